What follows belongs to an exercise in optimizing a design on an open flow for small area and few clock cycles per item; a production flow would make more cautious choices. RTL that was checked went through simulation tests only; none was proved equivalent to the original. Runs are listed by start time; runs that overlapped did not see each other's results, and the first one shown may already differ from the original design. Not every run is shown, and edits may drop behaviour that the tests do not exercise. No functional check of the RTL was part of runs 2 to 6, 12 and 13.

## flow/design.v

```verilog
module fp_mul_pipe #(
   parameter int EXP_W = 8,
   parameter int MAN_W = 23
) (
   input  logic                     clk,
   input  logic                     rst,
   input  logic                     in_valid,
   output logic                     in_ready,
   input  logic [EXP_W+MAN_W:0]     in_a,
   input  logic [EXP_W+MAN_W:0]     in_b,
   output logic                     out_valid,
   input  logic                     out_ready,
   output logic [EXP_W+MAN_W:0]     out_z,
   output logic [3:0]               out_flags
);
   localparam int W    = 1 + EXP_W + MAN_W;
   localparam int BIAS = 2 ** (EXP_W - 1) - 1;
   localparam int EMAX = 2 ** EXP_W - 1;
   localparam int EW2  = EXP_W + 2;
   localparam int PW   = 2 * MAN_W + 2;
   localparam logic [W-1:0] QNAN = {1'b0, {EXP_W{1'b1}}, 1'b1, {(MAN_W-1){1'b0}}};
   logic adv;
   logic [EXP_W-1:0] ea, eb;
   logic [MAN_W-1:0] fa, fb;
   logic a_nan, b_nan, a_inf, b_inf, a_zero, b_zero, any_nan, any_inf, any_zero, snan, sgn, spec;
   logic [W-1:0] spec_z;
   logic [3:0] spec_f;
   logic [EW2-1:0] esum;
   logic v1, s1, sp1;
   logic [EW2-1:0] e1;
   logic [MAN_W:0] ma1, mb1;
   logic [W-1:0] spz1;
   logic [3:0] spf1;
   logic v2, s2, sp2;
   logic [EW2-1:0] e2;
   logic [PW-1:0] p2;
   logic [W-1:0] spz2;
   logic [3:0] spf2;
   logic [PW-1:0] nrm;
   logic [MAN_W-1:0] frac, frac_r;
   logic guard, sticky, rnd, cy, ovf, unf;
   logic [EW2-1:0] exp_f;
   logic [W-1:0] res_z;
   logic [3:0] res_f;
   logic ov;
   logic [W-1:0] oz;
   logic [3:0] of;
   assign adv = !ov || out_ready;
   assign in_ready = adv;
   assign out_valid = ov;
   assign out_z = oz;
   assign out_flags = of;
   assign ea = in_a[W-2:MAN_W];
   assign eb = in_b[W-2:MAN_W];
   assign fa = in_a[MAN_W-1:0];
   assign fb = in_b[MAN_W-1:0];
   assign a_nan = &ea && |fa;
   assign b_nan = &eb && |fb;
   assign a_inf = &ea && !(|fa);
   assign b_inf = &eb && !(|fb);
   assign a_zero = ~|ea;
   assign b_zero = ~|eb;
   assign any_nan = a_nan || b_nan;
   assign any_inf = a_inf || b_inf;
   assign any_zero = a_zero || b_zero;
   assign snan = (a_nan && !fa[MAN_W-1]) || (b_nan && !fb[MAN_W-1]);
   assign sgn = in_a[W-1] ^ in_b[W-1];
   assign spec = any_nan || any_inf || any_zero;
   assign spec_z = any_nan ? QNAN :
                   (any_inf && any_zero) ? QNAN :
                   any_inf ? {sgn, {EXP_W{1'b1}}, {MAN_W{1'b0}}} :
                   {sgn, {(W-1){1'b0}}};
   assign spec_f = any_nan ? {snan, 3'b000} : (any_inf && any_zero) ? 4'b1000 : 4'b0000;
   assign esum = EW2'(ea) + EW2'(eb) - EW2'(BIAS);
   assign nrm = p2[PW-1] ? p2 : p2 << 1;
   assign frac = nrm[PW-2:MAN_W+1];
   assign guard = nrm[MAN_W];
   assign sticky = |nrm[MAN_W-1:0];
   assign rnd = guard && (sticky || frac[0]);
   assign {cy, frac_r} = {1'b0, frac} + (MAN_W+1)'(rnd);
   assign exp_f = e2 + EW2'(p2[PW-1]) + EW2'(cy);
   assign ovf = !exp_f[EW2-1] && (exp_f[EW2-2:0] >= (EW2-1)'(EMAX));
   assign unf = exp_f[EW2-1] || (exp_f == '0);
   assign res_z = sp2 ? spz2 :
                  ovf ? {s2, {EXP_W{1'b1}}, {MAN_W{1'b0}}} :
                  unf ? {s2, {(W-1){1'b0}}} :
                  {s2, exp_f[EXP_W-1:0], frac_r};
   assign res_f = sp2 ? spf2 : ovf ? 4'b0101 : unf ? 4'b0011 : {3'b000, guard || sticky};
   always_ff @(posedge clk) begin
      if (rst) begin
         v1 <= 1'b0;
         v2 <= 1'b0;
         ov <= 1'b0;
         oz <= '0;
         of <= '0;
      end else if (adv) begin
         v1 <= in_valid;
         s1 <= sgn;
         e1 <= esum;
         ma1 <= {1'b1, fa};
         mb1 <= {1'b1, fb};
         sp1 <= spec;
         spz1 <= spec_z;
         spf1 <= spec_f;
         v2 <= v1;
         s2 <= s1;
         e2 <= e1;
         p2 <= PW'(ma1) * PW'(mb1);
         sp2 <= sp1;
         spz2 <= spz1;
         spf2 <= spf1;
         ov <= v2;
         oz <= res_z;
         of <= res_f;
      end
   end
endmodule
```

## flow/run.sh

```bash
#!/bin/bash
# synth_recipe.tcl (not shown) runs the flow's synth.tcl, then flattens the netlist and writes it again
# the make line also repeats each setting of config.mk as NAME=value (left out here)
make -C /OpenROAD-flow-scripts/flow DESIGN_CONFIG=/design/flow/config.mk WORK_HOME=/design/flow/orfs CLKGATE_MAP_FILE= SYNTH_SCRIPT=/design/flow/synth_recipe.tcl finish
```

## flow/config.mk

```make
export PLATFORM = sky130hd
export DESIGN_NAME = fp_mul_pipe
export DESIGN_NICKNAME = fp_mul_pipe
export VERILOG_FILES = /design/flow/design.v
export SDC_FILE = /design/flow/constraint.sdc
export NUM_CORES = 4
export LEC_CHECK = 0
export CAP_MARGIN = 20
export CORE_MARGIN = 2
export CORE_UTILIZATION = 40
export SLEW_MARGIN = 20
```

## flow/constraint.sdc

```tcl
create_clock -name core_clock -period 8.5 [get_ports {clk}]
set_input_delay 1.7000 -clock core_clock [delete_from_list [all_inputs] [get_ports {clk}]]
set_output_delay 1.7000 -clock core_clock [all_outputs]
set_load 0.01 [all_outputs]
```

==> summary.txt, run 1 <==
Status = timing/DRC/antenna clean
Vias in the first global route = 19,810
Seq/Total Area, Yosys = 17.6%
Synthesized flop and latch total = 165
Mean Syn Cell Area = 9.55 um2
# H-tree levels = 4
Critical Path Sink Type = flop
Synth top area share = 37.3%
CTS Buf Count = 17
# port buffers = 105
Clock latency (worst-skew pair) = 0.50 ns
Hold Path Depth = 0
Die area = 0.0671 mm2
Period utilization = 92.4%
Synth area leaders = fa_1, edfxtp_1, ha_1
Relative slew slack = 24.2%
Leading area contributor after synthesis = fa_1
R2r worst-path depth = 22
RSZ-0062 raised after global routing = no
Final setup fails = 0
Sink Count = 165
Arr. time, crit path = 8.10 ns
Avg WL per Cell = 19.9 um
Distinct cells, synth = 76
Starting density of the core = 40.4%
Critical Path Start Type = flop
Crit path cell chain = buf_4 > nand2_1 > fa_1 > fa_1 > inv_1 > fa_1 > fa_1 > fa_1 > fa_1 > inv_1 > fa_1 > inv_1 > ha_1 > nand2_1 > o31ai_1 > a22oi_1 > a21oi_1 > nor2_1 > o311ai_1 > a21boi_1 > a221oi_2 > xnor2_1
Most used cell, CP = fa_1
Ports = 106
Setup TNS = 0 ns
FF-to-FF setup slack = 0.65 ns
Most frequent cells after synthesis = inv_1, fa_1, nand2_1
Kind of critical path = reg -> reg
Share of cells above drive strength 1 = 4.34%
Compound-gate portion of the synthesized area = 5.90%
Final Slew Violations = 0
Mapped Cells = 2,722
Layout area overhead = 10.3%
Adder-cell area share of the yosys netlist = 46.5%
Reg2reg end = p2[47]$_DFFE_PP_
First-pass GRT wire length = 113,000 um
Largest net degree at the start of global routing = 60
FF-to-FF Start = ma1[15]$_DFFE_PP_
Clock transition at the registers of the reported paths = 0.10 ns
Cell area after synthesis = 0.0260 mm2
CTS Hold Bufs = 0
Area share of and/or/nand/nor cells after synthesis = 15.8%
CP max FO = 20
Initial antenna violation count = 0
GR Util All Layers = 22.3%
Actual slew at the worst max-slew pin = 1.14 ns
Vias/cell = 5.13
Slowest stage delay, CP = 1.06 ns
Fraction of registers with async set/reset = 0%
Via count = 18,691
Cell row count = 93
CTS tree = built
Final Hold Viols = 0
Max Root-Sink Buffers = 2
# fillers = 6,127
Slowest CP cell = edfxtp_1
DRT antenna net count = 0
Count leader, synth = inv_1
Clock Tree Root = clkbuf_16
Main combinational cell family by area after synthesis = adder cells
Ys flop type = edfxtp_1
Routed wire length = 72,400 um
Total gr overflow = 0
Hold EP = sp2$_DFFE_PP_
F_max = 0.127 GHz
Worst Skew = 0.0232 ns
Layout net count = 3,516
Xor and xnor fraction of the mapped netlist area = 2.86%
Core ar. = 0.0643 mm2
GP Congestion = 0.941
Residual DRC = 0
Hold Path Class = reg -> reg
Number of synthesized flops with an enable pin = 126
DR pass1 iterations = 5
Hold_sp = sp1$_DFFE_PP_
Multiplexer share of the synthesized area = 0.760%
Fin crit period = 7.85 ns
Yosys Warn Count = 1
Ant. Diodes = 0
Die Ht = 259 um
Crit path required time = 8.75 ns
Die width = 259 um
Max_cap viols = 0
DR iter-0 viols = 1,006
Final HPWL DP = 59,100 um
repair_timing:
action	4_1_cts	5_1_grt
setup endpoints to repair	0	6
setup buffers	0	1
resized for setup	0	1
how the worst max path moves through the flow:
stage | to | cells after the start | start | slack, ns
after floorplan | e1[0]$_DFFE_PP_ | 4 | out_ready | 0.57
after global placement | p2[42]$_DFFE_PP_ | 23 | mb1[0]$_DFFE_PP_ | 0.42
after detailed placement | p2[45]$_DFFE_PP_ | 23 | mb1[0]$_DFFE_PP_ | 0.34
after CTS | p2[45]$_DFFE_PP_ | 23 | mb1[0]$_DFFE_PP_ | 0.30
after global routing | p2[47]$_DFFE_PP_ | 23 | mb1[9]$_DFFE_PP_ | 0.23
final | p2[47]$_DFFE_PP_ | 22 | ma1[15]$_DFFE_PP_ | 0.65
layout by cell type, fill, tap and decap left out, types with 54 or more instances in the layout:
cell type / instances
fa_1: 484
a21oi_1: 75
nor2_1: 98
buf_4: 54
ha_1: 191
nand2_1: 322
edfxtp_1: 126
clkdlybuf4s50_1: 105
inv_1: 601
and2_1: 257
stage by stage:
step / worst slack, ns / hold slack, ns / util (%) / cells / instance area [um2]
after floorplan: 0.569 / 0.400 / - / 2722 / 26000
after global placement: 0.419 / 0.403 / 43.5 / 3608 / 28000
after detailed placement: 0.344 / 0.405 / 43.6 / 3608 / 28000
after CTS: 0.297 / 0.414 / 44.5 / 3640 / 28700
after global routing: 0.228 / 0.420 / 44.6 / 3641 / 28700
final: 0.648 / 0.414 / 44.6 / 3641 / 28700
cell type report:
cell class                 count  area (um2)  area share [%]
timing repair buffer         159        1460            5.08
clock inverter                15         211           0.737
sequential                   165        4560            15.9
clock buffer                  17         425            1.48
inverter                     604        2270            7.92
tap                          855        1070            3.73
multi-input combinational   1826       18700            65.1
state kept, by name (all words and copies together), names as in the netlist:
name	flops
e1	10
e2	10
ma1	23
mb1	23
of	4
ov	1
oz	32
p2	48
s1	1
s2	1
sp1	1
sp2	1
spf1	1
spf2	1
spz1	3
spz2	3
v1	1
v2	1
cells by family after synthesis:
group                      count (synthesis)
AOI/OAI and AO/OA                        226
xor gates and xnor gates                  85
adders and majority gates                675
buffers and inverters                    731
DFF                                      165
muxes                                     19
and+or+nand+nor                          821
worst max-delay path: cells and delay by family (launching register included):
family | cells | cell delay, ns
and+or+nand+nor | 3 | 0.28
xor gates and xnor gates | 1 | 0.11
buffers and inverters | 4 | 0.42
AOI/OAI and AO/OA | 6 | 1.76
adders and majority gates | 8 | 3.96
DFF | 1 | 1.06
layer usage:
metal	track usage [%]	part of all wire [%]
met4	9.10	3.7
met1	29.8	43
met3	3.44	5.6
met2	36.3	48
met5	0	0
Testbench counts, summed over its fixed seeds: cycles 12,024, items 12,000.
Power of run 1 is left out: the tool's default activity adds up to more than one toggle a clock period on the data nets, which glitch-free logic cannot reach.
==> inputs of run 2 (changes only) <==
==> flow/design.v (replaced) <==
module fp_mul_pipe #(
   parameter int EXP_W = 8,
   parameter int MAN_W = 23
) (
   input  logic                     clk,
   input  logic                     rst,
   input  logic                     in_valid,
   output logic                     in_ready,
   input  logic [EXP_W+MAN_W:0]     in_a,
   input  logic [EXP_W+MAN_W:0]     in_b,
   output logic                     out_valid,
   input  logic                     out_ready,
   output logic [EXP_W+MAN_W:0]     out_z,
   output logic [3:0]               out_flags
);
   localparam int W    = 1 + EXP_W + MAN_W;
   localparam int BIAS = 2 ** (EXP_W - 1) - 1;
   localparam int EMAX = 2 ** EXP_W - 1;
   localparam int EW2  = EXP_W + 2;
   localparam int PW   = 2 * MAN_W + 2;
   localparam logic [W-1:0] QNAN = {1'b0, {EXP_W{1'b1}}, 1'b1, {(MAN_W-1){1'b0}}};
   logic adv;
   logic [EXP_W-1:0] ea, eb;
   logic [MAN_W-1:0] fa, fb;
   logic a_nan, b_nan, a_inf, b_inf, a_zero, b_zero, any_nan, any_inf, any_zero, snan, sgn, spec;
   logic [W-1:0] spec_z;
   logic [3:0] spec_f;
   logic [EW2-1:0] esum;
   logic [47:0] px, py;
   logic [23:0] za, zb;
   logic nz22, nz23, p47;
   logic [47:0] psum;
   logic [25:0] u;
   logic [24:0] mm;
   logic [MAN_W-1:0] frac_r;
   logic guard, sticky, rnd, cy, ovf, unf;
   logic [EW2-1:0] exp_f;
   logic [W-1:0] res_z;
   logic [3:0] res_f;
   logic ov;
   logic [W-1:0] oz;
   logic [3:0] of;
   assign adv = !ov || out_ready;
   assign in_ready = adv;
   assign out_valid = ov;
   assign out_z = oz;
   assign out_flags = of;
   assign ea = in_a[W-2:MAN_W];
   assign eb = in_b[W-2:MAN_W];
   assign fa = in_a[MAN_W-1:0];
   assign fb = in_b[MAN_W-1:0];
   assign a_nan = &ea && |fa;
   assign b_nan = &eb && |fb;
   assign a_inf = &ea && !(|fa);
   assign b_inf = &eb && !(|fb);
   assign a_zero = ~|ea;
   assign b_zero = ~|eb;
   assign any_nan = a_nan || b_nan;
   assign any_inf = a_inf || b_inf;
   assign any_zero = a_zero || b_zero;
   assign snan = (a_nan && !fa[MAN_W-1]) || (b_nan && !fb[MAN_W-1]);
   assign sgn = in_a[W-1] ^ in_b[W-1];
   assign spec = any_nan || any_inf || any_zero;
   assign spec_z = any_nan ? QNAN :
                   (any_inf && any_zero) ? QNAN :
                   any_inf ? {sgn, {EXP_W{1'b1}}, {MAN_W{1'b0}}} :
                   {sgn, {(W-1){1'b0}}};
   assign spec_f = any_nan ? {snan, 3'b000} : (any_inf && any_zero) ? 4'b1000 : 4'b0000;
   assign esum = EW2'(ea) + EW2'(eb) - EW2'(BIAS);
   logic bone1;
   logic btwo2;
   logic bneg3;
   logic pp4;
   logic pp5;
   logic pp6;
   logic pp7;
   logic pp8;
   logic pp9;
   logic pp10;
   logic pp11;
   logic pp12;
   logic pp13;
   logic pp14;
   logic pp15;
   logic pp16;
   logic pp17;
   logic pp18;
   logic pp19;
   logic pp20;
   logic pp21;
   logic pp22;
   logic pp23;
   logic pp24;
   logic pp25;
   logic pp26;
   logic pp27;
   logic pp28;
   logic nneg29;
   logic bone30;
   logic btwo31;
   logic bneg32;
   logic pp33;
   logic pp34;
   logic pp35;
   logic pp36;
   logic pp37;
   logic pp38;
   logic pp39;
   logic pp40;
   logic pp41;
   logic pp42;
   logic pp43;
   logic pp44;
   logic pp45;
   logic pp46;
   logic pp47;
   logic pp48;
   logic pp49;
   logic pp50;
   logic pp51;
   logic pp52;
   logic pp53;
   logic pp54;
   logic pp55;
   logic pp56;
   logic pp57;
   logic nneg58;
   logic bone59;
   logic btwo60;
   logic bneg61;
   logic pp62;
   logic pp63;
   logic pp64;
   logic pp65;
   logic pp66;
   logic pp67;
   logic pp68;
   logic pp69;
   logic pp70;
   logic pp71;
   logic pp72;
   logic pp73;
   logic pp74;
   logic pp75;
   logic pp76;
   logic pp77;
   logic pp78;
   logic pp79;
   logic pp80;
   logic pp81;
   logic pp82;
   logic pp83;
   logic pp84;
   logic pp85;
   logic pp86;
   logic nneg87;
   logic bone88;
   logic btwo89;
   logic bneg90;
   logic pp91;
   logic pp92;
   logic pp93;
   logic pp94;
   logic pp95;
   logic pp96;
   logic pp97;
   logic pp98;
   logic pp99;
   logic pp100;
   logic pp101;
   logic pp102;
   logic pp103;
   logic pp104;
   logic pp105;
   logic pp106;
   logic pp107;
   logic pp108;
   logic pp109;
   logic pp110;
   logic pp111;
   logic pp112;
   logic pp113;
   logic pp114;
   logic pp115;
   logic nneg116;
   logic bone117;
   logic btwo118;
   logic bneg119;
   logic pp120;
   logic pp121;
   logic pp122;
   logic pp123;
   logic pp124;
   logic pp125;
   logic pp126;
   logic pp127;
   logic pp128;
   logic pp129;
   logic pp130;
   logic pp131;
   logic pp132;
   logic pp133;
   logic pp134;
   logic pp135;
   logic pp136;
   logic pp137;
   logic pp138;
   logic pp139;
   logic pp140;
   logic pp141;
   logic pp142;
   logic pp143;
   logic pp144;
   logic nneg145;
   logic bone146;
   logic btwo147;
   logic bneg148;
   logic pp149;
   logic pp150;
   logic pp151;
   logic pp152;
   logic pp153;
   logic pp154;
   logic pp155;
   logic pp156;
   logic pp157;
   logic pp158;
   logic pp159;
   logic pp160;
   logic pp161;
   logic pp162;
   logic pp163;
   logic pp164;
   logic pp165;
   logic pp166;
   logic pp167;
   logic pp168;
   logic pp169;
   logic pp170;
   logic pp171;
   logic pp172;
   logic pp173;
   logic nneg174;
   logic bone175;
   logic btwo176;
   logic bneg177;
   logic pp178;
   logic pp179;
   logic pp180;
   logic pp181;
   logic pp182;
   logic pp183;
   logic pp184;
   logic pp185;
   logic pp186;
   logic pp187;
   logic pp188;
   logic pp189;
   logic pp190;
   logic pp191;
   logic pp192;
   logic pp193;
   logic pp194;
   logic pp195;
   logic pp196;
   logic pp197;
   logic pp198;
   logic pp199;
   logic pp200;
   logic pp201;
   logic pp202;
   logic nneg203;
   logic bone204;
   logic btwo205;
   logic bneg206;
   logic pp207;
   logic pp208;
   logic pp209;
   logic pp210;
   logic pp211;
   logic pp212;
   logic pp213;
   logic pp214;
   logic pp215;
   logic pp216;
   logic pp217;
   logic pp218;
   logic pp219;
   logic pp220;
   logic pp221;
   logic pp222;
   logic pp223;
   logic pp224;
   logic pp225;
   logic pp226;
   logic pp227;
   logic pp228;
   logic pp229;
   logic pp230;
   logic pp231;
   logic nneg232;
   logic bone233;
   logic btwo234;
   logic bneg235;
   logic pp236;
   logic pp237;
   logic pp238;
   logic pp239;
   logic pp240;
   logic pp241;
   logic pp242;
   logic pp243;
   logic pp244;
   logic pp245;
   logic pp246;
   logic pp247;
   logic pp248;
   logic pp249;
   logic pp250;
   logic pp251;
   logic pp252;
   logic pp253;
   logic pp254;
   logic pp255;
   logic pp256;
   logic pp257;
   logic pp258;
   logic pp259;
   logic pp260;
   logic nneg261;
   logic bone262;
   logic btwo263;
   logic bneg264;
   logic pp265;
   logic pp266;
   logic pp267;
   logic pp268;
   logic pp269;
   logic pp270;
   logic pp271;
   logic pp272;
   logic pp273;
   logic pp274;
   logic pp275;
   logic pp276;
   logic pp277;
   logic pp278;
   logic pp279;
   logic pp280;
   logic pp281;
   logic pp282;
   logic pp283;
   logic pp284;
   logic pp285;
   logic pp286;
   logic pp287;
   logic pp288;
   logic pp289;
   logic nneg290;
   logic bone291;
   logic btwo292;
   logic bneg293;
   logic pp294;
   logic pp295;
   logic pp296;
   logic pp297;
   logic pp298;
   logic pp299;
   logic pp300;
   logic pp301;
   logic pp302;
   logic pp303;
   logic pp304;
   logic pp305;
   logic pp306;
   logic pp307;
   logic pp308;
   logic pp309;
   logic pp310;
   logic pp311;
   logic pp312;
   logic pp313;
   logic pp314;
   logic pp315;
   logic pp316;
   logic pp317;
   logic pp318;
   logic nneg319;
   logic bone320;
   logic btwo321;
   logic bneg322;
   logic pp323;
   logic pp324;
   logic pp325;
   logic pp326;
   logic pp327;
   logic pp328;
   logic pp329;
   logic pp330;
   logic pp331;
   logic pp332;
   logic pp333;
   logic pp334;
   logic pp335;
   logic pp336;
   logic pp337;
   logic pp338;
   logic pp339;
   logic pp340;
   logic pp341;
   logic pp342;
   logic pp343;
   logic pp344;
   logic pp345;
   logic pp346;
   logic pp347;
   logic s348;
   logic c349;
   logic s350;
   logic c351;
   logic s352;
   logic c353;
   logic s354;
   logic c355;
   logic s356;
   logic c357;
   logic s358;
   logic c359;
   logic s360;
   logic c361;
   logic s362;
   logic c363;
   logic s364;
   logic c365;
   logic s366;
   logic c367;
   logic s368;
   logic c369;
   logic s370;
   logic c371;
   logic s372;
   logic c373;
   logic s374;
   logic c375;
   logic s376;
   logic c377;
   logic s378;
   logic c379;
   logic s380;
   logic c381;
   logic s382;
   logic c383;
   logic s384;
   logic c385;
   logic s386;
   logic c387;
   logic s388;
   logic c389;
   logic s390;
   logic c391;
   logic s392;
   logic c393;
   logic s394;
   logic c395;
   logic s396;
   logic c397;
   logic s398;
   logic c399;
   logic s400;
   logic c401;
   logic s402;
   logic c403;
   logic s404;
   logic c405;
   logic s406;
   logic c407;
   logic s408;
   logic c409;
   logic s410;
   logic c411;
   logic s412;
   logic c413;
   logic s414;
   logic c415;
   logic s416;
   logic c417;
   logic s418;
   logic c419;
   logic s420;
   logic c421;
   logic s422;
   logic c423;
   logic s424;
   logic c425;
   logic s426;
   logic c427;
   logic s428;
   logic c429;
   logic s430;
   logic c431;
   logic s432;
   logic c433;
   logic s434;
   logic c435;
   logic s436;
   logic c437;
   logic s438;
   logic c439;
   logic s440;
   logic c441;
   logic s442;
   logic c443;
   logic s444;
   logic c445;
   logic s446;
   logic c447;
   logic s448;
   logic c449;
   logic s450;
   logic c451;
   logic s452;
   logic c453;
   logic s454;
   logic c455;
   logic s456;
   logic c457;
   logic s458;
   logic c459;
   logic s460;
   logic c461;
   logic s462;
   logic c463;
   logic s464;
   logic c465;
   logic s466;
   logic c467;
   logic s468;
   logic c469;
   logic s470;
   logic c471;
   logic s472;
   logic c473;
   logic s474;
   logic c475;
   logic s476;
   logic c477;
   logic s478;
   logic c479;
   logic s480;
   logic c481;
   logic s482;
   logic c483;
   logic s484;
   logic c485;
   logic s486;
   logic c487;
   logic s488;
   logic c489;
   logic s490;
   logic c491;
   logic s492;
   logic c493;
   logic s494;
   logic c495;
   logic s496;
   logic c497;
   logic s498;
   logic c499;
   logic s500;
   logic c501;
   logic s502;
   logic c503;
   logic s504;
   logic c505;
   logic s506;
   logic c507;
   logic s508;
   logic c509;
   logic s510;
   logic c511;
   logic s512;
   logic c513;
   logic s514;
   logic c515;
   logic s516;
   logic c517;
   logic s518;
   logic c519;
   logic s520;
   logic c521;
   logic s522;
   logic c523;
   logic s524;
   logic c525;
   logic s526;
   logic c527;
   logic s528;
   logic c529;
   logic s530;
   logic c531;
   logic s532;
   logic c533;
   logic s534;
   logic c535;
   logic s536;
   logic c537;
   logic s538;
   logic c539;
   logic s540;
   logic c541;
   logic s542;
   logic c543;
   logic s544;
   logic c545;
   logic s546;
   logic c547;
   logic s548;
   logic c549;
   logic s550;
   logic c551;
   logic s552;
   logic c553;
   logic s554;
   logic c555;
   logic s556;
   logic c557;
   logic s558;
   logic c559;
   logic s560;
   logic c561;
   logic s562;
   logic c563;
   logic s564;
   logic c565;
   logic s566;
   logic c567;
   logic s568;
   logic c569;
   logic s570;
   logic c571;
   logic s572;
   logic c573;
   logic s574;
   logic c575;
   logic s576;
   logic c577;
   logic s578;
   logic c579;
   logic s580;
   logic c581;
   logic s582;
   logic c583;
   logic s584;
   logic c585;
   logic s586;
   logic c587;
   logic s588;
   logic c589;
   logic s590;
   logic c591;
   logic s592;
   logic c593;
   logic s594;
   logic c595;
   logic s596;
   logic c597;
   logic s598;
   logic c599;
   logic s600;
   logic c601;
   logic s602;
   logic c603;
   logic s604;
   logic c605;
   logic s606;
   logic c607;
   logic s608;
   logic c609;
   logic s610;
   logic c611;
   logic s612;
   logic c613;
   logic s614;
   logic c615;
   logic s616;
   logic c617;
   logic s618;
   logic c619;
   logic s620;
   logic c621;
   logic s622;
   logic c623;
   logic s624;
   logic c625;
   logic s626;
   logic c627;
   logic s628;
   logic c629;
   logic s630;
   logic c631;
   logic s632;
   logic c633;
   logic s634;
   logic c635;
   logic s636;
   logic c637;
   logic s638;
   logic c639;
   logic s640;
   logic c641;
   logic s642;
   logic c643;
   logic s644;
   logic c645;
   logic s646;
   logic c647;
   logic s648;
   logic c649;
   logic s650;
   logic c651;
   logic s652;
   logic c653;
   logic s654;
   logic c655;
   logic s656;
   logic c657;
   logic s658;
   logic c659;
   logic s660;
   logic c661;
   logic s662;
   logic c663;
   logic s664;
   logic c665;
   logic s666;
   logic c667;
   logic s668;
   logic c669;
   logic s670;
   logic c671;
   logic s672;
   logic c673;
   logic s674;
   logic c675;
   logic s676;
   logic c677;
   logic s678;
   logic c679;
   logic s680;
   logic c681;
   logic s682;
   logic c683;
   logic s684;
   logic c685;
   logic s686;
   logic c687;
   logic s688;
   logic c689;
   logic s690;
   logic c691;
   logic s692;
   logic c693;
   logic s694;
   logic c695;
   logic s696;
   logic c697;
   logic s698;
   logic c699;
   logic s700;
   logic c701;
   logic s702;
   logic c703;
   logic s704;
   logic c705;
   logic s706;
   logic c707;
   logic s708;
   logic c709;
   logic s710;
   logic c711;
   logic s712;
   logic c713;
   logic s714;
   logic c715;
   logic s716;
   logic c717;
   logic s718;
   logic c719;
   logic s720;
   logic c721;
   logic s722;
   logic c723;
   logic s724;
   logic c725;
   logic s726;
   logic c727;
   logic s728;
   logic c729;
   logic s730;
   logic c731;
   logic s732;
   logic c733;
   logic s734;
   logic c735;
   logic s736;
   logic c737;
   logic s738;
   logic c739;
   logic s740;
   logic c741;
   logic s742;
   logic c743;
   logic s744;
   logic c745;
   logic s746;
   logic c747;
   logic s748;
   logic c749;
   logic s750;
   logic c751;
   logic s752;
   logic c753;
   logic s754;
   logic c755;
   logic s756;
   logic c757;
   logic s758;
   logic c759;
   logic s760;
   logic c761;
   logic s762;
   logic c763;
   logic s764;
   logic c765;
   logic s766;
   logic c767;
   logic s768;
   logic c769;
   logic s770;
   logic c771;
   logic s772;
   logic c773;
   logic s774;
   logic c775;
   logic s776;
   logic c777;
   logic s778;
   logic c779;
   logic s780;
   logic c781;
   logic s782;
   logic c783;
   logic s784;
   logic c785;
   logic s786;
   logic c787;
   logic s788;
   logic c789;
   logic s790;
   logic c791;
   logic s792;
   logic c793;
   logic s794;
   logic c795;
   logic s796;
   logic c797;
   logic s798;
   logic c799;
   logic s800;
   logic c801;
   logic s802;
   logic c803;
   logic s804;
   logic c805;
   logic s806;
   logic c807;
   logic s808;
   logic c809;
   logic s810;
   logic c811;
   logic s812;
   logic c813;
   logic s814;
   logic c815;
   logic s816;
   logic c817;
   logic s818;
   logic c819;
   logic s820;
   logic c821;
   logic s822;
   logic c823;
   logic s824;
   logic c825;
   logic s826;
   logic c827;
   logic s828;
   logic c829;
   logic s830;
   logic c831;
   logic s832;
   logic c833;
   logic s834;
   logic c835;
   logic s836;
   logic c837;
   logic s838;
   logic c839;
   logic s840;
   logic c841;
   logic s842;
   logic c843;
   logic s844;
   logic c845;
   logic s846;
   logic c847;
   logic s848;
   logic c849;
   logic s850;
   logic c851;
   logic s852;
   logic c853;
   logic s854;
   logic c855;
   logic s856;
   logic c857;
   logic s858;
   logic c859;
   logic s860;
   logic c861;
   logic s862;
   logic c863;
   logic s864;
   logic c865;
   logic s866;
   logic c867;
   logic s868;
   logic c869;
   logic s870;
   logic c871;
   logic s872;
   logic c873;
   logic s874;
   logic c875;
   logic s876;
   logic c877;
   logic s878;
   logic c879;
   logic s880;
   logic c881;
   logic s882;
   logic c883;
   logic s884;
   logic c885;
   logic s886;
   logic c887;
   logic s888;
   logic c889;
   logic s890;
   logic c891;
   logic s892;
   logic c893;
   logic s894;
   logic c895;
   logic s896;
   logic c897;
   logic s898;
   logic c899;
   logic s900;
   logic c901;
   logic s902;
   logic c903;
   logic s904;
   logic c905;
   logic s906;
   logic c907;
   logic s908;
   logic c909;
   logic s910;
   logic c911;
   logic s912;
   logic c913;
   logic s914;
   logic c915;
   logic s916;
   logic c917;
   logic s918;
   logic c919;
   logic s920;
   logic c921;
   logic s922;
   logic c923;
   logic s924;
   logic c925;
   logic s926;
   logic c927;
   logic s928;
   logic c929;
   logic s930;
   logic c931;
   logic s932;
   logic c933;
   logic s934;
   logic c935;
   logic s936;
   logic c937;
   assign bone1 = fb[0] ^ 1'b0;
   assign btwo2 = (fb[1] & ~fb[0] & ~1'b0) | (~fb[1] & fb[0] & 1'b0);
   assign bneg3 = fb[1];
   assign pp4 = ((bone1 & fa[0]) | (btwo2 & 1'b0)) ^ bneg3;
   assign pp5 = ((bone1 & fa[1]) | (btwo2 & fa[0])) ^ bneg3;
   assign pp6 = ((bone1 & fa[2]) | (btwo2 & fa[1])) ^ bneg3;
   assign pp7 = ((bone1 & fa[3]) | (btwo2 & fa[2])) ^ bneg3;
   assign pp8 = ((bone1 & fa[4]) | (btwo2 & fa[3])) ^ bneg3;
   assign pp9 = ((bone1 & fa[5]) | (btwo2 & fa[4])) ^ bneg3;
   assign pp10 = ((bone1 & fa[6]) | (btwo2 & fa[5])) ^ bneg3;
   assign pp11 = ((bone1 & fa[7]) | (btwo2 & fa[6])) ^ bneg3;
   assign pp12 = ((bone1 & fa[8]) | (btwo2 & fa[7])) ^ bneg3;
   assign pp13 = ((bone1 & fa[9]) | (btwo2 & fa[8])) ^ bneg3;
   assign pp14 = ((bone1 & fa[10]) | (btwo2 & fa[9])) ^ bneg3;
   assign pp15 = ((bone1 & fa[11]) | (btwo2 & fa[10])) ^ bneg3;
   assign pp16 = ((bone1 & fa[12]) | (btwo2 & fa[11])) ^ bneg3;
   assign pp17 = ((bone1 & fa[13]) | (btwo2 & fa[12])) ^ bneg3;
   assign pp18 = ((bone1 & fa[14]) | (btwo2 & fa[13])) ^ bneg3;
   assign pp19 = ((bone1 & fa[15]) | (btwo2 & fa[14])) ^ bneg3;
   assign pp20 = ((bone1 & fa[16]) | (btwo2 & fa[15])) ^ bneg3;
   assign pp21 = ((bone1 & fa[17]) | (btwo2 & fa[16])) ^ bneg3;
   assign pp22 = ((bone1 & fa[18]) | (btwo2 & fa[17])) ^ bneg3;
   assign pp23 = ((bone1 & fa[19]) | (btwo2 & fa[18])) ^ bneg3;
   assign pp24 = ((bone1 & fa[20]) | (btwo2 & fa[19])) ^ bneg3;
   assign pp25 = ((bone1 & fa[21]) | (btwo2 & fa[20])) ^ bneg3;
   assign pp26 = ((bone1 & fa[22]) | (btwo2 & fa[21])) ^ bneg3;
   assign pp27 = ((bone1 & 1'b1) | (btwo2 & fa[22])) ^ bneg3;
   assign pp28 = ((bone1 & 1'b0) | (btwo2 & 1'b1)) ^ bneg3;
   assign nneg29 = ~bneg3;
   assign bone30 = fb[2] ^ fb[1];
   assign btwo31 = (fb[3] & ~fb[2] & ~fb[1]) | (~fb[3] & fb[2] & fb[1]);
   assign bneg32 = fb[3];
   assign pp33 = ((bone30 & fa[0]) | (btwo31 & 1'b0)) ^ bneg32;
   assign pp34 = ((bone30 & fa[1]) | (btwo31 & fa[0])) ^ bneg32;
   assign pp35 = ((bone30 & fa[2]) | (btwo31 & fa[1])) ^ bneg32;
   assign pp36 = ((bone30 & fa[3]) | (btwo31 & fa[2])) ^ bneg32;
   assign pp37 = ((bone30 & fa[4]) | (btwo31 & fa[3])) ^ bneg32;
   assign pp38 = ((bone30 & fa[5]) | (btwo31 & fa[4])) ^ bneg32;
   assign pp39 = ((bone30 & fa[6]) | (btwo31 & fa[5])) ^ bneg32;
   assign pp40 = ((bone30 & fa[7]) | (btwo31 & fa[6])) ^ bneg32;
   assign pp41 = ((bone30 & fa[8]) | (btwo31 & fa[7])) ^ bneg32;
   assign pp42 = ((bone30 & fa[9]) | (btwo31 & fa[8])) ^ bneg32;
   assign pp43 = ((bone30 & fa[10]) | (btwo31 & fa[9])) ^ bneg32;
   assign pp44 = ((bone30 & fa[11]) | (btwo31 & fa[10])) ^ bneg32;
   assign pp45 = ((bone30 & fa[12]) | (btwo31 & fa[11])) ^ bneg32;
   assign pp46 = ((bone30 & fa[13]) | (btwo31 & fa[12])) ^ bneg32;
   assign pp47 = ((bone30 & fa[14]) | (btwo31 & fa[13])) ^ bneg32;
   assign pp48 = ((bone30 & fa[15]) | (btwo31 & fa[14])) ^ bneg32;
   assign pp49 = ((bone30 & fa[16]) | (btwo31 & fa[15])) ^ bneg32;
   assign pp50 = ((bone30 & fa[17]) | (btwo31 & fa[16])) ^ bneg32;
   assign pp51 = ((bone30 & fa[18]) | (btwo31 & fa[17])) ^ bneg32;
   assign pp52 = ((bone30 & fa[19]) | (btwo31 & fa[18])) ^ bneg32;
   assign pp53 = ((bone30 & fa[20]) | (btwo31 & fa[19])) ^ bneg32;
   assign pp54 = ((bone30 & fa[21]) | (btwo31 & fa[20])) ^ bneg32;
   assign pp55 = ((bone30 & fa[22]) | (btwo31 & fa[21])) ^ bneg32;
   assign pp56 = ((bone30 & 1'b1) | (btwo31 & fa[22])) ^ bneg32;
   assign pp57 = ((bone30 & 1'b0) | (btwo31 & 1'b1)) ^ bneg32;
   assign nneg58 = ~bneg32;
   assign bone59 = fb[4] ^ fb[3];
   assign btwo60 = (fb[5] & ~fb[4] & ~fb[3]) | (~fb[5] & fb[4] & fb[3]);
   assign bneg61 = fb[5];
   assign pp62 = ((bone59 & fa[0]) | (btwo60 & 1'b0)) ^ bneg61;
   assign pp63 = ((bone59 & fa[1]) | (btwo60 & fa[0])) ^ bneg61;
   assign pp64 = ((bone59 & fa[2]) | (btwo60 & fa[1])) ^ bneg61;
   assign pp65 = ((bone59 & fa[3]) | (btwo60 & fa[2])) ^ bneg61;
   assign pp66 = ((bone59 & fa[4]) | (btwo60 & fa[3])) ^ bneg61;
   assign pp67 = ((bone59 & fa[5]) | (btwo60 & fa[4])) ^ bneg61;
   assign pp68 = ((bone59 & fa[6]) | (btwo60 & fa[5])) ^ bneg61;
   assign pp69 = ((bone59 & fa[7]) | (btwo60 & fa[6])) ^ bneg61;
   assign pp70 = ((bone59 & fa[8]) | (btwo60 & fa[7])) ^ bneg61;
   assign pp71 = ((bone59 & fa[9]) | (btwo60 & fa[8])) ^ bneg61;
   assign pp72 = ((bone59 & fa[10]) | (btwo60 & fa[9])) ^ bneg61;
   assign pp73 = ((bone59 & fa[11]) | (btwo60 & fa[10])) ^ bneg61;
   assign pp74 = ((bone59 & fa[12]) | (btwo60 & fa[11])) ^ bneg61;
   assign pp75 = ((bone59 & fa[13]) | (btwo60 & fa[12])) ^ bneg61;
   assign pp76 = ((bone59 & fa[14]) | (btwo60 & fa[13])) ^ bneg61;
   assign pp77 = ((bone59 & fa[15]) | (btwo60 & fa[14])) ^ bneg61;
   assign pp78 = ((bone59 & fa[16]) | (btwo60 & fa[15])) ^ bneg61;
   assign pp79 = ((bone59 & fa[17]) | (btwo60 & fa[16])) ^ bneg61;
   assign pp80 = ((bone59 & fa[18]) | (btwo60 & fa[17])) ^ bneg61;
   assign pp81 = ((bone59 & fa[19]) | (btwo60 & fa[18])) ^ bneg61;
   assign pp82 = ((bone59 & fa[20]) | (btwo60 & fa[19])) ^ bneg61;
   assign pp83 = ((bone59 & fa[21]) | (btwo60 & fa[20])) ^ bneg61;
   assign pp84 = ((bone59 & fa[22]) | (btwo60 & fa[21])) ^ bneg61;
   assign pp85 = ((bone59 & 1'b1) | (btwo60 & fa[22])) ^ bneg61;
   assign pp86 = ((bone59 & 1'b0) | (btwo60 & 1'b1)) ^ bneg61;
   assign nneg87 = ~bneg61;
   assign bone88 = fb[6] ^ fb[5];
   assign btwo89 = (fb[7] & ~fb[6] & ~fb[5]) | (~fb[7] & fb[6] & fb[5]);
   assign bneg90 = fb[7];
   assign pp91 = ((bone88 & fa[0]) | (btwo89 & 1'b0)) ^ bneg90;
   assign pp92 = ((bone88 & fa[1]) | (btwo89 & fa[0])) ^ bneg90;
   assign pp93 = ((bone88 & fa[2]) | (btwo89 & fa[1])) ^ bneg90;
   assign pp94 = ((bone88 & fa[3]) | (btwo89 & fa[2])) ^ bneg90;
   assign pp95 = ((bone88 & fa[4]) | (btwo89 & fa[3])) ^ bneg90;
   assign pp96 = ((bone88 & fa[5]) | (btwo89 & fa[4])) ^ bneg90;
   assign pp97 = ((bone88 & fa[6]) | (btwo89 & fa[5])) ^ bneg90;
   assign pp98 = ((bone88 & fa[7]) | (btwo89 & fa[6])) ^ bneg90;
   assign pp99 = ((bone88 & fa[8]) | (btwo89 & fa[7])) ^ bneg90;
   assign pp100 = ((bone88 & fa[9]) | (btwo89 & fa[8])) ^ bneg90;
   assign pp101 = ((bone88 & fa[10]) | (btwo89 & fa[9])) ^ bneg90;
   assign pp102 = ((bone88 & fa[11]) | (btwo89 & fa[10])) ^ bneg90;
   assign pp103 = ((bone88 & fa[12]) | (btwo89 & fa[11])) ^ bneg90;
   assign pp104 = ((bone88 & fa[13]) | (btwo89 & fa[12])) ^ bneg90;
   assign pp105 = ((bone88 & fa[14]) | (btwo89 & fa[13])) ^ bneg90;
   assign pp106 = ((bone88 & fa[15]) | (btwo89 & fa[14])) ^ bneg90;
   assign pp107 = ((bone88 & fa[16]) | (btwo89 & fa[15])) ^ bneg90;
   assign pp108 = ((bone88 & fa[17]) | (btwo89 & fa[16])) ^ bneg90;
   assign pp109 = ((bone88 & fa[18]) | (btwo89 & fa[17])) ^ bneg90;
   assign pp110 = ((bone88 & fa[19]) | (btwo89 & fa[18])) ^ bneg90;
   assign pp111 = ((bone88 & fa[20]) | (btwo89 & fa[19])) ^ bneg90;
   assign pp112 = ((bone88 & fa[21]) | (btwo89 & fa[20])) ^ bneg90;
   assign pp113 = ((bone88 & fa[22]) | (btwo89 & fa[21])) ^ bneg90;
   assign pp114 = ((bone88 & 1'b1) | (btwo89 & fa[22])) ^ bneg90;
   assign pp115 = ((bone88 & 1'b0) | (btwo89 & 1'b1)) ^ bneg90;
   assign nneg116 = ~bneg90;
   assign bone117 = fb[8] ^ fb[7];
   assign btwo118 = (fb[9] & ~fb[8] & ~fb[7]) | (~fb[9] & fb[8] & fb[7]);
   assign bneg119 = fb[9];
   assign pp120 = ((bone117 & fa[0]) | (btwo118 & 1'b0)) ^ bneg119;
   assign pp121 = ((bone117 & fa[1]) | (btwo118 & fa[0])) ^ bneg119;
   assign pp122 = ((bone117 & fa[2]) | (btwo118 & fa[1])) ^ bneg119;
   assign pp123 = ((bone117 & fa[3]) | (btwo118 & fa[2])) ^ bneg119;
   assign pp124 = ((bone117 & fa[4]) | (btwo118 & fa[3])) ^ bneg119;
   assign pp125 = ((bone117 & fa[5]) | (btwo118 & fa[4])) ^ bneg119;
   assign pp126 = ((bone117 & fa[6]) | (btwo118 & fa[5])) ^ bneg119;
   assign pp127 = ((bone117 & fa[7]) | (btwo118 & fa[6])) ^ bneg119;
   assign pp128 = ((bone117 & fa[8]) | (btwo118 & fa[7])) ^ bneg119;
   assign pp129 = ((bone117 & fa[9]) | (btwo118 & fa[8])) ^ bneg119;
   assign pp130 = ((bone117 & fa[10]) | (btwo118 & fa[9])) ^ bneg119;
   assign pp131 = ((bone117 & fa[11]) | (btwo118 & fa[10])) ^ bneg119;
   assign pp132 = ((bone117 & fa[12]) | (btwo118 & fa[11])) ^ bneg119;
   assign pp133 = ((bone117 & fa[13]) | (btwo118 & fa[12])) ^ bneg119;
   assign pp134 = ((bone117 & fa[14]) | (btwo118 & fa[13])) ^ bneg119;
   assign pp135 = ((bone117 & fa[15]) | (btwo118 & fa[14])) ^ bneg119;
   assign pp136 = ((bone117 & fa[16]) | (btwo118 & fa[15])) ^ bneg119;
   assign pp137 = ((bone117 & fa[17]) | (btwo118 & fa[16])) ^ bneg119;
   assign pp138 = ((bone117 & fa[18]) | (btwo118 & fa[17])) ^ bneg119;
   assign pp139 = ((bone117 & fa[19]) | (btwo118 & fa[18])) ^ bneg119;
   assign pp140 = ((bone117 & fa[20]) | (btwo118 & fa[19])) ^ bneg119;
   assign pp141 = ((bone117 & fa[21]) | (btwo118 & fa[20])) ^ bneg119;
   assign pp142 = ((bone117 & fa[22]) | (btwo118 & fa[21])) ^ bneg119;
   assign pp143 = ((bone117 & 1'b1) | (btwo118 & fa[22])) ^ bneg119;
   assign pp144 = ((bone117 & 1'b0) | (btwo118 & 1'b1)) ^ bneg119;
   assign nneg145 = ~bneg119;
   assign bone146 = fb[10] ^ fb[9];
   assign btwo147 = (fb[11] & ~fb[10] & ~fb[9]) | (~fb[11] & fb[10] & fb[9]);
   assign bneg148 = fb[11];
   assign pp149 = ((bone146 & fa[0]) | (btwo147 & 1'b0)) ^ bneg148;
   assign pp150 = ((bone146 & fa[1]) | (btwo147 & fa[0])) ^ bneg148;
   assign pp151 = ((bone146 & fa[2]) | (btwo147 & fa[1])) ^ bneg148;
   assign pp152 = ((bone146 & fa[3]) | (btwo147 & fa[2])) ^ bneg148;
   assign pp153 = ((bone146 & fa[4]) | (btwo147 & fa[3])) ^ bneg148;
   assign pp154 = ((bone146 & fa[5]) | (btwo147 & fa[4])) ^ bneg148;
   assign pp155 = ((bone146 & fa[6]) | (btwo147 & fa[5])) ^ bneg148;
   assign pp156 = ((bone146 & fa[7]) | (btwo147 & fa[6])) ^ bneg148;
   assign pp157 = ((bone146 & fa[8]) | (btwo147 & fa[7])) ^ bneg148;
   assign pp158 = ((bone146 & fa[9]) | (btwo147 & fa[8])) ^ bneg148;
   assign pp159 = ((bone146 & fa[10]) | (btwo147 & fa[9])) ^ bneg148;
   assign pp160 = ((bone146 & fa[11]) | (btwo147 & fa[10])) ^ bneg148;
   assign pp161 = ((bone146 & fa[12]) | (btwo147 & fa[11])) ^ bneg148;
   assign pp162 = ((bone146 & fa[13]) | (btwo147 & fa[12])) ^ bneg148;
   assign pp163 = ((bone146 & fa[14]) | (btwo147 & fa[13])) ^ bneg148;
   assign pp164 = ((bone146 & fa[15]) | (btwo147 & fa[14])) ^ bneg148;
   assign pp165 = ((bone146 & fa[16]) | (btwo147 & fa[15])) ^ bneg148;
   assign pp166 = ((bone146 & fa[17]) | (btwo147 & fa[16])) ^ bneg148;
   assign pp167 = ((bone146 & fa[18]) | (btwo147 & fa[17])) ^ bneg148;
   assign pp168 = ((bone146 & fa[19]) | (btwo147 & fa[18])) ^ bneg148;
   assign pp169 = ((bone146 & fa[20]) | (btwo147 & fa[19])) ^ bneg148;
   assign pp170 = ((bone146 & fa[21]) | (btwo147 & fa[20])) ^ bneg148;
   assign pp171 = ((bone146 & fa[22]) | (btwo147 & fa[21])) ^ bneg148;
   assign pp172 = ((bone146 & 1'b1) | (btwo147 & fa[22])) ^ bneg148;
   assign pp173 = ((bone146 & 1'b0) | (btwo147 & 1'b1)) ^ bneg148;
   assign nneg174 = ~bneg148;
   assign bone175 = fb[12] ^ fb[11];
   assign btwo176 = (fb[13] & ~fb[12] & ~fb[11]) | (~fb[13] & fb[12] & fb[11]);
   assign bneg177 = fb[13];
   assign pp178 = ((bone175 & fa[0]) | (btwo176 & 1'b0)) ^ bneg177;
   assign pp179 = ((bone175 & fa[1]) | (btwo176 & fa[0])) ^ bneg177;
   assign pp180 = ((bone175 & fa[2]) | (btwo176 & fa[1])) ^ bneg177;
   assign pp181 = ((bone175 & fa[3]) | (btwo176 & fa[2])) ^ bneg177;
   assign pp182 = ((bone175 & fa[4]) | (btwo176 & fa[3])) ^ bneg177;
   assign pp183 = ((bone175 & fa[5]) | (btwo176 & fa[4])) ^ bneg177;
   assign pp184 = ((bone175 & fa[6]) | (btwo176 & fa[5])) ^ bneg177;
   assign pp185 = ((bone175 & fa[7]) | (btwo176 & fa[6])) ^ bneg177;
   assign pp186 = ((bone175 & fa[8]) | (btwo176 & fa[7])) ^ bneg177;
   assign pp187 = ((bone175 & fa[9]) | (btwo176 & fa[8])) ^ bneg177;
   assign pp188 = ((bone175 & fa[10]) | (btwo176 & fa[9])) ^ bneg177;
   assign pp189 = ((bone175 & fa[11]) | (btwo176 & fa[10])) ^ bneg177;
   assign pp190 = ((bone175 & fa[12]) | (btwo176 & fa[11])) ^ bneg177;
   assign pp191 = ((bone175 & fa[13]) | (btwo176 & fa[12])) ^ bneg177;
   assign pp192 = ((bone175 & fa[14]) | (btwo176 & fa[13])) ^ bneg177;
   assign pp193 = ((bone175 & fa[15]) | (btwo176 & fa[14])) ^ bneg177;
   assign pp194 = ((bone175 & fa[16]) | (btwo176 & fa[15])) ^ bneg177;
   assign pp195 = ((bone175 & fa[17]) | (btwo176 & fa[16])) ^ bneg177;
   assign pp196 = ((bone175 & fa[18]) | (btwo176 & fa[17])) ^ bneg177;
   assign pp197 = ((bone175 & fa[19]) | (btwo176 & fa[18])) ^ bneg177;
   assign pp198 = ((bone175 & fa[20]) | (btwo176 & fa[19])) ^ bneg177;
   assign pp199 = ((bone175 & fa[21]) | (btwo176 & fa[20])) ^ bneg177;
   assign pp200 = ((bone175 & fa[22]) | (btwo176 & fa[21])) ^ bneg177;
   assign pp201 = ((bone175 & 1'b1) | (btwo176 & fa[22])) ^ bneg177;
   assign pp202 = ((bone175 & 1'b0) | (btwo176 & 1'b1)) ^ bneg177;
   assign nneg203 = ~bneg177;
   assign bone204 = fb[14] ^ fb[13];
   assign btwo205 = (fb[15] & ~fb[14] & ~fb[13]) | (~fb[15] & fb[14] & fb[13]);
   assign bneg206 = fb[15];
   assign pp207 = ((bone204 & fa[0]) | (btwo205 & 1'b0)) ^ bneg206;
   assign pp208 = ((bone204 & fa[1]) | (btwo205 & fa[0])) ^ bneg206;
   assign pp209 = ((bone204 & fa[2]) | (btwo205 & fa[1])) ^ bneg206;
   assign pp210 = ((bone204 & fa[3]) | (btwo205 & fa[2])) ^ bneg206;
   assign pp211 = ((bone204 & fa[4]) | (btwo205 & fa[3])) ^ bneg206;
   assign pp212 = ((bone204 & fa[5]) | (btwo205 & fa[4])) ^ bneg206;
   assign pp213 = ((bone204 & fa[6]) | (btwo205 & fa[5])) ^ bneg206;
   assign pp214 = ((bone204 & fa[7]) | (btwo205 & fa[6])) ^ bneg206;
   assign pp215 = ((bone204 & fa[8]) | (btwo205 & fa[7])) ^ bneg206;
   assign pp216 = ((bone204 & fa[9]) | (btwo205 & fa[8])) ^ bneg206;
   assign pp217 = ((bone204 & fa[10]) | (btwo205 & fa[9])) ^ bneg206;
   assign pp218 = ((bone204 & fa[11]) | (btwo205 & fa[10])) ^ bneg206;
   assign pp219 = ((bone204 & fa[12]) | (btwo205 & fa[11])) ^ bneg206;
   assign pp220 = ((bone204 & fa[13]) | (btwo205 & fa[12])) ^ bneg206;
   assign pp221 = ((bone204 & fa[14]) | (btwo205 & fa[13])) ^ bneg206;
   assign pp222 = ((bone204 & fa[15]) | (btwo205 & fa[14])) ^ bneg206;
   assign pp223 = ((bone204 & fa[16]) | (btwo205 & fa[15])) ^ bneg206;
   assign pp224 = ((bone204 & fa[17]) | (btwo205 & fa[16])) ^ bneg206;
   assign pp225 = ((bone204 & fa[18]) | (btwo205 & fa[17])) ^ bneg206;
   assign pp226 = ((bone204 & fa[19]) | (btwo205 & fa[18])) ^ bneg206;
   assign pp227 = ((bone204 & fa[20]) | (btwo205 & fa[19])) ^ bneg206;
   assign pp228 = ((bone204 & fa[21]) | (btwo205 & fa[20])) ^ bneg206;
   assign pp229 = ((bone204 & fa[22]) | (btwo205 & fa[21])) ^ bneg206;
   assign pp230 = ((bone204 & 1'b1) | (btwo205 & fa[22])) ^ bneg206;
   assign pp231 = ((bone204 & 1'b0) | (btwo205 & 1'b1)) ^ bneg206;
   assign nneg232 = ~bneg206;
   assign bone233 = fb[16] ^ fb[15];
   assign btwo234 = (fb[17] & ~fb[16] & ~fb[15]) | (~fb[17] & fb[16] & fb[15]);
   assign bneg235 = fb[17];
   assign pp236 = ((bone233 & fa[0]) | (btwo234 & 1'b0)) ^ bneg235;
   assign pp237 = ((bone233 & fa[1]) | (btwo234 & fa[0])) ^ bneg235;
   assign pp238 = ((bone233 & fa[2]) | (btwo234 & fa[1])) ^ bneg235;
   assign pp239 = ((bone233 & fa[3]) | (btwo234 & fa[2])) ^ bneg235;
   assign pp240 = ((bone233 & fa[4]) | (btwo234 & fa[3])) ^ bneg235;
   assign pp241 = ((bone233 & fa[5]) | (btwo234 & fa[4])) ^ bneg235;
   assign pp242 = ((bone233 & fa[6]) | (btwo234 & fa[5])) ^ bneg235;
   assign pp243 = ((bone233 & fa[7]) | (btwo234 & fa[6])) ^ bneg235;
   assign pp244 = ((bone233 & fa[8]) | (btwo234 & fa[7])) ^ bneg235;
   assign pp245 = ((bone233 & fa[9]) | (btwo234 & fa[8])) ^ bneg235;
   assign pp246 = ((bone233 & fa[10]) | (btwo234 & fa[9])) ^ bneg235;
   assign pp247 = ((bone233 & fa[11]) | (btwo234 & fa[10])) ^ bneg235;
   assign pp248 = ((bone233 & fa[12]) | (btwo234 & fa[11])) ^ bneg235;
   assign pp249 = ((bone233 & fa[13]) | (btwo234 & fa[12])) ^ bneg235;
   assign pp250 = ((bone233 & fa[14]) | (btwo234 & fa[13])) ^ bneg235;
   assign pp251 = ((bone233 & fa[15]) | (btwo234 & fa[14])) ^ bneg235;
   assign pp252 = ((bone233 & fa[16]) | (btwo234 & fa[15])) ^ bneg235;
   assign pp253 = ((bone233 & fa[17]) | (btwo234 & fa[16])) ^ bneg235;
   assign pp254 = ((bone233 & fa[18]) | (btwo234 & fa[17])) ^ bneg235;
   assign pp255 = ((bone233 & fa[19]) | (btwo234 & fa[18])) ^ bneg235;
   assign pp256 = ((bone233 & fa[20]) | (btwo234 & fa[19])) ^ bneg235;
   assign pp257 = ((bone233 & fa[21]) | (btwo234 & fa[20])) ^ bneg235;
   assign pp258 = ((bone233 & fa[22]) | (btwo234 & fa[21])) ^ bneg235;
   assign pp259 = ((bone233 & 1'b1) | (btwo234 & fa[22])) ^ bneg235;
   assign pp260 = ((bone233 & 1'b0) | (btwo234 & 1'b1)) ^ bneg235;
   assign nneg261 = ~bneg235;
   assign bone262 = fb[18] ^ fb[17];
   assign btwo263 = (fb[19] & ~fb[18] & ~fb[17]) | (~fb[19] & fb[18] & fb[17]);
   assign bneg264 = fb[19];
   assign pp265 = ((bone262 & fa[0]) | (btwo263 & 1'b0)) ^ bneg264;
   assign pp266 = ((bone262 & fa[1]) | (btwo263 & fa[0])) ^ bneg264;
   assign pp267 = ((bone262 & fa[2]) | (btwo263 & fa[1])) ^ bneg264;
   assign pp268 = ((bone262 & fa[3]) | (btwo263 & fa[2])) ^ bneg264;
   assign pp269 = ((bone262 & fa[4]) | (btwo263 & fa[3])) ^ bneg264;
   assign pp270 = ((bone262 & fa[5]) | (btwo263 & fa[4])) ^ bneg264;
   assign pp271 = ((bone262 & fa[6]) | (btwo263 & fa[5])) ^ bneg264;
   assign pp272 = ((bone262 & fa[7]) | (btwo263 & fa[6])) ^ bneg264;
   assign pp273 = ((bone262 & fa[8]) | (btwo263 & fa[7])) ^ bneg264;
   assign pp274 = ((bone262 & fa[9]) | (btwo263 & fa[8])) ^ bneg264;
   assign pp275 = ((bone262 & fa[10]) | (btwo263 & fa[9])) ^ bneg264;
   assign pp276 = ((bone262 & fa[11]) | (btwo263 & fa[10])) ^ bneg264;
   assign pp277 = ((bone262 & fa[12]) | (btwo263 & fa[11])) ^ bneg264;
   assign pp278 = ((bone262 & fa[13]) | (btwo263 & fa[12])) ^ bneg264;
   assign pp279 = ((bone262 & fa[14]) | (btwo263 & fa[13])) ^ bneg264;
   assign pp280 = ((bone262 & fa[15]) | (btwo263 & fa[14])) ^ bneg264;
   assign pp281 = ((bone262 & fa[16]) | (btwo263 & fa[15])) ^ bneg264;
   assign pp282 = ((bone262 & fa[17]) | (btwo263 & fa[16])) ^ bneg264;
   assign pp283 = ((bone262 & fa[18]) | (btwo263 & fa[17])) ^ bneg264;
   assign pp284 = ((bone262 & fa[19]) | (btwo263 & fa[18])) ^ bneg264;
   assign pp285 = ((bone262 & fa[20]) | (btwo263 & fa[19])) ^ bneg264;
   assign pp286 = ((bone262 & fa[21]) | (btwo263 & fa[20])) ^ bneg264;
   assign pp287 = ((bone262 & fa[22]) | (btwo263 & fa[21])) ^ bneg264;
   assign pp288 = ((bone262 & 1'b1) | (btwo263 & fa[22])) ^ bneg264;
   assign pp289 = ((bone262 & 1'b0) | (btwo263 & 1'b1)) ^ bneg264;
   assign nneg290 = ~bneg264;
   assign bone291 = fb[20] ^ fb[19];
   assign btwo292 = (fb[21] & ~fb[20] & ~fb[19]) | (~fb[21] & fb[20] & fb[19]);
   assign bneg293 = fb[21];
   assign pp294 = ((bone291 & fa[0]) | (btwo292 & 1'b0)) ^ bneg293;
   assign pp295 = ((bone291 & fa[1]) | (btwo292 & fa[0])) ^ bneg293;
   assign pp296 = ((bone291 & fa[2]) | (btwo292 & fa[1])) ^ bneg293;
   assign pp297 = ((bone291 & fa[3]) | (btwo292 & fa[2])) ^ bneg293;
   assign pp298 = ((bone291 & fa[4]) | (btwo292 & fa[3])) ^ bneg293;
   assign pp299 = ((bone291 & fa[5]) | (btwo292 & fa[4])) ^ bneg293;
   assign pp300 = ((bone291 & fa[6]) | (btwo292 & fa[5])) ^ bneg293;
   assign pp301 = ((bone291 & fa[7]) | (btwo292 & fa[6])) ^ bneg293;
   assign pp302 = ((bone291 & fa[8]) | (btwo292 & fa[7])) ^ bneg293;
   assign pp303 = ((bone291 & fa[9]) | (btwo292 & fa[8])) ^ bneg293;
   assign pp304 = ((bone291 & fa[10]) | (btwo292 & fa[9])) ^ bneg293;
   assign pp305 = ((bone291 & fa[11]) | (btwo292 & fa[10])) ^ bneg293;
   assign pp306 = ((bone291 & fa[12]) | (btwo292 & fa[11])) ^ bneg293;
   assign pp307 = ((bone291 & fa[13]) | (btwo292 & fa[12])) ^ bneg293;
   assign pp308 = ((bone291 & fa[14]) | (btwo292 & fa[13])) ^ bneg293;
   assign pp309 = ((bone291 & fa[15]) | (btwo292 & fa[14])) ^ bneg293;
   assign pp310 = ((bone291 & fa[16]) | (btwo292 & fa[15])) ^ bneg293;
   assign pp311 = ((bone291 & fa[17]) | (btwo292 & fa[16])) ^ bneg293;
   assign pp312 = ((bone291 & fa[18]) | (btwo292 & fa[17])) ^ bneg293;
   assign pp313 = ((bone291 & fa[19]) | (btwo292 & fa[18])) ^ bneg293;
   assign pp314 = ((bone291 & fa[20]) | (btwo292 & fa[19])) ^ bneg293;
   assign pp315 = ((bone291 & fa[21]) | (btwo292 & fa[20])) ^ bneg293;
   assign pp316 = ((bone291 & fa[22]) | (btwo292 & fa[21])) ^ bneg293;
   assign pp317 = ((bone291 & 1'b1) | (btwo292 & fa[22])) ^ bneg293;
   assign pp318 = ((bone291 & 1'b0) | (btwo292 & 1'b1)) ^ bneg293;
   assign nneg319 = ~bneg293;
   assign bone320 = fb[22] ^ fb[21];
   assign btwo321 = (1'b0 & ~fb[22] & ~fb[21]) | (~1'b0 & fb[22] & fb[21]);
   assign bneg322 = 1'b0;
   assign pp323 = (bone320 & fa[0]) | (btwo321 & 1'b0);
   assign pp324 = (bone320 & fa[1]) | (btwo321 & fa[0]);
   assign pp325 = (bone320 & fa[2]) | (btwo321 & fa[1]);
   assign pp326 = (bone320 & fa[3]) | (btwo321 & fa[2]);
   assign pp327 = (bone320 & fa[4]) | (btwo321 & fa[3]);
   assign pp328 = (bone320 & fa[5]) | (btwo321 & fa[4]);
   assign pp329 = (bone320 & fa[6]) | (btwo321 & fa[5]);
   assign pp330 = (bone320 & fa[7]) | (btwo321 & fa[6]);
   assign pp331 = (bone320 & fa[8]) | (btwo321 & fa[7]);
   assign pp332 = (bone320 & fa[9]) | (btwo321 & fa[8]);
   assign pp333 = (bone320 & fa[10]) | (btwo321 & fa[9]);
   assign pp334 = (bone320 & fa[11]) | (btwo321 & fa[10]);
   assign pp335 = (bone320 & fa[12]) | (btwo321 & fa[11]);
   assign pp336 = (bone320 & fa[13]) | (btwo321 & fa[12]);
   assign pp337 = (bone320 & fa[14]) | (btwo321 & fa[13]);
   assign pp338 = (bone320 & fa[15]) | (btwo321 & fa[14]);
   assign pp339 = (bone320 & fa[16]) | (btwo321 & fa[15]);
   assign pp340 = (bone320 & fa[17]) | (btwo321 & fa[16]);
   assign pp341 = (bone320 & fa[18]) | (btwo321 & fa[17]);
   assign pp342 = (bone320 & fa[19]) | (btwo321 & fa[18]);
   assign pp343 = (bone320 & fa[20]) | (btwo321 & fa[19]);
   assign pp344 = (bone320 & fa[21]) | (btwo321 & fa[20]);
   assign pp345 = (bone320 & fa[22]) | (btwo321 & fa[21]);
   assign pp346 = (bone320 & 1'b1) | (btwo321 & fa[22]);
   assign pp347 = (bone320 & 1'b0) | (btwo321 & 1'b1);
   assign s348 = ~fa[2];
   assign c349 = fa[2];
   assign s350 = ~fa[3];
   assign c351 = fa[3];
   fpm_ha u_s352 (.a(bneg235), .b(pp20), .s(s352), .co(c353));
   fpm_ha u_s354 (.a(pp21), .b(pp48), .s(s354), .co(c355));
   fpm_fa u_s356 (.a(bneg264), .b(pp22), .c(pp49), .s(s356), .co(c357));
   fpm_ha u_s358 (.a(pp76), .b(pp103), .s(s358), .co(c359));
   fpm_fa u_s360 (.a(pp23), .b(pp50), .c(pp77), .s(s360), .co(c361));
   fpm_ha u_s362 (.a(pp104), .b(pp131), .s(s362), .co(c363));
   fpm_fa u_s364 (.a(bneg293), .b(pp24), .c(pp51), .s(s364), .co(c365));
   fpm_fa u_s366 (.a(pp78), .b(pp105), .c(pp132), .s(s366), .co(c367));
   fpm_ha u_s368 (.a(pp159), .b(pp186), .s(s368), .co(c369));
   fpm_fa u_s370 (.a(pp25), .b(pp52), .c(pp79), .s(s370), .co(c371));
   fpm_fa u_s372 (.a(pp106), .b(pp133), .c(pp160), .s(s372), .co(c373));
   fpm_ha u_s374 (.a(pp187), .b(pp214), .s(s374), .co(c375));
   fpm_fa u_s376 (.a(pp26), .b(pp53), .c(pp80), .s(s376), .co(c377));
   fpm_fa u_s378 (.a(pp107), .b(pp134), .c(pp161), .s(s378), .co(c379));
   fpm_fa u_s380 (.a(pp188), .b(pp215), .c(pp242), .s(s380), .co(c381));
   fpm_fa u_s382 (.a(fa[0]), .b(pp27), .c(pp54), .s(s382), .co(c383));
   fpm_fa u_s384 (.a(pp81), .b(pp108), .c(pp135), .s(s384), .co(c385));
   fpm_fa u_s386 (.a(pp162), .b(pp189), .c(pp216), .s(s386), .co(c387));
   fpm_ha u_s388 (.a(pp243), .b(pp270), .s(s388), .co(c389));
   fpm_fa u_s390 (.a(fa[1]), .b(pp28), .c(pp55), .s(s390), .co(c391));
   fpm_fa u_s392 (.a(pp82), .b(pp109), .c(pp136), .s(s392), .co(c393));
   fpm_fa u_s394 (.a(pp163), .b(pp190), .c(pp217), .s(s394), .co(c395));
   fpm_fa u_s396 (.a(pp244), .b(pp271), .c(pp298), .s(s396), .co(c397));
   fpm_fa u_s398 (.a(nneg29), .b(s348), .c(pp56), .s(s398), .co(c399));
   fpm_fa u_s400 (.a(pp83), .b(pp110), .c(pp137), .s(s400), .co(c401));
   fpm_fa u_s402 (.a(pp164), .b(pp191), .c(pp218), .s(s402), .co(c403));
   fpm_fa u_s404 (.a(pp245), .b(pp272), .c(pp299), .s(s404), .co(c405));
   fpm_fa u_s406 (.a(c349), .b(s350), .c(pp57), .s(s406), .co(c407));
   fpm_fa u_s408 (.a(pp84), .b(pp111), .c(pp138), .s(s408), .co(c409));
   fpm_fa u_s410 (.a(pp165), .b(pp192), .c(pp219), .s(s410), .co(c411));
   fpm_fa u_s412 (.a(pp246), .b(pp273), .c(pp300), .s(s412), .co(c413));
   fpm_fa u_s414 (.a(fa[4]), .b(nneg58), .c(c351), .s(s414), .co(c415));
   fpm_fa u_s416 (.a(pp85), .b(pp112), .c(pp139), .s(s416), .co(c417));
   fpm_fa u_s418 (.a(pp166), .b(pp193), .c(pp220), .s(s418), .co(c419));
   fpm_fa u_s420 (.a(pp247), .b(pp274), .c(pp301), .s(s420), .co(c421));
   assign s422 = ~(fa[5] ^ pp86);
   assign c423 = fa[5] | pp86;
   fpm_fa u_s424 (.a(pp113), .b(pp140), .c(pp167), .s(s424), .co(c425));
   fpm_fa u_s426 (.a(pp194), .b(pp221), .c(pp248), .s(s426), .co(c427));
   fpm_ha u_s428 (.a(pp275), .b(pp302), .s(s428), .co(c429));
   fpm_fa u_s430 (.a(fa[6]), .b(nneg87), .c(pp114), .s(s430), .co(c431));
   fpm_fa u_s432 (.a(pp141), .b(pp168), .c(pp195), .s(s432), .co(c433));
   fpm_fa u_s434 (.a(pp222), .b(pp249), .c(pp276), .s(s434), .co(c435));
   assign s436 = ~(fa[7] ^ pp115);
   assign c437 = fa[7] | pp115;
   fpm_fa u_s438 (.a(pp142), .b(pp169), .c(pp196), .s(s438), .co(c439));
   fpm_ha u_s440 (.a(pp223), .b(pp250), .s(s440), .co(c441));
   fpm_fa u_s442 (.a(fa[8]), .b(nneg116), .c(pp143), .s(s442), .co(c443));
   fpm_fa u_s444 (.a(pp170), .b(pp197), .c(pp224), .s(s444), .co(c445));
   assign s446 = ~(fa[9] ^ pp144);
   assign c447 = fa[9] | pp144;
   fpm_ha u_s448 (.a(pp171), .b(pp198), .s(s448), .co(c449));
   fpm_fa u_s450 (.a(fa[10]), .b(nneg145), .c(pp172), .s(s450), .co(c451));
   assign s452 = ~fa[11];
   assign c453 = fa[11];
   fpm_ha u_s454 (.a(bneg148), .b(pp14), .s(s454), .co(c455));
   fpm_ha u_s456 (.a(pp15), .b(pp42), .s(s456), .co(c457));
   fpm_fa u_s458 (.a(bneg177), .b(pp16), .c(pp43), .s(s458), .co(c459));
   fpm_ha u_s460 (.a(pp70), .b(pp97), .s(s460), .co(c461));
   fpm_fa u_s462 (.a(pp17), .b(pp44), .c(pp71), .s(s462), .co(c463));
   fpm_ha u_s464 (.a(pp98), .b(pp125), .s(s464), .co(c465));
   fpm_fa u_s466 (.a(bneg206), .b(pp18), .c(pp45), .s(s466), .co(c467));
   fpm_fa u_s468 (.a(pp72), .b(pp99), .c(pp126), .s(s468), .co(c469));
   fpm_ha u_s470 (.a(pp153), .b(pp180), .s(s470), .co(c471));
   fpm_fa u_s472 (.a(pp19), .b(pp46), .c(pp73), .s(s472), .co(c473));
   fpm_fa u_s474 (.a(pp100), .b(pp127), .c(pp154), .s(s474), .co(c475));
   fpm_ha u_s476 (.a(pp181), .b(pp208), .s(s476), .co(c477));
   fpm_fa u_s478 (.a(pp47), .b(pp74), .c(pp101), .s(s478), .co(c479));
   fpm_fa u_s480 (.a(pp128), .b(pp155), .c(pp182), .s(s480), .co(c481));
   fpm_fa u_s482 (.a(pp209), .b(pp236), .c(s352), .s(s482), .co(c483));
   fpm_fa u_s484 (.a(pp75), .b(pp102), .c(pp129), .s(s484), .co(c485));
   fpm_fa u_s486 (.a(pp156), .b(pp183), .c(pp210), .s(s486), .co(c487));
   fpm_fa u_s488 (.a(pp237), .b(c353), .c(s354), .s(s488), .co(c489));
   fpm_fa u_s490 (.a(pp130), .b(pp157), .c(pp184), .s(s490), .co(c491));
   fpm_fa u_s492 (.a(pp211), .b(pp238), .c(pp265), .s(s492), .co(c493));
   fpm_fa u_s494 (.a(c355), .b(s358), .c(s356), .s(s494), .co(c495));
   fpm_fa u_s496 (.a(pp158), .b(pp185), .c(pp212), .s(s496), .co(c497));
   fpm_fa u_s498 (.a(pp239), .b(pp266), .c(c359), .s(s498), .co(c499));
   fpm_fa u_s500 (.a(s362), .b(c357), .c(s360), .s(s500), .co(c501));
   fpm_fa u_s502 (.a(pp213), .b(pp240), .c(pp267), .s(s502), .co(c503));
   fpm_fa u_s504 (.a(pp294), .b(c363), .c(s368), .s(s504), .co(c505));
   fpm_fa u_s506 (.a(c361), .b(s364), .c(s366), .s(s506), .co(c507));
   fpm_fa u_s508 (.a(pp241), .b(pp268), .c(pp295), .s(s508), .co(c509));
   fpm_fa u_s510 (.a(c369), .b(s374), .c(c365), .s(s510), .co(c511));
   fpm_fa u_s512 (.a(c367), .b(s370), .c(s372), .s(s512), .co(c513));
   fpm_fa u_s514 (.a(pp269), .b(pp296), .c(pp323), .s(s514), .co(c515));
   fpm_fa u_s516 (.a(c375), .b(c371), .c(c373), .s(s516), .co(c517));
   fpm_fa u_s518 (.a(s376), .b(s378), .c(s380), .s(s518), .co(c519));
   fpm_fa u_s520 (.a(pp297), .b(pp324), .c(s388), .s(s520), .co(c521));
   fpm_fa u_s522 (.a(c377), .b(c379), .c(c381), .s(s522), .co(c523));
   fpm_fa u_s524 (.a(s382), .b(s384), .c(s386), .s(s524), .co(c525));
   fpm_fa u_s526 (.a(pp325), .b(c389), .c(c383), .s(s526), .co(c527));
   fpm_fa u_s528 (.a(c385), .b(c387), .c(s390), .s(s528), .co(c529));
   fpm_fa u_s530 (.a(s392), .b(s394), .c(s396), .s(s530), .co(c531));
   fpm_fa u_s532 (.a(pp326), .b(c391), .c(c393), .s(s532), .co(c533));
   fpm_fa u_s534 (.a(c395), .b(c397), .c(s398), .s(s534), .co(c535));
   fpm_fa u_s536 (.a(s400), .b(s402), .c(s404), .s(s536), .co(c537));
   fpm_fa u_s538 (.a(pp327), .b(c399), .c(c401), .s(s538), .co(c539));
   fpm_fa u_s540 (.a(c403), .b(c405), .c(s406), .s(s540), .co(c541));
   fpm_fa u_s542 (.a(s408), .b(s410), .c(s412), .s(s542), .co(c543));
   fpm_fa u_s544 (.a(pp328), .b(s414), .c(c407), .s(s544), .co(c545));
   fpm_fa u_s546 (.a(c409), .b(c411), .c(c413), .s(s546), .co(c547));
   fpm_fa u_s548 (.a(s416), .b(s418), .c(s420), .s(s548), .co(c549));
   fpm_fa u_s550 (.a(pp329), .b(c415), .c(s428), .s(s550), .co(c551));
   fpm_fa u_s552 (.a(c417), .b(c419), .c(c421), .s(s552), .co(c553));
   fpm_fa u_s554 (.a(s422), .b(s424), .c(s426), .s(s554), .co(c555));
   fpm_fa u_s556 (.a(pp303), .b(pp330), .c(c429), .s(s556), .co(c557));
   fpm_fa u_s558 (.a(c423), .b(c425), .c(c427), .s(s558), .co(c559));
   fpm_fa u_s560 (.a(s430), .b(s432), .c(s434), .s(s560), .co(c561));
   fpm_fa u_s562 (.a(pp277), .b(pp304), .c(pp331), .s(s562), .co(c563));
   fpm_fa u_s564 (.a(s440), .b(c431), .c(c433), .s(s564), .co(c565));
   fpm_fa u_s566 (.a(c435), .b(s436), .c(s438), .s(s566), .co(c567));
   fpm_fa u_s568 (.a(pp251), .b(pp278), .c(pp305), .s(s568), .co(c569));
   fpm_fa u_s570 (.a(pp332), .b(c441), .c(c437), .s(s570), .co(c571));
   fpm_fa u_s572 (.a(c439), .b(s442), .c(s444), .s(s572), .co(c573));
   fpm_fa u_s574 (.a(pp225), .b(pp252), .c(pp279), .s(s574), .co(c575));
   fpm_fa u_s576 (.a(pp306), .b(pp333), .c(s448), .s(s576), .co(c577));
   fpm_fa u_s578 (.a(c443), .b(c445), .c(s446), .s(s578), .co(c579));
   fpm_fa u_s580 (.a(pp199), .b(pp226), .c(pp253), .s(s580), .co(c581));
   fpm_fa u_s582 (.a(pp280), .b(pp307), .c(pp334), .s(s582), .co(c583));
   fpm_fa u_s584 (.a(c449), .b(c447), .c(s450), .s(s584), .co(c585));
   fpm_fa u_s586 (.a(s452), .b(pp173), .c(pp200), .s(s586), .co(c587));
   fpm_fa u_s588 (.a(pp227), .b(pp254), .c(pp281), .s(s588), .co(c589));
   fpm_fa u_s590 (.a(pp308), .b(pp335), .c(c451), .s(s590), .co(c591));
   fpm_fa u_s592 (.a(fa[12]), .b(nneg174), .c(c453), .s(s592), .co(c593));
   fpm_fa u_s594 (.a(pp201), .b(pp228), .c(pp255), .s(s594), .co(c595));
   fpm_fa u_s596 (.a(pp282), .b(pp309), .c(pp336), .s(s596), .co(c597));
   assign s598 = ~(fa[13] ^ pp202);
   assign c599 = fa[13] | pp202;
   fpm_fa u_s600 (.a(pp229), .b(pp256), .c(pp283), .s(s600), .co(c601));
   fpm_ha u_s602 (.a(pp310), .b(pp337), .s(s602), .co(c603));
   fpm_fa u_s604 (.a(fa[14]), .b(nneg203), .c(pp230), .s(s604), .co(c605));
   fpm_fa u_s606 (.a(pp257), .b(pp284), .c(pp311), .s(s606), .co(c607));
   assign s608 = ~(fa[15] ^ pp231);
   assign c609 = fa[15] | pp231;
   fpm_ha u_s610 (.a(pp258), .b(pp285), .s(s610), .co(c611));
   fpm_fa u_s612 (.a(fa[16]), .b(nneg232), .c(pp259), .s(s612), .co(c613));
   assign s614 = ~fa[17];
   assign c615 = fa[17];
   fpm_ha u_s616 (.a(bneg90), .b(pp10), .s(s616), .co(c617));
   fpm_ha u_s618 (.a(pp11), .b(pp38), .s(s618), .co(c619));
   fpm_fa u_s620 (.a(bneg119), .b(pp12), .c(pp39), .s(s620), .co(c621));
   fpm_ha u_s622 (.a(pp66), .b(pp93), .s(s622), .co(c623));
   fpm_fa u_s624 (.a(pp13), .b(pp40), .c(pp67), .s(s624), .co(c625));
   fpm_ha u_s626 (.a(pp94), .b(pp121), .s(s626), .co(c627));
   fpm_fa u_s628 (.a(pp41), .b(pp68), .c(pp95), .s(s628), .co(c629));
   fpm_fa u_s630 (.a(pp122), .b(pp149), .c(s454), .s(s630), .co(c631));
   fpm_fa u_s632 (.a(pp69), .b(pp96), .c(pp123), .s(s632), .co(c633));
   fpm_fa u_s634 (.a(pp150), .b(c455), .c(s456), .s(s634), .co(c635));
   fpm_fa u_s636 (.a(pp124), .b(pp151), .c(pp178), .s(s636), .co(c637));
   fpm_fa u_s638 (.a(c457), .b(s460), .c(s458), .s(s638), .co(c639));
   fpm_fa u_s640 (.a(pp152), .b(pp179), .c(c461), .s(s640), .co(c641));
   fpm_fa u_s642 (.a(s464), .b(c459), .c(s462), .s(s642), .co(c643));
   fpm_fa u_s644 (.a(pp207), .b(c465), .c(s470), .s(s644), .co(c645));
   fpm_fa u_s646 (.a(c463), .b(s466), .c(s468), .s(s646), .co(c647));
   fpm_fa u_s648 (.a(c471), .b(s476), .c(c467), .s(s648), .co(c649));
   fpm_fa u_s650 (.a(c469), .b(s472), .c(s474), .s(s650), .co(c651));
   fpm_fa u_s652 (.a(c477), .b(c473), .c(c475), .s(s652), .co(c653));
   fpm_fa u_s654 (.a(s478), .b(s480), .c(s482), .s(s654), .co(c655));
   fpm_fa u_s656 (.a(c479), .b(c481), .c(s484), .s(s656), .co(c657));
   fpm_fa u_s658 (.a(s486), .b(c483), .c(s488), .s(s658), .co(c659));
   fpm_fa u_s660 (.a(c485), .b(c487), .c(s490), .s(s660), .co(c661));
   fpm_fa u_s662 (.a(s492), .b(c489), .c(s494), .s(s662), .co(c663));
   fpm_fa u_s664 (.a(c491), .b(c493), .c(s496), .s(s664), .co(c665));
   fpm_fa u_s666 (.a(s498), .b(c495), .c(s500), .s(s666), .co(c667));
   fpm_fa u_s668 (.a(c497), .b(s502), .c(c499), .s(s668), .co(c669));
   fpm_fa u_s670 (.a(s504), .b(c501), .c(s506), .s(s670), .co(c671));
   fpm_fa u_s672 (.a(c503), .b(s508), .c(c505), .s(s672), .co(c673));
   fpm_fa u_s674 (.a(c507), .b(s510), .c(s512), .s(s674), .co(c675));
   fpm_fa u_s676 (.a(c509), .b(s514), .c(c511), .s(s676), .co(c677));
   fpm_fa u_s678 (.a(c513), .b(s516), .c(s518), .s(s678), .co(c679));
   fpm_fa u_s680 (.a(c515), .b(s520), .c(c517), .s(s680), .co(c681));
   fpm_fa u_s682 (.a(c519), .b(s522), .c(s524), .s(s682), .co(c683));
   fpm_fa u_s684 (.a(c521), .b(c523), .c(c525), .s(s684), .co(c685));
   fpm_fa u_s686 (.a(s526), .b(s528), .c(s530), .s(s686), .co(c687));
   fpm_fa u_s688 (.a(c527), .b(c529), .c(c531), .s(s688), .co(c689));
   fpm_fa u_s690 (.a(s532), .b(s534), .c(s536), .s(s690), .co(c691));
   fpm_fa u_s692 (.a(c533), .b(c535), .c(c537), .s(s692), .co(c693));
   fpm_fa u_s694 (.a(s538), .b(s540), .c(s542), .s(s694), .co(c695));
   fpm_fa u_s696 (.a(c539), .b(c541), .c(c543), .s(s696), .co(c697));
   fpm_fa u_s698 (.a(s544), .b(s546), .c(s548), .s(s698), .co(c699));
   fpm_fa u_s700 (.a(s550), .b(c545), .c(c547), .s(s700), .co(c701));
   fpm_fa u_s702 (.a(c549), .b(s552), .c(s554), .s(s702), .co(c703));
   fpm_fa u_s704 (.a(c551), .b(s556), .c(c553), .s(s704), .co(c705));
   fpm_fa u_s706 (.a(c555), .b(s558), .c(s560), .s(s706), .co(c707));
   fpm_fa u_s708 (.a(s562), .b(c557), .c(c559), .s(s708), .co(c709));
   fpm_fa u_s710 (.a(c561), .b(s564), .c(s566), .s(s710), .co(c711));
   fpm_fa u_s712 (.a(c563), .b(s568), .c(c565), .s(s712), .co(c713));
   fpm_fa u_s714 (.a(c567), .b(s570), .c(s572), .s(s714), .co(c715));
   fpm_fa u_s716 (.a(c569), .b(s574), .c(s576), .s(s716), .co(c717));
   fpm_fa u_s718 (.a(c571), .b(c573), .c(s578), .s(s718), .co(c719));
   fpm_fa u_s720 (.a(c575), .b(s580), .c(s582), .s(s720), .co(c721));
   fpm_fa u_s722 (.a(c577), .b(c579), .c(s584), .s(s722), .co(c723));
   fpm_fa u_s724 (.a(c581), .b(c583), .c(s586), .s(s724), .co(c725));
   fpm_fa u_s726 (.a(s588), .b(c585), .c(s590), .s(s726), .co(c727));
   fpm_fa u_s728 (.a(s592), .b(c587), .c(c589), .s(s728), .co(c729));
   fpm_fa u_s730 (.a(s594), .b(s596), .c(c591), .s(s730), .co(c731));
   fpm_fa u_s732 (.a(c593), .b(s602), .c(c595), .s(s732), .co(c733));
   fpm_fa u_s734 (.a(c597), .b(s598), .c(s600), .s(s734), .co(c735));
   fpm_fa u_s736 (.a(pp338), .b(c603), .c(c599), .s(s736), .co(c737));
   fpm_fa u_s738 (.a(c601), .b(s604), .c(s606), .s(s738), .co(c739));
   fpm_fa u_s740 (.a(pp312), .b(pp339), .c(s610), .s(s740), .co(c741));
   fpm_fa u_s742 (.a(c605), .b(c607), .c(s608), .s(s742), .co(c743));
   fpm_fa u_s744 (.a(pp286), .b(pp313), .c(pp340), .s(s744), .co(c745));
   fpm_fa u_s746 (.a(c611), .b(c609), .c(s612), .s(s746), .co(c747));
   fpm_fa u_s748 (.a(s614), .b(pp260), .c(pp287), .s(s748), .co(c749));
   fpm_fa u_s750 (.a(pp314), .b(pp341), .c(c613), .s(s750), .co(c751));
   fpm_fa u_s752 (.a(fa[18]), .b(nneg261), .c(c615), .s(s752), .co(c753));
   fpm_fa u_s754 (.a(pp288), .b(pp315), .c(pp342), .s(s754), .co(c755));
   assign s756 = ~(fa[19] ^ pp289);
   assign c757 = fa[19] | pp289;
   fpm_ha u_s758 (.a(pp316), .b(pp343), .s(s758), .co(c759));
   fpm_fa u_s760 (.a(fa[20]), .b(nneg290), .c(pp317), .s(s760), .co(c761));
   assign s762 = ~fa[21];
   assign c763 = fa[21];
   fpm_ha u_s764 (.a(bneg61), .b(pp8), .s(s764), .co(c765));
   fpm_ha u_s766 (.a(pp9), .b(pp36), .s(s766), .co(c767));
   fpm_fa u_s768 (.a(pp37), .b(pp64), .c(pp91), .s(s768), .co(c769));
   fpm_fa u_s770 (.a(pp65), .b(pp92), .c(c617), .s(s770), .co(c771));
   fpm_fa u_s772 (.a(pp120), .b(c619), .c(s622), .s(s772), .co(c773));
   fpm_fa u_s774 (.a(c623), .b(s626), .c(c621), .s(s774), .co(c775));
   fpm_fa u_s776 (.a(c627), .b(c625), .c(s628), .s(s776), .co(c777));
   fpm_fa u_s778 (.a(c629), .b(s632), .c(c631), .s(s778), .co(c779));
   fpm_fa u_s780 (.a(c633), .b(s636), .c(c635), .s(s780), .co(c781));
   fpm_fa u_s782 (.a(c637), .b(s640), .c(c639), .s(s782), .co(c783));
   fpm_fa u_s784 (.a(c641), .b(s644), .c(c643), .s(s784), .co(c785));
   fpm_fa u_s786 (.a(c645), .b(c647), .c(s648), .s(s786), .co(c787));
   fpm_fa u_s788 (.a(c649), .b(c651), .c(s652), .s(s788), .co(c789));
   fpm_fa u_s790 (.a(c653), .b(s656), .c(c655), .s(s790), .co(c791));
   fpm_fa u_s792 (.a(c657), .b(s660), .c(c659), .s(s792), .co(c793));
   fpm_fa u_s794 (.a(c661), .b(s664), .c(c663), .s(s794), .co(c795));
   fpm_fa u_s796 (.a(c665), .b(s668), .c(c667), .s(s796), .co(c797));
   fpm_fa u_s798 (.a(c669), .b(s672), .c(c671), .s(s798), .co(c799));
   fpm_fa u_s800 (.a(c673), .b(s676), .c(c675), .s(s800), .co(c801));
   fpm_fa u_s802 (.a(c677), .b(s680), .c(c679), .s(s802), .co(c803));
   fpm_fa u_s804 (.a(c681), .b(c683), .c(s684), .s(s804), .co(c805));
   fpm_fa u_s806 (.a(c685), .b(c687), .c(s688), .s(s806), .co(c807));
   fpm_fa u_s808 (.a(c689), .b(c691), .c(s692), .s(s808), .co(c809));
   fpm_fa u_s810 (.a(c693), .b(c695), .c(s696), .s(s810), .co(c811));
   fpm_fa u_s812 (.a(c697), .b(s700), .c(c699), .s(s812), .co(c813));
   fpm_fa u_s814 (.a(c701), .b(s704), .c(c703), .s(s814), .co(c815));
   fpm_fa u_s816 (.a(c705), .b(s708), .c(c707), .s(s816), .co(c817));
   fpm_fa u_s818 (.a(c709), .b(s712), .c(c711), .s(s818), .co(c819));
   fpm_fa u_s820 (.a(c713), .b(s716), .c(c715), .s(s820), .co(c821));
   fpm_fa u_s822 (.a(s720), .b(c717), .c(c719), .s(s822), .co(c823));
   fpm_fa u_s824 (.a(c721), .b(s724), .c(c723), .s(s824), .co(c825));
   fpm_fa u_s826 (.a(c725), .b(s728), .c(c727), .s(s826), .co(c827));
   fpm_fa u_s828 (.a(c729), .b(s732), .c(s734), .s(s828), .co(c829));
   fpm_fa u_s830 (.a(c733), .b(c735), .c(s736), .s(s830), .co(c831));
   fpm_fa u_s832 (.a(s740), .b(c737), .c(c739), .s(s832), .co(c833));
   fpm_fa u_s834 (.a(s744), .b(c741), .c(c743), .s(s834), .co(c835));
   fpm_fa u_s836 (.a(c745), .b(s748), .c(c747), .s(s836), .co(c837));
   fpm_fa u_s838 (.a(s752), .b(c749), .c(s754), .s(s838), .co(c839));
   fpm_fa u_s840 (.a(c753), .b(s758), .c(c755), .s(s840), .co(c841));
   fpm_fa u_s842 (.a(pp344), .b(c759), .c(c757), .s(s842), .co(c843));
   fpm_fa u_s844 (.a(s762), .b(pp318), .c(pp345), .s(s844), .co(c845));
   fpm_fa u_s846 (.a(fa[22]), .b(nneg319), .c(c763), .s(s846), .co(c847));
   fpm_ha u_s848 (.a(bneg32), .b(pp6), .s(s848), .co(c849));
   fpm_ha u_s850 (.a(pp7), .b(pp34), .s(s850), .co(c851));
   fpm_fa u_s852 (.a(pp35), .b(pp62), .c(s764), .s(s852), .co(c853));
   fpm_fa u_s854 (.a(pp63), .b(c765), .c(s766), .s(s854), .co(c855));
   fpm_fa u_s856 (.a(c767), .b(s616), .c(s768), .s(s856), .co(c857));
   fpm_fa u_s858 (.a(s618), .b(c769), .c(s770), .s(s858), .co(c859));
   fpm_fa u_s860 (.a(s620), .b(c771), .c(s772), .s(s860), .co(c861));
   fpm_fa u_s862 (.a(s624), .b(c773), .c(s774), .s(s862), .co(c863));
   fpm_fa u_s864 (.a(s630), .b(c775), .c(s776), .s(s864), .co(c865));
   fpm_fa u_s866 (.a(s634), .b(c777), .c(s778), .s(s866), .co(c867));
   fpm_fa u_s868 (.a(s638), .b(c779), .c(s780), .s(s868), .co(c869));
   fpm_fa u_s870 (.a(s642), .b(c781), .c(s782), .s(s870), .co(c871));
   fpm_fa u_s872 (.a(s646), .b(c783), .c(s784), .s(s872), .co(c873));
   fpm_fa u_s874 (.a(s650), .b(c785), .c(s786), .s(s874), .co(c875));
   fpm_fa u_s876 (.a(s654), .b(c787), .c(s788), .s(s876), .co(c877));
   fpm_fa u_s878 (.a(s658), .b(c789), .c(s790), .s(s878), .co(c879));
   fpm_fa u_s880 (.a(s662), .b(c791), .c(s792), .s(s880), .co(c881));
   fpm_fa u_s882 (.a(s666), .b(c793), .c(s794), .s(s882), .co(c883));
   fpm_fa u_s884 (.a(s670), .b(c795), .c(s796), .s(s884), .co(c885));
   fpm_fa u_s886 (.a(s674), .b(c797), .c(s798), .s(s886), .co(c887));
   fpm_fa u_s888 (.a(s678), .b(c799), .c(s800), .s(s888), .co(c889));
   fpm_fa u_s890 (.a(s682), .b(c801), .c(s802), .s(s890), .co(c891));
   fpm_fa u_s892 (.a(s686), .b(c803), .c(s804), .s(s892), .co(c893));
   fpm_fa u_s894 (.a(s690), .b(c805), .c(s806), .s(s894), .co(c895));
   fpm_fa u_s896 (.a(s694), .b(c807), .c(s808), .s(s896), .co(c897));
   fpm_fa u_s898 (.a(s698), .b(c809), .c(s810), .s(s898), .co(c899));
   fpm_fa u_s900 (.a(s702), .b(c811), .c(s812), .s(s900), .co(c901));
   fpm_fa u_s902 (.a(s706), .b(c813), .c(s814), .s(s902), .co(c903));
   fpm_fa u_s904 (.a(s710), .b(c815), .c(s816), .s(s904), .co(c905));
   fpm_fa u_s906 (.a(s714), .b(c817), .c(s818), .s(s906), .co(c907));
   fpm_fa u_s908 (.a(s718), .b(c819), .c(s820), .s(s908), .co(c909));
   fpm_fa u_s910 (.a(s722), .b(c821), .c(s822), .s(s910), .co(c911));
   fpm_fa u_s912 (.a(s726), .b(c823), .c(s824), .s(s912), .co(c913));
   fpm_fa u_s914 (.a(s730), .b(c825), .c(s826), .s(s914), .co(c915));
   fpm_fa u_s916 (.a(c731), .b(s828), .c(c827), .s(s916), .co(c917));
   fpm_fa u_s918 (.a(s738), .b(c829), .c(s830), .s(s918), .co(c919));
   fpm_fa u_s920 (.a(s742), .b(c831), .c(s832), .s(s920), .co(c921));
   fpm_fa u_s922 (.a(s746), .b(c833), .c(s834), .s(s922), .co(c923));
   fpm_fa u_s924 (.a(s750), .b(c835), .c(s836), .s(s924), .co(c925));
   fpm_fa u_s926 (.a(c751), .b(s838), .c(c837), .s(s926), .co(c927));
   fpm_fa u_s928 (.a(s756), .b(c839), .c(s840), .s(s928), .co(c929));
   fpm_fa u_s930 (.a(s760), .b(c841), .c(s842), .s(s930), .co(c931));
   fpm_fa u_s932 (.a(c761), .b(s844), .c(c843), .s(s932), .co(c933));
   fpm_fa u_s934 (.a(pp346), .b(s846), .c(c845), .s(s934), .co(c935));
   fpm_ha u_s936 (.a(pp347), .b(c847), .s(s936), .co(c937));
   assign px = {c937, c935, c933, c931, c929, c927, c925, c923, c921, c919, c917, c915, c913, c911, c909, c907, c905, c903, c901, c899, c897, c895, c893, c891, c889, c887, c885, c883, c881, c879, c877, c875, c873, c871, c869, c867, c865, c863, c861, c859, c857, c855, c853, c851, c849, s848, pp5, bneg3};
   assign py = {1'b0, s936, s934, s932, s930, s928, s926, s924, s922, s920, s918, s916, s914, s912, s910, s908, s906, s904, s902, s900, s898, s896, s894, s892, s890, s888, s886, s884, s882, s880, s878, s876, s874, s872, s870, s868, s866, s864, s862, s860, s858, s856, s854, s852, s850, pp33, 1'b0, pp4};
   always_comb begin
      za[0] = 1'b1;
      zb[0] = 1'b1;
      for (int i = 1; i <= MAN_W; i++) begin
         za[i] = za[i-1] & !fa[i-1];
         zb[i] = zb[i-1] & !fb[i-1];
      end
      nz22 = 1'b0;
      nz23 = 1'b0;
      for (int i = 0; i <= 22; i++) nz22 = nz22 | (za[i] & zb[22-i]);
      for (int i = 0; i <= 23; i++) nz23 = nz23 | (za[i] & zb[23-i]);
   end
   assign psum = px + py;
   assign u = psum[47:22];
   assign p47 = u[25];
   assign mm = p47 ? u[25:1] : u[24:0];
   assign guard = mm[0];
   assign sticky = p47 ? !nz23 : !nz22;
   assign rnd = guard && (sticky || mm[1]);
   assign {cy, frac_r} = {1'b0, mm[23:1]} + 24'(rnd);
   assign exp_f = esum + EW2'(p47) + EW2'(cy);
   assign ovf = !exp_f[EW2-1] && (exp_f[EW2-2:0] >= (EW2-1)'(EMAX));
   assign unf = exp_f[EW2-1] || (exp_f == '0);
   assign res_z = spec ? spec_z :
                  ovf ? {sgn, {EXP_W{1'b1}}, {MAN_W{1'b0}}} :
                  unf ? {sgn, {(W-1){1'b0}}} :
                  {sgn, exp_f[EXP_W-1:0], frac_r};
   assign res_f = spec ? spec_f : ovf ? 4'b0101 : unf ? 4'b0011 : {3'b000, guard || sticky};
   always_ff @(posedge clk) begin
      if (rst) begin
         ov <= 1'b0;
      end else if (adv) begin
         ov <= in_valid;
      end
      if (adv) begin
         oz <= res_z;
         of <= res_f;
      end
   end
endmodule
module fpm_fa (
   input  logic a,
   input  logic b,
   input  logic c,
   output logic s,
   output logic co
);
   assign s = a ^ b ^ c;
   assign co = (a & b) | (a & c) | (b & c);
endmodule
module fpm_ha (
   input  logic a,
   input  logic b,
   output logic s,
   output logic co
);
   assign s = a ^ b;
   assign co = a & b;
endmodule
--- a/flow/config.mk
+++ b/flow/config.mk
@@ -7,2 +7,3 @@
 export LEC_CHECK = 0
+export ABC_AREA = 1
 export CAP_MARGIN = 20
@@ -11 +12,2 @@
 export SLEW_MARGIN = 20
+export SYNTH_HIERARCHICAL = 1
==> run 2 against run 1 <==
  * The layout now fails its checks (setup timing)
  * Cell count up 4.1%
  * Critical endpoint is now oz[22]$_DFFE_PP_
  * Clock skew down 0.020 ns
  * Via count increased by 13%
  * Worst setup slack worse by 1.9 ns
  * First-iteration DRC count is 96% higher
  * Critical path depth grew 29
  * Clock-buffer cell count shrank 11
==> summary.txt, run 2 <==
Status = complete, but fails checks
Failed Checks = setup timing
Synthesized flop and latch total = 37
Hold Path Class = reg -> reg
Max Root-Sink Buffers = 2
GP Congestion = 1.02
Final worst slack = -1.24 ns
Clock transition at the registers of the reported paths = 0.05 ns
Actual slew at the worst max-slew pin = 0.635 ns
Most used cell, CP = buf_4
Critical Path Sink Type = flop
Most frequent cells in the layout = nand2_1, buf_4, inv_1
F_max = 0.103 GHz
Initial antenna violation count = 1
RSZ-0062 raised after global routing = yes
Die width = 220 um
Register area = 0.00110 mm2
Relative slew slack = 57.3%
Non-Filler Cell Area, Final = 0.0273 mm2
Residual DRC = 0
Synth top area share = 27.8%
Clock latency (worst-skew pair) = 0.29 ns
Avg WL per Cell = 21.8 um
Total gr overflow = 0
Area post-placement = 0.0247 mm2
Worst Skew = 0.00315 ns
Area of the multi-input gates = 0.0175 mm2
Sink Count = 37
Leading area contributor after synthesis = fa_1
Number of synthesized flops with an enable pin = 36
Crit path required time = 8.53 ns
Ports = 106
Ys flop type = edfxtp_1
Final Hold Viols = 0
WP buf/inv = 25
Count leader, synth = nand2_1
Layout area overhead = 46.7%
Final HPWL DP = 66,200 um
Mapped Cells = 2,585
DR pass1 iterations = 8
Kind of critical path = in -> reg
Max_cap viols = 0
Layout net count = 3,610
DRT antenna net count = 0
Vias/cell = 5.58
Routed wire length = 82,700 um
DR iter-0 viols = 1,972
Starting density of the core = 40.7%
Placed Cells = 3,687
Final core utilization = 59.7%
CTS Buf Count = 5
Share of cells above drive strength 1 = 34.4%
Synth area leaders = fa_1, nand2_1, xor2_1
Vias in the first global route = 21,728
Final Slew Violations = 0
Most frequent cells after synthesis = nand2_1, inv_1, xor2_1
Largest regs = oz x32, of x4, ov x1
GR Util All Layers = 34.0%
# H-tree levels = 2
Distinct cells, synth = 48
Period utilization = 115%
CTS tree = built
CP max FO = 5
Via count = 21,144
Slowest stage delay, CP = 0.55 ns
Die Ht = 220 um
Yosys Warn Count = 7
Final setup fails = 34
Cell row count = 78
Clock Tree Root = clkbuf_16
Ant. Diodes = 0
Cell area after synthesis = 0.0186 mm2
First-pass GRT wire length = 125,000 um
Pre-CTS setup slack = -2.06 ns
Top reg by flops = oz
Core ar. = 0.0457 mm2
Mean Syn Cell Area = 7.19 um2
Slowest CP cell = fa_2
Critical Path Start Type = primary input
Fraction of registers with async set/reset = 0%
CP top delay family = buffers and inverters
Seq/Total Area, Yosys = 5.92%
# port buffers = 105
Non-Filler Instances = 3,789
Fin crit period = 9.74 ns
Die area = 0.0482 mm2
# fillers = 4,128
Commonest non-fill, non-tap cell in the layout = nand2_1
Arr. time, crit path = 9.77 ns
Largest net degree at the start of global routing = 39
Max reg flops = 32
==> run 2: per-layer routing <==
metal	global-route usage, %	part of all wire [%]	wire, um	vias to the layer above
met5	0	0.0097	8	-
met4	14.9	5.7	4730	2
met3	6.27	8.5	7060	308
met2	56.6	46	37900	1122
met1	43.0	40	32900	10131
li1	-	-	-	9581
==> run 2: path summary, 6_finish.rpt <==
check / start / cells past startpoint / to / slack (ns)
hold / removal: ov$_SDFFE_PP0P_ / 3 / ov$_SDFFE_PP0P_ / 0.88
hold reg to reg: ov$_SDFFE_PP0P_ / 3 / ov$_SDFFE_PP0P_ / 0.88
setup / recovery: in_b[17] / 51 / oz[22]$_DFFE_PP_ / -1.24
setup reg to reg: ov$_SDFFE_PP0P_ / 2 / oz[7]$_SDFFCE_PP0P_ / 7.35
==> run 2: cell families after synthesis <==
group                    synth area share, %
AND/OR/NAND/NOR                         23.7
buffers and inverters                   10.0
AO/OA/AOI/OAI                           13.4
adder cells (fa/ha/maj)                 34.2
XOR/XNOR                                12.7
flip-flops                              5.92
==> run 2: metrics by stage <==
step	setup TNS (ns)	hold WS (ns)
finish	-39.29	0.877
global route	-51.02	0.942
CTS	-37.61	0.888
detailed placement	-67.23	0.868
global placement	-63.59	0.840
floorplan	-20.72	1.36
==> run 2: tightest hold or removal path, stage by stage, from the launching register on <==
cell	delay, ns
dfxtp_1	0.33
nand2_1	0.05
buf_4	0.28
a21oi_1	0.18
==> run 2: per-module statistics from Yosys (local to each module, per instance) <==
module       times used  cells
fp_mul_pipe           1   2301
fpm_ha               28      1
fpm_fa              256      1
==> run 2: repair_timing <==
action / CTS / global route
pin swaps: 131 / 87
setup endpoints to repair: 34 / 34
hold buffers: 0 / 0
setup buffers: 71 / 13
cloned: 9 / 1
resized for setup: 339 / 136
hold endpoints to repair: 0 / 0
==> run 2: final cells by class <==
type                       instances  share of cell area (%)
clock buffer                       6                   0.472
clock inverter                     2                  0.0367
inverter                         339                    4.93
multi-input combinational       2074                    64.2
sequential                        37                    4.04
tap                              600                    2.75
timing repair buffer             729                    23.5
timing repair inverter             2                  0.0550
Power of run 2 is left out for the same reason.
==> inputs of run 3 (changes only) <==
--- a/flow/design.v
+++ b/flow/design.v
@@ -27,3 +27,2 @@
    logic [3:0] spec_f;
-   logic [EW2-1:0] esum;
    logic [47:0] px, py;
@@ -31,4 +30,9 @@
    logic nz22, nz23, p47;
-   logic [47:0] psum;
    logic [25:0] u;
+   logic [8:0] esum0;
+   logic [2:0] ovf_k, unf_k, kill_k;
+   logic [EXP_W-1:0] ek [3];
+   logic [EXP_W-1:0] ez_k [3];
+   logic [3:0] fl_k [3];
+   logic inc1, inc2, kill;
    logic [24:0] mm;
@@ -36,3 +40,2 @@
    logic guard, sticky, rnd, cy, ovf, unf;
-   logic [EW2-1:0] exp_f;
    logic [W-1:0] res_z;
@@ -68,3 +71,2 @@
    assign spec_f = any_nan ? {snan, 3'b000} : (any_inf && any_zero) ? 4'b1000 : 4'b0000;
-   assign esum = EW2'(ea) + EW2'(eb) - EW2'(BIAS);
    logic bone1;
@@ -1006,2 +1008,402 @@
    logic c937;
+   logic pg_g0_0;
+   logic pg_p0_0;
+   logic ps_p0;
+   logic pg_g0_1;
+   logic pg_p0_1;
+   logic ps_p1;
+   logic pg_g0_2;
+   logic pg_p0_2;
+   logic ps_p2;
+   logic pg_g0_3;
+   logic pg_p0_3;
+   logic ps_p3;
+   logic pg_g0_4;
+   logic pg_p0_4;
+   logic ps_p4;
+   logic pg_g0_5;
+   logic pg_p0_5;
+   logic ps_p5;
+   logic pg_g0_6;
+   logic pg_p0_6;
+   logic ps_p6;
+   logic pg_g0_7;
+   logic pg_p0_7;
+   logic ps_p7;
+   logic pg_g0_8;
+   logic pg_p0_8;
+   logic ps_p8;
+   logic pg_g0_9;
+   logic pg_p0_9;
+   logic ps_p9;
+   logic pg_g0_10;
+   logic pg_p0_10;
+   logic ps_p10;
+   logic pg_g0_11;
+   logic pg_p0_11;
+   logic ps_p11;
+   logic pg_g0_12;
+   logic pg_p0_12;
+   logic ps_p12;
+   logic pg_g0_13;
+   logic pg_p0_13;
+   logic ps_p13;
+   logic pg_g0_14;
+   logic pg_p0_14;
+   logic ps_p14;
+   logic pg_g0_15;
+   logic pg_p0_15;
+   logic ps_p15;
+   logic pg_g0_16;
+   logic pg_p0_16;
+   logic ps_p16;
+   logic pg_g0_17;
+   logic pg_p0_17;
+   logic ps_p17;
+   logic pg_g0_18;
+   logic pg_p0_18;
+   logic ps_p18;
+   logic pg_g0_19;
+   logic pg_p0_19;
+   logic ps_p19;
+   logic pg_g0_20;
+   logic pg_p0_20;
+   logic ps_p20;
+   logic pg_g0_21;
+   logic pg_p0_21;
+   logic ps_p21;
+   logic pg_g0_22;
+   logic pg_p0_22;
+   logic ps_p22;
+   logic pg_g0_23;
+   logic pg_p0_23;
+   logic ps_p23;
+   logic pg_g0_24;
+   logic pg_p0_24;
+   logic ps_p24;
+   logic pg_g0_25;
+   logic pg_p0_25;
+   logic ps_p25;
+   logic pg_g0_26;
+   logic pg_p0_26;
+   logic ps_p26;
+   logic pg_g0_27;
+   logic pg_p0_27;
+   logic ps_p27;
+   logic pg_g0_28;
+   logic pg_p0_28;
+   logic ps_p28;
+   logic pg_g0_29;
+   logic pg_p0_29;
+   logic ps_p29;
+   logic pg_g0_30;
+   logic pg_p0_30;
+   logic ps_p30;
+   logic pg_g0_31;
+   logic pg_p0_31;
+   logic ps_p31;
+   logic pg_g0_32;
+   logic pg_p0_32;
+   logic ps_p32;
+   logic pg_g0_33;
+   logic pg_p0_33;
+   logic ps_p33;
+   logic pg_g0_34;
+   logic pg_p0_34;
+   logic ps_p34;
+   logic pg_g0_35;
+   logic pg_p0_35;
+   logic ps_p35;
+   logic pg_g0_36;
+   logic pg_p0_36;
+   logic ps_p36;
+   logic pg_g0_37;
+   logic pg_p0_37;
+   logic ps_p37;
+   logic pg_g0_38;
+   logic pg_p0_38;
+   logic ps_p38;
+   logic pg_g0_39;
+   logic pg_p0_39;
+   logic ps_p39;
+   logic pg_g0_40;
+   logic pg_p0_40;
+   logic ps_p40;
+   logic pg_g0_41;
+   logic pg_p0_41;
+   logic ps_p41;
+   logic pg_g0_42;
+   logic pg_p0_42;
+   logic ps_p42;
+   logic pg_g0_43;
+   logic pg_p0_43;
+   logic ps_p43;
+   logic pg_g0_44;
+   logic pg_p0_44;
+   logic ps_p44;
+   logic pg_g0_45;
+   logic pg_p0_45;
+   logic ps_p45;
+   logic pg_g0_46;
+   logic pg_p0_46;
+   logic ps_p46;
+   logic pg_g0_47;
+   logic pg_p0_47;
+   logic ps_p47;
+   logic pg_g1_1;
+   logic pg_p1_1;
+   logic pg_g1_3;
+   logic pg_p1_3;
+   logic pg_g1_5;
+   logic pg_p1_5;
+   logic pg_g1_7;
+   logic pg_p1_7;
+   logic pg_g1_9;
+   logic pg_p1_9;
+   logic pg_g1_11;
+   logic pg_p1_11;
+   logic pg_g1_13;
+   logic pg_p1_13;
+   logic pg_g1_15;
+   logic pg_p1_15;
+   logic pg_g1_17;
+   logic pg_p1_17;
+   logic pg_g1_19;
+   logic pg_p1_19;
+   logic pg_g1_21;
+   logic pg_p1_21;
+   logic pg_g1_23;
+   logic pg_p1_23;
+   logic pg_g1_25;
+   logic pg_p1_25;
+   logic pg_g1_27;
+   logic pg_p1_27;
+   logic pg_g1_29;
+   logic pg_p1_29;
+   logic pg_g1_31;
+   logic pg_p1_31;
+   logic pg_g1_33;
+   logic pg_p1_33;
+   logic pg_g1_35;
+   logic pg_p1_35;
+   logic pg_g1_37;
+   logic pg_p1_37;
+   logic pg_g1_39;
+   logic pg_p1_39;
+   logic pg_g1_41;
+   logic pg_p1_41;
+   logic pg_g1_43;
+   logic pg_p1_43;
+   logic pg_g1_45;
+   logic pg_p1_45;
+   logic pg_g1_47;
+   logic pg_p1_47;
+   logic pg_g2_2;
+   logic pg_p2_2;
+   logic pg_g2_3;
+   logic pg_p2_3;
+   logic pg_g2_6;
+   logic pg_p2_6;
+   logic pg_g2_7;
+   logic pg_p2_7;
+   logic pg_g2_10;
+   logic pg_p2_10;
+   logic pg_g2_11;
+   logic pg_p2_11;
+   logic pg_g2_14;
+   logic pg_p2_14;
+   logic pg_g2_15;
+   logic pg_p2_15;
+   logic pg_g2_18;
+   logic pg_p2_18;
+   logic pg_g2_19;
+   logic pg_p2_19;
+   logic pg_g2_22;
+   logic pg_p2_22;
+   logic pg_g2_23;
+   logic pg_p2_23;
+   logic pg_g2_26;
+   logic pg_p2_26;
+   logic pg_g2_27;
+   logic pg_p2_27;
+   logic pg_g2_30;
+   logic pg_p2_30;
+   logic pg_g2_31;
+   logic pg_p2_31;
+   logic pg_g2_34;
+   logic pg_p2_34;
+   logic pg_g2_35;
+   logic pg_p2_35;
+   logic pg_g2_38;
+   logic pg_p2_38;
+   logic pg_g2_39;
+   logic pg_p2_39;
+   logic pg_g2_42;
+   logic pg_p2_42;
+   logic pg_g2_43;
+   logic pg_p2_43;
+   logic pg_g2_46;
+   logic pg_p2_46;
+   logic pg_g2_47;
+   logic pg_p2_47;
+   logic pg_g3_4;
+   logic pg_p3_4;
+   logic pg_g3_5;
+   logic pg_p3_5;
+   logic pg_g3_6;
+   logic pg_p3_6;
+   logic pg_g3_7;
+   logic pg_p3_7;
+   logic pg_g3_12;
+   logic pg_p3_12;
+   logic pg_g3_13;
+   logic pg_p3_13;
+   logic pg_g3_14;
+   logic pg_p3_14;
+   logic pg_g3_15;
+   logic pg_p3_15;
+   logic pg_g3_20;
+   logic pg_p3_20;
+   logic pg_g3_21;
+   logic pg_p3_21;
+   logic pg_g3_22;
+   logic pg_p3_22;
+   logic pg_g3_23;
+   logic pg_p3_23;
+   logic pg_g3_28;
+   logic pg_p3_28;
+   logic pg_g3_29;
+   logic pg_p3_29;
+   logic pg_g3_30;
+   logic pg_p3_30;
+   logic pg_g3_31;
+   logic pg_p3_31;
+   logic pg_g3_36;
+   logic pg_p3_36;
+   logic pg_g3_37;
+   logic pg_p3_37;
+   logic pg_g3_38;
+   logic pg_p3_38;
+   logic pg_g3_39;
+   logic pg_p3_39;
+   logic pg_g3_44;
+   logic pg_p3_44;
+   logic pg_g3_45;
+   logic pg_p3_45;
+   logic pg_g3_46;
+   logic pg_p3_46;
+   logic pg_g3_47;
+   logic pg_p3_47;
+   logic pg_g4_8;
+   logic pg_p4_8;
+   logic pg_g4_9;
+   logic pg_p4_9;
+   logic pg_g4_10;
+   logic pg_p4_10;
+   logic pg_g4_11;
+   logic pg_p4_11;
+   logic pg_g4_12;
+   logic pg_p4_12;
+   logic pg_g4_13;
+   logic pg_p4_13;
+   logic pg_g4_14;
+   logic pg_p4_14;
+   logic pg_g4_15;
+   logic pg_p4_15;
+   logic pg_g4_24;
+   logic pg_p4_24;
+   logic pg_g4_25;
+   logic pg_p4_25;
+   logic pg_g4_26;
+   logic pg_p4_26;
+   logic pg_g4_27;
+   logic pg_p4_27;
+   logic pg_g4_28;
+   logic pg_p4_28;
+   logic pg_g4_29;
+   logic pg_p4_29;
+   logic pg_g4_30;
+   logic pg_p4_30;
+   logic pg_g4_31;
+   logic pg_p4_31;
+   logic pg_g4_40;
+   logic pg_p4_40;
+   logic pg_g4_41;
+   logic pg_p4_41;
+   logic pg_g4_42;
+   logic pg_p4_42;
+   logic pg_g4_43;
+   logic pg_p4_43;
+   logic pg_g4_44;
+   logic pg_p4_44;
+   logic pg_g4_45;
+   logic pg_p4_45;
+   logic pg_g4_46;
+   logic pg_p4_46;
+   logic pg_g4_47;
+   logic pg_p4_47;
+   logic pg_g5_16;
+   logic pg_p5_16;
+   logic pg_g5_17;
+   logic pg_p5_17;
+   logic pg_g5_18;
+   logic pg_p5_18;
+   logic pg_g5_19;
+   logic pg_p5_19;
+   logic pg_g5_20;
+   logic pg_p5_20;
+   logic pg_g5_21;
+   logic pg_p5_21;
+   logic pg_g5_22;
+   logic pg_p5_22;
+   logic pg_g5_23;
+   logic pg_p5_23;
+   logic pg_g5_24;
+   logic pg_p5_24;
+   logic pg_g5_25;
+   logic pg_p5_25;
+   logic pg_g5_26;
+   logic pg_p5_26;
+   logic pg_g5_27;
+   logic pg_p5_27;
+   logic pg_g5_28;
+   logic pg_p5_28;
+   logic pg_g5_29;
+   logic pg_p5_29;
+   logic pg_g5_30;
+   logic pg_p5_30;
+   logic pg_g5_31;
+   logic pg_p5_31;
+   logic pg_g6_32;
+   logic pg_p6_32;
+   logic pg_g6_33;
+   logic pg_p6_33;
+   logic pg_g6_34;
+   logic pg_p6_34;
+   logic pg_g6_35;
+   logic pg_p6_35;
+   logic pg_g6_36;
+   logic pg_p6_36;
+   logic pg_g6_37;
+   logic pg_p6_37;
+   logic pg_g6_38;
+   logic pg_p6_38;
+   logic pg_g6_39;
+   logic pg_p6_39;
+   logic pg_g6_40;
+   logic pg_p6_40;
+   logic pg_g6_41;
+   logic pg_p6_41;
+   logic pg_g6_42;
+   logic pg_p6_42;
+   logic pg_g6_43;
+   logic pg_p6_43;
+   logic pg_g6_44;
+   logic pg_p6_44;
+   logic pg_g6_45;
+   logic pg_p6_45;
+   logic pg_g6_46;
+   logic pg_p6_46;
+   logic pg_g6_47;
+   logic pg_p6_47;
    assign bone1 = fb[0] ^ 1'b0;
@@ -1659,2 +2061,428 @@
    fpm_ha u_s936 (.a(pp347), .b(c847), .s(s936), .co(c937));
+   assign pg_g0_0 = px[0] & py[0];
+   assign ps_p0 = px[0] ^ py[0];
+   assign pg_p0_0 = px[0] | py[0];
+   assign pg_g0_1 = px[1] & py[1];
+   assign ps_p1 = px[1] ^ py[1];
+   assign pg_p0_1 = px[1] | py[1];
+   assign pg_g0_2 = px[2] & py[2];
+   assign ps_p2 = px[2] ^ py[2];
+   assign pg_p0_2 = px[2] | py[2];
+   assign pg_g0_3 = px[3] & py[3];
+   assign ps_p3 = px[3] ^ py[3];
+   assign pg_p0_3 = px[3] | py[3];
+   assign pg_g0_4 = px[4] & py[4];
+   assign ps_p4 = px[4] ^ py[4];
+   assign pg_p0_4 = px[4] | py[4];
+   assign pg_g0_5 = px[5] & py[5];
+   assign ps_p5 = px[5] ^ py[5];
+   assign pg_p0_5 = px[5] | py[5];
+   assign pg_g0_6 = px[6] & py[6];
+   assign ps_p6 = px[6] ^ py[6];
+   assign pg_p0_6 = px[6] | py[6];
+   assign pg_g0_7 = px[7] & py[7];
+   assign ps_p7 = px[7] ^ py[7];
+   assign pg_p0_7 = px[7] | py[7];
+   assign pg_g0_8 = px[8] & py[8];
+   assign ps_p8 = px[8] ^ py[8];
+   assign pg_p0_8 = px[8] | py[8];
+   assign pg_g0_9 = px[9] & py[9];
+   assign ps_p9 = px[9] ^ py[9];
+   assign pg_p0_9 = px[9] | py[9];
+   assign pg_g0_10 = px[10] & py[10];
+   assign ps_p10 = px[10] ^ py[10];
+   assign pg_p0_10 = px[10] | py[10];
+   assign pg_g0_11 = px[11] & py[11];
+   assign ps_p11 = px[11] ^ py[11];
+   assign pg_p0_11 = px[11] | py[11];
+   assign pg_g0_12 = px[12] & py[12];
+   assign ps_p12 = px[12] ^ py[12];
+   assign pg_p0_12 = px[12] | py[12];
+   assign pg_g0_13 = px[13] & py[13];
+   assign ps_p13 = px[13] ^ py[13];
+   assign pg_p0_13 = px[13] | py[13];
+   assign pg_g0_14 = px[14] & py[14];
+   assign ps_p14 = px[14] ^ py[14];
+   assign pg_p0_14 = px[14] | py[14];
+   assign pg_g0_15 = px[15] & py[15];
+   assign ps_p15 = px[15] ^ py[15];
+   assign pg_p0_15 = px[15] | py[15];
+   assign pg_g0_16 = px[16] & py[16];
+   assign ps_p16 = px[16] ^ py[16];
+   assign pg_p0_16 = px[16] | py[16];
+   assign pg_g0_17 = px[17] & py[17];
+   assign ps_p17 = px[17] ^ py[17];
+   assign pg_p0_17 = px[17] | py[17];
+   assign pg_g0_18 = px[18] & py[18];
+   assign ps_p18 = px[18] ^ py[18];
+   assign pg_p0_18 = px[18] | py[18];
+   assign pg_g0_19 = px[19] & py[19];
+   assign ps_p19 = px[19] ^ py[19];
+   assign pg_p0_19 = px[19] | py[19];
+   assign pg_g0_20 = px[20] & py[20];
+   assign ps_p20 = px[20] ^ py[20];
+   assign pg_p0_20 = px[20] | py[20];
+   assign pg_g0_21 = px[21] & py[21];
+   assign ps_p21 = px[21] ^ py[21];
+   assign pg_p0_21 = px[21] | py[21];
+   assign pg_g0_22 = px[22] & py[22];
+   assign ps_p22 = px[22] ^ py[22];
+   assign pg_p0_22 = px[22] | py[22];
+   assign pg_g0_23 = px[23] & py[23];
+   assign ps_p23 = px[23] ^ py[23];
+   assign pg_p0_23 = px[23] | py[23];
+   assign pg_g0_24 = px[24] & py[24];
+   assign ps_p24 = px[24] ^ py[24];
+   assign pg_p0_24 = px[24] | py[24];
+   assign pg_g0_25 = px[25] & py[25];
+   assign ps_p25 = px[25] ^ py[25];
+   assign pg_p0_25 = px[25] | py[25];
+   assign pg_g0_26 = px[26] & py[26];
+   assign ps_p26 = px[26] ^ py[26];
+   assign pg_p0_26 = px[26] | py[26];
+   assign pg_g0_27 = px[27] & py[27];
+   assign ps_p27 = px[27] ^ py[27];
+   assign pg_p0_27 = px[27] | py[27];
+   assign pg_g0_28 = px[28] & py[28];
+   assign ps_p28 = px[28] ^ py[28];
+   assign pg_p0_28 = px[28] | py[28];
+   assign pg_g0_29 = px[29] & py[29];
+   assign ps_p29 = px[29] ^ py[29];
+   assign pg_p0_29 = px[29] | py[29];
+   assign pg_g0_30 = px[30] & py[30];
+   assign ps_p30 = px[30] ^ py[30];
+   assign pg_p0_30 = px[30] | py[30];
+   assign pg_g0_31 = px[31] & py[31];
+   assign ps_p31 = px[31] ^ py[31];
+   assign pg_p0_31 = px[31] | py[31];
+   assign pg_g0_32 = px[32] & py[32];
+   assign ps_p32 = px[32] ^ py[32];
+   assign pg_p0_32 = px[32] | py[32];
+   assign pg_g0_33 = px[33] & py[33];
+   assign ps_p33 = px[33] ^ py[33];
+   assign pg_p0_33 = px[33] | py[33];
+   assign pg_g0_34 = px[34] & py[34];
+   assign ps_p34 = px[34] ^ py[34];
+   assign pg_p0_34 = px[34] | py[34];
+   assign pg_g0_35 = px[35] & py[35];
+   assign ps_p35 = px[35] ^ py[35];
+   assign pg_p0_35 = px[35] | py[35];
+   assign pg_g0_36 = px[36] & py[36];
+   assign ps_p36 = px[36] ^ py[36];
+   assign pg_p0_36 = px[36] | py[36];
+   assign pg_g0_37 = px[37] & py[37];
+   assign ps_p37 = px[37] ^ py[37];
+   assign pg_p0_37 = px[37] | py[37];
+   assign pg_g0_38 = px[38] & py[38];
+   assign ps_p38 = px[38] ^ py[38];
+   assign pg_p0_38 = px[38] | py[38];
+   assign pg_g0_39 = px[39] & py[39];
+   assign ps_p39 = px[39] ^ py[39];
+   assign pg_p0_39 = px[39] | py[39];
+   assign pg_g0_40 = px[40] & py[40];
+   assign ps_p40 = px[40] ^ py[40];
+   assign pg_p0_40 = px[40] | py[40];
+   assign pg_g0_41 = px[41] & py[41];
+   assign ps_p41 = px[41] ^ py[41];
+   assign pg_p0_41 = px[41] | py[41];
+   assign pg_g0_42 = px[42] & py[42];
+   assign ps_p42 = px[42] ^ py[42];
+   assign pg_p0_42 = px[42] | py[42];
+   assign pg_g0_43 = px[43] & py[43];
+   assign ps_p43 = px[43] ^ py[43];
+   assign pg_p0_43 = px[43] | py[43];
+   assign pg_g0_44 = px[44] & py[44];
+   assign ps_p44 = px[44] ^ py[44];
+   assign pg_p0_44 = px[44] | py[44];
+   assign pg_g0_45 = px[45] & py[45];
+   assign ps_p45 = px[45] ^ py[45];
+   assign pg_p0_45 = px[45] | py[45];
+   assign pg_g0_46 = px[46] & py[46];
+   assign ps_p46 = px[46] ^ py[46];
+   assign pg_p0_46 = px[46] | py[46];
+   assign pg_g0_47 = px[47] & py[47];
+   assign ps_p47 = px[47] ^ py[47];
+   assign pg_p0_47 = px[47] | py[47];
+   assign pg_g1_1 = pg_g0_1 | (pg_p0_1 & pg_g0_0);
+   assign pg_p1_1 = pg_p0_1 & pg_p0_0;
+   assign pg_g1_3 = pg_g0_3 | (pg_p0_3 & pg_g0_2);
+   assign pg_p1_3 = pg_p0_3 & pg_p0_2;
+   assign pg_g1_5 = pg_g0_5 | (pg_p0_5 & pg_g0_4);
+   assign pg_p1_5 = pg_p0_5 & pg_p0_4;
+   assign pg_g1_7 = pg_g0_7 | (pg_p0_7 & pg_g0_6);
+   assign pg_p1_7 = pg_p0_7 & pg_p0_6;
+   assign pg_g1_9 = pg_g0_9 | (pg_p0_9 & pg_g0_8);
+   assign pg_p1_9 = pg_p0_9 & pg_p0_8;
+   assign pg_g1_11 = pg_g0_11 | (pg_p0_11 & pg_g0_10);
+   assign pg_p1_11 = pg_p0_11 & pg_p0_10;
+   assign pg_g1_13 = pg_g0_13 | (pg_p0_13 & pg_g0_12);
+   assign pg_p1_13 = pg_p0_13 & pg_p0_12;
+   assign pg_g1_15 = pg_g0_15 | (pg_p0_15 & pg_g0_14);
+   assign pg_p1_15 = pg_p0_15 & pg_p0_14;
+   assign pg_g1_17 = pg_g0_17 | (pg_p0_17 & pg_g0_16);
+   assign pg_p1_17 = pg_p0_17 & pg_p0_16;
+   assign pg_g1_19 = pg_g0_19 | (pg_p0_19 & pg_g0_18);
+   assign pg_p1_19 = pg_p0_19 & pg_p0_18;
+   assign pg_g1_21 = pg_g0_21 | (pg_p0_21 & pg_g0_20);
+   assign pg_p1_21 = pg_p0_21 & pg_p0_20;
+   assign pg_g1_23 = pg_g0_23 | (pg_p0_23 & pg_g0_22);
+   assign pg_p1_23 = pg_p0_23 & pg_p0_22;
+   assign pg_g1_25 = pg_g0_25 | (pg_p0_25 & pg_g0_24);
+   assign pg_p1_25 = pg_p0_25 & pg_p0_24;
+   assign pg_g1_27 = pg_g0_27 | (pg_p0_27 & pg_g0_26);
+   assign pg_p1_27 = pg_p0_27 & pg_p0_26;
+   assign pg_g1_29 = pg_g0_29 | (pg_p0_29 & pg_g0_28);
+   assign pg_p1_29 = pg_p0_29 & pg_p0_28;
+   assign pg_g1_31 = pg_g0_31 | (pg_p0_31 & pg_g0_30);
+   assign pg_p1_31 = pg_p0_31 & pg_p0_30;
+   assign pg_g1_33 = pg_g0_33 | (pg_p0_33 & pg_g0_32);
+   assign pg_p1_33 = pg_p0_33 & pg_p0_32;
+   assign pg_g1_35 = pg_g0_35 | (pg_p0_35 & pg_g0_34);
+   assign pg_p1_35 = pg_p0_35 & pg_p0_34;
+   assign pg_g1_37 = pg_g0_37 | (pg_p0_37 & pg_g0_36);
+   assign pg_p1_37 = pg_p0_37 & pg_p0_36;
+   assign pg_g1_39 = pg_g0_39 | (pg_p0_39 & pg_g0_38);
+   assign pg_p1_39 = pg_p0_39 & pg_p0_38;
+   assign pg_g1_41 = pg_g0_41 | (pg_p0_41 & pg_g0_40);
+   assign pg_p1_41 = pg_p0_41 & pg_p0_40;
+   assign pg_g1_43 = pg_g0_43 | (pg_p0_43 & pg_g0_42);
+   assign pg_p1_43 = pg_p0_43 & pg_p0_42;
+   assign pg_g1_45 = pg_g0_45 | (pg_p0_45 & pg_g0_44);
+   assign pg_p1_45 = pg_p0_45 & pg_p0_44;
+   assign pg_g1_47 = pg_g0_47 | (pg_p0_47 & pg_g0_46);
+   assign pg_p1_47 = pg_p0_47 & pg_p0_46;
+   assign pg_g2_2 = pg_g0_2 | (pg_p0_2 & pg_g1_1);
+   assign pg_p2_2 = pg_p0_2 & pg_p1_1;
+   assign pg_g2_3 = pg_g1_3 | (pg_p1_3 & pg_g1_1);
+   assign pg_p2_3 = pg_p1_3 & pg_p1_1;
+   assign pg_g2_6 = pg_g0_6 | (pg_p0_6 & pg_g1_5);
+   assign pg_p2_6 = pg_p0_6 & pg_p1_5;
+   assign pg_g2_7 = pg_g1_7 | (pg_p1_7 & pg_g1_5);
+   assign pg_p2_7 = pg_p1_7 & pg_p1_5;
+   assign pg_g2_10 = pg_g0_10 | (pg_p0_10 & pg_g1_9);
+   assign pg_p2_10 = pg_p0_10 & pg_p1_9;
+   assign pg_g2_11 = pg_g1_11 | (pg_p1_11 & pg_g1_9);
+   assign pg_p2_11 = pg_p1_11 & pg_p1_9;
+   assign pg_g2_14 = pg_g0_14 | (pg_p0_14 & pg_g1_13);
+   assign pg_p2_14 = pg_p0_14 & pg_p1_13;
+   assign pg_g2_15 = pg_g1_15 | (pg_p1_15 & pg_g1_13);
+   assign pg_p2_15 = pg_p1_15 & pg_p1_13;
+   assign pg_g2_18 = pg_g0_18 | (pg_p0_18 & pg_g1_17);
+   assign pg_p2_18 = pg_p0_18 & pg_p1_17;
+   assign pg_g2_19 = pg_g1_19 | (pg_p1_19 & pg_g1_17);
+   assign pg_p2_19 = pg_p1_19 & pg_p1_17;
+   assign pg_g2_22 = pg_g0_22 | (pg_p0_22 & pg_g1_21);
+   assign pg_p2_22 = pg_p0_22 & pg_p1_21;
+   assign pg_g2_23 = pg_g1_23 | (pg_p1_23 & pg_g1_21);
+   assign pg_p2_23 = pg_p1_23 & pg_p1_21;
+   assign pg_g2_26 = pg_g0_26 | (pg_p0_26 & pg_g1_25);
+   assign pg_p2_26 = pg_p0_26 & pg_p1_25;
+   assign pg_g2_27 = pg_g1_27 | (pg_p1_27 & pg_g1_25);
+   assign pg_p2_27 = pg_p1_27 & pg_p1_25;
+   assign pg_g2_30 = pg_g0_30 | (pg_p0_30 & pg_g1_29);
+   assign pg_p2_30 = pg_p0_30 & pg_p1_29;
+   assign pg_g2_31 = pg_g1_31 | (pg_p1_31 & pg_g1_29);
+   assign pg_p2_31 = pg_p1_31 & pg_p1_29;
+   assign pg_g2_34 = pg_g0_34 | (pg_p0_34 & pg_g1_33);
+   assign pg_p2_34 = pg_p0_34 & pg_p1_33;
+   assign pg_g2_35 = pg_g1_35 | (pg_p1_35 & pg_g1_33);
+   assign pg_p2_35 = pg_p1_35 & pg_p1_33;
+   assign pg_g2_38 = pg_g0_38 | (pg_p0_38 & pg_g1_37);
+   assign pg_p2_38 = pg_p0_38 & pg_p1_37;
+   assign pg_g2_39 = pg_g1_39 | (pg_p1_39 & pg_g1_37);
+   assign pg_p2_39 = pg_p1_39 & pg_p1_37;
+   assign pg_g2_42 = pg_g0_42 | (pg_p0_42 & pg_g1_41);
+   assign pg_p2_42 = pg_p0_42 & pg_p1_41;
+   assign pg_g2_43 = pg_g1_43 | (pg_p1_43 & pg_g1_41);
+   assign pg_p2_43 = pg_p1_43 & pg_p1_41;
+   assign pg_g2_46 = pg_g0_46 | (pg_p0_46 & pg_g1_45);
+   assign pg_p2_46 = pg_p0_46 & pg_p1_45;
+   assign pg_g2_47 = pg_g1_47 | (pg_p1_47 & pg_g1_45);
+   assign pg_p2_47 = pg_p1_47 & pg_p1_45;
+   assign pg_g3_4 = pg_g0_4 | (pg_p0_4 & pg_g2_3);
+   assign pg_p3_4 = pg_p0_4 & pg_p2_3;
+   assign pg_g3_5 = pg_g1_5 | (pg_p1_5 & pg_g2_3);
+   assign pg_p3_5 = pg_p1_5 & pg_p2_3;
+   assign pg_g3_6 = pg_g2_6 | (pg_p2_6 & pg_g2_3);
+   assign pg_p3_6 = pg_p2_6 & pg_p2_3;
+   assign pg_g3_7 = pg_g2_7 | (pg_p2_7 & pg_g2_3);
+   assign pg_p3_7 = pg_p2_7 & pg_p2_3;
+   assign pg_g3_12 = pg_g0_12 | (pg_p0_12 & pg_g2_11);
+   assign pg_p3_12 = pg_p0_12 & pg_p2_11;
+   assign pg_g3_13 = pg_g1_13 | (pg_p1_13 & pg_g2_11);
+   assign pg_p3_13 = pg_p1_13 & pg_p2_11;
+   assign pg_g3_14 = pg_g2_14 | (pg_p2_14 & pg_g2_11);
+   assign pg_p3_14 = pg_p2_14 & pg_p2_11;
+   assign pg_g3_15 = pg_g2_15 | (pg_p2_15 & pg_g2_11);
+   assign pg_p3_15 = pg_p2_15 & pg_p2_11;
+   assign pg_g3_20 = pg_g0_20 | (pg_p0_20 & pg_g2_19);
+   assign pg_p3_20 = pg_p0_20 & pg_p2_19;
+   assign pg_g3_21 = pg_g1_21 | (pg_p1_21 & pg_g2_19);
+   assign pg_p3_21 = pg_p1_21 & pg_p2_19;
+   assign pg_g3_22 = pg_g2_22 | (pg_p2_22 & pg_g2_19);
+   assign pg_p3_22 = pg_p2_22 & pg_p2_19;
+   assign pg_g3_23 = pg_g2_23 | (pg_p2_23 & pg_g2_19);
+   assign pg_p3_23 = pg_p2_23 & pg_p2_19;
+   assign pg_g3_28 = pg_g0_28 | (pg_p0_28 & pg_g2_27);
+   assign pg_p3_28 = pg_p0_28 & pg_p2_27;
+   assign pg_g3_29 = pg_g1_29 | (pg_p1_29 & pg_g2_27);
+   assign pg_p3_29 = pg_p1_29 & pg_p2_27;
+   assign pg_g3_30 = pg_g2_30 | (pg_p2_30 & pg_g2_27);
+   assign pg_p3_30 = pg_p2_30 & pg_p2_27;
+   assign pg_g3_31 = pg_g2_31 | (pg_p2_31 & pg_g2_27);
+   assign pg_p3_31 = pg_p2_31 & pg_p2_27;
+   assign pg_g3_36 = pg_g0_36 | (pg_p0_36 & pg_g2_35);
+   assign pg_p3_36 = pg_p0_36 & pg_p2_35;
+   assign pg_g3_37 = pg_g1_37 | (pg_p1_37 & pg_g2_35);
+   assign pg_p3_37 = pg_p1_37 & pg_p2_35;
+   assign pg_g3_38 = pg_g2_38 | (pg_p2_38 & pg_g2_35);
+   assign pg_p3_38 = pg_p2_38 & pg_p2_35;
+   assign pg_g3_39 = pg_g2_39 | (pg_p2_39 & pg_g2_35);
+   assign pg_p3_39 = pg_p2_39 & pg_p2_35;
+   assign pg_g3_44 = pg_g0_44 | (pg_p0_44 & pg_g2_43);
+   assign pg_p3_44 = pg_p0_44 & pg_p2_43;
+   assign pg_g3_45 = pg_g1_45 | (pg_p1_45 & pg_g2_43);
+   assign pg_p3_45 = pg_p1_45 & pg_p2_43;
+   assign pg_g3_46 = pg_g2_46 | (pg_p2_46 & pg_g2_43);
+   assign pg_p3_46 = pg_p2_46 & pg_p2_43;
+   assign pg_g3_47 = pg_g2_47 | (pg_p2_47 & pg_g2_43);
+   assign pg_p3_47 = pg_p2_47 & pg_p2_43;
+   assign pg_g4_8 = pg_g0_8 | (pg_p0_8 & pg_g3_7);
+   assign pg_p4_8 = pg_p0_8 & pg_p3_7;
+   assign pg_g4_9 = pg_g1_9 | (pg_p1_9 & pg_g3_7);
+   assign pg_p4_9 = pg_p1_9 & pg_p3_7;
+   assign pg_g4_10 = pg_g2_10 | (pg_p2_10 & pg_g3_7);
+   assign pg_p4_10 = pg_p2_10 & pg_p3_7;
+   assign pg_g4_11 = pg_g2_11 | (pg_p2_11 & pg_g3_7);
+   assign pg_p4_11 = pg_p2_11 & pg_p3_7;
+   assign pg_g4_12 = pg_g3_12 | (pg_p3_12 & pg_g3_7);
+   assign pg_p4_12 = pg_p3_12 & pg_p3_7;
+   assign pg_g4_13 = pg_g3_13 | (pg_p3_13 & pg_g3_7);
+   assign pg_p4_13 = pg_p3_13 & pg_p3_7;
+   assign pg_g4_14 = pg_g3_14 | (pg_p3_14 & pg_g3_7);
+   assign pg_p4_14 = pg_p3_14 & pg_p3_7;
+   assign pg_g4_15 = pg_g3_15 | (pg_p3_15 & pg_g3_7);
+   assign pg_p4_15 = pg_p3_15 & pg_p3_7;
+   assign pg_g4_24 = pg_g0_24 | (pg_p0_24 & pg_g3_23);
+   assign pg_p4_24 = pg_p0_24 & pg_p3_23;
+   assign pg_g4_25 = pg_g1_25 | (pg_p1_25 & pg_g3_23);
+   assign pg_p4_25 = pg_p1_25 & pg_p3_23;
+   assign pg_g4_26 = pg_g2_26 | (pg_p2_26 & pg_g3_23);
+   assign pg_p4_26 = pg_p2_26 & pg_p3_23;
+   assign pg_g4_27 = pg_g2_27 | (pg_p2_27 & pg_g3_23);
+   assign pg_p4_27 = pg_p2_27 & pg_p3_23;
+   assign pg_g4_28 = pg_g3_28 | (pg_p3_28 & pg_g3_23);
+   assign pg_p4_28 = pg_p3_28 & pg_p3_23;
+   assign pg_g4_29 = pg_g3_29 | (pg_p3_29 & pg_g3_23);
+   assign pg_p4_29 = pg_p3_29 & pg_p3_23;
+   assign pg_g4_30 = pg_g3_30 | (pg_p3_30 & pg_g3_23);
+   assign pg_p4_30 = pg_p3_30 & pg_p3_23;
+   assign pg_g4_31 = pg_g3_31 | (pg_p3_31 & pg_g3_23);
+   assign pg_p4_31 = pg_p3_31 & pg_p3_23;
+   assign pg_g4_40 = pg_g0_40 | (pg_p0_40 & pg_g3_39);
+   assign pg_p4_40 = pg_p0_40 & pg_p3_39;
+   assign pg_g4_41 = pg_g1_41 | (pg_p1_41 & pg_g3_39);
+   assign pg_p4_41 = pg_p1_41 & pg_p3_39;
+   assign pg_g4_42 = pg_g2_42 | (pg_p2_42 & pg_g3_39);
+   assign pg_p4_42 = pg_p2_42 & pg_p3_39;
+   assign pg_g4_43 = pg_g2_43 | (pg_p2_43 & pg_g3_39);
+   assign pg_p4_43 = pg_p2_43 & pg_p3_39;
+   assign pg_g4_44 = pg_g3_44 | (pg_p3_44 & pg_g3_39);
+   assign pg_p4_44 = pg_p3_44 & pg_p3_39;
+   assign pg_g4_45 = pg_g3_45 | (pg_p3_45 & pg_g3_39);
+   assign pg_p4_45 = pg_p3_45 & pg_p3_39;
+   assign pg_g4_46 = pg_g3_46 | (pg_p3_46 & pg_g3_39);
+   assign pg_p4_46 = pg_p3_46 & pg_p3_39;
+   assign pg_g4_47 = pg_g3_47 | (pg_p3_47 & pg_g3_39);
+   assign pg_p4_47 = pg_p3_47 & pg_p3_39;
+   assign pg_g5_16 = pg_g0_16 | (pg_p0_16 & pg_g4_15);
+   assign pg_p5_16 = pg_p0_16 & pg_p4_15;
+   assign pg_g5_17 = pg_g1_17 | (pg_p1_17 & pg_g4_15);
+   assign pg_p5_17 = pg_p1_17 & pg_p4_15;
+   assign pg_g5_18 = pg_g2_18 | (pg_p2_18 & pg_g4_15);
+   assign pg_p5_18 = pg_p2_18 & pg_p4_15;
+   assign pg_g5_19 = pg_g2_19 | (pg_p2_19 & pg_g4_15);
+   assign pg_p5_19 = pg_p2_19 & pg_p4_15;
+   assign pg_g5_20 = pg_g3_20 | (pg_p3_20 & pg_g4_15);
+   assign pg_p5_20 = pg_p3_20 & pg_p4_15;
+   assign pg_g5_21 = pg_g3_21 | (pg_p3_21 & pg_g4_15);
+   assign pg_p5_21 = pg_p3_21 & pg_p4_15;
+   assign pg_g5_22 = pg_g3_22 | (pg_p3_22 & pg_g4_15);
+   assign pg_p5_22 = pg_p3_22 & pg_p4_15;
+   assign pg_g5_23 = pg_g3_23 | (pg_p3_23 & pg_g4_15);
+   assign pg_p5_23 = pg_p3_23 & pg_p4_15;
+   assign pg_g5_24 = pg_g4_24 | (pg_p4_24 & pg_g4_15);
+   assign pg_p5_24 = pg_p4_24 & pg_p4_15;
+   assign pg_g5_25 = pg_g4_25 | (pg_p4_25 & pg_g4_15);
+   assign pg_p5_25 = pg_p4_25 & pg_p4_15;
+   assign pg_g5_26 = pg_g4_26 | (pg_p4_26 & pg_g4_15);
+   assign pg_p5_26 = pg_p4_26 & pg_p4_15;
+   assign pg_g5_27 = pg_g4_27 | (pg_p4_27 & pg_g4_15);
+   assign pg_p5_27 = pg_p4_27 & pg_p4_15;
+   assign pg_g5_28 = pg_g4_28 | (pg_p4_28 & pg_g4_15);
+   assign pg_p5_28 = pg_p4_28 & pg_p4_15;
+   assign pg_g5_29 = pg_g4_29 | (pg_p4_29 & pg_g4_15);
+   assign pg_p5_29 = pg_p4_29 & pg_p4_15;
+   assign pg_g5_30 = pg_g4_30 | (pg_p4_30 & pg_g4_15);
+   assign pg_p5_30 = pg_p4_30 & pg_p4_15;
+   assign pg_g5_31 = pg_g4_31 | (pg_p4_31 & pg_g4_15);
+   assign pg_p5_31 = pg_p4_31 & pg_p4_15;
+   assign pg_g6_32 = pg_g0_32 | (pg_p0_32 & pg_g5_31);
+   assign pg_p6_32 = pg_p0_32 & pg_p5_31;
+   assign pg_g6_33 = pg_g1_33 | (pg_p1_33 & pg_g5_31);
+   assign pg_p6_33 = pg_p1_33 & pg_p5_31;
+   assign pg_g6_34 = pg_g2_34 | (pg_p2_34 & pg_g5_31);
+   assign pg_p6_34 = pg_p2_34 & pg_p5_31;
+   assign pg_g6_35 = pg_g2_35 | (pg_p2_35 & pg_g5_31);
+   assign pg_p6_35 = pg_p2_35 & pg_p5_31;
+   assign pg_g6_36 = pg_g3_36 | (pg_p3_36 & pg_g5_31);
+   assign pg_p6_36 = pg_p3_36 & pg_p5_31;
+   assign pg_g6_37 = pg_g3_37 | (pg_p3_37 & pg_g5_31);
+   assign pg_p6_37 = pg_p3_37 & pg_p5_31;
+   assign pg_g6_38 = pg_g3_38 | (pg_p3_38 & pg_g5_31);
+   assign pg_p6_38 = pg_p3_38 & pg_p5_31;
+   assign pg_g6_39 = pg_g3_39 | (pg_p3_39 & pg_g5_31);
+   assign pg_p6_39 = pg_p3_39 & pg_p5_31;
+   assign pg_g6_40 = pg_g4_40 | (pg_p4_40 & pg_g5_31);
+   assign pg_p6_40 = pg_p4_40 & pg_p5_31;
+   assign pg_g6_41 = pg_g4_41 | (pg_p4_41 & pg_g5_31);
+   assign pg_p6_41 = pg_p4_41 & pg_p5_31;
+   assign pg_g6_42 = pg_g4_42 | (pg_p4_42 & pg_g5_31);
+   assign pg_p6_42 = pg_p4_42 & pg_p5_31;
+   assign pg_g6_43 = pg_g4_43 | (pg_p4_43 & pg_g5_31);
+   assign pg_p6_43 = pg_p4_43 & pg_p5_31;
+   assign pg_g6_44 = pg_g4_44 | (pg_p4_44 & pg_g5_31);
+   assign pg_p6_44 = pg_p4_44 & pg_p5_31;
+   assign pg_g6_45 = pg_g4_45 | (pg_p4_45 & pg_g5_31);
+   assign pg_p6_45 = pg_p4_45 & pg_p5_31;
+   assign pg_g6_46 = pg_g4_46 | (pg_p4_46 & pg_g5_31);
+   assign pg_p6_46 = pg_p4_46 & pg_p5_31;
+   assign pg_g6_47 = pg_g4_47 | (pg_p4_47 & pg_g5_31);
+   assign pg_p6_47 = pg_p4_47 & pg_p5_31;
+   assign u[0] = ps_p22 ^ pg_g5_21;
+   assign u[1] = ps_p23 ^ pg_g5_22;
+   assign u[2] = ps_p24 ^ pg_g5_23;
+   assign u[3] = ps_p25 ^ pg_g5_24;
+   assign u[4] = ps_p26 ^ pg_g5_25;
+   assign u[5] = ps_p27 ^ pg_g5_26;
+   assign u[6] = ps_p28 ^ pg_g5_27;
+   assign u[7] = ps_p29 ^ pg_g5_28;
+   assign u[8] = ps_p30 ^ pg_g5_29;
+   assign u[9] = ps_p31 ^ pg_g5_30;
+   assign u[10] = ps_p32 ^ pg_g5_31;
+   assign u[11] = ps_p33 ^ pg_g6_32;
+   assign u[12] = ps_p34 ^ pg_g6_33;
+   assign u[13] = ps_p35 ^ pg_g6_34;
+   assign u[14] = ps_p36 ^ pg_g6_35;
+   assign u[15] = ps_p37 ^ pg_g6_36;
+   assign u[16] = ps_p38 ^ pg_g6_37;
+   assign u[17] = ps_p39 ^ pg_g6_38;
+   assign u[18] = ps_p40 ^ pg_g6_39;
+   assign u[19] = ps_p41 ^ pg_g6_40;
+   assign u[20] = ps_p42 ^ pg_g6_41;
+   assign u[21] = ps_p43 ^ pg_g6_42;
+   assign u[22] = ps_p44 ^ pg_g6_43;
+   assign u[23] = ps_p45 ^ pg_g6_44;
+   assign u[24] = ps_p46 ^ pg_g6_45;
+   assign u[25] = ps_p47 ^ pg_g6_46;
    assign px = {c937, c935, c933, c931, c929, c927, c925, c923, c921, c919, c917, c915, c913, c911, c909, c907, c905, c903, c901, c899, c897, c895, c893, c891, c889, c887, c885, c883, c881, c879, c877, c875, c873, c871, c869, c867, c865, c863, c861, c859, c857, c855, c853, c851, c849, s848, pp5, bneg3};
@@ -1673,4 +2501,2 @@
    end
-   assign psum = px + py;
-   assign u = psum[47:22];
    assign p47 = u[25];
@@ -1681,10 +2507,22 @@
    assign {cy, frac_r} = {1'b0, mm[23:1]} + 24'(rnd);
-   assign exp_f = esum + EW2'(p47) + EW2'(cy);
-   assign ovf = !exp_f[EW2-1] && (exp_f[EW2-2:0] >= (EW2-1)'(EMAX));
-   assign unf = exp_f[EW2-1] || (exp_f == '0);
-   assign res_z = spec ? spec_z :
-                  ovf ? {sgn, {EXP_W{1'b1}}, {MAN_W{1'b0}}} :
-                  unf ? {sgn, {(W-1){1'b0}}} :
-                  {sgn, exp_f[EXP_W-1:0], frac_r};
-   assign res_f = spec ? spec_f : ovf ? 4'b0101 : unf ? 4'b0011 : {3'b000, guard || sticky};
+   assign esum0 = 9'(ea) + 9'(eb);
+   always_comb begin
+      for (int k = 0; k < 3; k++) begin
+         ovf_k[k] = esum0 >= 9'(EMAX + BIAS - k);
+         unf_k[k] = esum0 <= 9'(BIAS - k);
+         ek[k] = EXP_W'(esum0 + 9'(k + 2 ** EXP_W - BIAS));
+         kill_k[k] = spec || ovf_k[k] || unf_k[k];
+         ez_k[k] = spec ? spec_z[W-2:MAN_W] : ovf_k[k] ? {EXP_W{1'b1}} : unf_k[k] ? '0 : ek[k];
+         fl_k[k] = spec ? spec_f : ovf_k[k] ? 4'b0101 : unf_k[k] ? 4'b0011 : 4'b0000;
+      end
+   end
+   assign inc2 = p47 && cy;
+   assign inc1 = p47 ^ cy;
+   assign ovf = inc2 ? ovf_k[2] : inc1 ? ovf_k[1] : ovf_k[0];
+   assign unf = inc2 ? unf_k[2] : inc1 ? unf_k[1] : unf_k[0];
+   assign kill = inc2 ? kill_k[2] : inc1 ? kill_k[1] : kill_k[0];
+   assign res_z = {spec ? spec_z[W-1] : sgn,
+                   inc2 ? ez_k[2] : inc1 ? ez_k[1] : ez_k[0],
+                   kill ? spec_z[MAN_W-1:0] : frac_r};
+   assign res_f = (inc2 ? fl_k[2] : inc1 ? fl_k[1] : fl_k[0]) | {3'b000, !spec && (guard || sticky)};
    always_ff @(posedge clk) begin
==> run 3 against run 2 <==
  * Still fails the layout checks on setup timing
  * Critical path type unchanged
  * Highest routed layer is now met4
  * Clock-buffer cell count shrank 1
  * Core utilization shrank 3.6 points
  * Synthesized area shrank 6.5%
  * Register-to-register slack is essentially flat
  * Maximum frequency grew 13%
==> summary.txt, run 3 <==
Status = complete, but fails checks
Failed Checks = setup timing
Hold Path Class = reg -> reg
Die Ht = 212 um
Leading area contributor after synthesis = fa_1
Synthesized flop and latch total = 37
Final setup fails = 22
Fin crit period = 8.62 ns
First-pass GRT wire length = 98,900 um
Arr. time, crit path = 8.65 ns
# port buffers = 105
Top reg by flops = oz
Cell row count = 76
Actual slew at the worst max-slew pin = 0.703 ns
Max reg flops = 32
Kind of critical path = in -> reg
F_max = 0.116 GHz
Adder-cell area share of the yosys netlist = 36.9%
Crit path required time = 8.53 ns
CP max FO = 8
Ports = 106
Hold_sp = ov$_SDFFE_PP0P_
Most frequent cells in the layout = buf_4, nand2_1, xor2_1
CTS Buf Count = 5
Final Slew Violations = 0
Sink Count = 37
Final HPWL DP = 51,700 um
# fillers = 3,997
Share of cells above drive strength 1 = 31.2%
Cell area after synthesis = 0.0174 mm2
Avg WL per Cell = 19.7 um
Fraction of registers with async set/reset = 0%
Vias/cell = 5.46
Period utilization = 101%
Via count = 17,835
Worst Skew = 0.00700 ns
R2r worst-path depth = 2
DRT antenna net count = 0
Clock latency (worst-skew pair) = 0.29 ns
Max Root-Sink Buffers = 2
Mapped Cells = 2,225
Seq/Total Area, Yosys = 6.33%
Max_cap viols = 0
Residual DRC = 0
Slowest CP cell = fa_1
GP Congestion = 0.964
Number of synthesized flops with an enable pin = 36
Count leader, synth = nand2_1
Layout net count = 3,107
Most frequent cells after synthesis = nand2_1, xor2_1, o22ai_1
# H-tree levels = 2
Core ar. = 0.0430 mm2
RSZ-0062 raised after global routing = yes
Hold Path Depth = 3
Largest regs = oz x32, of x4, ov x1
Layout area overhead = 38.8%
Ant. Diodes = 0
CTS tree = built
Pre-CTS setup slack = -1.06 ns
Distinct cells, synth = 54
Total gr overflow = 0
Initial antenna violation count = 0
Commonest non-fill, non-tap cell in the layout = buf_4
Final Hold Viols = 0
Clock Tree Root = clkbuf_16
Die area = 0.0451 mm2
Die width = 212 um
Main combinational cell family by area after synthesis = adder cells
Synth area leaders = fa_1, xor2_1, o22ai_1
Synth top area share = 29.7%
Multiplexer share of the synthesized area = 0%
Vias in the first global route = 17,793
Critical Path Start Type = primary input
GR Util All Layers = 28.4%
Mean Syn Cell Area = 7.81 um2
Area share of and/or/nand/nor cells after synthesis = 17.5%
DR iter-0 viols = 1,494
Compound-gate portion of the synthesized area = 15.9%
Starting density of the core = 40.4%
CP startpoint = in_b[2]
DR pass1 iterations = 5
Critical Path Sink Type = flop
FF-to-FF Start = ov$_SDFFE_PP0P_
Largest net degree at the start of global routing = 39
Final worst slack = -0.116 ns
Ys flop type = edfxtp_1
Slowest stage delay, CP = 0.52 ns
Yosys Warn Count = 10
Xor and xnor fraction of the mapped netlist area = 14.5%
Relative slew slack = 53.0%
Routed wire length = 64,300 um
Clock transition at the registers of the reported paths = 0.06 ns
## run 3: cell types whose count changed in the layout (fill, tap and decap cells not counted), moves of 14 or more
cell	delta
nand2_1	-239
buf_4	-123
inv_1	-90
o22ai_1	+33
nand4_1	-32
xor2_1	+29
o22ai_2	-24
ha_1	+15
xor2_2	-15
fa_1	+14
fa_2	-14
## run 3: area by class of cell
type	count	area [um2]	area share, %
clock buffers	5	125	0.518
clock inverters	3	17.5	0.0726
well taps	585	732	3.03
repair buffers	587	5220	21.6
flip-flops and latches	37	1100	4.56
inverters	248	1010	4.20
multi-input cells	1802	15900	66.0
## run 3: per-module statistics from Yosys (local to each module, per instance)
| module | cell area, um2 | cells inside |
|---|---|---|
| fp_mul_pipe | 11900 | 1941 |
| fpm_ha | 12.5 | 1 |
| fpm_fa | 20.0 | 1 |
## run 3: cell families (layout without fill, tap and decap cells)
group	count (synthesis)	count (layout)
adder cells (fa/ha/maj)	358	358
buffers and inverters	388	843
AND/OR/NAND/NOR	704	706
AO/OA/AOI/OAI	451	451
flip-flops	37	37
XOR/XNOR	287	287
## run 3: critical path: cells and delay by family
family / cells / cell delay, ns
and+or+nand+nor: 17 / 1.34
AOI/OAI and AO/OA: 6 / 0.89
buffers and inverters: 9 / 1.15
adders and majority gates: 8 / 3.14
xor gates and xnor gates: 2 / 0.38
## run 3: what timing repair did
item | CTS | global route
gates resized for setup | 221 | 170
endpoints found under the setup margin | 34 | 34
pin swaps | 64 | 90
cloned | 7 | 0
setup buffers | 69 | 21
hold buffers | 0 | 0
## run 3: stage by stage
step / TNS [ns] / hold WS [ns] / utilization [%] / cells / area [um2]
global route: -13.57 / 0.938 / 56.2 / 3267 / 24100
global placement: -30.18 / 0.840 / 51.3 / 3166 / 22100
finish: -1.91 / 0.854 / 56.2 / 3267 / 24100
CTS: -0.584 / 0.882 / 54.2 / 3249 / 23300
detailed placement: -31.93 / 0.865 / 51.3 / 3166 / 22100
floorplan: -0.202 / 1.36 / - / 2225 / 17900
## run 3: worst paths after layout
path / endpoint / slack (ns)
hold reg to reg: ov$_SDFFE_PP0P_ / 0.85
setup reg to reg: oz[7]$_SDFFCE_PN0P_ / 7.35
hold / removal: ov$_SDFFE_PP0P_ / 0.85
setup / recovery: oz[7]$_SDFFCE_PN0P_ / -0.12
## run 3: metal layers
metal | global-route usage (%) | routed length (um) | up-vias
met2 | 45.4 | 29100 | 827
met3 | 3.62 | 4990 | 147
met4 | 10.3 | 2470 | 0
met5 | 0 | 0 | -
li1 | - | - | 8253
met1 | 39.4 | 27700 | 8608
Power of run 3 is left out for the same reason.
==> inputs of run 4 (changes only) <==
--- a/flow/config.mk
+++ b/flow/config.mk
@@ -11,2 +11,3 @@
 export CORE_UTILIZATION = 40
+export GPL_TIMING_DRIVEN = 0
 export SLEW_MARGIN = 20
==> run 4 against run 3 <==
  * Still fails the layout checks on setup timing
  * First-iteration DRC count is 11% higher
  * Non-clock buffer count is 149 lower
  * Largest cell class unchanged
  * Maximum frequency is 4.5% lower
  * Die area stayed put
  * Global-route usage is 2.2 points higher
  * Clock-buffer cell count stayed put
  * Critical endpoint is now oz[14]$_SDFFCE_PN0P_
==> summary.txt, run 4 <==
Max_cap viols = 0
DRT antenna net count = 0
R2r worst-path depth = 1
Number of synthesized flops with an enable pin = 36
Synth area leaders = fa_1, xor2_1, o22ai_1
Die width = 212 um
Slowest CP cell = fa_1
Mapped Cells = 2,225
Clock transition at the registers of the reported paths = 0.06 ns
FF-to-FF setup slack = 7.18 ns
Relative slew slack = 41.7%
Fin crit period = 9.03 ns
Final worst slack = -0.526 ns
Non-Filler Instances = 3,116
Core ar. = 0.0430 mm2
Distinct cells, synth = 54
Synthesized flop and latch total = 37
Crit path required time = 8.53 ns
Fraction of registers with async set/reset = 0%
Synth top area share = 29.7%
Count leader, synth = nand2_1
Most used cell, CP = buf_4
Final Slew Violations = 0
Initial antenna violation count = 1
Vias/cell = 5.68
Ant. Diodes = 0
Hold EP = ov$_SDFFE_PP0P_
CP max FO = 10
# fillers = 4,013
Placed Cells = 2,914
Routed wire length = 70,500 um
Most frequent cells after synthesis = nand2_1, xor2_1, o22ai_1
F_max = 0.111 GHz
CP top delay family = adder cells
Critical Path Start Type = primary input
Ports = 106
Critical Path Sink Type = flop
WP buf/inv = 12
Avg WL per Cell = 22.6 um
Die area = 0.0451 mm2
Failed Checks = setup timing
Top reg by flops = oz
Via count = 17,685
Seq/Total Area, Yosys = 6.33%
GR Util All Layers = 30.6%
Clock latency (worst-skew pair) = 0.28 ns
CTS tree = built
Max Root-Sink Buffers = 2
Leading area contributor after synthesis = fa_1
Final setup fails = 34
Mean Syn Cell Area = 7.81 um2
Sink Count = 37
Period utilization = 106%
Hold Path Class = reg -> reg
Status = complete, but fails checks
Hold Path Depth = 2
CTS Buf Count = 5
DR iter-0 viols = 1,664
Actual slew at the worst max-slew pin = 0.875 ns
FF-to-FF Start = ov$_SDFFE_PP0P_
Commonest non-fill, non-tap cell in the layout = nand2_1
Largest regs = oz x32, of x4, ov x1
# port buffers = 104
Final HPWL DP = 55,100 um
Hold_sp = ov$_SDFFE_PP0P_
Vias in the first global route = 17,525
Starting density of the core = 40.4%
Cell area after synthesis = 0.0174 mm2
Kind of critical path = in -> reg
GP Congestion = 1.07
Final Hold Viols = 0
Yosys Warn Count = 10
Worst Skew = 0.00664 ns
Total gr overflow = 0
Cell row count = 76
Share of cells above drive strength 1 = 30.5%
Most frequent cells in the layout = nand2_1, xor2_1, fa_1
Reg2reg end = oz[10]$_SDFFCE_PN0P_
# H-tree levels = 2
Clock Tree Root = clkbuf_16
Layout net count = 2,956
Largest net degree at the start of global routing = 39
Slowest stage delay, CP = 0.57 ns
Residual DRC = 0
First-pass GRT wire length = 104,000 um
Die Ht = 212 um
Arr. time, crit path = 9.05 ns
Max reg flops = 32
Ys flop type = edfxtp_1
Layout area overhead = 34.8%
RSZ-0062 raised after global routing = yes
DR pass1 iterations = 8
run 4: stage by stage:
| stage | hold slack [ns] | area, um2 | TNS (ns) | utilization (%) | setup slack (ns) |
|---|---|---|---|---|---|
| floorplan | 1.36 | 17900 | -0.202 | - | -0.0271 |
| global placement | 1.53 | 19700 | -80.73 | 45.8 | -2.49 |
| detailed placement | 1.13 | 19700 | -83.09 | 45.8 | -2.58 |
| CTS | 1.14 | 22100 | -15.04 | 51.4 | -0.496 |
| global route | 1.23 | 23400 | -26.01 | 54.5 | -0.830 |
| finish | 1.10 | 23400 | -15.83 | 54.5 | -0.526 |
run 4: cell type report:
class | count | area [um2] | area share, %
clock buffer | 5 | 125 | 0.534
multi-input combinational | 1800 | 16500 | 70.2
timing repair buffer | 301 | 2560 | 10.9
buffer | 137 | 1380 | 5.88
sequential | 37 | 1100 | 4.70
inverter | 248 | 1030 | 4.41
clock inverter | 3 | 41.3 | 0.176
tap | 585 | 732 | 3.12
run 4: logic make-up (layout without fill, tap and decap cells):
logic type,after synthesis,in the layout,share of synthesized area [%]
and+or+nand+nor,704,704,17.5
AOI/OAI and AO/OA,451,451,15.9
buffers and inverters,388,694,8.82
adders and majority gates,358,358,36.9
xor gates and xnor gates,287,287,14.5
DFF,37,37,6.33
run 4: tightest hold or removal path: cells and delay by family, from the launching register on:
family / cells / cell delay [ns]
AOI/OAI and AO/OA: 1 / 0.13
DFF: 1 / 0.31
and+or+nand+nor: 1 / 0.61
run 4: how the worst max path moves through the flow:
stage | from | to | depth (start not counted)
2_1_floorplan | in_b[5] | oz[29]$_DFFE_PP_ | 46
3_3_place_gp | in_b[21] | oz[9]$_SDFFCE_PN0P_ | 40
3_5_place_dp | in_b[21] | oz[3]$_SDFFCE_PN0P_ | 41
4_1_cts | in_b[13] | oz[0]$_SDFFCE_PN0P_ | 48
5_1_grt | in_b[3] | oz[6]$_SDFFCE_PN0P_ | 49
6_report | in_b[15] | oz[14]$_SDFFCE_PN0P_ | 39
run 4: routing by layer:
metal	share of wire, %	track usage [%]	vias to the layer above
met5	0.014	0	-
met4	5.4	13.6	2
met3	10	5.39	207
met2	43	47.0	1006
met1	42	42.3	8506
li1	-	-	7964
run 4: modules after synthesis (local to each module, per instance):
module	cells	area, um2	flops+latches
fp_mul_pipe	1941	11900	37
fpm_ha	1	12.5	0
fpm_fa	1	20.0	0
run 4: timing repair:
action / CTS / global route
cloned: 4 / 2
gates resized for setup: 503 / 263
pin swaps: 91 / 125
setup buffers: 139 / 53
setup endpoints to repair: 34 / 34
hold buffers: 0 / 0
Power of run 4 is left out for the same reason.
==> inputs of run 5 (changes only) <==
--- a/flow/design.v
+++ b/flow/design.v
@@ -2063,144 +2063,144 @@
    assign ps_p0 = px[0] ^ py[0];
-   assign pg_p0_0 = px[0] | py[0];
+   assign pg_p0_0 = ps_p0;
    assign pg_g0_1 = px[1] & py[1];
    assign ps_p1 = px[1] ^ py[1];
-   assign pg_p0_1 = px[1] | py[1];
+   assign pg_p0_1 = ps_p1;
    assign pg_g0_2 = px[2] & py[2];
    assign ps_p2 = px[2] ^ py[2];
-   assign pg_p0_2 = px[2] | py[2];
+   assign pg_p0_2 = ps_p2;
    assign pg_g0_3 = px[3] & py[3];
    assign ps_p3 = px[3] ^ py[3];
-   assign pg_p0_3 = px[3] | py[3];
+   assign pg_p0_3 = ps_p3;
    assign pg_g0_4 = px[4] & py[4];
    assign ps_p4 = px[4] ^ py[4];
-   assign pg_p0_4 = px[4] | py[4];
+   assign pg_p0_4 = ps_p4;
    assign pg_g0_5 = px[5] & py[5];
    assign ps_p5 = px[5] ^ py[5];
-   assign pg_p0_5 = px[5] | py[5];
+   assign pg_p0_5 = ps_p5;
    assign pg_g0_6 = px[6] & py[6];
    assign ps_p6 = px[6] ^ py[6];
-   assign pg_p0_6 = px[6] | py[6];
+   assign pg_p0_6 = ps_p6;
    assign pg_g0_7 = px[7] & py[7];
    assign ps_p7 = px[7] ^ py[7];
-   assign pg_p0_7 = px[7] | py[7];
+   assign pg_p0_7 = ps_p7;
    assign pg_g0_8 = px[8] & py[8];
    assign ps_p8 = px[8] ^ py[8];
-   assign pg_p0_8 = px[8] | py[8];
+   assign pg_p0_8 = ps_p8;
    assign pg_g0_9 = px[9] & py[9];
    assign ps_p9 = px[9] ^ py[9];
-   assign pg_p0_9 = px[9] | py[9];
+   assign pg_p0_9 = ps_p9;
    assign pg_g0_10 = px[10] & py[10];
    assign ps_p10 = px[10] ^ py[10];
-   assign pg_p0_10 = px[10] | py[10];
+   assign pg_p0_10 = ps_p10;
    assign pg_g0_11 = px[11] & py[11];
    assign ps_p11 = px[11] ^ py[11];
-   assign pg_p0_11 = px[11] | py[11];
+   assign pg_p0_11 = ps_p11;
    assign pg_g0_12 = px[12] & py[12];
    assign ps_p12 = px[12] ^ py[12];
-   assign pg_p0_12 = px[12] | py[12];
+   assign pg_p0_12 = ps_p12;
    assign pg_g0_13 = px[13] & py[13];
    assign ps_p13 = px[13] ^ py[13];
-   assign pg_p0_13 = px[13] | py[13];
+   assign pg_p0_13 = ps_p13;
    assign pg_g0_14 = px[14] & py[14];
    assign ps_p14 = px[14] ^ py[14];
-   assign pg_p0_14 = px[14] | py[14];
+   assign pg_p0_14 = ps_p14;
    assign pg_g0_15 = px[15] & py[15];
    assign ps_p15 = px[15] ^ py[15];
-   assign pg_p0_15 = px[15] | py[15];
+   assign pg_p0_15 = ps_p15;
    assign pg_g0_16 = px[16] & py[16];
    assign ps_p16 = px[16] ^ py[16];
-   assign pg_p0_16 = px[16] | py[16];
+   assign pg_p0_16 = ps_p16;
    assign pg_g0_17 = px[17] & py[17];
    assign ps_p17 = px[17] ^ py[17];
-   assign pg_p0_17 = px[17] | py[17];
+   assign pg_p0_17 = ps_p17;
    assign pg_g0_18 = px[18] & py[18];
    assign ps_p18 = px[18] ^ py[18];
-   assign pg_p0_18 = px[18] | py[18];
+   assign pg_p0_18 = ps_p18;
    assign pg_g0_19 = px[19] & py[19];
    assign ps_p19 = px[19] ^ py[19];
-   assign pg_p0_19 = px[19] | py[19];
+   assign pg_p0_19 = ps_p19;
    assign pg_g0_20 = px[20] & py[20];
    assign ps_p20 = px[20] ^ py[20];
-   assign pg_p0_20 = px[20] | py[20];
+   assign pg_p0_20 = ps_p20;
    assign pg_g0_21 = px[21] & py[21];
    assign ps_p21 = px[21] ^ py[21];
-   assign pg_p0_21 = px[21] | py[21];
+   assign pg_p0_21 = ps_p21;
    assign pg_g0_22 = px[22] & py[22];
    assign ps_p22 = px[22] ^ py[22];
-   assign pg_p0_22 = px[22] | py[22];
+   assign pg_p0_22 = ps_p22;
    assign pg_g0_23 = px[23] & py[23];
    assign ps_p23 = px[23] ^ py[23];
-   assign pg_p0_23 = px[23] | py[23];
+   assign pg_p0_23 = ps_p23;
    assign pg_g0_24 = px[24] & py[24];
    assign ps_p24 = px[24] ^ py[24];
-   assign pg_p0_24 = px[24] | py[24];
+   assign pg_p0_24 = ps_p24;
    assign pg_g0_25 = px[25] & py[25];
    assign ps_p25 = px[25] ^ py[25];
-   assign pg_p0_25 = px[25] | py[25];
+   assign pg_p0_25 = ps_p25;
    assign pg_g0_26 = px[26] & py[26];
    assign ps_p26 = px[26] ^ py[26];
-   assign pg_p0_26 = px[26] | py[26];
+   assign pg_p0_26 = ps_p26;
    assign pg_g0_27 = px[27] & py[27];
    assign ps_p27 = px[27] ^ py[27];
-   assign pg_p0_27 = px[27] | py[27];
+   assign pg_p0_27 = ps_p27;
    assign pg_g0_28 = px[28] & py[28];
    assign ps_p28 = px[28] ^ py[28];
-   assign pg_p0_28 = px[28] | py[28];
+   assign pg_p0_28 = ps_p28;
    assign pg_g0_29 = px[29] & py[29];
    assign ps_p29 = px[29] ^ py[29];
-   assign pg_p0_29 = px[29] | py[29];
+   assign pg_p0_29 = ps_p29;
    assign pg_g0_30 = px[30] & py[30];
    assign ps_p30 = px[30] ^ py[30];
-   assign pg_p0_30 = px[30] | py[30];
+   assign pg_p0_30 = ps_p30;
    assign pg_g0_31 = px[31] & py[31];
    assign ps_p31 = px[31] ^ py[31];
-   assign pg_p0_31 = px[31] | py[31];
+   assign pg_p0_31 = ps_p31;
    assign pg_g0_32 = px[32] & py[32];
    assign ps_p32 = px[32] ^ py[32];
-   assign pg_p0_32 = px[32] | py[32];
+   assign pg_p0_32 = ps_p32;
    assign pg_g0_33 = px[33] & py[33];
    assign ps_p33 = px[33] ^ py[33];
-   assign pg_p0_33 = px[33] | py[33];
+   assign pg_p0_33 = ps_p33;
    assign pg_g0_34 = px[34] & py[34];
    assign ps_p34 = px[34] ^ py[34];
-   assign pg_p0_34 = px[34] | py[34];
+   assign pg_p0_34 = ps_p34;
    assign pg_g0_35 = px[35] & py[35];
    assign ps_p35 = px[35] ^ py[35];
-   assign pg_p0_35 = px[35] | py[35];
+   assign pg_p0_35 = ps_p35;
    assign pg_g0_36 = px[36] & py[36];
    assign ps_p36 = px[36] ^ py[36];
-   assign pg_p0_36 = px[36] | py[36];
+   assign pg_p0_36 = ps_p36;
    assign pg_g0_37 = px[37] & py[37];
    assign ps_p37 = px[37] ^ py[37];
-   assign pg_p0_37 = px[37] | py[37];
+   assign pg_p0_37 = ps_p37;
    assign pg_g0_38 = px[38] & py[38];
    assign ps_p38 = px[38] ^ py[38];
-   assign pg_p0_38 = px[38] | py[38];
+   assign pg_p0_38 = ps_p38;
    assign pg_g0_39 = px[39] & py[39];
    assign ps_p39 = px[39] ^ py[39];
-   assign pg_p0_39 = px[39] | py[39];
+   assign pg_p0_39 = ps_p39;
    assign pg_g0_40 = px[40] & py[40];
    assign ps_p40 = px[40] ^ py[40];
-   assign pg_p0_40 = px[40] | py[40];
+   assign pg_p0_40 = ps_p40;
    assign pg_g0_41 = px[41] & py[41];
    assign ps_p41 = px[41] ^ py[41];
-   assign pg_p0_41 = px[41] | py[41];
+   assign pg_p0_41 = ps_p41;
    assign pg_g0_42 = px[42] & py[42];
    assign ps_p42 = px[42] ^ py[42];
-   assign pg_p0_42 = px[42] | py[42];
+   assign pg_p0_42 = ps_p42;
    assign pg_g0_43 = px[43] & py[43];
    assign ps_p43 = px[43] ^ py[43];
-   assign pg_p0_43 = px[43] | py[43];
+   assign pg_p0_43 = ps_p43;
    assign pg_g0_44 = px[44] & py[44];
    assign ps_p44 = px[44] ^ py[44];
-   assign pg_p0_44 = px[44] | py[44];
+   assign pg_p0_44 = ps_p44;
    assign pg_g0_45 = px[45] & py[45];
    assign ps_p45 = px[45] ^ py[45];
-   assign pg_p0_45 = px[45] | py[45];
+   assign pg_p0_45 = ps_p45;
    assign pg_g0_46 = px[46] & py[46];
    assign ps_p46 = px[46] ^ py[46];
-   assign pg_p0_46 = px[46] | py[46];
+   assign pg_p0_46 = ps_p46;
    assign pg_g0_47 = px[47] & py[47];
    assign ps_p47 = px[47] ^ py[47];
-   assign pg_p0_47 = px[47] | py[47];
+   assign pg_p0_47 = ps_p47;
    assign pg_g1_1 = pg_g0_1 | (pg_p0_1 & pg_g0_0);
--- a/flow/config.mk
+++ b/flow/config.mk
@@ -10,4 +10,3 @@
 export CORE_MARGIN = 2
-export CORE_UTILIZATION = 40
-export GPL_TIMING_DRIVEN = 0
+export CORE_UTILIZATION = 65
 export SLEW_MARGIN = 20
==> run 5 against run 4 <==
  * Synthesized area shrank 3.7%
  * Synthesized cell count decreased by 5.8%
  * The run now fails in global routing
==> summary.txt, run 5 <==
Count leader, synth = nand2_1
Synthesized flop and latch total = 37
Status = did not finish
Mean Syn Cell Area = 7.99 um2
Ys flop type = edfxtp_1
Post-GRT worst EP = oz[9]$_SDFFCE_PN0P_/D
Failing step = global routing
GR Util All Layers = 77.9%
Seq/Total Area, Yosys = 6.58%
Distinct cells, synth = 52
CTS Buf Count = 5
Mapped Cells = 2,096
Clock Tree Root = clkbuf_16
Cell area after synthesis = 0.0167 mm2
Final HPWL DP = 47,000 um
Max Root-Sink Buffers = 2
Sink Count = 37
Total gr overflow = 120
Most frequent cells after synthesis = nand2_1, xor2_1, o22ai_1
# port buffers = 105
Yosys Warn Count = 10
Number of synthesized flops with an enable pin = 36
Cell row count = 58
Largest net degree at the start of global routing = 39
Starting density of the core = 66.3%
Leading area contributor after synthesis = fa_1
CTS Hold Bufs = 0
Ports = 106
Fraction of registers with async set/reset = 0%
Synth area leaders = fa_1, xor2_1, o22ai_1
Kind of the worst endpoint = sequential cell input
Run Error = [ERROR GRT-0232] Routing congestion too high. Check the congestion heatmap in the GUI.
Die width = 164 um
Die Ht = 164 um
# H-tree levels = 2
Synth top area share = 30.8%
GP Congestion = 0.995
run 5: cell types whose count changed after synthesis, moves of 7 or more:
cell and delta:
inv_1 -51, nand2_1 -33, inv_2 -11, nor2_1 -11, buf_1 -7, a21oi_1 +9, clkbuf_1 +11
run 5: through the flow:
step           instances  utilization (%)  cell area [um2]  worst slack, ns
2_1_floorplan       2096                -            17300         0.000975
3_3_place_gp        2769             83.1            21000           -0.706
3_5_place_dp        2769             83.1            21000            -1.04
4_1_cts             2836             88.5            22400         0.000304
run 5: kinds of logic after synthesis:
kind of cell,after synthesis,synth area share [%]
adders and majority gates,353,37.9
DFF,37,6.58
AOI/OAI and AO/OA,445,16.0
and+or+nand+nor,650,16.9
buffers and inverters,329,7.70
xor gates and xnor gates,282,14.8
run 5: per-layer routing:
metal  GRT overflow  global-route usage [%]
met5              0                    21.0
met4             54                    78.0
met3              2                    62.2
met2             64                    94.7
met1              0                    78.4
run 5: worst max path at each step:
stage,from,cells after the start,end,slack [ns]
3_3_place_gp,in_b[12],39,oz[22]$_DFFE_PP_,-0.71
2_1_floorplan,in_b[15],40,oz[14]$_SDFFCE_PN0P_,0.001
3_5_place_dp,in_b[8],39,oz[22]$_DFFE_PP_,-1.04
4_1_cts,in_b[4],42,oz[4]$_SDFFCE_PN0P_,0.0003
run 5: Yosys stat by module, one instance, submodules excluded:
module	cell area, um2	flip-flops and latches	copies in the design
fp_mul_pipe	11300	37	1
fpm_fa	20.0	0	256
fpm_ha	12.5	0	28
run 5: what timing repair did:
action | CTS
pin swaps | 95
endpoints found under the setup margin | 34
gates cloned | 6
setup buffers | 54
resized for setup | 215
==> inputs of run 6 (changes only) <==
--- a/flow/config.mk
+++ b/flow/config.mk
@@ -8,6 +8,6 @@
 export ABC_AREA = 1
-export CAP_MARGIN = 20
+export CAP_MARGIN = 0
 export CORE_MARGIN = 2
 export CORE_UTILIZATION = 65
-export SLEW_MARGIN = 20
+export SLEW_MARGIN = 0
 export SYNTH_HIERARCHICAL = 1
==> run 6 against run 5 <==
  * The flow again stops in global routing
  * Synthesized area unchanged
  * Synthesized cell count unchanged
==> summary.txt, run 6 <==
Status = did not finish
Failing step = global routing
Run Error = [ERROR GRT-0232] Routing congestion too high. Check the congestion heatmap in the GUI.
Fraction of registers with async set/reset = 0%
Kind of the worst endpoint = sequential cell input
Synth top area share = 30.8%
# H-tree levels = 2
Max Root-Sink Buffers = 2
CTS Buf Count = 5
Most frequent cells after synthesis = nand2_1, xor2_1, o22ai_1
Leading area contributor after synthesis = fa_1
Synthesized flop and latch total = 37
# port buffers = 105
Sink Count = 37
Ys flop type = edfxtp_1
Post-GRT worst EP = oz[9]$_SDFFCE_PN0P_/D
Count leader, synth = nand2_1
Cell row count = 58
Mapped Cells = 2,096
GR Util All Layers = 77.9%
Largest net degree at the start of global routing = 39
Distinct cells, synth = 52
Die width = 164 um
Cell area after synthesis = 0.0167 mm2
Mean Syn Cell Area = 7.99 um2
Clock Tree Root = clkbuf_16
Yosys Warn Count = 10
Total gr overflow = 120
GP Congestion = 0.995
Starting density of the core = 66.3%
Synth area leaders = fa_1, xor2_1, o22ai_1
Seq/Total Area, Yosys = 6.58%
Ports = 106
Final HPWL DP = 47,000 um
Die Ht = 164 um
Number of synthesized flops with an enable pin = 36
-- run 6: cell counts after synthesis --
Identical to the previous run, type by type.
-- run 6: cell families after synthesis --
logic type,count (synthesis),synth area share [%]
XOR/XNOR,282,14.8
buffers and inverters,329,7.70
adder cells (fa/ha/maj),353,37.9
flip-flops,37,6.58
AND/OR/NAND/NOR,650,16.9
AO/OA/AOI/OAI,445,16.0
-- run 6: how the worst max path moves through the flow --
| stage | from | to | cells past startpoint |
|---|---|---|---|
| after detailed placement | in_b[8] | oz[22]$_DFFE_PP_ | 39 |
| after CTS | in_b[4] | oz[4]$_SDFFCE_PN0P_ | 42 |
| after floorplan | in_b[15] | oz[14]$_SDFFCE_PN0P_ | 40 |
| after global placement | in_b[12] | oz[22]$_DFFE_PP_ | 39 |
-- run 6: repair_timing --
item                       in CTS
setup buffers                  54
resized for setup             215
setup endpoints to repair      34
hold buffers                    0
cloned                          6
pin swaps                      95
-- run 6: stage by stage --
step	std cells	setup WS, ns	TNS (ns)	hold WS (ns)	cell area [um2]
2_1_floorplan	2096	0.000975	0	1.36	17300
3_3_place_gp	2769	-0.706	-20.60	1.15	21000
3_5_place_dp	2769	-1.04	-31.52	1.23	21000
4_1_cts	2836	0.000304	0	1.22	22400
-- run 6: modules after synthesis, one instance, submodules excluded --
module,times used,cells
fpm_ha,28,1
fp_mul_pipe,1,1812
fpm_fa,256,1
-- run 6: routing by layer --
layer	GRT overflow	global-route usage, %
met1	0	78.4
met2	64	94.7
met3	2	62.2
met4	54	78.0
met5	0	21.0
==> run 7: too many edits to list; what changed since run 6 <==
flow/design.v: 2558 -> 2502 lines; modules unchanged: 2
  fp_mul_pipe: edited, 2539 -> 2483 lines, shown in part
==> module fp_mul_pipe, changes in run 7, first 85 of 2260 lines <==
@@ -30,3 +30,6 @@
    logic nz22, nz23, p47;
-   logic [25:0] u;
+   logic c22, c23, c24, lx22, lx23, ua0, p22, p23, p24, rnd0, rnd1, k1one, k1two, k0one, k0two, c1_1, c1_0;
+   logic [23:1] up_p;
+   logic [22:1] up_G, up_P;
+   logic [23:0] m1, m0;
    logic [8:0] esum0;
@@ -37,5 +40,4 @@
    logic inc1, inc2, kill;
-   logic [24:0] mm;
    logic [MAN_W-1:0] frac_r;
-   logic guard, sticky, rnd, cy, ovf, unf;
+   logic guard, sticky, ovf, unf;
    logic [W-1:0] res_z;
@@ -1004,406 +1006,344 @@
    logic c933;
-   logic s934;
-   logic c935;
-   logic s936;
-   logic c937;
-   logic pg_g0_0;
-   logic pg_p0_0;
-   logic ps_p0;
-   logic pg_g0_1;
-   logic pg_p0_1;
-   logic ps_p1;
-   logic pg_g0_2;
-   logic pg_p0_2;
-   logic ps_p2;
-   logic pg_g0_3;
-   logic pg_p0_3;
-   logic ps_p3;
-   logic pg_g0_4;
-   logic pg_p0_4;
-   logic ps_p4;
-   logic pg_g0_5;
-   logic pg_p0_5;
-   logic ps_p5;
-   logic pg_g0_6;
-   logic pg_p0_6;
-   logic ps_p6;
-   logic pg_g0_7;
-   logic pg_p0_7;
-   logic ps_p7;
-   logic pg_g0_8;
-   logic pg_p0_8;
-   logic ps_p8;
-   logic pg_g0_9;
-   logic pg_p0_9;
-   logic ps_p9;
-   logic pg_g0_10;
-   logic pg_p0_10;
-   logic ps_p10;
-   logic pg_g0_11;
-   logic pg_p0_11;
-   logic ps_p11;
-   logic pg_g0_12;
-   logic pg_p0_12;
-   logic ps_p12;
-   logic pg_g0_13;
-   logic pg_p0_13;
-   logic ps_p13;
-   logic pg_g0_14;
-   logic pg_p0_14;
-   logic ps_p14;
-   logic pg_g0_15;
-   logic pg_p0_15;
-   logic ps_p15;
-   logic pg_g0_16;
-   logic pg_p0_16;
-   logic ps_p16;
-   logic pg_g0_17;
-   logic pg_p0_17;
-   logic ps_p17;
-   logic pg_g0_18;
-   logic pg_p0_18;
-   logic ps_p18;
-   logic pg_g0_19;
-   logic pg_p0_19;
-   logic ps_p19;
-   logic pg_g0_20;
-   logic pg_p0_20;
-   logic ps_p20;
-   logic pg_g0_21;
--- a/flow/config.mk
+++ b/flow/config.mk
@@ -8,6 +8,6 @@
 export ABC_AREA = 1
-export CAP_MARGIN = 0
+export CAP_MARGIN = 20
 export CORE_MARGIN = 2
-export CORE_UTILIZATION = 65
-export SLEW_MARGIN = 0
+export CORE_UTILIZATION = 50
+export SLEW_MARGIN = 20
 export SYNTH_HIERARCHICAL = 1
==> run 7 against run 6 <==
  * The run now finishes clean
  * Synthesized cell count decreased by 3.0%
  * Synthesized area increased by 1.4%
==> summary.txt, run 7 <==
Final HPWL DP = 48,800 um
Status = timing/DRC/antenna clean
Area post-placement = 0.0204 mm2
DR iter-0 viols = 1,523
CTS tree = built
Critical Path Sink Type = flop
Hold Path Class = reg -> reg
Relative slew slack = 40.3%
Cell area after synthesis = 0.0170 mm2
Layout net count = 2,754
Max_cap viols = 0
Arr. time, crit path = 8.24 ns
FF-to-FF Start = ov$_SDFFE_PP0P_
GP Congestion = 1.00
Core ar. = 0.0334 mm2
Sink Count = 37
Slowest stage delay, CP = 0.54 ns
Largest net degree at the start of global routing = 39
Yosys Warn Count = 10
Synthesized flop and latch total = 37
Routed wire length = 59,200 um
Synth top area share = 30.7%
Initial antenna violation count = 1
Cell row count = 67
Die width = 188 um
Layout area overhead = 23.7%
Die area = 0.0354 mm2
F_max = 0.122 GHz
Largest regs = oz x32, of x4, ov x1
Leading area contributor after synthesis = fa_1
DR pass1 iterations = 6
Mean Syn Cell Area = 8.35 um2
M1 wire length = 24,500 um
Period utilization = 96.5%
Seq/Total Area, Yosys = 6.49%
Max Root-Sink Buffers = 2
Top reg by flops = oz
Most frequent cells in the layout = xor2_1, buf_4, nand2_1
Distinct cells, synth = 56
Number of synthesized flops with an enable pin = 36
R2r worst-path depth = 2
CP max FO = 13
Crit path required time = 8.54 ns
Setup crit end = oz[29]$_DFFE_PP_
Wire length on met3 = 5040 um
Final setup fails = 0
Fraction of registers with async set/reset = 0%
Vias in the first global route = 16,012
CP startpoint = in_b[16]
Avg WL per Cell = 21.5 um
Kind of critical path = in -> reg
Starting density of the core = 50.7%
Commonest non-fill, non-tap cell in the layout = xor2_1
GR Util All Layers = 33.4%
Final Slew Violations = 0
Via count = 16,213
Residual DRC = 0
Final Hold Viols = 0
Reg2reg end = oz[20]$_SDFFCE_PP0P_
DRT antenna net count = 0
First-pass GRT wire length = 91,100 um
Ys flop type = edfxtp_1
Non-Filler Cell Area, Final = 0.0210 mm2
WP buf/inv = 6
Max reg flops = 32
CTS Buf Count = 5
Clock latency (worst-skew pair) = 0.28 ns
Vias/cell = 5.88
Total gr overflow = 0
Most used cell, CP = nand2_1
Ant. Diodes = 0
Ports = 106
FF-to-FF setup slack = 7.38 ns
Die Ht = 188 um
CP top delay family = adder cells
Most frequent cells after synthesis = xor2_1, nand2_1, o22ai_1
Clock Tree Root = clkbuf_16
Critical Path Start Type = primary input
Fin crit period = 8.20 ns
Stages on worst setup path = 32
Actual slew at the worst max-slew pin = 0.895 ns
Count leader, synth = xor2_1
# port buffers = 105
Top routing layer in use = met5
Clock transition at the registers of the reported paths = 0.05 ns
Worst Skew = 0.00352 ns
Met2 wire length = 27,100 um
Slowest CP cell = fa_1
CTS Hold Bufs = 0
Mapped Cells = 2,033
Share of cells above drive strength 1 = 20.6%
Synth area leaders = fa_1, xor2_1, o22ai_1
# H-tree levels = 2
## run 7: cell count changes after synthesis, sizes merged, moves of 5 or more
cell    delta
nand2     -98
nand3     -24
nor2      -24
ha        +21
inv       -21
xor2      +20
a21oi     +18
o21ai     +17
buf       +16
clkbuf     -8
o21a       +5
## run 7: modules after synthesis (local to each module, per instance)
module | cells inside | flops+latches | times used
fp_mul_pipe | 1749 | 37 | 1
fpm_fa | 1 | 0 | 256
fpm_ha | 1 | 0 | 28
## run 7: layout make-up
class / instances / area (um2)
Clock inverter: 3 / 12.5
Fill cell: 2985 / 12400
Sequential cell: 37 / 1100
Clock buffer: 5 / 125
Inverter: 171 / 653
Multi-Input combinational cell: 1678 / 14900
Timing Repair Buffer: 417 / 3650
Tap cell: 448 / 561
## run 7: worst min-delay path, delay by kind of cell, from the launching register on
kind	cells	cell delay, ns
DFF	1	0.32
buffers and inverters	1	0.26
AOI/OAI and AO/OA	1	0.17
and+or+nand+nor	1	0.06
## run 7: per-stage QoR
stage	utilization (%)	setup slack [ns]	TNS, ns	cells	hold slack (ns)
after floorplan	-	0.0499	0	2033	1.36
after global placement	61.1	-0.183	-4.24	2742	0.830
after detailed placement	61.1	-0.196	-5.45	2742	0.854
after CTS	61.5	0.0818	0	2750	0.865
after global routing	62.8	-0.0190	-0.0457	2759	0.930
final	62.8	0.295	0	2759	0.865
## run 7: cells by family after synthesis
kind of cell	synth area share (%)
compound gates	17.2
xor+xnor	15.8
fa+ha+maj	39.2
buf+inv	7.37
flops	6.49
mux	0.236
simple gates	13.7
## run 7: how the worst min path moves through the flow
stage / end / cells after the start / slack, ns / from
global route: oz[25]$_DFFE_PP_ / 2 / 0.93 / ov$_SDFFE_PP0P_
CTS: oz[25]$_DFFE_PP_ / 2 / 0.87 / ov$_SDFFE_PP0P_
detailed placement: ov$_SDFFE_PP0P_ / 3 / 0.85 / ov$_SDFFE_PP0P_
finish: ov$_SDFFE_PP0P_ / 3 / 0.87 / ov$_SDFFE_PP0P_
floorplan: ov$_SDFFE_PP0P_ / 2 / 1.36 / ov$_SDFFE_PP0P_
global placement: ov$_SDFFE_PP0P_ / 3 / 0.83 / ov$_SDFFE_PP0P_
## run 7: timing repair
| action | CTS | global route |
|---|---|---|
| gates resized for setup | 0 | 98 |
| setup buffers | 0 | 8 |
| endpoints found under the setup margin | 0 | 34 |
## run 7: per-layer routing
layer	global-route usage (%)	vias to the layer above
li1	-	7446
met1	44.8	7803
met5	0	-
met3	5.07	139
met4	13.7	2
met2	54.4	823
Testbench counts for the RTL of run 7, summed over its fixed seeds: cycles 12,008, items 12,000.
Power of run 7 is left out for the same reason.
==> inputs of run 8 (changes only) <==
--- a/flow/config.mk
+++ b/flow/config.mk
@@ -10,3 +10,3 @@
 export CORE_MARGIN = 2
-export CORE_UTILIZATION = 50
+export CORE_UTILIZATION = 40
 export SLEW_MARGIN = 20
==> run 8 against run 7 <==
  * Critical path depth is 2 lower
  * Global-route usage down 6.3 points
  * Hold slack better by 0.0094 ns
==> summary.txt, run 8 <==
# port buffers = 105
GP Congestion = 0.971
Most frequent cells after synthesis = xor2_1, nand2_1, o22ai_1
Synth top area share = 30.7%
Total gr overflow = 0
Fraction of registers with async set/reset = 0%
Routed wire length = 60,200 um
DR pass1 iterations = 6
Actual slew at the worst max-slew pin = 0.921 ns
Slowest CP cell = fa_1
Period utilization = 96.0%
Largest regs = oz x32, of x4, ov x1
Share of cells above drive strength 1 = 19.2%
Final HPWL DP = 49,600 um
Yosys Warn Count = 10
Ant. Diodes = 0
Mapped Cells = 2,033
WP buf/inv = 8
Avg WL per Cell = 21.4 um
Count leader, synth = xor2_1
Register area = 0.00110 mm2
Distinct cells, synth = 56
Setup crit end = oz[4]$_SDFFCE_PP0P_
Worst Skew = 0.00499 ns
Vias in the first global route = 16,129
Arr. time, crit path = 8.20 ns
CP top delay family = adder cells
Leading area contributor after synthesis = fa_1
Die area = 0.0441 mm2
Vias/cell = 5.68
Core ar. = 0.0419 mm2
Starting density of the core = 40.5%
Max_cap viols = 0
Reg2reg end = of[1]$_DFFE_PP_
Max reg flops = 32
First-pass GRT wire length = 92,900 um
CP startpoint = in_b[10]
Multiplexer share of the synthesized area = 0.236%
F_max = 0.123 GHz
Relative slew slack = 38.0%
DR iter-0 viols = 1,329
DRT antenna net count = 0
CTS Buf Count = 5
Stages on worst setup path = 30
Sink Count = 37
Area of the multi-input gates = 0.0149 mm2
Kind of critical path = in -> reg
Area post-placement = 0.0202 mm2
CP max FO = 12
Pre-CTS setup slack = -0.450 ns
Compound-gate portion of the synthesized area = 17.2%
Clock transition at the registers of the reported paths = 0.05 ns
Layout area overhead = 22.3%
Fin crit period = 8.16 ns
Cell row count = 75
Synth area leaders = fa_1, xor2_1, o22ai_1
Final worst slack = 0.339 ns
Die width = 210 um
Residual DRC = 0
Area share of and/or/nand/nor cells after synthesis = 13.7%
Most frequent cells in the layout = xor2_1, nand2_1, buf_4
# H-tree levels = 2
Crit path required time = 8.53 ns
Layout net count = 2,723
Top reg by flops = oz
Xor and xnor fraction of the mapped netlist area = 15.8%
CTS tree = built
Cell area after synthesis = 0.0170 mm2
Synthesized flop and latch total = 37
Main combinational cell family by area after synthesis = adder cells
Number of synthesized flops with an enable pin = 36
GR Util All Layers = 27.1%
Critical Path Start Type = primary input
FF-to-FF setup slack = 7.36 ns
Adder-cell area share of the yosys netlist = 39.2%
Clock Tree Root = clkbuf_16
Critical Path Sink Type = flop
Setup TNS = 0 ns
Final Slew Violations = 0
Final setup fails = 0
Die Ht = 210 um
Commonest non-fill, non-tap cell in the layout = xor2_1
Final Hold Viols = 0
Ports = 106
FF-to-FF Start = ov$_SDFFE_PP0P_
Slowest stage delay, CP = 0.55 ns
R2r worst-path depth = 2
Via count = 16,010
Hold_sp = ov$_SDFFE_PP0P_
Max Root-Sink Buffers = 2
Initial antenna violation count = 1
# fillers = 4,002
Clock latency (worst-skew pair) = 0.28 ns
Hold Path Class = reg -> reg
Largest net degree at the start of global routing = 38
Mean Syn Cell Area = 8.35 um2
Seq/Total Area, Yosys = 6.49%
Non-Filler Cell Area, Final = 0.0208 mm2
Status = timing/DRC/antenna clean
Ys flop type = edfxtp_1
CTS Hold Bufs = 0
==> run 8: changes by cell type in the layout (fill, tap and decap cells not counted), sizes merged <==
| cell | previous run | this run |
|---|---|---|
| dlymetal6s2s | 12 | 9 |
| nand2 | 286 | 288 |
| clkinv | 10 | 13 |
| clkinvlp | 3 | 2 |
| clkbuf | 5 | 6 |
| inv | 161 | 158 |
| buf | 320 | 290 |
==> run 8: cell families after synthesis <==
| group | after synthesis |
|---|---|
| xor+xnor | 305 |
| fa+ha+maj | 376 |
| compound gates | 486 |
| flops | 37 |
| simple gates | 507 |
| mux | 4 |
| buf+inv | 318 |
==> run 8: cell type report <==
cell class / count / area share [%]
Multi-Input combinational cell: 1680 / 71.7
Timing Repair Buffer: 384 / 16.0
Sequential cell: 37 / 5.31
Tap cell: 539 / 3.25
Inverter: 171 / 3.13
Clock buffer: 6 / 0.621
Clock inverter: 2 / 0.0482
==> run 8: stage by stage <==
| step | hold WS (ns) | utilization (%) | instances |
|---|---|---|---|
| after CTS | 0.902 | 48.6 | 2806 |
| after global placement | 0.850 | 48.2 | 2798 |
| after detailed placement | 0.884 | 48.2 | 2798 |
| after floorplan | 1.36 | - | 2033 |
| after global routing | 0.944 | 49.5 | 2819 |
| final | 0.875 | 49.5 | 2819 |
==> run 8: repair_timing <==
item                                    4_1_cts  5_1_grt
pin swaps                                     0       18
gates resized for setup                       1       92
endpoints found under the hold margin         0        0
endpoints found under the setup margin       34       34
cloned                                        0        3
setup buffers                                 0       10
==> run 8: per-module statistics from Yosys, one instance, submodules excluded <==
module,times used,area (um2),cells inside
fpm_ha,28,12.5,1
fp_mul_pipe,1,11500,1749
fpm_fa,256,20.0,1
==> run 8: worst min-delay path: cells and delay by family (launching register included) <==
kind,cells,cell delay (ns)
flops,1,0.33
buf+inv,1,0.26
compound gates,1,0.17
simple gates,1,0.08
==> run 8: worst min path at each step <==
stage,to,slack [ns],cells after the start
finish,ov$_SDFFE_PP0P_,0.87,3
global route,oz[15]$_SDFFCE_PP0P_,0.94,2
CTS,oz[13]$_SDFFCE_PP0P_,0.90,2
detailed placement,oz[13]$_SDFFCE_PP0P_,0.88,2
global placement,ov$_SDFFE_PP0P_,0.85,3
floorplan,ov$_SDFFE_PP0P_,1.36,2
==> run 8: layer usage <==
metal / part of all wire, % / vias up / GRT usage (%)
li1: - / 7394 / -
met1: 43 / 7766 / 37.6
met2: 47 / 756 / 45.0
met3: 7.6 / 94 / 3.16
met4: 2.9 / 0 / 7.41
met5: 0 / - / 0
Power of run 8 is left out for the same reason.
==> inputs of run 9 (changes only) <==
--- a/flow/config.mk
+++ b/flow/config.mk
@@ -11,2 +11,3 @@
 export CORE_UTILIZATION = 40
+export GPL_TIMING_DRIVEN = 0
 export SLEW_MARGIN = 20
==> run 9 against run 8 <==
  * Hold slack better by 0.27 ns
  * Still clean on timing, DRC and antenna
  * Global-route usage rose by 2.7 points
  * Sequential share of layout area rose by 0.10 points
  * Via count increased by 0.60%
  * Synthesized cell count unchanged
  * Clock skew up 0.0011 ns
  * Critical path depth rose by 4
  * Maximum frequency decreased by 2.0%
  * Non-clock buffer count down 96
==> summary.txt, run 9 <==
Status = timing/DRC/antenna clean
Synth top area share = 30.7%
Kind of critical path = in -> reg
Crit path required time = 8.53 ns
GP Congestion = 1.02
Cell row count = 75
Critical Path Sink Type = flop
Ys flop type = edfxtp_1
Most frequent cells in the layout = xor2_1, nand2_1, o22ai_1
Total gr overflow = 0
Avg WL per Cell = 24.4 um
Count leader, synth = xor2_1
Synth area leaders = fa_1, xor2_1, o22ai_1
CTS Hold Bufs = 0
Die Ht = 210 um
# H-tree levels = 2
Most frequent cells after synthesis = xor2_1, nand2_1, o22ai_1
Final setup fails = 0
DR pass1 iterations = 5
Sink Count = 37
Cell area after synthesis = 0.0170 mm2
Die width = 210 um
Clock Tree Root = clkbuf_16
Final HPWL DP = 53,700 um
Actual slew at the worst max-slew pin = 0.874 ns
Final Slew Violations = 0
Max_cap viols = 0
Fin crit period = 8.33 ns
CP max FO = 10
Top reg by flops = oz
Max reg flops = 32
Mean Syn Cell Area = 8.35 um2
Fraction of registers with async set/reset = 0%
Largest net degree at the start of global routing = 39
Layout net count = 2,625
Clock transition at the registers of the reported paths = 0.06 ns
Vias in the first global route = 16,272
Leading area contributor after synthesis = fa_1
Vias/cell = 5.92
RSZ-0062 raised after global routing = yes
CP top delay family = adder cells
Layout area overhead = 20.0%
Max Root-Sink Buffers = 2
Most used cell, CP = nand2_1
Synthesized flop and latch total = 37
Slowest stage delay, CP = 0.55 ns
F_max = 0.120 GHz
Share of cells above drive strength 1 = 19.5%
Residual DRC = 0
GR Util All Layers = 29.8%
Period utilization = 98.0%
DR iter-0 viols = 1,532
Commonest non-fill, non-tap cell in the layout = xor2_1
Slowest CP cell = fa_1
Worst Skew = 0.00604 ns
Core ar. = 0.0419 mm2
Seq/Total Area, Yosys = 6.49%
Largest regs = oz x32, of x4, ov x1
Ports = 106
Relative slew slack = 41.7%
Ant. Diodes = 0
# fillers = 4,134
Number of synthesized flops with an enable pin = 36
Yosys Warn Count = 10
WP buf/inv = 6
CTS tree = built
Via count = 16,106
Mapped Cells = 2,033
Hold Path Class = reg -> reg
CTS Buf Count = 5
Die area = 0.0441 mm2
Initial antenna violation count = 1
Clock latency (worst-skew pair) = 0.28 ns
Critical Path Start Type = primary input
DRT antenna net count = 0
Pre-CTS setup slack = -2.26 ns
Routed wire length = 66,400 um
# port buffers = 104
Final Hold Viols = 0
Arr. time, crit path = 8.36 ns
Final worst slack = 0.170 ns
Starting density of the core = 40.5%
Distinct cells, synth = 56
First-pass GRT wire length = 99,100 um
run 9: worst paths after layout:
check / startpoint / endpoint / slack (ns) / cells past startpoint
setup / recovery: in_a[17] / oz[19]$_SDFFCE_PP0P_ / 0.17 / 34
hold reg to reg: ov$_SDFFE_PP0P_ / ov$_SDFFE_PP0P_ / 1.14 / 2
hold / removal: ov$_SDFFE_PP0P_ / ov$_SDFFE_PP0P_ / 1.14 / 2
setup reg to reg: ov$_SDFFE_PP0P_ / oz[24]$_DFFE_PP_ / 7.16 / 1
run 9: cell families (layout without fill, tap and decap cells):
group,after synthesis,in the layout,synth area share (%)
AOI/OAI and AO/OA,486,486,17.2
DFF,37,37,6.49
adders and majority gates,376,376,39.2
xor gates and xnor gates,305,305,15.8
buffers and inverters,318,467,7.37
and+or+nand+nor,507,507,13.7
muxes,4,4,0.236
run 9: Yosys stat by module (local to each module, per instance):
module,cells inside,cell area (um2)
fpm_ha,1,12.5
fp_mul_pipe,1749,11500
fpm_fa,1,20.0
run 9: area by class of cell:
type,count,area (um2),share of cell area [%]
Tap cell,539,674,3.31
Inverter,171,712,3.50
Sequential cell,37,1100,5.41
Clock inverter,2,10.0,0.0491
Timing Repair Buffer,143,1310,6.45
Multi-Input combinational cell,1678,15300,75.2
Buffer,145,1120,5.48
Clock buffer,6,129,0.633
run 9: per-layer routing:
layer  part of all wire (%)  vias up  global-route usage, %
li1                       -     7198                      -
met1                     41     7878                   39.9
met2                     46      864                   49.0
met3                    8.2      164                   4.10
met4                    4.5        2                   11.8
met5                  0.017        -                      0
run 9: timing repair:
action,CTS,global route
cloned,2,0
resized for setup,320,233
setup buffers,24,13
endpoints found under the setup margin,34,34
pin swaps,14,57
run 9: stage by stage:
stage / util, % / hold slack (ns) / instance area [um2] / setup TNS (ns) / instances
after floorplan: - / 1.36 / 17000 / 0 / 2033
after global placement: 44.5 / 1.52 / 18700 / -64.09 / 2676
after detailed placement: 44.6 / 1.16 / 18700 / -71.63 / 2676
after CTS: 46.8 / 1.19 / 19700 / 0 / 2710
after global routing: 48.6 / 1.25 / 20400 / -1.10 / 2721
final: 48.6 / 1.14 / 20400 / 0 / 2721
Power of run 9 is left out for the same reason.
==> inputs of run 10 (changes only) <==
--- a/flow/config.mk
+++ b/flow/config.mk
@@ -14 +14,2 @@
 export SYNTH_HIERARCHICAL = 1
+export TNS_END_PERCENT = 0
==> run 10 against run 9 <==
  * Worst setup slack worse by 0.015 ns
  * Clock-buffer cell count unchanged
  * Sequential share of layout area about the same
  * First-iteration DRC count down 6.3%
  * Die area unchanged
  * Synthesized area unchanged
  * Cell count about the same
  * Hold slack worse by 0.0049 ns
  * Core utilization down 0.21 points
  * Via count up 0.12%
  * Register-to-register slack about the same
==> summary.txt, run 10 <==
Status = timing/DRC/antenna clean
# H-tree levels = 2
Arr. time, crit path = 8.37 ns
Final core utilization = 48.3%
Top reg by flops = oz
First-pass GRT wire length = 99,200 um
Clock transition at the registers of the reported paths = 0.06 ns
CTS tree = built
F_max = 0.120 GHz
Die area = 0.0441 mm2
Layout net count = 2,623
Register area = 0.00110 mm2
DR pass1 iterations = 6
Critical Path Start Type = primary input
R2r worst-path depth = 1
Relative slew slack = 40.6%
Via count = 16,126
Starting density of the core = 40.5%
Max reg flops = 32
Yosys Warn Count = 10
Number of synthesized flops with an enable pin = 36
Worst Skew = 0.00524 ns
# port buffers = 104
DR iter-0 viols = 1,435
Leading area contributor after synthesis = fa_1
Mapped Cells = 2,033
Adder-cell area share of the yosys netlist = 39.2%
Ys flop type = edfxtp_1
Kind of critical path = in -> reg
Xor and xnor fraction of the mapped netlist area = 15.8%
Area post-placement = 0.0187 mm2
Actual slew at the worst max-slew pin = 0.892 ns
Ant. Diodes = 0
Final Hold Viols = 0
Synthesized flop and latch total = 37
Cell row count = 75
Largest net degree at the start of global routing = 39
Period utilization = 98.2%
Final HPWL DP = 53,700 um
Final setup fails = 0
Crit path required time = 8.53 ns
Clock Tree Root = clkbuf_16
Clock latency (worst-skew pair) = 0.28 ns
Avg WL per Cell = 24.5 um
Synth top area share = 30.7%
Most frequent cells in the layout = xor2_1, nand2_1, o22ai_1, fa_1, inv_1
Ports = 106
GR Util All Layers = 29.8%
# fillers = 4,145
Initial antenna violation count = 0
Fraction of registers with async set/reset = 0%
Area share of and/or/nand/nor cells after synthesis = 13.7%
Synth area leaders = fa_1, xor2_1, o22ai_1
Max Root-Sink Buffers = 2
Area of the multi-input gates = 0.0153 mm2
Critical Path Sink Type = flop
Count leader, synth = xor2_1
Compound-gate portion of the synthesized area = 17.2%
Most frequent cells after synthesis = xor2_1, nand2_1, o22ai_1
Total gr overflow = 0
Vias in the first global route = 16,302
DRT antenna net count = 0
Distinct cells, synth = 56
Main combinational cell family by area after synthesis = adder cells
Final Slew Violations = 0
Layout area overhead = 19.5%
Mean Syn Cell Area = 8.35 um2
Residual DRC = 0
Largest regs = oz x32, of x4, ov x1
Max_cap viols = 0
Hold Path Depth = 2
Hold Path Class = reg -> reg
Cell area after synthesis = 0.0170 mm2
Die width = 210 um
Non-Filler Cell Area, Final = 0.0203 mm2
Slowest CP cell = fa_1
Sink Count = 37
Commonest non-fill, non-tap cell in the layout = xor2_1
CTS Buf Count = 5
Routed wire length = 66,700 um
Share of cells above drive strength 1 = 18.9%
Slowest stage delay, CP = 0.64 ns
Seq/Total Area, Yosys = 6.49%
Core ar. = 0.0419 mm2
GP Congestion = 1.02
Most used cell, CP = nand2_1
Fin crit period = 8.35 ns
CP max FO = 10
Die Ht = 210 um
Multiplexer share of the synthesized area = 0.236%
Vias/cell = 5.93
RSZ-0062 raised after global routing = yes
## run 10: cell types whose count changed in the layout (fill, tap and decap cells not counted), sizes merged
cell    change
clkinv      -1
buf         -2
inv         +1
## run 10: worst max-delay path: cells and delay by family
| kind | cells | cell delay, ns |
|---|---|---|
| xor gates and xnor gates | 1 | 0.18 |
| buffers and inverters | 6 | 1.28 |
| AOI/OAI and AO/OA | 3 | 0.48 |
| adders and majority gates | 7 | 3.28 |
| and+or+nand+nor | 17 | 1.46 |
## run 10: path summary, 6_finish.rpt
kind | slack [ns] | from | end
setup / recovery | 0.15 | in_a[14] | oz[19]$_SDFFCE_PP0P_
hold reg to reg | 1.14 | ov$_SDFFE_PP0P_ | ov$_SDFFE_PP0P_
setup reg to reg | 7.16 | ov$_SDFFE_PP0P_ | oz[24]$_DFFE_PP_
hold / removal | 1.14 | ov$_SDFFE_PP0P_ | ov$_SDFFE_PP0P_
## run 10: timing repair
| item | in CTS | in global routing |
|---|---|---|
| cloned | 2 | 0 |
| pin swaps | 14 | 44 |
| setup buffers | 22 | 13 |
| endpoints found under the setup margin | 34 | 34 |
| hold buffers | 0 | 0 |
| resized for setup | 306 | 239 |
## run 10: area by class of cell
class,count,area share (%)
inverter,171,3.52
clock inverter,2,0.0494
timing repair buffer,141,6.40
sequential,37,5.43
clock buffer,6,0.635
tap,539,3.33
multi-input combinational,1678,75.2
buffer,145,5.44
## run 10: Yosys stat by module, one instance, submodules excluded
module       copies in the design  cell area [um2]  cells  flops+latches
fpm_ha                         28             12.5      1              0
fp_mul_pipe                     1            11500   1749             37
fpm_fa                        256             20.0      1              0
## run 10: stage by stage
step	setup slack, ns	hold slack [ns]	std cells	TNS [ns]
2_1_floorplan	0.0499	1.36	2033	0
3_3_place_gp	-2.05	1.52	2676	-64.09
3_5_place_dp	-2.26	1.16	2676	-71.63
4_1_cts	-0.0319	1.19	2708	-0.180
5_1_grt	-0.143	1.25	2719	-1.33
6_report	0.154	1.14	2719	0
## run 10: metal layers
| metal | global-route usage, % | share of wire, % | wire, um |
|---|---|---|---|
| met5 | 0 | 0 | 0 |
| met4 | 11.6 | 4.6 | 3070 |
| met3 | 4.44 | 8.0 | 5340 |
| met2 | 49.0 | 46 | 30500 |
| met1 | 39.8 | 42 | 27700 |
## run 10: kinds of logic after synthesis
kind of cell / after synthesis
DFF: 37
AOI/OAI and AO/OA: 486
buffers and inverters: 318
muxes: 4
and+or+nand+nor: 507
xor gates and xnor gates: 305
adders and majority gates: 376
Power of run 10 is left out for the same reason.
==> inputs of run 11 (changes only) <==
--- a/flow/config.mk
+++ b/flow/config.mk
@@ -10,3 +10,3 @@
 export CORE_MARGIN = 2
-export CORE_UTILIZATION = 40
+export CORE_UTILIZATION = 45
 export GPL_TIMING_DRIVEN = 0
==> run 11 against run 10 <==
  * Wire length is 0.72% higher
  * Clock skew is 0.0022 ns lower
  * Clock-buffer cell count stayed put
  * Core utilization is 6.4 points higher
  * Via count is 0.61% higher
  * Worst setup slack better by 0.049 ns
  * Synthesized cell count stayed put
  * Critical path depth is 1 higher
==> summary.txt, run 11 <==
DR iter-0 viols = 1,515
Reg2reg end = oz[28]$_DFFE_PP_
Cell area after synthesis = 0.0170 mm2
Fraction of registers with async set/reset = 0%
Hold Path Class = reg -> reg
# port buffers = 104
DRT antenna net count = 0
# fillers = 3,575
Leading area contributor after synthesis = fa_1
Starting density of the core = 45.4%
Die Ht = 198 um
Non-Filler Cell Area, Final = 0.0205 mm2
Share of cells above drive strength 1 = 19.6%
Relative slew slack = 32.6%
FF-to-FF setup slack = 7.18 ns
Synthesized flop and latch total = 37
Slowest CP cell = fa_1
WP buf/inv = 7
Distinct cells, synth = 56
Max Root-Sink Buffers = 2
CP startpoint = in_a[16]
Layout area overhead = 20.7%
Mean Syn Cell Area = 8.35 um2
Final HPWL DP = 53,900 um
Max_cap viols = 0
Seq/Total Area, Yosys = 6.49%
Total gr overflow = 0
Most frequent cells in the layout = xor2_1, fa_1, nand2_1
Yosys Warn Count = 10
Status = timing/DRC/antenna clean
Commonest non-fill, non-tap cell in the layout = xor2_1
Count leader, synth = xor2_1
GP Congestion = 1.03
# H-tree levels = 2
Die width = 198 um
Actual slew at the worst max-slew pin = 1.01 ns
Number of synthesized flops with an enable pin = 36
F_max = 0.121 GHz
Clock latency (worst-skew pair) = 0.28 ns
CTS Buf Count = 5
Arr. time, crit path = 8.33 ns
Synth top area share = 30.7%
Avg WL per Cell = 24.8 um
Via count = 16,224
Largest regs = oz x32, of x4, ov x1
Clock transition at the registers of the reported paths = 0.05 ns
Max reg flops = 32
Final Hold Viols = 0
Critical Path Sink Type = flop
CP top delay family = adder cells
Vias in the first global route = 16,391
Worst Skew = 0.00307 ns
Period utilization = 97.6%
Routed wire length = 67,200 um
Ports = 106
Crit path required time = 8.54 ns
Setup crit end = oz[18]$_SDFFCE_PP0P_
GR Util All Layers = 34.2%
Ys flop type = edfxtp_1
Cell row count = 71
Initial antenna violation count = 1
Largest net degree at the start of global routing = 39
FF-to-FF Start = ov$_SDFFE_PP0P_
Fin crit period = 8.30 ns
Most frequent cells after synthesis = xor2_1, nand2_1, o22ai_1
CP max FO = 10
Final Slew Violations = 0
Sink Count = 37
R2r worst-path depth = 1
First-pass GRT wire length = 99,800 um
Top reg by flops = oz
Final setup fails = 0
Die area = 0.0393 mm2
Synth area leaders = fa_1, xor2_1, o22ai_1
Kind of critical path = in -> reg
Vias/cell = 5.99
Core ar. = 0.0374 mm2
CTS Hold Bufs = 0
Residual DRC = 0
DR pass1 iterations = 6
Clock Tree Root = clkbuf_16
Stages on worst setup path = 35
Layout net count = 2,638
Mapped Cells = 2,033
Critical Path Start Type = primary input
Slowest stage delay, CP = 0.58 ns
Area post-placement = 0.0187 mm2
CTS tree = built
run 11: changes by cell type in the layout (fill, tap and decap cells not counted), sizes merged:
cell / delta
clkbuf: -13
bufbuf: -1
clkinv: -5
clkinvlp: +1
dlymetal6s2s: -1
buf: +26
diode: +1
bufinv: +1
dlygate4sd2: +2
clkdlybuf4s18: +1
clkdlybuf4s50: +1
inv: +3
run 11: routing by layer:
layer	share of wire [%]	routed length (um)	GRT usage [%]
met1	41	27300	44.7
met2	45	30300	55.1
met3	9.1	6100	6.27
met4	5.2	3460	15.4
met5	0	0	0
run 11: cell type report:
cell class	count	area [um2]	area share (%)
flip-flops and latches	37	1100	5.37
inverters	171	706	3.44
clock buffers	6	139	0.678
plain buffers	145	1110	5.42
repair buffers	156	1440	7.01
well taps	511	639	3.12
clock inverters	2	37.5	0.183
multi-input cells	1678	15300	74.8
diodes	1	2.50	0.0122
run 11: worst min path at each step:
| stage | startpoint | end | slack [ns] | cells past startpoint |
|---|---|---|---|---|
| global route | ov$_SDFFE_PP0P_ | ov$_SDFFE_PP0P_ | 1.19 | 2 |
| floorplan | ov$_SDFFE_PP0P_ | ov$_SDFFE_PP0P_ | 1.36 | 2 |
| CTS | ov$_SDFFE_PP0P_ | ov$_SDFFE_PP0P_ | 1.13 | 2 |
| global placement | ov$_SDFFE_PP0P_ | ov$_SDFFE_PP0P_ | 1.51 | 2 |
| finish | ov$_SDFFE_PP0P_ | ov$_SDFFE_PP0P_ | 1.10 | 2 |
| detailed placement | ov$_SDFFE_PP0P_ | ov$_SDFFE_PP0P_ | 1.12 | 2 |
run 11: modules after synthesis, one instance, submodules excluded:
module       flip-flops and latches  copies in the design
fpm_ha                            0                    28
fp_mul_pipe                      37                     1
fpm_fa                            0                   256
run 11: per-stage QoR:
step	utilization [%]	std cells	setup TNS, ns	hold slack, ns	setup slack (ns)
finish	54.8	2707	0	1.10	0.203
floorplan	-	2033	0	1.36	0.0499
global placement	49.9	2648	-70.23	1.51	-2.18
detailed placement	49.9	2648	-72.26	1.12	-2.24
CTS	52.5	2678	-0.0430	1.13	-0.0121
global route	54.8	2707	-0.662	1.19	-0.0662
run 11: what timing repair did:
| item | 4_1_cts | 5_1_grt |
|---|---|---|
| setup endpoints to repair | 34 | 34 |
| pin swaps | 14 | 59 |
| setup buffers | 22 | 29 |
| cloned | 1 | 0 |
| resized for setup | 312 | 258 |
run 11: logic make-up (layout without fill, tap and decap cells):
group           Yosys count  in the layout  synth area share (%)
xor+xnor                305            305                  15.8
other cells               0              1                     0
fa+ha+maj               376            376                  39.2
compound gates          486            486                  17.2
buf+inv                 318            480                  7.37
simple gates            507            507                  13.7
flops                    37             37                  6.49
mux                       4              4                 0.236
run 11: tightest hold or removal path: cells and delay by family (launching register included):
kind            cells  cell delay [ns]
compound gates      1             0.13
simple gates        1             0.61
flops               1             0.32
Power of run 11 is left out for the same reason.
==> inputs of run 12 (changes only) <==
--- a/flow/design.v
+++ b/flow/design.v
@@ -33,3 +33,4 @@
    logic [22:1] up_G, up_P;
-   logic [23:0] m1, m0;
+   logic [23:1] s0, s1;
+   logic sel11, sel10, sel01, sel00, m1top, m0top;
    logic [8:0] esum0;
@@ -41,3 +42,3 @@
    logic [MAN_W-1:0] frac_r;
-   logic guard, sticky, ovf, unf;
+   logic guard, sticky;
    logic [W-1:0] res_z;
@@ -2431,3 +2432,2 @@
    assign rnd0 = p22 && (p23 || !nz22);
-   assign p47 = up_p[23] ^ (up_G[22] | (up_P[22] & c24 & ua0));
    assign k1two = c24 && rnd1;
@@ -2439,12 +2439,22 @@
    always_comb begin
-      m1[0] = ua0 ^ k1one;
-      m1[1] = up_p[1] ^ c1_1;
-      m0[0] = ua0 ^ k0one;
-      m0[1] = up_p[1] ^ c1_0;
+      s0[1] = up_p[1];
+      s1[1] = !up_p[1];
       for (int i = 2; i < 24; i++) begin
-         m1[i] = up_p[i] ^ (up_G[i-1] | (up_P[i-1] & c1_1));
-         m0[i] = up_p[i] ^ (up_G[i-1] | (up_P[i-1] & c1_0));
+         s0[i] = up_p[i] ^ up_G[i-1];
+         s1[i] = up_p[i] ^ (up_G[i-1] | up_P[i-1]);
       end
    end
-   assign frac_r = p47 ? m1[22:0] : {m0[21:0], p23 ^ rnd0};
+   assign p47 = (c24 && ua0) ? s1[23] : s0[23];
+   assign sel11 = p47 && c1_1;
+   assign sel10 = p47 && !c1_1;
+   assign sel01 = !p47 && c1_0;
+   assign sel00 = !p47 && !c1_0;
+   always_comb begin
+      frac_r[0] = p47 ? (ua0 ^ k1one) : (p23 ^ rnd0);
+      frac_r[1] = (sel11 && s1[1]) || (sel10 && s0[1]) || (!p47 && (ua0 ^ k0one));
+      for (int j = 2; j < 23; j++)
+         frac_r[j] = (sel11 && s1[j]) || (sel10 && s0[j]) || (sel01 && s1[j-1]) || (sel00 && s0[j-1]);
+   end
+   assign m1top = c1_1 ? s1[23] : s0[23];
+   assign m0top = c1_0 ? s1[23] : s0[23];
    assign guard = p47 ? p23 : p22;
@@ -2462,7 +2472,5 @@
    end
-   assign inc2 = p47 && !m1[23];
-   assign inc1 = p47 ? m1[23] : m0[23];
-   assign ovf = inc2 ? ovf_k[2] : inc1 ? ovf_k[1] : ovf_k[0];
-   assign unf = inc2 ? unf_k[2] : inc1 ? unf_k[1] : unf_k[0];
-   assign kill = inc2 ? kill_k[2] : inc1 ? kill_k[1] : kill_k[0];
+   assign inc2 = p47 && !m1top;
+   assign inc1 = p47 ? m1top : m0top;
+   assign kill = p47 ? kill_k[1] : kill_k[0];
    assign res_z = {spec ? spec_z[W-1] : sgn,
--- a/flow/config.mk
+++ b/flow/config.mk
@@ -10,6 +10,4 @@
 export CORE_MARGIN = 2
-export CORE_UTILIZATION = 45
-export GPL_TIMING_DRIVEN = 0
+export CORE_UTILIZATION = 40
 export SLEW_MARGIN = 20
 export SYNTH_HIERARCHICAL = 1
-export TNS_END_PERCENT = 0
==> run 12 against run 11 <==
  * Register-to-register slack worse by 0.08 ns
  * Critical path depth is 3 lower
  * Worst setup slack better by 0.15 ns
  * Core utilization is 6.9 points lower
  * First-iteration DRC count is 16% lower
  * Hold slack better by 0.053 ns
  * Clock-buffer cell count is 1 lower
  * Die area is 14% higher
  * Wire length is 12% lower
  * Synthesized cell count is 3.9% higher
  * Sequential share of layout area is 0.074 points higher
==> summary.txt, run 12 <==
Status = timing/DRC/antenna clean
Adder-cell area share of the yosys netlist = 39.2%
Xor and xnor fraction of the mapped netlist area = 15.3%
Clock transition at the registers of the reported paths = 0.06 ns
Via count = 16,088
DR iter-0 viols = 1,273
Number of synthesized flops with an enable pin = 36
Yosys Warn Count = 10
Sink Count = 37
Ant. Diodes = 0
Max_cap viols = 0
CP top delay family = adder cells
Cell row count = 75
Ports = 106
Final Hold Viols = 0
Worst Skew = 0.0110 ns
Kind of critical path = in -> reg
DRT antenna net count = 0
Main combinational cell family by area after synthesis = adder cells
CTS tree = built
RSZ-0062 raised after global routing = no
Fraction of registers with async set/reset = 0%
Die area = 0.0447 mm2
Initial antenna violation count = 0
Starting density of the core = 40.7%
Layout area overhead = 17.5%
Largest regs = oz x32, of x4, ov x1
Cell area after synthesis = 0.0172 mm2
Routed wire length = 59,000 um
Area post-placement = 0.0198 mm2
Ys flop type = edfxtp_1
Distinct cells, synth = 60
Count leader, synth = nand2_1
Vias/cell = 5.71
Mean Syn Cell Area = 8.14 um2
Setup TNS = 0 ns
Critical Path Start Type = primary input
Fin crit period = 8.15 ns
Seq/Total Area, Yosys = 6.40%
Synthesized flop and latch total = 37
# H-tree levels = 2
Synth area leaders = fa_1, xor2_1, o22ai_1
Final worst slack = 0.353 ns
Multiplexer share of the synthesized area = 0%
Share of cells above drive strength 1 = 14.1%
Layout net count = 2,725
F_max = 0.123 GHz
CP max FO = 12
Mapped Cells = 2,113
Area share of and/or/nand/nor cells after synthesis = 16.0%
Leading area contributor after synthesis = fa_1
GR Util All Layers = 26.5%
Final Slew Violations = 0
Most frequent cells in the layout = nand2_1, xor2_1, o22ai_1
Clock Tree Root = clkbuf_16
Crit path required time = 8.55 ns
Total gr overflow = 0
Top reg by flops = oz
Pre-CTS setup slack = -0.152 ns
Residual DRC = 0
Period utilization = 95.8%
Slowest stage delay, CP = 0.51 ns
Avg WL per Cell = 20.9 um
Compound-gate portion of the synthesized area = 15.1%
Hold Path Class = reg -> reg
Max Root-Sink Buffers = 2
Final setup fails = 0
Synth top area share = 30.6%
Vias in the first global route = 16,199
Non-Filler Cell Area, Final = 0.0202 mm2
First-pass GRT wire length = 91,800 um
Core ar. = 0.0422 mm2
Die Ht = 211 um
Die width = 211 um
Most frequent cells after synthesis = nand2_1, xor2_1, o22ai_1
Max reg flops = 32
Relative slew slack = 38.2%
GP Congestion = 0.975
CTS Hold Bufs = 0
CTS Buf Count = 5
DR pass1 iterations = 5
Commonest non-fill, non-tap cell in the layout = nand2_1
Clock latency (worst-skew pair) = 0.29 ns
Slowest CP cell = clkdlybuf4s50_1
# port buffers = 105
Final HPWL DP = 48,600 um
Critical Path Sink Type = flop
Arr. time, crit path = 8.20 ns
Largest net degree at the start of global routing = 39
WP buf/inv = 10
Actual slew at the worst max-slew pin = 0.923 ns
## run 12: changes by cell type after synthesis, sizes merged, moves of 9 or more
cell,previous run,this run
a21oi,92,57
inv,157,189
nand2,286,388
nand3,50,66
nand4,18,27
nor2,118,106
o21ai,90,65
xor2,298,286
## run 12: layout make-up
cell class / instances / area, um2
multi-input cells: 1728 / 14900
well taps: 539 / 674
fillers: 4122 / 22000
flip-flops and latches: 37 / 1100
clock inverters: 3 / 46.3
clock buffers: 5 / 125
inverters: 203 / 779
repair buffers: 301 / 2610
## run 12: layer usage
metal	global-route usage, %	vias to the layer above	routed length [um]
met1	37.2	7780	25700
li1	-	7425	-
met3	3.04	98	4910
met5	0	-	0
met2	42.7	785	26500
met4	8.43	0	1890
## run 12: per-module statistics from Yosys, one instance, submodules excluded
module / cells inside / cell area [um2]
fpm_fa: 1 / 20.0
fpm_ha: 1 / 12.5
fp_mul_pipe: 1829 / 11700
## run 12: kinds of logic (layout without fill, tap and decap cells)
kind of cell             count (synthesis)  after routing
flip-flops                              37             37
AO/OA/AOI/OAI                          425            425
adder cells (fa/ha/maj)                381            381
XOR/XNOR                               299            299
buffers and inverters                  348            512
AND/OR/NAND/NOR                        623            623
## run 12: metrics by stage
stage               cells  hold slack (ns)  util, %
floorplan            2113             1.36        -
global placement     2805             1.19     47.0
detailed placement   2805             1.21     47.0
CTS                  2813             1.22     47.4
global route         2816             1.29     47.9
finish               2816             1.16     47.9
## run 12: path summary, 6_finish.rpt
check | start | to | slack, ns | cells past startpoint
min | ov$_SDFFE_PP0P_ | ov$_SDFFE_PP0P_ | 1.16 | 2
min reg2reg | ov$_SDFFE_PP0P_ | ov$_SDFFE_PP0P_ | 1.16 | 2
max | in_b[5] | oz[29]$_DFFE_PP_ | 0.35 | 32
max reg2reg | ov$_SDFFE_PP0P_ | oz[19]$_SDFFCE_PN0P_ | 7.10 | 1
## run 12: worst min-delay path: stages, from the launching register on
cell and delay, ns:
dfxtp_1 0.32, nand2_2 0.66, a21oi_1 0.13
## run 12: repair_timing
action / in CTS / in global routing
setup buffers: 0 / 3
setup endpoints to repair: 0 / 34
gates resized for setup: 0 / 48
Power of run 12 is left out for the same reason.
==> inputs of run 13 (changes only) <==
--- a/flow/config.mk
+++ b/flow/config.mk
@@ -11,3 +11,5 @@
 export CORE_UTILIZATION = 40
+export GPL_TIMING_DRIVEN = 0
 export SLEW_MARGIN = 20
 export SYNTH_HIERARCHICAL = 1
+export TNS_END_PERCENT = 0
==> run 13 against run 12 <==
  * Still clean
  * Synthesized cell count is the same
  * Hold slack worse by 0.52 ns
  * Wire length is 14% higher
  * Die area stayed put
  * Largest cell class unchanged
  * Highest routed layer unchanged
==> summary.txt, run 13 <==
Most frequent cells after synthesis = nand2_1, xor2_1, o22ai_1
Final setup fails = 0
Max_cap viols = 0
Leading area contributor after synthesis = fa_1
First-pass GRT wire length = 101,000 um
Distinct cells, synth = 60
Cell area after synthesis = 0.0172 mm2
Synth top area share = 30.6%
Max Root-Sink Buffers = 2
CTS Hold Bufs = 0
Core ar. = 0.0422 mm2
Ports = 106
Initial antenna violation count = 0
GR Util All Layers = 30.0%
Most frequent cells in the layout = nand2_1, xor2_1, o22ai_1
Synthesized flop and latch total = 37
Critical Path Sink Type = flop
# port buffers = 104
Layout area overhead = 17.9%
Share of cells above drive strength 1 = 15.4%
Hold Path Depth = 2
Hold Path Class = reg -> reg
Slowest CP cell = fa_1
Slowest stage delay, CP = 0.56 ns
# H-tree levels = 2
Non-Filler Cell Area, Final = 0.0203 mm2
Max reg flops = 32
Cell row count = 75
F_max = 0.120 GHz
Relative slew slack = 37.9%
Critical Path Start Type = primary input
Number of synthesized flops with an enable pin = 36
Vias in the first global route = 16,563
Clock Tree Root = clkbuf_16
Yosys Warn Count = 10
Clock transition at the registers of the reported paths = 0.06 ns
Fin crit period = 8.34 ns
Status = timing/DRC/antenna clean
Seq/Total Area, Yosys = 6.40%
Fraction of registers with async set/reset = 0%
CTS Buf Count = 5
Final Hold Viols = 0
Crit path required time = 8.55 ns
Area post-placement = 0.0189 mm2
Count leader, synth = nand2_1
Routed wire length = 67,300 um
CP max FO = 10
RSZ-0062 raised after global routing = yes
Final HPWL DP = 54,200 um
Residual DRC = 0
Mean Syn Cell Area = 8.14 um2
Die width = 211 um
Via count = 16,660
Top reg by flops = oz
DRT antenna net count = 0
GP Congestion = 1.03
Ant. Diodes = 0
Avg WL per Cell = 24.0 um
CTS tree = built
Kind of critical path = in -> reg
Period utilization = 98.1%
Vias/cell = 5.93
Die Ht = 211 um
Sink Count = 37
Final Slew Violations = 0
Largest regs = oz x32, of x4, ov x1
Synth area leaders = fa_1, xor2_1, o22ai_1
Commonest non-fill, non-tap cell in the layout = nand2_1
Starting density of the core = 40.7%
Clock latency (worst-skew pair) = 0.29 ns
DR iter-0 viols = 1,500
Actual slew at the worst max-slew pin = 0.931 ns
Ys flop type = edfxtp_1
Largest net degree at the start of global routing = 32
Mapped Cells = 2,113
Final Hold Slack = 0.640 ns
Layout net count = 2,717
Arr. time, crit path = 8.39 ns
Worst Skew = 0.00737 ns
Die area = 0.0447 mm2
R2r worst-path depth = 2
Total gr overflow = 0
DR pass1 iterations = 6
[run 13: cell counts after synthesis]
No cell type changed its count.
[run 13: layout make-up]
class | count | area [um2]
clock inverters | 3 | 46.3
multi-input cells | 1728 | 15200
repair buffers | 149 | 1430
fillers | 4151 | 21900
clock buffers | 5 | 125
well taps | 539 | 674
inverters | 203 | 807
flip-flops and latches | 37 | 1100
plain buffers | 144 | 937
[run 13: final timing paths]
check | slack [ns] | from | endpoint
worst min register to register | 0.64 | ov$_SDFFE_PP0P_ | ov$_SDFFE_PP0P_
worst min-delay path | 0.64 | ov$_SDFFE_PP0P_ | ov$_SDFFE_PP0P_
worst max-delay path | 0.16 | in_a[19] | oz[27]$_DFFE_PP_
worst max register to register | 7.42 | ov$_SDFFE_PP0P_ | oz[15]$_SDFFCE_PN0P_
[run 13: kinds of logic (layout without fill, tap and decap cells)]
logic type               count (synthesis)  in the layout  synth area share, %
AO/OA/AOI/OAI                          425            425                 15.1
adder cells (fa/ha/maj)                381            381                 39.2
XOR/XNOR                               299            299                 15.3
AND/OR/NAND/NOR                        623            623                 16.0
flip-flops                              37             37                 6.40
buffers and inverters                  348            504                 8.06
[run 13: what timing repair did]
item	CTS	global route
gates resized for setup	184	199
setup endpoints to repair	34	34
cloned	1	3
pin swaps	12	42
setup buffers	19	21
[run 13: critical path: cells and delay by family]
| family | cells | cell delay, ns |
|---|---|---|
| buffers and inverters | 7 | 1.45 |
| and+or+nand+nor | 17 | 1.45 |
| xor gates and xnor gates | 1 | 0.27 |
| AOI/OAI and AO/OA | 2 | 0.26 |
| adders and majority gates | 8 | 3.23 |
[run 13: per-layer routing]
metal | wire [um] | track usage [%]
met5 | 0 | 0
met4 | 2930 | 12.0
met2 | 30800 | 49.0
met3 | 5950 | 4.52
met1 | 27600 | 40.0
[run 13: metrics by stage]
step           std cells  utilization (%)  setup TNS [ns]  setup WS [ns]
5_1_grt             2808             48.0         -0.0334        -0.0152
4_1_cts             2784             46.5               0        0.00411
6_report            2808             48.0               0          0.163
3_5_place_dp        2757             44.9          -56.17          -1.79
2_1_floorplan       2113                -               0          0.293
3_3_place_gp        2756             44.8          -55.05          -1.70
[run 13: Yosys stat by module (local to each module, per instance)]
module / times used / cell area, um2
fpm_fa: 256 / 20.0
fpm_ha: 28 / 12.5
fp_mul_pipe: 1 / 11700
Power of run 13 is left out for the same reason.
==> inputs of run 14 (changes only) <==
--- a/flow/design.v
+++ b/flow/design.v
@@ -19,3 +19,2 @@
    localparam int EW2  = EXP_W + 2;
-   localparam int PW   = 2 * MAN_W + 2;
    localparam logic [W-1:0] QNAN = {1'b0, {EXP_W{1'b1}}, 1'b1, {(MAN_W-1){1'b0}}};
@@ -25,25 +24,14 @@
    logic a_nan, b_nan, a_inf, b_inf, a_zero, b_zero, any_nan, any_inf, any_zero, snan, sgn, spec;
-   logic [W-1:0] spec_z;
-   logic [3:0] spec_f;
    logic [47:0] px, py;
    logic [23:0] za, zb;
-   logic nz22, nz23, p47;
-   logic c22, c23, c24, lx22, lx23, ua0, p22, p23, p24, rnd0, rnd1, k1one, k1two, k0one, k0two, c1_1, c1_0;
-   logic [23:1] up_p;
-   logic [22:1] up_G, up_P;
-   logic [23:1] s0, s1;
-   logic sel11, sel10, sel01, sel00, m1top, m0top;
-   logic [8:0] esum0;
-   logic [2:0] ovf_k, unf_k, kill_k;
-   logic [EXP_W-1:0] ek [3];
-   logic [EXP_W-1:0] ez_k [3];
-   logic [3:0] fl_k [3];
-   logic inc1, inc2, kill;
-   logic [MAN_W-1:0] frac_r;
-   logic guard, sticky;
-   logic [W-1:0] res_z;
-   logic [3:0] res_f;
+   logic nz22;
+   logic [25:0] u;
    logic ov;
-   logic [W-1:0] oz;
-   logic [3:0] of;
+   logic [25:0] r_p;
+   logic r_st, r_sgn, r_spec, r_qnan, r_inf, r_inv;
+   logic [EXP_W:0] r_e;
+   logic p47, guard, sticky, rnd, cy, ovf, unf;
+   logic [24:0] mm;
+   logic [MAN_W-1:0] frac_r;
+   logic [EW2-1:0] exp_f;
    assign adv = !ov || out_ready;
@@ -51,4 +39,2 @@
    assign out_valid = ov;
-   assign out_z = oz;
-   assign out_flags = of;
    assign ea = in_a[W-2:MAN_W];
@@ -69,7 +55,2 @@
    assign spec = any_nan || any_inf || any_zero;
-   assign spec_z = any_nan ? QNAN :
-                   (any_inf && any_zero) ? QNAN :
-                   any_inf ? {sgn, {EXP_W{1'b1}}, {MAN_W{1'b0}}} :
-                   {sgn, {(W-1){1'b0}}};
-   assign spec_f = any_nan ? {snan, 3'b000} : (any_inf && any_zero) ? 4'b1000 : 4'b0000;
    logic bone1;
@@ -1007,344 +988,227 @@
    logic c933;
-   logic lo_g0;
-   logic lo_x0;
-   logic lo_g1;
-   logic lo_x1;
-   logic lo_g2;
-   logic lo_x2;
-   logic lo_g3;
-   logic lo_x3;
-   logic lo_g4;
-   logic lo_x4;
-   logic lo_g5;
-   logic lo_x5;
-   logic lo_g6;
-   logic lo_x6;
-   logic lo_g7;
-   logic lo_x7;
-   logic lo_g8;
-   logic lo_x8;
-   logic lo_g9;
-   logic lo_x9;
-   logic lo_g10;
-   logic lo_x10;
-   logic lo_g11;
-   logic lo_x11;
-   logic lo_g12;
-   logic lo_x12;
-   logic lo_g13;
-   logic lo_x13;
-   logic lo_g14;
-   logic lo_x14;
-   logic lo_g15;
-   logic lo_x15;
-   logic lo_g16;
-   logic lo_x16;
-   logic lo_g17;
-   logic lo_x17;
-   logic lo_g18;
-   logic lo_x18;
-   logic lo_g19;
-   logic lo_x19;
-   logic lo_g20;
-   logic lo_x20;
-   logic lo_g21;
-   logic lo_x21;
-   logic lo_g22;
-   logic lo_x22;
-   logic lo_g23;
-   logic lo_x23;
-   logic lo_g1_1;
-   logic lo_p1_1;
-   logic lo_g1_3;
-   logic lo_p1_3;
-   logic lo_g1_5;
-   logic lo_p1_5;
-   logic lo_g1_7;
-   logic lo_p1_7;
-   logic lo_g1_9;
-   logic lo_p1_9;
-   logic lo_g1_11;
-   logic lo_p1_11;
-   logic lo_g1_13;
-   logic lo_p1_13;
-   logic lo_g1_15;
-   logic lo_p1_15;
-   logic lo_g1_17;
-   logic lo_p1_17;
-   logic lo_g1_19;
-   logic lo_p1_19;
-   logic lo_g1_21;
-   logic lo_p1_21;
-   logic lo_g1_23;
-   logic lo_p1_23;
-   logic lo_g2_2;
-   logic lo_p2_2;
-   logic lo_g2_3;
-   logic lo_p2_3;
-   logic lo_g2_6;
-   logic lo_p2_6;
-   logic lo_g2_7;
-   logic lo_p2_7;
-   logic lo_g2_10;
-   logic lo_p2_10;
-   logic lo_g2_11;
-   logic lo_p2_11;
-   logic lo_g2_14;
-   logic lo_p2_14;
-   logic lo_g2_15;
-   logic lo_p2_15;
-   logic lo_g2_18;
-   logic lo_p2_18;
-   logic lo_g2_19;
-   logic lo_p2_19;
-   logic lo_g2_22;
-   logic lo_p2_22;
-   logic lo_g2_23;
-   logic lo_p2_23;
-   logic lo_g3_4;
-   logic lo_p3_4;
-   logic lo_g3_5;
-   logic lo_p3_5;
-   logic lo_g3_6;
-   logic lo_p3_6;
-   logic lo_g3_7;
-   logic lo_p3_7;
-   logic lo_g3_12;
-   logic lo_p3_12;
-   logic lo_g3_13;
-   logic lo_p3_13;
-   logic lo_g3_14;
-   logic lo_p3_14;
-   logic lo_g3_15;
-   logic lo_p3_15;
-   logic lo_g3_20;
-   logic lo_p3_20;
-   logic lo_g3_21;
-   logic lo_p3_21;
-   logic lo_g3_22;
-   logic lo_p3_22;
-   logic lo_g3_23;
-   logic lo_p3_23;
-   logic lo_g4_8;
-   logic lo_p4_8;
-   logic lo_g4_9;
-   logic lo_p4_9;
-   logic lo_g4_10;
-   logic lo_p4_10;
-   logic lo_g4_11;
-   logic lo_p4_11;
-   logic lo_g4_12;
-   logic lo_p4_12;
-   logic lo_g4_13;
-   logic lo_p4_13;
-   logic lo_g4_14;
-   logic lo_p4_14;
-   logic lo_g4_15;
-   logic lo_p4_15;
-   logic lo_g5_16;
-   logic lo_p5_16;
-   logic lo_g5_17;
-   logic lo_p5_17;
-   logic lo_g5_18;
-   logic lo_p5_18;
-   logic lo_g5_19;
-   logic lo_p5_19;
-   logic lo_g5_20;
-   logic lo_p5_20;
-   logic lo_g5_21;
-   logic lo_p5_21;
-   logic lo_g5_22;
-   logic lo_p5_22;
-   logic lo_g5_23;
-   logic lo_p5_23;
-   logic hi_s0;
-   logic hi_t1;
-   logic hi_s1;
-   logic hi_t2;
-   logic hi_s2;
-   logic hi_t3;
-   logic hi_s3;
-   logic hi_t4;
-   logic hi_s4;
-   logic hi_t5;
-   logic hi_s5;
-   logic hi_t6;
-   logic hi_s6;
-   logic hi_t7;
-   logic hi_s7;
-   logic hi_t8;
-   logic hi_s8;
-   logic hi_t9;
-   logic hi_s9;
-   logic hi_t10;
-   logic hi_s10;
-   logic hi_t11;
-   logic hi_s11;
-   logic hi_t12;
-   logic hi_s12;
-   logic hi_t13;
-   logic hi_s13;
-   logic hi_t14;
-   logic hi_s14;
-   logic hi_t15;
-   logic hi_s15;
-   logic hi_t16;
-   logic hi_s16;
-   logic hi_t17;
-   logic hi_s17;
-   logic hi_t18;
-   logic hi_s18;
-   logic hi_t19;
-   logic hi_s19;
-   logic hi_t20;
-   logic hi_s20;
-   logic hi_t21;
-   logic hi_s21;
-   logic hi_t22;
-   logic hi_s22;
-   logic hi_t23;
-   logic hi_s23;
-   logic hi_t24;
-   logic hi_g1;
-   logic hi_x1;
-   logic hi_g2;
-   logic hi_x2;
-   logic hi_g3;
-   logic hi_x3;
-   logic hi_g4;
-   logic hi_x4;
-   logic hi_g5;
-   logic hi_x5;
-   logic hi_g6;
-   logic hi_x6;
-   logic hi_g7;
-   logic hi_x7;
-   logic hi_g8;
-   logic hi_x8;
-   logic hi_g9;
-   logic hi_x9;
-   logic hi_g10;
-   logic hi_x10;
-   logic hi_g11;
-   logic hi_x11;
-   logic hi_g12;
-   logic hi_x12;
-   logic hi_g13;
-   logic hi_x13;
-   logic hi_g14;
-   logic hi_x14;
-   logic hi_g15;
-   logic hi_x15;
-   logic hi_g16;
-   logic hi_x16;
-   logic hi_g17;
-   logic hi_x17;
-   logic hi_g18;
-   logic hi_x18;
-   logic hi_g19;
-   logic hi_x19;
-   logic hi_g20;
-   logic hi_x20;
-   logic hi_g21;
-   logic hi_x21;
-   logic hi_g22;
-   logic hi_x22;
-   logic hi_g23;
-   logic hi_x23;
-   logic hi_g1_1;
-   logic hi_p1_1;
-   logic hi_g1_3;
-   logic hi_p1_3;
-   logic hi_g1_5;
-   logic hi_p1_5;
-   logic hi_g1_7;
-   logic hi_p1_7;
-   logic hi_g1_9;
-   logic hi_p1_9;
-   logic hi_g1_11;
-   logic hi_p1_11;
-   logic hi_g1_13;
-   logic hi_p1_13;
-   logic hi_g1_15;
-   logic hi_p1_15;
-   logic hi_g1_17;
-   logic hi_p1_17;
-   logic hi_g1_19;
-   logic hi_p1_19;
-   logic hi_g1_21;
-   logic hi_p1_21;
-   logic hi_g2_2;
-   logic hi_p2_2;
-   logic hi_g2_3;
-   logic hi_p2_3;
-   logic hi_g2_6;
-   logic hi_p2_6;
-   logic hi_g2_7;
-   logic hi_p2_7;
-   logic hi_g2_10;
-   logic hi_p2_10;
-   logic hi_g2_11;
-   logic hi_p2_11;
-   logic hi_g2_14;
-   logic hi_p2_14;
-   logic hi_g2_15;
-   logic hi_p2_15;
-   logic hi_g2_18;
-   logic hi_p2_18;
-   logic hi_g2_19;
-   logic hi_p2_19;
-   logic hi_g2_22;
-   logic hi_p2_22;
-   logic hi_g3_4;
-   logic hi_p3_4;
-   logic hi_g3_5;
-   logic hi_p3_5;
-   logic hi_g3_6;
-   logic hi_p3_6;
-   logic hi_g3_7;
-   logic hi_p3_7;
-   logic hi_g3_12;
-   logic hi_p3_12;
-   logic hi_g3_13;
-   logic hi_p3_13;
-   logic hi_g3_14;
-   logic hi_p3_14;
-   logic hi_g3_15;
-   logic hi_p3_15;
-   logic hi_g3_20;
-   logic hi_p3_20;
-   logic hi_g3_21;
-   logic hi_p3_21;
-   logic hi_g3_22;
-   logic hi_p3_22;
-   logic hi_g4_8;
-   logic hi_p4_8;
-   logic hi_g4_9;
-   logic hi_p4_9;
-   logic hi_g4_10;
-   logic hi_p4_10;
-   logic hi_g4_11;
-   logic hi_p4_11;
-   logic hi_g4_12;
-   logic hi_p4_12;
-   logic hi_g4_13;
-   logic hi_p4_13;
-   logic hi_g4_14;
-   logic hi_p4_14;
-   logic hi_g4_15;
-   logic hi_p4_15;
-   logic hi_g5_16;
-   logic hi_p5_16;
-   logic hi_g5_17;
-   logic hi_p5_17;
-   logic hi_g5_18;
-   logic hi_p5_18;
-   logic hi_g5_19;
-   logic hi_p5_19;
-   logic hi_g5_20;
-   logic hi_p5_20;
-   logic hi_g5_21;
-   logic hi_p5_21;
-   logic hi_g5_22;
-   logic hi_p5_22;
+   logic fa_g0;
+   logic fa_t0;
+   logic fa_g1;
+   logic fa_t1;
+   logic fa_g2;
+   logic fa_t2;
+   logic fa_g3;
+   logic fa_t3;
+   logic fa_g4;
+   logic fa_t4;
+   logic fa_g5;
+   logic fa_t5;
+   logic fa_g6;
+   logic fa_t6;
+   logic fa_g7;
+   logic fa_t7;
+   logic fa_g8;
+   logic fa_t8;
+   logic fa_g9;
+   logic fa_t9;
+   logic fa_g10;
+   logic fa_t10;
+   logic fa_g11;
+   logic fa_t11;
+   logic fa_g12;
+   logic fa_t12;
+   logic fa_g13;
+   logic fa_t13;
+   logic fa_g14;
+   logic fa_t14;
+   logic fa_g15;
+   logic fa_t15;
+   logic fa_g16;
+   logic fa_t16;
+   logic fa_g17;
+   logic fa_t17;
+   logic fa_g18;
+   logic fa_t18;
+   logic fa_g19;
+   logic fa_t19;
+   logic fa_g20;
+   logic fa_t20;
+   logic fa_g21;
+   logic fa_t21;
+   logic fa_g22;
+   logic fa_x22;
+   logic fa_g23;
+   logic fa_x23;
+   logic fa_g24;
+   logic fa_x24;
+   logic fa_g25;
+   logic fa_x25;
+   logic fa_g26;
+   logic fa_x26;
+   logic fa_g27;
+   logic fa_x27;
+   logic fa_g28;
+   logic fa_x28;
+   logic fa_g29;
+   logic fa_x29;
+   logic fa_g30;
+   logic fa_x30;
+   logic fa_g31;
+   logic fa_x31;
+   logic fa_g32;
+   logic fa_x32;
+   logic fa_g33;
+   logic fa_x33;
+   logic fa_g34;
+   logic fa_x34;
+   logic fa_g35;
+   logic fa_x35;
+   logic fa_g36;
+   logic fa_x36;
+   logic fa_g37;
+   logic fa_x37;
+   logic fa_g38;
+   logic fa_x38;
+   logic fa_g39;
+   logic fa_x39;
+   logic fa_g40;
+   logic fa_x40;
+   logic fa_g41;
+   logic fa_x41;
+   logic fa_g42;
+   logic fa_x42;
+   logic fa_g43;
+   logic fa_x43;
+   logic fa_g44;
+   logic fa_x44;
+   logic fa_g45;
+   logic fa_x45;
+   logic fa_g46;
+   logic fa_x46;
+   logic fa_g47;
+   logic fa_x47;
+   logic pf_g1_1;
+   logic pf_g1_3;
+   logic pf_p1_3;
+   logic pf_g1_5;
+   logic pf_p1_5;
+   logic pf_g1_7;
+   logic pf_p1_7;
+   logic pf_g1_9;
+   logic pf_p1_9;
+   logic pf_g1_11;
+   logic pf_p1_11;
+   logic pf_g1_13;
+   logic pf_p1_13;
+   logic pf_g1_15;
+   logic pf_p1_15;
+   logic pf_g1_17;
+   logic pf_p1_17;
+   logic pf_g1_19;
+   logic pf_p1_19;
+   logic pf_g1_21;
+   logic pf_p1_21;
+   logic pf_g1_23;
+   logic pf_p1_23;
+   logic pf_g1_25;
+   logic pf_p1_25;
+   logic pf_g1_27;
+   logic pf_p1_27;
+   logic pf_g1_29;
+   logic pf_p1_29;
+   logic pf_g1_31;
+   logic pf_p1_31;
+   logic pf_g1_33;
+   logic pf_p1_33;
+   logic pf_g1_35;
+   logic pf_p1_35;
+   logic pf_g1_37;
+   logic pf_p1_37;
+   logic pf_g1_39;
+   logic pf_p1_39;
+   logic pf_g1_41;
+   logic pf_p1_41;
+   logic pf_g1_43;
+   logic pf_p1_43;
+   logic pf_g1_45;
+   logic pf_p1_45;
+   logic pf_g1_47;
+   logic pf_p1_47;
+   logic pf_g2_3;
+   logic pf_g2_7;
+   logic pf_p2_7;
+   logic pf_g2_11;
+   logic pf_p2_11;
+   logic pf_g2_15;
+   logic pf_p2_15;
+   logic pf_g2_19;
+   logic pf_p2_19;
+   logic pf_g2_23;
+   logic pf_p2_23;
+   logic pf_g2_27;
+   logic pf_p2_27;
+   logic pf_g2_31;
+   logic pf_p2_31;
+   logic pf_g2_35;
+   logic pf_p2_35;
+   logic pf_g2_39;
+   logic pf_p2_39;
+   logic pf_g2_43;
+   logic pf_p2_43;
+   logic pf_g2_47;
+   logic pf_p2_47;
+   logic pf_g3_7;
+   logic pf_g3_15;
+   logic pf_p3_15;
+   logic pf_g3_23;
+   logic pf_p3_23;
+   logic pf_g3_31;
+   logic pf_p3_31;
+   logic pf_g3_39;
+   logic pf_p3_39;
+   logic pf_g3_47;
+   logic pf_p3_47;
+   logic pf_g4_15;
+   logic pf_g4_31;
+   logic pf_p4_31;
+   logic pf_g4_47;
+   logic pf_p4_47;
+   logic pf_g5_31;
+   logic pf_g7_47;
+   logic pf_g8_23;
+   logic pf_g8_39;
+   logic pf_g9_11;
+   logic pf_g9_19;
+   logic pf_g9_27;
+   logic pf_g9_35;
+   logic pf_g9_43;
+   logic pf_g10_5;
+   logic pf_g10_9;
+   logic pf_g10_13;
+   logic pf_g10_17;
+   logic pf_g10_21;
+   logic pf_g10_25;
+   logic pf_g10_29;
+   logic pf_g10_33;
+   logic pf_g10_37;
+   logic pf_g10_41;
+   logic pf_g10_45;
+   logic pf_g11_2;
+   logic pf_g11_4;
+   logic pf_g11_6;
+   logic pf_g11_8;
+   logic pf_g11_10;
+   logic pf_g11_12;
+   logic pf_g11_14;
+   logic pf_g11_16;
+   logic pf_g11_18;
+   logic pf_g11_20;
+   logic pf_g11_22;
+   logic pf_g11_24;
+   logic pf_g11_26;
+   logic pf_g11_28;
+   logic pf_g11_30;
+   logic pf_g11_32;
+   logic pf_g11_34;
+   logic pf_g11_36;
+   logic pf_g11_38;
+   logic pf_g11_40;
+   logic pf_g11_42;
+   logic pf_g11_44;
+   logic pf_g11_46;
    assign bone1 = fb[0] ^ 1'b0;
@@ -1998,417 +1862,253 @@
    fpm_ha u_s932 (.a(pp347), .b(c843), .s(s932), .co(c933));
-   assign lo_g0 = px[0] & py[0];
-   assign lo_x0 = px[0] ^ py[0];
-   assign lo_g1 = px[1] & py[1];
-   assign lo_x1 = px[1] ^ py[1];
-   assign lo_g2 = px[2] & py[2];
-   assign lo_x2 = px[2] ^ py[2];
-   assign lo_g3 = px[3] & py[3];
-   assign lo_x3 = px[3] ^ py[3];
-   assign lo_g4 = px[4] & py[4];
-   assign lo_x4 = px[4] ^ py[4];
-   assign lo_g5 = px[5] & py[5];
-   assign lo_x5 = px[5] ^ py[5];
-   assign lo_g6 = px[6] & py[6];
-   assign lo_x6 = px[6] ^ py[6];
-   assign lo_g7 = px[7] & py[7];
-   assign lo_x7 = px[7] ^ py[7];
-   assign lo_g8 = px[8] & py[8];
-   assign lo_x8 = px[8] ^ py[8];
-   assign lo_g9 = px[9] & py[9];
-   assign lo_x9 = px[9] ^ py[9];
-   assign lo_g10 = px[10] & py[10];
-   assign lo_x10 = px[10] ^ py[10];
-   assign lo_g11 = px[11] & py[11];
-   assign lo_x11 = px[11] ^ py[11];
-   assign lo_g12 = px[12] & py[12];
-   assign lo_x12 = px[12] ^ py[12];
-   assign lo_g13 = px[13] & py[13];
-   assign lo_x13 = px[13] ^ py[13];
-   assign lo_g14 = px[14] & py[14];
-   assign lo_x14 = px[14] ^ py[14];
-   assign lo_g15 = px[15] & py[15];
-   assign lo_x15 = px[15] ^ py[15];
-   assign lo_g16 = px[16] & py[16];
-   assign lo_x16 = px[16] ^ py[16];
-   assign lo_g17 = px[17] & py[17];
-   assign lo_x17 = px[17] ^ py[17];
-   assign lo_g18 = px[18] & py[18];
-   assign lo_x18 = px[18] ^ py[18];
-   assign lo_g19 = px[19] & py[19];
-   assign lo_x19 = px[19] ^ py[19];
-   assign lo_g20 = px[20] & py[20];
-   assign lo_x20 = px[20] ^ py[20];
-   assign lo_g21 = px[21] & py[21];
-   assign lo_x21 = px[21] ^ py[21];
-   assign lo_g22 = px[22] & py[22];
-   assign lo_x22 = px[22] ^ py[22];
-   assign lo_g23 = px[23] & py[23];
-   assign lo_x23 = px[23] ^ py[23];
-   assign lo_g1_1 = lo_g1 | (lo_x1 & lo_g0);
-   assign lo_p1_1 = lo_x1 & lo_x0;
-   assign lo_g1_3 = lo_g3 | (lo_x3 & lo_g2);
-   assign lo_p1_3 = lo_x3 & lo_x2;
-   assign lo_g1_5 = lo_g5 | (lo_x5 & lo_g4);
-   assign lo_p1_5 = lo_x5 & lo_x4;
-   assign lo_g1_7 = lo_g7 | (lo_x7 & lo_g6);
-   assign lo_p1_7 = lo_x7 & lo_x6;
-   assign lo_g1_9 = lo_g9 | (lo_x9 & lo_g8);
-   assign lo_p1_9 = lo_x9 & lo_x8;
-   assign lo_g1_11 = lo_g11 | (lo_x11 & lo_g10);
-   assign lo_p1_11 = lo_x11 & lo_x10;
-   assign lo_g1_13 = lo_g13 | (lo_x13 & lo_g12);
-   assign lo_p1_13 = lo_x13 & lo_x12;
-   assign lo_g1_15 = lo_g15 | (lo_x15 & lo_g14);
-   assign lo_p1_15 = lo_x15 & lo_x14;
-   assign lo_g1_17 = lo_g17 | (lo_x17 & lo_g16);
-   assign lo_p1_17 = lo_x17 & lo_x16;
-   assign lo_g1_19 = lo_g19 | (lo_x19 & lo_g18);
-   assign lo_p1_19 = lo_x19 & lo_x18;
-   assign lo_g1_21 = lo_g21 | (lo_x21 & lo_g20);
-   assign lo_p1_21 = lo_x21 & lo_x20;
-   assign lo_g1_23 = lo_g23 | (lo_x23 & lo_g22);
-   assign lo_p1_23 = lo_x23 & lo_x22;
-   assign lo_g2_2 = lo_g2 | (lo_x2 & lo_g1_1);
-   assign lo_p2_2 = lo_x2 & lo_p1_1;
-   assign lo_g2_3 = lo_g1_3 | (lo_p1_3 & lo_g1_1);
-   assign lo_p2_3 = lo_p1_3 & lo_p1_1;
-   assign lo_g2_6 = lo_g6 | (lo_x6 & lo_g1_5);
-   assign lo_p2_6 = lo_x6 & lo_p1_5;
-   assign lo_g2_7 = lo_g1_7 | (lo_p1_7 & lo_g1_5);
-   assign lo_p2_7 = lo_p1_7 & lo_p1_5;
-   assign lo_g2_10 = lo_g10 | (lo_x10 & lo_g1_9);
-   assign lo_p2_10 = lo_x10 & lo_p1_9;
-   assign lo_g2_11 = lo_g1_11 | (lo_p1_11 & lo_g1_9);
-   assign lo_p2_11 = lo_p1_11 & lo_p1_9;
-   assign lo_g2_14 = lo_g14 | (lo_x14 & lo_g1_13);
-   assign lo_p2_14 = lo_x14 & lo_p1_13;
-   assign lo_g2_15 = lo_g1_15 | (lo_p1_15 & lo_g1_13);
-   assign lo_p2_15 = lo_p1_15 & lo_p1_13;
-   assign lo_g2_18 = lo_g18 | (lo_x18 & lo_g1_17);
-   assign lo_p2_18 = lo_x18 & lo_p1_17;
-   assign lo_g2_19 = lo_g1_19 | (lo_p1_19 & lo_g1_17);
-   assign lo_p2_19 = lo_p1_19 & lo_p1_17;
-   assign lo_g2_22 = lo_g22 | (lo_x22 & lo_g1_21);
-   assign lo_p2_22 = lo_x22 & lo_p1_21;
-   assign lo_g2_23 = lo_g1_23 | (lo_p1_23 & lo_g1_21);
-   assign lo_p2_23 = lo_p1_23 & lo_p1_21;
-   assign lo_g3_4 = lo_g4 | (lo_x4 & lo_g2_3);
-   assign lo_p3_4 = lo_x4 & lo_p2_3;
-   assign lo_g3_5 = lo_g1_5 | (lo_p1_5 & lo_g2_3);
-   assign lo_p3_5 = lo_p1_5 & lo_p2_3;
-   assign lo_g3_6 = lo_g2_6 | (lo_p2_6 & lo_g2_3);
-   assign lo_p3_6 = lo_p2_6 & lo_p2_3;
-   assign lo_g3_7 = lo_g2_7 | (lo_p2_7 & lo_g2_3);
-   assign lo_p3_7 = lo_p2_7 & lo_p2_3;
-   assign lo_g3_12 = lo_g12 | (lo_x12 & lo_g2_11);
-   assign lo_p3_12 = lo_x12 & lo_p2_11;
-   assign lo_g3_13 = lo_g1_13 | (lo_p1_13 & lo_g2_11);
-   assign lo_p3_13 = lo_p1_13 & lo_p2_11;
-   assign lo_g3_14 = lo_g2_14 | (lo_p2_14 & lo_g2_11);
-   assign lo_p3_14 = lo_p2_14 & lo_p2_11;
-   assign lo_g3_15 = lo_g2_15 | (lo_p2_15 & lo_g2_11);
-   assign lo_p3_15 = lo_p2_15 & lo_p2_11;
-   assign lo_g3_20 = lo_g20 | (lo_x20 & lo_g2_19);
-   assign lo_p3_20 = lo_x20 & lo_p2_19;
-   assign lo_g3_21 = lo_g1_21 | (lo_p1_21 & lo_g2_19);
-   assign lo_p3_21 = lo_p1_21 & lo_p2_19;
-   assign lo_g3_22 = lo_g2_22 | (lo_p2_22 & lo_g2_19);
-   assign lo_p3_22 = lo_p2_22 & lo_p2_19;
-   assign lo_g3_23 = lo_g2_23 | (lo_p2_23 & lo_g2_19);
-   assign lo_p3_23 = lo_p2_23 & lo_p2_19;
-   assign lo_g4_8 = lo_g8 | (lo_x8 & lo_g3_7);
-   assign lo_p4_8 = lo_x8 & lo_p3_7;
-   assign lo_g4_9 = lo_g1_9 | (lo_p1_9 & lo_g3_7);
-   assign lo_p4_9 = lo_p1_9 & lo_p3_7;
-   assign lo_g4_10 = lo_g2_10 | (lo_p2_10 & lo_g3_7);
-   assign lo_p4_10 = lo_p2_10 & lo_p3_7;
-   assign lo_g4_11 = lo_g2_11 | (lo_p2_11 & lo_g3_7);
-   assign lo_p4_11 = lo_p2_11 & lo_p3_7;
-   assign lo_g4_12 = lo_g3_12 | (lo_p3_12 & lo_g3_7);
-   assign lo_p4_12 = lo_p3_12 & lo_p3_7;
-   assign lo_g4_13 = lo_g3_13 | (lo_p3_13 & lo_g3_7);
-   assign lo_p4_13 = lo_p3_13 & lo_p3_7;
-   assign lo_g4_14 = lo_g3_14 | (lo_p3_14 & lo_g3_7);
-   assign lo_p4_14 = lo_p3_14 & lo_p3_7;
-   assign lo_g4_15 = lo_g3_15 | (lo_p3_15 & lo_g3_7);
-   assign lo_p4_15 = lo_p3_15 & lo_p3_7;
-   assign lo_g5_16 = lo_g16 | (lo_x16 & lo_g4_15);
-   assign lo_p5_16 = lo_x16 & lo_p4_15;
-   assign lo_g5_17 = lo_g1_17 | (lo_p1_17 & lo_g4_15);
-   assign lo_p5_17 = lo_p1_17 & lo_p4_15;
-   assign lo_g5_18 = lo_g2_18 | (lo_p2_18 & lo_g4_15);
-   assign lo_p5_18 = lo_p2_18 & lo_p4_15;
-   assign lo_g5_19 = lo_g2_19 | (lo_p2_19 & lo_g4_15);
-   assign lo_p5_19 = lo_p2_19 & lo_p4_15;
-   assign lo_g5_20 = lo_g3_20 | (lo_p3_20 & lo_g4_15);
-   assign lo_p5_20 = lo_p3_20 & lo_p4_15;
-   assign lo_g5_21 = lo_g3_21 | (lo_p3_21 & lo_g4_15);
-   assign lo_p5_21 = lo_p3_21 & lo_p4_15;
-   assign lo_g5_22 = lo_g3_22 | (lo_p3_22 & lo_g4_15);
-   assign lo_p5_22 = lo_p3_22 & lo_p4_15;
-   assign lo_g5_23 = lo_g3_23 | (lo_p3_23 & lo_g4_15);
-   assign lo_p5_23 = lo_p3_23 & lo_p4_15;
-   assign c22 = lo_g5_21;
-   assign c23 = lo_g5_22;
-   assign c24 = lo_g5_23;
-   assign lx22 = lo_x22;
-   assign lx23 = lo_x23;
-   assign hi_s0 = px[24] ^ py[24];
-   assign hi_t1 = px[24] & py[24];
-   assign hi_s1 = px[25] ^ py[25];
-   assign hi_t2 = px[25] & py[25];
-   assign hi_s2 = px[26] ^ py[26];
-   assign hi_t3 = px[26] & py[26];
-   assign hi_s3 = px[27] ^ py[27];
-   assign hi_t4 = px[27] & py[27];
-   assign hi_s4 = px[28] ^ py[28];
-   assign hi_t5 = px[28] & py[28];
-   assign hi_s5 = px[29] ^ py[29];
-   assign hi_t6 = px[29] & py[29];
-   assign hi_s6 = px[30] ^ py[30];
-   assign hi_t7 = px[30] & py[30];
-   assign hi_s7 = px[31] ^ py[31];
-   assign hi_t8 = px[31] & py[31];
-   assign hi_s8 = px[32] ^ py[32];
-   assign hi_t9 = px[32] & py[32];
-   assign hi_s9 = px[33] ^ py[33];
-   assign hi_t10 = px[33] & py[33];
-   assign hi_s10 = px[34] ^ py[34];
-   assign hi_t11 = px[34] & py[34];
-   assign hi_s11 = px[35] ^ py[35];
-   assign hi_t12 = px[35] & py[35];
-   assign hi_s12 = px[36] ^ py[36];
-   assign hi_t13 = px[36] & py[36];
-   assign hi_s13 = px[37] ^ py[37];
-   assign hi_t14 = px[37] & py[37];
-   assign hi_s14 = px[38] ^ py[38];
-   assign hi_t15 = px[38] & py[38];
-   assign hi_s15 = px[39] ^ py[39];
-   assign hi_t16 = px[39] & py[39];
-   assign hi_s16 = px[40] ^ py[40];
-   assign hi_t17 = px[40] & py[40];
-   assign hi_s17 = px[41] ^ py[41];
-   assign hi_t18 = px[41] & py[41];
-   assign hi_s18 = px[42] ^ py[42];
-   assign hi_t19 = px[42] & py[42];
-   assign hi_s19 = px[43] ^ py[43];
-   assign hi_t20 = px[43] & py[43];
-   assign hi_s20 = px[44] ^ py[44];
-   assign hi_t21 = px[44] & py[44];
-   assign hi_s21 = px[45] ^ py[45];
-   assign hi_t22 = px[45] & py[45];
-   assign hi_s22 = px[46] ^ py[46];
-   assign hi_t23 = px[46] & py[46];
-   assign hi_s23 = px[47] ^ py[47];
-   assign hi_t24 = px[47] & py[47];
-   assign ua0 = hi_s0;
-   assign hi_g1 = hi_s1 & hi_t1;
-   assign hi_x1 = hi_s1 ^ hi_t1;
-   assign up_p[1] = hi_x1;
-   assign hi_g2 = hi_s2 & hi_t2;
-   assign hi_x2 = hi_s2 ^ hi_t2;
-   assign up_p[2] = hi_x2;
-   assign hi_g3 = hi_s3 & hi_t3;
-   assign hi_x3 = hi_s3 ^ hi_t3;
-   assign up_p[3] = hi_x3;
-   assign hi_g4 = hi_s4 & hi_t4;
-   assign hi_x4 = hi_s4 ^ hi_t4;
-   assign up_p[4] = hi_x4;
-   assign hi_g5 = hi_s5 & hi_t5;
-   assign hi_x5 = hi_s5 ^ hi_t5;
-   assign up_p[5] = hi_x5;
-   assign hi_g6 = hi_s6 & hi_t6;
-   assign hi_x6 = hi_s6 ^ hi_t6;
-   assign up_p[6] = hi_x6;
-   assign hi_g7 = hi_s7 & hi_t7;
-   assign hi_x7 = hi_s7 ^ hi_t7;
-   assign up_p[7] = hi_x7;
-   assign hi_g8 = hi_s8 & hi_t8;
-   assign hi_x8 = hi_s8 ^ hi_t8;
-   assign up_p[8] = hi_x8;
-   assign hi_g9 = hi_s9 & hi_t9;
-   assign hi_x9 = hi_s9 ^ hi_t9;
-   assign up_p[9] = hi_x9;
-   assign hi_g10 = hi_s10 & hi_t10;
-   assign hi_x10 = hi_s10 ^ hi_t10;
-   assign up_p[10] = hi_x10;
-   assign hi_g11 = hi_s11 & hi_t11;
-   assign hi_x11 = hi_s11 ^ hi_t11;
-   assign up_p[11] = hi_x11;
-   assign hi_g12 = hi_s12 & hi_t12;
-   assign hi_x12 = hi_s12 ^ hi_t12;
-   assign up_p[12] = hi_x12;
-   assign hi_g13 = hi_s13 & hi_t13;
-   assign hi_x13 = hi_s13 ^ hi_t13;
-   assign up_p[13] = hi_x13;
-   assign hi_g14 = hi_s14 & hi_t14;
-   assign hi_x14 = hi_s14 ^ hi_t14;
-   assign up_p[14] = hi_x14;
-   assign hi_g15 = hi_s15 & hi_t15;
-   assign hi_x15 = hi_s15 ^ hi_t15;
-   assign up_p[15] = hi_x15;
-   assign hi_g16 = hi_s16 & hi_t16;
-   assign hi_x16 = hi_s16 ^ hi_t16;
-   assign up_p[16] = hi_x16;
-   assign hi_g17 = hi_s17 & hi_t17;
-   assign hi_x17 = hi_s17 ^ hi_t17;
-   assign up_p[17] = hi_x17;
-   assign hi_g18 = hi_s18 & hi_t18;
-   assign hi_x18 = hi_s18 ^ hi_t18;
-   assign up_p[18] = hi_x18;
-   assign hi_g19 = hi_s19 & hi_t19;
-   assign hi_x19 = hi_s19 ^ hi_t19;
-   assign up_p[19] = hi_x19;
-   assign hi_g20 = hi_s20 & hi_t20;
-   assign hi_x20 = hi_s20 ^ hi_t20;
-   assign up_p[20] = hi_x20;
-   assign hi_g21 = hi_s21 & hi_t21;
-   assign hi_x21 = hi_s21 ^ hi_t21;
-   assign up_p[21] = hi_x21;
-   assign hi_g22 = hi_s22 & hi_t22;
-   assign hi_x22 = hi_s22 ^ hi_t22;
-   assign up_p[22] = hi_x22;
-   assign hi_g23 = hi_s23 & hi_t23;
-   assign hi_x23 = hi_s23 ^ hi_t23;
-   assign up_p[23] = hi_x23;
-   assign hi_g1_1 = hi_g2 | (hi_x2 & hi_g1);
-   assign hi_p1_1 = hi_x2 & hi_x1;
-   assign hi_g1_3 = hi_g4 | (hi_x4 & hi_g3);
-   assign hi_p1_3 = hi_x4 & hi_x3;
-   assign hi_g1_5 = hi_g6 | (hi_x6 & hi_g5);
-   assign hi_p1_5 = hi_x6 & hi_x5;
-   assign hi_g1_7 = hi_g8 | (hi_x8 & hi_g7);
-   assign hi_p1_7 = hi_x8 & hi_x7;
-   assign hi_g1_9 = hi_g10 | (hi_x10 & hi_g9);
-   assign hi_p1_9 = hi_x10 & hi_x9;
-   assign hi_g1_11 = hi_g12 | (hi_x12 & hi_g11);
-   assign hi_p1_11 = hi_x12 & hi_x11;
-   assign hi_g1_13 = hi_g14 | (hi_x14 & hi_g13);
-   assign hi_p1_13 = hi_x14 & hi_x13;
-   assign hi_g1_15 = hi_g16 | (hi_x16 & hi_g15);
-   assign hi_p1_15 = hi_x16 & hi_x15;
-   assign hi_g1_17 = hi_g18 | (hi_x18 & hi_g17);
-   assign hi_p1_17 = hi_x18 & hi_x17;
-   assign hi_g1_19 = hi_g20 | (hi_x20 & hi_g19);
-   assign hi_p1_19 = hi_x20 & hi_x19;
-   assign hi_g1_21 = hi_g22 | (hi_x22 & hi_g21);
-   assign hi_p1_21 = hi_x22 & hi_x21;
-   assign hi_g2_2 = hi_g3 | (hi_x3 & hi_g1_1);
-   assign hi_p2_2 = hi_x3 & hi_p1_1;
-   assign hi_g2_3 = hi_g1_3 | (hi_p1_3 & hi_g1_1);
-   assign hi_p2_3 = hi_p1_3 & hi_p1_1;
-   assign hi_g2_6 = hi_g7 | (hi_x7 & hi_g1_5);
-   assign hi_p2_6 = hi_x7 & hi_p1_5;
-   assign hi_g2_7 = hi_g1_7 | (hi_p1_7 & hi_g1_5);
-   assign hi_p2_7 = hi_p1_7 & hi_p1_5;
-   assign hi_g2_10 = hi_g11 | (hi_x11 & hi_g1_9);
-   assign hi_p2_10 = hi_x11 & hi_p1_9;
-   assign hi_g2_11 = hi_g1_11 | (hi_p1_11 & hi_g1_9);
-   assign hi_p2_11 = hi_p1_11 & hi_p1_9;
-   assign hi_g2_14 = hi_g15 | (hi_x15 & hi_g1_13);
-   assign hi_p2_14 = hi_x15 & hi_p1_13;
-   assign hi_g2_15 = hi_g1_15 | (hi_p1_15 & hi_g1_13);
-   assign hi_p2_15 = hi_p1_15 & hi_p1_13;
-   assign hi_g2_18 = hi_g19 | (hi_x19 & hi_g1_17);
-   assign hi_p2_18 = hi_x19 & hi_p1_17;
-   assign hi_g2_19 = hi_g1_19 | (hi_p1_19 & hi_g1_17);
-   assign hi_p2_19 = hi_p1_19 & hi_p1_17;
-   assign hi_g2_22 = hi_g23 | (hi_x23 & hi_g1_21);
-   assign hi_p2_22 = hi_x23 & hi_p1_21;
-   assign hi_g3_4 = hi_g5 | (hi_x5 & hi_g2_3);
-   assign hi_p3_4 = hi_x5 & hi_p2_3;
-   assign hi_g3_5 = hi_g1_5 | (hi_p1_5 & hi_g2_3);
-   assign hi_p3_5 = hi_p1_5 & hi_p2_3;
-   assign hi_g3_6 = hi_g2_6 | (hi_p2_6 & hi_g2_3);
-   assign hi_p3_6 = hi_p2_6 & hi_p2_3;
-   assign hi_g3_7 = hi_g2_7 | (hi_p2_7 & hi_g2_3);
-   assign hi_p3_7 = hi_p2_7 & hi_p2_3;
-   assign hi_g3_12 = hi_g13 | (hi_x13 & hi_g2_11);
-   assign hi_p3_12 = hi_x13 & hi_p2_11;
-   assign hi_g3_13 = hi_g1_13 | (hi_p1_13 & hi_g2_11);
-   assign hi_p3_13 = hi_p1_13 & hi_p2_11;
-   assign hi_g3_14 = hi_g2_14 | (hi_p2_14 & hi_g2_11);
-   assign hi_p3_14 = hi_p2_14 & hi_p2_11;
-   assign hi_g3_15 = hi_g2_15 | (hi_p2_15 & hi_g2_11);
-   assign hi_p3_15 = hi_p2_15 & hi_p2_11;
-   assign hi_g3_20 = hi_g21 | (hi_x21 & hi_g2_19);
-   assign hi_p3_20 = hi_x21 & hi_p2_19;
-   assign hi_g3_21 = hi_g1_21 | (hi_p1_21 & hi_g2_19);
-   assign hi_p3_21 = hi_p1_21 & hi_p2_19;
-   assign hi_g3_22 = hi_g2_22 | (hi_p2_22 & hi_g2_19);
-   assign hi_p3_22 = hi_p2_22 & hi_p2_19;
-   assign hi_g4_8 = hi_g9 | (hi_x9 & hi_g3_7);
-   assign hi_p4_8 = hi_x9 & hi_p3_7;
-   assign hi_g4_9 = hi_g1_9 | (hi_p1_9 & hi_g3_7);
-   assign hi_p4_9 = hi_p1_9 & hi_p3_7;
-   assign hi_g4_10 = hi_g2_10 | (hi_p2_10 & hi_g3_7);
-   assign hi_p4_10 = hi_p2_10 & hi_p3_7;
-   assign hi_g4_11 = hi_g2_11 | (hi_p2_11 & hi_g3_7);
-   assign hi_p4_11 = hi_p2_11 & hi_p3_7;
-   assign hi_g4_12 = hi_g3_12 | (hi_p3_12 & hi_g3_7);
-   assign hi_p4_12 = hi_p3_12 & hi_p3_7;
-   assign hi_g4_13 = hi_g3_13 | (hi_p3_13 & hi_g3_7);
-   assign hi_p4_13 = hi_p3_13 & hi_p3_7;
-   assign hi_g4_14 = hi_g3_14 | (hi_p3_14 & hi_g3_7);
-   assign hi_p4_14 = hi_p3_14 & hi_p3_7;
-   assign hi_g4_15 = hi_g3_15 | (hi_p3_15 & hi_g3_7);
-   assign hi_p4_15 = hi_p3_15 & hi_p3_7;
-   assign hi_g5_16 = hi_g17 | (hi_x17 & hi_g4_15);
-   assign hi_p5_16 = hi_x17 & hi_p4_15;
-   assign hi_g5_17 = hi_g1_17 | (hi_p1_17 & hi_g4_15);
-   assign hi_p5_17 = hi_p1_17 & hi_p4_15;
-   assign hi_g5_18 = hi_g2_18 | (hi_p2_18 & hi_g4_15);
-   assign hi_p5_18 = hi_p2_18 & hi_p4_15;
-   assign hi_g5_19 = hi_g2_19 | (hi_p2_19 & hi_g4_15);
-   assign hi_p5_19 = hi_p2_19 & hi_p4_15;
-   assign hi_g5_20 = hi_g3_20 | (hi_p3_20 & hi_g4_15);
-   assign hi_p5_20 = hi_p3_20 & hi_p4_15;
-   assign hi_g5_21 = hi_g3_21 | (hi_p3_21 & hi_g4_15);
-   assign hi_p5_21 = hi_p3_21 & hi_p4_15;
-   assign hi_g5_22 = hi_g3_22 | (hi_p3_22 & hi_g4_15);
-   assign hi_p5_22 = hi_p3_22 & hi_p4_15;
-   assign up_G[1] = hi_g1;
-   assign up_P[1] = hi_x1;
-   assign up_G[2] = hi_g1_1;
-   assign up_P[2] = hi_p1_1;
-   assign up_G[3] = hi_g2_2;
-   assign up_P[3] = hi_p2_2;
-   assign up_G[4] = hi_g2_3;
-   assign up_P[4] = hi_p2_3;
-   assign up_G[5] = hi_g3_4;
-   assign up_P[5] = hi_p3_4;
-   assign up_G[6] = hi_g3_5;
-   assign up_P[6] = hi_p3_5;
-   assign up_G[7] = hi_g3_6;
-   assign up_P[7] = hi_p3_6;
-   assign up_G[8] = hi_g3_7;
-   assign up_P[8] = hi_p3_7;
-   assign up_G[9] = hi_g4_8;
-   assign up_P[9] = hi_p4_8;
-   assign up_G[10] = hi_g4_9;
-   assign up_P[10] = hi_p4_9;
-   assign up_G[11] = hi_g4_10;
-   assign up_P[11] = hi_p4_10;
-   assign up_G[12] = hi_g4_11;
-   assign up_P[12] = hi_p4_11;
-   assign up_G[13] = hi_g4_12;
-   assign up_P[13] = hi_p4_12;
-   assign up_G[14] = hi_g4_13;
-   assign up_P[14] = hi_p4_13;
-   assign up_G[15] = hi_g4_14;
-   assign up_P[15] = hi_p4_14;
-   assign up_G[16] = hi_g4_15;
-   assign up_P[16] = hi_p4_15;
-   assign up_G[17] = hi_g5_16;
-   assign up_P[17] = hi_p5_16;
-   assign up_G[18] = hi_g5_17;
-   assign up_P[18] = hi_p5_17;
-   assign up_G[19] = hi_g5_18;
-   assign up_P[19] = hi_p5_18;
-   assign up_G[20] = hi_g5_19;
-   assign up_P[20] = hi_p5_19;
-   assign up_G[21] = hi_g5_20;
-   assign up_P[21] = hi_p5_20;
-   assign up_G[22] = hi_g5_21;
-   assign up_P[22] = hi_p5_21;
+   assign fa_g0 = px[0] & py[0];
+   assign fa_t0 = px[0] | py[0];
+   assign fa_g1 = px[1] & py[1];
+   assign fa_t1 = px[1] | py[1];
+   assign fa_g2 = px[2] & py[2];
+   assign fa_t2 = px[2] | py[2];
+   assign fa_g3 = px[3] & py[3];
+   assign fa_t3 = px[3] | py[3];
+   assign fa_g4 = px[4] & py[4];
+   assign fa_t4 = px[4] | py[4];
+   assign fa_g5 = px[5] & py[5];
+   assign fa_t5 = px[5] | py[5];
+   assign fa_g6 = px[6] & py[6];
+   assign fa_t6 = px[6] | py[6];
+   assign fa_g7 = px[7] & py[7];
+   assign fa_t7 = px[7] | py[7];
+   assign fa_g8 = px[8] & py[8];
+   assign fa_t8 = px[8] | py[8];
+   assign fa_g9 = px[9] & py[9];
+   assign fa_t9 = px[9] | py[9];
+   assign fa_g10 = px[10] & py[10];
+   assign fa_t10 = px[10] | py[10];
+   assign fa_g11 = px[11] & py[11];
+   assign fa_t11 = px[11] | py[11];
+   assign fa_g12 = px[12] & py[12];
+   assign fa_t12 = px[12] | py[12];
+   assign fa_g13 = px[13] & py[13];
+   assign fa_t13 = px[13] | py[13];
+   assign fa_g14 = px[14] & py[14];
+   assign fa_t14 = px[14] | py[14];
+   assign fa_g15 = px[15] & py[15];
+   assign fa_t15 = px[15] | py[15];
+   assign fa_g16 = px[16] & py[16];
+   assign fa_t16 = px[16] | py[16];
+   assign fa_g17 = px[17] & py[17];
+   assign fa_t17 = px[17] | py[17];
+   assign fa_g18 = px[18] & py[18];
+   assign fa_t18 = px[18] | py[18];
+   assign fa_g19 = px[19] & py[19];
+   assign fa_t19 = px[19] | py[19];
+   assign fa_g20 = px[20] & py[20];
+   assign fa_t20 = px[20] | py[20];
+   assign fa_g21 = px[21] & py[21];
+   assign fa_t21 = px[21] | py[21];
+   assign fa_g22 = px[22] & py[22];
+   assign fa_x22 = px[22] ^ py[22];
+   assign fa_g23 = px[23] & py[23];
+   assign fa_x23 = px[23] ^ py[23];
+   assign fa_g24 = px[24] & py[24];
+   assign fa_x24 = px[24] ^ py[24];
+   assign fa_g25 = px[25] & py[25];
+   assign fa_x25 = px[25] ^ py[25];
+   assign fa_g26 = px[26] & py[26];
+   assign fa_x26 = px[26] ^ py[26];
+   assign fa_g27 = px[27] & py[27];
+   assign fa_x27 = px[27] ^ py[27];
+   assign fa_g28 = px[28] & py[28];
+   assign fa_x28 = px[28] ^ py[28];
+   assign fa_g29 = px[29] & py[29];
+   assign fa_x29 = px[29] ^ py[29];
+   assign fa_g30 = px[30] & py[30];
+   assign fa_x30 = px[30] ^ py[30];
+   assign fa_g31 = px[31] & py[31];
+   assign fa_x31 = px[31] ^ py[31];
+   assign fa_g32 = px[32] & py[32];
+   assign fa_x32 = px[32] ^ py[32];
+   assign fa_g33 = px[33] & py[33];
+   assign fa_x33 = px[33] ^ py[33];
+   assign fa_g34 = px[34] & py[34];
+   assign fa_x34 = px[34] ^ py[34];
+   assign fa_g35 = px[35] & py[35];
+   assign fa_x35 = px[35] ^ py[35];
+   assign fa_g36 = px[36] & py[36];
+   assign fa_x36 = px[36] ^ py[36];
+   assign fa_g37 = px[37] & py[37];
+   assign fa_x37 = px[37] ^ py[37];
+   assign fa_g38 = px[38] & py[38];
+   assign fa_x38 = px[38] ^ py[38];
+   assign fa_g39 = px[39] & py[39];
+   assign fa_x39 = px[39] ^ py[39];
+   assign fa_g40 = px[40] & py[40];
+   assign fa_x40 = px[40] ^ py[40];
+   assign fa_g41 = px[41] & py[41];
+   assign fa_x41 = px[41] ^ py[41];
+   assign fa_g42 = px[42] & py[42];
+   assign fa_x42 = px[42] ^ py[42];
+   assign fa_g43 = px[43] & py[43];
+   assign fa_x43 = px[43] ^ py[43];
+   assign fa_g44 = px[44] & py[44];
+   assign fa_x44 = px[44] ^ py[44];
+   assign fa_g45 = px[45] & py[45];
+   assign fa_x45 = px[45] ^ py[45];
+   assign fa_g46 = px[46] & py[46];
+   assign fa_x46 = px[46] ^ py[46];
+   assign fa_g47 = px[47] & py[47];
+   assign fa_x47 = px[47] ^ py[47];
+   assign pf_g1_1 = fa_g1 | (fa_t1 & fa_g0);
+   assign pf_g1_3 = fa_g3 | (fa_t3 & fa_g2);
+   assign pf_p1_3 = fa_t3 & fa_t2;
+   assign pf_g1_5 = fa_g5 | (fa_t5 & fa_g4);
+   assign pf_p1_5 = fa_t5 & fa_t4;
+   assign pf_g1_7 = fa_g7 | (fa_t7 & fa_g6);
+   assign pf_p1_7 = fa_t7 & fa_t6;
+   assign pf_g1_9 = fa_g9 | (fa_t9 & fa_g8);
+   assign pf_p1_9 = fa_t9 & fa_t8;
+   assign pf_g1_11 = fa_g11 | (fa_t11 & fa_g10);
+   assign pf_p1_11 = fa_t11 & fa_t10;
+   assign pf_g1_13 = fa_g13 | (fa_t13 & fa_g12);
+   assign pf_p1_13 = fa_t13 & fa_t12;
+   assign pf_g1_15 = fa_g15 | (fa_t15 & fa_g14);
+   assign pf_p1_15 = fa_t15 & fa_t14;
+   assign pf_g1_17 = fa_g17 | (fa_t17 & fa_g16);
+   assign pf_p1_17 = fa_t17 & fa_t16;
+   assign pf_g1_19 = fa_g19 | (fa_t19 & fa_g18);
+   assign pf_p1_19 = fa_t19 & fa_t18;
+   assign pf_g1_21 = fa_g21 | (fa_t21 & fa_g20);
+   assign pf_p1_21 = fa_t21 & fa_t20;
+   assign pf_g1_23 = fa_g23 | (fa_x23 & fa_g22);
+   assign pf_p1_23 = fa_x23 & fa_x22;
+   assign pf_g1_25 = fa_g25 | (fa_x25 & fa_g24);
+   assign pf_p1_25 = fa_x25 & fa_x24;
+   assign pf_g1_27 = fa_g27 | (fa_x27 & fa_g26);
+   assign pf_p1_27 = fa_x27 & fa_x26;
+   assign pf_g1_29 = fa_g29 | (fa_x29 & fa_g28);
+   assign pf_p1_29 = fa_x29 & fa_x28;
+   assign pf_g1_31 = fa_g31 | (fa_x31 & fa_g30);
+   assign pf_p1_31 = fa_x31 & fa_x30;
+   assign pf_g1_33 = fa_g33 | (fa_x33 & fa_g32);
+   assign pf_p1_33 = fa_x33 & fa_x32;
+   assign pf_g1_35 = fa_g35 | (fa_x35 & fa_g34);
+   assign pf_p1_35 = fa_x35 & fa_x34;
+   assign pf_g1_37 = fa_g37 | (fa_x37 & fa_g36);
+   assign pf_p1_37 = fa_x37 & fa_x36;
+   assign pf_g1_39 = fa_g39 | (fa_x39 & fa_g38);
+   assign pf_p1_39 = fa_x39 & fa_x38;
+   assign pf_g1_41 = fa_g41 | (fa_x41 & fa_g40);
+   assign pf_p1_41 = fa_x41 & fa_x40;
+   assign pf_g1_43 = fa_g43 | (fa_x43 & fa_g42);
+   assign pf_p1_43 = fa_x43 & fa_x42;
+   assign pf_g1_45 = fa_g45 | (fa_x45 & fa_g44);
+   assign pf_p1_45 = fa_x45 & fa_x44;
+   assign pf_g1_47 = fa_g47 | (fa_x47 & fa_g46);
+   assign pf_p1_47 = fa_x47 & fa_x46;
+   assign pf_g2_3 = pf_g1_3 | (pf_p1_3 & pf_g1_1);
+   assign pf_g2_7 = pf_g1_7 | (pf_p1_7 & pf_g1_5);
+   assign pf_p2_7 = pf_p1_7 & pf_p1_5;
+   assign pf_g2_11 = pf_g1_11 | (pf_p1_11 & pf_g1_9);
+   assign pf_p2_11 = pf_p1_11 & pf_p1_9;
+   assign pf_g2_15 = pf_g1_15 | (pf_p1_15 & pf_g1_13);
+   assign pf_p2_15 = pf_p1_15 & pf_p1_13;
+   assign pf_g2_19 = pf_g1_19 | (pf_p1_19 & pf_g1_17);
+   assign pf_p2_19 = pf_p1_19 & pf_p1_17;
+   assign pf_g2_23 = pf_g1_23 | (pf_p1_23 & pf_g1_21);
+   assign pf_p2_23 = pf_p1_23 & pf_p1_21;
+   assign pf_g2_27 = pf_g1_27 | (pf_p1_27 & pf_g1_25);
+   assign pf_p2_27 = pf_p1_27 & pf_p1_25;
+   assign pf_g2_31 = pf_g1_31 | (pf_p1_31 & pf_g1_29);
+   assign pf_p2_31 = pf_p1_31 & pf_p1_29;
+   assign pf_g2_35 = pf_g1_35 | (pf_p1_35 & pf_g1_33);
+   assign pf_p2_35 = pf_p1_35 & pf_p1_33;
+   assign pf_g2_39 = pf_g1_39 | (pf_p1_39 & pf_g1_37);
+   assign pf_p2_39 = pf_p1_39 & pf_p1_37;
+   assign pf_g2_43 = pf_g1_43 | (pf_p1_43 & pf_g1_41);
+   assign pf_p2_43 = pf_p1_43 & pf_p1_41;
+   assign pf_g2_47 = pf_g1_47 | (pf_p1_47 & pf_g1_45);
+   assign pf_p2_47 = pf_p1_47 & pf_p1_45;
+   assign pf_g3_7 = pf_g2_7 | (pf_p2_7 & pf_g2_3);
+   assign pf_g3_15 = pf_g2_15 | (pf_p2_15 & pf_g2_11);
+   assign pf_p3_15 = pf_p2_15 & pf_p2_11;
+   assign pf_g3_23 = pf_g2_23 | (pf_p2_23 & pf_g2_19);
+   assign pf_p3_23 = pf_p2_23 & pf_p2_19;
+   assign pf_g3_31 = pf_g2_31 | (pf_p2_31 & pf_g2_27);
+   assign pf_p3_31 = pf_p2_31 & pf_p2_27;
+   assign pf_g3_39 = pf_g2_39 | (pf_p2_39 & pf_g2_35);
+   assign pf_p3_39 = pf_p2_39 & pf_p2_35;
+   assign pf_g3_47 = pf_g2_47 | (pf_p2_47 & pf_g2_43);
+   assign pf_p3_47 = pf_p2_47 & pf_p2_43;
+   assign pf_g4_15 = pf_g3_15 | (pf_p3_15 & pf_g3_7);
+   assign pf_g4_31 = pf_g3_31 | (pf_p3_31 & pf_g3_23);
+   assign pf_p4_31 = pf_p3_31 & pf_p3_23;
+   assign pf_g4_47 = pf_g3_47 | (pf_p3_47 & pf_g3_39);
+   assign pf_p4_47 = pf_p3_47 & pf_p3_39;
+   assign pf_g5_31 = pf_g4_31 | (pf_p4_31 & pf_g4_15);
+   assign pf_g7_47 = pf_g4_47 | (pf_p4_47 & pf_g5_31);
+   assign pf_g8_23 = pf_g3_23 | (pf_p3_23 & pf_g4_15);
+   assign pf_g8_39 = pf_g3_39 | (pf_p3_39 & pf_g5_31);
+   assign pf_g9_11 = pf_g2_11 | (pf_p2_11 & pf_g3_7);
+   assign pf_g9_19 = pf_g2_19 | (pf_p2_19 & pf_g4_15);
+   assign pf_g9_27 = pf_g2_27 | (pf_p2_27 & pf_g8_23);
+   assign pf_g9_35 = pf_g2_35 | (pf_p2_35 & pf_g5_31);
+   assign pf_g9_43 = pf_g2_43 | (pf_p2_43 & pf_g8_39);
+   assign pf_g10_5 = pf_g1_5 | (pf_p1_5 & pf_g2_3);
+   assign pf_g10_9 = pf_g1_9 | (pf_p1_9 & pf_g3_7);
+   assign pf_g10_13 = pf_g1_13 | (pf_p1_13 & pf_g9_11);
+   assign pf_g10_17 = pf_g1_17 | (pf_p1_17 & pf_g4_15);
+   assign pf_g10_21 = pf_g1_21 | (pf_p1_21 & pf_g9_19);
+   assign pf_g10_25 = pf_g1_25 | (pf_p1_25 & pf_g8_23);
+   assign pf_g10_29 = pf_g1_29 | (pf_p1_29 & pf_g9_27);
+   assign pf_g10_33 = pf_g1_33 | (pf_p1_33 & pf_g5_31);
+   assign pf_g10_37 = pf_g1_37 | (pf_p1_37 & pf_g9_35);
+   assign pf_g10_41 = pf_g1_41 | (pf_p1_41 & pf_g8_39);
+   assign pf_g10_45 = pf_g1_45 | (pf_p1_45 & pf_g9_43);
+   assign pf_g11_2 = fa_g2 | (fa_t2 & pf_g1_1);
+   assign pf_g11_4 = fa_g4 | (fa_t4 & pf_g2_3);
+   assign pf_g11_6 = fa_g6 | (fa_t6 & pf_g10_5);
+   assign pf_g11_8 = fa_g8 | (fa_t8 & pf_g3_7);
+   assign pf_g11_10 = fa_g10 | (fa_t10 & pf_g10_9);
+   assign pf_g11_12 = fa_g12 | (fa_t12 & pf_g9_11);
+   assign pf_g11_14 = fa_g14 | (fa_t14 & pf_g10_13);
+   assign pf_g11_16 = fa_g16 | (fa_t16 & pf_g4_15);
+   assign pf_g11_18 = fa_g18 | (fa_t18 & pf_g10_17);
+   assign pf_g11_20 = fa_g20 | (fa_t20 & pf_g9_19);
+   assign pf_g11_22 = fa_g22 | (fa_x22 & pf_g10_21);
+   assign pf_g11_24 = fa_g24 | (fa_x24 & pf_g8_23);
+   assign pf_g11_26 = fa_g26 | (fa_x26 & pf_g10_25);
+   assign pf_g11_28 = fa_g28 | (fa_x28 & pf_g9_27);
+   assign pf_g11_30 = fa_g30 | (fa_x30 & pf_g10_29);
+   assign pf_g11_32 = fa_g32 | (fa_x32 & pf_g5_31);
+   assign pf_g11_34 = fa_g34 | (fa_x34 & pf_g10_33);
+   assign pf_g11_36 = fa_g36 | (fa_x36 & pf_g9_35);
+   assign pf_g11_38 = fa_g38 | (fa_x38 & pf_g10_37);
+   assign pf_g11_40 = fa_g40 | (fa_x40 & pf_g8_39);
+   assign pf_g11_42 = fa_g42 | (fa_x42 & pf_g10_41);
+   assign pf_g11_44 = fa_g44 | (fa_x44 & pf_g9_43);
+   assign pf_g11_46 = fa_g46 | (fa_x46 & pf_g10_45);
+   assign u[0] = fa_x22 ^ pf_g10_21;
+   assign u[1] = fa_x23 ^ pf_g11_22;
+   assign u[2] = fa_x24 ^ pf_g8_23;
+   assign u[3] = fa_x25 ^ pf_g11_24;
+   assign u[4] = fa_x26 ^ pf_g10_25;
+   assign u[5] = fa_x27 ^ pf_g11_26;
+   assign u[6] = fa_x28 ^ pf_g9_27;
+   assign u[7] = fa_x29 ^ pf_g11_28;
+   assign u[8] = fa_x30 ^ pf_g10_29;
+   assign u[9] = fa_x31 ^ pf_g11_30;
+   assign u[10] = fa_x32 ^ pf_g5_31;
+   assign u[11] = fa_x33 ^ pf_g11_32;
+   assign u[12] = fa_x34 ^ pf_g10_33;
+   assign u[13] = fa_x35 ^ pf_g11_34;
+   assign u[14] = fa_x36 ^ pf_g9_35;
+   assign u[15] = fa_x37 ^ pf_g11_36;
+   assign u[16] = fa_x38 ^ pf_g10_37;
+   assign u[17] = fa_x39 ^ pf_g11_38;
+   assign u[18] = fa_x40 ^ pf_g8_39;
+   assign u[19] = fa_x41 ^ pf_g11_40;
+   assign u[20] = fa_x42 ^ pf_g10_41;
+   assign u[21] = fa_x43 ^ pf_g11_42;
+   assign u[22] = fa_x44 ^ pf_g9_43;
+   assign u[23] = fa_x45 ^ pf_g11_44;
+   assign u[24] = fa_x46 ^ pf_g10_45;
+   assign u[25] = fa_x47 ^ pf_g11_46;
    assign px = {c933, c931, c929, c927, c925, c923, c921, c919, c917, c915, c913, c911, c909, c907, c905, c903, c901, c899, c897, c895, c893, c891, c889, c887, c885, c883, c881, c879, c877, c875, c873, c871, c869, c867, c865, c863, c861, c859, c857, c855, c853, c851, c849, c847, c845, s844, pp5, bneg3};
@@ -2423,58 +2123,4 @@
       nz22 = 1'b0;
-      nz23 = 1'b0;
       for (int i = 0; i <= 22; i++) nz22 = nz22 | (za[i] & zb[22-i]);
-      for (int i = 0; i <= 23; i++) nz23 = nz23 | (za[i] & zb[23-i]);
-   end
-   assign p22 = lx22 ^ c22;
-   assign p23 = lx23 ^ c23;
-   assign p24 = ua0 ^ c24;
-   assign rnd1 = p23 && (p24 || !nz23);
-   assign rnd0 = p22 && (p23 || !nz22);
-   assign k1two = c24 && rnd1;
-   assign k1one = c24 ^ rnd1;
-   assign k0two = c24 && p23 && p22;
-   assign k0one = c24 ^ (p23 && p22);
-   assign c1_1 = k1two || (k1one && ua0);
-   assign c1_0 = k0two || (k0one && ua0);
-   always_comb begin
-      s0[1] = up_p[1];
-      s1[1] = !up_p[1];
-      for (int i = 2; i < 24; i++) begin
-         s0[i] = up_p[i] ^ up_G[i-1];
-         s1[i] = up_p[i] ^ (up_G[i-1] | up_P[i-1]);
-      end
-   end
-   assign p47 = (c24 && ua0) ? s1[23] : s0[23];
-   assign sel11 = p47 && c1_1;
-   assign sel10 = p47 && !c1_1;
-   assign sel01 = !p47 && c1_0;
-   assign sel00 = !p47 && !c1_0;
-   always_comb begin
-      frac_r[0] = p47 ? (ua0 ^ k1one) : (p23 ^ rnd0);
-      frac_r[1] = (sel11 && s1[1]) || (sel10 && s0[1]) || (!p47 && (ua0 ^ k0one));
-      for (int j = 2; j < 23; j++)
-         frac_r[j] = (sel11 && s1[j]) || (sel10 && s0[j]) || (sel01 && s1[j-1]) || (sel00 && s0[j-1]);
-   end
-   assign m1top = c1_1 ? s1[23] : s0[23];
-   assign m0top = c1_0 ? s1[23] : s0[23];
-   assign guard = p47 ? p23 : p22;
-   assign sticky = p47 ? !nz23 : !nz22;
-   assign esum0 = 9'(ea) + 9'(eb);
-   always_comb begin
-      for (int k = 0; k < 3; k++) begin
-         ovf_k[k] = esum0 >= 9'(EMAX + BIAS - k);
-         unf_k[k] = esum0 <= 9'(BIAS - k);
-         ek[k] = EXP_W'(esum0 + 9'(k + 2 ** EXP_W - BIAS));
-         kill_k[k] = spec || ovf_k[k] || unf_k[k];
-         ez_k[k] = spec ? spec_z[W-2:MAN_W] : ovf_k[k] ? {EXP_W{1'b1}} : unf_k[k] ? '0 : ek[k];
-         fl_k[k] = spec ? spec_f : ovf_k[k] ? 4'b0101 : unf_k[k] ? 4'b0011 : 4'b0000;
-      end
    end
-   assign inc2 = p47 && !m1top;
-   assign inc1 = p47 ? m1top : m0top;
-   assign kill = p47 ? kill_k[1] : kill_k[0];
-   assign res_z = {spec ? spec_z[W-1] : sgn,
-                   inc2 ? ez_k[2] : inc1 ? ez_k[1] : ez_k[0],
-                   kill ? spec_z[MAN_W-1:0] : frac_r};
-   assign res_f = (inc2 ? fl_k[2] : inc1 ? fl_k[1] : fl_k[0]) | {3'b000, !spec && (guard || sticky)};
    always_ff @(posedge clk) begin
@@ -2486,6 +2132,26 @@
       if (adv) begin
-         oz <= res_z;
-         of <= res_f;
+         r_p <= u;
+         r_st <= !nz22;
+         r_e <= (EXP_W+1)'(ea) + (EXP_W+1)'(eb);
+         r_sgn <= sgn;
+         r_spec <= spec;
+         r_qnan <= any_nan || (any_inf && any_zero);
+         r_inf <= any_inf;
+         r_inv <= any_nan ? snan : (any_inf && any_zero);
       end
    end
+   assign p47 = r_p[25];
+   assign mm = p47 ? r_p[25:1] : r_p[24:0];
+   assign guard = mm[0];
+   assign sticky = r_st || (p47 && r_p[0]);
+   assign rnd = guard && (sticky || mm[1]);
+   assign {cy, frac_r} = {1'b0, mm[23:1]} + 24'(rnd);
+   assign exp_f = EW2'(r_e) - EW2'(BIAS) + EW2'(p47) + EW2'(cy);
+   assign ovf = !exp_f[EW2-1] && (exp_f[EW2-2:0] >= (EW2-1)'(EMAX));
+   assign unf = exp_f[EW2-1] || (exp_f == '0);
+   assign out_z = r_spec ? (r_qnan ? QNAN : {r_sgn, r_inf ? {EXP_W{1'b1}} : {EXP_W{1'b0}}, {MAN_W{1'b0}}}) :
+                  ovf ? {r_sgn, {EXP_W{1'b1}}, {MAN_W{1'b0}}} :
+                  unf ? {r_sgn, {(W-1){1'b0}}} :
+                  {r_sgn, exp_f[EXP_W-1:0], frac_r};
+   assign out_flags = r_spec ? {r_inv, 3'b000} : ovf ? 4'b0101 : unf ? 4'b0011 : {3'b000, guard || sticky};
 endmodule
--- a/flow/config.mk
+++ b/flow/config.mk
@@ -11,5 +11,3 @@
 export CORE_UTILIZATION = 40
-export GPL_TIMING_DRIVEN = 0
 export SLEW_MARGIN = 20
 export SYNTH_HIERARCHICAL = 1
-export TNS_END_PERCENT = 0
==> run 14 against run 13 <==
  * Clock-buffer cell count is 1 higher
  * Sequential cell count increased by 5
  * Critical path type unchanged
  * Synthesized area shrank 9.9%
  * Sequential share of layout area rose by 1.8 points
  * Critical path depth shrank 10
  * Hold slack better by 0.25 ns
  * Cell count shrank 17%
  * Die area is 9.7% lower
  * Via count decreased by 19%
  * Maximum frequency grew 2.8%
  * Core utilization fell by 2.8 points
  * Synthesized cell count fell by 18%
==> summary.txt, run 14 <==
Status = timing/DRC/antenna clean
Slowest CP cell = clkdlybuf4s50_1
Yosys Warn Count = 7
Period utilization = 95.4%
Relative slew slack = 45.8%
Hold Path Class = reg -> reg
Max reg flops = 26
Layout net count = 2,217
F_max = 0.123 GHz
CTS Buf Count = 5
Cell row count = 72
CP top delay family = adder cells
Sink Count = 42
Starting density of the core = 40.3%
Final core utilization = 45.2%
Max Root-Sink Buffers = 2
Crit path required time = 8.54 ns
Synth top area share = 35.0%
Cell area after synthesis = 0.0155 mm2
Count leader, synth = xor2_1
Initial antenna violation count = 1
Slowest stage delay, CP = 0.71 ns
Share of cells above drive strength 1 = 8.91%
# H-tree levels = 2
Commonest non-fill, non-tap cell in the layout = xor2_1
Layout area overhead = 12.3%
WP buf/inv = 3
CTS tree = built
Top reg by flops = r_p
Fin crit period = 8.11 ns
Synth area leaders = fa_1, xor2_1, o22ai_1
DRT antenna net count = 0
Clock transition at the registers of the reported paths = 0.06 ns
Worst Skew = 0.00496 ns
Total gr overflow = 0
Critical Path Sink Type = flop
Max_cap viols = 0
Critical Path Start Type = primary input
Leading area contributor after synthesis = fa_1
GP Congestion = 0.934
Area share of and/or/nand/nor cells after synthesis = 10.7%
Adder-cell area share of the yosys netlist = 40.9%
First-pass GRT wire length = 80,900 um
Ant. Diodes = 0
Ports = 106
Synthesized flop and latch total = 42
Most used cell, CP = nand2_1
Post-CTS Setup Bufs = 0
Die width = 201 um
Xor and xnor fraction of the mapped netlist area = 16.6%
Cts repair resizes = 0
Most frequent cells in the layout = xor2_1, fa_1, o22ai_1
Compound-gate portion of the synthesized area = 15.8%
Final HPWL DP = 41,200 um
DR iter-0 viols = 1,433
Clock latency (worst-skew pair) = 0.28 ns
# port buffers = 105
Core ar. = 0.0385 mm2
Via count = 13,523
CTS Hold Bufs = 0
Kind of critical path = in -> reg
Distinct cells, synth = 60
GR Util All Layers = 25.7%
Routed wire length = 52,400 um
Setup TNS = 0 ns
Largest net degree at the start of global routing = 44
Final Hold Slack = 0.894 ns
Actual slew at the worst max-slew pin = 0.813 ns
Vias/cell = 5.82
Die Ht = 201 um
Avg WL per Cell = 22.5 um
Mapped Cells = 1,743
Most frequent cells after synthesis = xor2_1, fa_1, o22ai_1
DR pass1 iterations = 5
Residual DRC = 0
Main combinational cell family by area after synthesis = adder cells
Ys flop type = edfxtp_1
Fraction of registers with async set/reset = 0%
Clock Tree Root = clkbuf_16
CP max FO = 13
Seq/Total Area, Yosys = 8.07%
Die area = 0.0403 mm2
Number of synthesized flops with an enable pin = 41
Final Hold Viols = 0
Multiplexer share of the synthesized area = 0.412%
Final setup fails = 0
Mean Syn Cell Area = 8.89 um2
RSZ-0062 raised after global routing = no
Largest regs = r_p x26, r_e x9
Vias in the first global route = 13,601
Final Slew Violations = 0
Arr. time, crit path = 8.15 ns
## run 14: cell types whose count changed in the layout (fill, tap and decap cells not counted), sizes merged, moves of 22 or more
cell	previous run	this run
nand2	388	178
clkbuf	87	7
ha	118	73
nand3	66	27
inv	190	155
buf	112	90
## run 14: final cells by class
| cell class | instances | area (um2) |
|---|---|---|
| fillers | 3756 | 21100 |
| well taps | 518 | 648 |
| inverters | 165 | 621 |
| clock buffers | 6 | 129 |
| multi-input cells | 1403 | 13100 |
| flip-flops and latches | 42 | 1250 |
| clock inverters | 2 | 37.5 |
| repair buffers | 188 | 1630 |
## run 14: routing by layer
layer | global-route usage (%) | wire length, um
met5 | 0 | 0
met4 | 7.33 | 1490
met3 | 3.86 | 4280
met2 | 40.7 | 23700
met1 | 36.7 | 22900
## run 14: final timing paths
| path | cells after the start | end | slack [ns] | startpoint |
|---|---|---|---|---|
| worst min-delay path | 3 | ov$_SDFFE_PP0P_ | 0.89 | ov$_SDFFE_PP0P_ |
| worst max-delay path | 25 | r_p[25]$_DFFE_PP_ | 0.39 | in_b[15] |
| worst max register to register | 2 | r_p[16]$_DFFE_PP_ | 7.29 | ov$_SDFFE_PP0P_ |
| worst min register to register | 3 | ov$_SDFFE_PP0P_ | 0.89 | ov$_SDFFE_PP0P_ |
## run 14: modules after synthesis (local to each module, per instance)
module | area, um2 | times used
fpm_fa | 20.0 | 256
fp_mul_pipe | 10000 | 1
fpm_ha | 12.5 | 28
## run 14: per-stage QoR
| step | cell area [um2] | setup slack [ns] | std cells |
|---|---|---|---|
| final | 17400 | 0.393 | 2324 |
| after global routing | 17400 | 0.160 | 2324 |
| after CTS | 17400 | 0.530 | 2324 |
| after detailed placement | 17200 | 0.242 | 2316 |
| after global placement | 17200 | 0.306 | 2316 |
| after floorplan | 15500 | 1.31 | 1743 |
## run 14: worst register-to-register path: cells and delay by family (launching register included)
family                 cells  cell delay [ns]
buffers and inverters      1             0.44
DFF                        1             0.31
and+or+nand+nor            1             0.06
## run 14: kinds of logic after synthesis
family          count (synthesis)
flops                          42
mux                             6
buf+inv                       298
xor+xnor                      293
fa+ha+maj                     344
compound gates                398
simple gates                  362
Testbench counts for the RTL of run 14, summed over its fixed seeds: cycles 12,008, items 12,000.
Power of run 14 is not shown: the default activity estimate is doubtful for this run.
==> inputs of run 15 (changes only) <==
--- a/flow/config.mk
+++ b/flow/config.mk
@@ -11,3 +11,5 @@
 export CORE_UTILIZATION = 40
+export GPL_TIMING_DRIVEN = 0
 export SLEW_MARGIN = 20
 export SYNTH_HIERARCHICAL = 1
+export TNS_END_PERCENT = 0
==> run 15 against run 14 <==
  * Clock-buffer cell count down 1
  * Sequential share of layout area fell by 0.051 points
  * Still clean
  * Maximum frequency fell by 2.0%
  * Critical path depth up 2
  * First-iteration DRC count down 10%
  * Synthesized cell count did not move
  * Register-to-register slack gained 0.08 ns
  * Worst setup slack lost 0.16 ns
  * Cell area up 0.71%
  * Largest cell class unchanged
  * Via count is 1.8% higher
  * Synthesized area unchanged
  * Wire length is 10% higher
==> summary.txt, run 15 <==
Status = timing/DRC/antenna clean
Die Ht = 201 um
DR iter-0 viols = 1,286
Critical Path Sink Type = flop
Clock transition at the registers of the reported paths = 0.06 ns
Slowest CP cell = fa_1
Area post-placement = 0.0172 mm2
Ant. Diodes = 0
Synth top area share = 35.0%
Cell area after synthesis = 0.0155 mm2
CTS Hold Bufs = 0
CTS Buf Count = 5
Die area = 0.0403 mm2
Core ar. = 0.0385 mm2
Clock Tree Root = clkbuf_16
Synth area leaders = fa_1, xor2_1, o22ai_1
DRT antenna net count = 0
DR pass1 iterations = 8
WP buf/inv = 6
Worst Skew = 0.00883 ns
Actual slew at the worst max-slew pin = 0.955 ns
# fillers = 3,765
Total gr overflow = 0
Final Slew Violations = 0
Compound-gate portion of the synthesized area = 15.8%
Slowest stage delay, CP = 0.54 ns
Max reg flops = 26
Main combinational cell family by area after synthesis = adder cells
Non-Filler Cell Area, Final = 0.0175 mm2
Final setup fails = 0
Commonest non-fill, non-tap cell in the layout = xor2_1
Leading area contributor after synthesis = fa_1
Multiplexer share of the synthesized area = 0.412%
Layout area overhead = 13.1%
GR Util All Layers = 28.3%
Largest regs = r_p x26, r_e x9
Avg WL per Cell = 24.3 um
CP max FO = 10
F_max = 0.121 GHz
Most frequent cells in the layout = xor2_1, fa_1, o22ai_1
Critical Path Start Type = primary input
Seq/Total Area, Yosys = 8.07%
Die width = 201 um
Count leader, synth = xor2_1
Vias/cell = 5.79
Ys flop type = edfxtp_1
Adder-cell area share of the yosys netlist = 40.9%
Via count = 13,766
Vias in the first global route = 14,012
Area of the multi-input gates = 0.0131 mm2
Top reg by flops = r_p
Layout net count = 2,269
Most used cell, CP = fa_1
CTS tree = built
GP Congestion = 1.03
Sink Count = 42
Synthesized flop and latch total = 42
Final core utilization = 45.6%
Fin crit period = 8.27 ns
First-pass GRT wire length = 86,200 um
Fraction of registers with async set/reset = 0%
Starting density of the core = 40.3%
Crit path required time = 8.59 ns
Number of synthesized flops with an enable pin = 41
Largest net degree at the start of global routing = 36
Residual DRC = 0
RSZ-0062 raised after global routing = yes
Ports = 106
Distinct cells, synth = 60
Final Hold Viols = 0
Area share of and/or/nand/nor cells after synthesis = 10.7%
# H-tree levels = 2
Final HPWL DP = 47,900 um
Max_cap viols = 0
Mapped Cells = 1,743
Share of cells above drive strength 1 = 7.53%
Routed wire length = 57,600 um
Max Root-Sink Buffers = 2
Final Hold Slack = 0.728 ns
Mean Syn Cell Area = 8.89 um2
Yosys Warn Count = 7
Xor and xnor fraction of the mapped netlist area = 16.6%
Relative slew slack = 36.3%
Cell row count = 72
Register area = 0.00125 mm2
# port buffers = 104
Arr. time, crit path = 8.36 ns
Period utilization = 97.3%
Clock latency (worst-skew pair) = 0.29 ns
Most frequent cells after synthesis = xor2_1, fa_1, o22ai_1
Initial antenna violation count = 0
Setup TNS = 0 ns
Hold Path Class = reg -> reg
CP top delay family = adder cells
Kind of critical path = in -> reg
==> run 15: through the flow <==
step	worst slack, ns	instances
3_5_place_dp	-0.952	2366
2_1_floorplan	1.31	1743
6_report	0.231	2376
5_1_grt	-0.00820	2376
4_1_cts	0.0454	2374
3_3_place_gp	-0.952	2365
==> run 15: worst paths after layout <==
| kind | depth (start not counted) | slack, ns | end | from |
|---|---|---|---|---|
| setup / recovery | 27 | 0.23 | r_p[17]$_DFFE_PP_ | in_b[15] |
| hold / removal | 2 | 0.73 | ov$_SDFFE_PP0P_ | ov$_SDFFE_PP0P_ |
| setup reg to reg | 2 | 7.37 | r_p[10]$_DFFE_PP_ | ov$_SDFFE_PP0P_ |
| hold reg to reg | 2 | 0.73 | ov$_SDFFE_PP0P_ | ov$_SDFFE_PP0P_ |
==> run 15: final cells by class <==
cell class | count | area share [%]
buffer | 133 | 3.63
clock buffer | 5 | 0.714
clock inverter | 3 | 0.150
inverter | 165 | 3.58
multi-input combinational | 1403 | 74.9
sequential | 42 | 7.14
tap | 518 | 3.70
timing repair buffer | 107 | 6.18
==> run 15: worst reg2reg max path: cells and delay by family, from the launching register on <==
| kind | cells | cell delay (ns) |
|---|---|---|
| buffers and inverters | 1 | 0.25 |
| flip-flops | 1 | 0.31 |
| AND/OR/NAND/NOR | 1 | 0.25 |
==> run 15: cell families after synthesis <==
family,count (synthesis)
AO/OA/AOI/OAI,398
XOR/XNOR,293
adder cells (fa/ha/maj),344
buffers and inverters,298
flip-flops,42
multiplexers,6
AND/OR/NAND/NOR,362
==> run 15: metal layers <==
metal	routed length, um	GRT usage, %
met1	24800	39.4
met2	25800	44.0
met3	4830	5.10
met4	2190	10.3
met5	0	0
==> run 15: what timing repair did <==
action / CTS / global route
setup endpoints to repair: 18 / 16
setup buffers: 0 / 2
pin swaps: 0 / 0
gates resized for setup: 17 / 80
==> run 15: modules after synthesis (local to each module, per instance) <==
module | copies in the design | cell area [um2] | flip-flops and latches
fp_mul_pipe | 1 | 10000 | 42
fpm_ha | 28 | 12.5 | 0
fpm_fa | 256 | 20.0 | 0
Power of run 15 is left out: the tool's default activity adds up to more than one toggle a clock period on the data nets, which glitch-free logic cannot reach.
==> inputs of run 16 (changes only) <==
==> flow/flow/run.sh (new file) <==
#!/bin/bash
# The standard layout, with plain buf_1 cells as the port buffers.
set -euo pipefail
bash standard.sh "BUFFER_PORTS_ARGS=-buffer_cell sky130_fd_sc_hd__buf_1" finish > standard_flow.log 2>&1
==> flow/standard.sh (new file) <==
#!/bin/bash
# synth_recipe.tcl (not shown) runs the flow's synth.tcl, then flattens the netlist and writes it again
# the make line also repeats each setting of config.mk as NAME=value (left out here)
make -C /OpenROAD-flow-scripts/flow DESIGN_CONFIG=/design/flow/config.mk WORK_HOME=/design/flow/orfs CLKGATE_MAP_FILE= SYNTH_SCRIPT=/design/flow/synth_recipe.tcl "${@:-finish}"
--- a/flow/config.mk
+++ b/flow/config.mk
@@ -11,5 +11,3 @@
 export CORE_UTILIZATION = 40
-export GPL_TIMING_DRIVEN = 0
 export SLEW_MARGIN = 20
 export SYNTH_HIERARCHICAL = 1
-export TNS_END_PERCENT = 0
removed: flow/run.sh
==> run 16 against run 15 <==
  * Still clean
  * Sequential cell count unchanged
  * Die area unchanged
  * Critical path depth down 1
  * Non-clock buffer count down 60
  * Cell area down 4.6%
  * Clock-buffer cell count unchanged
  * First-iteration DRC count up 4.6%
  * Global-route usage down 2.4 points
  * Cell count down 2.5%
  * Critical path type unchanged
  * Critical endpoint is now r_p[24]$_DFFE_PP_
  * Largest cell class unchanged
==> summary.txt, run 16 <==
Status = timing/DRC/antenna clean
Final HPWL DP = 41,400 um
Critical Path Start Type = primary input
Die width = 201 um
Post-CTS Setup Bufs = 0
FF-to-FF Start = ov$_SDFFE_PP0P_
Critical Path Sink Type = flop
Seq/Total Area, Yosys = 8.07%
Ports = 106
Via count = 13,555
Hold Path Class = reg -> reg
Actual slew at the worst max-slew pin = 0.822 ns
Clock latency (worst-skew pair) = 0.29 ns
CTS Buf Count = 5
Arr. time, crit path = 7.85 ns
Largest regs = r_p x26, r_e x9
Die area = 0.0403 mm2
F_max = 0.128 GHz
Clock Tree Root = clkbuf_16
DR pass1 iterations = 5
Adder-cell area share of the yosys netlist = 40.9%
Synth area leaders = fa_1, xor2_1, o22ai_1
Commonest non-fill, non-tap cell in the layout = xor2_1
Die Ht = 201 um
Final setup fails = 0
Top reg by flops = r_p
Synthesized flop and latch total = 42
Vias/cell = 5.85
Clock transition at the registers of the reported paths = 0.06 ns
Multiplexer share of the synthesized area = 0.412%
Max reg flops = 26
Residual DRC = 0
Final Hold Viols = 0
Cts repair resizes = 0
GP Congestion = 0.947
First-pass GRT wire length = 81,100 um
Cell area after synthesis = 0.0155 mm2
# port buffers = 105
FF-to-FF setup slack = 7.30 ns
Relative slew slack = 45.2%
Xor and xnor fraction of the mapped netlist area = 16.6%
Final Slew Violations = 0
Largest net degree at the start of global routing = 44
Max Root-Sink Buffers = 2
CTS Hold Bufs = 0
R2r worst-path depth = 2
Distinct cells, synth = 60
RSZ-0062 raised after global routing = no
Hold Path Depth = 3
Layout area overhead = 7.90%
Initial antenna violation count = 2
Core ar. = 0.0385 mm2
GR Util All Layers = 25.8%
Kind of critical path = in -> reg
Period utilization = 91.7%
Synth top area share = 35.0%
Mapped Cells = 1,743
Vias in the first global route = 13,636
CTS tree = built
CP max FO = 17
Reg2reg end = r_sgn$_DFFE_PP_
Yosys Warn Count = 7
Routed wire length = 52,000 um
Fraction of registers with async set/reset = 0%
Hold_sp = ov$_SDFFE_PP0P_
Crit path required time = 8.55 ns
Ys flop type = edfxtp_1
Setup TNS = 0 ns
# H-tree levels = 2
Area share of and/or/nand/nor cells after synthesis = 10.7%
Main combinational cell family by area after synthesis = adder cells
DR iter-0 viols = 1,345
Layout net count = 2,209
DRT antenna net count = 0
Most frequent cells after synthesis = xor2_1, fa_1, o22ai_1
Number of synthesized flops with an enable pin = 41
Max_cap viols = 0
Compound-gate portion of the synthesized area = 15.8%
Leading area contributor after synthesis = fa_1
Avg WL per Cell = 22.5 um
Fin crit period = 7.80 ns
Sink Count = 42
Total gr overflow = 0
Count leader, synth = xor2_1
Most frequent cells in the layout = xor2_1, fa_1, o22ai_1
Hold EP = ov$_SDFFE_PP0P_
Starting density of the core = 40.3%
Cell row count = 72
Worst Skew = 0.0118 ns
Share of cells above drive strength 1 = 8.73%
Mean Syn Cell Area = 8.89 um2
run 16: changes by cell type in the layout (fill, tap and decap cells not counted), moves of 7 or more:
cell / before / now
clkdlybuf4s50_1: 101 / 0
buf_1: 20 / 94
buf_4: 6 / 75
clkbuf_1: 60 / 0
clkbuf_2: 27 / 11
buf_2: 8 / 0
buf_6: 7 / 0
clkbuf_4: 7 / 0
run 16: modules after synthesis (local to each module, per instance):
module       cells  times used  flops+latches
fpm_fa           1         256              0
fpm_ha           1          28              0
fp_mul_pipe   1459           1             42
run 16: worst max-delay path: stages:
cell and delay (ns):
clkbuf_2 0.33, inv_1 0.19, o21ai_0 0.11, nand2_1 0.49
buf_4 0.37, o22ai_1 0.16, xor2_1 0.27, ha_1 0.30
fa_1 0.48, fa_1 0.43, fa_1 0.40, fa_1 0.53
ha_1 0.31, inv_1 0.05, nor3_1 0.23, nand2_1 0.14
nor3_1 0.17, nand2_1 0.08, nand2_1 0.13, nand2_1 0.07
nand2_1 0.12, nand2_1 0.06, nand2_1 0.10, a21oi_1 0.09
fa_1 0.48, inv_1 0.04
run 16: cells by family (layout without fill, tap and decap cells):
kind of cell | Yosys count | after routing
XOR/XNOR | 293 | 293
buffers and inverters | 298 | 353
AND/OR/NAND/NOR | 362 | 362
multiplexers | 6 | 6
AO/OA/AOI/OAI | 398 | 398
other | 0 | 1
flip-flops | 42 | 42
adder cells (fa/ha/maj) | 344 | 344
run 16: area by class of cell:
cell class | count | area [um2]
diodes | 1 | 2.50
flip-flops and latches | 42 | 1250
multi-input cells | 1403 | 13100
repair buffers | 180 | 971
clock buffers | 5 | 125
clock inverters | 3 | 27.5
inverters | 165 | 621
well taps | 518 | 648
fillers | 3803 | 21700
run 16: per-layer routing:
layer	routed length, um	part of all wire (%)	global-route usage [%]
met5	0	0	0
met4	1680	3.2	7.62
met3	4740	9.1	3.72
met2	23400	45	40.7
met1	22300	43	36.8
run 16: through the flow:
| step | instances | area (um2) | hold slack (ns) | setup slack (ns) | utilization [%] |
|---|---|---|---|---|---|
| 2_1_floorplan | 1743 | 15500 | 1.46 | 1.31 | - |
| 5_1_grt | 2317 | 16700 | 0.957 | 0.354 | 43.5 |
| 3_5_place_dp | 2308 | 16600 | 0.916 | 0.481 | 43.1 |
| 6_report | 2317 | 16700 | 0.901 | 0.702 | 43.5 |
| 4_1_cts | 2316 | 16700 | 0.932 | 0.789 | 43.5 |
| 3_3_place_gp | 2308 | 16600 | 0.882 | 0.565 | 43.1 |
run 16: worst max path at each step:
stage / start / to / slack (ns) / cells past startpoint
final: in_b[7] / r_p[24]$_DFFE_PP_ / 0.70 / 26
after CTS: in_b[7] / r_p[24]$_DFFE_PP_ / 0.79 / 26
after global placement: in_b[7] / r_p[24]$_DFFE_PP_ / 0.56 / 26
after detailed placement: in_b[7] / r_p[17]$_DFFE_PP_ / 0.48 / 25
after global routing: in_b[7] / r_p[24]$_DFFE_PP_ / 0.35 / 26
after floorplan: in_b[11] / r_p[17]$_DFFE_PP_ / 1.31 / 27
Power of run 16 is not shown: the default activity estimate is doubtful for this run.
==> inputs of run 17 (changes only) <==
--- a/flow/design.v
+++ b/flow/design.v
@@ -31,2 +31,5 @@
    logic r_st, r_sgn, r_spec, r_qnan, r_inf, r_inv;
+   assign r_qnan = r_p[25];
+   assign r_inf = r_p[24];
+   assign r_inv = r_p[23];
    logic [EXP_W:0] r_e;
@@ -2132,3 +2135,3 @@
       if (adv) begin
-         r_p <= u;
+         r_p <= spec ? {any_nan || (any_inf && any_zero), any_inf, any_nan ? snan : (any_inf && any_zero), u[22:0]} : u;
          r_st <= !nz22;
@@ -2137,5 +2140,2 @@
          r_spec <= spec;
-         r_qnan <= any_nan || (any_inf && any_zero);
-         r_inf <= any_inf;
-         r_inv <= any_nan ? snan : (any_inf && any_zero);
       end
==> flow/flow/run.sh (replaced) <==
#!/bin/bash
# The standard layout, with plain buf_1 cells as the port buffers and the
# synthesis buffers removed before placement.
set -euo pipefail
bash standard.sh "BUFFER_PORTS_ARGS=-buffer_cell sky130_fd_sc_hd__buf_1" REMOVE_ABC_BUFFERS=1 finish > standard_flow.log 2>&1
==> run 17 against run 16 <==
  * Global-route usage increased by 0.28 points
  * Cell area decreased by 1.8%
  * Synthesized cell count decreased by 0.69%
==> summary.txt, run 17 <==
Die Ht = 199 um
Clock latency (worst-skew pair) = 0.28 ns
First-pass GRT wire length = 79,300 um
Mapped Cells = 1,731
Critical Path Start Type = primary input
Final setup fails = 0
Fraction of registers with async set/reset = 0%
Leading area contributor after synthesis = fa_1
GR Util All Layers = 26.1%
RSZ-0062 raised after global routing = no
DR pass1 iterations = 7
Max Root-Sink Buffers = 2
Worst Skew = 0.00693 ns
Most used cell, CP = nand2_1
Sink Count = 39
CTS Hold Bufs = 0
Arr. time, crit path = 7.87 ns
Post-CTS Setup Bufs = 0
Fin crit period = 7.84 ns
Cell row count = 71
# port buffers = 105
Max_cap viols = 0
CTS tree = built
Share of cells above drive strength 1 = 6.81%
Max reg flops = 26
CTS Buf Count = 5
F_max = 0.128 GHz
Cell area after synthesis = 0.0153 mm2
DRT antenna net count = 0
Layout net count = 2,188
GP Congestion = 0.956
Kind of critical path = in -> reg
Vias in the first global route = 13,659
Ports = 106
Number of synthesized flops with an enable pin = 38
Synth area leaders = fa_1, xor2_1, o22ai_1
Critical Path Sink Type = flop
Die width = 199 um
Largest regs = r_p x26, r_e x9
# H-tree levels = 2
Slowest CP cell = fa_1
Slowest stage delay, CP = 0.50 ns
Clock Tree Root = clkbuf_16
Relative slew slack = 35.8%
Clock transition at the registers of the reported paths = 0.06 ns
Synthesized flop and latch total = 39
Actual slew at the worst max-slew pin = 0.960 ns
Via count = 13,331
CP max FO = 16
Final Slew Violations = 0
Final HPWL DP = 40,000 um
Vias/cell = 5.82
Seq/Total Area, Yosys = 7.61%
Commonest non-fill, non-tap cell in the layout = xor2_1
Routed wire length = 50,900 um
Final Hold Viols = 0
Hold Path Depth = 2
Most frequent cells in the layout = xor2_1, fa_1, o22ai_1
Cts repair resizes = 0
Count leader, synth = xor2_1
Most frequent cells after synthesis = xor2_1, fa_1, o22ai_1
Yosys Warn Count = 7
Initial antenna violation count = 2
Largest net degree at the start of global routing = 41
Status = timing/DRC/antenna clean
Crit path required time = 8.53 ns
Synth top area share = 35.5%
Mean Syn Cell Area = 8.82 um2
Die area = 0.0397 mm2
Top reg by flops = r_p
Avg WL per Cell = 22.2 um
DR iter-0 viols = 1,125
Ys flop type = edfxtp_1
Core ar. = 0.0377 mm2
Layout area overhead = 7.63%
Distinct cells, synth = 54
Setup TNS = 0 ns
Residual DRC = 0
Hold Path Class = reg -> reg
Total gr overflow = 0
R2r worst-path depth = 1
Period utilization = 92.2%
Starting density of the core = 40.5%
-- run 17: cell type report --
class                   instances  area, um2
fillers                      3765      21200
diodes                          2       5.00
well taps                     511        639
clock buffers                   7        133
repair buffers                170        896
flip-flops and latches         39       1160
multi-input cells            1409      13000
inverters                     151        567
clock inverters                 1       5.00
-- run 17: cells by family (layout without fill, tap and decap cells) --
| group | after synthesis | in the layout | share of synthesized area, % |
|---|---|---|---|
| AOI/OAI and AO/OA | 387 | 387 | 15.4 |
| xor gates and xnor gates | 296 | 296 | 17.0 |
| adders and majority gates | 344 | 344 | 41.5 |
| buffers and inverters | 283 | 329 | 7.09 |
| DFF | 39 | 39 | 7.61 |
| muxes | 8 | 8 | 0.525 |
| other | 0 | 2 | 0 |
| and+or+nand+nor | 374 | 374 | 10.9 |
-- run 17: modules after synthesis (local to each module, per instance) --
module / times used / flops+latches
fpm_ha: 28 / 0
fp_mul_pipe: 1 / 39
fpm_fa: 256 / 0
-- run 17: critical path: cells and delay by family --
kind / cells / cell delay, ns
buffers and inverters: 3 / 0.52
xor gates and xnor gates: 2 / 0.39
AOI/OAI and AO/OA: 6 / 0.94
and+or+nand+nor: 9 / 1.25
adders and majority gates: 7 / 3.06
-- run 17: per-stage QoR --
stage          hold WS [ns]  cells  utilization (%)  setup slack [ns]  cell area [um2]
2_1_floorplan          1.40   1599                -              1.28            14800
3_3_place_gp           1.17   2280             43.2             0.580            16300
3_5_place_dp           1.20   2280             43.2             0.513            16300
4_1_cts                1.20   2288             43.6             0.808            16400
5_1_grt                1.29   2288             43.6             0.274            16400
6_report               1.18   2290             43.6             0.664            16400
-- run 17: final timing paths --
kind	start	to	slack [ns]
worst max-delay path	in_b[17]	r_p[25]$_DFFE_PP_	0.66
worst min register to register	ov$_SDFFE_PP0P_	ov$_SDFFE_PP0P_	1.18
worst min-delay path	ov$_SDFFE_PP0P_	ov$_SDFFE_PP0P_	1.18
worst max register to register	ov$_SDFFE_PP0P_	r_p[2]$_DFFE_PP_	7.08
-- run 17: routing by layer --
metal | wire length (um) | global-route usage [%]
met1 | 21800 | 36.6
met2 | 22900 | 42.0
met5 | 18 | 0
met4 | 1370 | 6.72
met3 | 4770 | 4.17
Testbench counts for the RTL of run 17, summed over its fixed seeds: cycles 12,008, items 12,000.
Power of run 17 is not shown: the default activity estimate is doubtful for this run.
==> inputs of run 18 (changes only) <==
==> flow/flow/run.sh (replaced) <==
#!/bin/bash
# The standard layout, with plain buf_1 cells as the port buffers.
set -euo pipefail
bash standard.sh "BUFFER_PORTS_ARGS=-buffer_cell sky130_fd_sc_hd__buf_1" finish > standard_flow.log 2>&1
==> run 18 against run 17 <==
  * Synthesized cell count did not move
  * Synthesized area unchanged
  * First-iteration DRC count increased by 26%
  * Maximum frequency is 0.83% lower
  * Worst setup slack got worse by 0.066 ns
  * Cell area is 0.19% lower
  * Cell count decreased by 0.26%
  * Clock-buffer cell count decreased by 1
  * Clock skew shrank 0.0011 ns
  * Register-to-register slack better by 0.04 ns
  * Wire length is 0.75% lower
  * Global-route usage shrank 0.20 points
  * Still clean
==> summary.txt, run 18 <==
Avg WL per Cell = 22.1 um
Clock transition at the registers of the reported paths = 0.06 ns
Top reg by flops = r_p
Actual slew at the worst max-slew pin = 1.07 ns
CP top delay family = adder cells
Seq/Total Area, Yosys = 7.61%
Critical Path Start Type = primary input
Residual DRC = 0
Kind of critical path = in -> reg
Yosys Warn Count = 7
Via count = 13,205
Largest net degree at the start of global routing = 41
CTS tree = built
Ys flop type = edfxtp_1
Setup TNS = 0 ns
Layout area overhead = 7.42%
Worst Skew = 0.00586 ns
Mapped Cells = 1,731
WP buf/inv = 3
Distinct cells, synth = 54
Slowest CP cell = fa_1
Routed wire length = 50,500 um
FF-to-FF setup slack = 7.12 ns
Layout net count = 2,184
Fraction of registers with async set/reset = 0%
DR iter-0 viols = 1,421
Final Hold Viols = 0
Hold_sp = ov$_SDFFE_PP0P_
Ports = 106
Max_cap viols = 0
FF-to-FF Start = ov$_SDFFE_PP0P_
Clock latency (worst-skew pair) = 0.28 ns
First-pass GRT wire length = 78,900 um
Max Root-Sink Buffers = 2
Total gr overflow = 0
Arr. time, crit path = 7.93 ns
Most frequent cells after synthesis = xor2_1, fa_1, o22ai_1
Ant. Diodes = 0
Leading area contributor after synthesis = fa_1
Most frequent cells in the layout = xor2_1, fa_1, o22ai_1
Sink Count = 39
Crit path required time = 8.53 ns
Reg2reg end = r_e[7]$_DFFE_PP_
Final setup fails = 0
GR Util All Layers = 25.9%
DR pass1 iterations = 7
Final Slew Violations = 0
Synthesized flop and latch total = 39
Critical Path Sink Type = flop
Hold Path Depth = 2
Fin crit period = 7.90 ns
GP Congestion = 0.943
Clock Tree Root = clkbuf_16
Starting density of the core = 40.5%
Max reg flops = 26
Cell row count = 71
CP max FO = 15
RSZ-0062 raised after global routing = no
Vias in the first global route = 13,508
Number of synthesized flops with an enable pin = 38
DRT antenna net count = 0
Synth area leaders = fa_1, xor2_1, o22ai_1
Final HPWL DP = 39,800 um
Cts repair resizes = 0
Relative slew slack = 27.9%
Die width = 199 um
Die Ht = 199 um
Cell area after synthesis = 0.0153 mm2
Status = timing/DRC/antenna clean
Slowest stage delay, CP = 0.60 ns
Period utilization = 93.0%
CTS Hold Bufs = 0
R2r worst-path depth = 1
Die area = 0.0397 mm2
Hold EP = ov$_SDFFE_PP0P_
F_max = 0.127 GHz
CTS Buf Count = 5
CP startpoint = in_b[5]
Most used cell, CP = nand2_1
Post-CTS Setup Bufs = 0
Share of cells above drive strength 1 = 6.66%
Largest regs = r_p x26, r_e x9
Count leader, synth = xor2_1
Synth top area share = 35.5%
# H-tree levels = 2
Commonest non-fill, non-tap cell in the layout = xor2_1
Vias/cell = 5.78
Hold Path Class = reg -> reg
Initial antenna violation count = 1
Core ar. = 0.0377 mm2
# port buffers = 105
Stages on worst setup path = 27
Mean Syn Cell Area = 8.82 um2
==> run 18: cell counts after synthesis <==
Identical to the previous run, type by type.
==> run 18: routing by layer <==
layer	up-vias	global-route usage (%)	share of wire, %
met3	87	4.74	9.7
met2	748	41.9	46
li1	5935	-	-
met5	-	0	0.026
met4	2	6.34	2.3
met1	6433	35.9	42
==> run 18: Yosys stat by module, one instance, submodules excluded <==
module / cell area, um2 / cells / flip-flops and latches / copies in the design
fpm_fa: 20.0 / 1 / 0 / 256
fp_mul_pipe: 9790 / 1447 / 39 / 1
fpm_ha: 12.5 / 1 / 0 / 28
==> run 18: cells by family after synthesis <==
group | after synthesis | synth area share (%)
AO/OA/AOI/OAI | 387 | 15.4
flip-flops | 39 | 7.61
buffers and inverters | 283 | 7.09
multiplexers | 8 | 0.525
AND/OR/NAND/NOR | 374 | 10.9
XOR/XNOR | 296 | 17.0
adder cells (fa/ha/maj) | 344 | 41.5
==> run 18: how the worst max path moves through the flow <==
stage                             end  slack, ns
finish              r_p[25]$_DFFE_PP_       0.60
global route        r_p[25]$_DFFE_PP_        0.1
CTS                 r_p[25]$_DFFE_PP_       0.64
detailed placement  r_p[25]$_DFFE_PP_       0.36
global placement    r_p[25]$_DFFE_PP_       0.49
floorplan           r_p[25]$_DFFE_PP_       1.06
==> run 18: through the flow <==
| step | util (%) | hold slack [ns] | instances | setup slack, ns | cell area, um2 |
|---|---|---|---|---|---|
| CTS | 43.5 | 1.18 | 2284 | 0.640 | 16400 |
| global placement | 43.2 | 1.16 | 2276 | 0.494 | 16300 |
| floorplan | - | 1.40 | 1731 | 1.06 | 15300 |
| global route | 43.5 | 1.27 | 2284 | 0.0965 | 16400 |
| finish | 43.5 | 1.14 | 2284 | 0.598 | 16400 |
| detailed placement | 43.2 | 1.17 | 2276 | 0.356 | 16300 |
==> run 18: layout make-up <==
| cell class | count | area, um2 |
|---|---|---|
| multi-input combinational | 1409 | 13000 |
| sequential | 39 | 1160 |
| timing repair buffer | 166 | 866 |
| inverter | 151 | 567 |
| clock buffer | 6 | 129 |
| tap | 511 | 639 |
| clock inverter | 2 | 12.5 |
| fill | 3766 | 21300 |
Power of run 18 is not shown: the default activity estimate is doubtful for this run.
==> inputs of run 19 (changes only) <==
--- a/flow/design.v
+++ b/flow/design.v
@@ -38,3 +38,4 @@
    logic [MAN_W-1:0] frac_r;
-   logic [EW2-1:0] exp_f;
+   logic [MAN_W:0] ic;
+   logic [EXP_W:0] ex;
    assign adv = !ov || out_ready;
@@ -2137,3 +2138,3 @@
          r_st <= !nz22;
-         r_e <= (EXP_W+1)'(ea) + (EXP_W+1)'(eb);
+         r_e <= (EXP_W+1)'(ea) + (EXP_W+1)'(eb) + (EXP_W+1)'(1);
          r_sgn <= sgn;
@@ -2147,6 +2148,10 @@
    assign rnd = guard && (sticky || mm[1]);
-   assign {cy, frac_r} = {1'b0, mm[23:1]} + 24'(rnd);
-   assign exp_f = EW2'(r_e) - EW2'(BIAS) + EW2'(p47) + EW2'(cy);
-   assign ovf = !exp_f[EW2-1] && (exp_f[EW2-2:0] >= (EW2-1)'(EMAX));
-   assign unf = exp_f[EW2-1] || (exp_f == '0);
+   assign ic[0] = rnd;
+   for (genvar j = 0; j < MAN_W; j++) begin : g_inc
+      fpm_ha u_inc (.a(mm[j+1]), .b(ic[j]), .s(frac_r[j]), .co(ic[j+1]));
+   end
+   assign cy = rnd && (&mm[MAN_W:1]);
+   assign ex = r_e + (EXP_W+1)'(p47) + (EXP_W+1)'(cy);
+   assign ovf = ex >= (EXP_W+1)'(EMAX + 128);
+   assign unf = ex <= (EXP_W+1)'(128);
    assign out_z = r_spec ? (r_qnan ? QNAN : {r_sgn, r_inf ? {EXP_W{1'b1}} : {EXP_W{1'b0}}, {MAN_W{1'b0}}}) :
@@ -2154,3 +2159,3 @@
                   unf ? {r_sgn, {(W-1){1'b0}}} :
-                  {r_sgn, exp_f[EXP_W-1:0], frac_r};
+                  {r_sgn, !ex[EXP_W-1], ex[EXP_W-2:0], frac_r};
    assign out_flags = r_spec ? {r_inv, 3'b000} : ovf ? 4'b0101 : unf ? 4'b0011 : {3'b000, guard || sticky};
==> run 19 against run 18 <==
  * Worst setup slack improved by 0.21 ns
  * Critical path type unchanged
  * Synthesized area decreased by 1.0%
  * Hold slack worse by 0.28 ns
  * Non-clock buffer count is 17 higher
  * Sequential share of layout area is essentially flat
  * Critical endpoint unchanged
  * Clock skew shrank 0.0040 ns
  * Die area down 1.0%
  * Synthesized cell count down 1.8%
  * First-iteration DRC count is 13% lower
  * Global-route usage fell by 0.16 points
  * Highest routed layer is now met4
  * Register-to-register slack improved by 0.23 ns
==> summary.txt, run 19 <==
R2r worst-path depth = 2
Number of synthesized flops with an enable pin = 38
Routed wire length = 49,600 um
Most frequent cells after synthesis = xor2_1, fa_1, o22ai_1
Fraction of registers with async set/reset = 0%
Vias/cell = 5.75
Largest net degree at the start of global routing = 41
First-pass GRT wire length = 77,200 um
FF-to-FF setup slack = 7.35 ns
Distinct cells, synth = 48
Pre-CTS setup slack = 0.625 ns
GR Util All Layers = 25.7%
Post-CTS Setup Bufs = 0
Top reg by flops = r_p
CP max FO = 14
Total gr overflow = 0
Layout net count = 2,182
Ports = 106
Avg WL per Cell = 21.9 um
Hold Path Class = reg -> reg
Non-Filler Cell Area, Final = 0.0164 mm2
Cts repair resizes = 0
Actual slew at the worst max-slew pin = 0.833 ns
Ys flop type = edfxtp_1
Setup TNS = 0 ns
Max_cap viols = 0
Synth top area share = 35.9%
Final Slew Violations = 0
# H-tree levels = 2
Critical Path Sink Type = flop
Starting density of the core = 40.4%
Synth area leaders = fa_1, xor2_1, o22ai_1
Relative slew slack = 44.4%
Commonest non-fill, non-tap cell in the layout = xor2_1
Worst Skew = 0.00187 ns
Final HPWL DP = 39,700 um
DR pass1 iterations = 5
Max reg flops = 26
Seq/Total Area, Yosys = 7.69%
Max Root-Sink Buffers = 2
Largest regs = r_p x26, r_e x9
Final worst slack = 0.812 ns
Cell row count = 71
Hold Path Depth = 3
Die width = 198 um
Cell area after synthesis = 0.0151 mm2
Reg2reg end = r_p[22]$_DFFE_PP_
FF-to-FF Start = ov$_SDFFE_PP0P_
RSZ-0062 raised after global routing = no
Count leader, synth = xor2_1
Mapped Cells = 1,700
CTS tree = built
Clock transition at the registers of the reported paths = 0.06 ns
CTS Buf Count = 5
Die Ht = 198 um
Final Hold Viols = 0
Hold_sp = ov$_SDFFE_PP0P_
Core ar. = 0.0374 mm2
Placed Cells = 2,256
Hold EP = ov$_SDFFE_PP0P_
Final setup fails = 0
Period utilization = 90.4%
DR iter-0 viols = 1,241
Initial antenna violation count = 0
Clock latency (worst-skew pair) = 0.28 ns
Status = timing/DRC/antenna clean
Kind of critical path = in -> reg
Sink Count = 39
Die area = 0.0393 mm2
Yosys Warn Count = 7
Most frequent cells in the layout = xor2_1, fa_1, o22ai_1
Share of cells above drive strength 1 = 7.47%
Leading area contributor after synthesis = fa_1
Fin crit period = 7.69 ns
Arr. time, crit path = 7.72 ns
DRT antenna net count = 0
Clock Tree Root = clkbuf_16
Synthesized flop and latch total = 39
CTS Hold Bufs = 0
Critical Path Start Type = primary input
Non-Filler Instances = 2,265
Residual DRC = 0
GP Congestion = 0.980
Vias in the first global route = 13,081
Area post-placement = 0.0162 mm2
Mean Syn Cell Area = 8.89 um2
Via count = 13,027
F_max = 0.130 GHz
Layout area overhead = 8.64%
Crit path required time = 8.53 ns
# port buffers = 105
run 19: changes by cell type after synthesis, moves of 6 or more:
cell     previous run  this run
inv_1             134       104
o21ai_1             3        11
or2_2               7         0
nor2_1            101        86
ha_1               73        91
o21ai_0            57        51
mux2i_1             8         1
nand3_1            31        25
xnor2_1             9         2
nand2_1           174       199
buf_1              29        35
nor4_1             14         6
run 19: Yosys stat by module (local to each module, per instance):
module / cell area, um2 / cells / copies in the design / flip-flops and latches
fpm_fa: 20.0 / 1 / 256 / 0
fpm_ha: 12.5 / 1 / 51 / 0
fp_mul_pipe: 9350 / 1393 / 1 / 39
run 19: cell type report:
class,count,area [um2]
Fill cell,3641,21000
Multi-Input combinational cell,1394,12900
Sequential cell,39,1160
Timing Repair Buffer,183,993
Tap cell,511,639
Inverter,129,484
Clock buffer,5,125
Clock inverter,3,67.6
Antenna cell,1,2.50
run 19: worst max-delay path by stage:
stage               depth (start not counted)           endpoint  slack (ns)              start
global route                               27  r_p[25]$_DFFE_PP_        0.41            in_b[9]
global placement                           24  r_p[25]$_DFFE_PP_        0.68            in_b[9]
finish                                     27  r_p[25]$_DFFE_PP_        0.81            in_b[3]
floorplan                                  29  r_p[25]$_DFFE_PP_        1.08            in_b[7]
detailed placement                         24  r_p[25]$_DFFE_PP_        0.62            in_b[9]
CTS                                        28          out_z[22]        0.83  r_p[25]$_DFFE_PP_
run 19: layer usage:
layer / routed length [um] / vias up / global-route usage (%)
met5: 0 / - / 0
met4: 1110 / 0 / 6.15
met3: 4910 / 78 / 5.28
met2: 21600 / 724 / 39.1
met1: 21900 / 6357 / 37.5
li1: - / 5868 / -
run 19: per-stage QoR:
stage                     util [%]  hold slack [ns]
after floorplan                  -             1.40
after detailed placement      43.4            0.864
after CTS                     43.9            0.882
final                         43.9            0.857
after global routing          43.9            0.931
after global placement        43.4            0.861
run 19: cell families after synthesis:
group	synth area share (%)
compound gates	15.5
mux	0.0663
flops	7.69
fa+ha+maj	43.4
simple gates	10.1
buf+inv	6.68
xor+xnor	16.5
run 19: worst max-delay path: stages:
cell and delay (ns):
clkbuf_2 0.14, inv_1 0.24, o21ai_0 0.13, nand2_1 0.49, o21ai_0 0.19, xor2_1 0.21, fa_1 0.55, fa_1 0.46
fa_1 0.46, fa_1 0.51, fa_1 0.44, ha_1 0.35, nand2_1 0.07, inv_1 0.07, nand3_1 0.08, nor2_1 0.12
and3_1 0.16, nand2_1 0.05, nand2_1 0.17, nand2_1 0.07, nand2_1 0.12, nand2_1 0.06, nand2_1 0.10, a21oi_1 0.09
fa_1 0.38, xor2_1 0.20, o21ai_2 0.08
Testbench counts for the RTL of run 19, summed over its fixed seeds: cycles 12,008, items 12,000.
Power of run 19 is not shown: the default activity estimate is doubtful for this run.
==> inputs of run 20 (changes only) <==
--- a/flow/config.mk
+++ b/flow/config.mk
@@ -8,6 +8,7 @@
 export ABC_AREA = 1
-export CAP_MARGIN = 20
+export CAP_MARGIN = 0
 export CORE_MARGIN = 2
 export CORE_UTILIZATION = 40
-export SLEW_MARGIN = 20
+export CTS_BUF_LIST = sky130_fd_sc_hd__clkbuf_4
+export SLEW_MARGIN = 0
 export SYNTH_HIERARCHICAL = 1
==> run 20 against run 19 <==
  * Synthesized cell count did not move
  * Core utilization decreased by 0.23 points
  * Still clean on timing, DRC and antenna
  * Global-route usage is essentially flat
  * First-iteration DRC count about the same
  * Sequential share of layout area about the same
  * Worst setup slack got worse by 0.027 ns
  * Hold slack improved by 0.020 ns
  * Wire length grew 0.19%
  * Cell area is 0.53% lower
==> summary.txt, run 20 <==
Status = timing/DRC/antenna clean
Clock latency (worst-skew pair) = 0.35 ns
Hold Path Class = reg -> reg
Largest net degree at the start of global routing = 41
Max Root-Sink Buffers = 2
Critical Path Sink Type = output pin
Final Hold Viols = 0
CTS Hold Bufs = 0
Synthesized flop and latch total = 39
Mean Syn Cell Area = 8.89 um2
Distinct cells, synth = 48
Register area = 0.00116 mm2
Leading area contributor after synthesis = fa_1
Die area = 0.0393 mm2
Kind of critical path = reg -> out
Number of synthesized flops with an enable pin = 38
Cts repair resizes = 0
Max reg flops = 26
Setup TNS = 0 ns
Sink Count = 39
CP top delay family = adder cells
Count leader, synth = xor2_1
F_max = 0.130 GHz
Non-Filler Cell Area, Final = 0.0163 mm2
Total gr overflow = 0
Clock Tree Root = clkbuf_4
Starting density of the core = 40.4%
Via count = 13,000
Area of the multi-input gates = 0.0129 mm2
Initial antenna violation count = 1
RSZ-0062 raised after global routing = no
Multiplexer share of the synthesized area = 0.0663%
Most used cell, CP = ha_1
# fillers = 3,657
Top reg by flops = r_p
Die Ht = 198 um
Ports = 106
Seq/Total Area, Yosys = 7.69%
Slowest CP cell = edfxtp_1
Max_cap viols = 0
Most frequent cells after synthesis = xor2_1, fa_1, o22ai_1
Layout area overhead = 8.06%
Final Slew Violations = 0
Vias/cell = 5.74
Cell area after synthesis = 0.0151 mm2
Xor and xnor fraction of the mapped netlist area = 16.5%
First-pass GRT wire length = 77,300 um
DRT antenna net count = 0
DR iter-0 viols = 1,240
Core ar. = 0.0374 mm2
Synth area leaders = fa_1, xor2_1, o22ai_1
Vias in the first global route = 13,073
Final setup fails = 0
Period utilization = 90.8%
GR Util All Layers = 25.7%
WP buf/inv = 1
Synth top area share = 35.9%
Ys flop type = edfxtp_1
Clock transition at the registers of the reported paths = 0.12 ns
Fraction of registers with async set/reset = 0%
Cell row count = 71
Critical Path Start Type = flop
Crit path required time = 6.80 ns
Adder-cell area share of the yosys netlist = 43.4%
Most frequent cells in the layout = xor2_1, fa_1, o22ai_1
Post-CTS Setup Bufs = 0
Yosys Warn Count = 7
Relative slew slack = 42.3%
Avg WL per Cell = 21.9 um
Area post-placement = 0.0162 mm2
Slowest stage delay, CP = 0.58 ns
Commonest non-fill, non-tap cell in the layout = xor2_1
CTS Buf Count = 5
Final HPWL DP = 39,700 um
Mapped Cells = 1,700
CP max FO = 15
Area share of and/or/nand/nor cells after synthesis = 10.1%
# H-tree levels = 2
Routed wire length = 49,700 um
Layout net count = 2,182
Worst Skew = 0.0120 ns
CTS tree = built
DR pass1 iterations = 6
Share of cells above drive strength 1 = 7.47%
Final core utilization = 43.7%
Residual DRC = 0
GP Congestion = 0.980
Fin crit period = 7.72 ns
Largest regs = r_p x26, r_e x9
Arr. time, crit path = 6.02 ns
Die width = 198 um
Main combinational cell family by area after synthesis = adder cells
# port buffers = 105
Compound-gate portion of the synthesized area = 15.5%
Actual slew at the worst max-slew pin = 0.865 ns
==> run 20: layout make-up <==
cell class	instances	share of cell area (%)
diodes	1	0.0153
clock buffers	5	0.230
clock inverters	3	0.414
inverters	129	2.97
multi-input cells	1394	79.3
flip-flops and latches	39	7.11
well taps	511	3.92
repair buffers	183	6.09
==> run 20: path summary, 6_finish.rpt <==
check / depth (start not counted) / slack (ns) / from / to
worst max-delay path: 28 / 0.78 / r_p[25]$_DFFE_PP_ / out_z[22]
worst min-delay path: 3 / 0.88 / ov$_SDFFE_PP0P_ / ov$_SDFFE_PP0P_
worst max register to register: 2 / 7.33 / ov$_SDFFE_PP0P_ / r_p[13]$_DFFE_PP_
worst min register to register: 3 / 0.88 / ov$_SDFFE_PP0P_ / ov$_SDFFE_PP0P_
==> run 20: modules after synthesis, one instance, submodules excluded <==
| module | flops+latches | cell area, um2 |
|---|---|---|
| fpm_fa | 0 | 20.0 |
| fpm_ha | 0 | 12.5 |
| fp_mul_pipe | 39 | 9350 |
==> run 20: metrics by stage <==
stage / setup WS, ns / hold WS [ns] / std cells
5_1_grt: 0.355 / 0.951 / 2265
3_3_place_gp: 0.684 / 0.861 / 2256
4_1_cts: 0.743 / 0.898 / 2264
3_5_place_dp: 0.625 / 0.864 / 2256
2_1_floorplan: 1.08 / 1.40 / 1700
6_report: 0.785 / 0.877 / 2265
==> run 20: layer usage <==
| metal | track usage (%) | part of all wire [%] |
|---|---|---|
| met5 | 0 | 0 |
| met4 | 6.07 | 2.1 |
| met3 | 5.28 | 10 |
| met2 | 39.0 | 44 |
| met1 | 37.5 | 44 |
==> run 20: worst reg2reg max path, delay by kind of cell (launching register included) <==
kind / cells / cell delay (ns)
buffers and inverters: 1 / 0.40
and+or+nand+nor: 1 / 0.06
DFF: 1 / 0.34
==> run 20: cells by family after synthesis <==
kind of cell,count (synthesis)
AOI/OAI and AO/OA,387
buffers and inverters,267
muxes,1
xor gates and xnor gates,284
adders and majority gates,362
and+or+nand+nor,360
DFF,39
Power of run 20 is not shown: the default activity estimate is doubtful for this run.
==> inputs of run 21 (changes only) <==
--- a/flow/config.mk
+++ b/flow/config.mk
@@ -11,3 +11,2 @@
 export CORE_UTILIZATION = 40
-export CTS_BUF_LIST = sky130_fd_sc_hd__clkbuf_4
 export SLEW_MARGIN = 0
==> run 21 against run 20 <==
  * Clock skew decreased by 0.010 ns
  * Via count up 0.21%
  * Cell count is the same
  * Cell area increased by 0.54%
  * Die area unchanged
  * Largest cell class unchanged
==> summary.txt, run 21 <==
Relative slew slack = 44.4%
Final Hold Viols = 0
Final setup fails = 0
Fin crit period = 7.69 ns
Main combinational cell family by area after synthesis = adder cells
R2r worst-path depth = 2
FF-to-FF setup slack = 7.35 ns
Worst Skew = 0.00187 ns
Layout area overhead = 8.64%
Critical Path Sink Type = flop
Seq/Total Area, Yosys = 7.69%
Final HPWL DP = 39,700 um
Cell area after synthesis = 0.0151 mm2
CP max FO = 14
Xor and xnor fraction of the mapped netlist area = 16.5%
Largest regs = r_p x26, r_e x9
Commonest non-fill, non-tap cell in the layout = xor2_1
Yosys Warn Count = 7
Most frequent cells after synthesis = xor2_1, fa_1, o22ai_1
Largest net degree at the start of global routing = 41
# fillers = 3,641
Synth area leaders = fa_1, xor2_1, o22ai_1
Die width = 198 um
Post-CTS Setup Bufs = 0
Arr. time, crit path = 7.72 ns
Fraction of registers with async set/reset = 0%
Hold Path Depth = 3
Period utilization = 90.4%
Count leader, synth = xor2_1
Final core utilization = 43.9%
Hold_sp = ov$_SDFFE_PP0P_
Adder-cell area share of the yosys netlist = 43.4%
Synth top area share = 35.9%
Distinct cells, synth = 48
Actual slew at the worst max-slew pin = 0.833 ns
Mean Syn Cell Area = 8.89 um2
GR Util All Layers = 25.7%
CTS Buf Count = 5
Top reg by flops = r_p
Vias in the first global route = 13,081
Area share of and/or/nand/nor cells after synthesis = 10.1%
Initial antenna violation count = 0
Final Slew Violations = 0
GP Congestion = 0.980
Clock Tree Root = clkbuf_16
# H-tree levels = 2
Synthesized flop and latch total = 39
DR iter-0 viols = 1,241
Clock transition at the registers of the reported paths = 0.06 ns
Starting density of the core = 40.4%
Vias/cell = 5.75
Sink Count = 39
DR pass1 iterations = 5
Ys flop type = edfxtp_1
Final worst slack = 0.812 ns
Pre-CTS setup slack = 0.625 ns
Max reg flops = 26
Multiplexer share of the synthesized area = 0.0663%
Core ar. = 0.0374 mm2
Total gr overflow = 0
Die area = 0.0393 mm2
Die Ht = 198 um
Most frequent cells in the layout = xor2_1, fa_1, o22ai_1
Max_cap viols = 0
Number of synthesized flops with an enable pin = 38
Area of the multi-input gates = 0.0129 mm2
Compound-gate portion of the synthesized area = 15.5%
Avg WL per Cell = 21.9 um
DRT antenna net count = 0
Max Root-Sink Buffers = 2
Setup TNS = 0 ns
Critical Path Start Type = primary input
Leading area contributor after synthesis = fa_1
FF-to-FF Start = ov$_SDFFE_PP0P_
Clock latency (worst-skew pair) = 0.28 ns
Mapped Cells = 1,700
Reg2reg end = r_p[22]$_DFFE_PP_
Hold EP = ov$_SDFFE_PP0P_
Via count = 13,027
RSZ-0062 raised after global routing = no
Layout net count = 2,182
Crit path required time = 8.53 ns
CTS tree = built
Cell row count = 71
Register area = 0.00116 mm2
Ports = 106
Kind of critical path = in -> reg
F_max = 0.130 GHz
CTS Hold Bufs = 0
# port buffers = 105
Routed wire length = 49,600 um
Share of cells above drive strength 1 = 7.47%
Status = timing/DRC/antenna clean
First-pass GRT wire length = 77,200 um
Residual DRC = 0
Hold Path Class = reg -> reg
Cts repair resizes = 0
run 21: metrics by stage:
| stage | std cells | hold WS [ns] | area (um2) |
|---|---|---|---|
| 6_report | 2265 | 0.857 | 16400 |
| 2_1_floorplan | 1700 | 1.40 | 15100 |
| 4_1_cts | 2264 | 0.882 | 16400 |
| 3_5_place_dp | 2256 | 0.864 | 16200 |
| 5_1_grt | 2264 | 0.931 | 16400 |
| 3_3_place_gp | 2256 | 0.861 | 16200 |
run 21: per-layer routing:
layer | global-route usage [%] | share of wire (%)
met4 | 6.15 | 2.2
met2 | 39.1 | 44
met5 | 0 | 0
met3 | 5.28 | 9.9
met1 | 37.5 | 44
run 21: worst max-delay path by stage:
stage / startpoint / to
after floorplan: in_b[7] / r_p[25]$_DFFE_PP_
after global placement: in_b[9] / r_p[25]$_DFFE_PP_
after detailed placement: in_b[9] / r_p[25]$_DFFE_PP_
after CTS: r_p[25]$_DFFE_PP_ / out_z[22]
after global routing: in_b[9] / r_p[25]$_DFFE_PP_
final: in_b[3] / r_p[25]$_DFFE_PP_
run 21: critical path: stages:
cell and delay (ns):
clkbuf_2 0.14, inv_1 0.24, o21ai_0 0.13, nand2_1 0.49
o21ai_0 0.19, xor2_1 0.21, fa_1 0.55, fa_1 0.46
fa_1 0.46, fa_1 0.51, fa_1 0.44, ha_1 0.35
nand2_1 0.07, inv_1 0.07, nand3_1 0.08, nor2_1 0.12
and3_1 0.16, nand2_1 0.05, nand2_1 0.17, nand2_1 0.07
nand2_1 0.12, nand2_1 0.06, nand2_1 0.10, a21oi_1 0.09
fa_1 0.38, xor2_1 0.20, o21ai_2 0.08
run 21: modules after synthesis, one instance, submodules excluded:
module / area, um2 / times used
fp_mul_pipe: 9350 / 1
fpm_fa: 20.0 / 256
fpm_ha: 12.5 / 51
run 21: final cells by class:
| class | count | share of cell area (%) |
|---|---|---|
| inverter | 129 | 2.95 |
| clock inverter | 3 | 0.412 |
| antenna | 1 | 0.0152 |
| timing repair buffer | 183 | 6.05 |
| multi-input combinational | 1394 | 78.8 |
| sequential | 39 | 7.07 |
| clock buffer | 5 | 0.762 |
| tap | 511 | 3.90 |
run 21: cell families (layout without fill, tap and decap cells):
| kind of cell | Yosys count | count (layout) |
|---|---|---|
| AOI/OAI and AO/OA | 387 | 387 |
| xor gates and xnor gates | 284 | 284 |
| adders and majority gates | 362 | 362 |
| buffers and inverters | 267 | 320 |
| DFF | 39 | 39 |
| muxes | 1 | 1 |
| other | 0 | 1 |
| and+or+nand+nor | 360 | 360 |
Power of run 21 is not shown: the default activity estimate is doubtful for this run.
==> inputs of run 22 (changes only) <==
--- a/flow/config.mk
+++ b/flow/config.mk
@@ -8,6 +8,6 @@
 export ABC_AREA = 1
-export CAP_MARGIN = 0
+export CAP_MARGIN = 20
 export CORE_MARGIN = 2
-export CORE_UTILIZATION = 40
-export SLEW_MARGIN = 0
+export CORE_UTILIZATION = 35
+export SLEW_MARGIN = 20
 export SYNTH_HIERARCHICAL = 1
==> run 22 against run 21 <==
  * Hold slack improved by 0.020 ns
  * Maximum frequency fell by 2.9%
  * Synthesized cell count did not move
  * Sequential cell count did not move
  * Die area rose by 14%
  * Core utilization fell by 5.8 points
  * First-iteration DRC count fell by 14%
  * Critical path depth did not move
  * Via count fell by 0.62%
  * Clock skew rose by 0.0025 ns
  * Worst setup slack got worse by 0.23 ns
  * Register-to-register slack got worse by 0.02 ns
  * Largest cell class unchanged
  * Highest routed layer is now met5
==> summary.txt, run 22 <==
Max_cap viols = 0
Cell area after synthesis = 0.0151 mm2
Share of cells above drive strength 1 = 6.51%
Status = timing/DRC/antenna clean
Layout area overhead = 8.14%
Ys flop type = edfxtp_1
Cell row count = 76
Crit path required time = 8.53 ns
# port buffers = 105
Number of synthesized flops with an enable pin = 38
Die area = 0.0448 mm2
CTS tree = built
Top reg by flops = r_p
Setup TNS = 0 ns
CP max FO = 26
Actual slew at the worst max-slew pin = 0.931 ns
Final Hold Viols = 0
Vias/cell = 5.58
DRT antenna net count = 0
CTS Hold Bufs = 0
Yosys Warn Count = 7
WP buf/inv = 3
Max Root-Sink Buffers = 2
CTS Buf Count = 5
Count leader, synth = xor2_1
Non-Filler Cell Area, Final = 0.0163 mm2
Final setup fails = 0
Via count = 12,946
F_max = 0.126 GHz
Fraction of registers with async set/reset = 0%
Most used cell, CP = nand2_1
Slowest stage delay, CP = 0.56 ns
Synthesized flop and latch total = 39
Total gr overflow = 0
Most frequent cells after synthesis = xor2_1, fa_1, o22ai_1
Commonest non-fill, non-tap cell in the layout = xor2_1
GP Congestion = 0.924
Post-CTS Setup Bufs = 0
Largest regs = r_p x26, r_e x9
Distinct cells, synth = 48
Starting density of the core = 35.2%
Mapped Cells = 1,700
Final core utilization = 38.1%
Largest net degree at the start of global routing = 41
Relative slew slack = 37.9%
Critical Path Start Type = primary input
Routed wire length = 48,900 um
Leading area contributor after synthesis = fa_1
Core ar. = 0.0429 mm2
Critical Path Sink Type = flop
Area post-placement = 0.0162 mm2
Ports = 106
FF-to-FF setup slack = 7.33 ns
Max reg flops = 26
Final HPWL DP = 39,400 um
Residual DRC = 0
GR Util All Layers = 22.1%
# fillers = 4,334
First-pass GRT wire length = 76,900 um
Arr. time, crit path = 7.95 ns
Synth top area share = 35.9%
Initial antenna violation count = 2
# H-tree levels = 2
Final Slew Violations = 0
Seq/Total Area, Yosys = 7.69%
Mean Syn Cell Area = 8.89 um2
DR pass1 iterations = 5
DR iter-0 viols = 1,073
Sink Count = 39
Worst Skew = 0.00437 ns
Layout net count = 2,164
Slowest CP cell = fa_1
Clock transition at the registers of the reported paths = 0.05 ns
Fin crit period = 7.91 ns
Die width = 212 um
Kind of critical path = in -> reg
Vias in the first global route = 13,154
Clock latency (worst-skew pair) = 0.28 ns
Die Ht = 212 um
Clock Tree Root = clkbuf_16
Most frequent cells in the layout = xor2_1, fa_1, o22ai_1
Hold Path Class = reg -> reg
RSZ-0062 raised after global routing = no
Synth area leaders = fa_1, xor2_1, o22ai_1
Cts repair resizes = 0
Avg WL per Cell = 21.1 um
CP top delay family = adder cells
Period utilization = 93.1%
## run 22: final cells by class
class | instances | area [um2] | area share, %
timing repair buffer | 165 | 858 | 5.25
clock inverter | 1 | 7.51 | 0.0459
antenna | 1 | 2.50 | 0.0153
tap | 585 | 732 | 4.48
clock buffer | 7 | 153 | 0.934
sequential | 39 | 1160 | 7.11
multi-input combinational | 1394 | 12900 | 79.2
inverter | 129 | 484 | 2.96
## run 22: logic make-up (layout without fill, tap and decap cells)
family          Yosys count  after routing  share of synthesized area, %
other cells               0              1                             0
flops                    39             39                          7.69
buf+inv                 267            302                          6.68
xor+xnor                284            284                          16.5
compound gates          387            387                          15.5
mux                       1              1                        0.0663
fa+ha+maj               362            362                          43.4
simple gates            360            360                          10.1
## run 22: tightest hold or removal path, delay by kind of cell (launching register included)
kind,cells,cell delay (ns)
flip-flops,1,0.34
buffers and inverters,1,0.27
AO/OA/AOI/OAI,1,0.18
AND/OR/NAND/NOR,1,0.05
## run 22: through the flow
stage	hold WS, ns	instances	setup WS, ns
floorplan	1.40	1700	1.08
global placement	0.862	2312	0.385
detailed placement	0.898	2312	0.373
CTS	0.913	2320	0.643
global route	0.941	2320	0.316
finish	0.876	2321	0.586
## run 22: per-module statistics from Yosys, one instance, submodules excluded
module	copies in the design	cells inside	area [um2]
fp_mul_pipe	1	1393	9350
fpm_ha	51	1	12.5
fpm_fa	256	1	20.0
## run 22: per-layer routing
| metal | track usage [%] | share of wire, % | up-vias |
|---|---|---|---|
| met5 | 0 | 0.041 | - |
| met4 | 4.47 | 1.9 | 2 |
| met3 | 3.68 | 8.1 | 64 |
| met2 | 35.2 | 45 | 594 |
| met1 | 31.5 | 45 | 6463 |
| li1 | - | - | 5823 |
## run 22: path summary, 6_finish.rpt
path                                 startpoint           endpoint  cells after the start
worst min register to register  ov$_SDFFE_PP0P_    ov$_SDFFE_PP0P_                      3
worst min-delay path            ov$_SDFFE_PP0P_    ov$_SDFFE_PP0P_                      3
worst max register to register  ov$_SDFFE_PP0P_  r_p[17]$_DFFE_PP_                      2
worst max-delay path                    in_b[3]  r_p[25]$_DFFE_PP_                     27
Power of run 22 is not shown: the default activity estimate is doubtful for this run.
==> inputs of run 23 (changes only) <==
--- a/flow/config.mk
+++ b/flow/config.mk
@@ -10,3 +10,4 @@
 export CORE_MARGIN = 2
-export CORE_UTILIZATION = 35
+export CORE_UTILIZATION = 40
+export CTS_BUF_LIST = sky130_fd_sc_hd__clkbuf_8
 export SLEW_MARGIN = 20
==> run 23 against run 22 <==
  * Global-route usage grew 3.7 points
  * Hold slack got worse by 0.0093 ns
  * Sequential cell count is the same
==> summary.txt, run 23 <==
Status = timing/DRC/antenna clean
Layout net count = 2,182
GP Congestion = 0.980
Sink Count = 39
DRT antenna net count = 0
Critical Path Sink Type = flop
Clock Tree Root = clkbuf_8
Slowest stage delay, CP = 0.56 ns
Die area = 0.0393 mm2
Placed Cells = 2,256
Cell area after synthesis = 0.0151 mm2
Hold Path Class = reg -> reg
DR pass1 iterations = 5
Area share of and/or/nand/nor cells after synthesis = 10.1%
Clock latency (worst-skew pair) = 0.29 ns
CP max FO = 14
Multiplexer share of the synthesized area = 0.0663%
Initial antenna violation count = 0
CTS tree = built
First-pass GRT wire length = 77,300 um
Die Ht = 198 um
DR iter-0 viols = 1,273
Arr. time, crit path = 7.71 ns
Mean Syn Cell Area = 8.89 um2
GR Util All Layers = 25.7%
Main combinational cell family by area after synthesis = adder cells
# fillers = 3,647
Relative slew slack = 43.6%
Final setup fails = 0
Avg WL per Cell = 21.9 um
Residual DRC = 0
Commonest non-fill, non-tap cell in the layout = xor2_1
Clock transition at the registers of the reported paths = 0.08 ns
Synthesized flop and latch total = 39
Total gr overflow = 0
Number of synthesized flops with an enable pin = 38
Seq/Total Area, Yosys = 7.69%
Max_cap viols = 0
Yosys Warn Count = 7
Vias/cell = 5.73
Kind of critical path = in -> reg
Period utilization = 90.3%
Core ar. = 0.0374 mm2
RSZ-0062 raised after global routing = no
Mapped Cells = 1,700
Xor and xnor fraction of the mapped netlist area = 16.5%
Largest regs = r_p x26, r_e x9
Synth area leaders = fa_1, xor2_1, o22ai_1
Cts repair resizes = 0
Die width = 198 um
Non-Filler Instances = 2,265
Final Slew Violations = 0
Share of cells above drive strength 1 = 7.47%
Distinct cells, synth = 48
Via count = 12,982
Max reg flops = 26
Crit path required time = 8.54 ns
Max Root-Sink Buffers = 2
Final Hold Viols = 0
Setup TNS = 0 ns
Worst Skew = 0.00556 ns
# port buffers = 105
Most used cell, CP = nand2_1
Cell row count = 71
Final Hold Slack = 0.867 ns
Compound-gate portion of the synthesized area = 15.5%
Most frequent cells after synthesis = xor2_1, fa_1, o22ai_1
Slowest CP cell = fa_1
Ys flop type = edfxtp_1
Post-CTS Setup Bufs = 0
Actual slew at the worst max-slew pin = 0.846 ns
Synth top area share = 35.9%
F_max = 0.130 GHz
Critical Path Start Type = primary input
Most frequent cells in the layout = xor2_1, fa_1, o22ai_1
Layout area overhead = 8.26%
# H-tree levels = 2
CTS Hold Bufs = 0
Starting density of the core = 40.4%
Count leader, synth = xor2_1
Routed wire length = 49,600 um
Fin crit period = 7.67 ns
Adder-cell area share of the yosys netlist = 43.4%
Leading area contributor after synthesis = fa_1
Largest net degree at the start of global routing = 41
Top reg by flops = r_p
Vias in the first global route = 13,070
Final HPWL DP = 39,700 um
CTS Buf Count = 5
Fraction of registers with async set/reset = 0%
Ports = 106
[run 23: cell counts after synthesis]
Identical to the previous run, type by type.
[run 23: area by class of cell]
| type | count | area (um2) | share of cell area, % |
|---|---|---|---|
| multi-input cells | 1394 | 12900 | 79.1 |
| inverters | 129 | 484 | 2.96 |
| clock buffers | 5 | 68.8 | 0.421 |
| flip-flops and latches | 39 | 1160 | 7.10 |
| repair buffers | 183 | 993 | 6.07 |
| diodes | 1 | 2.50 | 0.0153 |
| well taps | 511 | 639 | 3.91 |
| clock inverters | 3 | 67.6 | 0.413 |
[run 23: final timing paths]
kind | from | to | slack [ns] | depth (start not counted)
worst max-delay path | in_b[3] | r_p[25]$_DFFE_PP_ | 0.83 | 27
worst min register to register | ov$_SDFFE_PP0P_ | ov$_SDFFE_PP0P_ | 0.87 | 3
worst min-delay path | ov$_SDFFE_PP0P_ | ov$_SDFFE_PP0P_ | 0.87 | 3
worst max register to register | ov$_SDFFE_PP0P_ | r_e[2]$_DFFE_PP_ | 7.34 | 2
[run 23: critical path, delay by kind of cell]
kind | cells | cell delay (ns)
XOR/XNOR | 2 | 0.41
AO/OA/AOI/OAI | 4 | 0.49
buffers and inverters | 3 | 0.45
AND/OR/NAND/NOR | 11 | 1.47
adder cells (fa/ha/maj) | 7 | 3.19
[run 23: layer usage]
layer,routed length [um],up-vias,track usage [%]
li1,-,5870,-
met1,22100,6401,37.5
met2,21700,645,39.1
met3,4730,66,5.28
met4,1040,0,6.07
met5,0,-,0
[run 23: cells by family (layout without fill, tap and decap cells)]
kind of cell / count (synthesis) / count (layout)
adder cells (fa/ha/maj): 362 / 362
buffers and inverters: 267 / 320
other: 0 / 1
AO/OA/AOI/OAI: 387 / 387
flip-flops: 39 / 39
multiplexers: 1 / 1
XOR/XNOR: 284 / 284
AND/OR/NAND/NOR: 360 / 360
[run 23: per-stage QoR]
step	util [%]	setup slack [ns]	instance area (um2)
finish	43.7	0.826	16400
global placement	43.4	0.684	16200
CTS	43.7	0.817	16400
global route	43.7	0.432	16400
detailed placement	43.4	0.625	16200
floorplan	-	1.08	15100
[run 23: per-module statistics from Yosys (local to each module, per instance)]
module / flops+latches / cell area [um2] / times used / cells
fpm_fa: 0 / 20.0 / 256 / 1
fp_mul_pipe: 39 / 9350 / 1 / 1393
fpm_ha: 0 / 12.5 / 51 / 1
Power of run 23 is not shown: the default activity estimate is doubtful for this run.
==> inputs of run 24 (changes only) <==
==> flow/flow/run.sh (replaced) <==
#!/bin/bash
set -euo pipefail
here=$(pwd)
{
  head -n 1 synth_recipe.tcl
  cat <<EOF
proc abc {args} {
  set i [lsearch -exact \$args -script]
  if { \$i >= 0 } { lset args [expr { \$i + 1 }] {$here/flow/abc.script} }
  yosys abc {*}\$args
}
EOF
  tail -n +2 synth_recipe.tcl
} > own_synth.tcl
bash standard.sh "SYNTH_SCRIPT=$here/own_synth.tcl" "BUFFER_PORTS_ARGS=-buffer_cell sky130_fd_sc_hd__buf_1" finish > standard_flow.log 2>&1
==> flow/flow/abc.script (new file) <==
strash
dch
amap
topo
--- a/flow/config.mk
+++ b/flow/config.mk
@@ -11,3 +11,2 @@
 export CORE_UTILIZATION = 40
-export CTS_BUF_LIST = sky130_fd_sc_hd__clkbuf_8
 export SLEW_MARGIN = 20
==> run 24 against run 23 <==
  * Non-clock buffer count is 265 higher
  * Clock-buffer cell count stayed put
  * Wire length is 18% higher
  * Global-route usage is 5.7 points higher
  * Synthesized area is 5.7% lower
  * Synthesized cell count is 0.71% higher
  * Critical path type unchanged
  * Cell count is 16% higher
  * Clock skew is 0.0055 ns higher
  * Cell area is 16% higher
==> summary.txt, run 24 <==
Mapped Cells = 1,712
Synthesized flop and latch total = 39
Arr. time, crit path = 8.29 ns
CP max FO = 6
Distinct cells, synth = 40
Leading area contributor after synthesis = fa_1
# fillers = 3,284
F_max = 0.121 GHz
Fin crit period = 8.27 ns
Number of synthesized flops with an enable pin = 38
DRT antenna net count = 0
Vias in the first global route = 15,018
First-pass GRT wire length = 88,000 um
Final setup fails = 0
Worst Skew = 0.0111 ns
Final Slew Violations = 0
GP Congestion = 0.992
CTS tree = built
Cell row count = 69
Critical Path Start Type = primary input
Die Ht = 193 um
Clock transition at the registers of the reported paths = 0.06 ns
Status = timing/DRC/antenna clean
Core ar. = 0.0353 mm2
DR iter-0 viols = 1,560
Mean Syn Cell Area = 8.32 um2
Cell area after synthesis = 0.0142 mm2
Seq/Total Area, Yosys = 8.15%
Die area = 0.0371 mm2
Starting density of the core = 40.3%
# port buffers = 105
Routed wire length = 58,600 um
Crit path required time = 8.53 ns
Yosys Warn Count = 7
Final HPWL DP = 47,400 um
Max_cap viols = 0
Largest net degree at the start of global routing = 52
Setup TNS = 0 ns
Most frequent cells after synthesis = nor2_1, o22ai_1, a21oi_1
Most used cell, CP = buf_4
Final Hold Viols = 0
Synth area leaders = fa_1, o22ai_1, a21oi_1
Clock Tree Root = clkbuf_16
Count leader, synth = nor2_1
Layout net count = 2,598
Die width = 193 um
Final core utilization = 53.9%
Commonest non-fill, non-tap cell in the layout = buf_4
Relative slew slack = 62.5%
Residual DRC = 0
DR pass1 iterations = 5
Slowest stage delay, CP = 0.53 ns
Largest regs = r_p x26, r_e x9
Synth top area share = 38.1%
Clock latency (worst-skew pair) = 0.29 ns
Max reg flops = 26
Top reg by flops = r_p
Fraction of registers with async set/reset = 0%
Most frequent cells in the layout = buf_4, nor2_1, o22ai_1
GR Util All Layers = 31.5%
Critical Path Sink Type = flop
Via count = 15,768
Hold Path Class = reg -> reg
Ys flop type = edfxtp_1
Initial antenna violation count = 1
Total gr overflow = 0
CTS Buf Count = 5
# H-tree levels = 2
Share of cells above drive strength 1 = 23.2%
Actual slew at the worst max-slew pin = 0.562 ns
Ant. Diodes = 0
Max Root-Sink Buffers = 2
Kind of critical path = in -> reg
Vias/cell = 6.00
Avg WL per Cell = 22.3 um
Ports = 106
Slowest CP cell = fa_1
Period utilization = 97.2%
Sink Count = 39
Layout area overhead = 33.7%
-- run 24: cell count changes after synthesis, sizes merged, moves of 119 or more --
cell / before / now
a21oi: 37 / 283
clkinv: 10 / 129
inv: 119 / 0
nand2: 204 / 54
nor2: 89 / 328
xor2: 282 / 0
-- run 24: per-module statistics from Yosys (local to each module, per instance) --
module       cells  times used  area, um2  flops+latches
fp_mul_pipe   1405           1       8480             39
fpm_fa           1         256       20.0              0
fpm_ha           1          51       12.5              0
-- run 24: routing by layer --
layer / up-vias / GRT usage (%) / part of all wire (%)
li1: 7311 / - / -
met2: 777 / 49.3 / 45
met5: - / 0 / 0.012
met1: 7564 / 44.4 / 42
met4: 2 / 11.1 / 3.8
met3: 114 / 4.46 / 9.1
-- run 24: timing repair --
action / CTS / global route
endpoints found under the hold margin: 0 / 0
hold buffers: 0 / 0
pin swaps: 33 / 38
gates cloned: 0 / 1
setup buffers: 20 / 8
setup endpoints to repair: 20 / 9
resized for setup: 87 / 94
-- run 24: worst max-delay path: cells and delay by family --
family / cells / cell delay [ns]
AND/OR/NAND/NOR: 6 / 0.49
buffers and inverters: 8 / 1.16
AO/OA/AOI/OAI: 17 / 2.88
adder cells (fa/ha/maj): 5 / 2.07
-- run 24: cell families after synthesis --
kind of cell | count (synthesis) | share of synthesized area [%]
compound gates | 709 | 28.5
fa+ha+maj | 362 | 46.1
buf+inv | 129 | 3.40
flops | 39 | 8.15
simple gates | 473 | 13.9
-- run 24: area by class of cell --
class	count	area, um2	area share [%]
multi-input cells	1545	13300	70.0
well taps	461	577	3.03
flip-flops and latches	39	1160	6.10
repair buffers	448	3290	17.2
clock inverters	3	46.3	0.243
clock buffers	5	125	0.657
inverters	129	519	2.73
-- run 24: final timing paths --
check	slack, ns	depth (start not counted)	endpoint	from
worst max-delay path	0.23	36	r_p[25]$_DFFE_PP_	in_b[7]
worst min-delay path	0.61	3	ov$_SDFFE_PP0P_	ov$_SDFFE_PP0P_
worst max register to register	7.22	3	r_e[1]$_DFFE_PP_	ov$_SDFFE_PP0P_
worst min register to register	0.61	3	ov$_SDFFE_PP0P_	ov$_SDFFE_PP0P_
-- run 24: metrics by stage --
stage,std cells,setup WS [ns],cell area (um2),hold slack (ns)
after floorplan,1712,0.00272,14300,0.616
after global placement,2594,-1.34,17900,0.590
after detailed placement,2594,-1.52,17900,0.608
after CTS,2621,0.000408,18600,0.617
after global routing,2630,-0.0563,19000,0.649
final,2630,0.235,19000,0.612
Power of run 24 is not shown: the default activity estimate is doubtful for this run.
==> inputs of run 25 (changes only) <==
==> flow/flow/abc.script (replaced) <==
strash
dch
map
topo
==> run 25 against run 24 <==
  * Still clean on timing, DRC and antenna
  * Clock skew decreased by 0.0068 ns
  * Via count decreased by 16%
  * Worst setup slack improved by 0.21 ns
  * Register-to-register slack got worse by 0.07 ns
  * Clock-buffer cell count unchanged
  * Synthesized cell count decreased by 12%
  * Largest cell class unchanged
==> summary.txt, run 25 <==
Core ar. = 0.0356 mm2
Slowest CP cell = fa_1
Vias/cell = 6.07
Final Hold Slack = 1.12 ns
Critical Path Sink Type = flop
Number of synthesized flops with an enable pin = 38
Max_cap viols = 0
Avg WL per Cell = 23.6 um
CTS Buf Count = 5
Pre-CTS setup slack = 0.157 ns
Share of cells above drive strength 1 = 7.49%
WP buf/inv = 2
Die area = 0.0376 mm2
Worst Skew = 0.00430 ns
DR pass1 iterations = 6
GP Congestion = 0.958
Clock transition at the registers of the reported paths = 0.06 ns
Layout net count = 2,139
Fraction of registers with async set/reset = 0%
Seq/Total Area, Yosys = 8.05%
Vias in the first global route = 13,352
Mean Syn Cell Area = 9.58 um2
Mapped Cells = 1,506
Top reg by flops = r_p
Final worst slack = 0.441 ns
# H-tree levels = 2
CTS tree = built
Critical Path Start Type = primary input
Synth top area share = 37.6%
CP top delay family = adder cells
DRT antenna net count = 0
Largest regs = r_p x26, r_e x9
Final Hold Viols = 0
Max reg flops = 26
Via count = 13,198
Synth area leaders = fa_1, xor2_1, o22ai_1
Period utilization = 94.8%
RSZ-0062 raised after global routing = no
Final setup fails = 0
Synthesized flop and latch total = 39
Ports = 106
Largest net degree at the start of global routing = 43
Commonest non-fill, non-tap cell in the layout = xor2_1
Fin crit period = 8.06 ns
Starting density of the core = 40.6%
Die Ht = 194 um
Leading area contributor after synthesis = fa_1
Clock Tree Root = clkbuf_16
Sink Count = 39
Crit path required time = 8.63 ns
Routed wire length = 51,300 um
Clock latency (worst-skew pair) = 0.28 ns
Total gr overflow = 0
Setup TNS = 0 ns
Hold Path Class = reg -> reg
GR Util All Layers = 27.0%
Final HPWL DP = 40,400 um
FF-to-FF setup slack = 7.15 ns
# port buffers = 105
CTS Hold Bufs = 0
First-pass GRT wire length = 79,200 um
Yosys Warn Count = 7
Max Root-Sink Buffers = 2
Most frequent cells after synthesis = xor2_1, fa_1, o22ai_1
Ys flop type = edfxtp_1
Die width = 194 um
Most used cell, CP = fa_1
Distinct cells, synth = 37
Actual slew at the worst max-slew pin = 0.872 ns
Cell row count = 69
Final core utilization = 45.7%
Slowest stage delay, CP = 0.52 ns
Final Slew Violations = 0
DR iter-0 viols = 1,477
Layout area overhead = 12.7%
F_max = 0.124 GHz
Residual DRC = 0
Most frequent cells in the layout = xor2_1, fa_1, o22ai_1
Status = timing/DRC/antenna clean
Initial antenna violation count = 5
Kind of critical path = in -> reg
CP max FO = 11
Cell area after synthesis = 0.0144 mm2
Crit path cell chain = clkbuf_2 > clkinv_1 > o21ai_0 > nand2_1 > o22ai_1 > xor2_1 > fa_1 > fa_1 > fa_1 > fa_1 > fa_1 > ha_1 > and2_2 > a221oi_1 > o21ai_0 > nand2_1 > nand2_1 > o21bai_2 > a21oi_1 > o21bai_1 > a21oi_1 > fa_1 > o21bai_1
Arr. time, crit path = 8.19 ns
Count leader, synth = xor2_1
Relative slew slack = 41.6%
## run 25: changes by cell type after synthesis, sizes merged, moves of 9 or more
cell and change:
xor2 +279, a21oi -241, nor2 -224, nand2 +65, o22ai -44, and3 -22, o21ai -13, clkinv -12
nor2b -9
## run 25: per-stage QoR
stage               cell area, um2  cells
floorplan                    14400   1506
global placement             16100   2163
detailed placement           16100   2163
CTS                          16200   2171
global route                 16300   2173
finish                       16300   2175
## run 25: metal layers
| layer | wire (um) | GRT usage, % | part of all wire, % |
|---|---|---|---|
| met5 | 13 | 0 | 0.025 |
| met4 | 1780 | 9.46 | 3.5 |
| met3 | 5730 | 5.64 | 11 |
| met2 | 22700 | 41.7 | 44 |
| met1 | 21000 | 37.8 | 41 |
## run 25: logic make-up (layout without fill, tap and decap cells)
group,Yosys count,in the layout,synth area share (%)
adder cells (fa/ha/maj),362,362,45.5
other,0,4,0
AO/OA/AOI/OAI,421,421,17.9
AND/OR/NAND/NOR,284,284,8.31
flip-flops,39,39,8.05
multiplexers,1,1,0.0694
buffers and inverters,117,321,3.04
XOR/XNOR,282,282,17.1
## run 25: layout make-up
class                           count  area [um2]
Antenna cell                        4        10.0
Clock buffer                        5         125
Clock inverter                      3        25.0
Fill cell                        3460       19300
Inverter                          117         439
Multi-Input combinational cell   1350       12800
Sequential cell                    39        1160
Tap cell                          461         577
Timing Repair Buffer              196        1090
## run 25: what timing repair did
action,in CTS,in global routing
setup buffers,0,0
resized for setup,0,1
endpoints found under the hold margin,0,0
endpoints found under the setup margin,0,1
## run 25: Yosys stat by module, one instance, submodules excluded
module       area, um2  times used  flops+latches
fpm_fa            20.0         256              0
fpm_ha            12.5          51              0
fp_mul_pipe       8660           1             39
## run 25: final timing paths
kind	from	cells after the start	endpoint
max reg2reg	ov$_SDFFE_PP0P_	1	r_sgn$_DFFE_PP_
max	in_b[7]	23	r_p[24]$_DFFE_PP_
min	ov$_SDFFE_PP0P_	2	ov$_SDFFE_PP0P_
min reg2reg	ov$_SDFFE_PP0P_	2	ov$_SDFFE_PP0P_
Power of run 25 is not shown: the default activity estimate is doubtful for this run.
==> inputs of run 26 (changes only) <==
==> flow/flow/run.sh (replaced) <==
#!/bin/bash
# The standard layout, with plain buf_1 cells as the port buffers.
set -euo pipefail
bash standard.sh "BUFFER_PORTS_ARGS=-buffer_cell sky130_fd_sc_hd__buf_1" finish > standard_flow.log 2>&1
--- a/flow/config.mk
+++ b/flow/config.mk
@@ -10,3 +10,4 @@
 export CORE_MARGIN = 2
-export CORE_UTILIZATION = 40
+export CORE_UTILIZATION = 30
+export CTS_BUF_LIST = sky130_fd_sc_hd__clkbuf_8
 export SLEW_MARGIN = 20
removed: flow/flow/abc.script
==> run 26 against run 25 <==
  * Cell count grew 11%
  * Clock skew grew 0.0034 ns
  * Via count shrank 0.32%
  * Register-to-register slack gained 0.16 ns
  * Non-clock buffer count shrank 23
  * Clock-buffer cell count is the same
  * First-iteration DRC count grew 3.9%
  * Die area grew 39%
  * Cell area grew 1.2%
  * Sequential share of layout area shrank 0.087 points
  * Still clean on timing, DRC and antenna
==> summary.txt, run 26 <==
Synthesized flop and latch total = 39
Cell area after synthesis = 0.0151 mm2
Arr. time, crit path = 7.99 ns
Ys flop type = edfxtp_1
Hold Path Class = reg -> reg
Avg WL per Cell = 21.2 um
Seq/Total Area, Yosys = 7.69%
DR iter-0 viols = 1,534
Synth top area share = 35.9%
Layout net count = 2,172
Clock latency (worst-skew pair) = 0.29 ns
Residual DRC = 0
Final Slew Violations = 0
Vias in the first global route = 13,461
Share of cells above drive strength 1 = 6.88%
RSZ-0062 raised after global routing = no
Mapped Cells = 1,700
Period utilization = 93.4%
Count leader, synth = xor2_1
Fin crit period = 7.94 ns
First-pass GRT wire length = 79,700 um
Routed wire length = 51,200 um
CTS Hold Bufs = 0
Core ar. = 0.0500 mm2
CP max FO = 14
Fraction of registers with async set/reset = 0%
Top reg by flops = r_p
Leading area contributor after synthesis = fa_1
Final Hold Slack = 0.874 ns
Final setup fails = 0
Max reg flops = 26
Actual slew at the worst max-slew pin = 0.922 ns
DRT antenna net count = 0
Max Root-Sink Buffers = 2
Largest net degree at the start of global routing = 41
Die area = 0.0522 mm2
Final Hold Viols = 0
Setup TNS = 0 ns
Most frequent cells after synthesis = xor2_1, fa_1, o22ai_1
Relative slew slack = 38.5%
DR pass1 iterations = 6
Layout area overhead = 8.94%
Distinct cells, synth = 48
Synth area leaders = fa_1, xor2_1, o22ai_1
Most frequent cells in the layout = xor2_1, fa_1, o22ai_1
Max_cap viols = 0
GP Congestion = 0.945
Critical Path Sink Type = flop
Cts repair resizes = 0
Clock Tree Root = clkbuf_8
GR Util All Layers = 19.4%
Number of synthesized flops with an enable pin = 38
Post-CTS Setup Bufs = 0
Crit path required time = 8.55 ns
# port buffers = 105
CTS tree = built
Die Ht = 228 um
Cell row count = 82
# H-tree levels = 2
Kind of critical path = in -> reg
Starting density of the core = 30.2%
Critical Path Start Type = primary input
Die width = 228 um
Non-Filler Instances = 2,417
Total gr overflow = 0
Clock transition at the registers of the reported paths = 0.08 ns
Commonest non-fill, non-tap cell in the layout = xor2_1
Sink Count = 39
Ports = 106
Vias/cell = 5.44
F_max = 0.126 GHz
Yosys Warn Count = 7
Worst Skew = 0.00772 ns
Largest regs = r_p x26, r_e x9
Placed Cells = 2,407
CTS Buf Count = 5
Final HPWL DP = 40,700 um
Via count = 13,156
Mean Syn Cell Area = 8.89 um2
Status = timing/DRC/antenna clean
Initial antenna violation count = 4
[run 26: logic make-up (layout without fill, tap and decap cells)]
kind of cell | Yosys count | after routing | share of synthesized area (%)
AOI/OAI and AO/OA | 387 | 387 | 15.5
adders and majority gates | 362 | 362 | 43.4
and+or+nand+nor | 360 | 360 | 10.1
xor gates and xnor gates | 284 | 284 | 16.5
buffers and inverters | 267 | 310 | 6.68
DFF | 39 | 39 | 7.69
muxes | 1 | 1 | 0.0663
other | 0 | 2 | 0
[run 26: per-stage QoR]
stage	util [%]	area (um2)	worst slack, ns
2_1_floorplan	-	15100	1.08
3_3_place_gp	32.7	16300	0.514
3_5_place_dp	32.7	16300	0.387
4_1_cts	32.9	16500	0.696
5_1_grt	32.9	16500	0.274
6_report	32.9	16500	0.561
[run 26: area by class of cell]
cell class	instances	area [um2]
Antenna cell	2	5.00
Clock buffer	5	68.8
Clock inverter	3	41.3
Fill cell	5194	33500
Inverter	129	484
Multi-Input combinational cell	1394	12900
Sequential cell	39	1160
Tap cell	672	841
Timing Repair Buffer	173	918
[run 26: modules after synthesis, one instance, submodules excluded]
module / cells / times used / cell area (um2)
fpm_ha: 1 / 51 / 12.5
fp_mul_pipe: 1393 / 1 / 9350
fpm_fa: 1 / 256 / 20.0
[run 26: final timing paths]
check	from	to	slack [ns]	cells after the start
worst max-delay path	in_b[11]	r_p[25]$_DFFE_PP_	0.56	27
worst min-delay path	ov$_SDFFE_PP0P_	ov$_SDFFE_PP0P_	0.87	3
worst max register to register	ov$_SDFFE_PP0P_	r_sgn$_DFFE_PP_	7.31	2
worst min register to register	ov$_SDFFE_PP0P_	ov$_SDFFE_PP0P_	0.87	3
[run 26: routing by layer]
metal  track usage (%)  part of all wire, %  vias to the layer above
li1                  -                    -                     5845
met1              26.1                   41                     6542
met2              30.7                   45                      672
met3              4.68                   10                       93
met4              6.21                  3.3                        4
met5                 0                0.053                        -
[run 26: critical path: stages]
cell	delay, ns
clkbuf_2	0.33
inv_1	0.17
nand2_1	0.10
nand2_1	0.43
o22ai_1	0.36
xor2_1	0.25
fa_1	0.46
fa_1	0.44
fa_1	0.46
fa_1	0.54
fa_1	0.43
ha_1	0.34
nand2_1	0.08
inv_1	0.07
nand3_1	0.09
nor2_1	0.13
and3_1	0.16
nand2_1	0.05
nand2_1	0.21
nand2_1	0.08
nand2_1	0.12
nand2_1	0.08
nand2_1	0.11
a21oi_1	0.10
fa_1	0.38
xor2_1	0.19
o21ai_2	0.08
Power of run 26 is left out: the tool's default activity adds up to more than one toggle a clock period on the data nets, which glitch-free logic cannot reach.
==> inputs of run 27 (changes only) <==
==> flow/flow/run.sh (replaced) <==
#!/bin/bash
set -euo pipefail
here=$(pwd)
{
  head -n 1 synth_recipe.tcl
  cat <<EOF
proc abc {args} {
  set i [lsearch -exact \$args -script]
  if { \$i >= 0 } { lset args [expr { \$i + 1 }] {$here/flow/abc.script} }
  yosys abc {*}\$args
}
EOF
  tail -n +2 synth_recipe.tcl
} > own_synth.tcl
bash standard.sh "SYNTH_SCRIPT=$here/own_synth.tcl" "BUFFER_PORTS_ARGS=-buffer_cell sky130_fd_sc_hd__buf_1" finish > standard_flow.log 2>&1
==> flow/flow/abc.script (new file) <==
strash
dch
map
topo
--- a/flow/config.mk
+++ b/flow/config.mk
@@ -10,4 +10,5 @@
 export CORE_MARGIN = 2
-export CORE_UTILIZATION = 30
+export CORE_UTILIZATION = 35
 export CTS_BUF_LIST = sky130_fd_sc_hd__clkbuf_8
+export GPL_TIMING_DRIVEN = 0
 export SLEW_MARGIN = 20
==> run 27 against run 26 <==
  * Cell count is 10% lower
  * Register-to-register slack better by 0.08 ns
  * Die area is 18% lower
  * Synthesized cell count is 11% lower
==> summary.txt, run 27 <==
Vias/cell = 6.10
Critical Path Sink Type = flop
Via count = 13,229
FF-to-FF Start = ov$_SDFFE_PP0P_
Mean Syn Cell Area = 9.58 um2
Avg WL per Cell = 23.8 um
Hold Path Class = reg -> reg
Total gr overflow = 0
Layout area overhead = 12.3%
Ports = 106
F_max = 0.121 GHz
# port buffers = 105
CP max FO = 12
Die Ht = 207 um
Commonest non-fill, non-tap cell in the layout = xor2_1
GR Util All Layers = 23.3%
Final worst slack = 0.221 ns
Cell row count = 74
# fillers = 4,044
Top reg by flops = r_p
Ys flop type = edfxtp_1
Actual slew at the worst max-slew pin = 1.12 ns
Residual DRC = 0
GP Congestion = 0.891
Status = timing/DRC/antenna clean
Cell area after synthesis = 0.0144 mm2
Setup TNS = 0 ns
Count leader, synth = xor2_1
Kind of critical path = in -> reg
CTS Buf Count = 5
Number of synthesized flops with an enable pin = 38
Max_cap viols = 0
Period utilization = 97.4%
Clock transition at the registers of the reported paths = 0.08 ns
Post-CTS Setup Bufs = 0
Synthesized flop and latch total = 39
CTS tree = built
Pre-CTS setup slack = -1.37 ns
Final setup fails = 0
Crit path required time = 8.54 ns
DR pass1 iterations = 7
Non-Filler Instances = 2,168
Final core utilization = 39.8%
Final Slew Violations = 0
Most frequent cells after synthesis = xor2_1, fa_1, o22ai_1
Routed wire length = 51,700 um
Sink Count = 39
Max Root-Sink Buffers = 2
Synth top area share = 37.6%
Ant. Diodes = 0
Arr. time, crit path = 8.32 ns
Largest regs = r_p x26, r_e x9
Hold EP = ov$_SDFFE_PP0P_
Final HPWL DP = 36,200 um
Hold Path Depth = 2
Clock latency (worst-skew pair) = 0.30 ns
Largest net degree at the start of global routing = 34
Yosys Warn Count = 7
Initial antenna violation count = 0
Critical Path Start Type = primary input
Share of cells above drive strength 1 = 5.68%
DR iter-0 viols = 1,418
Worst Skew = 0.00681 ns
Die width = 207 um
Placed Cells = 2,157
DRT antenna net count = 0
Clock Tree Root = clkbuf_8
CTS Hold Bufs = 0
# H-tree levels = 2
R2r worst-path depth = 2
Hold_sp = ov$_SDFFE_PP0P_
Layout net count = 2,066
Distinct cells, synth = 37
Mapped Cells = 1,506
FF-to-FF setup slack = 7.39 ns
Leading area contributor after synthesis = fa_1
Reg2reg end = r_sgn$_DFFE_PP_
Core ar. = 0.0407 mm2
Synth area leaders = fa_1, xor2_1, o22ai_1
Fraction of registers with async set/reset = 0%
Vias in the first global route = 14,144
Relative slew slack = 24.9%
Final Hold Viols = 0
Fin crit period = 8.28 ns
First-pass GRT wire length = 79,200 um
Most frequent cells in the layout = xor2_1, fa_1, o22ai_1
Max reg flops = 26
Seq/Total Area, Yosys = 8.05%
Starting density of the core = 35.4%
Die area = 0.0429 mm2
run 27: final cells by class:
class | count | area, um2 | area share (%)
repair buffers | 120 | 771 | 4.76
clock buffers | 5 | 68.8 | 0.425
clock inverters | 2 | 37.5 | 0.232
well taps | 532 | 666 | 4.11
multi-input cells | 1353 | 13000 | 80.3
inverters | 117 | 490 | 3.03
flip-flops and latches | 39 | 1160 | 7.17
run 27: repair_timing:
item,in CTS,in global routing
setup endpoints to repair,21,13
gates cloned,0,3
resized for setup,35,40
pin swaps,0,3
run 27: critical path, cell delays in order:
cell and delay [ns]:
buf_1 0.19, clkinv_1 0.16, o21ai_0 0.63, nand2_4 0.32, o22ai_1 0.29, xor2_1 0.23
fa_1 0.47, fa_1 0.47, fa_1 0.47, fa_1 0.53, fa_1 0.42, ha_1 0.34
and2_2 0.16, nand2_1 0.06, o21ai_0 0.35, nand2_1 0.09, nand2_1 0.08, o21bai_4 0.20
a21oi_4 0.11, o21bai_1 0.22, a21oi_1 0.12, fa_1 0.38, xor2_1 0.18, o211ai_1 0.11
run 27: modules after synthesis (local to each module, per instance):
module / flip-flops and latches / copies in the design
fpm_ha: 0 / 51
fpm_fa: 0 / 256
fp_mul_pipe: 39 / 1
run 27: how the worst max path moves through the flow:
stage                  start                 to  cells after the start
floorplan            in_b[0]  r_p[25]$_DFFE_PP_                     20
global placement    in_b[13]  r_p[25]$_DFFE_PP_                     22
detailed placement   in_b[0]  r_p[25]$_DFFE_PP_                     21
CTS                 in_b[13]  r_p[25]$_DFFE_PP_                     23
global route        in_b[14]  r_p[25]$_DFFE_PP_                     22
finish              in_b[14]  r_p[25]$_DFFE_PP_                     24
run 27: cells by family after synthesis:
| logic type | Yosys count | share of synthesized area (%) |
|---|---|---|
| AOI/OAI and AO/OA | 421 | 17.9 |
| adders and majority gates | 362 | 45.5 |
| and+or+nand+nor | 284 | 8.31 |
| xor gates and xnor gates | 282 | 17.1 |
| buffers and inverters | 117 | 3.04 |
| DFF | 39 | 8.05 |
| muxes | 1 | 0.0694 |
run 27: layer usage:
layer	vias to the layer above	track usage, %	routed length (um)
met5	-	0	0
met4	0	9.73	1960
met3	154	4.17	4910
met2	822	38.3	24100
met1	6584	30.3	20700
li1	5669	-	-
run 27: per-stage QoR:
step,hold WS (ns),cell area [um2]
6_report,0.677,16200
5_1_grt,0.724,16200
4_1_cts,0.690,16000
3_5_place_dp,0.678,15800
3_3_place_gp,1.70,15500
2_1_floorplan,1.40,14400
Power of run 27 is not shown: the default activity estimate is doubtful for this run.
==> inputs of run 28 (changes only) <==
--- a/flow/config.mk
+++ b/flow/config.mk
@@ -12,3 +12,2 @@
 export CTS_BUF_LIST = sky130_fd_sc_hd__clkbuf_8
-export GPL_TIMING_DRIVEN = 0
 export SLEW_MARGIN = 20
==> run 28 against run 27 <==
  * Maximum frequency up 2.3%
  * Cell area is essentially flat
  * Non-clock buffer count rose by 64
  * Hold slack improved by 0.48 ns
  * Critical endpoint unchanged
  * Highest routed layer unchanged
==> summary.txt, run 28 <==
Mean Syn Cell Area = 9.58 um2
Fin crit period = 8.10 ns
Synthesized flop and latch total = 39
R2r worst-path depth = 1
Fraction of registers with async set/reset = 0%
Vias in the first global route = 13,470
Commonest non-fill, non-tap cell in the layout = xor2_1
CTS Buf Count = 5
# H-tree levels = 2
Via count = 13,124
Critical Path Start Type = primary input
Hold Path Depth = 2
# fillers = 4,096
Max Root-Sink Buffers = 2
Worst Skew = 0.00673 ns
Top reg by flops = r_p
Vias/cell = 5.87
DR iter-0 viols = 1,498
Critical Path Sink Type = flop
# port buffers = 105
Arr. time, crit path = 8.13 ns
Number of synthesized flops with an enable pin = 38
GR Util All Layers = 23.4%
Layout area overhead = 12.4%
Seq/Total Area, Yosys = 8.05%
Initial antenna violation count = 5
Avg WL per Cell = 22.8 um
Clock latency (worst-skew pair) = 0.29 ns
Crit path required time = 8.54 ns
Yosys Warn Count = 7
Clock Tree Root = clkbuf_8
Actual slew at the worst max-slew pin = 0.943 ns
DRT antenna net count = 0
Die Ht = 207 um
Core ar. = 0.0407 mm2
Placed Cells = 2,222
Mapped Cells = 1,506
Final setup fails = 0
Share of cells above drive strength 1 = 6.78%
Die area = 0.0429 mm2
GP Congestion = 0.957
Cell area after synthesis = 0.0144 mm2
F_max = 0.124 GHz
Ports = 106
Most frequent cells after synthesis = xor2_1, fa_1, o22ai_1
First-pass GRT wire length = 79,000 um
Count leader, synth = xor2_1
Final HPWL DP = 39,800 um
Synth area leaders = fa_1, xor2_1, o22ai_1
Max_cap viols = 0
CTS tree = built
DR pass1 iterations = 6
Die width = 207 um
Status = timing/DRC/antenna clean
Area of the multi-input gates = 0.0128 mm2
Routed wire length = 50,800 um
Leading area contributor after synthesis = fa_1
Clock transition at the registers of the reported paths = 0.08 ns
Total gr overflow = 0
Max reg flops = 26
Largest net degree at the start of global routing = 43
Largest regs = r_p x26, r_e x9
Period utilization = 95.2%
Relative slew slack = 37.0%
RSZ-0062 raised after global routing = no
Layout net count = 2,127
Register area = 0.00116 mm2
Top routing layer in use = met4
Kind of critical path = in -> reg
Final Hold Viols = 0
CP max FO = 15
Cell row count = 74
Synth top area share = 37.6%
Most frequent cells in the layout = xor2_1, fa_1, o22ai_1
Ys flop type = edfxtp_1
Distinct cells, synth = 37
Wire length on met3 = 4980 um
Final Slew Violations = 0
Residual DRC = 0
Hold Path Class = reg -> reg
Starting density of the core = 35.4%
Non-Filler Instances = 2,234
Setup TNS = 0 ns
Sink Count = 39
Post-CTS Setup Bufs = 0
M1 wire length = 21,000 um
Met2 wire length = 22,500 um
[run 28: cell count changes in the layout (fill, tap and decap cells not counted), moves of 6 or more]
| cell | previous run | this run |
|---|---|---|
| clkinvlp_4 | 11 | 1 |
| clkbuf_4 | 6 | 0 |
| buf_16 | 8 | 0 |
| clkinv_1 | 99 | 117 |
| clkbuf_2 | 0 | 11 |
| nand2_1 | 102 | 117 |
| o21ai_0 | 56 | 62 |
| buf_4 | 1 | 79 |
| nand2_4 | 11 | 0 |
[run 28: final cells by class]
type,instances,area share (%)
antenna,5,0.0772
clock inverter,2,0.231
timing repair buffer,184,6.17
inverter,117,2.71
clock buffer,5,0.424
multi-input combinational,1350,79.1
sequential,39,7.16
tap,532,4.11
[run 28: cells by family (layout without fill, tap and decap cells)]
family	Yosys count	after routing	synth area share (%)
compound gates	421	421	17.9
buf+inv	117	308	3.04
flops	39	39	8.05
other cells	0	5	0
xor+xnor	282	282	17.1
simple gates	284	284	8.31
fa+ha+maj	362	362	45.5
mux	1	1	0.0694
[run 28: per-layer routing]
layer | up-vias | GRT usage, %
met3 | 136 | 4.32
met2 | 770 | 36.2
met4 | 0 | 9.75
met5 | - | 0
met1 | 6428 | 32.2
li1 | 5790 | -
[run 28: through the flow]
step / setup WS (ns) / hold slack, ns / utilization, % / area, um2
2_1_floorplan: 0.937 / 1.40 / - / 14400
3_3_place_gp: 0.197 / 1.18 / 39.5 / 16100
3_5_place_dp: 0.0721 / 1.21 / 39.5 / 16100
4_1_cts: 0.389 / 1.22 / 39.8 / 16200
5_1_grt: 0.0574 / 1.26 / 39.8 / 16200
6_report: 0.404 / 1.16 / 39.8 / 16200
[run 28: final timing paths]
| kind | slack [ns] | to | startpoint |
|---|---|---|---|
| max | 0.40 | r_p[25]$_DFFE_PP_ | in_b[13] |
| min | 1.16 | ov$_SDFFE_PP0P_ | ov$_SDFFE_PP0P_ |
| max reg2reg | 7.10 | r_e[0]$_DFFE_PP_ | ov$_SDFFE_PP0P_ |
| min reg2reg | 1.16 | ov$_SDFFE_PP0P_ | ov$_SDFFE_PP0P_ |
[run 28: worst max-delay path, stage by stage]
cell and delay, ns:
clkbuf_2 0.17, clkinv_1 0.28, o21ai_0 0.24, nand2_1 0.42, o22ai_1 0.35, xor2_1 0.24, fa_1 0.50, fa_1 0.50
fa_1 0.41, fa_1 0.54, fa_1 0.47, ha_1 0.33, nand2_1 0.08, nor4_1 0.36, nand2_1 0.10, o21bai_1 0.24
a21oi_1 0.14, o21bai_1 0.24, a21oi_1 0.12, fa_1 0.40, xor2_1 0.17, o211ai_1 0.11
[run 28: per-module statistics from Yosys, one instance, submodules excluded]
module       area (um2)  flops+latches  cells inside
fpm_fa             20.0              0             1
fpm_ha             12.5              0             1
fp_mul_pipe        8660             39          1199
[run 28: timing repair]
item | 4_1_cts | 5_1_grt
hold buffers | 0 | 0
hold endpoints to repair | 0 | 0
endpoints found under the setup margin | 0 | 2
gates resized for setup | 0 | 1
Power of run 28 is not shown: the default activity estimate is doubtful for this run.
==> inputs of run 29 (changes only) <==
--- a/flow/config.mk
+++ b/flow/config.mk
@@ -12,2 +12,3 @@
 export CTS_BUF_LIST = sky130_fd_sc_hd__clkbuf_8
+export PLACE_DENSITY = 0.75
 export SLEW_MARGIN = 20
==> run 29 against run 28 <==
  * Sequential share of layout area hardly changed
  * Sequential cell count stayed put
  * Worst setup slack better by 0.0029 ns
  * Clock-buffer cell count stayed put
  * Global-route usage is 0.43 points lower
  * Critical endpoint unchanged
==> summary.txt, run 29 <==
Status = timing/DRC/antenna clean
Core ar. = 0.0407 mm2
# H-tree levels = 2
Final HPWL DP = 40,100 um
Synthesized flop and latch total = 39
Yosys Warn Count = 7
Cell area after synthesis = 0.0144 mm2
Distinct cells, synth = 37
GP Congestion = 1.02
Kind of critical path = in -> reg
Final Slew Violations = 0
Final worst slack = 0.407 ns
Layout net count = 2,129
DR iter-0 viols = 1,575
Slowest stage delay, CP = 0.60 ns
Final Hold Slack = 0.893 ns
Commonest non-fill, non-tap cell in the layout = xor2_1
Synth area leaders = fa_1, xor2_1, o22ai_1
F_max = 0.124 GHz
Residual DRC = 0
GR Util All Layers = 23.0%
Leading area contributor after synthesis = fa_1
Fraction of registers with async set/reset = 0%
Mean Syn Cell Area = 9.58 um2
CP max FO = 14
Top reg by flops = r_p
Routed wire length = 50,100 um
Number of synthesized flops with an enable pin = 38
Max Root-Sink Buffers = 2
# port buffers = 105
Die width = 207 um
Cell row count = 74
Vias in the first global route = 13,537
Mapped Cells = 1,506
CTS tree = built
Ports = 106
Crit path required time = 8.53 ns
Share of cells above drive strength 1 = 7.00%
Synth top area share = 37.6%
Max reg flops = 26
Post-CTS Setup Bufs = 0
CTS Buf Count = 5
Slowest CP cell = fa_1
RSZ-0062 raised after global routing = no
Final Hold Viols = 0
Avg WL per Cell = 22.5 um
Placed Cells = 2,224
Die Ht = 207 um
Count leader, synth = xor2_1
Clock transition at the registers of the reported paths = 0.08 ns
Most used cell, CP = fa_1
Seq/Total Area, Yosys = 8.05%
Most frequent cells after synthesis = xor2_1, fa_1, o22ai_1
Clock Tree Root = clkbuf_8
Cts repair resizes = 0
Initial antenna violation count = 2
Most frequent cells in the layout = xor2_1, fa_1, o22ai_1
Relative slew slack = 38.8%
Period utilization = 95.2%
Pre-CTS setup slack = -0.108 ns
Worst Skew = 0.00613 ns
Starting density of the core = 35.4%
Non-Filler Instances = 2,232
DR pass1 iterations = 6
Total gr overflow = 0
Die area = 0.0429 mm2
Arr. time, crit path = 8.13 ns
Ys flop type = edfxtp_1
First-pass GRT wire length = 78,000 um
Vias/cell = 6.04
DRT antenna net count = 0
Critical Path Sink Type = flop
Clock latency (worst-skew pair) = 0.29 ns
Critical Path Start Type = primary input
Final setup fails = 0
CTS Hold Bufs = 0
Actual slew at the worst max-slew pin = 0.915 ns
Largest net degree at the start of global routing = 47
Fin crit period = 8.09 ns
Max_cap viols = 0
Largest regs = r_p x26, r_e x9
Sink Count = 39
Hold Path Class = reg -> reg
Via count = 13,476
Layout area overhead = 12.5%
## run 29: critical path: cells and delay by family
family,cells,cell delay [ns]
xor gates and xnor gates,2,0.33
and+or+nand+nor,5,0.85
AOI/OAI and AO/OA,8,1.45
adders and majority gates,7,2.84
buffers and inverters,3,0.91
## run 29: path summary, 6_finish.rpt
check / from / end / slack, ns / cells past startpoint
setup / recovery: in_b[11] / r_p[25]$_DFFE_PP_ / 0.41 / 25
hold / removal: ov$_SDFFE_PP0P_ / ov$_SDFFE_PP0P_ / 0.89 / 3
setup reg to reg: ov$_SDFFE_PP0P_ / r_p[7]$_DFFE_PP_ / 7.31 / 2
hold reg to reg: ov$_SDFFE_PP0P_ / ov$_SDFFE_PP0P_ / 0.89 / 3
## run 29: final cells by class
| class | instances | area, um2 |
|---|---|---|
| clock inverters | 2 | 37.5 |
| fillers | 4061 | 24500 |
| diodes | 1 | 2.50 |
| clock buffers | 5 | 68.8 |
| well taps | 532 | 666 |
| inverters | 117 | 439 |
| repair buffers | 186 | 1020 |
| multi-input cells | 1350 | 12800 |
| flip-flops and latches | 39 | 1160 |
## run 29: kinds of logic (layout without fill, tap and decap cells)
family	count (synthesis)	after routing	share of synthesized area (%)
buf+inv	117	310	3.04
other cells	0	1	0
xor+xnor	282	282	17.1
compound gates	421	421	17.9
fa+ha+maj	362	362	45.5
flops	39	39	8.05
simple gates	284	284	8.31
mux	1	1	0.0694
## run 29: modules after synthesis (local to each module, per instance)
module	times used	cell area, um2
fp_mul_pipe	1	8660
fpm_fa	256	20.0
fpm_ha	51	12.5
## run 29: layer usage
metal / global-route usage (%) / share of wire [%]
met1: 30.2 / 38
met2: 36.5 / 45
met3: 5.20 / 12
met4: 9.56 / 4.9
met5: 0 / 0.026
## run 29: stage by stage
step | area [um2] | utilization (%) | setup TNS [ns]
after global placement | 16100 | 39.5 | 0
final | 16200 | 39.8 | 0
after global routing | 16200 | 39.8 | 0
after floorplan | 14400 | - | 0
after CTS | 16200 | 39.8 | 0
after detailed placement | 16100 | 39.5 | -0.108
Power of run 29 is not shown: the default activity estimate is doubtful for this run.
==> inputs of run 30 (changes only) <==
--- a/flow/config.mk
+++ b/flow/config.mk
@@ -10,5 +10,4 @@
 export CORE_MARGIN = 2
-export CORE_UTILIZATION = 35
+export CORE_UTILIZATION = 45
 export CTS_BUF_LIST = sky130_fd_sc_hd__clkbuf_8
-export PLACE_DENSITY = 0.75
 export SLEW_MARGIN = 20
==> run 30 against run 29 <==
  * Register-to-register slack better by 0.02 ns
  * First-iteration DRC count decreased by 18%
  * Worst setup slack got worse by 0.066 ns
  * Critical endpoint is now r_p[24]$_DFFE_PP_
  * Maximum frequency fell by 0.81%
  * Synthesized area stayed put
  * Synthesized cell count unchanged
  * Non-clock buffer count up 9
  * Sequential share of layout area hardly changed
==> summary.txt, run 30 <==
CTS tree = built
Die width = 183 um
Non-Filler Instances = 2,112
Ports = 106
Most used routing layer in global routing = met2
Critical Path Sink Type = flop
Arr. time, crit path = 8.31 ns
Yosys Warn Count = 7
First-pass GRT wire length = 77,200 um
Layout area overhead = 11.8%
Most frequent cells after synthesis = xor2_1, fa_1, o22ai_1
Area share of and/or/nand/nor cells after synthesis = 8.31%
Sink Count = 39
Residual DRC = 0
Mapped Cells = 1,506
# H-tree levels = 2
Core ar. = 0.0316 mm2
RSZ-0062 raised after global routing = no
Vias/cell = 6.24
Max Root-Sink Buffers = 2
Synthesized flop and latch total = 39
Largest net degree at the start of global routing = 43
Xor and xnor fraction of the mapped netlist area = 17.1%
Adder-cell area share of the yosys netlist = 45.5%
Number of synthesized flops with an enable pin = 38
Crit path required time = 8.65 ns
Fin crit period = 8.16 ns
FF-to-FF Start = ov$_SDFFE_PP0P_
Seq/Total Area, Yosys = 8.05%
GP Congestion = 0.952
CP max FO = 14
Largest regs = r_p x26, r_e x9
Relative slew slack = 41.1%
Vias in the first global route = 13,234
# port buffers = 105
CTS Buf Count = 5
Fraction of registers with async set/reset = 0%
Critical Path Start Type = primary input
Area post-placement = 0.0160 mm2
Hold Path Class = reg -> reg
Most frequent cells in the layout = xor2_1, fa_1, o22ai_1
Top reg by flops = r_p
Synth area leaders = fa_1, xor2_1, o22ai_1
Leading area contributor after synthesis = fa_1
Count leader, synth = xor2_1
Final setup fails = 0
Grt met3 use = 6.20%
Avg WL per Cell = 23.5 um
Initial antenna violation count = 1
Clock Tree Root = clkbuf_8
M1 GR Usage = 42.4%
Max_cap viols = 0
Kind of critical path = in -> reg
Layout net count = 2,138
Final HPWL DP = 39,200 um
Met2 GRT Util = 46.6%
Clock latency (worst-skew pair) = 0.30 ns
# fillers = 3,015
Hold_sp = ov$_SDFFE_PP0P_
Starting density of the core = 45.7%
Cell row count = 65
GR Util All Layers = 30.1%
Setup TNS = 0 ns
DR pass1 iterations = 8
F_max = 0.123 GHz
Compound-gate portion of the synthesized area = 17.9%
Mean Syn Cell Area = 9.58 um2
Routed wire length = 49,600 um
FF-to-FF setup slack = 7.33 ns
Ys flop type = edfxtp_1
Area of the multi-input gates = 0.0128 mm2
Die Ht = 183 um
Share of cells above drive strength 1 = 7.43%
DR iter-0 viols = 1,293
Actual slew at the worst max-slew pin = 0.882 ns
Max reg flops = 26
Main combinational cell family by area after synthesis = adder cells
Non-Filler Cell Area, Final = 0.0161 mm2
Worst Skew = 0.0104 ns
Final Hold Viols = 0
Multiplexer share of the synthesized area = 0.0694%
Synth top area share = 37.6%
Post-CTS Setup Bufs = 0
Commonest non-fill, non-tap cell in the layout = xor2_1
CP startpoint = in_b[7]
Register area = 0.00116 mm2
Die area = 0.0335 mm2
Cts repair resizes = 0
Cell area after synthesis = 0.0144 mm2
CTS Hold Bufs = 0
Via count = 13,184
Placed Cells = 2,103
Clock transition at the registers of the reported paths = 0.08 ns
DRT antenna net count = 0
Status = timing/DRC/antenna clean
Final Slew Violations = 0
Period utilization = 96.0%
Distinct cells, synth = 37
Total gr overflow = 0
## run 30: cell count changes in the layout (fill, tap and decap cells not counted), sizes merged
cell,delta
buf,+9
clkinv,+2
clkinvlp,-1
## run 30: routing by layer
metal  part of all wire, %  routed length, um
met1                    41              20500
met2                    44              21700
met3                    11               5490
met4                   3.9               1930
met5                     0                  0
## run 30: critical path, cell delays in order
cell,delay [ns]
clkbuf_2,0.27
clkinv_1,0.28
o21ai_0,0.14
nand2_1,0.41
o22ai_1,0.39
xor2_1,0.31
fa_1,0.49
fa_1,0.41
fa_1,0.45
fa_1,0.51
fa_1,0.46
ha_1,0.29
and2_2,0.19
a221oi_1,0.25
o21ai_0,0.23
nand2_1,0.11
nand2_1,0.05
o21bai_1,0.18
a21oi_1,0.29
o21bai_1,0.14
a21oi_1,0.18
fa_1,0.43
o21bai_1,0.14
## run 30: area by class of cell
cell class / count / area share, %
multi-input combinational: 1350 / 79.5
inverter: 117 / 2.72
timing repair buffer: 195 / 6.72
antenna: 1 / 0.0155
sequential: 39 / 7.20
tap: 402 / 3.12
clock buffer: 5 / 0.427
clock inverter: 3 / 0.271
## run 30: final timing paths
path | end | cells after the start
worst min-delay path | ov$_SDFFE_PP0P_ | 3
worst min register to register | ov$_SDFFE_PP0P_ | 3
worst max register to register | r_st$_DFFE_PP_ | 2
worst max-delay path | r_p[24]$_DFFE_PP_ | 23
## run 30: through the flow
stage               util [%]  setup slack, ns  hold slack (ns)
floorplan                  -            0.937             1.40
global placement        50.7            0.203            0.862
detailed placement      50.7           0.0326            0.894
CTS                     51.1            0.355            0.914
global route            51.1           0.0239            0.960
finish                  51.1            0.341            0.881
## run 30: Yosys stat by module, one instance, submodules excluded
module	flops+latches	copies in the design	cells inside
fpm_fa	0	256	1
fp_mul_pipe	39	1	1199
fpm_ha	0	51	1
## run 30: logic make-up after synthesis
kind of cell | Yosys count
xor+xnor | 282
compound gates | 421
flops | 39
buf+inv | 117
fa+ha+maj | 362
simple gates | 284
mux | 1
Power of run 30 is not shown: the default activity estimate is doubtful for this run.
==> inputs of run 31 (changes only) <==
==> flow/flow/abc.script (replaced) <==
strash
dc2
dch
map
topo
--- a/flow/config.mk
+++ b/flow/config.mk
@@ -10,3 +10,3 @@
 export CORE_MARGIN = 2
-export CORE_UTILIZATION = 45
+export CORE_UTILIZATION = 35
 export CTS_BUF_LIST = sky130_fd_sc_hd__clkbuf_8
==> run 31 against run 30 <==
  * Still clean on timing, DRC and antenna
  * Sequential share of layout area down 0.17 points
  * Critical path depth increased by 11
  * Hold slack gained 0.27 ns
  * Die area grew 26%
  * Wire length rose by 5.8%
  * Sequential cell count unchanged
  * Clock skew grew 0.0085 ns
  * Clock-buffer cell count unchanged
  * Cell area increased by 2.4%
  * Critical path type unchanged
==> summary.txt, run 31 <==
Status = timing/DRC/antenna clean
Vias in the first global route = 13,366
Initial antenna violation count = 0
Fraction of registers with async set/reset = 0%
Crit path required time = 8.55 ns
Via count = 13,158
CP max FO = 15
Cell row count = 73
Die area = 0.0424 mm2
Vias/cell = 5.82
Largest regs = r_p x26, r_e x9
Mean Syn Cell Area = 9.51 um2
DR iter-0 viols = 1,400
Layout area overhead = 15.9%
Total gr overflow = 0
Sink Count = 39
GR Util All Layers = 25.2%
Most frequent cells in the layout = fa_1, xor2_1, o22ai_1
# H-tree levels = 2
Die width = 206 um
CP startpoint = in_b[13]
Commonest non-fill, non-tap cell in the layout = fa_1
Ys flop type = edfxtp_1
Ports = 106
Residual DRC = 0
# fillers = 3,944
Yosys Warn Count = 7
DR pass1 iterations = 5
Synthesized flop and latch total = 39
Seq/Total Area, Yosys = 8.14%
CTS tree = built
Final Hold Viols = 0
Distinct cells, synth = 30
Fin crit period = 8.03 ns
Hold_sp = ov$_SDFFE_PP0P_
# port buffers = 105
Final Slew Violations = 0
Worst Skew = 0.0189 ns
Synth top area share = 38.0%
Count leader, synth = fa_1
CTS Hold Bufs = 0
Most frequent cells after synthesis = fa_1, xor2_1, o22ai_1
Final HPWL DP = 42,600 um
Number of synthesized flops with an enable pin = 38
Relative slew slack = 29.4%
Clock latency (worst-skew pair) = 0.31 ns
Slowest CP cell = fa_1
Arr. time, crit path = 8.08 ns
Starting density of the core = 35.6%
Leading area contributor after synthesis = fa_1
Largest net degree at the start of global routing = 41
Clock transition at the registers of the reported paths = 0.09 ns
Hold Path Class = reg -> reg
Clock Tree Root = clkbuf_8
Actual slew at the worst max-slew pin = 1.05 ns
Synth area leaders = fa_1, xor2_1, o22ai_1
Max_cap viols = 0
Final Hold Slack = 1.15 ns
Critical Path Sink Type = flop
First-pass GRT wire length = 81,400 um
F_max = 0.125 GHz
GP Congestion = 0.994
Routed wire length = 52,500 um
CTS Buf Count = 5
Final setup fails = 0
Cell area after synthesis = 0.0143 mm2
Critical Path Start Type = primary input
Core ar. = 0.0400 mm2
FF-to-FF Start = ov$_SDFFE_PP0P_
Share of cells above drive strength 1 = 10.0%
Post-CTS Setup Bufs = 0
Die Ht = 206 um
Layout net count = 2,165
Top reg by flops = r_p
DRT antenna net count = 0
Period utilization = 94.5%
Mapped Cells = 1,500
Avg WL per Cell = 23.2 um
Slowest stage delay, CP = 0.52 ns
Kind of critical path = in -> reg
Max Root-Sink Buffers = 2
Max reg flops = 26
Ant. Diodes = 0
-- run 31: Yosys stat by module, one instance, submodules excluded --
module       area [um2]  times used  flip-flops and latches  cells inside
fp_mul_pipe        8500           1                      39          1193
fpm_fa             20.0         256                       0             1
fpm_ha             12.5          51                       0             1
-- run 31: repair_timing --
action | 4_1_cts | 5_1_grt
resized for setup | 0 | 18
endpoints found under the setup margin | 0 | 6
endpoints found under the hold margin | 0 | 0
-- run 31: per-stage QoR --
stage	worst slack [ns]	instance area (um2)	TNS, ns	instances	util [%]
2_1_floorplan	0.106	14300	0	1500	-
3_3_place_gp	-0.113	16400	-0.179	2253	40.9
3_5_place_dp	-0.248	16400	-0.578	2253	40.9
4_1_cts	0.0913	16500	0	2261	41.2
5_1_grt	-0.00159	16500	-0.00159	2261	41.3
6_report	0.471	16500	0	2261	41.3
-- run 31: cells by family (layout without fill, tap and decap cells) --
family / after synthesis / after routing / synth area share (%)
adder cells (fa/ha/maj): 362 / 362 / 46.0
flip-flops: 39 / 39 / 8.14
XOR/XNOR: 265 / 265 / 16.3
buffers and inverters: 133 / 369 / 3.50
AND/OR/NAND/NOR: 293 / 293 / 8.52
AO/OA/AOI/OAI: 408 / 408 / 17.5
-- run 31: path summary, 6_finish.rpt --
check	to	slack (ns)	cells past startpoint
worst max register to register	r_p[6]$_DFFE_PP_	7.10	1
worst max-delay path	r_p[23]$_DFFE_PP_	0.47	34
worst min register to register	ov$_SDFFE_PP0P_	1.15	2
worst min-delay path	ov$_SDFFE_PP0P_	1.15	2
-- run 31: final cells by class --
class	instances	area, um2	share of cell area, %
flip-flops and latches	39	1160	7.03
clock buffers	5	68.8	0.417
clock inverters	3	46.3	0.280
multi-input cells	1328	12600	76.6
inverters	133	503	3.04
well taps	525	657	3.98
repair buffers	228	1440	8.69
-- run 31: critical path, delay by kind of cell --
family,cells,cell delay (ns)
simple gates,9,1.11
xor+xnor,2,0.35
fa+ha+maj,5,2.15
compound gates,14,1.91
buf+inv,4,0.85
-- run 31: metal layers --
layer,vias up,track usage [%],share of wire (%)
li1,5790,-,-
met1,6505,35.4,42
met2,739,39.9,45
met3,124,3.11,9.1
met4,0,9.64,4.4
met5,-,0,0
Power of run 31 is not shown: the default activity estimate is doubtful for this run.
==> inputs of run 32 (changes only) <==
==> flow/flow/abc.script (replaced) <==
strash
dch
map
topo
--- a/flow/config.mk
+++ b/flow/config.mk
@@ -12,2 +12,3 @@
 export CTS_BUF_LIST = sky130_fd_sc_hd__clkbuf_8
+export GPL_ROUTABILITY_DRIVEN = 0
 export SLEW_MARGIN = 20
==> run 32 against run 31 <==
  * Still clean on timing, DRC and antenna
  * Core utilization fell by 1.5 points
  * Synthesized cell count is 0.40% higher
  * Critical path depth fell by 10
  * Sequential share of layout area rose by 0.13 points
  * Worst setup slack worse by 0.18 ns
  * Sequential cell count unchanged
  * Maximum frequency down 2.2%
  * Cell count down 1.4%
  * Register-to-register slack about the same
  * Largest cell class unchanged
==> summary.txt, run 32 <==
Residual DRC = 0
Fin crit period = 8.21 ns
CTS tree = built
# fillers = 4,151
Clock transition at the registers of the reported paths = 0.08 ns
DR iter-0 viols = 1,219
Status = timing/DRC/antenna clean
Layout area overhead = 12.4%
Critical Path Sink Type = flop
Avg WL per Cell = 22.3 um
Final Slew Violations = 0
Area post-placement = 0.0161 mm2
Ys flop type = edfxtp_1
Max reg flops = 26
Main combinational cell family by area after synthesis = adder cells
Starting density of the core = 35.4%
Commonest non-fill, non-tap cell in the layout = xor2_1
RSZ-0062 raised after global routing = no
Seq/Total Area, Yosys = 8.05%
Area of the multi-input gates = 0.0128 mm2
Vias in the first global route = 13,438
Number of synthesized flops with an enable pin = 38
Core ar. = 0.0407 mm2
Most frequent cells in the layout = xor2_1, fa_1, o22ai_1
Final worst slack = 0.290 ns
Fraction of registers with async set/reset = 0%
Total gr overflow = 0
Largest regs = r_p x26, r_e x9
Distinct cells, synth = 37
Via count = 13,191
Clock latency (worst-skew pair) = 0.29 ns
Final setup fails = 0
Mean Syn Cell Area = 9.58 um2
Die width = 207 um
CTS Buf Count = 5
# port buffers = 105
Critical Path Start Type = primary input
Area share of and/or/nand/nor cells after synthesis = 8.31%
DRT antenna net count = 0
CP max FO = 15
Cts repair resizes = 0
Adder-cell area share of the yosys netlist = 45.5%
Pre-CTS setup slack = 0.0840 ns
Multiplexer share of the synthesized area = 0.0694%
CTS Hold Bufs = 0
Cell area after synthesis = 0.0144 mm2
Mapped Cells = 1,506
Relative slew slack = 37.1%
Vias/cell = 5.92
Most frequent cells after synthesis = xor2_1, fa_1, o22ai_1
Die Ht = 207 um
Final HPWL DP = 38,800 um
DR pass1 iterations = 5
Die area = 0.0429 mm2
Compound-gate portion of the synthesized area = 17.9%
F_max = 0.122 GHz
Non-Filler Cell Area, Final = 0.0162 mm2
Kind of critical path = in -> reg
Layout net count = 2,127
Max_cap viols = 0
Synth area leaders = fa_1, xor2_1, o22ai_1
Count leader, synth = xor2_1
Post-CTS Setup Bufs = 0
Final core utilization = 39.8%
First-pass GRT wire length = 77,100 um
Ports = 106
Crit path required time = 8.53 ns
Register area = 0.00116 mm2
Share of cells above drive strength 1 = 6.72%
Routed wire length = 49,700 um
Actual slew at the worst max-slew pin = 0.940 ns
Synth top area share = 37.6%
Synthesized flop and latch total = 39
Final Hold Viols = 0
Setup TNS = 0 ns
Top reg by flops = r_p
GR Util All Layers = 22.7%
# H-tree levels = 2
Period utilization = 96.6%
Yosys Warn Count = 7
Cell row count = 74
Hold Path Class = reg -> reg
Sink Count = 39
Max Root-Sink Buffers = 2
Clock Tree Root = clkbuf_8
Largest net degree at the start of global routing = 42
Xor and xnor fraction of the mapped netlist area = 17.1%
Leading area contributor after synthesis = fa_1
Initial antenna violation count = 3
Arr. time, crit path = 8.24 ns
Worst Skew = 0.00289 ns
==> run 32: changes by cell type after synthesis, moves of 4 or more <==
cell	change
a31oi_1	+4
nand4_1	+8
a211oi_1	+4
a22oi_1	-19
xor2_1	+18
a21oi_1	-9
nand2_1	-31
clkinv_1	-16
o21ai_0	+6
nor2_1	+17
o31ai_1	+7
o22ai_1	+18
nor3_1	-5
==> run 32: layer usage <==
metal	up-vias	share of wire [%]	global-route usage (%)	wire length [um]
met1	6546	42	31.5	20900
met3	107	9.3	3.67	4610
met2	750	45	35.7	22400
li1	5784	-	-	-
met4	4	3.6	8.42	1810
met5	-	0.046	0	23
==> run 32: final cells by class <==
cell class	count	share of cell area, %
Inverter	117	2.71
Antenna cell	1	0.0154
Clock inverter	2	0.231
Sequential cell	39	7.16
Tap cell	532	4.11
Multi-Input combinational cell	1350	79.1
Clock buffer	5	0.424
Timing Repair Buffer	184	6.25
==> run 32: cell families (layout without fill, tap and decap cells) <==
| group | after synthesis | in the layout |
|---|---|---|
| AO/OA/AOI/OAI | 421 | 421 |
| buffers and inverters | 117 | 308 |
| flip-flops | 39 | 39 |
| AND/OR/NAND/NOR | 284 | 284 |
| other | 0 | 1 |
| adder cells (fa/ha/maj) | 362 | 362 |
| XOR/XNOR | 282 | 282 |
| multiplexers | 1 | 1 |
==> run 32: Yosys stat by module, one instance, submodules excluded <==
module,flip-flops and latches,cells inside,cell area [um2]
fp_mul_pipe,39,1199,8660
fpm_fa,0,1,20.0
fpm_ha,0,1,12.5
==> run 32: path summary, 6_finish.rpt <==
kind	startpoint	to	slack, ns	depth (start not counted)
max reg2reg	ov$_SDFFE_PP0P_	r_p[22]$_DFFE_PP_	7.11	1
min reg2reg	ov$_SDFFE_PP0P_	ov$_SDFFE_PP0P_	1.17	2
max	in_b[7]	r_p[25]$_DFFE_PP_	0.29	24
min	ov$_SDFFE_PP0P_	ov$_SDFFE_PP0P_	1.17	2
==> run 32: worst max-delay path: stages <==
cell	delay, ns
clkbuf_2	0.31
clkinv_1	0.28
o21ai_0	0.21
nand2_1	0.37
o22ai_1	0.33
xor2_1	0.23
fa_1	0.47
fa_1	0.50
fa_1	0.44
fa_1	0.52
fa_1	0.41
ha_1	0.34
and2_2	0.17
nand2_1	0.07
o21ai_0	0.42
nand2_1	0.09
nand2_1	0.07
o21bai_1	0.15
a21oi_1	0.14
o21bai_1	0.22
a21oi_1	0.12
fa_1	0.38
xor2_1	0.17
o211ai_1	0.11
==> run 32: stage by stage <==
stage	hold slack, ns	std cells
global route	1.32	2230
global placement	1.15	2222
CTS	1.21	2229
detailed placement	1.21	2222
floorplan	1.40	1506
finish	1.17	2230
Power of run 32 is not shown: the default activity estimate is doubtful for this run.
==> inputs of run 33 (changes only) <==
--- a/flow/config.mk
+++ b/flow/config.mk
@@ -9,2 +9,4 @@
 export CAP_MARGIN = 20
+export CELL_PAD_IN_SITES_DETAIL_PLACEMENT = 0
+export CELL_PAD_IN_SITES_GLOBAL_PLACEMENT = 0
 export CORE_MARGIN = 2
@@ -12,3 +14,2 @@
 export CTS_BUF_LIST = sky130_fd_sc_hd__clkbuf_8
-export GPL_ROUTABILITY_DRIVEN = 0
 export SLEW_MARGIN = 20
==> run 33 against run 32 <==
  * Largest cell class unchanged
  * Synthesized area unchanged
  * Critical path depth down 2
  * Critical path type unchanged
  * Cell area unchanged
  * Clock skew up 0.0038 ns
  * Sequential share of layout area unchanged
  * Critical endpoint unchanged
  * Global-route usage up 0.70 points
  * Register-to-register slack about the same
  * Worst setup slack better by 0.11 ns
  * Clock-buffer cell count unchanged
==> summary.txt, run 33 <==
RSZ-0062 raised after global routing = no
M1 wire length = 21,000 um
Die area = 0.0429 mm2
DRT antenna net count = 0
Starting density of the core = 35.4%
Ports = 106
Routed wire length = 50,800 um
Die width = 207 um
Fin crit period = 8.10 ns
Synth top area share = 37.6%
Layout area overhead = 12.4%
Core ar. = 0.0407 mm2
Leading area contributor after synthesis = fa_1
Largest net degree at the start of global routing = 43
Arr. time, crit path = 8.13 ns
Max_cap viols = 0
Vias in the first global route = 13,470
Seq/Total Area, Yosys = 8.05%
Residual DRC = 0
Share of cells above drive strength 1 = 6.78%
Mean Syn Cell Area = 9.58 um2
# port buffers = 105
Pre-CTS setup slack = 0.0721 ns
Final worst slack = 0.404 ns
Distinct cells, synth = 37
Crit path required time = 8.54 ns
Synthesized flop and latch total = 39
Post-CTS Setup Bufs = 0
DR iter-0 viols = 1,498
Number of synthesized flops with an enable pin = 38
Worst Skew = 0.00673 ns
GP Congestion = 0.957
Top routing layer in use = met4
Via count = 13,124
# fillers = 4,096
F_max = 0.124 GHz
Synth area leaders = fa_1, xor2_1, o22ai_1
Max reg flops = 26
Initial antenna violation count = 5
DR pass1 iterations = 6
Non-Filler Cell Area, Final = 0.0162 mm2
Most frequent cells in the layout = xor2_1, fa_1, o22ai_1
Vias/cell = 5.87
Most frequent cells after synthesis = xor2_1, fa_1, o22ai_1
Commonest non-fill, non-tap cell in the layout = xor2_1
Final HPWL DP = 39,800 um
Period utilization = 95.2%
Actual slew at the worst max-slew pin = 0.943 ns
# H-tree levels = 2
Wire length on met3 = 4980 um
Cell row count = 74
Critical Path Start Type = primary input
Count leader, synth = xor2_1
Layout net count = 2,127
Kind of critical path = in -> reg
Hold Path Class = reg -> reg
Cell area after synthesis = 0.0144 mm2
Yosys Warn Count = 7
Max Root-Sink Buffers = 2
First-pass GRT wire length = 79,000 um
Final Slew Violations = 0
Met2 wire length = 22,500 um
Critical Path Sink Type = flop
CP max FO = 15
Mapped Cells = 1,506
Setup TNS = 0 ns
Fraction of registers with async set/reset = 0%
Final Hold Viols = 0
Clock latency (worst-skew pair) = 0.29 ns
CTS tree = built
Ys flop type = edfxtp_1
GR Util All Layers = 23.4%
Final setup fails = 0
Avg WL per Cell = 22.8 um
Die Ht = 207 um
Area post-placement = 0.0161 mm2
Relative slew slack = 37.0%
Sink Count = 39
Status = timing/DRC/antenna clean
CTS Buf Count = 5
Clock transition at the registers of the reported paths = 0.08 ns
Largest regs = r_p x26, r_e x9
Top reg by flops = r_p
Total gr overflow = 0
Clock Tree Root = clkbuf_8
## run 33: cell counts after synthesis
No cell type changed its count.
## run 33: worst max-delay path, stage by stage
cell	delay [ns]
clkbuf_2	0.17
clkinv_1	0.28
o21ai_0	0.24
nand2_1	0.42
o22ai_1	0.35
xor2_1	0.24
fa_1	0.50
fa_1	0.50
fa_1	0.41
fa_1	0.54
fa_1	0.47
ha_1	0.33
nand2_1	0.08
nor4_1	0.36
nand2_1	0.10
o21bai_1	0.24
a21oi_1	0.14
o21bai_1	0.24
a21oi_1	0.12
fa_1	0.40
xor2_1	0.17
o211ai_1	0.11
## run 33: cells by family (layout without fill, tap and decap cells)
logic type,count (synthesis),count (layout),share of synthesized area [%]
DFF,39,39,8.05
and+or+nand+nor,284,284,8.31
muxes,1,1,0.0694
buffers and inverters,117,308,3.04
other,0,5,0
xor gates and xnor gates,282,282,17.1
AOI/OAI and AO/OA,421,421,17.9
adders and majority gates,362,362,45.5
## run 33: per-module statistics from Yosys, one instance, submodules excluded
module       flip-flops and latches  cells inside
fp_mul_pipe                      39          1199
fpm_ha                            0             1
fpm_fa                            0             1
## run 33: final cells by class
type | count | area, um2 | share of cell area [%]
Clock inverter | 2 | 37.5 | 0.231
Sequential cell | 39 | 1160 | 7.16
Clock buffer | 5 | 68.8 | 0.424
Timing Repair Buffer | 184 | 1000 | 6.17
Multi-Input combinational cell | 1350 | 12800 | 79.1
Tap cell | 532 | 666 | 4.11
Inverter | 117 | 439 | 2.71
Antenna cell | 5 | 12.5 | 0.0772
## run 33: timing repair
item,CTS,global route
gates resized for setup,0,1
hold buffers,0,0
setup endpoints to repair,0,2
## run 33: routing by layer
layer | vias up | global-route usage [%]
met5 | - | 0
met4 | 0 | 9.75
met3 | 136 | 4.32
met2 | 770 | 36.2
met1 | 6428 | 32.2
li1 | 5790 | -
## run 33: through the flow
step                std cells  utilization, %  hold slack, ns
floorplan                1506               -            1.40
detailed placement       2222            39.5            1.21
CTS                      2229            39.8            1.22
global route             2231            39.8            1.26
global placement         2222            39.5            1.18
finish                   2234            39.8            1.16
## run 33: path summary, 6_finish.rpt
check        slack (ns)       startpoint  cells past startpoint           endpoint
max                0.40         in_b[13]                     22  r_p[25]$_DFFE_PP_
min                1.16  ov$_SDFFE_PP0P_                      2    ov$_SDFFE_PP0P_
max reg2reg        7.10  ov$_SDFFE_PP0P_                      1   r_e[0]$_DFFE_PP_
min reg2reg        1.16  ov$_SDFFE_PP0P_                      2    ov$_SDFFE_PP0P_
Power of run 33 is not shown: the default activity estimate is doubtful for this run.
==> inputs of run 34 (changes only) <==
--- a/flow/config.mk
+++ b/flow/config.mk
@@ -9,4 +9,3 @@
 export CAP_MARGIN = 20
-export CELL_PAD_IN_SITES_DETAIL_PLACEMENT = 0
-export CELL_PAD_IN_SITES_GLOBAL_PLACEMENT = 0
+export CORE_ASPECT_RATIO = 1.6
 export CORE_MARGIN = 2
==> run 34 against run 33 <==
  * Still clean on timing, DRC and antenna
  * Cell count rose by 1.1%
  * Clock-buffer cell count did not move
  * Register-to-register slack better by 0.03 ns
  * Critical endpoint unchanged
  * Highest routed layer unchanged
==> summary.txt, run 34 <==
Status = timing/DRC/antenna clean
# H-tree levels = 2
Core ar. = 0.0409 mm2
Commonest non-fill, non-tap cell in the layout = xor2_1
Final setup fails = 0
Top reg by flops = r_p
Seq/Total Area, Yosys = 8.05%
Via count = 13,068
Die Ht = 261 um
Max reg flops = 26
Die width = 164 um
CP startpoint = in_b[7]
Worst Skew = 0.0105 ns
FF-to-FF Start = ov$_SDFFE_PP0P_
Final Hold Viols = 0
Final Slew Violations = 0
Cell area after synthesis = 0.0144 mm2
F_max = 0.123 GHz
Period utilization = 96.0%
Critical Path Start Type = primary input
Met2 wire length = 26,700 um
Residual DRC = 0
Max_cap viols = 0
Most used cell, CP = fa_1
Number of synthesized flops with an enable pin = 38
Synth top area share = 37.6%
Max Root-Sink Buffers = 2
Final core utilization = 40.1%
Largest regs = r_p x26, r_e x9
Crit path required time = 8.53 ns
DRT antenna net count = 0
Largest net degree at the start of global routing = 41
Wire length on met3 = 3060 um
Most frequent cells after synthesis = xor2_1, fa_1, o22ai_1
Sink Count = 39
Routed wire length = 52,700 um
CTS Hold Bufs = 0
Yosys Warn Count = 7
# fillers = 4,198
Slowest CP cell = fa_1
RSZ-0062 raised after global routing = no
Post-CTS Setup Bufs = 0
FF-to-FF setup slack = 7.13 ns
Mapped Cells = 1,506
Final HPWL DP = 42,300 um
Hold Path Class = reg -> reg
Crit path cell chain = clkbuf_2 > clkinv_1 > o21ai_0 > nand2_1 > buf_4 > o22ai_1 > xor2_1 > fa_1 > fa_1 > fa_1 > fa_1 > o22ai_1 > nor2_1 > o21ai_0 > nor4_1 > a21oi_1 > o21bai_1 > a21oi_1 > o21bai_1 > a21oi_1 > fa_1 > xor2_1 > o211ai_1
Critical Path Sink Type = flop
Slowest stage delay, CP = 0.59 ns
Most frequent cells in the layout = xor2_1, fa_1, o22ai_1
GR Util All Layers = 24.6%
Layout area overhead = 13.8%
Total gr overflow = 0
Clock Tree Root = clkbuf_8
Cts repair resizes = 0
DR iter-0 viols = 1,058
Ant. Diodes = 0
M1 wire length = 19,400 um
Arr. time, crit path = 8.18 ns
Layout net count = 2,159
Vias/cell = 5.79
Count leader, synth = xor2_1
GP Congestion = 0.975
CP max FO = 12
Cell row count = 94
Leading area contributor after synthesis = fa_1
Synthesized flop and latch total = 39
WP buf/inv = 3
Relative slew slack = 40.7%
Hold_sp = ov$_SDFFE_PP0P_
Clock transition at the registers of the reported paths = 0.08 ns
Clock latency (worst-skew pair) = 0.29 ns
Actual slew at the worst max-slew pin = 0.886 ns
Vias in the first global route = 13,992
Starting density of the core = 35.2%
Top routing layer in use = met4
# port buffers = 105
Kind of critical path = in -> reg
Die area = 0.0429 mm2
Fin crit period = 8.16 ns
Synth area leaders = fa_1, xor2_1, o22ai_1
CTS tree = built
Avg WL per Cell = 23.3 um
Ports = 106
Share of cells above drive strength 1 = 8.50%
First-pass GRT wire length = 80,700 um
Distinct cells, synth = 37
Fraction of registers with async set/reset = 0%
Initial antenna violation count = 0
Mean Syn Cell Area = 9.58 um2
CP top delay family = adder cells
Ys flop type = edfxtp_1
DR pass1 iterations = 5
Setup TNS = 0 ns
CTS Buf Count = 5
==> run 34: cell counts after synthesis <==
Identical to the previous run, type by type.
==> run 34: final timing paths <==
check                                          to  cells past startpoint
worst max-delay path            r_p[25]$_DFFE_PP_                     23
worst min-delay path              ov$_SDFFE_PP0P_                      2
worst max register to register  r_p[12]$_DFFE_PP_                      1
worst min register to register    ov$_SDFFE_PP0P_                      2
==> run 34: tightest hold or removal path: cells and delay by family (launching register included) <==
kind	cells	cell delay (ns)
AND/OR/NAND/NOR	1	0.63
flip-flops	1	0.32
AO/OA/AOI/OAI	1	0.13
==> run 34: per-stage QoR <==
step | hold WS [ns] | setup slack [ns] | instances | area (um2)
2_1_floorplan | 1.40 | 0.937 | 1506 | 14400
3_3_place_gp | 1.12 | 0.0915 | 2250 | 16300
3_5_place_dp | 1.16 | 0.156 | 2250 | 16300
4_1_cts | 1.17 | 0.456 | 2258 | 16400
5_1_grt | 1.23 | 0.0509 | 2258 | 16400
6_report | 1.12 | 0.342 | 2258 | 16400
==> run 34: per-layer routing <==
metal / vias to the layer above / global-route usage, %
met4: 0 / 14.4
li1: 5842 / -
met1: 6436 / 28.2
met2: 616 / 44.1
met5: - / 0
met3: 174 / 2.35
==> run 34: modules after synthesis (local to each module, per instance) <==
module	flops+latches	cells inside	times used
fpm_ha	0	1	51
fp_mul_pipe	39	1199	1
fpm_fa	0	1	256
==> run 34: final cells by class <==
class | count | area, um2 | share of cell area [%]
Clock inverter | 3 | 20.0 | 0.122
Sequential cell | 39 | 1160 | 7.07
Inverter | 117 | 439 | 2.68
Multi-Input combinational cell | 1350 | 12800 | 78.1
Clock buffer | 5 | 68.8 | 0.419
Timing Repair Buffer | 216 | 1240 | 7.56
Tap cell | 528 | 661 | 4.02
==> run 34: kinds of logic after synthesis <==
family,after synthesis,synth area share (%)
xor gates and xnor gates,282,17.1
AOI/OAI and AO/OA,421,17.9
adders and majority gates,362,45.5
DFF,39,8.05
and+or+nand+nor,284,8.31
buffers and inverters,117,3.04
muxes,1,0.0694
Power of run 34 is not shown: the default activity estimate is doubtful for this run.
==> inputs of run 35 (changes only) <==
--- a/flow/config.mk
+++ b/flow/config.mk
@@ -9,3 +9,3 @@
 export CAP_MARGIN = 20
-export CORE_ASPECT_RATIO = 1.6
+export CORE_ASPECT_RATIO = 0.6
 export CORE_MARGIN = 2
==> run 35 against run 34 <==
  * Via count grew 1.4%
  * Synthesized cell count is the same
  * Non-clock buffer count grew 13
  * Die area is essentially flat
  * Wire length grew 2.4%
  * Worst setup slack gained 0.072 ns
  * Synthesized area is the same
  * Critical path type unchanged
  * Critical endpoint unchanged
  * Highest routed layer is now met5
==> summary.txt, run 35 <==
Hold Path Depth = 3
Clock transition at the registers of the reported paths = 0.08 ns
Largest regs = r_p x26, r_e x9
Share of cells above drive strength 1 = 9.13%
Die width = 266 um
CP top delay family = adder cells
Most used cell, CP = fa_1
Final Hold Viols = 0
Die area = 0.0429 mm2
Most frequent cells after synthesis = xor2_1, fa_1, o22ai_1
Most used routing layer in global routing = met1
Max Root-Sink Buffers = 2
Largest net degree at the start of global routing = 42
Cell area after synthesis = 0.0144 mm2
Routed wire length = 53,900 um
Reg2reg end = r_p[25]$_DFFE_PP_
First-pass GRT wire length = 82,900 um
Hold Path Class = reg -> reg
Die Ht = 161 um
Post-CTS Setup Bufs = 0
Crit path required time = 8.55 ns
Kind of critical path = in -> reg
CP max FO = 8
RSZ-0062 raised after global routing = no
Status = timing/DRC/antenna clean
Actual slew at the worst max-slew pin = 1.03 ns
Initial antenna violation count = 1
Hold_sp = ov$_SDFFE_PP0P_
Vias/cell = 5.83
Residual DRC = 0
Most frequent cells in the layout = xor2_1, fa_1, o22ai_1
Synth top area share = 37.6%
Ys flop type = edfxtp_1
DR pass1 iterations = 5
# H-tree levels = 2
FF-to-FF setup slack = 7.29 ns
Synthesized flop and latch total = 39
Cell row count = 57
Ant. Diodes = 0
Mean Syn Cell Area = 9.58 um2
Clock Tree Root = clkbuf_8
Layout area overhead = 15.1%
Via count = 13,246
Period utilization = 95.1%
Final HPWL DP = 45,000 um
Final setup fails = 0
Slowest stage delay, CP = 0.55 ns
Fin crit period = 8.09 ns
Relative slew slack = 30.9%
Final Hold Slack = 0.870 ns
DR iter-0 viols = 1,483
CTS tree = built
Max_cap viols = 0
R2r worst-path depth = 2
Layout net count = 2,172
Grt met3 use = 8.34%
M1 GR Usage = 39.4%
Total gr overflow = 0
Clock latency (worst-skew pair) = 0.30 ns
Vias in the first global route = 13,511
Setup TNS = 0 ns
F_max = 0.124 GHz
CTS Hold Bufs = 0
CTS Buf Count = 5
Seq/Total Area, Yosys = 8.05%
Count leader, synth = xor2_1
Worst Skew = 0.0114 ns
WP buf/inv = 2
Max reg flops = 26
GP Congestion = 0.969
Final Slew Violations = 0
Distinct cells, synth = 37
Crit path cell chain = clkbuf_2 > clkinv_1 > o21ai_0 > nand2_1 > o22ai_1 > xor2_1 > ha_1 > fa_1 > fa_1 > fa_1 > fa_1 > ha_1 > and2_2 > nand2_1 > o21ai_0 > nand2_1 > nand2_1 > o21bai_1 > a21oi_1 > o21bai_1 > a21oi_1 > fa_1 > xor2_1 > o211ai_1
Arr. time, crit path = 8.13 ns
Synth area leaders = fa_1, xor2_1, o22ai_1
Starting density of the core = 35.5%
Mapped Cells = 1,506
Fraction of registers with async set/reset = 0%
Ports = 106
DRT antenna net count = 0
FF-to-FF Start = ov$_SDFFE_PP0P_
Core ar. = 0.0406 mm2
Critical Path Start Type = primary input
Top reg by flops = r_p
Met2 GRT Util = 35.0%
Commonest non-fill, non-tap cell in the layout = xor2_1
# port buffers = 105
Critical Path Sink Type = flop
Slowest CP cell = o21ai_0
Hold EP = ov$_SDFFE_PP0P_
GR Util All Layers = 25.6%
Yosys Warn Count = 7
Sink Count = 39
Avg WL per Cell = 23.7 um
Cts repair resizes = 0
# fillers = 4,055
Leading area contributor after synthesis = fa_1
Number of synthesized flops with an enable pin = 38
run 35: cell counts after synthesis:
Identical to the previous run, type by type.
run 35: per-module statistics from Yosys (local to each module, per instance):
module | cells | cell area [um2] | flops+latches
fpm_fa | 1 | 20.0 | 0
fp_mul_pipe | 1199 | 8660 | 39
fpm_ha | 1 | 12.5 | 0
run 35: layout make-up:
cell class              instances  area (um2)  share of cell area, %
multi-input cells            1350       12800                   77.3
repair buffers                229        1430                   8.59
flip-flops and latches         39        1160                   6.99
well taps                     531         664                   4.00
inverters                     117         439                   2.65
clock buffers                   5        68.8                  0.415
clock inverters                 2        13.8                 0.0829
run 35: cell families (layout without fill, tap and decap cells):
logic type / Yosys count / count (layout) / share of synthesized area (%)
DFF: 39 / 39 / 8.05
adders and majority gates: 362 / 362 / 45.5
and+or+nand+nor: 284 / 284 / 8.31
muxes: 1 / 1 / 0.0694
xor gates and xnor gates: 282 / 282 / 17.1
AOI/OAI and AO/OA: 421 / 421 / 17.9
buffers and inverters: 117 / 353 / 3.04
run 35: tightest hold or removal path: cells and delay by family (launching register included):
kind                   cells  cell delay [ns]
AND/OR/NAND/NOR            1             0.05
buffers and inverters      1             0.26
flip-flops                 1             0.34
AO/OA/AOI/OAI              1             0.18
run 35: how the worst max path moves through the flow:
| stage | slack [ns] | to | cells past startpoint | startpoint |
|---|---|---|---|---|
| global route | 0.05 | out_z[22] | 28 | r_p[25]$_DFFE_PP_ |
| finish | 0.41 | r_p[25]$_DFFE_PP_ | 24 | in_b[19] |
| floorplan | 0.94 | r_p[25]$_DFFE_PP_ | 20 | in_b[0] |
| CTS | 0.43 | out_z[22] | 28 | r_p[25]$_DFFE_PP_ |
| global placement | 0.26 | r_p[25]$_DFFE_PP_ | 24 | in_b[19] |
| detailed placement | 0.21 | r_p[25]$_DFFE_PP_ | 25 | in_b[7] |
run 35: metal layers:
metal | vias to the layer above | routed length [um]
met5 | - | 9
met4 | 2 | 724
met3 | 56 | 6240
met2 | 685 | 21200
met1 | 6625 | 25700
li1 | 5878 | -
run 35: per-stage QoR:
| step | utilization, % | area (um2) | cells | setup slack [ns] |
|---|---|---|---|---|
| 2_1_floorplan | - | 14400 | 1506 | 0.937 |
| 6_report | 40.9 | 16600 | 2273 | 0.414 |
| 4_1_cts | 40.9 | 16600 | 2273 | 0.430 |
| 3_5_place_dp | 40.7 | 16500 | 2266 | 0.214 |
| 5_1_grt | 40.9 | 16600 | 2273 | 0.0507 |
| 3_3_place_gp | 40.7 | 16500 | 2266 | 0.259 |
Power of run 35 is not shown: the default activity estimate is doubtful for this run.

-- what the ideal ports hide --
The results above use ideal ports. As a check the final layouts listed here were re-extracted and re-timed, cells and wires unchanged. Step 1: set_driving_cell puts a clkbuf_16 on clk and a buf_2 on each other input, an assumption about the parent block. Step 2 also shifts input and output timing later by t, the mid clock arrival at the registers, as if the neighbouring blocks saw the same clock. Slacks: ideal / step 1 / step 2; pairs: ideal / step 1.
run	t, ns	setup slack, ns	worst hold slack (ns)	slew at the worst register clock pin (ns)
run 1	0.542	0.648 / 0.648 / 0.648	0.414 / 0.414 / 0.414	0.10 / 0.10
run 2	0.318	-1.241 / -1.254 / -1.572	0.877 / 0.877 / 0.877	0.06 / 0.06
run 3	0.330	-0.116 / -0.138 / -0.467	0.854 / 0.854 / 0.854	0.06 / 0.06
run 4	0.321	-0.526 / -0.508 / -0.828	1.101 / 1.101 / 1.101	0.06 / 0.06
run 7	0.313	0.295 / 0.310 / -0.003	0.865 / 0.865 / 0.865	0.05 / 0.05
run 8	0.308	0.339 / 0.318 / 0.010	0.875 / 0.875 / 0.875	0.05 / 0.05
run 9	0.315	0.170 / 0.185 / -0.129	1.142 / 1.142 / 1.142	0.06 / 0.06
run 10	0.314	0.154 / 0.175 / -0.139	1.137 / 1.137 / 1.137	0.06 / 0.06
run 11	0.316	0.203 / 0.210 / -0.106	1.104 / 1.104 / 1.104	0.06 / 0.06
run 12	0.331	0.353 / 0.363 / 0.032	1.157 / 1.157 / 1.157	0.07 / 0.07
run 13	0.334	0.163 / 0.180 / -0.154	0.640 / 0.640 / 0.640	0.07 / 0.07
run 14	0.320	0.393 / 0.364 / 0.044	0.894 / 0.894 / 0.894	0.06 / 0.06
run 15	0.322	0.231 / 0.243 / -0.079	0.728 / 0.728 / 0.728	0.07 / 0.07
run 16	0.324	0.702 / 0.713 / 0.389	0.901 / 0.901 / 0.901	0.07 / 0.07
run 17	0.316	0.664 / 0.676 / 0.361	1.175 / 1.175 / 1.175	0.06 / 0.06
run 18	0.317	0.598 / 0.612 / 0.296	1.139 / 1.139 / 1.139	0.06 / 0.06
run 19	0.317	0.812 / 0.825 / 0.512	0.857 / 0.857 / 0.857	0.06 / 0.06
run 20	0.375	0.785 / 0.753 / 0.519	0.877 / 0.877 / 0.877	0.12 / 0.12
run 21	0.317	0.812 / 0.825 / 0.512	0.857 / 0.857 / 0.857	0.06 / 0.06
run 22	0.309	0.586 / 0.588 / 0.279	0.876 / 0.876 / 0.876	0.06 / 0.06
run 23	0.318	0.826 / 0.822 / 0.517	0.867 / 0.867 / 0.867	0.08 / 0.08
run 24	0.321	0.235 / 0.202 / -0.119	0.612 / 0.612 / 0.612	0.06 / 0.06
run 25	0.314	0.441 / 0.370 / 0.057	1.120 / 1.120 / 1.120	0.06 / 0.06
run 26	0.332	0.561 / 0.565 / 0.233	0.874 / 0.874 / 0.874	0.08 / 0.08
run 27	0.330	0.221 / 0.228 / -0.102	0.677 / 0.677 / 0.677	0.08 / 0.08
run 28	0.327	0.404 / 0.339 / 0.013	1.159 / 1.159 / 1.159	0.08 / 0.08
run 29	0.327	0.407 / 0.411 / 0.085	0.893 / 0.893 / 0.893	0.08 / 0.08
run 30	0.325	0.341 / 0.351 / 0.026	0.881 / 0.881 / 0.881	0.08 / 0.08
run 31	0.333	0.471 / 0.437 / 0.104	1.147 / 1.147 / 1.147	0.09 / 0.09
run 32	0.321	0.290 / 0.296 / -0.025	1.174 / 1.174 / 1.174	0.08 / 0.08
run 33	0.327	0.404 / 0.339 / 0.013	1.159 / 1.159 / 1.159	0.08 / 0.08
run 34	0.318	0.342 / 0.353 / 0.035	1.123 / 1.123 / 1.123	0.08 / 0.08
run 35	0.338	0.414 / 0.398 / 0.084	0.870 / 0.870 / 0.870	0.08 / 0.08
With both steps, setup timing fails in 9 of these runs, where it was met with ideal ports.
